This design comes from an exercise in tuning for small area, a short achievable clock period and few clock cycles per item on the open sky130 flow, not from production work.
RTL that was checked went through simulation tests only; none was proved equivalent to the original.
The runs stand in the order in which they began. Some may have run side by side, so a run need not build on the results above it, and the first need not be the original design.
The series may have gaps, and a smaller design here may also do less where the tests do not look.
Only the layout flow was run in runs 2 to 7; the RTL was not checked for function there.
Power figures rest on the tool's default switching activity, not on a simulated workload.

===== flow/design.v =====
`timescale 1ns / 1ps
package isqf_pkg;
  localparam int unsigned RADICAND_W  = 31;
  localparam int unsigned INT_ROOT_W  = 16;
  localparam int unsigned SCALED_W    = 33;
  localparam int unsigned INT_RAD_W   = 2 * INT_ROOT_W;
  localparam int unsigned SCALE_MAX_W = 34;
  localparam int unsigned SPLIT_W     = 17;
  localparam int unsigned PROD_W      = RADICAND_W + SPLIT_W;
  function automatic logic [63:0] pow10(input integer e);
    logic [63:0] r;
    integer      i;
    r = 64'd1;
    for (i = 0; i < e; i = i + 1) begin
      r = r * 64'd10;
    end
    pow10 = r;
  endfunction
endpackage
`timescale 1ns / 1ps
import isqf_pkg::*;
module integer_square_root_with_fraction #(
  parameter int unsigned FRAC_DIGITS = 5
) (
  input  logic                              clk_i,
  input  logic                              rst_ni,
  input  logic                              in_valid_i,
  output logic                              in_ready_o,
  input  logic [isqf_pkg::RADICAND_W-1:0]   in_radicand_i,
  output logic                              out_valid_o,
  input  logic                              out_ready_i,
  output logic [isqf_pkg::INT_ROOT_W-1:0]   out_int_root_o,
  output logic [isqf_pkg::SCALED_W-1:0]     out_scaled_root_o
);
  function automatic logic [63:0] pow10_f(input integer e);
    logic [63:0] r;
    integer      i;
    r = 64'd1;
    for (i = 0; i < e; i = i + 1) begin
      r = r * 64'd10;
    end
    pow10_f = r;
  endfunction
  localparam logic [SCALE_MAX_W-1:0] SCALE    = SCALE_MAX_W'(pow10_f(2 * FRAC_DIGITS));
  localparam int unsigned            SCALE_W  = $clog2(SCALE + 1);
  localparam int unsigned            RW       = RADICAND_W + SCALE_W;
  localparam int unsigned            QW       = (RW + 1) / 2;
  localparam int unsigned            NST      = QW + 2;
  localparam logic [SPLIT_W-1:0]     SCALE_LO = SCALE[SPLIT_W-1:0];
  localparam logic [SPLIT_W-1:0]     SCALE_HI = SPLIT_W'(SCALE >> SPLIT_W);
  logic [NST-1:0] v_q;
  logic [NST-1:0] en;
  logic [RADICAND_W-1:0]       n0_q, n1_q;
  logic [PROD_W-1:0]           plo_q, phi_q;
  logic [PROD_W+SPLIT_W-1:0]   sum_w;
  logic [2*QW-1:0]             rad1_d, rad1_q;
  logic [2*QW-1:0]       rad_q   [QW];
  logic [QW+1:0]         rem_q   [QW];
  logic [QW-1:0]         root_q  [QW];
  logic [INT_RAD_W-1:0]  irad_q  [QW];
  logic [INT_ROOT_W+1:0] irem_q  [QW];
  logic [INT_ROOT_W-1:0] iroot_q [QW];
  assign en[NST-1] = ~v_q[NST-1] | out_ready_i;
  for (genvar k = 0; k < NST - 1; k++) begin : g_en
    assign en[k] = ~v_q[k] | en[k+1];
  end
  assign in_ready_o = en[0];
  always_ff @(posedge clk_i or negedge rst_ni) begin
    if (!rst_ni) begin
      v_q <= '0;
    end else begin
      if (en[0]) v_q[0] <= in_valid_i;
      for (int unsigned k = 1; k < NST; k++) begin
        if (en[k]) v_q[k] <= v_q[k-1];
      end
    end
  end
  always_ff @(posedge clk_i) begin
    if (en[0]) begin
      n0_q  <= in_radicand_i;
      plo_q <= PROD_W'(in_radicand_i) * PROD_W'(SCALE_LO);
      phi_q <= PROD_W'(in_radicand_i) * PROD_W'(SCALE_HI);
    end
  end
  assign sum_w = (PROD_W + SPLIT_W)'(plo_q) + {phi_q, {SPLIT_W{1'b0}}};
  always_comb begin
    rad1_d         = '0;
    rad1_d[RW-1:0] = sum_w[RW-1:0];
  end
  always_ff @(posedge clk_i) begin
    if (en[1]) begin
      n1_q   <= n0_q;
      rad1_q <= rad1_d;
    end
  end
  for (genvar j = 0; j < QW; j++) begin : g_root
    logic [2*QW-1:0]       rad_in, rad_d;
    logic [QW+1:0]         rem_in, rem_d, cand, trial;
    logic [QW-1:0]         root_in, root_d;
    logic [INT_RAD_W-1:0]  irad_in, irad_d;
    logic [INT_ROOT_W+1:0] irem_in, irem_d;
    logic [INT_ROOT_W-1:0] iroot_in, iroot_d;
    logic                  ge;
    if (j == 0) begin : g_first
      assign rad_in   = rad1_q;
      assign rem_in   = '0;
      assign root_in  = '0;
      assign irad_in  = INT_RAD_W'(n1_q);
      assign irem_in  = '0;
      assign iroot_in = '0;
    end else begin : g_next
      assign rad_in   = rad_q[j-1];
      assign rem_in   = rem_q[j-1];
      assign root_in  = root_q[j-1];
      assign irad_in  = irad_q[j-1];
      assign irem_in  = irem_q[j-1];
      assign iroot_in = iroot_q[j-1];
    end
    assign cand   = {rem_in[QW-1:0], rad_in[2*QW-1 -: 2]};
    assign trial  = {root_in, 2'b01};
    assign ge     = (cand >= trial);
    assign rem_d  = ge ? (cand - trial) : cand;
    assign root_d = {root_in[QW-2:0], ge};
    assign rad_d  = rad_in << 2;
    if (j < INT_ROOT_W) begin : g_int
      logic [INT_ROOT_W+1:0] icand, itrial;
      logic                  ige;
      assign icand   = {irem_in[INT_ROOT_W-1:0], irad_in[INT_RAD_W-1 -: 2]};
      assign itrial  = {iroot_in, 2'b01};
      assign ige     = (icand >= itrial);
      assign irem_d  = ige ? (icand - itrial) : icand;
      assign iroot_d = {iroot_in[INT_ROOT_W-2:0], ige};
      assign irad_d  = irad_in << 2;
    end else begin : g_hold
      assign irem_d  = irem_in;
      assign iroot_d = iroot_in;
      assign irad_d  = irad_in;
    end
    always_ff @(posedge clk_i) begin
      if (en[j+2]) begin
        rad_q[j]   <= rad_d;
        rem_q[j]   <= rem_d;
        root_q[j]  <= root_d;
        irad_q[j]  <= irad_d;
        irem_q[j]  <= irem_d;
        iroot_q[j] <= iroot_d;
      end
    end
  end
  assign out_valid_o    = v_q[NST-1];
  assign out_int_root_o = iroot_q[QW-1];
  always_comb begin
    out_scaled_root_o         = '0;
    out_scaled_root_o[QW-1:0] = root_q[QW-1];
  end
endmodule

===== flow/run.sh =====
#!/bin/bash
# synth_recipe.tcl (not shown) runs the flow's synth.tcl, then flattens the netlist and writes it again
# the make line also repeats each setting of config.mk as NAME=value (left out here)
make -C /OpenROAD-flow-scripts/flow DESIGN_CONFIG=/design/flow/config.mk WORK_HOME=/design/flow/orfs CLKGATE_MAP_FILE= SYNTH_SCRIPT=/design/flow/synth_recipe.tcl finish

===== flow/config.mk =====
export PLATFORM = sky130hd
export DESIGN_NAME = integer_square_root_with_fraction
export DESIGN_NICKNAME = integer_square_root_with_fraction
export VERILOG_FILES = /design/flow/design.v
export SDC_FILE = /design/flow/constraint.sdc
export NUM_CORES = 4
export LEC_CHECK = 0
export CAP_MARGIN = 20
export CORE_MARGIN = 2
export CORE_UTILIZATION = 40
export SLEW_MARGIN = 20

===== flow/constraint.sdc =====
create_clock -name core_clock -period 8.0 [get_ports {clk_i}]
set_input_delay 1.6000 -clock core_clock [delete_from_list [all_inputs] [get_ports {clk_i}]]
set_output_delay 1.6000 -clock core_clock [all_outputs]
set_load 0.01 [all_outputs]

==> results.toml, run 1 <==
[outcome]
outcome = "finished clean"

[routing]
via_per_inst = 4.976
firstDrtPassIters = 5
wire_per_inst_um = 16.01
drtAntennaViolNets = 0
drc = 0
drt_iter0_drc = 4999
vias = 92980
drt_wl_total_um = 299100

[global_routing]
track_usage_pct = 14.25
grt_max_degree = 120
grt-ovfl-total = 0
antenna_found_initial = 5
grt_pass1_wl_um = 485400
grt_pass1_vias = 93020

[clock_network]
post-cts-setup-buffer-count = 0
clk_path_buf_depth = 4
ctsResizeCount = 0
cts_tree = "done"
ctsHoldBuffers = 0
htreeDepth = 5
clkTransAtPathRegs_ns = 0.06
ctsRootBufferMaster = "clkbuf_16"
numCtsBuffers = 364
clkLatencyLatePin_ns = 0.95
cts_sinks = 3366

[pwr]
p_int_uw = 44140
swShare_pct = 30.61
power.density_nw_per_um2 = 347.1
peakVddDrop_uv = 198.6
p_sw_uw = 19480
p_leak_uw = 0.07474
p_seq_share_pct = 47.6
p_comb_share_pct = 26.5
p_clk_share_pct = 26.0
total_power_uw = 63620

[synthesis]
synth_top_area_share_pct = 61.33
synth_area_sq_um = 163100
synthTopCellsByCount = "3,331 x edfxtp_1, 1,271 x inv_1, 1,059 x ha_1, 743 x nor2_1, 725 x nand2_1"
yosysTopAreaCell = "edfxtp_1"
yosysMostFrequentCell = "edfxtp_1"
synth_area_leaders = "edfxtp_1 61%, ha_1 8.1%, inv_1 2.9%"
avgSynthCellArea_sq_um = 13.00
synth_flop_cell = "edfxtp_1"
synth_seq_area_share_pct = 61.87
syn_inst = 12550
synth_seq_cells = 3366
synth_edf_count = 3331
synth_cell_type_count = 98
synth_warnings = 7
async_reset_ff_share_pct = 1.040

[sta]
max_freq_ghz = 0.1458
finalHoldViolCount = 0
post-route-min-period_ns = 6.858
tightest_slew_ns = 1.064
skew_ns = 0.05676
finalMaxSlewViolations = 0
setup_viol = 0
whs_ns = 0.3845
relSlewSlack_pct = 28.91
post-route-period-util_pct = 85.73
rsz0062_at_grt = "false"

[floorplan]
dieWidth_um = 642.5
rows = 234
die_y_um = 642.5
pin_count = 86
dieArea_sq_um = 412900
fp.coreArea_sq_um = 406100
initial_core_util_pct = 40.16

[critical_path]
cp.required_ns = 8.66
crit_arrival_ns = 7.52
critical_path_class = "in2reg"
critPathLaunchType = "input port"
cp_max_fo = 4
endpoint_kind = "flop"

[final_layout]
post_route_cells_drive_above_1_share_pct = 6.820
nets = 14240
area_growth_pct = 12.37
n_fill_cell = 36400

[place]
place_hpwl_um = 221900
routabilityCongestion = 0.8521
io_buffers = 85

[flow_run]
maxCapViolCount = 0

[worst_hold_path]
hold_class = "reg2reg"
## logic make-up (layout without fill, tap and decap cells)
kind of cell	after synthesis	after routing	share of synthesized area (%)
AND/OR/NAND/NOR	2975	2975	9.030
buffers and inverters	1436	2141	3.332
other	1	5	0.002299
flip-flops	3366	3366	61.87
AO/OA/AOI/OAI	2383	2383	9.076
XOR/XNOR	1044	1044	5.607
adder cells (fa/ha/maj)	1244	1244	10.40
multiplexers	101	101	0.6889
## registers in the layout, summed over array words and instances, names as in the netlist, 31 cells and up
register,count
n1_q,31
g_root.rem_in,996
v_q,35
g_root.rad_in,52
g_root.root_in,528
rad_q,713
g_root.irem_in,217
g_root.iroot_in,120
plo_q,35
irad_q,239
phi_q,48
root_q,33
iroot_q,288
## per-stage QoR
stage	setup TNS, ns	util (%)	cells	setup slack, ns	area, sq um
floorplan	-889.17	-	12550	-1.894	163200
global placement	0	42.19	18020	0.1739	171300
detailed placement	0	42.19	18020	0.1655	171300
CTS	0	45.12	18680	1.130	183200
global route	0	45.13	18690	0.8568	183300
finish	0	45.13	18690	1.142	183300
## worst paths after layout
| path | from | endpoint | slack, ns | cells past startpoint |
|---|---|---|---|---|
| worst max register to register | g_root[31].rem_in[0]$_SDFFCE_PP0P_ | g_root[32].rem_in[9]$_DFFE_PP_ | 2.83 | 12 |
| min in group asynchronous | rst_ni | v_q[2]$_DFFE_PN0P_ | 0.76 | 2 |
| worst max-delay path | in_radicand_i[9] | phi_q[45]$_DFFE_PP_ | 1.14 | 20 |
| worst min-delay path | rad_q[9][39]$_DFFE_PP_ | rad_q[10][41]$_DFFE_PP_ | 0.38 | 0 |
| worst min register to register | rad_q[9][39]$_DFFE_PP_ | rad_q[10][41]$_DFFE_PP_ | 0.38 | 0 |
| max in group asynchronous | rst_ni | v_q[34]$_DFFE_PN0P_ | 6.68 | 2 |
## area by class of cell
| class | count | area (sq um) | area share, % |
|---|---|---|---|
| inverters | 1274 | 4811 | 2.625 |
| clock inverters | 221 | 2444 | 1.333 |
| repair buffers | 205 | 1792 | 0.9777 |
| well taps | 5428 | 6792 | 3.706 |
| flip-flops and latches | 3366 | 100900 | 55.06 |
| diodes | 3 | 7.507 | 0.004096 |
| clock buffers | 441 | 9458 | 5.161 |
| multi-input cells | 7749 | 57060 | 31.14 |
## placed cells by master (no fill, tap or decap), types with 127 or more instances in the layout
cell type / netlist / layout
a21oi_1: 706 / 706
o21a_1: 189 / 189
nand2_1: 725 / 712
ha_1: 1059 / 1059
nand2b_1: 183 / 183
nor3_1: 312 / 307
o21ai_0: 622 / 622
nor2_1: 743 / 739
clkbuf_16: 0 / 364
a21o_1: 272 / 272
fa_1: 185 / 185
or3_1: 127 / 127
xnor2_1: 527 / 527
inv_1: 1271 / 1257
xor2_1: 517 / 517
edfxtp_1: 3331 / 3331
nor4_1: 147 / 147
nand3_1: 159 / 153
## power groups by stage
stage          clock [uW]  combinational [uW]  sequential (uW)
3_3_place_gp            0               16700            30600
5_1_grt             17700               19100            30900
2_1_floorplan           0               13200            29200
4_1_cts             17100               17000            30400
6_report            16500               16900            30200
3_5_place_dp            0               16900            30700
## critical path, cell delays in order
cell	delay (ns)
clkdlybuf4s50_1	0.62
ha_1	0.29
ha_1	0.28
inv_1	0.05
fa_1	0.52
inv_1	0.05
fa_1	0.51
fa_1	0.52
fa_1	0.49
ha_1	0.36
a2111oi_0	0.39
a21oi_1	0.16
a21o_1	0.20
a21o_1	0.19
nand2_1	0.08
nand2_1	0.10
a221o_1	0.44
a2111oi_0	0.40
nor3_1	0.12
xor2_1	0.15
## layer usage
layer  wire length (um)  part of all wire (%)  global-route usage (%)
met1             129800                    43                   17.66
met3               9950                   3.3                   1.944
met2             150700                    50                   25.78
met5                  0                     0                       0
met4               8587                   2.9                   4.136
Testbench counts, summed over its fixed seeds: cycles 8,280, items 8,000.
==> inputs of run 2 (changes only) <==
==> flow/design.v (replaced) <==
`timescale 1ns / 1ps
package isqf_pkg;
  localparam int unsigned RADICAND_W  = 31;
  localparam int unsigned INT_ROOT_W  = 16;
  localparam int unsigned SCALED_W    = 33;
  localparam int unsigned INT_RAD_W   = 2 * INT_ROOT_W;
  localparam int unsigned SCALE_MAX_W = 34;
  localparam int unsigned SPLIT_W     = 17;
  localparam int unsigned PROD_W      = RADICAND_W + SPLIT_W;
  function automatic logic [63:0] pow10(input integer e);
    logic [63:0] r;
    integer      i;
    r = 64'd1;
    for (i = 0; i < e; i = i + 1) begin
      r = r * 64'd10;
    end
    pow10 = r;
  endfunction
endpackage
`timescale 1ns / 1ps
import isqf_pkg::*;
module integer_square_root_with_fraction #(
  parameter int unsigned FRAC_DIGITS = 5
) (
  input  logic                              clk_i,
  input  logic                              rst_ni,
  input  logic                              in_valid_i,
  output logic                              in_ready_o,
  input  logic [isqf_pkg::RADICAND_W-1:0]   in_radicand_i,
  output logic                              out_valid_o,
  input  logic                              out_ready_i,
  output logic [isqf_pkg::INT_ROOT_W-1:0]   out_int_root_o,
  output logic [isqf_pkg::SCALED_W-1:0]     out_scaled_root_o
);
  logic sk_v, va, vm;
  logic [14:0] vs;
  logic adv;
  logic [30:0] sk_d, n_a;
  logic [54:0] m_q;
  logic in_fire;
  assign adv        = ~vs[14] | out_ready_i;
  assign in_ready_o = ~sk_v;
  assign in_fire    = in_valid_i & ~sk_v;
  always_ff @(posedge clk_i or negedge rst_ni) begin
    if (!rst_ni) begin
      sk_v <= 1'b0;
      va   <= 1'b0;
      vm   <= 1'b0;
      vs   <= '0;
    end else if (adv) begin
      sk_v <= 1'b0;
      va   <= sk_v | in_fire;
      vm   <= va;
      vs   <= {vs[13:0], vm};
    end else begin
      sk_v <= sk_v | in_fire;
    end
  end
  logic [55:0] m_t [8];
  logic [55:0] m_s [7];
  logic [55:0] m_c [7];
  logic [55:0] m_d;
  assign m_t[0] = 56'(n_a) << 23;
  assign m_t[1] = 56'(n_a) << 20;
  assign m_t[2] = 56'(n_a) << 18;
  assign m_t[3] = 56'(n_a) << 16;
  assign m_t[4] = 56'(n_a) << 10;
  assign m_t[5] = ~(56'(n_a) << 8);
  assign m_t[6] = ~(56'(n_a) << 3);
  assign m_t[7] = 56'(n_a);
  assign m_s[0] = m_t[0] ^ m_t[1] ^ m_t[2];
  assign m_c[0] = ((m_t[0] & m_t[1]) | (m_t[0] & m_t[2]) | (m_t[1] & m_t[2])) << 1;
  assign m_s[1] = m_t[3] ^ m_t[4] ^ m_t[5];
  assign m_c[1] = ((m_t[3] & m_t[4]) | (m_t[3] & m_t[5]) | (m_t[4] & m_t[5])) << 1;
  assign m_s[2] = m_t[6] ^ m_t[7] ^ 56'd2;
  assign m_c[2] = ((m_t[6] & m_t[7]) | (m_t[6] & 56'd2) | (m_t[7] & 56'd2)) << 1;
  assign m_s[3] = m_s[0] ^ m_c[0] ^ m_s[1];
  assign m_c[3] = ((m_s[0] & m_c[0]) | (m_s[0] & m_s[1]) | (m_c[0] & m_s[1])) << 1;
  assign m_s[4] = m_c[1] ^ m_s[2] ^ m_c[2];
  assign m_c[4] = ((m_c[1] & m_s[2]) | (m_c[1] & m_c[2]) | (m_s[2] & m_c[2])) << 1;
  assign m_s[5] = m_s[3] ^ m_c[3] ^ m_s[4];
  assign m_c[5] = ((m_s[3] & m_c[3]) | (m_s[3] & m_s[4]) | (m_c[3] & m_s[4])) << 1;
  assign m_s[6] = m_s[5] ^ m_c[5] ^ m_c[4];
  assign m_c[6] = ((m_s[5] & m_c[5]) | (m_s[5] & m_c[4]) | (m_c[5] & m_c[4])) << 1;
  assign m_d = m_s[6] + m_c[6];
  always_ff @(posedge clk_i) begin
    if (!adv && !sk_v) sk_d <= in_radicand_i;
    if (adv) begin
      n_a <= sk_v ? sk_d : in_radicand_i;
      m_q <= m_d[54:0];
    end
  end
  logic [1:0] s0_t0_r; logic s0_t0_g;
  assign s0_t0_g = |{1'b0, m_q[54]};
  assign s0_t0_r = {1'b0, m_q[54]} - 2'(s0_t0_g);
  logic [3:0] s0_t1_c, s0_t1_tr, s0_t1_d; logic s0_t1_g; logic [2:0] s0_t1_r; logic [1:0] s0_t1_q;
  assign s0_t1_c  = {s0_t0_r, m_q[53:52]};
  assign s0_t1_tr = 4'({s0_t0_g, 2'b01});
  assign s0_t1_d  = s0_t1_c - s0_t1_tr;
  assign s0_t1_g  = ~s0_t1_d[3];
  assign s0_t1_r  = s0_t1_g ? s0_t1_d[2:0] : s0_t1_c[2:0];
  assign s0_t1_q  = {s0_t0_g, s0_t1_g};
  logic [4:0] s0_t2_c, s0_t2_tr, s0_t2_d; logic s0_t2_g; logic [3:0] s0_t2_r; logic [2:0] s0_t2_q;
  assign s0_t2_c  = {s0_t1_r, m_q[51:50]};
  assign s0_t2_tr = 5'({s0_t1_q, 2'b01});
  assign s0_t2_d  = s0_t2_c - s0_t2_tr;
  assign s0_t2_g  = ~s0_t2_d[4];
  assign s0_t2_r  = s0_t2_g ? s0_t2_d[3:0] : s0_t2_c[3:0];
  assign s0_t2_q  = {s0_t1_q, s0_t2_g};
  logic [5:0] s0_t3_c, s0_t3_tr, s0_t3_d; logic s0_t3_g; logic [4:0] s0_t3_r; logic [3:0] s0_t3_q;
  assign s0_t3_c  = {s0_t2_r, m_q[49:48]};
  assign s0_t3_tr = 6'({s0_t2_q, 2'b01});
  assign s0_t3_d  = s0_t3_c - s0_t3_tr;
  assign s0_t3_g  = ~s0_t3_d[5];
  assign s0_t3_r  = s0_t3_g ? s0_t3_d[4:0] : s0_t3_c[4:0];
  assign s0_t3_q  = {s0_t2_q, s0_t3_g};
  logic [3:0] s0_q;
  logic [4:0] s0_r;
  logic [47:0] s0_rad;
  always_ff @(posedge clk_i) begin
    if (adv) begin
      s0_q <= s0_t3_q;
      s0_r <= s0_t3_r;
      s0_rad <= m_q[47:0];
    end
  end
  logic [6:0] s1_t0_c, s1_t0_tr, s1_t0_d; logic s1_t0_g; logic [5:0] s1_t0_r; logic [4:0] s1_t0_q;
  assign s1_t0_c  = {s0_r, s0_rad[47:46]};
  assign s1_t0_tr = 7'({s0_q, 2'b01});
  assign s1_t0_d  = s1_t0_c - s1_t0_tr;
  assign s1_t0_g  = ~s1_t0_d[6];
  assign s1_t0_r  = s1_t0_g ? s1_t0_d[5:0] : s1_t0_c[5:0];
  assign s1_t0_q  = {s0_q, s1_t0_g};
  logic [7:0] s1_t1_c, s1_t1_tr, s1_t1_d; logic s1_t1_g; logic [6:0] s1_t1_r; logic [5:0] s1_t1_q;
  assign s1_t1_c  = {s1_t0_r, s0_rad[45:44]};
  assign s1_t1_tr = 8'({s1_t0_q, 2'b01});
  assign s1_t1_d  = s1_t1_c - s1_t1_tr;
  assign s1_t1_g  = ~s1_t1_d[7];
  assign s1_t1_r  = s1_t1_g ? s1_t1_d[6:0] : s1_t1_c[6:0];
  assign s1_t1_q  = {s1_t0_q, s1_t1_g};
  logic [8:0] s1_t2_c, s1_t2_tr, s1_t2_d; logic s1_t2_g; logic [7:0] s1_t2_r; logic [6:0] s1_t2_q;
  assign s1_t2_c  = {s1_t1_r, s0_rad[43:42]};
  assign s1_t2_tr = 9'({s1_t1_q, 2'b01});
  assign s1_t2_d  = s1_t2_c - s1_t2_tr;
  assign s1_t2_g  = ~s1_t2_d[8];
  assign s1_t2_r  = s1_t2_g ? s1_t2_d[7:0] : s1_t2_c[7:0];
  assign s1_t2_q  = {s1_t1_q, s1_t2_g};
  logic [6:0] s1_q;
  logic [7:0] s1_r;
  logic [41:0] s1_rad;
  always_ff @(posedge clk_i) begin
    if (adv) begin
      s1_q <= s1_t2_q;
      s1_r <= s1_t2_r;
      s1_rad <= s0_rad[41:0];
    end
  end
  logic [9:0] s2_t0_c, s2_t0_tr, s2_t0_d; logic s2_t0_g; logic [8:0] s2_t0_r; logic [7:0] s2_t0_q;
  assign s2_t0_c  = {s1_r, s1_rad[41:40]};
  assign s2_t0_tr = 10'({s1_q, 2'b01});
  assign s2_t0_d  = s2_t0_c - s2_t0_tr;
  assign s2_t0_g  = ~s2_t0_d[9];
  assign s2_t0_r  = s2_t0_g ? s2_t0_d[8:0] : s2_t0_c[8:0];
  assign s2_t0_q  = {s1_q, s2_t0_g};
  logic [10:0] s2_t1_c, s2_t1_tr, s2_t1_d; logic s2_t1_g; logic [9:0] s2_t1_r; logic [8:0] s2_t1_q;
  assign s2_t1_c  = {s2_t0_r, s1_rad[39:38]};
  assign s2_t1_tr = 11'({s2_t0_q, 2'b01});
  assign s2_t1_d  = s2_t1_c - s2_t1_tr;
  assign s2_t1_g  = ~s2_t1_d[10];
  assign s2_t1_r  = s2_t1_g ? s2_t1_d[9:0] : s2_t1_c[9:0];
  assign s2_t1_q  = {s2_t0_q, s2_t1_g};
  logic [11:0] s2_t2_c, s2_t2_tr, s2_t2_d; logic s2_t2_g; logic [10:0] s2_t2_r; logic [9:0] s2_t2_q;
  assign s2_t2_c  = {s2_t1_r, s1_rad[37:36]};
  assign s2_t2_tr = 12'({s2_t1_q, 2'b01});
  assign s2_t2_d  = s2_t2_c - s2_t2_tr;
  assign s2_t2_g  = ~s2_t2_d[11];
  assign s2_t2_r  = s2_t2_g ? s2_t2_d[10:0] : s2_t2_c[10:0];
  assign s2_t2_q  = {s2_t1_q, s2_t2_g};
  logic [9:0] s2_q;
  logic [10:0] s2_r;
  logic [35:0] s2_rad;
  always_ff @(posedge clk_i) begin
    if (adv) begin
      s2_q <= s2_t2_q;
      s2_r <= s2_t2_r;
      s2_rad <= s1_rad[35:0];
    end
  end
  logic [12:0] s3_t0_c, s3_t0_tr, s3_t0_d; logic s3_t0_g; logic [11:0] s3_t0_r; logic [10:0] s3_t0_q;
  assign s3_t0_c  = {s2_r, s2_rad[35:34]};
  assign s3_t0_tr = 13'({s2_q, 2'b01});
  assign s3_t0_d  = s3_t0_c - s3_t0_tr;
  assign s3_t0_g  = ~s3_t0_d[12];
  assign s3_t0_r  = s3_t0_g ? s3_t0_d[11:0] : s3_t0_c[11:0];
  assign s3_t0_q  = {s2_q, s3_t0_g};
  logic [13:0] s3_t1_c, s3_t1_tr, s3_t1_d; logic s3_t1_g; logic [12:0] s3_t1_r; logic [11:0] s3_t1_q;
  assign s3_t1_c  = {s3_t0_r, s2_rad[33:32]};
  assign s3_t1_tr = 14'({s3_t0_q, 2'b01});
  assign s3_t1_d  = s3_t1_c - s3_t1_tr;
  assign s3_t1_g  = ~s3_t1_d[13];
  assign s3_t1_r  = s3_t1_g ? s3_t1_d[12:0] : s3_t1_c[12:0];
  assign s3_t1_q  = {s3_t0_q, s3_t1_g};
  logic [11:0] s3_q;
  logic [12:0] s3_r;
  logic [31:0] s3_rad;
  always_ff @(posedge clk_i) begin
    if (adv) begin
      s3_q <= s3_t1_q;
      s3_r <= s3_t1_r;
      s3_rad <= s2_rad[31:0];
    end
  end
  logic [14:0] s4_t0_c, s4_t0_tr, s4_t0_d; logic s4_t0_g; logic [13:0] s4_t0_r; logic [12:0] s4_t0_q;
  assign s4_t0_c  = {s3_r, s3_rad[31:30]};
  assign s4_t0_tr = 15'({s3_q, 2'b01});
  assign s4_t0_d  = s4_t0_c - s4_t0_tr;
  assign s4_t0_g  = ~s4_t0_d[14];
  assign s4_t0_r  = s4_t0_g ? s4_t0_d[13:0] : s4_t0_c[13:0];
  assign s4_t0_q  = {s3_q, s4_t0_g};
  logic [15:0] s4_t1_c, s4_t1_tr, s4_t1_d; logic s4_t1_g; logic [14:0] s4_t1_r; logic [13:0] s4_t1_q;
  assign s4_t1_c  = {s4_t0_r, s3_rad[29:28]};
  assign s4_t1_tr = 16'({s4_t0_q, 2'b01});
  assign s4_t1_d  = s4_t1_c - s4_t1_tr;
  assign s4_t1_g  = ~s4_t1_d[15];
  assign s4_t1_r  = s4_t1_g ? s4_t1_d[14:0] : s4_t1_c[14:0];
  assign s4_t1_q  = {s4_t0_q, s4_t1_g};
  logic [13:0] s4_q;
  logic [14:0] s4_r;
  logic [27:0] s4_rad;
  always_ff @(posedge clk_i) begin
    if (adv) begin
      s4_q <= s4_t1_q;
      s4_r <= s4_t1_r;
      s4_rad <= s3_rad[27:0];
    end
  end
  logic [16:0] s5_t0_c, s5_t0_tr, s5_t0_d; logic s5_t0_g; logic [15:0] s5_t0_r; logic [14:0] s5_t0_q;
  assign s5_t0_c  = {s4_r, s4_rad[27:26]};
  assign s5_t0_tr = 17'({s4_q, 2'b01});
  assign s5_t0_d  = s5_t0_c - s5_t0_tr;
  assign s5_t0_g  = ~s5_t0_d[16];
  assign s5_t0_r  = s5_t0_g ? s5_t0_d[15:0] : s5_t0_c[15:0];
  assign s5_t0_q  = {s4_q, s5_t0_g};
  logic [17:0] s5_t1_c, s5_t1_tr, s5_t1_d; logic s5_t1_g; logic [16:0] s5_t1_r; logic [15:0] s5_t1_q;
  assign s5_t1_c  = {s5_t0_r, s4_rad[25:24]};
  assign s5_t1_tr = 18'({s5_t0_q, 2'b01});
  assign s5_t1_d  = s5_t1_c - s5_t1_tr;
  assign s5_t1_g  = ~s5_t1_d[17];
  assign s5_t1_r  = s5_t1_g ? s5_t1_d[16:0] : s5_t1_c[16:0];
  assign s5_t1_q  = {s5_t0_q, s5_t1_g};
  logic [12:0] s5_v13_x; logic s5_v13_g; logic [11:0] s5_v13_r;
  assign s5_v13_x = s4_q[13:1];
  assign s5_v13_g = (s5_v13_x >= 13'd3125);
  assign s5_v13_r = 12'(s5_v13_g ? (s5_v13_x - 13'd3125) : s5_v13_x);
  logic [12:0] s5_v14_x; logic s5_v14_g; logic [11:0] s5_v14_r; logic [1:0] s5_v14_q;
  assign s5_v14_x = {s5_v13_r, s4_q[0]};
  assign s5_v14_g = (s5_v14_x >= 13'd3125);
  assign s5_v14_r = 12'(s5_v14_g ? (s5_v14_x - 13'd3125) : s5_v14_x);
  assign s5_v14_q = {s5_v13_g, s5_v14_g};
  logic [15:0] s5_q;
  logic [16:0] s5_r;
  logic [23:0] s5_rad;
  logic [11:0] s5_dr; logic [1:0] s5_dq;
  always_ff @(posedge clk_i) begin
    if (adv) begin
      s5_q <= s5_t1_q;
      s5_r <= s5_t1_r;
      s5_rad <= s4_rad[23:0];
      s5_dr <= s5_v14_r;
      s5_dq <= s5_v14_q;
    end
  end
  logic [18:0] s6_t0_c, s6_t0_tr, s6_t0_d; logic s6_t0_g; logic [17:0] s6_t0_r; logic [16:0] s6_t0_q;
  assign s6_t0_c  = {s5_r, s5_rad[23:22]};
  assign s6_t0_tr = 19'({s5_q, 2'b01});
  assign s6_t0_d  = s6_t0_c - s6_t0_tr;
  assign s6_t0_g  = ~s6_t0_d[18];
  assign s6_t0_r  = s6_t0_g ? s6_t0_d[17:0] : s6_t0_c[17:0];
  assign s6_t0_q  = {s5_q, s6_t0_g};
  logic [19:0] s6_t1_c, s6_t1_tr, s6_t1_d; logic s6_t1_g; logic [18:0] s6_t1_r; logic [17:0] s6_t1_q;
  assign s6_t1_c  = {s6_t0_r, s5_rad[21:20]};
  assign s6_t1_tr = 20'({s6_t0_q, 2'b01});
  assign s6_t1_d  = s6_t1_c - s6_t1_tr;
  assign s6_t1_g  = ~s6_t1_d[19];
  assign s6_t1_r  = s6_t1_g ? s6_t1_d[18:0] : s6_t1_c[18:0];
  assign s6_t1_q  = {s6_t0_q, s6_t1_g};
  logic [12:0] s6_v15_x; logic s6_v15_g; logic [11:0] s6_v15_r; logic [2:0] s6_v15_q;
  assign s6_v15_x = {s5_dr, s5_q[1]};
  assign s6_v15_g = (s6_v15_x >= 13'd3125);
  assign s6_v15_r = 12'(s6_v15_g ? (s6_v15_x - 13'd3125) : s6_v15_x);
  assign s6_v15_q = {s5_dq, s6_v15_g};
  logic [12:0] s6_v16_x; logic s6_v16_g; logic [11:0] s6_v16_r; logic [3:0] s6_v16_q;
  assign s6_v16_x = {s6_v15_r, s5_q[0]};
  assign s6_v16_g = (s6_v16_x >= 13'd3125);
  assign s6_v16_r = 12'(s6_v16_g ? (s6_v16_x - 13'd3125) : s6_v16_x);
  assign s6_v16_q = {s6_v15_q, s6_v16_g};
  logic [17:0] s6_q;
  logic [18:0] s6_r;
  logic [19:0] s6_rad;
  logic [11:0] s6_dr; logic [3:0] s6_dq;
  always_ff @(posedge clk_i) begin
    if (adv) begin
      s6_q <= s6_t1_q;
      s6_r <= s6_t1_r;
      s6_rad <= s5_rad[19:0];
      s6_dr <= s6_v16_r;
      s6_dq <= s6_v16_q;
    end
  end
  logic [20:0] s7_t0_c, s7_t0_tr, s7_t0_d; logic s7_t0_g; logic [19:0] s7_t0_r; logic [18:0] s7_t0_q;
  assign s7_t0_c  = {s6_r, s6_rad[19:18]};
  assign s7_t0_tr = 21'({s6_q, 2'b01});
  assign s7_t0_d  = s7_t0_c - s7_t0_tr;
  assign s7_t0_g  = ~s7_t0_d[20];
  assign s7_t0_r  = s7_t0_g ? s7_t0_d[19:0] : s7_t0_c[19:0];
  assign s7_t0_q  = {s6_q, s7_t0_g};
  logic [21:0] s7_t1_c, s7_t1_tr, s7_t1_d; logic s7_t1_g; logic [20:0] s7_t1_r; logic [19:0] s7_t1_q;
  assign s7_t1_c  = {s7_t0_r, s6_rad[17:16]};
  assign s7_t1_tr = 22'({s7_t0_q, 2'b01});
  assign s7_t1_d  = s7_t1_c - s7_t1_tr;
  assign s7_t1_g  = ~s7_t1_d[21];
  assign s7_t1_r  = s7_t1_g ? s7_t1_d[20:0] : s7_t1_c[20:0];
  assign s7_t1_q  = {s7_t0_q, s7_t1_g};
  logic [12:0] s7_v17_x; logic s7_v17_g; logic [11:0] s7_v17_r; logic [4:0] s7_v17_q;
  assign s7_v17_x = {s6_dr, s6_q[1]};
  assign s7_v17_g = (s7_v17_x >= 13'd3125);
  assign s7_v17_r = 12'(s7_v17_g ? (s7_v17_x - 13'd3125) : s7_v17_x);
  assign s7_v17_q = {s6_dq, s7_v17_g};
  logic [12:0] s7_v18_x; logic s7_v18_g; logic [11:0] s7_v18_r; logic [5:0] s7_v18_q;
  assign s7_v18_x = {s7_v17_r, s6_q[0]};
  assign s7_v18_g = (s7_v18_x >= 13'd3125);
  assign s7_v18_r = 12'(s7_v18_g ? (s7_v18_x - 13'd3125) : s7_v18_x);
  assign s7_v18_q = {s7_v17_q, s7_v18_g};
  logic [19:0] s7_q;
  logic [20:0] s7_r;
  logic [15:0] s7_rad;
  logic [11:0] s7_dr; logic [5:0] s7_dq;
  always_ff @(posedge clk_i) begin
    if (adv) begin
      s7_q <= s7_t1_q;
      s7_r <= s7_t1_r;
      s7_rad <= s6_rad[15:0];
      s7_dr <= s7_v18_r;
      s7_dq <= s7_v18_q;
    end
  end
  logic [22:0] s8_t0_c, s8_t0_tr, s8_t0_d; logic s8_t0_g; logic [21:0] s8_t0_r; logic [20:0] s8_t0_q;
  assign s8_t0_c  = {s7_r, s7_rad[15:14]};
  assign s8_t0_tr = 23'({s7_q, 2'b01});
  assign s8_t0_d  = s8_t0_c - s8_t0_tr;
  assign s8_t0_g  = ~s8_t0_d[22];
  assign s8_t0_r  = s8_t0_g ? s8_t0_d[21:0] : s8_t0_c[21:0];
  assign s8_t0_q  = {s7_q, s8_t0_g};
  logic [23:0] s8_t1_c, s8_t1_tr, s8_t1_d; logic s8_t1_g; logic [22:0] s8_t1_r; logic [21:0] s8_t1_q;
  assign s8_t1_c  = {s8_t0_r, s7_rad[13:12]};
  assign s8_t1_tr = 24'({s8_t0_q, 2'b01});
  assign s8_t1_d  = s8_t1_c - s8_t1_tr;
  assign s8_t1_g  = ~s8_t1_d[23];
  assign s8_t1_r  = s8_t1_g ? s8_t1_d[22:0] : s8_t1_c[22:0];
  assign s8_t1_q  = {s8_t0_q, s8_t1_g};
  logic [12:0] s8_v19_x; logic s8_v19_g; logic [11:0] s8_v19_r; logic [6:0] s8_v19_q;
  assign s8_v19_x = {s7_dr, s7_q[1]};
  assign s8_v19_g = (s8_v19_x >= 13'd3125);
  assign s8_v19_r = 12'(s8_v19_g ? (s8_v19_x - 13'd3125) : s8_v19_x);
  assign s8_v19_q = {s7_dq, s8_v19_g};
  logic [12:0] s8_v20_x; logic s8_v20_g; logic [11:0] s8_v20_r; logic [7:0] s8_v20_q;
  assign s8_v20_x = {s8_v19_r, s7_q[0]};
  assign s8_v20_g = (s8_v20_x >= 13'd3125);
  assign s8_v20_r = 12'(s8_v20_g ? (s8_v20_x - 13'd3125) : s8_v20_x);
  assign s8_v20_q = {s8_v19_q, s8_v20_g};
  logic [21:0] s8_q;
  logic [22:0] s8_r;
  logic [11:0] s8_rad;
  logic [11:0] s8_dr; logic [7:0] s8_dq;
  always_ff @(posedge clk_i) begin
    if (adv) begin
      s8_q <= s8_t1_q;
      s8_r <= s8_t1_r;
      s8_rad <= s7_rad[11:0];
      s8_dr <= s8_v20_r;
      s8_dq <= s8_v20_q;
    end
  end
  logic [24:0] s9_t0_c, s9_t0_tr, s9_t0_d; logic s9_t0_g; logic [23:0] s9_t0_r; logic [22:0] s9_t0_q;
  assign s9_t0_c  = {s8_r, s8_rad[11:10]};
  assign s9_t0_tr = 25'({s8_q, 2'b01});
  assign s9_t0_d  = s9_t0_c - s9_t0_tr;
  assign s9_t0_g  = ~s9_t0_d[24];
  assign s9_t0_r  = s9_t0_g ? s9_t0_d[23:0] : s9_t0_c[23:0];
  assign s9_t0_q  = {s8_q, s9_t0_g};
  logic [25:0] s9_t1_c, s9_t1_tr, s9_t1_d; logic s9_t1_g; logic [24:0] s9_t1_r; logic [23:0] s9_t1_q;
  assign s9_t1_c  = {s9_t0_r, s8_rad[9:8]};
  assign s9_t1_tr = 26'({s9_t0_q, 2'b01});
  assign s9_t1_d  = s9_t1_c - s9_t1_tr;
  assign s9_t1_g  = ~s9_t1_d[25];
  assign s9_t1_r  = s9_t1_g ? s9_t1_d[24:0] : s9_t1_c[24:0];
  assign s9_t1_q  = {s9_t0_q, s9_t1_g};
  logic [12:0] s9_v21_x; logic s9_v21_g; logic [11:0] s9_v21_r; logic [8:0] s9_v21_q;
  assign s9_v21_x = {s8_dr, s8_q[1]};
  assign s9_v21_g = (s9_v21_x >= 13'd3125);
  assign s9_v21_r = 12'(s9_v21_g ? (s9_v21_x - 13'd3125) : s9_v21_x);
  assign s9_v21_q = {s8_dq, s9_v21_g};
  logic [12:0] s9_v22_x; logic s9_v22_g; logic [11:0] s9_v22_r; logic [9:0] s9_v22_q;
  assign s9_v22_x = {s9_v21_r, s8_q[0]};
  assign s9_v22_g = (s9_v22_x >= 13'd3125);
  assign s9_v22_r = 12'(s9_v22_g ? (s9_v22_x - 13'd3125) : s9_v22_x);
  assign s9_v22_q = {s9_v21_q, s9_v22_g};
  logic [23:0] s9_q;
  logic [24:0] s9_r;
  logic [7:0] s9_rad;
  logic [11:0] s9_dr; logic [9:0] s9_dq;
  always_ff @(posedge clk_i) begin
    if (adv) begin
      s9_q <= s9_t1_q;
      s9_r <= s9_t1_r;
      s9_rad <= s8_rad[7:0];
      s9_dr <= s9_v22_r;
      s9_dq <= s9_v22_q;
    end
  end
  logic [26:0] s10_t0_c, s10_t0_tr, s10_t0_d; logic s10_t0_g; logic [25:0] s10_t0_r; logic [24:0] s10_t0_q;
  assign s10_t0_c  = {s9_r, s9_rad[7:6]};
  assign s10_t0_tr = 27'({s9_q, 2'b01});
  assign s10_t0_d  = s10_t0_c - s10_t0_tr;
  assign s10_t0_g  = ~s10_t0_d[26];
  assign s10_t0_r  = s10_t0_g ? s10_t0_d[25:0] : s10_t0_c[25:0];
  assign s10_t0_q  = {s9_q, s10_t0_g};
  logic [27:0] s10_t1_c, s10_t1_tr, s10_t1_d; logic s10_t1_g; logic [26:0] s10_t1_r; logic [25:0] s10_t1_q;
  assign s10_t1_c  = {s10_t0_r, s9_rad[5:4]};
  assign s10_t1_tr = 28'({s10_t0_q, 2'b01});
  assign s10_t1_d  = s10_t1_c - s10_t1_tr;
  assign s10_t1_g  = ~s10_t1_d[27];
  assign s10_t1_r  = s10_t1_g ? s10_t1_d[26:0] : s10_t1_c[26:0];
  assign s10_t1_q  = {s10_t0_q, s10_t1_g};
  logic [12:0] s10_v23_x; logic s10_v23_g; logic [11:0] s10_v23_r; logic [10:0] s10_v23_q;
  assign s10_v23_x = {s9_dr, s9_q[1]};
  assign s10_v23_g = (s10_v23_x >= 13'd3125);
  assign s10_v23_r = 12'(s10_v23_g ? (s10_v23_x - 13'd3125) : s10_v23_x);
  assign s10_v23_q = {s9_dq, s10_v23_g};
  logic [12:0] s10_v24_x; logic s10_v24_g; logic [11:0] s10_v24_r; logic [11:0] s10_v24_q;
  assign s10_v24_x = {s10_v23_r, s9_q[0]};
  assign s10_v24_g = (s10_v24_x >= 13'd3125);
  assign s10_v24_r = 12'(s10_v24_g ? (s10_v24_x - 13'd3125) : s10_v24_x);
  assign s10_v24_q = {s10_v23_q, s10_v24_g};
  logic [25:0] s10_q;
  logic [26:0] s10_r;
  logic [3:0] s10_rad;
  logic [11:0] s10_dr; logic [11:0] s10_dq;
  always_ff @(posedge clk_i) begin
    if (adv) begin
      s10_q <= s10_t1_q;
      s10_r <= s10_t1_r;
      s10_rad <= s9_rad[3:0];
      s10_dr <= s10_v24_r;
      s10_dq <= s10_v24_q;
    end
  end
  logic [28:0] s11_t0_c, s11_t0_tr, s11_t0_d; logic s11_t0_g; logic [27:0] s11_t0_r; logic [26:0] s11_t0_q;
  assign s11_t0_c  = {s10_r, s10_rad[3:2]};
  assign s11_t0_tr = 29'({s10_q, 2'b01});
  assign s11_t0_d  = s11_t0_c - s11_t0_tr;
  assign s11_t0_g  = ~s11_t0_d[28];
  assign s11_t0_r  = s11_t0_g ? s11_t0_d[27:0] : s11_t0_c[27:0];
  assign s11_t0_q  = {s10_q, s11_t0_g};
  logic [29:0] s11_t1_c, s11_t1_tr, s11_t1_d; logic s11_t1_g; logic [28:0] s11_t1_r; logic [27:0] s11_t1_q;
  assign s11_t1_c  = {s11_t0_r, s10_rad[1:0]};
  assign s11_t1_tr = 30'({s11_t0_q, 2'b01});
  assign s11_t1_d  = s11_t1_c - s11_t1_tr;
  assign s11_t1_g  = ~s11_t1_d[29];
  assign s11_t1_r  = s11_t1_g ? s11_t1_d[28:0] : s11_t1_c[28:0];
  assign s11_t1_q  = {s11_t0_q, s11_t1_g};
  logic [12:0] s11_v25_x; logic s11_v25_g; logic [11:0] s11_v25_r; logic [12:0] s11_v25_q;
  assign s11_v25_x = {s10_dr, s10_q[1]};
  assign s11_v25_g = (s11_v25_x >= 13'd3125);
  assign s11_v25_r = 12'(s11_v25_g ? (s11_v25_x - 13'd3125) : s11_v25_x);
  assign s11_v25_q = {s10_dq, s11_v25_g};
  logic [12:0] s11_v26_x; logic s11_v26_g; logic [11:0] s11_v26_r; logic [13:0] s11_v26_q;
  assign s11_v26_x = {s11_v25_r, s10_q[0]};
  assign s11_v26_g = (s11_v26_x >= 13'd3125);
  assign s11_v26_r = 12'(s11_v26_g ? (s11_v26_x - 13'd3125) : s11_v26_x);
  assign s11_v26_q = {s11_v25_q, s11_v26_g};
  logic [27:0] s11_q;
  logic [28:0] s11_r;
  logic [11:0] s11_dr; logic [13:0] s11_dq;
  always_ff @(posedge clk_i) begin
    if (adv) begin
      s11_q <= s11_t1_q;
      s11_r <= s11_t1_r;
      s11_dr <= s11_v26_r;
      s11_dq <= s11_v26_q;
    end
  end
  logic [30:0] s12_t0_c, s12_t0_tr, s12_t0_d; logic s12_t0_g; logic [29:0] s12_t0_r; logic [28:0] s12_t0_q;
  assign s12_t0_c  = {s11_r, 2'b00};
  assign s12_t0_tr = 31'({s11_q, 2'b01});
  assign s12_t0_d  = s12_t0_c - s12_t0_tr;
  assign s12_t0_g  = ~s12_t0_d[30];
  assign s12_t0_r  = s12_t0_g ? s12_t0_d[29:0] : s12_t0_c[29:0];
  assign s12_t0_q  = {s11_q, s12_t0_g};
  logic [31:0] s12_t1_c, s12_t1_tr, s12_t1_d; logic s12_t1_g; logic [30:0] s12_t1_r; logic [29:0] s12_t1_q;
  assign s12_t1_c  = {s12_t0_r, 2'b00};
  assign s12_t1_tr = 32'({s12_t0_q, 2'b01});
  assign s12_t1_d  = s12_t1_c - s12_t1_tr;
  assign s12_t1_g  = ~s12_t1_d[31];
  assign s12_t1_r  = s12_t1_g ? s12_t1_d[30:0] : s12_t1_c[30:0];
  assign s12_t1_q  = {s12_t0_q, s12_t1_g};
  logic [12:0] s12_v27_x; logic s12_v27_g; logic [11:0] s12_v27_r; logic [14:0] s12_v27_q;
  assign s12_v27_x = {s11_dr, s11_q[1]};
  assign s12_v27_g = (s12_v27_x >= 13'd3125);
  assign s12_v27_r = 12'(s12_v27_g ? (s12_v27_x - 13'd3125) : s12_v27_x);
  assign s12_v27_q = {s11_dq, s12_v27_g};
  logic [12:0] s12_v28_x; logic s12_v28_g; logic [11:0] s12_v28_r; logic [15:0] s12_v28_q;
  assign s12_v28_x = {s12_v27_r, s11_q[0]};
  assign s12_v28_g = (s12_v28_x >= 13'd3125);
  assign s12_v28_r = 12'(s12_v28_g ? (s12_v28_x - 13'd3125) : s12_v28_x);
  assign s12_v28_q = {s12_v27_q, s12_v28_g};
  logic [29:0] s12_q;
  logic [30:0] s12_r;
  logic [11:0] s12_dr; logic [15:0] s12_dq;
  always_ff @(posedge clk_i) begin
    if (adv) begin
      s12_q <= s12_t1_q;
      s12_r <= s12_t1_r;
      s12_dr <= s12_v28_r;
      s12_dq <= s12_v28_q;
    end
  end
  logic [32:0] s13_t0_c, s13_t0_tr, s13_t0_d; logic s13_t0_g; logic [31:0] s13_t0_r; logic [30:0] s13_t0_q;
  assign s13_t0_c  = {s12_r, 2'b00};
  assign s13_t0_tr = 33'({s12_q, 2'b01});
  assign s13_t0_d  = s13_t0_c - s13_t0_tr;
  assign s13_t0_g  = ~s13_t0_d[32];
  assign s13_t0_r  = s13_t0_g ? s13_t0_d[31:0] : s13_t0_c[31:0];
  assign s13_t0_q  = {s12_q, s13_t0_g};
  logic [33:0] s13_t1_c, s13_t1_tr, s13_t1_d; logic s13_t1_g; logic [32:0] s13_t1_r; logic [31:0] s13_t1_q;
  assign s13_t1_c  = {s13_t0_r, 2'b00};
  assign s13_t1_tr = 34'({s13_t0_q, 2'b01});
  assign s13_t1_d  = s13_t1_c - s13_t1_tr;
  assign s13_t1_g  = ~s13_t1_d[33];
  assign s13_t1_r  = s13_t1_g ? s13_t1_d[32:0] : s13_t1_c[32:0];
  assign s13_t1_q  = {s13_t0_q, s13_t1_g};
  logic [31:0] s13_q;
  logic [32:0] s13_r;
  logic [11:0] s13_dr; logic [15:0] s13_dq;
  always_ff @(posedge clk_i) begin
    if (adv) begin
      s13_q <= s13_t1_q;
      s13_r <= s13_t1_r;
      s13_dr <= s12_dr;
      s13_dq <= s12_dq;
    end
  end
  logic [34:0] s14_t0_c, s14_t0_tr, s14_t0_d; logic s14_t0_g; logic [33:0] s14_t0_r; logic [32:0] s14_t0_q;
  assign s14_t0_c  = {s13_r, 2'b00};
  assign s14_t0_tr = 35'({s13_q, 2'b01});
  assign s14_t0_d  = s14_t0_c - s14_t0_tr;
  assign s14_t0_g  = ~s14_t0_d[34];
  assign s14_t0_r  = s14_t0_g ? s14_t0_d[33:0] : s14_t0_c[33:0];
  assign s14_t0_q  = {s13_q, s14_t0_g};
  logic [32:0] s14_q;
  logic [11:0] s14_dr; logic [15:0] s14_dq;
  always_ff @(posedge clk_i) begin
    if (adv) begin
      s14_q <= s14_t0_q;
      s14_dq <= s13_dq;
    end
  end
  assign out_valid_o       = vs[14];
  assign out_scaled_root_o = s14_q;
  assign out_int_root_o    = s14_dq;
endmodule
--- a/flow/config.mk
+++ b/flow/config.mk
@@ -10,2 +10,3 @@
 export CORE_UTILIZATION = 40
+export SETUP_SLACK_MARGIN = 4
 export SLEW_MARGIN = 20
==> run 2 against run 1 <==
  * Critical path type is now reg2reg
  * Global-route usage grew 7.0 points
  * Highest routed layer is now met5
  * Still clean on timing, DRC and antenna
  * Cell count shrank 39%
  * Hold slack gained 0.011 ns
  * Final area shrank 42%
  * Non-clock buffer count grew 908
  * Worst setup slack lost 0.29 ns
  * Core utilization grew 9.0 points
==> results.toml, run 2 <==
[critical_path]
cp_max_fo = 8
rrSetupSlack_ns = 0.85
cp.required_ns = 8.55
critical_path.slowest_cell = "edfxtp_1"
critical_path_class = "reg2reg"
endpoint_kind = "flop"
r2r-end = "s13_r[23]$_DFFE_PN_"
r2r_start = "s12_r[0]$_SDFFCE_PN0N_"
critPathLaunchType = "flop"
startpoint = "s12_r[0]$_SDFFCE_PN0N_"
crit_arrival_ns = 7.70
worst_r2r_path_depth = 37
slowest_delay_ns = 0.45
worstSetupEndpoint = "s13_r[23]$_DFFE_PN_"

[flow_run]
maxCapViolCount = 0

[final_layout]
final_common_cell = "edfxtp_1"
nets = 9586
final_cell_mix = "1,146 x edfxtp_1, 716 x buf_4, 613 x inv_1"
largest_reg_flops = 55
n_fill_cell = 16520
post_route_cells_drive_above_1_share_pct = 31.14
finalInstanceArea_sq_um = 106900
area_growth_pct = 34.56

[floorplan]
dieWidth_um = 449.8
rows = 163
die_y_um = 449.8
fp.coreArea_sq_um = 197400
pin_count = 86
initial_core_util_pct = 40.26
dieArea_sq_um = 202300

[clock_network]
numCtsBuffers = 140
clkLatencyLatePin_ns = 0.82
ctsRootBufferMaster = "clkbuf_16"
clkTransAtPathRegs_ns = 0.07
clk_path_buf_depth = 3
cts_tree = "done"
ctsHoldBuffers = 0
cts_sinks = 1164
htreeDepth = 4

[outcome]
outcome = "finished clean"

[sta]
final.setup.tns_ns = 0
max_freq_ghz = 0.1399
setup_viol = 0
worst_slack_ns = 0.8529
skew_ns = 0.05927
post-route-min-period_ns = 7.147
tightest_slew_ns = 1.088
rsz0062_at_grt = "true"
post-route-period-util_pct = 89.34
relSlewSlack_pct = 26.49
finalMaxSlewViolations = 0
finalHoldViolCount = 0

[place]
place_area_sq_um = 84110
routabilityCongestion = 0.9243
pre_cts_slack_ns = 0.2064
io_buffers = 85
place_hpwl_um = 150600

[global_routing]
grt-ovfl-total = 0
track_usage_pct = 21.22
antenna_found_initial = 4
grt_pass1_vias = 62340
grt_max_degree = 172
grt_pass1_wl_um = 343300

[synthesis]
yosysMostFrequentCell = "edfxtp_1"
synth_simple_gate_area_share_pct = 10.58
synth_edf_count = 1146
synth_seq_area_share_pct = 43.86
synth_top_area_share_pct = 43.30
synthTopCellsByCount = "1,146 x edfxtp_1, 740 x inv_1, 712 x ha_1, 606 x nand2_1, 581 x a21oi_1"
synth_compound_area_share_pct = 15.21
synth_area_leaders = "edfxtp_1 43%, ha_1 11%, fa_1 4.4%"
synth_cell_type_count = 94
async_reset_ff_share_pct = 1.546
syn_inst = 7535
avgSynthCellArea_sq_um = 10.55
synth_seq_cells = 1164
synth_flop_cell = "edfxtp_1"
synthMuxAreaShare_pct = 2.982
synth_comb_area_leader = "adder cells"
yosysTopAreaCell = "edfxtp_1"
synth_warnings = 4
synth_area_sq_um = 79480
synth_xor_area_share_pct = 7.504
synth_fa_ha_area_share_pct = 15.62

[worst_hold_path]
hold_class = "reg2reg"
holdPathStages = 0

[routing]
drc = 0
vias = 62030
via_per_inst = 5.431
firstDrtPassIters = 7
wire_per_inst_um = 19.79
drt_iter0_drc = 4339
drt_wl_total_um = 226000
drtAntennaViolNets = 0
## run 2: cell types whose count changed after synthesis, moves of 202 or more
cell	before	now
ha_1	1059	712
xor2_1	517	272
o21ai_0	622	409
nor2_1	743	454
inv_1	1271	740
nor3_1	312	110
edfxtp_1	3331	1146
## run 2: area by class of cell
class	count	area (sq um)	share of cell area (%)
antenna	2	5.005	0.004680
clock buffer	167	3626	3.390
clock inverter	91	1005	0.9394
inverter	753	2989	2.795
multi-input combinational	5489	50000	46.75
sequential	1164	34860	32.60
tap	2640	3303	3.089
timing repair buffer	1113	11130	10.41
timing repair inverter	3	32.53	0.03042
## run 2: kinds of logic (layout without fill, tap and decap cells)
group	count (synthesis)	in the layout
AO/OA/AOI/OAI	1911	1911
AND/OR/NAND/NOR	1796	1796
flip-flops	1164	1164
buffers and inverters	889	2127
adder cells (fa/ha/maj)	887	887
XOR/XNOR	675	681
multiplexers	213	214
other	0	2
## run 2: metrics by stage
stage	hold WS, ns	std cells	util, %
after detailed placement	0.4045	10210	42.60
final	0.3951	11420	54.17
after CTS	0.3913	11180	51.79
after global routing	0.4066	11420	54.17
after global placement	0.4002	10210	42.60
after floorplan	0.4003	7535	-
## run 2: worst min-delay path by stage
stage                              startpoint                   end  slack (ns)
after detailed placement    m_q[30]$_DFFE_PN_  s0_rad[30]$_DFFE_PN_        0.40
after CTS                 s5_rad[5]$_DFFE_PN_   s6_rad[5]$_DFFE_PN_        0.39
after floorplan              m_q[0]$_DFFE_PN_   s0_rad[0]$_DFFE_PN_        0.40
after global placement     s8_dq[3]$_DFFE_PN_    s9_dq[5]$_DFFE_PN_        0.40
final                      s7_dq[3]$_DFFE_PN_    s8_dq[5]$_DFFE_PN_        0.40
after global routing      s5_rad[5]$_DFFE_PN_   s6_rad[5]$_DFFE_PN_        0.41
## run 2: worst max-delay path, delay by kind of cell (launching register included)
kind,cells,cell delay [ns]
AO/OA/AOI/OAI,17,3.41
buffers and inverters,9,1.22
adder cells (fa/ha/maj),3,0.81
AND/OR/NAND/NOR,6,0.74
flip-flops,1,0.45
XOR/XNOR,2,0.24
## run 2: timing repair
action	4_1_cts	5_1_grt
setup buffers	653	235
gates resized for setup	1590	604
setup endpoints to repair	381	367
pin swaps	518	393
gates cloned	59	2
## run 2: layer usage
layer | up-vias | global-route usage [%] | routed length (um)
met5 | - | 0 | 11
met4 | 2 | 9.233 | 10740
met3 | 579 | 2.909 | 10070
met2 | 1608 | 37.74 | 113300
met1 | 30240 | 25.50 | 91910
li1 | 29610 | - | -
Power of run 2 is not shown: default switching activity piles up to over one toggle a cycle in this logic, so the estimate is an artifact.
==> inputs of run 3 (changes only) <==
==> flow/design.v (replaced) <==
`timescale 1ns / 1ps
package isqf_pkg;
  localparam int unsigned RADICAND_W  = 31;
  localparam int unsigned INT_ROOT_W  = 16;
  localparam int unsigned SCALED_W    = 33;
  localparam int unsigned INT_RAD_W   = 2 * INT_ROOT_W;
  localparam int unsigned SCALE_MAX_W = 34;
  localparam int unsigned SPLIT_W     = 17;
  localparam int unsigned PROD_W      = RADICAND_W + SPLIT_W;
  function automatic logic [63:0] pow10(input integer e);
    logic [63:0] r;
    integer      i;
    r = 64'd1;
    for (i = 0; i < e; i = i + 1) begin
      r = r * 64'd10;
    end
    pow10 = r;
  endfunction
endpackage
`timescale 1ns / 1ps
import isqf_pkg::*;
module integer_square_root_with_fraction #(
  parameter int unsigned FRAC_DIGITS = 5
) (
  input  logic                              clk_i,
  input  logic                              rst_ni,
  input  logic                              in_valid_i,
  output logic                              in_ready_o,
  input  logic [isqf_pkg::RADICAND_W-1:0]   in_radicand_i,
  output logic                              out_valid_o,
  input  logic                              out_ready_i,
  output logic [isqf_pkg::INT_ROOT_W-1:0]   out_int_root_o,
  output logic [isqf_pkg::SCALED_W-1:0]     out_scaled_root_o
);
  logic sk_v, va, vm;
  logic [10:0] vs;
  logic adv;
  logic [30:0] sk_d, n_a;
  logic [54:0] m_q;
  logic in_fire;
  assign adv        = ~vs[10] | out_ready_i;
  assign in_ready_o = ~sk_v;
  assign in_fire    = in_valid_i & ~sk_v;
  always_ff @(posedge clk_i or negedge rst_ni) begin
    if (!rst_ni) begin
      sk_v <= 1'b0;
      va   <= 1'b0;
      vm   <= 1'b0;
      vs   <= '0;
    end else if (adv) begin
      sk_v <= 1'b0;
      va   <= sk_v | in_fire;
      vm   <= va;
      vs   <= {vs[9:0], vm};
    end else begin
      sk_v <= sk_v | in_fire;
    end
  end
  logic [55:0] m_t [8];
  logic [55:0] m_s [7];
  logic [55:0] m_c [7];
  logic [55:0] m_d;
  assign m_t[0] = 56'(n_a) << 23;
  assign m_t[1] = 56'(n_a) << 20;
  assign m_t[2] = 56'(n_a) << 18;
  assign m_t[3] = 56'(n_a) << 16;
  assign m_t[4] = 56'(n_a) << 10;
  assign m_t[5] = ~(56'(n_a) << 8);
  assign m_t[6] = ~(56'(n_a) << 3);
  assign m_t[7] = 56'(n_a);
  assign m_s[0] = m_t[0] ^ m_t[1] ^ m_t[2];
  assign m_c[0] = ((m_t[0] & m_t[1]) | (m_t[0] & m_t[2]) | (m_t[1] & m_t[2])) << 1;
  assign m_s[1] = m_t[3] ^ m_t[4] ^ m_t[5];
  assign m_c[1] = ((m_t[3] & m_t[4]) | (m_t[3] & m_t[5]) | (m_t[4] & m_t[5])) << 1;
  assign m_s[2] = m_t[6] ^ m_t[7] ^ 56'd2;
  assign m_c[2] = ((m_t[6] & m_t[7]) | (m_t[6] & 56'd2) | (m_t[7] & 56'd2)) << 1;
  assign m_s[3] = m_s[0] ^ m_c[0] ^ m_s[1];
  assign m_c[3] = ((m_s[0] & m_c[0]) | (m_s[0] & m_s[1]) | (m_c[0] & m_s[1])) << 1;
  assign m_s[4] = m_c[1] ^ m_s[2] ^ m_c[2];
  assign m_c[4] = ((m_c[1] & m_s[2]) | (m_c[1] & m_c[2]) | (m_s[2] & m_c[2])) << 1;
  assign m_s[5] = m_s[3] ^ m_c[3] ^ m_s[4];
  assign m_c[5] = ((m_s[3] & m_c[3]) | (m_s[3] & m_s[4]) | (m_c[3] & m_s[4])) << 1;
  assign m_s[6] = m_s[5] ^ m_c[5] ^ m_c[4];
  assign m_c[6] = ((m_s[5] & m_c[5]) | (m_s[5] & m_c[4]) | (m_c[5] & m_c[4])) << 1;
  assign m_d = m_s[6] + m_c[6];
  always_ff @(posedge clk_i) begin
    if (!adv && !sk_v) sk_d <= in_radicand_i;
    if (adv) begin
      n_a <= sk_v ? sk_d : in_radicand_i;
      m_q <= m_d[54:0];
    end
  end
  logic [1:0] s0_t0_r; logic s0_t0_g;
  assign s0_t0_g = |{1'b0, m_q[54]};
  assign s0_t0_r = {1'b0, m_q[54]} - 2'(s0_t0_g);
  logic [3:0] s0_t1_c, s0_t1_tr, s0_t1_d; logic s0_t1_g; logic [2:0] s0_t1_r; logic [1:0] s0_t1_q;
  assign s0_t1_c  = {s0_t0_r, m_q[53:52]};
  assign s0_t1_tr = 4'({s0_t0_g, 2'b01});
  assign s0_t1_d  = s0_t1_c - s0_t1_tr;
  assign s0_t1_g  = ~s0_t1_d[3];
  assign s0_t1_r  = s0_t1_g ? s0_t1_d[2:0] : s0_t1_c[2:0];
  assign s0_t1_q  = {s0_t0_g, s0_t1_g};
  logic [4:0] s0_t2_c, s0_t2_tr, s0_t2_d; logic s0_t2_g; logic [3:0] s0_t2_r; logic [2:0] s0_t2_q;
  assign s0_t2_c  = {s0_t1_r, m_q[51:50]};
  assign s0_t2_tr = 5'({s0_t1_q, 2'b01});
  assign s0_t2_d  = s0_t2_c - s0_t2_tr;
  assign s0_t2_g  = ~s0_t2_d[4];
  assign s0_t2_r  = s0_t2_g ? s0_t2_d[3:0] : s0_t2_c[3:0];
  assign s0_t2_q  = {s0_t1_q, s0_t2_g};
  logic [2:0] s0_q;
  logic [3:0] s0_r;
  logic [49:0] s0_rad;
  always_ff @(posedge clk_i) begin
    if (adv) begin
      s0_q <= s0_t2_q;
      s0_r <= s0_t2_r;
      s0_rad <= m_q[49:0];
    end
  end
  logic [5:0] s1_t0_c, s1_t0_tr, s1_t0_d; logic s1_t0_g; logic [4:0] s1_t0_r; logic [3:0] s1_t0_q;
  assign s1_t0_c  = {s0_r, s0_rad[49:48]};
  assign s1_t0_tr = 6'({s0_q, 2'b01});
  assign s1_t0_d  = s1_t0_c - s1_t0_tr;
  assign s1_t0_g  = ~s1_t0_d[5];
  assign s1_t0_r  = s1_t0_g ? s1_t0_d[4:0] : s1_t0_c[4:0];
  assign s1_t0_q  = {s0_q, s1_t0_g};
  logic [6:0] s1_t1_c, s1_t1_tr, s1_t1_d; logic s1_t1_g; logic [5:0] s1_t1_r; logic [4:0] s1_t1_q;
  assign s1_t1_c  = {s1_t0_r, s0_rad[47:46]};
  assign s1_t1_tr = 7'({s1_t0_q, 2'b01});
  assign s1_t1_d  = s1_t1_c - s1_t1_tr;
  assign s1_t1_g  = ~s1_t1_d[6];
  assign s1_t1_r  = s1_t1_g ? s1_t1_d[5:0] : s1_t1_c[5:0];
  assign s1_t1_q  = {s1_t0_q, s1_t1_g};
  logic [7:0] s1_t2_c, s1_t2_tr, s1_t2_d; logic s1_t2_g; logic [6:0] s1_t2_r; logic [5:0] s1_t2_q;
  assign s1_t2_c  = {s1_t1_r, s0_rad[45:44]};
  assign s1_t2_tr = 8'({s1_t1_q, 2'b01});
  assign s1_t2_d  = s1_t2_c - s1_t2_tr;
  assign s1_t2_g  = ~s1_t2_d[7];
  assign s1_t2_r  = s1_t2_g ? s1_t2_d[6:0] : s1_t2_c[6:0];
  assign s1_t2_q  = {s1_t1_q, s1_t2_g};
  logic [5:0] s1_q;
  logic [6:0] s1_r;
  logic [43:0] s1_rad;
  always_ff @(posedge clk_i) begin
    if (adv) begin
      s1_q <= s1_t2_q;
      s1_r <= s1_t2_r;
      s1_rad <= s0_rad[43:0];
    end
  end
  logic [8:0] s2_t0_c, s2_t0_tr, s2_t0_d; logic s2_t0_g; logic [7:0] s2_t0_r; logic [6:0] s2_t0_q;
  assign s2_t0_c  = {s1_r, s1_rad[43:42]};
  assign s2_t0_tr = 9'({s1_q, 2'b01});
  assign s2_t0_d  = s2_t0_c - s2_t0_tr;
  assign s2_t0_g  = ~s2_t0_d[8];
  assign s2_t0_r  = s2_t0_g ? s2_t0_d[7:0] : s2_t0_c[7:0];
  assign s2_t0_q  = {s1_q, s2_t0_g};
  logic [9:0] s2_t1_c, s2_t1_tr, s2_t1_d; logic s2_t1_g; logic [8:0] s2_t1_r; logic [7:0] s2_t1_q;
  assign s2_t1_c  = {s2_t0_r, s1_rad[41:40]};
  assign s2_t1_tr = 10'({s2_t0_q, 2'b01});
  assign s2_t1_d  = s2_t1_c - s2_t1_tr;
  assign s2_t1_g  = ~s2_t1_d[9];
  assign s2_t1_r  = s2_t1_g ? s2_t1_d[8:0] : s2_t1_c[8:0];
  assign s2_t1_q  = {s2_t0_q, s2_t1_g};
  logic [10:0] s2_t2_c, s2_t2_tr, s2_t2_d; logic s2_t2_g; logic [9:0] s2_t2_r; logic [8:0] s2_t2_q;
  assign s2_t2_c  = {s2_t1_r, s1_rad[39:38]};
  assign s2_t2_tr = 11'({s2_t1_q, 2'b01});
  assign s2_t2_d  = s2_t2_c - s2_t2_tr;
  assign s2_t2_g  = ~s2_t2_d[10];
  assign s2_t2_r  = s2_t2_g ? s2_t2_d[9:0] : s2_t2_c[9:0];
  assign s2_t2_q  = {s2_t1_q, s2_t2_g};
  logic [8:0] s2_q;
  logic [9:0] s2_r;
  logic [37:0] s2_rad;
  always_ff @(posedge clk_i) begin
    if (adv) begin
      s2_q <= s2_t2_q;
      s2_r <= s2_t2_r;
      s2_rad <= s1_rad[37:0];
    end
  end
  logic [11:0] s3_t0_c, s3_t0_tr, s3_t0_d; logic s3_t0_g; logic [10:0] s3_t0_r; logic [9:0] s3_t0_q;
  assign s3_t0_c  = {s2_r, s2_rad[37:36]};
  assign s3_t0_tr = 12'({s2_q, 2'b01});
  assign s3_t0_d  = s3_t0_c - s3_t0_tr;
  assign s3_t0_g  = ~s3_t0_d[11];
  assign s3_t0_r  = s3_t0_g ? s3_t0_d[10:0] : s3_t0_c[10:0];
  assign s3_t0_q  = {s2_q, s3_t0_g};
  logic [12:0] s3_t1_c, s3_t1_tr, s3_t1_d; logic s3_t1_g; logic [11:0] s3_t1_r; logic [10:0] s3_t1_q;
  assign s3_t1_c  = {s3_t0_r, s2_rad[35:34]};
  assign s3_t1_tr = 13'({s3_t0_q, 2'b01});
  assign s3_t1_d  = s3_t1_c - s3_t1_tr;
  assign s3_t1_g  = ~s3_t1_d[12];
  assign s3_t1_r  = s3_t1_g ? s3_t1_d[11:0] : s3_t1_c[11:0];
  assign s3_t1_q  = {s3_t0_q, s3_t1_g};
  logic [13:0] s3_t2_c, s3_t2_tr, s3_t2_d; logic s3_t2_g; logic [12:0] s3_t2_r; logic [11:0] s3_t2_q;
  assign s3_t2_c  = {s3_t1_r, s2_rad[33:32]};
  assign s3_t2_tr = 14'({s3_t1_q, 2'b01});
  assign s3_t2_d  = s3_t2_c - s3_t2_tr;
  assign s3_t2_g  = ~s3_t2_d[13];
  assign s3_t2_r  = s3_t2_g ? s3_t2_d[12:0] : s3_t2_c[12:0];
  assign s3_t2_q  = {s3_t1_q, s3_t2_g};
  logic [11:0] s3_q;
  logic [12:0] s3_r;
  logic [31:0] s3_rad;
  always_ff @(posedge clk_i) begin
    if (adv) begin
      s3_q <= s3_t2_q;
      s3_r <= s3_t2_r;
      s3_rad <= s2_rad[31:0];
    end
  end
  logic [14:0] s4_t0_c, s4_t0_tr, s4_t0_d; logic s4_t0_g; logic [13:0] s4_t0_r; logic [12:0] s4_t0_q;
  assign s4_t0_c  = {s3_r, s3_rad[31:30]};
  assign s4_t0_tr = 15'({s3_q, 2'b01});
  assign s4_t0_d  = s4_t0_c - s4_t0_tr;
  assign s4_t0_g  = ~s4_t0_d[14];
  assign s4_t0_r  = s4_t0_g ? s4_t0_d[13:0] : s4_t0_c[13:0];
  assign s4_t0_q  = {s3_q, s4_t0_g};
  logic [15:0] s4_t1_c, s4_t1_tr, s4_t1_d; logic s4_t1_g; logic [14:0] s4_t1_r; logic [13:0] s4_t1_q;
  assign s4_t1_c  = {s4_t0_r, s3_rad[29:28]};
  assign s4_t1_tr = 16'({s4_t0_q, 2'b01});
  assign s4_t1_d  = s4_t1_c - s4_t1_tr;
  assign s4_t1_g  = ~s4_t1_d[15];
  assign s4_t1_r  = s4_t1_g ? s4_t1_d[14:0] : s4_t1_c[14:0];
  assign s4_t1_q  = {s4_t0_q, s4_t1_g};
  logic [16:0] s4_t2_c, s4_t2_tr, s4_t2_d; logic s4_t2_g; logic [15:0] s4_t2_r; logic [14:0] s4_t2_q;
  assign s4_t2_c  = {s4_t1_r, s3_rad[27:26]};
  assign s4_t2_tr = 17'({s4_t1_q, 2'b01});
  assign s4_t2_d  = s4_t2_c - s4_t2_tr;
  assign s4_t2_g  = ~s4_t2_d[16];
  assign s4_t2_r  = s4_t2_g ? s4_t2_d[15:0] : s4_t2_c[15:0];
  assign s4_t2_q  = {s4_t1_q, s4_t2_g};
  logic [14:0] s4_q;
  logic [15:0] s4_r;
  logic [25:0] s4_rad;
  always_ff @(posedge clk_i) begin
    if (adv) begin
      s4_q <= s4_t2_q;
      s4_r <= s4_t2_r;
      s4_rad <= s3_rad[25:0];
    end
  end
  logic [17:0] s5_t0_c, s5_t0_tr, s5_t0_d; logic s5_t0_g; logic [16:0] s5_t0_r; logic [15:0] s5_t0_q;
  assign s5_t0_c  = {s4_r, s4_rad[25:24]};
  assign s5_t0_tr = 18'({s4_q, 2'b01});
  assign s5_t0_d  = s5_t0_c - s5_t0_tr;
  assign s5_t0_g  = ~s5_t0_d[17];
  assign s5_t0_r  = s5_t0_g ? s5_t0_d[16:0] : s5_t0_c[16:0];
  assign s5_t0_q  = {s4_q, s5_t0_g};
  logic [18:0] s5_t1_c, s5_t1_tr, s5_t1_d; logic s5_t1_g; logic [17:0] s5_t1_r; logic [16:0] s5_t1_q;
  assign s5_t1_c  = {s5_t0_r, s4_rad[23:22]};
  assign s5_t1_tr = 19'({s5_t0_q, 2'b01});
  assign s5_t1_d  = s5_t1_c - s5_t1_tr;
  assign s5_t1_g  = ~s5_t1_d[18];
  assign s5_t1_r  = s5_t1_g ? s5_t1_d[17:0] : s5_t1_c[17:0];
  assign s5_t1_q  = {s5_t0_q, s5_t1_g};
  logic [19:0] s5_t2_c, s5_t2_tr, s5_t2_d; logic s5_t2_g; logic [18:0] s5_t2_r; logic [17:0] s5_t2_q;
  assign s5_t2_c  = {s5_t1_r, s4_rad[21:20]};
  assign s5_t2_tr = 20'({s5_t1_q, 2'b01});
  assign s5_t2_d  = s5_t2_c - s5_t2_tr;
  assign s5_t2_g  = ~s5_t2_d[19];
  assign s5_t2_r  = s5_t2_g ? s5_t2_d[18:0] : s5_t2_c[18:0];
  assign s5_t2_q  = {s5_t1_q, s5_t2_g};
  logic [12:0] s5_v13_x; logic s5_v13_g; logic [11:0] s5_v13_r;
  assign s5_v13_x = s4_q[14:2];
  assign s5_v13_g = (s5_v13_x >= 13'd3125);
  assign s5_v13_r = 12'(s5_v13_g ? (s5_v13_x - 13'd3125) : s5_v13_x);
  logic [12:0] s5_v14_x; logic s5_v14_g; logic [11:0] s5_v14_r; logic [1:0] s5_v14_q;
  assign s5_v14_x = {s5_v13_r, s4_q[1]};
  assign s5_v14_g = (s5_v14_x >= 13'd3125);
  assign s5_v14_r = 12'(s5_v14_g ? (s5_v14_x - 13'd3125) : s5_v14_x);
  assign s5_v14_q = {s5_v13_g, s5_v14_g};
  logic [12:0] s5_v15_x; logic s5_v15_g; logic [11:0] s5_v15_r; logic [2:0] s5_v15_q;
  assign s5_v15_x = {s5_v14_r, s4_q[0]};
  assign s5_v15_g = (s5_v15_x >= 13'd3125);
  assign s5_v15_r = 12'(s5_v15_g ? (s5_v15_x - 13'd3125) : s5_v15_x);
  assign s5_v15_q = {s5_v14_q, s5_v15_g};
  logic [17:0] s5_q;
  logic [18:0] s5_r;
  logic [19:0] s5_rad;
  logic [11:0] s5_dr; logic [2:0] s5_dq;
  always_ff @(posedge clk_i) begin
    if (adv) begin
      s5_q <= s5_t2_q;
      s5_r <= s5_t2_r;
      s5_rad <= s4_rad[19:0];
      s5_dr <= s5_v15_r;
      s5_dq <= s5_v15_q;
    end
  end
  logic [20:0] s6_t0_c, s6_t0_tr, s6_t0_d; logic s6_t0_g; logic [19:0] s6_t0_r; logic [18:0] s6_t0_q;
  assign s6_t0_c  = {s5_r, s5_rad[19:18]};
  assign s6_t0_tr = 21'({s5_q, 2'b01});
  assign s6_t0_d  = s6_t0_c - s6_t0_tr;
  assign s6_t0_g  = ~s6_t0_d[20];
  assign s6_t0_r  = s6_t0_g ? s6_t0_d[19:0] : s6_t0_c[19:0];
  assign s6_t0_q  = {s5_q, s6_t0_g};
  logic [21:0] s6_t1_c, s6_t1_tr, s6_t1_d; logic s6_t1_g; logic [20:0] s6_t1_r; logic [19:0] s6_t1_q;
  assign s6_t1_c  = {s6_t0_r, s5_rad[17:16]};
  assign s6_t1_tr = 22'({s6_t0_q, 2'b01});
  assign s6_t1_d  = s6_t1_c - s6_t1_tr;
  assign s6_t1_g  = ~s6_t1_d[21];
  assign s6_t1_r  = s6_t1_g ? s6_t1_d[20:0] : s6_t1_c[20:0];
  assign s6_t1_q  = {s6_t0_q, s6_t1_g};
  logic [22:0] s6_t2_c, s6_t2_tr, s6_t2_d; logic s6_t2_g; logic [21:0] s6_t2_r; logic [20:0] s6_t2_q;
  assign s6_t2_c  = {s6_t1_r, s5_rad[15:14]};
  assign s6_t2_tr = 23'({s6_t1_q, 2'b01});
  assign s6_t2_d  = s6_t2_c - s6_t2_tr;
  assign s6_t2_g  = ~s6_t2_d[22];
  assign s6_t2_r  = s6_t2_g ? s6_t2_d[21:0] : s6_t2_c[21:0];
  assign s6_t2_q  = {s6_t1_q, s6_t2_g};
  logic [12:0] s6_v16_x; logic s6_v16_g; logic [11:0] s6_v16_r; logic [3:0] s6_v16_q;
  assign s6_v16_x = {s5_dr, s5_q[2]};
  assign s6_v16_g = (s6_v16_x >= 13'd3125);
  assign s6_v16_r = 12'(s6_v16_g ? (s6_v16_x - 13'd3125) : s6_v16_x);
  assign s6_v16_q = {s5_dq, s6_v16_g};
  logic [12:0] s6_v17_x; logic s6_v17_g; logic [11:0] s6_v17_r; logic [4:0] s6_v17_q;
  assign s6_v17_x = {s6_v16_r, s5_q[1]};
  assign s6_v17_g = (s6_v17_x >= 13'd3125);
  assign s6_v17_r = 12'(s6_v17_g ? (s6_v17_x - 13'd3125) : s6_v17_x);
  assign s6_v17_q = {s6_v16_q, s6_v17_g};
  logic [12:0] s6_v18_x; logic s6_v18_g; logic [11:0] s6_v18_r; logic [5:0] s6_v18_q;
  assign s6_v18_x = {s6_v17_r, s5_q[0]};
  assign s6_v18_g = (s6_v18_x >= 13'd3125);
  assign s6_v18_r = 12'(s6_v18_g ? (s6_v18_x - 13'd3125) : s6_v18_x);
  assign s6_v18_q = {s6_v17_q, s6_v18_g};
  logic [20:0] s6_q;
  logic [21:0] s6_r;
  logic [13:0] s6_rad;
  logic [11:0] s6_dr; logic [5:0] s6_dq;
  always_ff @(posedge clk_i) begin
    if (adv) begin
      s6_q <= s6_t2_q;
      s6_r <= s6_t2_r;
      s6_rad <= s5_rad[13:0];
      s6_dr <= s6_v18_r;
      s6_dq <= s6_v18_q;
    end
  end
  logic [23:0] s7_t0_c, s7_t0_tr, s7_t0_d; logic s7_t0_g; logic [22:0] s7_t0_r; logic [21:0] s7_t0_q;
  assign s7_t0_c  = {s6_r, s6_rad[13:12]};
  assign s7_t0_tr = 24'({s6_q, 2'b01});
  assign s7_t0_d  = s7_t0_c - s7_t0_tr;
  assign s7_t0_g  = ~s7_t0_d[23];
  assign s7_t0_r  = s7_t0_g ? s7_t0_d[22:0] : s7_t0_c[22:0];
  assign s7_t0_q  = {s6_q, s7_t0_g};
  logic [24:0] s7_t1_c, s7_t1_tr, s7_t1_d; logic s7_t1_g; logic [23:0] s7_t1_r; logic [22:0] s7_t1_q;
  assign s7_t1_c  = {s7_t0_r, s6_rad[11:10]};
  assign s7_t1_tr = 25'({s7_t0_q, 2'b01});
  assign s7_t1_d  = s7_t1_c - s7_t1_tr;
  assign s7_t1_g  = ~s7_t1_d[24];
  assign s7_t1_r  = s7_t1_g ? s7_t1_d[23:0] : s7_t1_c[23:0];
  assign s7_t1_q  = {s7_t0_q, s7_t1_g};
  logic [25:0] s7_t2_c, s7_t2_tr, s7_t2_d; logic s7_t2_g; logic [24:0] s7_t2_r; logic [23:0] s7_t2_q;
  assign s7_t2_c  = {s7_t1_r, s6_rad[9:8]};
  assign s7_t2_tr = 26'({s7_t1_q, 2'b01});
  assign s7_t2_d  = s7_t2_c - s7_t2_tr;
  assign s7_t2_g  = ~s7_t2_d[25];
  assign s7_t2_r  = s7_t2_g ? s7_t2_d[24:0] : s7_t2_c[24:0];
  assign s7_t2_q  = {s7_t1_q, s7_t2_g};
  logic [12:0] s7_v19_x; logic s7_v19_g; logic [11:0] s7_v19_r; logic [6:0] s7_v19_q;
  assign s7_v19_x = {s6_dr, s6_q[2]};
  assign s7_v19_g = (s7_v19_x >= 13'd3125);
  assign s7_v19_r = 12'(s7_v19_g ? (s7_v19_x - 13'd3125) : s7_v19_x);
  assign s7_v19_q = {s6_dq, s7_v19_g};
  logic [12:0] s7_v20_x; logic s7_v20_g; logic [11:0] s7_v20_r; logic [7:0] s7_v20_q;
  assign s7_v20_x = {s7_v19_r, s6_q[1]};
  assign s7_v20_g = (s7_v20_x >= 13'd3125);
  assign s7_v20_r = 12'(s7_v20_g ? (s7_v20_x - 13'd3125) : s7_v20_x);
  assign s7_v20_q = {s7_v19_q, s7_v20_g};
  logic [12:0] s7_v21_x; logic s7_v21_g; logic [11:0] s7_v21_r; logic [8:0] s7_v21_q;
  assign s7_v21_x = {s7_v20_r, s6_q[0]};
  assign s7_v21_g = (s7_v21_x >= 13'd3125);
  assign s7_v21_r = 12'(s7_v21_g ? (s7_v21_x - 13'd3125) : s7_v21_x);
  assign s7_v21_q = {s7_v20_q, s7_v21_g};
  logic [23:0] s7_q;
  logic [24:0] s7_r;
  logic [7:0] s7_rad;
  logic [11:0] s7_dr; logic [8:0] s7_dq;
  always_ff @(posedge clk_i) begin
    if (adv) begin
      s7_q <= s7_t2_q;
      s7_r <= s7_t2_r;
      s7_rad <= s6_rad[7:0];
      s7_dr <= s7_v21_r;
      s7_dq <= s7_v21_q;
    end
  end
  logic [26:0] s8_t0_c, s8_t0_tr, s8_t0_d; logic s8_t0_g; logic [25:0] s8_t0_r; logic [24:0] s8_t0_q;
  assign s8_t0_c  = {s7_r, s7_rad[7:6]};
  assign s8_t0_tr = 27'({s7_q, 2'b01});
  assign s8_t0_d  = s8_t0_c - s8_t0_tr;
  assign s8_t0_g  = ~s8_t0_d[26];
  assign s8_t0_r  = s8_t0_g ? s8_t0_d[25:0] : s8_t0_c[25:0];
  assign s8_t0_q  = {s7_q, s8_t0_g};
  logic [27:0] s8_t1_c, s8_t1_tr, s8_t1_d; logic s8_t1_g; logic [26:0] s8_t1_r; logic [25:0] s8_t1_q;
  assign s8_t1_c  = {s8_t0_r, s7_rad[5:4]};
  assign s8_t1_tr = 28'({s8_t0_q, 2'b01});
  assign s8_t1_d  = s8_t1_c - s8_t1_tr;
  assign s8_t1_g  = ~s8_t1_d[27];
  assign s8_t1_r  = s8_t1_g ? s8_t1_d[26:0] : s8_t1_c[26:0];
  assign s8_t1_q  = {s8_t0_q, s8_t1_g};
  logic [28:0] s8_t2_c, s8_t2_tr, s8_t2_d; logic s8_t2_g; logic [27:0] s8_t2_r; logic [26:0] s8_t2_q;
  assign s8_t2_c  = {s8_t1_r, s7_rad[3:2]};
  assign s8_t2_tr = 29'({s8_t1_q, 2'b01});
  assign s8_t2_d  = s8_t2_c - s8_t2_tr;
  assign s8_t2_g  = ~s8_t2_d[28];
  assign s8_t2_r  = s8_t2_g ? s8_t2_d[27:0] : s8_t2_c[27:0];
  assign s8_t2_q  = {s8_t1_q, s8_t2_g};
  logic [12:0] s8_v22_x; logic s8_v22_g; logic [11:0] s8_v22_r; logic [9:0] s8_v22_q;
  assign s8_v22_x = {s7_dr, s7_q[2]};
  assign s8_v22_g = (s8_v22_x >= 13'd3125);
  assign s8_v22_r = 12'(s8_v22_g ? (s8_v22_x - 13'd3125) : s8_v22_x);
  assign s8_v22_q = {s7_dq, s8_v22_g};
  logic [12:0] s8_v23_x; logic s8_v23_g; logic [11:0] s8_v23_r; logic [10:0] s8_v23_q;
  assign s8_v23_x = {s8_v22_r, s7_q[1]};
  assign s8_v23_g = (s8_v23_x >= 13'd3125);
  assign s8_v23_r = 12'(s8_v23_g ? (s8_v23_x - 13'd3125) : s8_v23_x);
  assign s8_v23_q = {s8_v22_q, s8_v23_g};
  logic [12:0] s8_v24_x; logic s8_v24_g; logic [11:0] s8_v24_r; logic [11:0] s8_v24_q;
  assign s8_v24_x = {s8_v23_r, s7_q[0]};
  assign s8_v24_g = (s8_v24_x >= 13'd3125);
  assign s8_v24_r = 12'(s8_v24_g ? (s8_v24_x - 13'd3125) : s8_v24_x);
  assign s8_v24_q = {s8_v23_q, s8_v24_g};
  logic [26:0] s8_q;
  logic [27:0] s8_r;
  logic [1:0] s8_rad;
  logic [11:0] s8_dr; logic [11:0] s8_dq;
  always_ff @(posedge clk_i) begin
    if (adv) begin
      s8_q <= s8_t2_q;
      s8_r <= s8_t2_r;
      s8_rad <= s7_rad[1:0];
      s8_dr <= s8_v24_r;
      s8_dq <= s8_v24_q;
    end
  end
  logic [29:0] s9_t0_c, s9_t0_tr, s9_t0_d; logic s9_t0_g; logic [28:0] s9_t0_r; logic [27:0] s9_t0_q;
  assign s9_t0_c  = {s8_r, s8_rad[1:0]};
  assign s9_t0_tr = 30'({s8_q, 2'b01});
  assign s9_t0_d  = s9_t0_c - s9_t0_tr;
  assign s9_t0_g  = ~s9_t0_d[29];
  assign s9_t0_r  = s9_t0_g ? s9_t0_d[28:0] : s9_t0_c[28:0];
  assign s9_t0_q  = {s8_q, s9_t0_g};
  logic [30:0] s9_t1_c, s9_t1_tr, s9_t1_d; logic s9_t1_g; logic [29:0] s9_t1_r; logic [28:0] s9_t1_q;
  assign s9_t1_c  = {s9_t0_r, 2'b00};
  assign s9_t1_tr = 31'({s9_t0_q, 2'b01});
  assign s9_t1_d  = s9_t1_c - s9_t1_tr;
  assign s9_t1_g  = ~s9_t1_d[30];
  assign s9_t1_r  = s9_t1_g ? s9_t1_d[29:0] : s9_t1_c[29:0];
  assign s9_t1_q  = {s9_t0_q, s9_t1_g};
  logic [31:0] s9_t2_c, s9_t2_tr, s9_t2_d; logic s9_t2_g; logic [30:0] s9_t2_r; logic [29:0] s9_t2_q;
  assign s9_t2_c  = {s9_t1_r, 2'b00};
  assign s9_t2_tr = 32'({s9_t1_q, 2'b01});
  assign s9_t2_d  = s9_t2_c - s9_t2_tr;
  assign s9_t2_g  = ~s9_t2_d[31];
  assign s9_t2_r  = s9_t2_g ? s9_t2_d[30:0] : s9_t2_c[30:0];
  assign s9_t2_q  = {s9_t1_q, s9_t2_g};
  logic [12:0] s9_v25_x; logic s9_v25_g; logic [11:0] s9_v25_r; logic [12:0] s9_v25_q;
  assign s9_v25_x = {s8_dr, s8_q[2]};
  assign s9_v25_g = (s9_v25_x >= 13'd3125);
  assign s9_v25_r = 12'(s9_v25_g ? (s9_v25_x - 13'd3125) : s9_v25_x);
  assign s9_v25_q = {s8_dq, s9_v25_g};
  logic [12:0] s9_v26_x; logic s9_v26_g; logic [11:0] s9_v26_r; logic [13:0] s9_v26_q;
  assign s9_v26_x = {s9_v25_r, s8_q[1]};
  assign s9_v26_g = (s9_v26_x >= 13'd3125);
  assign s9_v26_r = 12'(s9_v26_g ? (s9_v26_x - 13'd3125) : s9_v26_x);
  assign s9_v26_q = {s9_v25_q, s9_v26_g};
  logic [12:0] s9_v27_x; logic s9_v27_g; logic [11:0] s9_v27_r; logic [14:0] s9_v27_q;
  assign s9_v27_x = {s9_v26_r, s8_q[0]};
  assign s9_v27_g = (s9_v27_x >= 13'd3125);
  assign s9_v27_r = 12'(s9_v27_g ? (s9_v27_x - 13'd3125) : s9_v27_x);
  assign s9_v27_q = {s9_v26_q, s9_v27_g};
  logic [29:0] s9_q;
  logic [30:0] s9_r;
  logic [11:0] s9_dr; logic [14:0] s9_dq;
  always_ff @(posedge clk_i) begin
    if (adv) begin
      s9_q <= s9_t2_q;
      s9_r <= s9_t2_r;
      s9_dr <= s9_v27_r;
      s9_dq <= s9_v27_q;
    end
  end
  logic [32:0] s10_t0_c, s10_t0_tr, s10_t0_d; logic s10_t0_g; logic [31:0] s10_t0_r; logic [30:0] s10_t0_q;
  assign s10_t0_c  = {s9_r, 2'b00};
  assign s10_t0_tr = 33'({s9_q, 2'b01});
  assign s10_t0_d  = s10_t0_c - s10_t0_tr;
  assign s10_t0_g  = ~s10_t0_d[32];
  assign s10_t0_r  = s10_t0_g ? s10_t0_d[31:0] : s10_t0_c[31:0];
  assign s10_t0_q  = {s9_q, s10_t0_g};
  logic [33:0] s10_t1_c, s10_t1_tr, s10_t1_d; logic s10_t1_g; logic [32:0] s10_t1_r; logic [31:0] s10_t1_q;
  assign s10_t1_c  = {s10_t0_r, 2'b00};
  assign s10_t1_tr = 34'({s10_t0_q, 2'b01});
  assign s10_t1_d  = s10_t1_c - s10_t1_tr;
  assign s10_t1_g  = ~s10_t1_d[33];
  assign s10_t1_r  = s10_t1_g ? s10_t1_d[32:0] : s10_t1_c[32:0];
  assign s10_t1_q  = {s10_t0_q, s10_t1_g};
  logic [34:0] s10_t2_c, s10_t2_tr, s10_t2_d; logic s10_t2_g; logic [33:0] s10_t2_r; logic [32:0] s10_t2_q;
  assign s10_t2_c  = {s10_t1_r, 2'b00};
  assign s10_t2_tr = 35'({s10_t1_q, 2'b01});
  assign s10_t2_d  = s10_t2_c - s10_t2_tr;
  assign s10_t2_g  = ~s10_t2_d[34];
  assign s10_t2_r  = s10_t2_g ? s10_t2_d[33:0] : s10_t2_c[33:0];
  assign s10_t2_q  = {s10_t1_q, s10_t2_g};
  logic [12:0] s10_v28_x; logic s10_v28_g; logic [11:0] s10_v28_r; logic [15:0] s10_v28_q;
  assign s10_v28_x = {s9_dr, s9_q[2]};
  assign s10_v28_g = (s10_v28_x >= 13'd3125);
  assign s10_v28_r = 12'(s10_v28_g ? (s10_v28_x - 13'd3125) : s10_v28_x);
  assign s10_v28_q = {s9_dq, s10_v28_g};
  logic [32:0] s10_q;
  logic [11:0] s10_dr; logic [15:0] s10_dq;
  always_ff @(posedge clk_i) begin
    if (adv) begin
      s10_q <= s10_t2_q;
      s10_dq <= s10_v28_q;
    end
  end
  assign out_valid_o       = vs[10];
  assign out_scaled_root_o = s10_q;
  assign out_int_root_o    = s10_dq;
endmodule
--- a/flow/config.mk
+++ b/flow/config.mk
@@ -10,3 +10,3 @@
 export CORE_UTILIZATION = 40
-export SETUP_SLACK_MARGIN = 4
+export SETUP_SLACK_MARGIN = 2
 export SLEW_MARGIN = 20
==> run 3 against run 2 <==
  * The layout now fails its checks (setup timing)
  * Clock skew is 0.0028 ns lower
  * Die area decreased by 11%
  * Global-route usage down 0.14 points
  * Fmax fell by 31%
  * Count of clock-buffer cells in the layout fell by 50
  * Core utilization fell by 0.65 points
  * Cell count decreased by 3.7%
  * Critical endpoint is now s9_r[22]$_DFFE_PN_
  * Largest cell class unchanged
==> results.toml, run 3 <==
[clock_network]
numCtsBuffers = 102
htreeDepth = 3
clk_path_buf_depth = 3
ctsRootBufferMaster = "clkbuf_16"
clkTransAtPathRegs_ns = 0.06
clkLatencyLatePin_ns = 0.77
cts_sinks = 858
cts_tree = "done"

[sta]
max_freq_ghz = 0.09683
final.setup.tns_ns = -71.10
whs_ns = 0.3895
worst_slack_ns = -2.327
post-route-period-util_pct = 129.1
finalHoldViolCount = 0
post-route-min-period_ns = 10.33
finalMaxSlewViolations = 0
skew_ns = 0.05648
rsz0062_at_grt = "true"
setup_viol = 32
relSlewSlack_pct = 33.38
tightest_slew_ns = 0.9933

[critical_path]
rrSetupSlack_ns = -2.33
cp_max_fo = 8
critical_path.slowest_cell = "or4_4"
slowest_delay_ns = 0.44
r2r_start = "s8_r[0]$_DFFE_PN_"
critPathLaunchType = "flop"
crit_arrival_ns = 10.81
worst_r2r_path_depth = 50
critical_path_class = "reg2reg"
cp.required_ns = 8.49
r2r-end = "s9_r[22]$_DFFE_PN_"
endpoint_kind = "flop"

[synthesis]
synth_area_leaders = "edfxtp_1 36%, ha_1 13%, xnor2_1 5.5%"
async_reset_ff_share_pct = 1.632
synth_seq_cells = 858
yosysTopAreaCell = "edfxtp_1"
syn_inst = 7050
synthTopCellsByCount = "844 x edfxtp_1, 713 x ha_1, 668 x inv_1, 548 x a21oi_1, 519 x nand2_1"
synth_area_sq_um = 70260
synth_seq_area_share_pct = 36.57
synth_flop_cell = "edfxtp_1"
synth_compound_area_share_pct = 16.20
synth_cell_type_count = 115
synth_comb_area_leader = "adder cells"
synth_top_area_share_pct = 36.07
synth_edf_count = 844
synth_fa_ha_area_share_pct = 17.71
synth_xor_area_share_pct = 8.614
synth_simple_gate_area_share_pct = 12.00
synthMuxAreaShare_pct = 4.518
avgSynthCellArea_sq_um = 9.966
synth_warnings = 4
yosysMostFrequentCell = "edfxtp_1"

[routing]
wire_per_inst_um = 17.70
firstDrtPassIters = 6
drt_wl_total_um = 194700
drc = 0
vias = 57850
drt_iter0_drc = 3407
via_per_inst = 5.260
drtAntennaViolNets = 0

[final_layout]
final_cell_mix = "1,309 x buf_4, 844 x edfxtp_1, 607 x inv_1"
final-seq-area_sq_um = 25690
finalInstanceArea_sq_um = 93230
n_fill_cell = 15260
largest_reg_flops = 55
multi_input_area_sq_um = 45500
nets = 9510
post_route_cells_drive_above_1_share_pct = 28.88
final_common_cell = "buf_4"
area_growth_pct = 32.69

[global_routing]
antenna_found_initial = 4
track_usage_pct = 21.08
grt_pass1_vias = 57720
grt_pass1_wl_um = 305300
grt-ovfl-total = 0
grt_max_degree = 137

[worst_hold_path]
holdPathStages = 0
hold_start = "s0_rad[36]$_DFFE_PN_"
hold_class = "reg2reg"
min_to = "s1_rad[36]$_DFFE_PN_"

[floorplan]
initial_core_util_pct = 40.33
dieArea_sq_um = 179000
rows = 153
dieWidth_um = 423.1
fp.coreArea_sq_um = 174200
pin_count = 86
die_y_um = 423.1

[outcome]
check-failures = "setup timing"
outcome = "complete, but fails checks"

[place]
io_buffers = 85
routabilityCongestion = 0.9165
place_hpwl_um = 148100
place_area_sq_um = 82120
pre_cts_slack_ns = -2.630

[flow_run]
maxCapViolCount = 0
## run 3: changes by cell type in the layout (fill, tap and decap cells not counted), moves of 42 or more
cell,delta
o21ai_0,+68
buf_4,+593
inv_2,-49
xnor2_1,+68
nand2_4,-61
ha_1,+115
buf_6,-93
ha_4,-116
o21ai_2,-60
mux2_4,+43
nor2_1,+80
nor3_1,+42
edfxtp_1,-302
nand2_2,-46
## run 3: how the worst max path moves through the flow
stage,endpoint,startpoint,cells after the start,slack (ns)
floorplan,s9_r[10]$_DFFE_PN_,s8_q[0]$_DFFE_PN_,51,-1.53
global placement,s9_r[9]$_DFFE_PN_,s8_q[0]$_DFFE_PN_,51,-2.46
detailed placement,s9_r[12]$_DFFE_PN_,s8_q[0]$_DFFE_PN_,51,-2.63
CTS,s9_r[20]$_DFFE_PN_,s8_q[0]$_DFFE_PN_,54,-2.29
global route,s9_r[22]$_DFFE_PN_,s8_r[0]$_DFFE_PN_,51,-2.80
finish,s9_r[22]$_DFFE_PN_,s8_r[0]$_DFFE_PN_,50,-2.33
## run 3: through the flow
stage | cells | utilization [%]
2_1_floorplan | 7050 | -
3_3_place_gp | 10420 | 47.14
5_1_grt | 11000 | 53.52
4_1_cts | 10830 | 51.72
3_5_place_dp | 10420 | 47.14
6_report | 11000 | 53.52
## run 3: what timing repair did
action / 4_1_cts / 5_1_grt
hold buffers: 0 / 0
cloned: 12 / 7
setup endpoints to repair: 197 / 207
setup buffers: 214 / 159
pin swaps: 246 / 208
gates resized for setup: 568 / 382
## run 3: cell type report
class,count,area share (%)
Multi-Input combinational cell,5398,48.80
Timing Repair Buffer,1545,13.93
Clock inverter,72,0.9837
Tap cell,2325,3.120
Inverter,679,2.786
Antenna cell,1,0.002684
Sequential cell,858,27.56
Clock buffer,117,2.798
Timing Repair inverter,2,0.01208
## run 3: cell families after synthesis
group                      count (synthesis)
AOI/OAI and AO/OA                       1781
and+or+nand+nor                         1772
DFF                                      858
muxes                                    279
adders and majority gates                889
buffers and inverters                    794
xor gates and xnor gates                 677
## run 3: worst max-delay path: cells and delay by family (launching register included)
family                   cells  cell delay, ns
AO/OA/AOI/OAI               26            4.66
AND/OR/NAND/NOR             12            2.07
multiplexers                 3            1.07
adder cells (fa/ha/maj)      3            0.79
buffers and inverters        4            0.62
flip-flops                   1            0.43
XOR/XNOR                     2            0.38
## run 3: per-layer routing
| metal | track usage [%] | wire length, um |
|---|---|---|
| met1 | 26.73 | 85220 |
| met2 | 37.34 | 96650 |
| met3 | 2.249 | 6438 |
| met4 | 6.845 | 6396 |
| met5 | 0 | 0 |
Power of run 3 is left out for the same reason.
==> inputs of run 4 (changes only) <==
==> flow/design.v (replaced) <==
`timescale 1ns / 1ps
package isqf_pkg;
  localparam int unsigned RADICAND_W  = 31;
  localparam int unsigned INT_ROOT_W  = 16;
  localparam int unsigned SCALED_W    = 33;
  localparam int unsigned INT_RAD_W   = 2 * INT_ROOT_W;
  localparam int unsigned SCALE_MAX_W = 34;
  localparam int unsigned SPLIT_W     = 17;
  localparam int unsigned PROD_W      = RADICAND_W + SPLIT_W;
  function automatic logic [63:0] pow10(input integer e);
    logic [63:0] r;
    integer      i;
    r = 64'd1;
    for (i = 0; i < e; i = i + 1) begin
      r = r * 64'd10;
    end
    pow10 = r;
  endfunction
endpackage
`timescale 1ns / 1ps
import isqf_pkg::*;
module integer_square_root_with_fraction #(
  parameter int unsigned FRAC_DIGITS = 5
) (
  input  logic                              clk_i,
  input  logic                              rst_ni,
  input  logic                              in_valid_i,
  output logic                              in_ready_o,
  input  logic [isqf_pkg::RADICAND_W-1:0]   in_radicand_i,
  output logic                              out_valid_o,
  input  logic                              out_ready_i,
  output logic [isqf_pkg::INT_ROOT_W-1:0]   out_int_root_o,
  output logic [isqf_pkg::SCALED_W-1:0]     out_scaled_root_o
);
  logic sk_v, va, vm;
  logic [30:0] vs;
  logic adv;
  logic [30:0] sk_d, n_a, n_in;
  logic in_fire;
  assign adv        = ~vs[30] | out_ready_i;
  assign in_ready_o = ~sk_v;
  assign in_fire    = in_valid_i & ~sk_v;
  always_ff @(posedge clk_i or negedge rst_ni) begin
    if (!rst_ni) begin
      sk_v <= 1'b0;
      va   <= 1'b0;
      vm   <= 1'b0;
      vs   <= '0;
    end else if (adv) begin
      sk_v <= 1'b0;
      va   <= sk_v | in_fire;
      vm   <= va;
      vs   <= {vs[29:0], vm};
    end else begin
      sk_v <= sk_v | in_fire;
    end
  end
  logic [55:0] m_t [8];
  logic [55:0] m_s [6];
  logic [55:0] m_c [6];
  logic [55:0] ms_q, mc_q, m_d;
  logic [54:0] m_q;
  assign m_t[0] = (56'(n_a) << 23) | 56'd264;
  assign m_t[1] = 56'(n_a) << 20;
  assign m_t[2] = 56'(n_a) << 18;
  assign m_t[3] = 56'(n_a) << 16;
  assign m_t[4] = 56'(n_a) << 10;
  assign m_t[5] = (~(56'(n_a))) << 8;
  assign m_t[6] = (~(56'(n_a))) << 3;
  assign m_t[7] = 56'(n_a);
  assign m_s[0] = m_t[0] ^ m_t[1] ^ m_t[2];
  assign m_c[0] = ((m_t[0] & m_t[1]) | (m_t[0] & m_t[2]) | (m_t[1] & m_t[2])) << 1;
  assign m_s[1] = m_t[3] ^ m_t[4] ^ m_t[5];
  assign m_c[1] = ((m_t[3] & m_t[4]) | (m_t[3] & m_t[5]) | (m_t[4] & m_t[5])) << 1;
  assign m_s[2] = m_t[6] ^ m_t[7] ^ m_s[0];
  assign m_c[2] = ((m_t[6] & m_t[7]) | (m_t[6] & m_s[0]) | (m_t[7] & m_s[0])) << 1;
  assign m_s[3] = m_c[0] ^ m_s[1] ^ m_c[1];
  assign m_c[3] = ((m_c[0] & m_s[1]) | (m_c[0] & m_c[1]) | (m_s[1] & m_c[1])) << 1;
  assign m_s[4] = m_s[2] ^ m_c[2] ^ m_s[3];
  assign m_c[4] = ((m_s[2] & m_c[2]) | (m_s[2] & m_s[3]) | (m_c[2] & m_s[3])) << 1;
  assign m_s[5] = m_s[4] ^ m_c[4] ^ m_c[3];
  assign m_c[5] = ((m_s[4] & m_c[4]) | (m_s[4] & m_c[3]) | (m_c[4] & m_c[3])) << 1;
  assign m_d = ms_q + mc_q;
  assign m_q = m_d[54:0];
  assign n_in = sk_v ? sk_d : in_radicand_i;
  always_ff @(posedge clk_i) begin
    if (!adv && !sk_v) sk_d <= in_radicand_i;
    if (adv) begin
      n_a   <= n_in;
      ms_q <= m_s[5];
      mc_q <= m_c[5];
    end
  end
  logic [1:0] s0_t0_r; logic s0_t0_g;
  assign s0_t0_g = |{1'b0, m_q[54]};
  assign s0_t0_r = {1'b0, m_q[54]} - 2'(s0_t0_g);
  logic [3:0] s0_t1_c, s0_t1_tr, s0_t1_d; logic s0_t1_g; logic [2:0] s0_t1_r; logic [1:0] s0_t1_q;
  assign s0_t1_c  = {s0_t0_r, m_q[53:52]};
  assign s0_t1_tr = 4'({s0_t0_g, 2'b01});
  assign s0_t1_d  = s0_t1_c - s0_t1_tr;
  assign s0_t1_g  = ~s0_t1_d[3];
  assign s0_t1_r  = s0_t1_g ? s0_t1_d[2:0] : s0_t1_c[2:0];
  assign s0_t1_q  = {s0_t0_g, s0_t1_g};
  logic [1:0] s0_q;
  logic [2:0] s0_r;
  logic [51:0] s0_rad;
  always_ff @(posedge clk_i) begin
    if (adv) begin
      s0_q <= s0_t1_q;
      s0_r <= s0_t1_r;
      s0_rad <= m_q[51:0];
    end
  end
  logic [4:0] s1_t0_c, s1_t0_tr, s1_t0_d; logic s1_t0_g; logic [3:0] s1_t0_r; logic [2:0] s1_t0_q;
  assign s1_t0_c  = {s0_r, s0_rad[51:50]};
  assign s1_t0_tr = 5'({s0_q, 2'b01});
  assign s1_t0_d  = s1_t0_c - s1_t0_tr;
  assign s1_t0_g  = ~s1_t0_d[4];
  assign s1_t0_r  = s1_t0_g ? s1_t0_d[3:0] : s1_t0_c[3:0];
  assign s1_t0_q  = {s0_q, s1_t0_g};
  logic [5:0] s1_t1_c, s1_t1_tr, s1_t1_d; logic s1_t1_g; logic [4:0] s1_t1_r; logic [3:0] s1_t1_q;
  assign s1_t1_c  = {s1_t0_r, s0_rad[49:48]};
  assign s1_t1_tr = 6'({s1_t0_q, 2'b01});
  assign s1_t1_d  = s1_t1_c - s1_t1_tr;
  assign s1_t1_g  = ~s1_t1_d[5];
  assign s1_t1_r  = s1_t1_g ? s1_t1_d[4:0] : s1_t1_c[4:0];
  assign s1_t1_q  = {s1_t0_q, s1_t1_g};
  logic [3:0] s1_q;
  logic [4:0] s1_r;
  logic [47:0] s1_rad;
  always_ff @(posedge clk_i) begin
    if (adv) begin
      s1_q <= s1_t1_q;
      s1_r <= s1_t1_r;
      s1_rad <= s0_rad[47:0];
    end
  end
  logic [6:0] s2_t0_c, s2_t0_tr, s2_t0_d; logic s2_t0_g; logic [5:0] s2_t0_r; logic [4:0] s2_t0_q;
  assign s2_t0_c  = {s1_r, s1_rad[47:46]};
  assign s2_t0_tr = 7'({s1_q, 2'b01});
  assign s2_t0_d  = s2_t0_c - s2_t0_tr;
  assign s2_t0_g  = ~s2_t0_d[6];
  assign s2_t0_r  = s2_t0_g ? s2_t0_d[5:0] : s2_t0_c[5:0];
  assign s2_t0_q  = {s1_q, s2_t0_g};
  logic [4:0] s2_q;
  logic [5:0] s2_r;
  logic [45:0] s2_rad;
  always_ff @(posedge clk_i) begin
    if (adv) begin
      s2_q <= s2_t0_q;
      s2_r <= s2_t0_r;
      s2_rad <= s1_rad[45:0];
    end
  end
  logic [7:0] s3_t0_c, s3_t0_tr, s3_t0_d; logic s3_t0_g; logic [6:0] s3_t0_r; logic [5:0] s3_t0_q;
  assign s3_t0_c  = {s2_r, s2_rad[45:44]};
  assign s3_t0_tr = 8'({s2_q, 2'b01});
  assign s3_t0_d  = s3_t0_c - s3_t0_tr;
  assign s3_t0_g  = ~s3_t0_d[7];
  assign s3_t0_r  = s3_t0_g ? s3_t0_d[6:0] : s3_t0_c[6:0];
  assign s3_t0_q  = {s2_q, s3_t0_g};
  logic [5:0] s3_q;
  logic [6:0] s3_r;
  logic [43:0] s3_rad;
  always_ff @(posedge clk_i) begin
    if (adv) begin
      s3_q <= s3_t0_q;
      s3_r <= s3_t0_r;
      s3_rad <= s2_rad[43:0];
    end
  end
  logic [8:0] s4_t0_c, s4_t0_tr, s4_t0_d; logic s4_t0_g; logic [7:0] s4_t0_r; logic [6:0] s4_t0_q;
  assign s4_t0_c  = {s3_r, s3_rad[43:42]};
  assign s4_t0_tr = 9'({s3_q, 2'b01});
  assign s4_t0_d  = s4_t0_c - s4_t0_tr;
  assign s4_t0_g  = ~s4_t0_d[8];
  assign s4_t0_r  = s4_t0_g ? s4_t0_d[7:0] : s4_t0_c[7:0];
  assign s4_t0_q  = {s3_q, s4_t0_g};
  logic [6:0] s4_q;
  logic [7:0] s4_r;
  logic [41:0] s4_rad;
  always_ff @(posedge clk_i) begin
    if (adv) begin
      s4_q <= s4_t0_q;
      s4_r <= s4_t0_r;
      s4_rad <= s3_rad[41:0];
    end
  end
  logic [9:0] s5_t0_c, s5_t0_tr, s5_t0_d; logic s5_t0_g; logic [8:0] s5_t0_r; logic [7:0] s5_t0_q;
  assign s5_t0_c  = {s4_r, s4_rad[41:40]};
  assign s5_t0_tr = 10'({s4_q, 2'b01});
  assign s5_t0_d  = s5_t0_c - s5_t0_tr;
  assign s5_t0_g  = ~s5_t0_d[9];
  assign s5_t0_r  = s5_t0_g ? s5_t0_d[8:0] : s5_t0_c[8:0];
  assign s5_t0_q  = {s4_q, s5_t0_g};
  logic [7:0] s5_q;
  logic [8:0] s5_r;
  logic [39:0] s5_rad;
  always_ff @(posedge clk_i) begin
    if (adv) begin
      s5_q <= s5_t0_q;
      s5_r <= s5_t0_r;
      s5_rad <= s4_rad[39:0];
    end
  end
  logic [10:0] s6_t0_c, s6_t0_tr, s6_t0_d; logic s6_t0_g; logic [9:0] s6_t0_r; logic [8:0] s6_t0_q;
  assign s6_t0_c  = {s5_r, s5_rad[39:38]};
  assign s6_t0_tr = 11'({s5_q, 2'b01});
  assign s6_t0_d  = s6_t0_c - s6_t0_tr;
  assign s6_t0_g  = ~s6_t0_d[10];
  assign s6_t0_r  = s6_t0_g ? s6_t0_d[9:0] : s6_t0_c[9:0];
  assign s6_t0_q  = {s5_q, s6_t0_g};
  logic [8:0] s6_q;
  logic [9:0] s6_r;
  logic [37:0] s6_rad;
  always_ff @(posedge clk_i) begin
    if (adv) begin
      s6_q <= s6_t0_q;
      s6_r <= s6_t0_r;
      s6_rad <= s5_rad[37:0];
    end
  end
  logic [11:0] s7_t0_c, s7_t0_tr, s7_t0_d; logic s7_t0_g; logic [10:0] s7_t0_r; logic [9:0] s7_t0_q;
  assign s7_t0_c  = {s6_r, s6_rad[37:36]};
  assign s7_t0_tr = 12'({s6_q, 2'b01});
  assign s7_t0_d  = s7_t0_c - s7_t0_tr;
  assign s7_t0_g  = ~s7_t0_d[11];
  assign s7_t0_r  = s7_t0_g ? s7_t0_d[10:0] : s7_t0_c[10:0];
  assign s7_t0_q  = {s6_q, s7_t0_g};
  logic [9:0] s7_q;
  logic [10:0] s7_r;
  logic [35:0] s7_rad;
  always_ff @(posedge clk_i) begin
    if (adv) begin
      s7_q <= s7_t0_q;
      s7_r <= s7_t0_r;
      s7_rad <= s6_rad[35:0];
    end
  end
  logic [12:0] s8_t0_c, s8_t0_tr, s8_t0_d; logic s8_t0_g; logic [11:0] s8_t0_r; logic [10:0] s8_t0_q;
  assign s8_t0_c  = {s7_r, s7_rad[35:34]};
  assign s8_t0_tr = 13'({s7_q, 2'b01});
  assign s8_t0_d  = s8_t0_c - s8_t0_tr;
  assign s8_t0_g  = ~s8_t0_d[12];
  assign s8_t0_r  = s8_t0_g ? s8_t0_d[11:0] : s8_t0_c[11:0];
  assign s8_t0_q  = {s7_q, s8_t0_g};
  logic [10:0] s8_q;
  logic [11:0] s8_r;
  logic [33:0] s8_rad;
  always_ff @(posedge clk_i) begin
    if (adv) begin
      s8_q <= s8_t0_q;
      s8_r <= s8_t0_r;
      s8_rad <= s7_rad[33:0];
    end
  end
  logic [13:0] s9_t0_c, s9_t0_tr, s9_t0_d; logic s9_t0_g; logic [12:0] s9_t0_r; logic [11:0] s9_t0_q;
  assign s9_t0_c  = {s8_r, s8_rad[33:32]};
  assign s9_t0_tr = 14'({s8_q, 2'b01});
  assign s9_t0_d  = s9_t0_c - s9_t0_tr;
  assign s9_t0_g  = ~s9_t0_d[13];
  assign s9_t0_r  = s9_t0_g ? s9_t0_d[12:0] : s9_t0_c[12:0];
  assign s9_t0_q  = {s8_q, s9_t0_g};
  logic [11:0] s9_q;
  logic [12:0] s9_r;
  logic [31:0] s9_rad;
  always_ff @(posedge clk_i) begin
    if (adv) begin
      s9_q <= s9_t0_q;
      s9_r <= s9_t0_r;
      s9_rad <= s8_rad[31:0];
    end
  end
  logic [14:0] s10_t0_c, s10_t0_tr, s10_t0_d; logic s10_t0_g; logic [13:0] s10_t0_r; logic [12:0] s10_t0_q;
  assign s10_t0_c  = {s9_r, s9_rad[31:30]};
  assign s10_t0_tr = 15'({s9_q, 2'b01});
  assign s10_t0_d  = s10_t0_c - s10_t0_tr;
  assign s10_t0_g  = ~s10_t0_d[14];
  assign s10_t0_r  = s10_t0_g ? s10_t0_d[13:0] : s10_t0_c[13:0];
  assign s10_t0_q  = {s9_q, s10_t0_g};
  logic [12:0] s10_q;
  logic [13:0] s10_r;
  logic [29:0] s10_rad;
  always_ff @(posedge clk_i) begin
    if (adv) begin
      s10_q <= s10_t0_q;
      s10_r <= s10_t0_r;
      s10_rad <= s9_rad[29:0];
    end
  end
  logic [15:0] s11_t0_c, s11_t0_tr, s11_t0_d; logic s11_t0_g; logic [14:0] s11_t0_r; logic [13:0] s11_t0_q;
  assign s11_t0_c  = {s10_r, s10_rad[29:28]};
  assign s11_t0_tr = 16'({s10_q, 2'b01});
  assign s11_t0_d  = s11_t0_c - s11_t0_tr;
  assign s11_t0_g  = ~s11_t0_d[15];
  assign s11_t0_r  = s11_t0_g ? s11_t0_d[14:0] : s11_t0_c[14:0];
  assign s11_t0_q  = {s10_q, s11_t0_g};
  logic [13:0] s11_q;
  logic [14:0] s11_r;
  logic [27:0] s11_rad;
  always_ff @(posedge clk_i) begin
    if (adv) begin
      s11_q <= s11_t0_q;
      s11_r <= s11_t0_r;
      s11_rad <= s10_rad[27:0];
    end
  end
  logic [16:0] s12_t0_c, s12_t0_tr, s12_t0_d; logic s12_t0_g; logic [15:0] s12_t0_r; logic [14:0] s12_t0_q;
  assign s12_t0_c  = {s11_r, s11_rad[27:26]};
  assign s12_t0_tr = 17'({s11_q, 2'b01});
  assign s12_t0_d  = s12_t0_c - s12_t0_tr;
  assign s12_t0_g  = ~s12_t0_d[16];
  assign s12_t0_r  = s12_t0_g ? s12_t0_d[15:0] : s12_t0_c[15:0];
  assign s12_t0_q  = {s11_q, s12_t0_g};
  logic [14:0] s12_q;
  logic [15:0] s12_r;
  logic [25:0] s12_rad;
  always_ff @(posedge clk_i) begin
    if (adv) begin
      s12_q <= s12_t0_q;
      s12_r <= s12_t0_r;
      s12_rad <= s11_rad[25:0];
    end
  end
  logic [17:0] s13_t0_c, s13_t0_tr, s13_t0_d; logic s13_t0_g; logic [16:0] s13_t0_r; logic [15:0] s13_t0_q;
  assign s13_t0_c  = {s12_r, s12_rad[25:24]};
  assign s13_t0_tr = 18'({s12_q, 2'b01});
  assign s13_t0_d  = s13_t0_c - s13_t0_tr;
  assign s13_t0_g  = ~s13_t0_d[17];
  assign s13_t0_r  = s13_t0_g ? s13_t0_d[16:0] : s13_t0_c[16:0];
  assign s13_t0_q  = {s12_q, s13_t0_g};
  logic [15:0] s13_q;
  logic [16:0] s13_r;
  logic [23:0] s13_rad;
  always_ff @(posedge clk_i) begin
    if (adv) begin
      s13_q <= s13_t0_q;
      s13_r <= s13_t0_r;
      s13_rad <= s12_rad[23:0];
    end
  end
  logic [18:0] s14_t0_c, s14_t0_tr, s14_t0_d; logic s14_t0_g; logic [17:0] s14_t0_r; logic [16:0] s14_t0_q;
  assign s14_t0_c  = {s13_r, s13_rad[23:22]};
  assign s14_t0_tr = 19'({s13_q, 2'b01});
  assign s14_t0_d  = s14_t0_c - s14_t0_tr;
  assign s14_t0_g  = ~s14_t0_d[18];
  assign s14_t0_r  = s14_t0_g ? s14_t0_d[17:0] : s14_t0_c[17:0];
  assign s14_t0_q  = {s13_q, s14_t0_g};
  logic [16:0] s14_q;
  logic [17:0] s14_r;
  logic [21:0] s14_rad;
  always_ff @(posedge clk_i) begin
    if (adv) begin
      s14_q <= s14_t0_q;
      s14_r <= s14_t0_r;
      s14_rad <= s13_rad[21:0];
    end
  end
  logic [19:0] s15_t0_c, s15_t0_tr, s15_t0_d; logic s15_t0_g; logic [18:0] s15_t0_r; logic [17:0] s15_t0_q;
  assign s15_t0_c  = {s14_r, s14_rad[21:20]};
  assign s15_t0_tr = 20'({s14_q, 2'b01});
  assign s15_t0_d  = s15_t0_c - s15_t0_tr;
  assign s15_t0_g  = ~s15_t0_d[19];
  assign s15_t0_r  = s15_t0_g ? s15_t0_d[18:0] : s15_t0_c[18:0];
  assign s15_t0_q  = {s14_q, s15_t0_g};
  logic [17:0] s15_q;
  logic [18:0] s15_r;
  logic [19:0] s15_rad;
  always_ff @(posedge clk_i) begin
    if (adv) begin
      s15_q <= s15_t0_q;
      s15_r <= s15_t0_r;
      s15_rad <= s14_rad[19:0];
    end
  end
  logic [20:0] s16_t0_c, s16_t0_tr, s16_t0_d; logic s16_t0_g; logic [19:0] s16_t0_r; logic [18:0] s16_t0_q;
  assign s16_t0_c  = {s15_r, s15_rad[19:18]};
  assign s16_t0_tr = 21'({s15_q, 2'b01});
  assign s16_t0_d  = s16_t0_c - s16_t0_tr;
  assign s16_t0_g  = ~s16_t0_d[20];
  assign s16_t0_r  = s16_t0_g ? s16_t0_d[19:0] : s16_t0_c[19:0];
  assign s16_t0_q  = {s15_q, s16_t0_g};
  logic [18:0] s16_q;
  logic [19:0] s16_r;
  logic [17:0] s16_rad;
  always_ff @(posedge clk_i) begin
    if (adv) begin
      s16_q <= s16_t0_q;
      s16_r <= s16_t0_r;
      s16_rad <= s15_rad[17:0];
    end
  end
  logic [21:0] s17_t0_c, s17_t0_tr, s17_t0_d; logic s17_t0_g; logic [20:0] s17_t0_r; logic [19:0] s17_t0_q;
  assign s17_t0_c  = {s16_r, s16_rad[17:16]};
  assign s17_t0_tr = 22'({s16_q, 2'b01});
  assign s17_t0_d  = s17_t0_c - s17_t0_tr;
  assign s17_t0_g  = ~s17_t0_d[21];
  assign s17_t0_r  = s17_t0_g ? s17_t0_d[20:0] : s17_t0_c[20:0];
  assign s17_t0_q  = {s16_q, s17_t0_g};
  logic [19:0] s17_q;
  logic [20:0] s17_r;
  logic [15:0] s17_rad;
  always_ff @(posedge clk_i) begin
    if (adv) begin
      s17_q <= s17_t0_q;
      s17_r <= s17_t0_r;
      s17_rad <= s16_rad[15:0];
    end
  end
  logic [22:0] s18_t0_c, s18_t0_tr, s18_t0_d; logic s18_t0_g; logic [21:0] s18_t0_r; logic [20:0] s18_t0_q;
  assign s18_t0_c  = {s17_r, s17_rad[15:14]};
  assign s18_t0_tr = 23'({s17_q, 2'b01});
  assign s18_t0_d  = s18_t0_c - s18_t0_tr;
  assign s18_t0_g  = ~s18_t0_d[22];
  assign s18_t0_r  = s18_t0_g ? s18_t0_d[21:0] : s18_t0_c[21:0];
  assign s18_t0_q  = {s17_q, s18_t0_g};
  logic [20:0] s18_q;
  logic [21:0] s18_r;
  logic [13:0] s18_rad;
  always_ff @(posedge clk_i) begin
    if (adv) begin
      s18_q <= s18_t0_q;
      s18_r <= s18_t0_r;
      s18_rad <= s17_rad[13:0];
    end
  end
  logic [23:0] s19_t0_c, s19_t0_tr, s19_t0_d; logic s19_t0_g; logic [22:0] s19_t0_r; logic [21:0] s19_t0_q;
  assign s19_t0_c  = {s18_r, s18_rad[13:12]};
  assign s19_t0_tr = 24'({s18_q, 2'b01});
  assign s19_t0_d  = s19_t0_c - s19_t0_tr;
  assign s19_t0_g  = ~s19_t0_d[23];
  assign s19_t0_r  = s19_t0_g ? s19_t0_d[22:0] : s19_t0_c[22:0];
  assign s19_t0_q  = {s18_q, s19_t0_g};
  logic [21:0] s19_q;
  logic [22:0] s19_r;
  logic [11:0] s19_rad;
  always_ff @(posedge clk_i) begin
    if (adv) begin
      s19_q <= s19_t0_q;
      s19_r <= s19_t0_r;
      s19_rad <= s18_rad[11:0];
    end
  end
  logic [24:0] s20_t0_c, s20_t0_tr, s20_t0_d; logic s20_t0_g; logic [23:0] s20_t0_r; logic [22:0] s20_t0_q;
  assign s20_t0_c  = {s19_r, s19_rad[11:10]};
  assign s20_t0_tr = 25'({s19_q, 2'b01});
  assign s20_t0_d  = s20_t0_c - s20_t0_tr;
  assign s20_t0_g  = ~s20_t0_d[24];
  assign s20_t0_r  = s20_t0_g ? s20_t0_d[23:0] : s20_t0_c[23:0];
  assign s20_t0_q  = {s19_q, s20_t0_g};
  logic [22:0] s20_q;
  logic [23:0] s20_r;
  logic [9:0] s20_rad;
  always_ff @(posedge clk_i) begin
    if (adv) begin
      s20_q <= s20_t0_q;
      s20_r <= s20_t0_r;
      s20_rad <= s19_rad[9:0];
    end
  end
  logic [25:0] s21_t0_c, s21_t0_tr, s21_t0_d; logic s21_t0_g; logic [24:0] s21_t0_r; logic [23:0] s21_t0_q;
  assign s21_t0_c  = {s20_r, s20_rad[9:8]};
  assign s21_t0_tr = 26'({s20_q, 2'b01});
  assign s21_t0_d  = s21_t0_c - s21_t0_tr;
  assign s21_t0_g  = ~s21_t0_d[25];
  assign s21_t0_r  = s21_t0_g ? s21_t0_d[24:0] : s21_t0_c[24:0];
  assign s21_t0_q  = {s20_q, s21_t0_g};
  logic [23:0] s21_q;
  logic [24:0] s21_r;
  logic [7:0] s21_rad;
  always_ff @(posedge clk_i) begin
    if (adv) begin
      s21_q <= s21_t0_q;
      s21_r <= s21_t0_r;
      s21_rad <= s20_rad[7:0];
    end
  end
  logic [26:0] s22_t0_c, s22_t0_tr, s22_t0_d; logic s22_t0_g; logic [25:0] s22_t0_r; logic [24:0] s22_t0_q;
  assign s22_t0_c  = {s21_r, s21_rad[7:6]};
  assign s22_t0_tr = 27'({s21_q, 2'b01});
  assign s22_t0_d  = s22_t0_c - s22_t0_tr;
  assign s22_t0_g  = ~s22_t0_d[26];
  assign s22_t0_r  = s22_t0_g ? s22_t0_d[25:0] : s22_t0_c[25:0];
  assign s22_t0_q  = {s21_q, s22_t0_g};
  logic [24:0] s22_q;
  logic [25:0] s22_r;
  logic [5:0] s22_rad;
  always_ff @(posedge clk_i) begin
    if (adv) begin
      s22_q <= s22_t0_q;
      s22_r <= s22_t0_r;
      s22_rad <= s21_rad[5:0];
    end
  end
  logic [27:0] s23_t0_c, s23_t0_tr, s23_t0_d; logic s23_t0_g; logic [26:0] s23_t0_r; logic [25:0] s23_t0_q;
  assign s23_t0_c  = {s22_r, s22_rad[5:4]};
  assign s23_t0_tr = 28'({s22_q, 2'b01});
  assign s23_t0_d  = s23_t0_c - s23_t0_tr;
  assign s23_t0_g  = ~s23_t0_d[27];
  assign s23_t0_r  = s23_t0_g ? s23_t0_d[26:0] : s23_t0_c[26:0];
  assign s23_t0_q  = {s22_q, s23_t0_g};
  logic [12:0] s23_v13_x; logic s23_v13_g; logic [11:0] s23_v13_r;
  assign s23_v13_x = s22_q[24:12];
  assign s23_v13_g = (s23_v13_x >= 13'd3125);
  assign s23_v13_r = 12'(s23_v13_g ? (s23_v13_x - 13'd3125) : s23_v13_x);
  logic [12:0] s23_v14_x; logic s23_v14_g; logic [11:0] s23_v14_r; logic [1:0] s23_v14_q;
  assign s23_v14_x = {s23_v13_r, s22_q[11]};
  assign s23_v14_g = (s23_v14_x >= 13'd3125);
  assign s23_v14_r = 12'(s23_v14_g ? (s23_v14_x - 13'd3125) : s23_v14_x);
  assign s23_v14_q = {s23_v13_g, s23_v14_g};
  logic [25:0] s23_q;
  logic [26:0] s23_r;
  logic [3:0] s23_rad;
  logic [11:0] s23_dr; logic [1:0] s23_dq;
  always_ff @(posedge clk_i) begin
    if (adv) begin
      s23_q <= s23_t0_q;
      s23_r <= s23_t0_r;
      s23_rad <= s22_rad[3:0];
      s23_dr <= s23_v14_r;
      s23_dq <= s23_v14_q;
    end
  end
  logic [28:0] s24_t0_c, s24_t0_tr, s24_t0_d; logic s24_t0_g; logic [27:0] s24_t0_r; logic [26:0] s24_t0_q;
  assign s24_t0_c  = {s23_r, s23_rad[3:2]};
  assign s24_t0_tr = 29'({s23_q, 2'b01});
  assign s24_t0_d  = s24_t0_c - s24_t0_tr;
  assign s24_t0_g  = ~s24_t0_d[28];
  assign s24_t0_r  = s24_t0_g ? s24_t0_d[27:0] : s24_t0_c[27:0];
  assign s24_t0_q  = {s23_q, s24_t0_g};
  logic [12:0] s24_v15_x; logic s24_v15_g; logic [11:0] s24_v15_r; logic [2:0] s24_v15_q;
  assign s24_v15_x = {s23_dr, s23_q[11]};
  assign s24_v15_g = (s24_v15_x >= 13'd3125);
  assign s24_v15_r = 12'(s24_v15_g ? (s24_v15_x - 13'd3125) : s24_v15_x);
  assign s24_v15_q = {s23_dq, s24_v15_g};
  logic [12:0] s24_v16_x; logic s24_v16_g; logic [11:0] s24_v16_r; logic [3:0] s24_v16_q;
  assign s24_v16_x = {s24_v15_r, s23_q[10]};
  assign s24_v16_g = (s24_v16_x >= 13'd3125);
  assign s24_v16_r = 12'(s24_v16_g ? (s24_v16_x - 13'd3125) : s24_v16_x);
  assign s24_v16_q = {s24_v15_q, s24_v16_g};
  logic [26:0] s24_q;
  logic [27:0] s24_r;
  logic [1:0] s24_rad;
  logic [11:0] s24_dr; logic [3:0] s24_dq;
  always_ff @(posedge clk_i) begin
    if (adv) begin
      s24_q <= s24_t0_q;
      s24_r <= s24_t0_r;
      s24_rad <= s23_rad[1:0];
      s24_dr <= s24_v16_r;
      s24_dq <= s24_v16_q;
    end
  end
  logic [29:0] s25_t0_c, s25_t0_tr, s25_t0_d; logic s25_t0_g; logic [28:0] s25_t0_r; logic [27:0] s25_t0_q;
  assign s25_t0_c  = {s24_r, s24_rad[1:0]};
  assign s25_t0_tr = 30'({s24_q, 2'b01});
  assign s25_t0_d  = s25_t0_c - s25_t0_tr;
  assign s25_t0_g  = ~s25_t0_d[29];
  assign s25_t0_r  = s25_t0_g ? s25_t0_d[28:0] : s25_t0_c[28:0];
  assign s25_t0_q  = {s24_q, s25_t0_g};
  logic [12:0] s25_v17_x; logic s25_v17_g; logic [11:0] s25_v17_r; logic [4:0] s25_v17_q;
  assign s25_v17_x = {s24_dr, s24_q[10]};
  assign s25_v17_g = (s25_v17_x >= 13'd3125);
  assign s25_v17_r = 12'(s25_v17_g ? (s25_v17_x - 13'd3125) : s25_v17_x);
  assign s25_v17_q = {s24_dq, s25_v17_g};
  logic [12:0] s25_v18_x; logic s25_v18_g; logic [11:0] s25_v18_r; logic [5:0] s25_v18_q;
  assign s25_v18_x = {s25_v17_r, s24_q[9]};
  assign s25_v18_g = (s25_v18_x >= 13'd3125);
  assign s25_v18_r = 12'(s25_v18_g ? (s25_v18_x - 13'd3125) : s25_v18_x);
  assign s25_v18_q = {s25_v17_q, s25_v18_g};
  logic [27:0] s25_q;
  logic [28:0] s25_r;
  logic [11:0] s25_dr; logic [5:0] s25_dq;
  always_ff @(posedge clk_i) begin
    if (adv) begin
      s25_q <= s25_t0_q;
      s25_r <= s25_t0_r;
      s25_dr <= s25_v18_r;
      s25_dq <= s25_v18_q;
    end
  end
  logic [30:0] s26_t0_c, s26_t0_tr, s26_t0_d; logic s26_t0_g; logic [29:0] s26_t0_r; logic [28:0] s26_t0_q;
  assign s26_t0_c  = {s25_r, 2'b00};
  assign s26_t0_tr = 31'({s25_q, 2'b01});
  assign s26_t0_d  = s26_t0_c - s26_t0_tr;
  assign s26_t0_g  = ~s26_t0_d[30];
  assign s26_t0_r  = s26_t0_g ? s26_t0_d[29:0] : s26_t0_c[29:0];
  assign s26_t0_q  = {s25_q, s26_t0_g};
  logic [12:0] s26_v19_x; logic s26_v19_g; logic [11:0] s26_v19_r; logic [6:0] s26_v19_q;
  assign s26_v19_x = {s25_dr, s25_q[9]};
  assign s26_v19_g = (s26_v19_x >= 13'd3125);
  assign s26_v19_r = 12'(s26_v19_g ? (s26_v19_x - 13'd3125) : s26_v19_x);
  assign s26_v19_q = {s25_dq, s26_v19_g};
  logic [12:0] s26_v20_x; logic s26_v20_g; logic [11:0] s26_v20_r; logic [7:0] s26_v20_q;
  assign s26_v20_x = {s26_v19_r, s25_q[8]};
  assign s26_v20_g = (s26_v20_x >= 13'd3125);
  assign s26_v20_r = 12'(s26_v20_g ? (s26_v20_x - 13'd3125) : s26_v20_x);
  assign s26_v20_q = {s26_v19_q, s26_v20_g};
  logic [28:0] s26_q;
  logic [29:0] s26_r;
  logic [11:0] s26_dr; logic [7:0] s26_dq;
  always_ff @(posedge clk_i) begin
    if (adv) begin
      s26_q <= s26_t0_q;
      s26_r <= s26_t0_r;
      s26_dr <= s26_v20_r;
      s26_dq <= s26_v20_q;
    end
  end
  logic [31:0] s27_t0_c, s27_t0_tr, s27_t0_d; logic s27_t0_g; logic [30:0] s27_t0_r; logic [29:0] s27_t0_q;
  assign s27_t0_c  = {s26_r, 2'b00};
  assign s27_t0_tr = 32'({s26_q, 2'b01});
  assign s27_t0_d  = s27_t0_c - s27_t0_tr;
  assign s27_t0_g  = ~s27_t0_d[31];
  assign s27_t0_r  = s27_t0_g ? s27_t0_d[30:0] : s27_t0_c[30:0];
  assign s27_t0_q  = {s26_q, s27_t0_g};
  logic [12:0] s27_v21_x; logic s27_v21_g; logic [11:0] s27_v21_r; logic [8:0] s27_v21_q;
  assign s27_v21_x = {s26_dr, s26_q[8]};
  assign s27_v21_g = (s27_v21_x >= 13'd3125);
  assign s27_v21_r = 12'(s27_v21_g ? (s27_v21_x - 13'd3125) : s27_v21_x);
  assign s27_v21_q = {s26_dq, s27_v21_g};
  logic [12:0] s27_v22_x; logic s27_v22_g; logic [11:0] s27_v22_r; logic [9:0] s27_v22_q;
  assign s27_v22_x = {s27_v21_r, s26_q[7]};
  assign s27_v22_g = (s27_v22_x >= 13'd3125);
  assign s27_v22_r = 12'(s27_v22_g ? (s27_v22_x - 13'd3125) : s27_v22_x);
  assign s27_v22_q = {s27_v21_q, s27_v22_g};
  logic [29:0] s27_q;
  logic [30:0] s27_r;
  logic [11:0] s27_dr; logic [9:0] s27_dq;
  always_ff @(posedge clk_i) begin
    if (adv) begin
      s27_q <= s27_t0_q;
      s27_r <= s27_t0_r;
      s27_dr <= s27_v22_r;
      s27_dq <= s27_v22_q;
    end
  end
  logic [32:0] s28_t0_c, s28_t0_tr, s28_t0_d; logic s28_t0_g; logic [31:0] s28_t0_r; logic [30:0] s28_t0_q;
  assign s28_t0_c  = {s27_r, 2'b00};
  assign s28_t0_tr = 33'({s27_q, 2'b01});
  assign s28_t0_d  = s28_t0_c - s28_t0_tr;
  assign s28_t0_g  = ~s28_t0_d[32];
  assign s28_t0_r  = s28_t0_g ? s28_t0_d[31:0] : s28_t0_c[31:0];
  assign s28_t0_q  = {s27_q, s28_t0_g};
  logic [12:0] s28_v23_x; logic s28_v23_g; logic [11:0] s28_v23_r; logic [10:0] s28_v23_q;
  assign s28_v23_x = {s27_dr, s27_q[7]};
  assign s28_v23_g = (s28_v23_x >= 13'd3125);
  assign s28_v23_r = 12'(s28_v23_g ? (s28_v23_x - 13'd3125) : s28_v23_x);
  assign s28_v23_q = {s27_dq, s28_v23_g};
  logic [12:0] s28_v24_x; logic s28_v24_g; logic [11:0] s28_v24_r; logic [11:0] s28_v24_q;
  assign s28_v24_x = {s28_v23_r, s27_q[6]};
  assign s28_v24_g = (s28_v24_x >= 13'd3125);
  assign s28_v24_r = 12'(s28_v24_g ? (s28_v24_x - 13'd3125) : s28_v24_x);
  assign s28_v24_q = {s28_v23_q, s28_v24_g};
  logic [30:0] s28_q;
  logic [31:0] s28_r;
  logic [11:0] s28_dr; logic [11:0] s28_dq;
  always_ff @(posedge clk_i) begin
    if (adv) begin
      s28_q <= s28_t0_q;
      s28_r <= s28_t0_r;
      s28_dr <= s28_v24_r;
      s28_dq <= s28_v24_q;
    end
  end
  logic [33:0] s29_t0_c, s29_t0_tr, s29_t0_d; logic s29_t0_g; logic [32:0] s29_t0_r; logic [31:0] s29_t0_q;
  assign s29_t0_c  = {s28_r, 2'b00};
  assign s29_t0_tr = 34'({s28_q, 2'b01});
  assign s29_t0_d  = s29_t0_c - s29_t0_tr;
  assign s29_t0_g  = ~s29_t0_d[33];
  assign s29_t0_r  = s29_t0_g ? s29_t0_d[32:0] : s29_t0_c[32:0];
  assign s29_t0_q  = {s28_q, s29_t0_g};
  logic [12:0] s29_v25_x; logic s29_v25_g; logic [11:0] s29_v25_r; logic [12:0] s29_v25_q;
  assign s29_v25_x = {s28_dr, s28_q[6]};
  assign s29_v25_g = (s29_v25_x >= 13'd3125);
  assign s29_v25_r = 12'(s29_v25_g ? (s29_v25_x - 13'd3125) : s29_v25_x);
  assign s29_v25_q = {s28_dq, s29_v25_g};
  logic [12:0] s29_v26_x; logic s29_v26_g; logic [11:0] s29_v26_r; logic [13:0] s29_v26_q;
  assign s29_v26_x = {s29_v25_r, s28_q[5]};
  assign s29_v26_g = (s29_v26_x >= 13'd3125);
  assign s29_v26_r = 12'(s29_v26_g ? (s29_v26_x - 13'd3125) : s29_v26_x);
  assign s29_v26_q = {s29_v25_q, s29_v26_g};
  logic [31:0] s29_q;
  logic [32:0] s29_r;
  logic [11:0] s29_dr; logic [13:0] s29_dq;
  always_ff @(posedge clk_i) begin
    if (adv) begin
      s29_q <= s29_t0_q;
      s29_r <= s29_t0_r;
      s29_dr <= s29_v26_r;
      s29_dq <= s29_v26_q;
    end
  end
  logic [34:0] s30_t0_c, s30_t0_tr, s30_t0_d; logic s30_t0_g; logic [33:0] s30_t0_r; logic [32:0] s30_t0_q;
  assign s30_t0_c  = {s29_r, 2'b00};
  assign s30_t0_tr = 35'({s29_q, 2'b01});
  assign s30_t0_d  = s30_t0_c - s30_t0_tr;
  assign s30_t0_g  = ~s30_t0_d[34];
  assign s30_t0_r  = s30_t0_g ? s30_t0_d[33:0] : s30_t0_c[33:0];
  assign s30_t0_q  = {s29_q, s30_t0_g};
  logic [12:0] s30_v27_x; logic s30_v27_g; logic [11:0] s30_v27_r; logic [14:0] s30_v27_q;
  assign s30_v27_x = {s29_dr, s29_q[5]};
  assign s30_v27_g = (s30_v27_x >= 13'd3125);
  assign s30_v27_r = 12'(s30_v27_g ? (s30_v27_x - 13'd3125) : s30_v27_x);
  assign s30_v27_q = {s29_dq, s30_v27_g};
  logic [12:0] s30_v28_x; logic s30_v28_g; logic [11:0] s30_v28_r; logic [15:0] s30_v28_q;
  assign s30_v28_x = {s30_v27_r, s29_q[4]};
  assign s30_v28_g = (s30_v28_x >= 13'd3125);
  assign s30_v28_r = 12'(s30_v28_g ? (s30_v28_x - 13'd3125) : s30_v28_x);
  assign s30_v28_q = {s30_v27_q, s30_v28_g};
  logic [32:0] s30_q;
  logic [11:0] s30_dr; logic [15:0] s30_dq;
  always_ff @(posedge clk_i) begin
    if (adv) begin
      s30_q <= s30_t0_q;
      s30_dq <= s30_v28_q;
    end
  end
  assign out_valid_o       = vs[30];
  assign out_scaled_root_o = s30_q;
  assign out_int_root_o    = s30_dq;
endmodule
--- a/flow/config.mk
+++ b/flow/config.mk
@@ -7,2 +7,3 @@
 export LEC_CHECK = 0
+export ABC_AREA = 1
 export CAP_MARGIN = 20
@@ -10,3 +11,2 @@
 export CORE_UTILIZATION = 40
-export SETUP_SLACK_MARGIN = 2
 export SLEW_MARGIN = 20
==> run 4 against run 3 <==
  * Wire length up 39%
  * Via count up 31%
  * Final area up 36%
  * Sequential share of layout area up 22 points
  * Critical path depth down 45
  * Cell count up 37%
  * Synthesized cell count up 54%
  * Count of clock-buffer cells in the layout up 144
  * The run now finishes clean
==> results.toml, run 4 <==
[worst_hold_path]
min_to = "s2_rad[33]$_DFFE_PN_"
hold_start = "s1_rad[33]$_DFFE_PN_"
hold_class = "reg2reg"
holdPathStages = 0

[synthesis]
synth_seq_cells = 2115
synth_area_leaders = "edfxtp_1 55%, nand2_1 7.7%, ha_1 7.6%"
synth_edf_count = 2081
syn_inst = 10870
synth_top_area_share_pct = 55.08
avgSynthCellArea_sq_um = 10.44
synth_cell_type_count = 66
yosysMostFrequentCell = "nand2_1"
synth_warnings = 4
synth_flop_cell = "edfxtp_1"
yosysTopAreaCell = "edfxtp_1"
async_reset_ff_share_pct = 1.608
synthTopCellsByCount = "2,324 x nand2_1, 2,081 x edfxtp_1, 1,468 x inv_1, 772 x a21oi_1, 689 x ha_1"
synth_area_sq_um = 113400
synth_seq_area_share_pct = 55.83

[routing]
wire_per_inst_um = 18.04
drt_iter0_drc = 5601
drtAntennaViolNets = 0
via_per_inst = 5.040
drc = 0
drt_wl_total_um = 271100
firstDrtPassIters = 7
vias = 75730

[sta]
post-route-min-period_ns = 3.882
post-route-period-util_pct = 48.53
rsz0062_at_grt = "false"
skew_ns = 0.1020
max_freq_ghz = 0.2576
relSlewSlack_pct = 30.16
tightest_slew_ns = 1.044
finalMaxSlewViolations = 0
finalHoldViolCount = 0
setup_viol = 0

[critical_path]
r2r-end = "s16_r[1]$_DFFE_PN_"
cp_max_fo = 155
worst_r2r_path_depth = 8
startpoint = "out_ready_i"
critPathLaunchType = "input port"
critical_path_class = "in2reg"
r2r_start = "s15_q[13]$_DFFE_PN_"
endpoint_kind = "flop"
rrSetupSlack_ns = 4.15
crit_arrival_ns = 4.36
cp.required_ns = 8.48

[place]
routabilityCongestion = 0.9168
io_buffers = 85
place_hpwl_um = 205500

[floorplan]
rows = 195
initial_core_util_pct = 40.19
dieArea_sq_um = 287900
die_y_um = 536.6
dieWidth_um = 536.6
fp.coreArea_sq_um = 282300
pin_count = 86

[global_routing]
grt-ovfl-total = 0
grt_max_degree = 169
grt_pass1_vias = 74500
grt_pass1_wl_um = 420700
antenna_found_initial = 2
track_usage_pct = 18.56

[clock_network]
numCtsBuffers = 230
clkTransAtPathRegs_ns = 0.06
post-cts-setup-buffer-count = 0
htreeDepth = 4
clkLatencyLatePin_ns = 0.94
cts_sinks = 2115
clk_path_buf_depth = 4
ctsResizeCount = 0
ctsHoldBuffers = 0
cts_tree = "done"
ctsRootBufferMaster = "clkbuf_16"

[final_layout]
final_cell_mix = "2,323 x nand2_1, 2,081 x edfxtp_1, 1,467 x inv_1"
nets = 11990
post_route_cells_drive_above_1_share_pct = 5.345
final_common_cell = "nand2_1"
area_growth_pct = 11.67
largest_reg_flops = 55
fin_util_pct = 44.88

[flow_run]
maxCapViolCount = 0

[outcome]
outcome = "finished clean"
## run 4: worst max-delay path by stage
stage	end	slack, ns	depth (start not counted)
after CTS	in_ready_o	4.12	3
after detailed placement	s4_rad[14]$_DFFE_PN_	3.29	5
after global placement	s7_rad[14]$_DFFE_PN_	3.38	5
after global routing	s16_r[1]$_DFFE_PN_	3.84	7
final	s18_r[14]$_DFFE_PN_	4.12	5
after floorplan	sk_d[0]$_DFFE_PP_	-2.14	5
## run 4: area by class of cell
type / instances / area (sq um)
timing repair buffer: 133 / 1369
sequential: 2115 / 63340
clock buffer: 261 / 5936
multi-input combinational: 7104 / 43720
tap: 3743 / 4683
fill: 26220 / 155600
antenna: 1 / 2.502
inverter: 1504 / 5662
clock inverter: 164 / 1976
## run 4: worst max-delay path, stage by stage
cell	delay (ns)
clkdlybuf4s50_1	0.64
inv_12	0.04
nand2_8	0.48
buf_12	0.46
buf_12	0.54
## run 4: cell families after synthesis
group	count (synthesis)	synth area share, %
flops	2115	55.83
compound gates	1794	8.712
other cells	1	0.003305
buf+inv	1649	5.680
fa+ha+maj	867	10.74
simple gates	3807	14.13
xor+xnor	635	4.902
## run 4: stage by stage
| step | worst slack [ns] | cell area (sq um) | std cells | setup TNS, ns | hold slack, ns |
|---|---|---|---|---|---|
| finish | 4.118 | 126700 | 15030 | 0 | 0.3308 |
| detailed placement | 3.287 | 118800 | 14600 | 0 | 0.4045 |
| CTS | 4.118 | 126700 | 15020 | 0 | 0.3148 |
| global placement | 3.384 | 118700 | 14600 | 0 | 0.4000 |
| floorplan | -2.141 | 113500 | 10870 | -66.38 | 0.4003 |
| global route | 3.836 | 126700 | 15030 | 0 | 0.3321 |
## run 4: metal layers
metal	vias up	GRT usage (%)	share of wire [%]
li1	37540	-	-
met1	36080	24.29	44
met2	1629	31.58	48
met3	481	2.279	4.1
met4	0	6.736	3.9
met5	-	0	0
Power of run 4 is left out for the same reason.
==> inputs of run 5 (changes only) <==
--- a/flow/config.mk
+++ b/flow/config.mk
@@ -11,2 +11,3 @@
 export CORE_UTILIZATION = 40
+export SETUP_SLACK_MARGIN = 4.8
 export SLEW_MARGIN = 20
==> run 5 against run 4 <==
  * Still clean on timing, DRC and antenna
  * Die area unchanged
  * Wire length rose by 4.3%
  * First-iteration DRC count is 4.7% higher
  * Core utilization rose by 0.69 points
  * Clock skew rose by 0.025 ns
  * Sequential share of layout area fell by 0.76 points
  * Critical path type is now reg2out
==> results.toml, run 5 <==
[synthesis]
synth_warnings = 4
synth_flop_cell = "edfxtp_1"
synth_edf_count = 2081
syn_inst = 10870
synth_simple_gate_area_share_pct = 14.13
async_reset_ff_share_pct = 1.608
avgSynthCellArea_sq_um = 10.44
synth_area_leaders = "edfxtp_1 55%, nand2_1 7.7%, ha_1 7.6%"
synth_comb_area_leader = "simple AND/OR/NAND/NOR gates"
synth_seq_cells = 2115
synthTopCellsByCount = "2,324 x nand2_1, 2,081 x edfxtp_1, 1,468 x inv_1, 772 x a21oi_1, 689 x ha_1"
synth_top_area_share_pct = 55.08
synthMuxAreaShare_pct = 0
synth_cell_type_count = 66
yosysTopAreaCell = "edfxtp_1"
yosysMostFrequentCell = "nand2_1"
synth_seq_area_share_pct = 55.83
synth_area_sq_um = 113400
synth_fa_ha_area_share_pct = 10.74
synth_compound_area_share_pct = 8.712
synth_xor_area_share_pct = 4.902

[routing]
drtAntennaViolNets = 0
drt_iter0_drc = 5866
vias = 76590
via_per_inst = 5.050
firstDrtPassIters = 6
wire_per_inst_um = 18.63
drt_wl_total_um = 282600
drc = 0

[place]
place_hpwl_um = 209400
routabilityCongestion = 0.9384
place_area_sq_um = 118800
io_buffers = 85
placed_cells = 14610

[clock_network]
htreeDepth = 4
cts_sinks = 2115
clkTransAtPathRegs_ns = 0.06
clk_path_buf_depth = 4
numCtsBuffers = 231
ctsHoldBuffers = 0
cts_tree = "done"
ctsRootBufferMaster = "clkbuf_16"
clkLatencyLatePin_ns = 0.93

[final_layout]
multi_input_area_sq_um = 44100
final_cell_count_no_fill = 15170
largest_reg_flops = 55
finalInstanceArea_sq_um = 128600
area_growth_pct = 13.39
nets = 12130
final-seq-area_sq_um = 63340
final_common_cell = "nand2_1"
n_fill_cell = 25980
final_cell_mix = "2,311 x nand2_1, 2,081 x edfxtp_1, 1,447 x inv_1"
post_route_cells_drive_above_1_share_pct = 7.460

[sta]
finalHoldViolCount = 0
setup_viol = 0
finalMaxSlewViolations = 0
rsz0062_at_grt = "true"
relSlewSlack_pct = 30.58
skew_ns = 0.1268
tightest_slew_ns = 1.038
post-route-min-period_ns = 3.306
max_freq_ghz = 0.3024
post-route-period-util_pct = 41.33

[floorplan]
initial_core_util_pct = 40.19
dieWidth_um = 536.6
dieArea_sq_um = 287900
rows = 195
die_y_um = 536.6
pin_count = 86
fp.coreArea_sq_um = 282300

[global_routing]
grt_max_degree = 164
antenna_found_initial = 2
grt_pass1_vias = 75110
grt-ovfl-total = 0
grt_pass1_wl_um = 431200
track_usage_pct = 19.18

[critical_path]
critical_path_class = "reg2out"
critPathLaunchType = "flop"
cp_max_fo = 2
endpoint_kind = "primary output"
crit_arrival_ns = 1.71
cp.required_ns = 6.40

[outcome]
outcome = "finished clean"

[flow_run]
maxCapViolCount = 0

[worst_hold_path]
hold_class = "reg2reg"
run 5: final timing paths:
| path | from | to | slack, ns | depth (start not counted) |
|---|---|---|---|---|
| setup / recovery | sk_v$_DFF_PN0_ | in_ready_o | 4.69 | 4 |
| hold / removal | s2_rad[30]$_DFFE_PN_ | s3_rad[30]$_DFFE_PN_ | 0.31 | 0 |
| setup reg to reg | n_a[7]$_DFFE_PN_ | ms_q[27]$_DFFE_PN_ | 4.84 | 7 |
| hold reg to reg | s2_rad[30]$_DFFE_PN_ | s3_rad[30]$_DFFE_PN_ | 0.31 | 0 |
| max in group asynchronous | rst_ni | sk_v$_DFF_PN0_ | 6.56 | 2 |
| min in group asynchronous | rst_ni | va$_DFFE_PN0N_ | 1.12 | 2 |
run 5: cell families (layout without fill, tap and decap cells):
logic type / after synthesis / after routing
xor+xnor: 635 / 635
fa+ha+maj: 867 / 867
simple gates: 3807 / 3811
flops: 2115 / 2115
buf+inv: 1649 / 2198
compound gates: 1794 / 1794
other cells: 1 / 4
run 5: area by class of cell:
class | count | share of cell area [%]
antenna | 3 | 0.005836
clock buffer | 257 | 4.569
clock inverter | 170 | 1.689
inverter | 1504 | 4.454
multi-input combinational | 7108 | 34.28
sequential | 2115 | 49.24
tap | 3743 | 3.640
timing repair buffer | 263 | 2.098
timing repair inverter | 4 | 0.02237
run 5: worst max-delay path, stage by stage, from the launching register on:
cell and delay [ns]:
dfrtp_2 0.38, buf_12 0.10, clkinvlp_4 0.09, buf_12 0.14, buf_6 0.11
run 5: what timing repair did:
item,CTS,global route
cloned,8,11
setup buffers,59,53
pin swaps,5,16
setup endpoints to repair,1608,1110
gates resized for setup,260,117
run 5: routing by layer:
layer	vias up	global-route usage (%)	routed length (um)
li1	37850	-	-
met1	36590	25.58	126200
met2	1723	32.74	135500
met3	427	2.254	12160
met4	0	5.686	8840
met5	-	0	0
run 5: per-stage QoR:
stage | utilization, % | hold slack (ns) | setup slack (ns) | setup TNS [ns]
floorplan | - | 0.4003 | -2.141 | -66.38
global placement | 42.09 | 0.4001 | 3.500 | 0
detailed placement | 42.09 | 0.4045 | 3.461 | 0
CTS | 45.23 | 0.3073 | 4.607 | 0
global route | 45.57 | 0.3068 | 4.587 | 0
finish | 45.57 | 0.3110 | 4.694 | 0
Power of run 5 is left out for the same reason.
==> inputs of run 6 (changes only) <==
--- a/flow/design.v
+++ b/flow/design.v
@@ -35,2 +35,3 @@
   logic sk_v, va, vm;
+  logic rdy_q;   
   logic [30:0] vs;
@@ -40,3 +41,3 @@
   assign adv        = ~vs[30] | out_ready_i;
-  assign in_ready_o = ~sk_v;
+  assign in_ready_o = rdy_q;
   assign in_fire    = in_valid_i & ~sk_v;
@@ -45,2 +46,3 @@
       sk_v <= 1'b0;
+      rdy_q <= 1'b1;
       va   <= 1'b0;
@@ -50,2 +52,3 @@
       sk_v <= 1'b0;
+      rdy_q <= 1'b1;
       va   <= sk_v | in_fire;
@@ -55,2 +58,3 @@
       sk_v <= sk_v | in_fire;
+      rdy_q <= ~(sk_v | in_fire);
     end
@@ -501,11 +505,2 @@
   assign s23_t0_q  = {s22_q, s23_t0_g};
-  logic [12:0] s23_v13_x; logic s23_v13_g; logic [11:0] s23_v13_r;
-  assign s23_v13_x = s22_q[24:12];
-  assign s23_v13_g = (s23_v13_x >= 13'd3125);
-  assign s23_v13_r = 12'(s23_v13_g ? (s23_v13_x - 13'd3125) : s23_v13_x);
-  logic [12:0] s23_v14_x; logic s23_v14_g; logic [11:0] s23_v14_r; logic [1:0] s23_v14_q;
-  assign s23_v14_x = {s23_v13_r, s22_q[11]};
-  assign s23_v14_g = (s23_v14_x >= 13'd3125);
-  assign s23_v14_r = 12'(s23_v14_g ? (s23_v14_x - 13'd3125) : s23_v14_x);
-  assign s23_v14_q = {s23_v13_g, s23_v14_g};
   logic [25:0] s23_q;
@@ -513,3 +508,2 @@
   logic [3:0] s23_rad;
-  logic [11:0] s23_dr; logic [1:0] s23_dq;
   always_ff @(posedge clk_i) begin
@@ -519,4 +513,2 @@
       s23_rad <= s22_rad[3:0];
-      s23_dr <= s23_v14_r;
-      s23_dq <= s23_v14_q;
     end
@@ -530,12 +522,2 @@
   assign s24_t0_q  = {s23_q, s24_t0_g};
-  logic [12:0] s24_v15_x; logic s24_v15_g; logic [11:0] s24_v15_r; logic [2:0] s24_v15_q;
-  assign s24_v15_x = {s23_dr, s23_q[11]};
-  assign s24_v15_g = (s24_v15_x >= 13'd3125);
-  assign s24_v15_r = 12'(s24_v15_g ? (s24_v15_x - 13'd3125) : s24_v15_x);
-  assign s24_v15_q = {s23_dq, s24_v15_g};
-  logic [12:0] s24_v16_x; logic s24_v16_g; logic [11:0] s24_v16_r; logic [3:0] s24_v16_q;
-  assign s24_v16_x = {s24_v15_r, s23_q[10]};
-  assign s24_v16_g = (s24_v16_x >= 13'd3125);
-  assign s24_v16_r = 12'(s24_v16_g ? (s24_v16_x - 13'd3125) : s24_v16_x);
-  assign s24_v16_q = {s24_v15_q, s24_v16_g};
   logic [26:0] s24_q;
@@ -543,3 +525,2 @@
   logic [1:0] s24_rad;
-  logic [11:0] s24_dr; logic [3:0] s24_dq;
   always_ff @(posedge clk_i) begin
@@ -549,4 +530,2 @@
       s24_rad <= s23_rad[1:0];
-      s24_dr <= s24_v16_r;
-      s24_dq <= s24_v16_q;
     end
@@ -560,15 +539,9 @@
   assign s25_t0_q  = {s24_q, s25_t0_g};
-  logic [12:0] s25_v17_x; logic s25_v17_g; logic [11:0] s25_v17_r; logic [4:0] s25_v17_q;
-  assign s25_v17_x = {s24_dr, s24_q[10]};
-  assign s25_v17_g = (s25_v17_x >= 13'd3125);
-  assign s25_v17_r = 12'(s25_v17_g ? (s25_v17_x - 13'd3125) : s25_v17_x);
-  assign s25_v17_q = {s24_dq, s25_v17_g};
-  logic [12:0] s25_v18_x; logic s25_v18_g; logic [11:0] s25_v18_r; logic [5:0] s25_v18_q;
-  assign s25_v18_x = {s25_v17_r, s24_q[9]};
-  assign s25_v18_g = (s25_v18_x >= 13'd3125);
-  assign s25_v18_r = 12'(s25_v18_g ? (s25_v18_x - 13'd3125) : s25_v18_x);
-  assign s25_v18_q = {s25_v17_q, s25_v18_g};
+  logic [12:0] s25_v13_x; logic s25_v13_g; logic [11:0] s25_v13_r;
+  assign s25_v13_x = s24_q[26:14];
+  assign s25_v13_g = (s25_v13_x >= 13'd3125);
+  assign s25_v13_r = 12'(s25_v13_g ? (s25_v13_x - 13'd3125) : s25_v13_x);
   logic [27:0] s25_q;
   logic [28:0] s25_r;
-  logic [11:0] s25_dr; logic [5:0] s25_dq;
+  logic [11:0] s25_dr; logic [0:0] s25_dq;
   always_ff @(posedge clk_i) begin
@@ -577,4 +550,4 @@
       s25_r <= s25_t0_r;
-      s25_dr <= s25_v18_r;
-      s25_dq <= s25_v18_q;
+      s25_dr <= s25_v13_r;
+      s25_dq <= s25_v13_g;
     end
@@ -588,15 +561,20 @@
   assign s26_t0_q  = {s25_q, s26_t0_g};
-  logic [12:0] s26_v19_x; logic s26_v19_g; logic [11:0] s26_v19_r; logic [6:0] s26_v19_q;
-  assign s26_v19_x = {s25_dr, s25_q[9]};
-  assign s26_v19_g = (s26_v19_x >= 13'd3125);
-  assign s26_v19_r = 12'(s26_v19_g ? (s26_v19_x - 13'd3125) : s26_v19_x);
-  assign s26_v19_q = {s25_dq, s26_v19_g};
-  logic [12:0] s26_v20_x; logic s26_v20_g; logic [11:0] s26_v20_r; logic [7:0] s26_v20_q;
-  assign s26_v20_x = {s26_v19_r, s25_q[8]};
-  assign s26_v20_g = (s26_v20_x >= 13'd3125);
-  assign s26_v20_r = 12'(s26_v20_g ? (s26_v20_x - 13'd3125) : s26_v20_x);
-  assign s26_v20_q = {s26_v19_q, s26_v20_g};
+  logic [12:0] s26_v14_x; logic s26_v14_g; logic [11:0] s26_v14_r; logic [1:0] s26_v14_q;
+  assign s26_v14_x = {s25_dr, s25_q[14]};
+  assign s26_v14_g = (s26_v14_x >= 13'd3125);
+  assign s26_v14_r = 12'(s26_v14_g ? (s26_v14_x - 13'd3125) : s26_v14_x);
+  assign s26_v14_q = {s25_dq, s26_v14_g};
+  logic [12:0] s26_v15_x; logic s26_v15_g; logic [11:0] s26_v15_r; logic [2:0] s26_v15_q;
+  assign s26_v15_x = {s26_v14_r, s25_q[13]};
+  assign s26_v15_g = (s26_v15_x >= 13'd3125);
+  assign s26_v15_r = 12'(s26_v15_g ? (s26_v15_x - 13'd3125) : s26_v15_x);
+  assign s26_v15_q = {s26_v14_q, s26_v15_g};
+  logic [12:0] s26_v16_x; logic s26_v16_g; logic [11:0] s26_v16_r; logic [3:0] s26_v16_q;
+  assign s26_v16_x = {s26_v15_r, s25_q[12]};
+  assign s26_v16_g = (s26_v16_x >= 13'd3125);
+  assign s26_v16_r = 12'(s26_v16_g ? (s26_v16_x - 13'd3125) : s26_v16_x);
+  assign s26_v16_q = {s26_v15_q, s26_v16_g};
   logic [28:0] s26_q;
   logic [29:0] s26_r;
-  logic [11:0] s26_dr; logic [7:0] s26_dq;
+  logic [11:0] s26_dr; logic [3:0] s26_dq;
   always_ff @(posedge clk_i) begin
@@ -605,4 +583,4 @@
       s26_r <= s26_t0_r;
-      s26_dr <= s26_v20_r;
-      s26_dq <= s26_v20_q;
+      s26_dr <= s26_v16_r;
+      s26_dq <= s26_v16_q;
     end
@@ -616,15 +594,20 @@
   assign s27_t0_q  = {s26_q, s27_t0_g};
-  logic [12:0] s27_v21_x; logic s27_v21_g; logic [11:0] s27_v21_r; logic [8:0] s27_v21_q;
-  assign s27_v21_x = {s26_dr, s26_q[8]};
-  assign s27_v21_g = (s27_v21_x >= 13'd3125);
-  assign s27_v21_r = 12'(s27_v21_g ? (s27_v21_x - 13'd3125) : s27_v21_x);
-  assign s27_v21_q = {s26_dq, s27_v21_g};
-  logic [12:0] s27_v22_x; logic s27_v22_g; logic [11:0] s27_v22_r; logic [9:0] s27_v22_q;
-  assign s27_v22_x = {s27_v21_r, s26_q[7]};
-  assign s27_v22_g = (s27_v22_x >= 13'd3125);
-  assign s27_v22_r = 12'(s27_v22_g ? (s27_v22_x - 13'd3125) : s27_v22_x);
-  assign s27_v22_q = {s27_v21_q, s27_v22_g};
+  logic [12:0] s27_v17_x; logic s27_v17_g; logic [11:0] s27_v17_r; logic [4:0] s27_v17_q;
+  assign s27_v17_x = {s26_dr, s26_q[12]};
+  assign s27_v17_g = (s27_v17_x >= 13'd3125);
+  assign s27_v17_r = 12'(s27_v17_g ? (s27_v17_x - 13'd3125) : s27_v17_x);
+  assign s27_v17_q = {s26_dq, s27_v17_g};
+  logic [12:0] s27_v18_x; logic s27_v18_g; logic [11:0] s27_v18_r; logic [5:0] s27_v18_q;
+  assign s27_v18_x = {s27_v17_r, s26_q[11]};
+  assign s27_v18_g = (s27_v18_x >= 13'd3125);
+  assign s27_v18_r = 12'(s27_v18_g ? (s27_v18_x - 13'd3125) : s27_v18_x);
+  assign s27_v18_q = {s27_v17_q, s27_v18_g};
+  logic [12:0] s27_v19_x; logic s27_v19_g; logic [11:0] s27_v19_r; logic [6:0] s27_v19_q;
+  assign s27_v19_x = {s27_v18_r, s26_q[10]};
+  assign s27_v19_g = (s27_v19_x >= 13'd3125);
+  assign s27_v19_r = 12'(s27_v19_g ? (s27_v19_x - 13'd3125) : s27_v19_x);
+  assign s27_v19_q = {s27_v18_q, s27_v19_g};
   logic [29:0] s27_q;
   logic [30:0] s27_r;
-  logic [11:0] s27_dr; logic [9:0] s27_dq;
+  logic [11:0] s27_dr; logic [6:0] s27_dq;
   always_ff @(posedge clk_i) begin
@@ -633,4 +616,4 @@
       s27_r <= s27_t0_r;
-      s27_dr <= s27_v22_r;
-      s27_dq <= s27_v22_q;
+      s27_dr <= s27_v19_r;
+      s27_dq <= s27_v19_q;
     end
@@ -644,15 +627,20 @@
   assign s28_t0_q  = {s27_q, s28_t0_g};
-  logic [12:0] s28_v23_x; logic s28_v23_g; logic [11:0] s28_v23_r; logic [10:0] s28_v23_q;
-  assign s28_v23_x = {s27_dr, s27_q[7]};
-  assign s28_v23_g = (s28_v23_x >= 13'd3125);
-  assign s28_v23_r = 12'(s28_v23_g ? (s28_v23_x - 13'd3125) : s28_v23_x);
-  assign s28_v23_q = {s27_dq, s28_v23_g};
-  logic [12:0] s28_v24_x; logic s28_v24_g; logic [11:0] s28_v24_r; logic [11:0] s28_v24_q;
-  assign s28_v24_x = {s28_v23_r, s27_q[6]};
-  assign s28_v24_g = (s28_v24_x >= 13'd3125);
-  assign s28_v24_r = 12'(s28_v24_g ? (s28_v24_x - 13'd3125) : s28_v24_x);
-  assign s28_v24_q = {s28_v23_q, s28_v24_g};
+  logic [12:0] s28_v20_x; logic s28_v20_g; logic [11:0] s28_v20_r; logic [7:0] s28_v20_q;
+  assign s28_v20_x = {s27_dr, s27_q[10]};
+  assign s28_v20_g = (s28_v20_x >= 13'd3125);
+  assign s28_v20_r = 12'(s28_v20_g ? (s28_v20_x - 13'd3125) : s28_v20_x);
+  assign s28_v20_q = {s27_dq, s28_v20_g};
+  logic [12:0] s28_v21_x; logic s28_v21_g; logic [11:0] s28_v21_r; logic [8:0] s28_v21_q;
+  assign s28_v21_x = {s28_v20_r, s27_q[9]};
+  assign s28_v21_g = (s28_v21_x >= 13'd3125);
+  assign s28_v21_r = 12'(s28_v21_g ? (s28_v21_x - 13'd3125) : s28_v21_x);
+  assign s28_v21_q = {s28_v20_q, s28_v21_g};
+  logic [12:0] s28_v22_x; logic s28_v22_g; logic [11:0] s28_v22_r; logic [9:0] s28_v22_q;
+  assign s28_v22_x = {s28_v21_r, s27_q[8]};
+  assign s28_v22_g = (s28_v22_x >= 13'd3125);
+  assign s28_v22_r = 12'(s28_v22_g ? (s28_v22_x - 13'd3125) : s28_v22_x);
+  assign s28_v22_q = {s28_v21_q, s28_v22_g};
   logic [30:0] s28_q;
   logic [31:0] s28_r;
-  logic [11:0] s28_dr; logic [11:0] s28_dq;
+  logic [11:0] s28_dr; logic [9:0] s28_dq;
   always_ff @(posedge clk_i) begin
@@ -661,4 +649,4 @@
       s28_r <= s28_t0_r;
-      s28_dr <= s28_v24_r;
-      s28_dq <= s28_v24_q;
+      s28_dr <= s28_v22_r;
+      s28_dq <= s28_v22_q;
     end
@@ -672,15 +660,20 @@
   assign s29_t0_q  = {s28_q, s29_t0_g};
+  logic [12:0] s29_v23_x; logic s29_v23_g; logic [11:0] s29_v23_r; logic [10:0] s29_v23_q;
+  assign s29_v23_x = {s28_dr, s28_q[8]};
+  assign s29_v23_g = (s29_v23_x >= 13'd3125);
+  assign s29_v23_r = 12'(s29_v23_g ? (s29_v23_x - 13'd3125) : s29_v23_x);
+  assign s29_v23_q = {s28_dq, s29_v23_g};
+  logic [12:0] s29_v24_x; logic s29_v24_g; logic [11:0] s29_v24_r; logic [11:0] s29_v24_q;
+  assign s29_v24_x = {s29_v23_r, s28_q[7]};
+  assign s29_v24_g = (s29_v24_x >= 13'd3125);
+  assign s29_v24_r = 12'(s29_v24_g ? (s29_v24_x - 13'd3125) : s29_v24_x);
+  assign s29_v24_q = {s29_v23_q, s29_v24_g};
   logic [12:0] s29_v25_x; logic s29_v25_g; logic [11:0] s29_v25_r; logic [12:0] s29_v25_q;
-  assign s29_v25_x = {s28_dr, s28_q[6]};
+  assign s29_v25_x = {s29_v24_r, s28_q[6]};
   assign s29_v25_g = (s29_v25_x >= 13'd3125);
   assign s29_v25_r = 12'(s29_v25_g ? (s29_v25_x - 13'd3125) : s29_v25_x);
-  assign s29_v25_q = {s28_dq, s29_v25_g};
-  logic [12:0] s29_v26_x; logic s29_v26_g; logic [11:0] s29_v26_r; logic [13:0] s29_v26_q;
-  assign s29_v26_x = {s29_v25_r, s28_q[5]};
-  assign s29_v26_g = (s29_v26_x >= 13'd3125);
-  assign s29_v26_r = 12'(s29_v26_g ? (s29_v26_x - 13'd3125) : s29_v26_x);
-  assign s29_v26_q = {s29_v25_q, s29_v26_g};
+  assign s29_v25_q = {s29_v24_q, s29_v25_g};
   logic [31:0] s29_q;
   logic [32:0] s29_r;
-  logic [11:0] s29_dr; logic [13:0] s29_dq;
+  logic [11:0] s29_dr; logic [12:0] s29_dq;
   always_ff @(posedge clk_i) begin
@@ -689,4 +682,4 @@
       s29_r <= s29_t0_r;
-      s29_dr <= s29_v26_r;
-      s29_dq <= s29_v26_q;
+      s29_dr <= s29_v25_r;
+      s29_dq <= s29_v25_q;
     end
@@ -700,7 +693,12 @@
   assign s30_t0_q  = {s29_q, s30_t0_g};
+  logic [12:0] s30_v26_x; logic s30_v26_g; logic [11:0] s30_v26_r; logic [13:0] s30_v26_q;
+  assign s30_v26_x = {s29_dr, s29_q[6]};
+  assign s30_v26_g = (s30_v26_x >= 13'd3125);
+  assign s30_v26_r = 12'(s30_v26_g ? (s30_v26_x - 13'd3125) : s30_v26_x);
+  assign s30_v26_q = {s29_dq, s30_v26_g};
   logic [12:0] s30_v27_x; logic s30_v27_g; logic [11:0] s30_v27_r; logic [14:0] s30_v27_q;
-  assign s30_v27_x = {s29_dr, s29_q[5]};
+  assign s30_v27_x = {s30_v26_r, s29_q[5]};
   assign s30_v27_g = (s30_v27_x >= 13'd3125);
   assign s30_v27_r = 12'(s30_v27_g ? (s30_v27_x - 13'd3125) : s30_v27_x);
-  assign s30_v27_q = {s29_dq, s30_v27_g};
+  assign s30_v27_q = {s30_v26_q, s30_v27_g};
   logic [12:0] s30_v28_x; logic s30_v28_g; logic [11:0] s30_v28_r; logic [15:0] s30_v28_q;
--- a/flow/config.mk
+++ b/flow/config.mk
@@ -11,3 +11,3 @@
 export CORE_UTILIZATION = 40
-export SETUP_SLACK_MARGIN = 4.8
+export SETUP_SLACK_MARGIN = 5
 export SLEW_MARGIN = 20
==> run 6 against run 5 <==
  * Still clean on timing, DRC and antenna
  * Register-to-register slack got worse by 0.46 ns
  * Wire length shrank 2.9%
  * Die area decreased by 4.1%
  * Fmax down 8.6%
  * Sequential share of layout area decreased by 5.1 points
  * First-iteration DRC count down 10%
  * Synthesized area is 4.2% lower
  * Global-route usage fell by 0.49 points
  * Worst setup slack worse by 0.31 ns
  * Critical path type is now reg2reg
  * Critical endpoint is now s28_dr[8]$_DFFE_PP_
==> results.toml, run 6 <==
[critical_path]
worst_r2r_path_depth = 29
r2r_start = "s27_dr[2]$_DFFE_PP_"
critPathLaunchType = "flop"
endpoint_kind = "flop"
r2r-end = "s28_dr[8]$_DFFE_PP_"
rrSetupSlack_ns = 4.38
cpMostUsedCell = "nor2_4"
critical_path.slowest_cell = "edfxtp_1"
cp_max_fo = 8
cp.required_ns = 8.69
slowest_delay_ns = 0.55
crit_arrival_ns = 4.31
critical_path_class = "reg2reg"

[clock_network]
numCtsBuffers = 230
cts_sinks = 2071
ctsRootBufferMaster = "clkbuf_16"
clkLatencyLatePin_ns = 0.92
cts_tree = "done"
htreeDepth = 4
clk_path_buf_depth = 4
clkTransAtPathRegs_ns = 0.06

[synthesis]
async_reset_ff_share_pct = 1.690
synth_flop_cell = "edfxtp_1"
synth_top_area_share_pct = 56.22
yosysMostFrequentCell = "edfxtp_1"
synth_area_sq_um = 108700
avgSynthCellArea_sq_um = 10.77
yosysTopAreaCell = "edfxtp_1"
synth_cell_type_count = 63
synth_seq_area_share_pct = 57.03
synth_seq_cells = 2071
synth_edf_count = 2036
synth_warnings = 4
syn_inst = 10100
synthTopCellsByCount = "2,036 x edfxtp_1, 1,917 x nand2_1, 1,442 x inv_1, 824 x a21oi_1, 690 x ha_1"
synth_area_leaders = "edfxtp_1 56%, ha_1 7.9%, nand2_1 6.6%"

[sta]
max_freq_ghz = 0.2763
post-route-period-util_pct = 45.24
finalMaxSlewViolations = 0
setup_viol = 0
post-route-min-period_ns = 3.619
tightest_slew_ns = 0.9960
skew_ns = 0.09675
finalHoldViolCount = 0
rsz0062_at_grt = "true"
relSlewSlack_pct = 33.53

[final_layout]
final_cell_mix = "2,036 x edfxtp_1, 1,443 x nand2_1, 1,314 x inv_1"
final_common_cell = "edfxtp_1"
post_route_cells_drive_above_1_share_pct = 27.20
finalInstanceArea_sq_um = 140600
largest_reg_flops = 55
area_growth_pct = 29.31
nets = 12200

[routing]
drc = 0
drt_iter0_drc = 5278
via_per_inst = 5.089
wire_per_inst_um = 18.23
vias = 76580
drtAntennaViolNets = 0
firstDrtPassIters = 8
drt_wl_total_um = 274400

[global_routing]
track_usage_pct = 18.69
grt-ovfl-total = 0
grt_max_degree = 95
grt_pass1_vias = 76750
antenna_found_initial = 2
grt_pass1_wl_um = 412600

[floorplan]
initial_core_util_pct = 40.20
rows = 191
die_y_um = 525.4
dieArea_sq_um = 276000
fp.coreArea_sq_um = 270500
pin_count = 86
dieWidth_um = 525.4

[flow_run]
maxCapViolCount = 0

[place]
place_area_sq_um = 113900
place_hpwl_um = 171900
io_buffers = 85
routabilityCongestion = 0.9226

[worst_hold_path]
hold_start = "s11_rad[7]$_DFFE_PP_"
holdPathStages = 0
min_to = "s12_rad[7]$_DFFE_PP_"
hold_class = "reg2reg"

[outcome]
outcome = "finished clean"
[run 6: stage by stage]
step           setup slack (ns)  hold slack (ns)  util, %  TNS (ns)  instances
6_report                  4.381           0.3661    51.98         0      15050
5_1_grt                   4.205           0.3622    51.98         0      15050
4_1_cts                   4.556           0.3674    49.31         0      14750
3_5_place_dp              3.006           0.4045    42.09         0      13650
3_3_place_gp              3.066           0.4000    42.09         0      13650
2_1_floorplan            -1.832           0.4003        -    -56.79      10100
[run 6: final cells by class]
class	count	area, sq um
fillers	22730	129900
flip-flops and latches	2071	62020
multi-input cells	6439	49510
repair buffers	1067	11130
clock buffers	256	5874
inverters	1471	5746
well taps	3570	4467
clock inverters	157	1742
repair inverters	14	121.4
diodes	2	5.005
[run 6: worst max path at each step]
stage / start / to / cells past startpoint
finish: s27_dr[2]$_DFFE_PP_ / s28_dr[8]$_DFFE_PP_ / 29
global route: s27_dr[5]$_DFFE_PP_ / s28_dr[8]$_DFFE_PP_ / 28
CTS: s27_dr[0]$_DFFE_PP_ / s28_dr[10]$_DFFE_PP_ / 30
detailed placement: out_ready_i / s23_q[19]$_DFFE_PP_ / 5
global placement: out_ready_i / s23_r[26]$_DFFE_PP_ / 5
floorplan: out_ready_i / sk_d[0]$_DFFE_PP_ / 4
[run 6: critical path, delay by kind of cell (launching register included)]
kind	cells	cell delay, ns
flip-flops	1	0.55
AND/OR/NAND/NOR	20	1.90
buffers and inverters	8	0.89
adder cells (fa/ha/maj)	1	0.13
[run 6: timing repair]
action | in CTS | in global routing
cloned | 102 | 26
hold buffers | 0 | 0
pin swaps | 422 | 522
setup endpoints to repair | 2651 | 1161
gates resized for setup | 1842 | 1182
endpoints found under the hold margin | 0 | 0
setup buffers | 588 | 267
[run 6: kinds of logic (layout without fill, tap and decap cells)]
| logic type | Yosys count | after routing | share of synthesized area [%] |
|---|---|---|---|
| adder cells (fa/ha/maj) | 868 | 868 | 11.22 |
| AO/OA/AOI/OAI | 1744 | 1745 | 8.748 |
| XOR/XNOR | 630 | 633 | 5.074 |
| other | 0 | 2 | 0 |
| buffers and inverters | 1617 | 2965 | 5.734 |
| multiplexers | 3 | 3 | 0.02992 |
| AND/OR/NAND/NOR | 3162 | 3190 | 12.17 |
| flip-flops | 2071 | 2071 | 57.03 |
[run 6: routing by layer]
| layer | part of all wire (%) | vias up | track usage (%) |
|---|---|---|---|
| met5 | 0 | - | 0 |
| met4 | 5.9 | 0 | 9.547 |
| met3 | 3.8 | 755 | 2.286 |
| met2 | 53 | 1796 | 34.74 |
| met1 | 38 | 36990 | 20.83 |
| li1 | - | 37040 | - |
Power of run 6 is left out for the same reason.
==> inputs of run 7 (changes only) <==
--- a/flow/config.mk
+++ b/flow/config.mk
@@ -11,2 +11,4 @@
 export CORE_UTILIZATION = 40
+export CTS_CLUSTER_DIAMETER = 60
+export CTS_CLUSTER_SIZE = 30
 export SETUP_SLACK_MARGIN = 5
==> run 7 against run 6 <==
  * Sequential cell count did not move
  * Hold slack improved by 0.0087 ns
  * Critical path depth fell by 6
  * Cell count fell by 0.72%
  * Synthesized cell count did not move
==> results.toml, run 7 <==
[outcome]
outcome = "finished clean"

[synthesis]
synth_area_leaders = "edfxtp_1 56%, ha_1 7.9%, nand2_1 6.6%"
yosysMostFrequentCell = "edfxtp_1"
avgSynthCellArea_sq_um = 10.77
synth_edf_count = 2036
synthTopCellsByCount = "2,036 x edfxtp_1, 1,917 x nand2_1, 1,442 x inv_1, 824 x a21oi_1, 690 x ha_1"
syn_inst = 10100
synth_warnings = 4
synth_area_sq_um = 108700
yosysTopAreaCell = "edfxtp_1"
synth_flop_cell = "edfxtp_1"
synth_cell_type_count = 63
synth_seq_area_share_pct = 57.03
synth_seq_cells = 2071
async_reset_ff_share_pct = 1.690
synth_top_area_share_pct = 56.22

[floorplan]
rows = 191
fp.coreArea_sq_um = 270500
die_y_um = 525.4
initial_core_util_pct = 40.20
pin_count = 86
dieWidth_um = 525.4
dieArea_sq_um = 276000

[critical_path]
worstSetupEndpoint = "s28_dr[8]$_DFFE_PP_"
critPathLaunchType = "flop"
startpoint = "s27_dr[1]$_DFFE_PP_"
critical_path.slowest_cell = "edfxtp_1"
r2r-end = "s28_dr[8]$_DFFE_PP_"
critical_path_class = "reg2reg"
r2r_start = "s27_dr[1]$_DFFE_PP_"
cp_max_fo = 8
crit_arrival_ns = 4.25
rrSetupSlack_ns = 4.33
crit_chain = "nand2_1 -> nand3_1 -> nand4_4 -> buf_6 -> nand2_8 -> nand2_2 -> nand2_2 -> nor2_2 -> nand2_2 -> nor2_4 -> nor2_4 -> nand3_4 -> nand2_4 -> nand2_4 -> inv_4 -> ha_4 -> inv_2 -> nor2_2 -> nand4_1 -> nor2_4 -> nor2_2 -> nand3_1 -> nand2_1"
endpoint_kind = "flop"
slowest_delay_ns = 0.60
worst_r2r_path_depth = 23
cp.required_ns = 8.58

[clock_network]
numCtsBuffers = 171
cts_sinks = 2071
cts_tree = "done"
clk_path_buf_depth = 4
clkLatencyLatePin_ns = 0.90
ctsHoldBuffers = 0
ctsRootBufferMaster = "clkbuf_16"
htreeDepth = 4
clkTransAtPathRegs_ns = 0.09

[sta]
post-route-period-util_pct = 45.93
skew_ns = 0.07904
whs_ns = 0.3748
finalHoldViolCount = 0
tightest_slew_ns = 0.9803
finalMaxSlewViolations = 0
final.setup.tns_ns = 0
rsz0062_at_grt = "true"
relSlewSlack_pct = 34.58
setup_viol = 0
max_freq_ghz = 0.2722
post-route-min-period_ns = 3.674

[global_routing]
grt_pass1_wl_um = 409500
grt_max_degree = 101
track_usage_pct = 18.52
antenna_found_initial = 2
grt_pass1_vias = 76130
grt-ovfl-total = 0

[place]
placed_cells = 13650
place_area_sq_um = 113900
io_buffers = 85
routabilityCongestion = 0.9226
place_hpwl_um = 171900

[routing]
firstDrtPassIters = 8
drt_wl_total_um = 273900
wire_per_inst_um = 18.33
drc = 0
drtAntennaViolNets = 0
vias = 76250
drt_iter0_drc = 5362
via_per_inst = 5.104

[final_layout]
final_common_cell = "edfxtp_1"
final_cell_mix = "2,036 x edfxtp_1, 1,460 x nand2_1, 1,312 x inv_1"
nets = 12130
n_fill_cell = 22910
area_growth_pct = 27.74
largest_reg_flops = 55
final_cell_count_no_fill = 14940
finalInstanceArea_sq_um = 138900
post_route_cells_drive_above_1_share_pct = 26.98

[worst_hold_path]
hold_class = "reg2reg"

[flow_run]
maxCapViolCount = 0
[run 7: cell count changes in the layout (fill, tap and decap cells not counted), moves of 21 or more]
cell       change
clkinv_1      -26
clkbuf_16     -48
clkinv_2      -42
inv_6         +22
nand2_2       -28
o21ai_1       -22
clkinv_8      +21
bufinv_16     -26
nor2_2        +27
[run 7: layout make-up]
| type | instances | area, sq um | area share (%) |
|---|---|---|---|
| Timing Repair inverter | 17 | 146.4 | 0.1054 |
| Timing Repair Buffer | 1053 | 10890 | 7.839 |
| Clock inverter | 128 | 1719 | 1.238 |
| Sequential cell | 2071 | 62020 | 44.65 |
| Inverter | 1471 | 5749 | 4.139 |
| Antenna cell | 3 | 7.507 | 0.005405 |
| Multi-Input combinational cell | 6445 | 49530 | 35.66 |
| Clock buffer | 181 | 4380 | 3.154 |
| Tap cell | 3570 | 4467 | 3.216 |
[run 7: kinds of logic (layout without fill, tap and decap cells)]
kind of cell	count (synthesis)	in the layout	share of synthesized area, %
compound gates	1744	1745	8.748
xor+xnor	630	633	5.074
fa+ha+maj	868	868	11.22
buf+inv	1617	2850	5.734
flops	2071	2071	57.03
mux	3	3	0.02992
other cells	0	3	0
simple gates	3162	3196	12.17
[run 7: worst max-delay path, delay by kind of cell (launching register included)]
| kind | cells | cell delay (ns) |
|---|---|---|
| DFF | 1 | 0.60 |
| adders and majority gates | 1 | 0.12 |
| and+or+nand+nor | 19 | 2.35 |
| buffers and inverters | 3 | 0.33 |
[run 7: worst min-delay path by stage]
stage,startpoint,end,cells past startpoint
after floorplan,ms_q[0]$_DFFE_PP_,s0_rad[0]$_DFFE_PP_,0
after global placement,s6_rad[8]$_DFFE_PP_,s7_rad[8]$_DFFE_PP_,0
after detailed placement,s9_rad[0]$_DFFE_PP_,s10_rad[0]$_DFFE_PP_,0
after CTS,s1_rad[22]$_DFFE_PP_,s2_rad[22]$_DFFE_PP_,0
after global routing,s2_rad[23]$_DFFE_PP_,s3_rad[23]$_DFFE_PP_,0
final,s1_rad[22]$_DFFE_PP_,s2_rad[22]$_DFFE_PP_,0
[run 7: metal layers]
layer	up-vias	wire length [um]	track usage, %
met5	-	0	0
met3	701	10710	2.370
met1	36960	103600	20.69
li1	36870	-	-
met2	1725	144300	34.76
met4	0	15300	8.457
[run 7: repair_timing]
item                        CTS  global route
setup buffers               548           287
setup endpoints to repair  2657          1283
gates resized for setup    1746          1256
gates cloned                104            39
pin swaps                   397           506
[run 7: per-stage QoR]
stage	setup WS [ns]	util (%)
finish	4.326	51.35
global route	4.151	51.35
detailed placement	3.006	42.09
global placement	3.066	42.09
floorplan	-1.832	-
CTS	4.469	48.50
Power of run 7 is left out for the same reason.
==> inputs of run 8 (changes only) <==
--- a/flow/design.v
+++ b/flow/design.v
@@ -505,2 +505,11 @@
   assign s23_t0_q  = {s22_q, s23_t0_g};
+  logic [12:0] s23_v13_x; logic s23_v13_g; logic [11:0] s23_v13_r;
+  assign s23_v13_x = s22_q[24:12];
+  assign s23_v13_g = (s23_v13_x >= 13'd3125);
+  assign s23_v13_r = 12'(s23_v13_g ? (s23_v13_x - 13'd3125) : s23_v13_x);
+  logic [12:0] s23_v14_x; logic s23_v14_g; logic [11:0] s23_v14_r; logic [1:0] s23_v14_q;
+  assign s23_v14_x = {s23_v13_r, s22_q[11]};
+  assign s23_v14_g = (s23_v14_x >= 13'd3125);
+  assign s23_v14_r = 12'(s23_v14_g ? (s23_v14_x - 13'd3125) : s23_v14_x);
+  assign s23_v14_q = {s23_v13_g, s23_v14_g};
   logic [25:0] s23_q;
@@ -508,2 +517,3 @@
   logic [3:0] s23_rad;
+  logic [11:0] s23_dr; logic [1:0] s23_dq;
   always_ff @(posedge clk_i) begin
@@ -513,2 +523,4 @@
       s23_rad <= s22_rad[3:0];
+      s23_dr <= s23_v14_r;
+      s23_dq <= s23_v14_q;
     end
@@ -522,2 +534,12 @@
   assign s24_t0_q  = {s23_q, s24_t0_g};
+  logic [12:0] s24_v15_x; logic s24_v15_g; logic [11:0] s24_v15_r; logic [2:0] s24_v15_q;
+  assign s24_v15_x = {s23_dr, s23_q[11]};
+  assign s24_v15_g = (s24_v15_x >= 13'd3125);
+  assign s24_v15_r = 12'(s24_v15_g ? (s24_v15_x - 13'd3125) : s24_v15_x);
+  assign s24_v15_q = {s23_dq, s24_v15_g};
+  logic [12:0] s24_v16_x; logic s24_v16_g; logic [11:0] s24_v16_r; logic [3:0] s24_v16_q;
+  assign s24_v16_x = {s24_v15_r, s23_q[10]};
+  assign s24_v16_g = (s24_v16_x >= 13'd3125);
+  assign s24_v16_r = 12'(s24_v16_g ? (s24_v16_x - 13'd3125) : s24_v16_x);
+  assign s24_v16_q = {s24_v15_q, s24_v16_g};
   logic [26:0] s24_q;
@@ -525,2 +547,3 @@
   logic [1:0] s24_rad;
+  logic [11:0] s24_dr; logic [3:0] s24_dq;
   always_ff @(posedge clk_i) begin
@@ -530,2 +553,4 @@
       s24_rad <= s23_rad[1:0];
+      s24_dr <= s24_v16_r;
+      s24_dq <= s24_v16_q;
     end
@@ -539,9 +564,15 @@
   assign s25_t0_q  = {s24_q, s25_t0_g};
-  logic [12:0] s25_v13_x; logic s25_v13_g; logic [11:0] s25_v13_r;
-  assign s25_v13_x = s24_q[26:14];
-  assign s25_v13_g = (s25_v13_x >= 13'd3125);
-  assign s25_v13_r = 12'(s25_v13_g ? (s25_v13_x - 13'd3125) : s25_v13_x);
+  logic [12:0] s25_v17_x; logic s25_v17_g; logic [11:0] s25_v17_r; logic [4:0] s25_v17_q;
+  assign s25_v17_x = {s24_dr, s24_q[10]};
+  assign s25_v17_g = (s25_v17_x >= 13'd3125);
+  assign s25_v17_r = 12'(s25_v17_g ? (s25_v17_x - 13'd3125) : s25_v17_x);
+  assign s25_v17_q = {s24_dq, s25_v17_g};
+  logic [12:0] s25_v18_x; logic s25_v18_g; logic [11:0] s25_v18_r; logic [5:0] s25_v18_q;
+  assign s25_v18_x = {s25_v17_r, s24_q[9]};
+  assign s25_v18_g = (s25_v18_x >= 13'd3125);
+  assign s25_v18_r = 12'(s25_v18_g ? (s25_v18_x - 13'd3125) : s25_v18_x);
+  assign s25_v18_q = {s25_v17_q, s25_v18_g};
   logic [27:0] s25_q;
   logic [28:0] s25_r;
-  logic [11:0] s25_dr; logic [0:0] s25_dq;
+  logic [11:0] s25_dr; logic [5:0] s25_dq;
   always_ff @(posedge clk_i) begin
@@ -550,4 +581,4 @@
       s25_r <= s25_t0_r;
-      s25_dr <= s25_v13_r;
-      s25_dq <= s25_v13_g;
+      s25_dr <= s25_v18_r;
+      s25_dq <= s25_v18_q;
     end
@@ -561,20 +592,15 @@
   assign s26_t0_q  = {s25_q, s26_t0_g};
-  logic [12:0] s26_v14_x; logic s26_v14_g; logic [11:0] s26_v14_r; logic [1:0] s26_v14_q;
-  assign s26_v14_x = {s25_dr, s25_q[14]};
-  assign s26_v14_g = (s26_v14_x >= 13'd3125);
-  assign s26_v14_r = 12'(s26_v14_g ? (s26_v14_x - 13'd3125) : s26_v14_x);
-  assign s26_v14_q = {s25_dq, s26_v14_g};
-  logic [12:0] s26_v15_x; logic s26_v15_g; logic [11:0] s26_v15_r; logic [2:0] s26_v15_q;
-  assign s26_v15_x = {s26_v14_r, s25_q[13]};
-  assign s26_v15_g = (s26_v15_x >= 13'd3125);
-  assign s26_v15_r = 12'(s26_v15_g ? (s26_v15_x - 13'd3125) : s26_v15_x);
-  assign s26_v15_q = {s26_v14_q, s26_v15_g};
-  logic [12:0] s26_v16_x; logic s26_v16_g; logic [11:0] s26_v16_r; logic [3:0] s26_v16_q;
-  assign s26_v16_x = {s26_v15_r, s25_q[12]};
-  assign s26_v16_g = (s26_v16_x >= 13'd3125);
-  assign s26_v16_r = 12'(s26_v16_g ? (s26_v16_x - 13'd3125) : s26_v16_x);
-  assign s26_v16_q = {s26_v15_q, s26_v16_g};
+  logic [12:0] s26_v19_x; logic s26_v19_g; logic [11:0] s26_v19_r; logic [6:0] s26_v19_q;
+  assign s26_v19_x = {s25_dr, s25_q[9]};
+  assign s26_v19_g = (s26_v19_x >= 13'd3125);
+  assign s26_v19_r = 12'(s26_v19_g ? (s26_v19_x - 13'd3125) : s26_v19_x);
+  assign s26_v19_q = {s25_dq, s26_v19_g};
+  logic [12:0] s26_v20_x; logic s26_v20_g; logic [11:0] s26_v20_r; logic [7:0] s26_v20_q;
+  assign s26_v20_x = {s26_v19_r, s25_q[8]};
+  assign s26_v20_g = (s26_v20_x >= 13'd3125);
+  assign s26_v20_r = 12'(s26_v20_g ? (s26_v20_x - 13'd3125) : s26_v20_x);
+  assign s26_v20_q = {s26_v19_q, s26_v20_g};
   logic [28:0] s26_q;
   logic [29:0] s26_r;
-  logic [11:0] s26_dr; logic [3:0] s26_dq;
+  logic [11:0] s26_dr; logic [7:0] s26_dq;
   always_ff @(posedge clk_i) begin
@@ -583,4 +609,4 @@
       s26_r <= s26_t0_r;
-      s26_dr <= s26_v16_r;
-      s26_dq <= s26_v16_q;
+      s26_dr <= s26_v20_r;
+      s26_dq <= s26_v20_q;
     end
@@ -594,20 +620,15 @@
   assign s27_t0_q  = {s26_q, s27_t0_g};
-  logic [12:0] s27_v17_x; logic s27_v17_g; logic [11:0] s27_v17_r; logic [4:0] s27_v17_q;
-  assign s27_v17_x = {s26_dr, s26_q[12]};
-  assign s27_v17_g = (s27_v17_x >= 13'd3125);
-  assign s27_v17_r = 12'(s27_v17_g ? (s27_v17_x - 13'd3125) : s27_v17_x);
-  assign s27_v17_q = {s26_dq, s27_v17_g};
-  logic [12:0] s27_v18_x; logic s27_v18_g; logic [11:0] s27_v18_r; logic [5:0] s27_v18_q;
-  assign s27_v18_x = {s27_v17_r, s26_q[11]};
-  assign s27_v18_g = (s27_v18_x >= 13'd3125);
-  assign s27_v18_r = 12'(s27_v18_g ? (s27_v18_x - 13'd3125) : s27_v18_x);
-  assign s27_v18_q = {s27_v17_q, s27_v18_g};
-  logic [12:0] s27_v19_x; logic s27_v19_g; logic [11:0] s27_v19_r; logic [6:0] s27_v19_q;
-  assign s27_v19_x = {s27_v18_r, s26_q[10]};
-  assign s27_v19_g = (s27_v19_x >= 13'd3125);
-  assign s27_v19_r = 12'(s27_v19_g ? (s27_v19_x - 13'd3125) : s27_v19_x);
-  assign s27_v19_q = {s27_v18_q, s27_v19_g};
+  logic [12:0] s27_v21_x; logic s27_v21_g; logic [11:0] s27_v21_r; logic [8:0] s27_v21_q;
+  assign s27_v21_x = {s26_dr, s26_q[8]};
+  assign s27_v21_g = (s27_v21_x >= 13'd3125);
+  assign s27_v21_r = 12'(s27_v21_g ? (s27_v21_x - 13'd3125) : s27_v21_x);
+  assign s27_v21_q = {s26_dq, s27_v21_g};
+  logic [12:0] s27_v22_x; logic s27_v22_g; logic [11:0] s27_v22_r; logic [9:0] s27_v22_q;
+  assign s27_v22_x = {s27_v21_r, s26_q[7]};
+  assign s27_v22_g = (s27_v22_x >= 13'd3125);
+  assign s27_v22_r = 12'(s27_v22_g ? (s27_v22_x - 13'd3125) : s27_v22_x);
+  assign s27_v22_q = {s27_v21_q, s27_v22_g};
   logic [29:0] s27_q;
   logic [30:0] s27_r;
-  logic [11:0] s27_dr; logic [6:0] s27_dq;
+  logic [11:0] s27_dr; logic [9:0] s27_dq;
   always_ff @(posedge clk_i) begin
@@ -616,4 +637,4 @@
       s27_r <= s27_t0_r;
-      s27_dr <= s27_v19_r;
-      s27_dq <= s27_v19_q;
+      s27_dr <= s27_v22_r;
+      s27_dq <= s27_v22_q;
     end
@@ -627,20 +648,15 @@
   assign s28_t0_q  = {s27_q, s28_t0_g};
-  logic [12:0] s28_v20_x; logic s28_v20_g; logic [11:0] s28_v20_r; logic [7:0] s28_v20_q;
-  assign s28_v20_x = {s27_dr, s27_q[10]};
-  assign s28_v20_g = (s28_v20_x >= 13'd3125);
-  assign s28_v20_r = 12'(s28_v20_g ? (s28_v20_x - 13'd3125) : s28_v20_x);
-  assign s28_v20_q = {s27_dq, s28_v20_g};
-  logic [12:0] s28_v21_x; logic s28_v21_g; logic [11:0] s28_v21_r; logic [8:0] s28_v21_q;
-  assign s28_v21_x = {s28_v20_r, s27_q[9]};
-  assign s28_v21_g = (s28_v21_x >= 13'd3125);
-  assign s28_v21_r = 12'(s28_v21_g ? (s28_v21_x - 13'd3125) : s28_v21_x);
-  assign s28_v21_q = {s28_v20_q, s28_v21_g};
-  logic [12:0] s28_v22_x; logic s28_v22_g; logic [11:0] s28_v22_r; logic [9:0] s28_v22_q;
-  assign s28_v22_x = {s28_v21_r, s27_q[8]};
-  assign s28_v22_g = (s28_v22_x >= 13'd3125);
-  assign s28_v22_r = 12'(s28_v22_g ? (s28_v22_x - 13'd3125) : s28_v22_x);
-  assign s28_v22_q = {s28_v21_q, s28_v22_g};
+  logic [12:0] s28_v23_x; logic s28_v23_g; logic [11:0] s28_v23_r; logic [10:0] s28_v23_q;
+  assign s28_v23_x = {s27_dr, s27_q[7]};
+  assign s28_v23_g = (s28_v23_x >= 13'd3125);
+  assign s28_v23_r = 12'(s28_v23_g ? (s28_v23_x - 13'd3125) : s28_v23_x);
+  assign s28_v23_q = {s27_dq, s28_v23_g};
+  logic [12:0] s28_v24_x; logic s28_v24_g; logic [11:0] s28_v24_r; logic [11:0] s28_v24_q;
+  assign s28_v24_x = {s28_v23_r, s27_q[6]};
+  assign s28_v24_g = (s28_v24_x >= 13'd3125);
+  assign s28_v24_r = 12'(s28_v24_g ? (s28_v24_x - 13'd3125) : s28_v24_x);
+  assign s28_v24_q = {s28_v23_q, s28_v24_g};
   logic [30:0] s28_q;
   logic [31:0] s28_r;
-  logic [11:0] s28_dr; logic [9:0] s28_dq;
+  logic [11:0] s28_dr; logic [11:0] s28_dq;
   always_ff @(posedge clk_i) begin
@@ -649,4 +665,4 @@
       s28_r <= s28_t0_r;
-      s28_dr <= s28_v22_r;
-      s28_dq <= s28_v22_q;
+      s28_dr <= s28_v24_r;
+      s28_dq <= s28_v24_q;
     end
@@ -660,20 +676,15 @@
   assign s29_t0_q  = {s28_q, s29_t0_g};
-  logic [12:0] s29_v23_x; logic s29_v23_g; logic [11:0] s29_v23_r; logic [10:0] s29_v23_q;
-  assign s29_v23_x = {s28_dr, s28_q[8]};
-  assign s29_v23_g = (s29_v23_x >= 13'd3125);
-  assign s29_v23_r = 12'(s29_v23_g ? (s29_v23_x - 13'd3125) : s29_v23_x);
-  assign s29_v23_q = {s28_dq, s29_v23_g};
-  logic [12:0] s29_v24_x; logic s29_v24_g; logic [11:0] s29_v24_r; logic [11:0] s29_v24_q;
-  assign s29_v24_x = {s29_v23_r, s28_q[7]};
-  assign s29_v24_g = (s29_v24_x >= 13'd3125);
-  assign s29_v24_r = 12'(s29_v24_g ? (s29_v24_x - 13'd3125) : s29_v24_x);
-  assign s29_v24_q = {s29_v23_q, s29_v24_g};
   logic [12:0] s29_v25_x; logic s29_v25_g; logic [11:0] s29_v25_r; logic [12:0] s29_v25_q;
-  assign s29_v25_x = {s29_v24_r, s28_q[6]};
+  assign s29_v25_x = {s28_dr, s28_q[6]};
   assign s29_v25_g = (s29_v25_x >= 13'd3125);
   assign s29_v25_r = 12'(s29_v25_g ? (s29_v25_x - 13'd3125) : s29_v25_x);
-  assign s29_v25_q = {s29_v24_q, s29_v25_g};
+  assign s29_v25_q = {s28_dq, s29_v25_g};
+  logic [12:0] s29_v26_x; logic s29_v26_g; logic [11:0] s29_v26_r; logic [13:0] s29_v26_q;
+  assign s29_v26_x = {s29_v25_r, s28_q[5]};
+  assign s29_v26_g = (s29_v26_x >= 13'd3125);
+  assign s29_v26_r = 12'(s29_v26_g ? (s29_v26_x - 13'd3125) : s29_v26_x);
+  assign s29_v26_q = {s29_v25_q, s29_v26_g};
   logic [31:0] s29_q;
   logic [32:0] s29_r;
-  logic [11:0] s29_dr; logic [12:0] s29_dq;
+  logic [11:0] s29_dr; logic [13:0] s29_dq;
   always_ff @(posedge clk_i) begin
@@ -682,4 +693,4 @@
       s29_r <= s29_t0_r;
-      s29_dr <= s29_v25_r;
-      s29_dq <= s29_v25_q;
+      s29_dr <= s29_v26_r;
+      s29_dq <= s29_v26_q;
     end
@@ -693,12 +704,7 @@
   assign s30_t0_q  = {s29_q, s30_t0_g};
-  logic [12:0] s30_v26_x; logic s30_v26_g; logic [11:0] s30_v26_r; logic [13:0] s30_v26_q;
-  assign s30_v26_x = {s29_dr, s29_q[6]};
-  assign s30_v26_g = (s30_v26_x >= 13'd3125);
-  assign s30_v26_r = 12'(s30_v26_g ? (s30_v26_x - 13'd3125) : s30_v26_x);
-  assign s30_v26_q = {s29_dq, s30_v26_g};
   logic [12:0] s30_v27_x; logic s30_v27_g; logic [11:0] s30_v27_r; logic [14:0] s30_v27_q;
-  assign s30_v27_x = {s30_v26_r, s29_q[5]};
+  assign s30_v27_x = {s29_dr, s29_q[5]};
   assign s30_v27_g = (s30_v27_x >= 13'd3125);
   assign s30_v27_r = 12'(s30_v27_g ? (s30_v27_x - 13'd3125) : s30_v27_x);
-  assign s30_v27_q = {s30_v26_q, s30_v27_g};
+  assign s30_v27_q = {s29_dq, s30_v27_g};
   logic [12:0] s30_v28_x; logic s30_v28_g; logic [11:0] s30_v28_r; logic [15:0] s30_v28_q;
--- a/flow/config.mk
+++ b/flow/config.mk
@@ -10,6 +10,5 @@
 export CORE_MARGIN = 2
-export CORE_UTILIZATION = 40
-export CTS_CLUSTER_DIAMETER = 60
-export CTS_CLUSTER_SIZE = 30
-export SETUP_SLACK_MARGIN = 5
+export CORE_UTILIZATION = 55
+export PLACE_DENSITY = 0.68
+export SETUP_SLACK_MARGIN = 4.8
 export SLEW_MARGIN = 20
==> run 8 against run 7 <==
  * Still clean
  * Count of clock-buffer cells in the layout is 78 higher
  * Core utilization increased by 10 points
  * Final area down 9.0%
  * Non-clock buffer count is 815 lower
  * Sequential share of layout area increased by 5.5 points
  * Die area fell by 24%
  * First-iteration DRC count rose by 14%
  * Synthesized area up 3.8%
  * Cell count is 6.1% lower
  * Clock skew decreased by 0.018 ns
  * Synthesized cell count grew 7.1%
  * Sequential cell count grew 45
  * Largest cell class unchanged
==> results.toml, run 8 <==
[outcome]
outcome = "finished clean"

[floorplan]
fp.coreArea_sq_um = 204400
dieArea_sq_um = 209000
pin_count = 86
rows = 166
initial_core_util_pct = 55.25
dieWidth_um = 457.1
die_y_um = 457.1

[routing]
wire_per_inst_um = 18.62
firstDrtPassIters = 6
drc = 0
drt_wl_total_um = 261200
via_per_inst = 5.424
vias = 76080
drtAntennaViolNets = 0
drt_iter0_drc = 6134

[critical_path]
critical_path.slowest_cell = "clkdlybuf4s50_1"
crit_buf_inv = 5
crit_chain = "clkdlybuf4s50_1 -> nor2_4 -> buf_12 -> clkinv_16 -> buf_16 -> buf_12"
critPathLaunchType = "input port"
critical_path_class = "in2reg"
cp.required_ns = 8.52
rrSetupSlack_ns = 4.88
endpoint_kind = "flop"
cp_top_family = "buffers and inverters"
slowest_delay_ns = 0.60
cp_max_fo = 117
r2r_start = "n_a[5]$_DFFE_PP_"
crit_arrival_ns = 3.76
cpMostUsedCell = "buf_12"
startpoint = "out_ready_i"

[final_layout]
fin_util_pct = 61.84
finalInstanceArea_sq_um = 126400
n_fill_cell = 16550
final_common_cell = "nand2_1"
nets = 12050
post_route_cells_drive_above_1_share_pct = 6.653
area_growth_pct = 11.92
largest_reg_flops = 55
final_cell_mix = "2,290 x nand2_1, 2,081 x edfxtp_1, 1,475 x inv_1"

[synthesis]
yosysTopAreaCell = "edfxtp_1"
synth_seq_cells = 2116
synth_area_leaders = "edfxtp_1 55%, nand2_1 7.7%, ha_1 7.6%"
synthTopCellsByCount = "2,310 x nand2_1, 2,081 x edfxtp_1, 1,484 x inv_1, 777 x a21oi_1, 689 x ha_1"
synth_edf_count = 2081
synth_seq_area_share_pct = 56.12
synth_top_area_share_pct = 55.34
synth_cell_type_count = 60
synth_area_sq_um = 112900
yosysMostFrequentCell = "nand2_1"
synth_flop_cell = "edfxtp_1"
syn_inst = 10810
async_reset_ff_share_pct = 1.654
avgSynthCellArea_sq_um = 10.44
synth_warnings = 4

[clock_network]
clkLatencyLatePin_ns = 0.89
cts_sinks = 2116
clkTransAtPathRegs_ns = 0.06
cts_tree = "done"
numCtsBuffers = 220
ctsRootBufferMaster = "clkbuf_16"
htreeDepth = 4
clk_path_buf_depth = 3

[sta]
finalHoldViolCount = 0
relSlewSlack_pct = 34.66
final.setup.tns_ns = 0
skew_ns = 0.06103
finalMaxSlewViolations = 0
post-route-min-period_ns = 3.240
worst_slack_ns = 4.760
setup_viol = 0
rsz0062_at_grt = "true"
max_freq_ghz = 0.3087
tightest_slew_ns = 0.9767
post-route-period-util_pct = 40.50

[global_routing]
track_usage_pct = 24.63
grt-ovfl-total = 0
antenna_found_initial = 3
grt_max_degree = 130
grt_pass1_wl_um = 406900
grt_pass1_vias = 74350

[place]
place_area_sq_um = 116900
routabilityCongestion = 0.9375
pre_cts_slack_ns = 3.121
place_hpwl_um = 192300
io_buffers = 85

[worst_hold_path]
hold_start = "s16_rad[10]$_DFFE_PP_"
hold_class = "reg2reg"

[flow_run]
maxCapViolCount = 0
-- run 8: changes by cell type after synthesis, sizes merged, moves of 40 or more --
cell and change:
nand2 +396, o21ai +146, nand3 +79, nor3 +59, inv +53, edfxtp +45
a21oi -40
-- run 8: cell families after synthesis --
family,Yosys count,share of synthesized area (%)
compound gates,1874,9.086
simple gates,3665,13.44
buf+inv,1661,5.681
fa+ha+maj,867,10.79
other cells,1,0.003321
xor+xnor,630,4.886
flops,2116,56.12
-- run 8: worst paths after layout --
kind,endpoint,depth (start not counted)
max in group asynchronous,rdy_q$_DFF_PN1_,2
setup / recovery,s22_q[22]$_DFFE_PP_,6
hold / removal,s17_rad[10]$_DFFE_PP_,0
hold reg to reg,s17_rad[10]$_DFFE_PP_,0
setup reg to reg,ms_q[28]$_DFFE_PP_,7
min in group asynchronous,vs[30]$_DFFE_PN0P_,2
-- run 8: stage by stage --
stage | hold WS (ns) | cells
2_1_floorplan | 0.4003 | 10810
3_3_place_gp | 0.4001 | 13490
3_5_place_dp | 0.4045 | 13490
4_1_cts | 0.3738 | 13960
5_1_grt | 0.3805 | 14030
6_report | 0.3782 | 14030
-- run 8: metal layers --
layer  GRT usage [%]  part of all wire, %  wire length [um]
met3           2.921                  4.2             11090
met4           8.293                  3.3              8567
met5               0                    0                 0
met1           32.93                   44            114700
met2           41.82                   49            126800
-- run 8: area by class of cell --
type | count | area (sq um) | share of cell area, %
clock buffer | 259 | 5673 | 4.489
timing repair buffer | 238 | 2560 | 2.026
clock inverter | 152 | 1899 | 1.503
inverter | 1526 | 5839 | 4.621
timing repair inverter | 3 | 23.77 | 0.01881
antenna | 5 | 12.51 | 0.009901
sequential | 2116 | 63370 | 50.14
multi-input combinational | 7039 | 43640 | 34.53
tap | 2688 | 3363 | 2.661
-- run 8: repair_timing --
item / CTS / global route
setup endpoints to repair: 2310 / 1294
resized for setup: 158 / 123
hold buffers: 0 / 0
hold endpoints to repair: 0 / 0
setup buffers: 45 / 55
pin swaps: 2 / 17
gates cloned: 9 / 8
Testbench counts for the RTL of run 8, summed over its fixed seeds: cycles 8,264, items 8,000.
Power of run 8 is left out for the same reason.
==> inputs of run 9 (changes only) <==
--- a/flow/config.mk
+++ b/flow/config.mk
@@ -10,4 +10,3 @@
 export CORE_MARGIN = 2
-export CORE_UTILIZATION = 55
-export PLACE_DENSITY = 0.68
+export CORE_UTILIZATION = 40
 export SETUP_SLACK_MARGIN = 4.8
==> run 9 against run 8 <==
  * Global-route usage decreased by 5.9 points
  * Still clean on timing, DRC and antenna
  * Final area increased by 1.6%
  * Critical path type unchanged
  * Via count increased by 0.62%
==> results.toml, run 9 <==
[outcome]
outcome = "finished clean"

[sta]
finalMaxSlewViolations = 0
max_freq_ghz = 0.3044
finalHoldViolCount = 0
tightest_slew_ns = 1.025
relSlewSlack_pct = 31.67
skew_ns = 0.1226
post-route-period-util_pct = 41.06
setup_viol = 0
rsz0062_at_grt = "true"
post-route-min-period_ns = 3.285

[routing]
drt_iter0_drc = 5882
vias = 76560
drt_wl_total_um = 276100
drc = 0
wire_per_inst_um = 18.25
firstDrtPassIters = 6
via_per_inst = 5.060
drtAntennaViolNets = 0

[global_routing]
gr-usage-met2_pct = 30.92
grt_pass1_vias = 74770
busiest_layer = "met2"
use_met1_pct = 26.12
grt_pass1_wl_um = 424200
antenna_found_initial = 6
grt-ovfl-total = 0
track_usage_pct = 18.76
grt_max_degree = 195
use_met3_pct = 2.116

[critical_path]
critical_path_class = "in2reg"
rrSetupSlack_ns = 4.83
endpoint_kind = "flop"
r2r-end = "ms_q[17]$_DFFE_PP_"
r2r_start = "n_a[1]$_DFFE_PP_"
cp_max_fo = 194
crit_arrival_ns = 3.77
critPathLaunchType = "input port"
cp.required_ns = 8.48
worst_r2r_path_depth = 6

[final_layout]
post_route_cells_drive_above_1_share_pct = 7.390
final_cell_mix = "2,286 x nand2_1, 2,081 x edfxtp_1, 1,463 x inv_1"
final_cell_count_no_fill = 15130
final-seq-area_sq_um = 63370
nets = 12090
fin_util_pct = 45.61
multi_input_area_sq_um = 43660
final_common_cell = "nand2_1"
largest_reg_flops = 55
area_growth_pct = 13.72
n_fill_cell = 26130

[floorplan]
rows = 195
dieWidth_um = 535.3
fp.coreArea_sq_um = 281600
pin_count = 86
initial_core_util_pct = 40.11
dieArea_sq_um = 286600
die_y_um = 535.3

[clock_network]
clkLatencyLatePin_ns = 0.93
cts_sinks = 2116
clkTransAtPathRegs_ns = 0.06
numCtsBuffers = 231
cts_tree = "done"
htreeDepth = 4
clk_path_buf_depth = 4
ctsHoldBuffers = 0
ctsRootBufferMaster = "clkbuf_16"

[worst_hold_path]
min_to = "s5_rad[22]$_DFFE_PP_"
hold_class = "reg2reg"
holdPathStages = 0
hold_start = "s4_rad[22]$_DFFE_PP_"

[synthesis]
yosysMostFrequentCell = "nand2_1"
yosysTopAreaCell = "edfxtp_1"
synth_seq_cells = 2116
avgSynthCellArea_sq_um = 10.44
synth_seq_area_share_pct = 56.12
syn_inst = 10810
synth_warnings = 4
synth_area_leaders = "edfxtp_1 55%, nand2_1 7.7%, ha_1 7.6%"
synth_cell_type_count = 60
synth_flop_cell = "edfxtp_1"
async_reset_ff_share_pct = 1.654
synthTopCellsByCount = "2,310 x nand2_1, 2,081 x edfxtp_1, 1,484 x inv_1, 777 x a21oi_1, 689 x ha_1"
synth_area_sq_um = 112900
synth_top_area_share_pct = 55.34
synth_edf_count = 2081

[place]
routabilityCongestion = 0.9224
place_hpwl_um = 202300
io_buffers = 85
placed_cells = 14550

[flow_run]
maxCapViolCount = 0
-- run 9: cell counts after synthesis --
No cell type changed its count.
-- run 9: how the worst max path moves through the flow --
stage | start | end | depth (start not counted)
after floorplan | out_ready_i | sk_d[0]$_DFFE_PP_ | 4
after global placement | out_ready_i | s29_q[28]$_DFFE_PP_ | 5
after detailed placement | out_ready_i | s29_r[28]$_DFFE_PP_ | 5
after CTS | out_ready_i | s18_r[10]$_DFFE_PP_ | 6
after global routing | out_ready_i | s13_q[10]$_DFFE_PP_ | 6
final | out_ready_i | s25_r[10]$_DFFE_PP_ | 5
-- run 9: worst max-delay path, cell delays in order --
cell	delay, ns
clkdlybuf4s50_1	0.59
nor2_4	0.07
buf_12	0.14
clkinv_16	0.22
buf_16	0.63
-- run 9: cells by family (layout without fill, tap and decap cells) --
group / count (synthesis) / in the layout / synth area share (%)
compound gates: 1874 / 1874 / 9.086
xor+xnor: 630 / 631 / 4.886
fa+ha+maj: 867 / 867 / 10.79
buf+inv: 1661 / 2223 / 5.681
flops: 2116 / 2116 / 56.12
other cells: 1 / 8 / 0.003321
simple gates: 3665 / 3668 / 13.44
-- run 9: routing by layer --
metal  part of all wire (%)  wire (um)
met1                     46     125700
met4                    2.9       7943
met5                      0          0
met2                     47     128600
met3                    5.0      13850
-- run 9: stage by stage --
step	setup TNS, ns	hold WS (ns)	setup WS (ns)	instance area (sq um)
4_1_cts	0	0.3322	4.552	127100
3_3_place_gp	0	0.4002	2.935	118300
3_5_place_dp	0	0.4045	2.871	118300
5_1_grt	0	0.3454	4.689	128400
2_1_floorplan	-61.84	0.4003	-1.995	113000
6_report	0	0.3363	4.715	128400
-- run 9: layout make-up --
class | instances | area share (%)
antenna | 7 | 0.01364
clock buffer | 270 | 4.631
clock inverter | 154 | 1.471
inverter | 1526 | 4.560
multi-input combinational | 7041 | 34.00
sequential | 2116 | 49.35
tap | 3743 | 3.647
timing repair buffer | 270 | 2.303
timing repair inverter | 3 | 0.02046
-- run 9: repair_timing --
| item | 4_1_cts | 5_1_grt |
|---|---|---|
| setup buffers | 60 | 69 |
| pin swaps | 6 | 26 |
| gates cloned | 9 | 16 |
| gates resized for setup | 231 | 152 |
| endpoints found under the setup margin | 2464 | 1370 |
Power of run 9 is left out for the same reason.
==> inputs of run 10 (changes only) <==
--- a/flow/design.v
+++ b/flow/design.v
@@ -36,3 +36,4 @@
   logic rdy_q;   
-  logic [30:0] vs;
+  logic [29:0] vs;
+  logic o_v, k_v, o_load, inc;
   logic adv;
@@ -40,3 +41,5 @@
   logic in_fire;
-  assign adv        = ~vs[30] | out_ready_i;
+  assign adv        = ~k_v;
+  assign o_load     = ~o_v | out_ready_i;
+  assign inc        = ~k_v & vs[29];
   assign in_ready_o = rdy_q;
@@ -55,3 +58,3 @@
       vm   <= va;
-      vs   <= {vs[29:0], vm};
+      vs   <= {vs[28:0], vm};
     end else begin
@@ -716,9 +719,25 @@
   logic [11:0] s30_dr; logic [15:0] s30_dq;
+  logic [32:0] k_q; logic [15:0] k_dq;
+  always_ff @(posedge clk_i or negedge rst_ni) begin
+    if (!rst_ni) begin
+      o_v <= 1'b0;
+      k_v <= 1'b0;
+    end else if (o_load) begin
+      o_v <= k_v | inc;
+      k_v <= 1'b0;
+    end else if (inc) begin
+      k_v <= 1'b1;
+    end
+  end
   always_ff @(posedge clk_i) begin
-    if (adv) begin
-      s30_q <= s30_t0_q;
-      s30_dq <= s30_v28_q;
+    if (o_load) begin
+      s30_q  <= k_v ? k_q : s30_t0_q;
+      s30_dq <= k_v ? k_dq : s30_v28_q;
+    end
+    if (!k_v) begin
+      k_q  <= s30_t0_q;
+      k_dq <= s30_v28_q;
     end
   end
-  assign out_valid_o       = vs[30];
+  assign out_valid_o       = o_v;
   assign out_scaled_root_o = s30_q;
--- a/flow/config.mk
+++ b/flow/config.mk
@@ -10,4 +10,5 @@
 export CORE_MARGIN = 2
-export CORE_UTILIZATION = 40
-export SETUP_SLACK_MARGIN = 4.8
+export CORE_UTILIZATION = 55
+export PLACE_DENSITY = 0.68
+export SETUP_SLACK_MARGIN = 4.9
 export SLEW_MARGIN = 20
==> run 10 against run 9 <==
  * Still clean on timing, DRC and antenna
  * Non-clock buffer count rose by 2
  * Sequential share of layout area rose by 0.65 points
  * Via count increased by 2.0%
  * Synthesized cell count increased by 1.9%
  * Wire length is 1.6% higher
  * Count of clock-buffer cells in the layout is 8 higher
  * Core utilization is 16 points higher
  * Sequential cell count up 50
  * Hold slack improved by 0.032 ns
  * Final area increased by 0.28%
  * Fmax is 5.3% higher
  * Register-to-register slack better by 0.05 ns
  * Critical endpoint is now ms_q[28]$_DFFE_PN_
  * Largest cell class unchanged
==> results.toml, run 10 <==
[clock_network]
ctsRootBufferMaster = "clkbuf_16"
ctsHoldBuffers = 0
clk_path_buf_depth = 3
cts_tree = "done"
htreeDepth = 4
numCtsBuffers = 225
cts_sinks = 2166
clkTransAtPathRegs_ns = 0.06
clkLatencyLatePin_ns = 0.89

[final_layout]
n_fill_cell = 16860
post_route_cells_drive_above_1_share_pct = 7.920
nets = 12280
multi_input_area_sq_um = 44690
final-seq-area_sq_um = 64380
final_common_cell = "nand2_1"
final_cell_mix = "2,302 x nand2_1, 2,081 x edfxtp_1, 1,455 x inv_1"
final_cell_count_no_fill = 14400
fin_util_pct = 62.06
largest_reg_flops = 55
area_growth_pct = 11.98

[sta]
whs_ns = 0.3681
worst_slack_ns = 4.880
post-route-min-period_ns = 3.120
rsz0062_at_grt = "true"
post-route-period-util_pct = 38.99
finalMaxSlewViolations = 0
max_freq_ghz = 0.3206
tightest_slew_ns = 1.069
setup_viol = 0
skew_ns = 0.07051
finalHoldViolCount = 0
relSlewSlack_pct = 28.71

[critical_path]
slowest_delay_ns = 0.57
crit_chain = "clkinvlp_4 -> fa_1 -> fa_1 -> fa_1 -> inv_1 -> fa_1"
crit_arrival_ns = 3.69
critical_path.slowest_cell = "fa_1"
crit_buf_inv = 2
cp_max_fo = 3
critical_path_class = "reg2reg"
cpMostUsedCell = "fa_1"
worst-path-stages = 6
endpoint_kind = "flop"
critPathLaunchType = "flop"
cp.required_ns = 8.57
worst_r2r_path_depth = 6
cp_top_family = "adder cells"

[synthesis]
synth_flop_cell = "edfxtp_1"
syn_inst = 11020
synthTopCellsByCount = "2,321 x nand2_1, 2,081 x edfxtp_1, 1,471 x inv_1, 810 x a21oi_1, 737 x nor2_1"
synth_warnings = 4
yosysTopAreaCell = "edfxtp_1"
async_reset_ff_share_pct = 1.662
synth_seq_cells = 2166
synth_area_leaders = "edfxtp_1 54%, nand2_1 7.6%, ha_1 7.5%"
yosysMostFrequentCell = "nand2_1"
synth_seq_area_share_pct = 55.98
synth_area_sq_um = 115000
synth_edf_count = 2081
synth_cell_type_count = 67
avgSynthCellArea_sq_um = 10.43
synth_top_area_share_pct = 54.34

[global_routing]
grt_max_degree = 146
grt-ovfl-total = 0
grt_pass1_wl_um = 429200
antenna_found_initial = 8
grt_pass1_vias = 75870
track_usage_pct = 26.05

[place]
pre_cts_slack_ns = 4.056
place_hpwl_um = 206400
placed_cells = 13790
routabilityCongestion = 0.9384
io_buffers = 85

[routing]
drt_wl_total_um = 280400
drc = 0
via_per_inst = 5.427
drtAntennaViolNets = 0
firstDrtPassIters = 6
vias = 78120
wire_per_inst_um = 19.48
drt_iter0_drc = 6114

[floorplan]
initial_core_util_pct = 55.42
pin_count = 86
fp.coreArea_sq_um = 207500
dieArea_sq_um = 212800
dieWidth_um = 461.3
die_y_um = 461.3
rows = 167

[worst_hold_path]
holdPathStages = 0
hold_class = "reg2reg"

[outcome]
outcome = "finished clean"

[flow_run]
maxCapViolCount = 0
run 10: cell count changes after synthesis, sizes merged, moves of 14 or more:
cell | before | now
nand3 | 399 | 421
a31oi | 80 | 66
buf | 57 | 91
clkbuf | 78 | 63
nor2 | 672 | 766
dfxtp | 0 | 49
xnor2 | 287 | 246
nand2 | 2346 | 2365
a21oi | 789 | 817
o21ai | 760 | 688
xor2 | 343 | 399
mux2 | 0 | 32
a21o | 58 | 74
run 10: layout make-up:
class	count	share of cell area, %
clock buffers	278	4.622
inverters	1521	4.528
well taps	2788	2.709
repair inverters	6	0.04081
flip-flops and latches	2166	49.99
diodes	30	0.05830
multi-input cells	7186	34.70
clock inverters	149	1.468
repair buffers	272	1.877
run 10: logic make-up after synthesis:
family	after synthesis	synth area share, %
and+or+nand+nor	3803	13.71
xor gates and xnor gates	645	4.912
muxes	32	0.3134
buffers and inverters	1675	5.696
AOI/OAI and AO/OA	1834	8.791
other	1	0.003261
adders and majority gates	867	10.60
DFF	2166	55.98
run 10: final timing paths:
path,from,end,slack (ns)
max,n_a[18]$_DFFE_PN_,ms_q[28]$_DFFE_PN_,4.88
min,s27_dq[2]$_DFFE_PN_,s28_dq[4]$_DFFE_PN_,0.37
max reg2reg,n_a[18]$_DFFE_PN_,ms_q[28]$_DFFE_PN_,4.88
min reg2reg,s27_dq[2]$_DFFE_PN_,s28_dq[4]$_DFFE_PN_,0.37
max in group asynchronous,rst_ni,k_v$_DFFE_PN0P_,6.60
min in group asynchronous,rst_ni,vs[29]$_DFFE_PN0N_,0.81
run 10: layer usage:
metal  track usage (%)  part of all wire, %  vias up
met2             42.92                   47     1992
met4             10.24                  4.0        0
met5                 0                    0        -
met3             3.238                  4.7      447
li1                  -                    -    38310
met1             35.21                   44    37380
run 10: worst register-to-register path: stages (launching register included):
cell and delay, ns:
edfxtp_1 0.51, clkinvlp_4 0.25, fa_1 0.57, fa_1 0.46, fa_1 0.53, inv_1 0.05
fa_1 0.44
run 10: stage by stage:
stage,TNS (ns),area (sq um)
after floorplan,-20.97,115000
after global placement,0,119000
after detailed placement,0,119000
after CTS,0,127600
after global routing,0,128800
final,0,128800
run 10: repair_timing:
item                       4_1_cts  5_1_grt
setup endpoints to repair     1092      698
gates cloned                     6        8
resized for setup              290      145
pin swaps                       11       37
setup buffers                   71       67
Testbench counts for the RTL of run 10, summed over its fixed seeds: cycles 8,264, items 8,000.
Power of run 10 is left out for the same reason.
==> inputs of run 11 (changes only) <==
--- a/flow/config.mk
+++ b/flow/config.mk
@@ -10,4 +10,4 @@
 export CORE_MARGIN = 2
-export CORE_UTILIZATION = 55
-export PLACE_DENSITY = 0.68
+export CORE_UTILIZATION = 65
+export PLACE_DENSITY = 0.76
 export SETUP_SLACK_MARGIN = 4.9
==> run 11 against run 10 <==
  * Register-to-register slack better by 0.03 ns
  * Critical path type is now reg2out
  * Sequential cell count is the same
  * Via count grew 2.1%
  * Still clean on timing, DRC and antenna
  * Synthesized cell count did not move
==> results.toml, run 11 <==
[synthesis]
synthTopCellsByCount = "2,321 x nand2_1, 2,081 x edfxtp_1, 1,471 x inv_1, 810 x a21oi_1, 737 x nor2_1"
synth_top_area_share_pct = 54.34
yosysTopAreaCell = "edfxtp_1"
synth_seq_area_share_pct = 55.98
synth_warnings = 4
syn_inst = 11020
async_reset_ff_share_pct = 1.662
synth_flop_cell = "edfxtp_1"
avgSynthCellArea_sq_um = 10.43
synth_area_leaders = "edfxtp_1 54%, nand2_1 7.6%, ha_1 7.5%"
yosysMostFrequentCell = "nand2_1"
synth_cell_type_count = 67
synth_area_sq_um = 115000
synth_edf_count = 2081
synth_seq_cells = 2166

[floorplan]
initial_core_util_pct = 65.37
die_y_um = 424.6
rows = 154
dieWidth_um = 424.6
dieArea_sq_um = 180300
fp.coreArea_sq_um = 175900
pin_count = 86

[critical_path]
crit_chain = "buf_6"
cp_max_fo = 1
startpoint = "rdy_q$_DFF_PN1_"
slowest_delay_ns = 0.52
critical_path_class = "reg2out"
worstSetupEndpoint = "in_ready_o"
r2r_start = "s20_q[1]$_DFFE_PN_"
worst-path-stages = 1
worst_r2r_path_depth = 12
crit_buf_inv = 1
endpoint_kind = "primary output"
cp.required_ns = 6.40
rrSetupSlack_ns = 4.91
crit_arrival_ns = 1.49
critPathLaunchType = "flop"
cp_top_family = "flip-flops"
critical_path.slowest_cell = "dfstp_2"
r2r-end = "s21_r[18]$_DFFE_PN_"

[routing]
drtAntennaViolNets = 0
drc = 0
drt_wl_total_um = 274800
drt_iter0_drc = 8004
firstDrtPassIters = 8
via_per_inst = 5.747
wire_per_inst_um = 19.80
vias = 79750

[worst_hold_path]
hold_start = "s0_rad[21]$_DFFE_PN_"
hold_class = "reg2reg"

[sta]
finalMaxSlewViolations = 0
rsz0062_at_grt = "true"
finalHoldViolCount = 0
setup_viol = 0
tightest_slew_ns = 1.139
max_freq_ghz = 0.3233
worst_slack_ns = 4.907
post-route-period-util_pct = 38.67
skew_ns = 0.04257
post-route-min-period_ns = 3.093
relSlewSlack_pct = 24.10

[global_routing]
track_usage_pct = 30.02
grt_pass1_vias = 78190
antenna_found_initial = 0
grt_pass1_wl_um = 424700
grt_max_degree = 200
grt-ovfl-total = 0

[place]
routabilityCongestion = 0.9630
placed_cells = 13340
place_area_sq_um = 118400
place_hpwl_um = 195200
pre_cts_slack_ns = 4.320
io_buffers = 85

[final_layout]
final_cell_count_no_fill = 13880
final_cell_mix = "2,298 x nand2_1, 2,081 x edfxtp_1, 1,461 x inv_1"
finalInstanceArea_sq_um = 127400
nets = 12240
post_route_cells_drive_above_1_share_pct = 7.586
area_growth_pct = 10.80
final-seq-area_sq_um = 64380
largest_reg_flops = 55
n_fill_cell = 12040
final_common_cell = "nand2_1"
fin_util_pct = 72.43
multi_input_area_sq_um = 44660

[clock_network]
cts_tree = "done"
clkLatencyLatePin_ns = 0.88
cts_sinks = 2166
ctsRootBufferMaster = "clkbuf_16"
clk_path_buf_depth = 3
clkTransAtPathRegs_ns = 0.06
numCtsBuffers = 216
htreeDepth = 4

[flow_run]
maxCapViolCount = 0

[outcome]
outcome = "finished clean"
[run 11: cell counts after synthesis]
Identical to the previous run, type by type.
[run 11: worst min-delay path by stage]
| stage | endpoint | slack, ns | depth (start not counted) |
|---|---|---|---|
| after floorplan | s0_rad[0]$_DFFE_PN_ | 0.40 | 0 |
| after global placement | s12_rad[2]$_DFFE_PN_ | 0.40 | 0 |
| after detailed placement | s10_rad[15]$_DFFE_PN_ | 0.40 | 0 |
| after CTS | s1_rad[40]$_DFFE_PN_ | 0.40 | 0 |
| after global routing | s1_rad[21]$_DFFE_PN_ | 0.40 | 0 |
| final | s1_rad[21]$_DFFE_PN_ | 0.40 | 0 |
[run 11: repair_timing]
action / 4_1_cts / 5_1_grt
hold buffers: 0 / 0
gates cloned: 4 / 10
setup endpoints to repair: 938 / 594
gates resized for setup: 277 / 137
setup buffers: 50 / 62
hold endpoints to repair: 0 / 0
pin swaps: 4 / 27
[run 11: layout make-up]
type | count | share of cell area (%)
antenna | 1 | 0.001964
clock buffer | 257 | 4.476
clock inverter | 155 | 1.351
inverter | 1521 | 4.581
multi-input combinational | 7188 | 35.05
sequential | 2166 | 50.53
tap | 2340 | 2.298
timing repair buffer | 241 | 1.671
timing repair inverter | 6 | 0.04517
[run 11: metrics by stage]
stage,setup TNS [ns],hold WS [ns]
2_1_floorplan,-20.97,0.4003
3_3_place_gp,0,0.4002
3_5_place_dp,0,0.4045
4_1_cts,0,0.3962
5_1_grt,0,0.4028
6_report,0,0.4034
[run 11: layer usage]
layer	up-vias	track usage, %	part of all wire (%)
met5	-	0	0
met4	0	11.83	4.2
met3	672	3.952	5.7
met2	2826	51.66	49
met1	38050	38.71	41
li1	38200	-	-
[run 11: logic make-up after synthesis]
kind of cell	after synthesis	share of synthesized area, %
compound gates	1834	8.791
flops	2166	55.98
buf+inv	1675	5.696
mux	32	0.3134
other cells	1	0.003261
fa+ha+maj	867	10.60
simple gates	3803	13.71
xor+xnor	645	4.912
Power of run 11 is left out for the same reason.
==> inputs of run 12 (changes only) <==
--- a/flow/design.v
+++ b/flow/design.v
@@ -34,4 +34,3 @@
 );
-  logic sk_v, va, vm;
-  logic rdy_q;   
+  logic va, vm;
   logic [29:0] vs;
@@ -39,4 +38,4 @@
   logic adv;
-  logic [30:0] sk_d, n_a, n_in;
-  logic in_fire;
+  logic rdy_q;   
+  logic [30:0] n_a;
   assign adv        = ~k_v;
@@ -45,7 +44,11 @@
   assign in_ready_o = rdy_q;
-  assign in_fire    = in_valid_i & ~sk_v;
   always_ff @(posedge clk_i or negedge rst_ni) begin
     if (!rst_ni) begin
-      sk_v <= 1'b0;
       rdy_q <= 1'b1;
+    end else begin
+      rdy_q <= o_load | ~(k_v | inc);
+    end
+  end
+  always_ff @(posedge clk_i or negedge rst_ni) begin
+    if (!rst_ni) begin
       va   <= 1'b0;
@@ -54,10 +57,5 @@
     end else if (adv) begin
-      sk_v <= 1'b0;
-      rdy_q <= 1'b1;
-      va   <= sk_v | in_fire;
+      va   <= in_valid_i & rdy_q;
       vm   <= va;
       vs   <= {vs[28:0], vm};
-    end else begin
-      sk_v <= sk_v | in_fire;
-      rdy_q <= ~(sk_v | in_fire);
     end
@@ -91,7 +89,5 @@
   assign m_q = m_d[54:0];
-  assign n_in = sk_v ? sk_d : in_radicand_i;
   always_ff @(posedge clk_i) begin
-    if (!adv && !sk_v) sk_d <= in_radicand_i;
     if (adv) begin
-      n_a   <= n_in;
+      n_a  <= in_radicand_i;
       ms_q <= m_s[5];
@@ -508,11 +504,2 @@
   assign s23_t0_q  = {s22_q, s23_t0_g};
-  logic [12:0] s23_v13_x; logic s23_v13_g; logic [11:0] s23_v13_r;
-  assign s23_v13_x = s22_q[24:12];
-  assign s23_v13_g = (s23_v13_x >= 13'd3125);
-  assign s23_v13_r = 12'(s23_v13_g ? (s23_v13_x - 13'd3125) : s23_v13_x);
-  logic [12:0] s23_v14_x; logic s23_v14_g; logic [11:0] s23_v14_r; logic [1:0] s23_v14_q;
-  assign s23_v14_x = {s23_v13_r, s22_q[11]};
-  assign s23_v14_g = (s23_v14_x >= 13'd3125);
-  assign s23_v14_r = 12'(s23_v14_g ? (s23_v14_x - 13'd3125) : s23_v14_x);
-  assign s23_v14_q = {s23_v13_g, s23_v14_g};
   logic [25:0] s23_q;
@@ -520,3 +507,2 @@
   logic [3:0] s23_rad;
-  logic [11:0] s23_dr; logic [1:0] s23_dq;
   always_ff @(posedge clk_i) begin
@@ -526,4 +512,2 @@
       s23_rad <= s22_rad[3:0];
-      s23_dr <= s23_v14_r;
-      s23_dq <= s23_v14_q;
     end
@@ -537,12 +521,2 @@
   assign s24_t0_q  = {s23_q, s24_t0_g};
-  logic [12:0] s24_v15_x; logic s24_v15_g; logic [11:0] s24_v15_r; logic [2:0] s24_v15_q;
-  assign s24_v15_x = {s23_dr, s23_q[11]};
-  assign s24_v15_g = (s24_v15_x >= 13'd3125);
-  assign s24_v15_r = 12'(s24_v15_g ? (s24_v15_x - 13'd3125) : s24_v15_x);
-  assign s24_v15_q = {s23_dq, s24_v15_g};
-  logic [12:0] s24_v16_x; logic s24_v16_g; logic [11:0] s24_v16_r; logic [3:0] s24_v16_q;
-  assign s24_v16_x = {s24_v15_r, s23_q[10]};
-  assign s24_v16_g = (s24_v16_x >= 13'd3125);
-  assign s24_v16_r = 12'(s24_v16_g ? (s24_v16_x - 13'd3125) : s24_v16_x);
-  assign s24_v16_q = {s24_v15_q, s24_v16_g};
   logic [26:0] s24_q;
@@ -550,3 +524,2 @@
   logic [1:0] s24_rad;
-  logic [11:0] s24_dr; logic [3:0] s24_dq;
   always_ff @(posedge clk_i) begin
@@ -556,4 +529,2 @@
       s24_rad <= s23_rad[1:0];
-      s24_dr <= s24_v16_r;
-      s24_dq <= s24_v16_q;
     end
@@ -567,15 +538,4 @@
   assign s25_t0_q  = {s24_q, s25_t0_g};
-  logic [12:0] s25_v17_x; logic s25_v17_g; logic [11:0] s25_v17_r; logic [4:0] s25_v17_q;
-  assign s25_v17_x = {s24_dr, s24_q[10]};
-  assign s25_v17_g = (s25_v17_x >= 13'd3125);
-  assign s25_v17_r = 12'(s25_v17_g ? (s25_v17_x - 13'd3125) : s25_v17_x);
-  assign s25_v17_q = {s24_dq, s25_v17_g};
-  logic [12:0] s25_v18_x; logic s25_v18_g; logic [11:0] s25_v18_r; logic [5:0] s25_v18_q;
-  assign s25_v18_x = {s25_v17_r, s24_q[9]};
-  assign s25_v18_g = (s25_v18_x >= 13'd3125);
-  assign s25_v18_r = 12'(s25_v18_g ? (s25_v18_x - 13'd3125) : s25_v18_x);
-  assign s25_v18_q = {s25_v17_q, s25_v18_g};
   logic [27:0] s25_q;
   logic [28:0] s25_r;
-  logic [11:0] s25_dr; logic [5:0] s25_dq;
   always_ff @(posedge clk_i) begin
@@ -584,4 +544,2 @@
       s25_r <= s25_t0_r;
-      s25_dr <= s25_v18_r;
-      s25_dq <= s25_v18_q;
     end
@@ -595,15 +553,9 @@
   assign s26_t0_q  = {s25_q, s26_t0_g};
-  logic [12:0] s26_v19_x; logic s26_v19_g; logic [11:0] s26_v19_r; logic [6:0] s26_v19_q;
-  assign s26_v19_x = {s25_dr, s25_q[9]};
-  assign s26_v19_g = (s26_v19_x >= 13'd3125);
-  assign s26_v19_r = 12'(s26_v19_g ? (s26_v19_x - 13'd3125) : s26_v19_x);
-  assign s26_v19_q = {s25_dq, s26_v19_g};
-  logic [12:0] s26_v20_x; logic s26_v20_g; logic [11:0] s26_v20_r; logic [7:0] s26_v20_q;
-  assign s26_v20_x = {s26_v19_r, s25_q[8]};
-  assign s26_v20_g = (s26_v20_x >= 13'd3125);
-  assign s26_v20_r = 12'(s26_v20_g ? (s26_v20_x - 13'd3125) : s26_v20_x);
-  assign s26_v20_q = {s26_v19_q, s26_v20_g};
+  logic [12:0] s26_v13_x; logic s26_v13_g; logic [11:0] s26_v13_r;
+  assign s26_v13_x = s25_q[27:15];
+  assign s26_v13_g = (s26_v13_x >= 13'd3125);
+  assign s26_v13_r = 12'(s26_v13_g ? (s26_v13_x - 13'd3125) : s26_v13_x);
   logic [28:0] s26_q;
   logic [29:0] s26_r;
-  logic [11:0] s26_dr; logic [7:0] s26_dq;
+  logic [11:0] s26_dr; logic [0:0] s26_dq;
   always_ff @(posedge clk_i) begin
@@ -612,4 +564,4 @@
       s26_r <= s26_t0_r;
-      s26_dr <= s26_v20_r;
-      s26_dq <= s26_v20_q;
+      s26_dr <= s26_v13_r;
+      s26_dq <= s26_v13_g;
     end
@@ -623,15 +575,21 @@
   assign s27_t0_q  = {s26_q, s27_t0_g};
-  logic [12:0] s27_v21_x; logic s27_v21_g; logic [11:0] s27_v21_r; logic [8:0] s27_v21_q;
-  assign s27_v21_x = {s26_dr, s26_q[8]};
-  assign s27_v21_g = (s27_v21_x >= 13'd3125);
-  assign s27_v21_r = 12'(s27_v21_g ? (s27_v21_x - 13'd3125) : s27_v21_x);
-  assign s27_v21_q = {s26_dq, s27_v21_g};
-  logic [12:0] s27_v22_x; logic s27_v22_g; logic [11:0] s27_v22_r; logic [9:0] s27_v22_q;
-  assign s27_v22_x = {s27_v21_r, s26_q[7]};
-  assign s27_v22_g = (s27_v22_x >= 13'd3125);
-  assign s27_v22_r = 12'(s27_v22_g ? (s27_v22_x - 13'd3125) : s27_v22_x);
-  assign s27_v22_q = {s27_v21_q, s27_v22_g};
+  logic [13:0] s27_v15_x; logic [14:0] s27_v15_d1, s27_v15_d2, s27_v15_d3; logic [1:0] s27_v15_g; logic [11:0] s27_v15_r; logic [2:0] s27_v15_q;
+  assign s27_v15_x  = {s26_dr, s26_q[15:14]};
+  assign s27_v15_d1 = 15'(s27_v15_x) - 15'd3125;
+  assign s27_v15_d2 = 15'(s27_v15_x) - 15'd6250;
+  assign s27_v15_d3 = 15'(s27_v15_x) - 15'd9375;
+  assign s27_v15_g  = !s27_v15_d3[14] ? 2'd3 : !s27_v15_d2[14] ? 2'd2 : !s27_v15_d1[14] ? 2'd1 : 2'd0;
+  assign s27_v15_r  = 12'(!s27_v15_d3[14] ? s27_v15_d3 : !s27_v15_d2[14] ? s27_v15_d2 : !s27_v15_d1[14] ? s27_v15_d1 : 15'(s27_v15_x));
+  assign s27_v15_q  = {s26_dq, s27_v15_g};
+  logic [13:0] s27_v17_x; logic [14:0] s27_v17_d1, s27_v17_d2, s27_v17_d3; logic [1:0] s27_v17_g; logic [11:0] s27_v17_r; logic [4:0] s27_v17_q;
+  assign s27_v17_x  = {s27_v15_r, s26_q[13:12]};
+  assign s27_v17_d1 = 15'(s27_v17_x) - 15'd3125;
+  assign s27_v17_d2 = 15'(s27_v17_x) - 15'd6250;
+  assign s27_v17_d3 = 15'(s27_v17_x) - 15'd9375;
+  assign s27_v17_g  = !s27_v17_d3[14] ? 2'd3 : !s27_v17_d2[14] ? 2'd2 : !s27_v17_d1[14] ? 2'd1 : 2'd0;
+  assign s27_v17_r  = 12'(!s27_v17_d3[14] ? s27_v17_d3 : !s27_v17_d2[14] ? s27_v17_d2 : !s27_v17_d1[14] ? s27_v17_d1 : 15'(s27_v17_x));
+  assign s27_v17_q  = {s27_v15_q, s27_v17_g};
   logic [29:0] s27_q;
   logic [30:0] s27_r;
-  logic [11:0] s27_dr; logic [9:0] s27_dq;
+  logic [11:0] s27_dr; logic [4:0] s27_dq;
   always_ff @(posedge clk_i) begin
@@ -640,4 +598,4 @@
       s27_r <= s27_t0_r;
-      s27_dr <= s27_v22_r;
-      s27_dq <= s27_v22_q;
+      s27_dr <= s27_v17_r;
+      s27_dq <= s27_v17_q;
     end
@@ -651,15 +609,21 @@
   assign s28_t0_q  = {s27_q, s28_t0_g};
-  logic [12:0] s28_v23_x; logic s28_v23_g; logic [11:0] s28_v23_r; logic [10:0] s28_v23_q;
-  assign s28_v23_x = {s27_dr, s27_q[7]};
-  assign s28_v23_g = (s28_v23_x >= 13'd3125);
-  assign s28_v23_r = 12'(s28_v23_g ? (s28_v23_x - 13'd3125) : s28_v23_x);
-  assign s28_v23_q = {s27_dq, s28_v23_g};
-  logic [12:0] s28_v24_x; logic s28_v24_g; logic [11:0] s28_v24_r; logic [11:0] s28_v24_q;
-  assign s28_v24_x = {s28_v23_r, s27_q[6]};
-  assign s28_v24_g = (s28_v24_x >= 13'd3125);
-  assign s28_v24_r = 12'(s28_v24_g ? (s28_v24_x - 13'd3125) : s28_v24_x);
-  assign s28_v24_q = {s28_v23_q, s28_v24_g};
+  logic [13:0] s28_v19_x; logic [14:0] s28_v19_d1, s28_v19_d2, s28_v19_d3; logic [1:0] s28_v19_g; logic [11:0] s28_v19_r; logic [6:0] s28_v19_q;
+  assign s28_v19_x  = {s27_dr, s27_q[12:11]};
+  assign s28_v19_d1 = 15'(s28_v19_x) - 15'd3125;
+  assign s28_v19_d2 = 15'(s28_v19_x) - 15'd6250;
+  assign s28_v19_d3 = 15'(s28_v19_x) - 15'd9375;
+  assign s28_v19_g  = !s28_v19_d3[14] ? 2'd3 : !s28_v19_d2[14] ? 2'd2 : !s28_v19_d1[14] ? 2'd1 : 2'd0;
+  assign s28_v19_r  = 12'(!s28_v19_d3[14] ? s28_v19_d3 : !s28_v19_d2[14] ? s28_v19_d2 : !s28_v19_d1[14] ? s28_v19_d1 : 15'(s28_v19_x));
+  assign s28_v19_q  = {s27_dq, s28_v19_g};
+  logic [13:0] s28_v21_x; logic [14:0] s28_v21_d1, s28_v21_d2, s28_v21_d3; logic [1:0] s28_v21_g; logic [11:0] s28_v21_r; logic [8:0] s28_v21_q;
+  assign s28_v21_x  = {s28_v19_r, s27_q[10:9]};
+  assign s28_v21_d1 = 15'(s28_v21_x) - 15'd3125;
+  assign s28_v21_d2 = 15'(s28_v21_x) - 15'd6250;
+  assign s28_v21_d3 = 15'(s28_v21_x) - 15'd9375;
+  assign s28_v21_g  = !s28_v21_d3[14] ? 2'd3 : !s28_v21_d2[14] ? 2'd2 : !s28_v21_d1[14] ? 2'd1 : 2'd0;
+  assign s28_v21_r  = 12'(!s28_v21_d3[14] ? s28_v21_d3 : !s28_v21_d2[14] ? s28_v21_d2 : !s28_v21_d1[14] ? s28_v21_d1 : 15'(s28_v21_x));
+  assign s28_v21_q  = {s28_v19_q, s28_v21_g};
   logic [30:0] s28_q;
   logic [31:0] s28_r;
-  logic [11:0] s28_dr; logic [11:0] s28_dq;
+  logic [11:0] s28_dr; logic [8:0] s28_dq;
   always_ff @(posedge clk_i) begin
@@ -668,4 +632,4 @@
       s28_r <= s28_t0_r;
-      s28_dr <= s28_v24_r;
-      s28_dq <= s28_v24_q;
+      s28_dr <= s28_v21_r;
+      s28_dq <= s28_v21_q;
     end
@@ -679,15 +643,21 @@
   assign s29_t0_q  = {s28_q, s29_t0_g};
-  logic [12:0] s29_v25_x; logic s29_v25_g; logic [11:0] s29_v25_r; logic [12:0] s29_v25_q;
-  assign s29_v25_x = {s28_dr, s28_q[6]};
-  assign s29_v25_g = (s29_v25_x >= 13'd3125);
-  assign s29_v25_r = 12'(s29_v25_g ? (s29_v25_x - 13'd3125) : s29_v25_x);
-  assign s29_v25_q = {s28_dq, s29_v25_g};
-  logic [12:0] s29_v26_x; logic s29_v26_g; logic [11:0] s29_v26_r; logic [13:0] s29_v26_q;
-  assign s29_v26_x = {s29_v25_r, s28_q[5]};
-  assign s29_v26_g = (s29_v26_x >= 13'd3125);
-  assign s29_v26_r = 12'(s29_v26_g ? (s29_v26_x - 13'd3125) : s29_v26_x);
-  assign s29_v26_q = {s29_v25_q, s29_v26_g};
+  logic [13:0] s29_v23_x; logic [14:0] s29_v23_d1, s29_v23_d2, s29_v23_d3; logic [1:0] s29_v23_g; logic [11:0] s29_v23_r; logic [10:0] s29_v23_q;
+  assign s29_v23_x  = {s28_dr, s28_q[9:8]};
+  assign s29_v23_d1 = 15'(s29_v23_x) - 15'd3125;
+  assign s29_v23_d2 = 15'(s29_v23_x) - 15'd6250;
+  assign s29_v23_d3 = 15'(s29_v23_x) - 15'd9375;
+  assign s29_v23_g  = !s29_v23_d3[14] ? 2'd3 : !s29_v23_d2[14] ? 2'd2 : !s29_v23_d1[14] ? 2'd1 : 2'd0;
+  assign s29_v23_r  = 12'(!s29_v23_d3[14] ? s29_v23_d3 : !s29_v23_d2[14] ? s29_v23_d2 : !s29_v23_d1[14] ? s29_v23_d1 : 15'(s29_v23_x));
+  assign s29_v23_q  = {s28_dq, s29_v23_g};
+  logic [13:0] s29_v25_x; logic [14:0] s29_v25_d1, s29_v25_d2, s29_v25_d3; logic [1:0] s29_v25_g; logic [11:0] s29_v25_r; logic [12:0] s29_v25_q;
+  assign s29_v25_x  = {s29_v23_r, s28_q[7:6]};
+  assign s29_v25_d1 = 15'(s29_v25_x) - 15'd3125;
+  assign s29_v25_d2 = 15'(s29_v25_x) - 15'd6250;
+  assign s29_v25_d3 = 15'(s29_v25_x) - 15'd9375;
+  assign s29_v25_g  = !s29_v25_d3[14] ? 2'd3 : !s29_v25_d2[14] ? 2'd2 : !s29_v25_d1[14] ? 2'd1 : 2'd0;
+  assign s29_v25_r  = 12'(!s29_v25_d3[14] ? s29_v25_d3 : !s29_v25_d2[14] ? s29_v25_d2 : !s29_v25_d1[14] ? s29_v25_d1 : 15'(s29_v25_x));
+  assign s29_v25_q  = {s29_v23_q, s29_v25_g};
   logic [31:0] s29_q;
   logic [32:0] s29_r;
-  logic [11:0] s29_dr; logic [13:0] s29_dq;
+  logic [11:0] s29_dr; logic [12:0] s29_dq;
   always_ff @(posedge clk_i) begin
@@ -696,4 +666,4 @@
       s29_r <= s29_t0_r;
-      s29_dr <= s29_v26_r;
-      s29_dq <= s29_v26_q;
+      s29_dr <= s29_v25_r;
+      s29_dq <= s29_v25_q;
     end
@@ -707,7 +677,10 @@
   assign s30_t0_q  = {s29_q, s30_t0_g};
-  logic [12:0] s30_v27_x; logic s30_v27_g; logic [11:0] s30_v27_r; logic [14:0] s30_v27_q;
-  assign s30_v27_x = {s29_dr, s29_q[5]};
-  assign s30_v27_g = (s30_v27_x >= 13'd3125);
-  assign s30_v27_r = 12'(s30_v27_g ? (s30_v27_x - 13'd3125) : s30_v27_x);
-  assign s30_v27_q = {s29_dq, s30_v27_g};
+  logic [13:0] s30_v27_x; logic [14:0] s30_v27_d1, s30_v27_d2, s30_v27_d3; logic [1:0] s30_v27_g; logic [11:0] s30_v27_r; logic [14:0] s30_v27_q;
+  assign s30_v27_x  = {s29_dr, s29_q[6:5]};
+  assign s30_v27_d1 = 15'(s30_v27_x) - 15'd3125;
+  assign s30_v27_d2 = 15'(s30_v27_x) - 15'd6250;
+  assign s30_v27_d3 = 15'(s30_v27_x) - 15'd9375;
+  assign s30_v27_g  = !s30_v27_d3[14] ? 2'd3 : !s30_v27_d2[14] ? 2'd2 : !s30_v27_d1[14] ? 2'd1 : 2'd0;
+  assign s30_v27_r  = 12'(!s30_v27_d3[14] ? s30_v27_d3 : !s30_v27_d2[14] ? s30_v27_d2 : !s30_v27_d1[14] ? s30_v27_d1 : 15'(s30_v27_x));
+  assign s30_v27_q  = {s29_dq, s30_v27_g};
   logic [12:0] s30_v28_x; logic s30_v28_g; logic [11:0] s30_v28_r; logic [15:0] s30_v28_q;
--- a/flow/config.mk
+++ b/flow/config.mk
@@ -10,4 +10,6 @@
 export CORE_MARGIN = 2
-export CORE_UTILIZATION = 65
-export PLACE_DENSITY = 0.76
+export CORE_UTILIZATION = 55
+export CTS_CLUSTER_DIAMETER = 60
+export CTS_CLUSTER_SIZE = 30
+export PLACE_DENSITY = 0.68
 export SETUP_SLACK_MARGIN = 4.9
==> run 12 against run 11 <==
  * Wire length shrank 7.2%
  * Count of clock-buffer cells in the layout decreased by 91
  * Hold slack worse by 0.00087 ns
  * Die area is 13% higher
  * Worst setup slack worse by 0.017 ns
  * Core utilization decreased by 8.4 points
  * Fmax shrank 0.55%
  * Sequential share of layout area decreased by 2.4 points
==> results.toml, run 12 <==
[outcome]
outcome = "finished clean"

[sta]
final.setup.tns_ns = 0
max_freq_ghz = 0.3215
whs_ns = 0.4025
tightest_slew_ns = 1.078
skew_ns = 0.04477
rsz0062_at_grt = "true"
finalHoldViolCount = 0
finalMaxSlewViolations = 0
relSlewSlack_pct = 28.11
worst_slack_ns = 4.890
setup_viol = 0
post-route-min-period_ns = 3.110
post-route-period-util_pct = 38.88

[clock_network]
clkLatencyLatePin_ns = 0.83
clk_path_buf_depth = 3
cts_tree = "done"
ctsRootBufferMaster = "clkbuf_16"
clkTransAtPathRegs_ns = 0.10
cts_sinks = 2070
numCtsBuffers = 160
ctsHoldBuffers = 0
htreeDepth = 4

[flow_run]
maxCapViolCount = 0

[global_routing]
track_usage_pct = 24.08
grt_pass1_wl_um = 393000
grt_pass1_vias = 73190
antenna_found_initial = 2
grt-ovfl-total = 0
grt_max_degree = 180

[floorplan]
dieWidth_um = 452.0
initial_core_util_pct = 55.29
die_y_um = 452.0
rows = 164
pin_count = 86
dieArea_sq_um = 204300
fp.coreArea_sq_um = 199700

[synthesis]
synth_area_sq_um = 110400
syn_inst = 10570
avgSynthCellArea_sq_um = 10.44
yosysTopAreaCell = "edfxtp_1"
synth_seq_cells = 2070
synth_edf_count = 1986
synth_top_area_share_pct = 54.03
yosysMostFrequentCell = "nand2_1"
async_reset_ff_share_pct = 1.691
synth_warnings = 4
synth_cell_type_count = 71
synth_seq_area_share_pct = 55.71
synth_flop_cell = "edfxtp_1"
synthTopCellsByCount = "2,231 x nand2_1, 1,986 x edfxtp_1, 1,417 x inv_1, 839 x a21oi_1, 697 x ha_1"
synth_area_leaders = "edfxtp_1 54%, ha_1 7.9%, nand2_1 7.6%"

[critical_path]
critPathLaunchType = "flop"
cp_max_fo = 3
cp.required_ns = 8.56
critical_path_class = "reg2reg"
endpoint_kind = "flop"
crit_arrival_ns = 3.67

[routing]
firstDrtPassIters = 6
top_layer = "met5"
wl_met3_um = 10190
drt_wl_total_um = 255000
vias = 76010
wl_met2_um = 126100
wire_per_inst_um = 18.26
via_per_inst = 5.442
drc = 0
drt_iter0_drc = 6070
wl_met1_um = 108300
drtAntennaViolNets = 0

[place]
routabilityCongestion = 0.9170
pre_cts_slack_ns = 3.613
place_hpwl_um = 180700
io_buffers = 85

[final_layout]
post_route_cells_drive_above_1_share_pct = 13.99
largest_reg_flops = 55
area_growth_pct = 15.77
nets = 12080
final_cell_mix = "2,025 x nand2_1, 1,986 x edfxtp_1, 1,367 x inv_1"
final_common_cell = "nand2_1"
fin_util_pct = 64.00

[worst_hold_path]
hold_class = "reg2reg"
==> run 12: cell count changes after synthesis, sizes merged, moves of 32 or more <==
cell / previous run / this run
edfxtp: 2081 / 1986
nand3: 421 / 320
inv: 1520 / 1450
nand4: 100 / 57
nor2: 766 / 638
nand2: 2365 / 2302
mux2: 32 / 0
==> run 12: routing by layer <==
metal,global-route usage [%],vias to the layer above
met2,41.77,1824
li1,-,37190
met4,9.281,2
met3,2.791,529
met1,30.97,36470
met5,0,-
==> run 12: cell type report <==
type | instances | area (sq um)
clock inverters | 132 | 1978
inverters | 1458 | 5684
flip-flops and latches | 2070 | 61500
well taps | 2656 | 3323
diodes | 4 | 10.01
fillers | 15540 | 71870
repair inverters | 8 | 61.31
multi-input cells | 6893 | 46050
clock buffers | 166 | 4079
repair buffers | 581 | 5096
==> run 12: kinds of logic (layout without fill, tap and decap cells) <==
family / count (synthesis) / after routing / share of synthesized area (%)
other: 0 / 4 / 0
buffers and inverters: 1624 / 2345 / 5.765
adders and majority gates: 875 / 875 / 11.13
xor gates and xnor gates: 650 / 650 / 5.171
AOI/OAI and AO/OA: 1887 / 1887 / 9.335
DFF: 2070 / 2070 / 55.71
and+or+nand+nor: 3465 / 3481 / 12.89
==> run 12: worst paths after layout <==
path                                       from  slack, ns  cells after the start              endpoint
setup / recovery               n_a[6]$_DFFE_PN_       4.89                      8    ms_q[26]$_DFFE_PN_
hold / removal             s5_rad[14]$_DFFE_PN_       0.40                      0  s6_rad[14]$_DFFE_PN_
setup reg to reg               n_a[6]$_DFFE_PN_       4.89                      8    ms_q[26]$_DFFE_PN_
hold reg to reg            s5_rad[14]$_DFFE_PN_       0.40                      0  s6_rad[14]$_DFFE_PN_
max in group asynchronous                rst_ni       6.47                      2       k_v$_DFFE_PN0P_
min in group asynchronous                rst_ni       1.19                      2    vs[17]$_DFFE_PN0N_
==> run 12: worst max-delay path, stage by stage (launching register included) <==
cell	delay (ns)
edfxtp_1	0.45
buf_6	0.17
buf_4	0.13
fa_1	0.49
inv_1	0.05
fa_1	0.46
fa_1	0.55
inv_1	0.06
fa_1	0.47
==> run 12: timing repair <==
action                                  4_1_cts  5_1_grt
pin swaps                                    79      244
gates cloned                                 15       19
endpoints found under the setup margin      853      592
resized for setup                           551      679
setup buffers                               227      217
==> run 12: per-stage QoR <==
stage                     cell area, sq um  std cells
after global placement              114100      13180
after floorplan                     110400      10570
after detailed placement            114200      13190
final                               127800      13970
after CTS                           123300      13730
after global routing                127800      13970
Testbench counts for the RTL of run 12, summed over its fixed seeds: cycles 8,264, items 8,000.
Power of run 12 is left out for the same reason.
==> inputs of run 13 (changes only) <==
--- a/flow/config.mk
+++ b/flow/config.mk
@@ -11,4 +11,2 @@
 export CORE_UTILIZATION = 55
-export CTS_CLUSTER_DIAMETER = 60
-export CTS_CLUSTER_SIZE = 30
 export PLACE_DENSITY = 0.68
==> run 13 against run 12 <==
  * Still clean
  * Fmax increased by 1.6%
  * Cell count up 0.67%
  * Sequential cell count did not move
  * Via count up 0.21%
  * Count of clock-buffer cells in the layout grew 97
  * Critical path depth shrank 7
  * Die area is the same
  * Hold slack better by 0.00088 ns
  * First-iteration DRC count down 5.5%
==> results.toml, run 13 <==
[place]
io_buffers = 85
routabilityCongestion = 0.9170
placed_cells = 13190
place_hpwl_um = 180700
pre_cts_slack_ns = 3.613

[final_layout]
largest_reg_flops = 55
post_route_cells_drive_above_1_share_pct = 13.86
multi_input_area_sq_um = 45720
final_cell_count_no_fill = 14060
area_growth_pct = 16.34
final_common_cell = "nand2_1"
final-seq-area_sq_um = 61500
final_cell_mix = "2,050 x nand2_1, 1,986 x edfxtp_1, 1,374 x inv_1"
n_fill_cell = 15540
nets = 12120

[worst_hold_path]
holdPathStages = 0
hold_start = "s6_rad[17]$_DFFE_PN_"
min_to = "s7_rad[17]$_DFFE_PN_"
hold_class = "reg2reg"

[routing]
drtAntennaViolNets = 0
wire_per_inst_um = 18.28
firstDrtPassIters = 6
drt_iter0_drc = 5738
drc = 0
vias = 76180
drt_wl_total_um = 257100
via_per_inst = 5.417

[global_routing]
grt_max_degree = 180
antenna_found_initial = 1
track_usage_pct = 24.30
grt-ovfl-total = 0
grt_pass1_vias = 73640
grt_pass1_wl_um = 395800

[sta]
post-route-min-period_ns = 3.062
worst_slack_ns = 4.938
post-route-period-util_pct = 38.27
finalHoldViolCount = 0
rsz0062_at_grt = "true"
setup_viol = 0
finalMaxSlewViolations = 0
relSlewSlack_pct = 29.11
skew_ns = 0.07825
final.setup.tns_ns = 0
whs_ns = 0.4034
tightest_slew_ns = 1.063
max_freq_ghz = 0.3266

[floorplan]
rows = 164
dieWidth_um = 452.0
fp.coreArea_sq_um = 199700
dieArea_sq_um = 204300
initial_core_util_pct = 55.29
pin_count = 86
die_y_um = 452.0

[synthesis]
synth_seq_cells = 2070
synthTopCellsByCount = "2,231 x nand2_1, 1,986 x edfxtp_1, 1,417 x inv_1, 839 x a21oi_1, 697 x ha_1"
avgSynthCellArea_sq_um = 10.44
synth_cell_type_count = 71
async_reset_ff_share_pct = 1.691
synth_seq_area_share_pct = 55.71
syn_inst = 10570
yosysMostFrequentCell = "nand2_1"
synth_top_area_share_pct = 54.03
synth_area_leaders = "edfxtp_1 54%, ha_1 7.9%, nand2_1 7.6%"
synth_edf_count = 1986
synth_flop_cell = "edfxtp_1"
synth_warnings = 4
synth_area_sq_um = 110400
yosysTopAreaCell = "edfxtp_1"

[critical_path]
r2r_start = "s26_q[15]$_DFFE_PN_"
critical_path_class = "reg2out"
critical_path.slowest_cell = "dfstp_2"
crit_chain = "buf_6"
worst_r2r_path_depth = 24
startpoint = "rdy_q$_DFF_PN1_"
endpoint_kind = "primary output"
cp_max_fo = 2
crit_buf_inv = 1
cp.required_ns = 6.40
crit_arrival_ns = 1.46
slowest_delay_ns = 0.54
critPathLaunchType = "flop"
cp_top_family = "flip-flops"
rrSetupSlack_ns = 4.94
r2r-end = "s27_dr[1]$_DFFE_PN_"

[clock_network]
clkLatencyLatePin_ns = 0.88
ctsRootBufferMaster = "clkbuf_16"
cts_tree = "done"
ctsHoldBuffers = 0
cts_sinks = 2070
numCtsBuffers = 215
clkTransAtPathRegs_ns = 0.06
clk_path_buf_depth = 3
htreeDepth = 4

[flow_run]
maxCapViolCount = 0

[outcome]
outcome = "finished clean"
## run 13: cell count changes in the layout (fill, tap and decap cells not counted), moves of 19 or more
cell       previous run  this run
clkbuf_16           166       221
clkbuf_1              3        46
clkinv_1              8        43
clkinv_2              9        44
inv_16               38         4
nand2_1            2025      2050
nand2_2             159       139
bufinv_16             5        24
## run 13: what timing repair did
item / 4_1_cts / 5_1_grt
gates resized for setup: 542 / 642
gates cloned: 16 / 17
setup buffers: 197 / 236
endpoints found under the hold margin: 0 / 0
endpoints found under the setup margin: 778 / 529
pin swaps: 71 / 221
## run 13: metal layers
layer / part of all wire, % / up-vias / GRT usage [%]
met5: 0 / - / 0
met2: 49 / 1909 / 41.94
met1: 42 / 36470 / 31.09
met4: 4.3 / 0 / 9.882
li1: - / 37260 / -
met3: 4.0 / 541 / 3.005
## run 13: layout make-up
type                    instances  share of cell area, %
flip-flops and latches       2070                  47.89
multi-input cells            6891                  35.61
inverters                    1458                  4.428
clock buffers                 263                  4.354
repair buffers                569                  3.811
well taps                    2656                  2.588
clock inverters               141                  1.255
repair inverters                9                0.05651
diodes                          4               0.007795
## run 13: logic make-up after synthesis
family / share of synthesized area, %
flip-flops: 55.71
adder cells (fa/ha/maj): 11.13
XOR/XNOR: 5.171
AO/OA/AOI/OAI: 9.335
buffers and inverters: 5.765
AND/OR/NAND/NOR: 12.89
## run 13: worst max-delay path by stage
| stage | to | slack (ns) | cells after the start |
|---|---|---|---|
| finish | in_ready_o | 4.94 | 1 |
| detailed placement | s24_r[5]$_DFFE_PN_ | 3.61 | 11 |
| CTS | in_ready_o | 4.86 | 1 |
| floorplan | mc_q[10]$_DFFE_PN_ | 2.31 | 2 |
| global placement | s24_r[7]$_DFFE_PN_ | 3.73 | 12 |
| global route | s27_dr[6]$_DFFE_PN_ | 4.80 | 26 |
## run 13: through the flow
step	instance area (sq um)	util, %
4_1_cts	124100	62.13
3_3_place_gp	114100	57.16
3_5_place_dp	114200	57.17
2_1_floorplan	110400	-
6_report	128400	64.32
5_1_grt	128400	64.31
Power of run 13 is left out for the same reason.
==> inputs of run 14 (changes only) <==
--- a/flow/config.mk
+++ b/flow/config.mk
@@ -12,3 +12,3 @@
 export PLACE_DENSITY = 0.68
-export SETUP_SLACK_MARGIN = 4.9
+export SETUP_SLACK_MARGIN = 4.6
 export SLEW_MARGIN = 20
==> run 14 against run 13 <==
  * Core utilization decreased by 2.4 points
  * Via count decreased by 2.8%
  * First-iteration DRC count about the same
  * Count of clock-buffer cells in the layout unchanged
  * Synthesized cell count unchanged
  * Fmax decreased by 7.6%
  * Cell count decreased by 2.1%
  * Clock skew increased by 0.0056 ns
==> results.toml, run 14 <==
[synthesis]
synth_top_area_share_pct = 54.03
synth_seq_area_share_pct = 55.71
synth_seq_cells = 2070
yosysTopAreaCell = "edfxtp_1"
synth_cell_type_count = 71
synth_area_leaders = "edfxtp_1 54%, ha_1 7.9%, nand2_1 7.6%"
yosysMostFrequentCell = "nand2_1"
synth_warnings = 4
synthTopCellsByCount = "2,231 x nand2_1, 1,986 x edfxtp_1, 1,417 x inv_1, 839 x a21oi_1, 697 x ha_1"
async_reset_ff_share_pct = 1.691
avgSynthCellArea_sq_um = 10.44
synth_edf_count = 1986
synth_area_sq_um = 110400
syn_inst = 10570
synth_flop_cell = "edfxtp_1"

[sta]
setup_viol = 0
finalHoldViolCount = 0
max_freq_ghz = 0.3018
tightest_slew_ns = 1.088
skew_ns = 0.08386
post-route-period-util_pct = 41.42
final.setup.tns_ns = 0
whs_ns = 0.4020
relSlewSlack_pct = 27.48
finalMaxSlewViolations = 0
post-route-min-period_ns = 3.313
rsz0062_at_grt = "true"

[final_layout]
post_route_cells_drive_above_1_share_pct = 7.665
final_cell_mix = "2,183 x nand2_1, 1,986 x edfxtp_1, 1,402 x inv_1"
n_fill_cell = 16000
final_cell_count_no_fill = 13760
nets = 11830
largest_reg_flops = 55
final_common_cell = "nand2_1"
area_growth_pct = 11.99

[clock_network]
clk_path_buf_depth = 3
clkTransAtPathRegs_ns = 0.06
ctsHoldBuffers = 0
clkLatencyLatePin_ns = 0.88
numCtsBuffers = 215
cts_tree = "done"
ctsRootBufferMaster = "clkbuf_16"
cts_sinks = 2070
htreeDepth = 4

[critical_path]
r2r_start = "n_a[10]$_DFFE_PN_"
critPathLaunchType = "flop"
endpoint_kind = "primary output"
crit_buf_inv = 1
startpoint = "s30_q[16]$_DFFE_PN_"
worst-path-stages = 1
rrSetupSlack_ns = 4.69
slowest_delay_ns = 0.53
cp_max_fo = 1
critical_path_class = "reg2out"
worstSetupEndpoint = "out_scaled_root_o[16]"
r2r-end = "ms_q[26]$_DFFE_PN_"
worst_r2r_path_depth = 6
critical_path.slowest_cell = "clkdlybuf4s50_1"
crit_arrival_ns = 1.71
cp.required_ns = 6.40
crit_chain = "clkdlybuf4s50_1"
cp_top_family = "buffers and inverters"

[floorplan]
pin_count = 86
fp.coreArea_sq_um = 199700
initial_core_util_pct = 55.29
dieArea_sq_um = 204300
rows = 164
die_y_um = 452.0
dieWidth_um = 452.0

[place]
io_buffers = 85
routabilityCongestion = 0.9170
place_hpwl_um = 180700
placed_cells = 13190

[global_routing]
track_usage_pct = 23.76
grt_pass1_wl_um = 387500
antenna_found_initial = 1
grt-ovfl-total = 0
grt_max_degree = 181
grt_pass1_vias = 72010

[flow_run]
maxCapViolCount = 0

[routing]
wire_per_inst_um = 17.89
drt_iter0_drc = 5734
firstDrtPassIters = 6
vias = 74060
via_per_inst = 5.382
drtAntennaViolNets = 0
drc = 0
drt_wl_total_um = 246200

[worst_hold_path]
hold_class = "reg2reg"

[outcome]
outcome = "finished clean"
## run 14: cell counts after synthesis
No cell type changed its count.
## run 14: worst min path at each step
stage | startpoint | end | cells past startpoint
2_1_floorplan | ms_q[0]$_DFFE_PN_ | s0_rad[0]$_DFFE_PN_ | 0
3_3_place_gp | s22_rad[0]$_DFFE_PN_ | s23_rad[0]$_DFFE_PN_ | 0
3_5_place_dp | s9_rad[12]$_DFFE_PN_ | s10_rad[12]$_DFFE_PN_ | 0
4_1_cts | s13_rad[11]$_DFFE_PN_ | s14_rad[11]$_DFFE_PN_ | 0
5_1_grt | s13_rad[11]$_DFFE_PN_ | s14_rad[11]$_DFFE_PN_ | 0
6_report | s10_rad[3]$_DFFE_PN_ | s11_rad[3]$_DFFE_PN_ | 0
## run 14: cell families after synthesis
| logic type | Yosys count | synth area share [%] |
|---|---|---|
| buffers and inverters | 1624 | 5.765 |
| flip-flops | 2070 | 55.71 |
| AND/OR/NAND/NOR | 3465 | 12.89 |
| AO/OA/AOI/OAI | 1887 | 9.335 |
| XOR/XNOR | 650 | 5.171 |
| adder cells (fa/ha/maj) | 875 | 11.13 |
## run 14: repair_timing
| item | CTS | global route |
|---|---|---|
| setup buffers | 39 | 118 |
| setup endpoints to repair | 331 | 412 |
| pin swaps | 6 | 40 |
| cloned | 3 | 8 |
| gates resized for setup | 134 | 181 |
## run 14: metal layers
metal  part of all wire (%)  up-vias  global-route usage [%]
li1                       -    36630                       -
met1                     43    35250                   30.73
met2                     49     1712                   40.85
met3                    3.9      476                   2.949
met4                    4.0        0                   9.176
met5                      0        -                       0
## run 14: layout make-up
class	count	area (sq um)	share of cell area, %
Timing Repair Buffer	284	2561	2.072
Inverter	1458	5604	4.534
Multi-Input combinational cell	6881	43370	35.09
Clock buffer	263	5592	4.524
Sequential cell	2070	61500	49.75
Clock inverter	141	1612	1.304
Timing Repair inverter	6	40.04	0.03239
Antenna cell	3	7.507	0.006073
Tap cell	2656	3323	2.688
## run 14: stage by stage
stage	cell area (sq um)	setup slack, ns	utilization [%]
detailed placement	114200	3.613	57.17
CTS	122000	4.566	61.12
floorplan	110400	2.311	-
global placement	114100	3.727	57.16
global route	123600	4.521	61.91
finish	123600	4.687	61.91
Power of run 14 is left out for the same reason.
==> inputs of run 15 (changes only) <==
--- a/flow/config.mk
+++ b/flow/config.mk
@@ -12,3 +12,3 @@
 export PLACE_DENSITY = 0.68
-export SETUP_SLACK_MARGIN = 4.6
+export SETUP_SLACK_MARGIN = 4.75
 export SLEW_MARGIN = 20
==> run 15 against run 14 <==
  * Die area stayed put
  * Highest routed layer unchanged
  * Critical path type is now reg2reg
  * Still clean on timing, DRC and antenna
  * Synthesized cell count unchanged
  * Hold slack worse by 0.00096 ns
  * Critical endpoint is now s0_r[1]$_DFFE_PN_
  * Clock skew fell by 0.0052 ns
  * Largest cell class unchanged
  * Count of clock-buffer cells in the layout unchanged
  * Cell count rose by 0.85%
==> results.toml, run 15 <==
[outcome]
outcome = "finished clean"

[routing]
drtAntennaViolNets = 0
drc = 0
wire_per_inst_um = 18.02
firstDrtPassIters = 6
vias = 74830
drt_wl_total_um = 250100
via_per_inst = 5.391
drt_iter0_drc = 5745

[global_routing]
use_met1_pct = 30.84
grt_max_degree = 181
grt-ovfl-total = 0
grt_pass1_wl_um = 390500
antenna_found_initial = 1
use_met3_pct = 2.974
gr-usage-met2_pct = 41.04
grt_pass1_vias = 72600
track_usage_pct = 23.96
busiest_layer = "met2"

[critical_path]
cpMostUsedCell = "nand2_1"
cp_max_fo = 4
crit_chain = "ha_1 -> a21oi_1 -> o21ai_0 -> nand2_1 -> nand2_1 -> a31oi_2 -> inv_1 -> nand2_1 -> nand2_1 -> nand3_1 -> nand3_1 -> xor2_1 -> ha_1 -> a22oi_1"
endpoint_kind = "flop"
critical_path_class = "reg2reg"
slowest_delay_ns = 0.40
cp.required_ns = 8.72
crit_arrival_ns = 3.91
critical_path.slowest_cell = "a31oi_2"
critPathLaunchType = "flop"

[place]
place_hpwl_um = 180700
io_buffers = 85
routabilityCongestion = 0.9170
placed_cells = 13190

[final_layout]
final_common_cell = "nand2_1"
final_cell_mix = "2,143 x nand2_1, 1,986 x edfxtp_1, 1,397 x inv_1"
final_cell_count_no_fill = 13880
nets = 11940
area_growth_pct = 13.51
largest_reg_flops = 55
post_route_cells_drive_above_1_share_pct = 9.661

[sta]
max_freq_ghz = 0.3132
finalHoldViolCount = 0
post-route-period-util_pct = 39.91
finalMaxSlewViolations = 0
rsz0062_at_grt = "true"
relSlewSlack_pct = 30.21
post-route-min-period_ns = 3.193
setup_viol = 0
final.setup.tns_ns = 0
tightest_slew_ns = 1.047
skew_ns = 0.07865

[clock_network]
ctsRootBufferMaster = "clkbuf_16"
numCtsBuffers = 215
cts_sinks = 2070
clk_path_buf_depth = 3
clkTransAtPathRegs_ns = 0.06
htreeDepth = 4
clkLatencyLatePin_ns = 0.87
cts_tree = "done"

[synthesis]
synth_edf_count = 1986
syn_inst = 10570
avgSynthCellArea_sq_um = 10.44
synth_cell_type_count = 71
synth_warnings = 4
synthMuxAreaShare_pct = 0
synth_seq_area_share_pct = 55.71
synth_area_leaders = "edfxtp_1 54%, ha_1 7.9%, nand2_1 7.6%"
synth_fa_ha_area_share_pct = 11.13
synth_flop_cell = "edfxtp_1"
synth_comb_area_leader = "simple AND/OR/NAND/NOR gates"
synth_compound_area_share_pct = 9.335
synth_simple_gate_area_share_pct = 12.89
synthTopCellsByCount = "2,231 x nand2_1, 1,986 x edfxtp_1, 1,417 x inv_1, 839 x a21oi_1, 697 x ha_1"
yosysTopAreaCell = "edfxtp_1"
synth_xor_area_share_pct = 5.171
synth_top_area_share_pct = 54.03
async_reset_ff_share_pct = 1.691
yosysMostFrequentCell = "nand2_1"
synth_area_sq_um = 110400
synth_seq_cells = 2070

[floorplan]
dieWidth_um = 452.0
pin_count = 86
rows = 164
dieArea_sq_um = 204300
fp.coreArea_sq_um = 199700
die_y_um = 452.0
initial_core_util_pct = 55.29

[worst_hold_path]
hold_class = "reg2reg"

[flow_run]
maxCapViolCount = 0
-- run 15: changes by cell type in the layout (fill, tap and decap cells not counted), moves of 19 or more --
cell,delta
nand2_4,+19
dlygate4sd2_1,+44
nand2_1,-40
o21ai_0,-19
buf_4,+99
clkdlybuf4s50_1,-45
-- run 15: kinds of logic after synthesis --
group | after synthesis
DFF | 2070
buffers and inverters | 1624
xor gates and xnor gates | 650
AOI/OAI and AO/OA | 1887
and+or+nand+nor | 3465
adders and majority gates | 875
-- run 15: stage by stage --
| step | hold slack (ns) | util, % | cell area, sq um | worst slack, ns |
|---|---|---|---|---|
| 2_1_floorplan | 0.4003 | - | 110400 | 2.311 |
| 5_1_grt | 0.4002 | 62.75 | 125300 | 4.643 |
| 4_1_cts | 0.3887 | 61.50 | 122800 | 4.750 |
| 3_5_place_dp | 0.4045 | 57.17 | 114200 | 3.613 |
| 6_report | 0.4010 | 62.75 | 125300 | 4.807 |
| 3_3_place_gp | 0.4003 | 57.16 | 114100 | 3.727 |
-- run 15: layer usage --
layer  part of all wire [%]  vias to the layer above
li1                       -                    36880
met1                     43                    35670
met2                     49                     1770
met3                    4.0                      510
met4                    4.3                        0
met5                      0                        -
-- run 15: area by class of cell --
class                      instances  area [sq um]
clock inverter                   141          1612
timing repair inverter             8         62.56
timing repair buffer             395          3456
sequential                      2070         61500
inverter                        1458          5655
antenna                            3         7.507
fill                           15840         74360
multi-input combinational       6885         44090
tap                             2656          3323
clock buffer                     263          5592
-- run 15: worst max-delay path, delay by kind of cell (launching register included) --
kind	cells	cell delay (ns)
simple gates	6	0.62
fa+ha+maj	2	0.65
compound gates	4	0.98
buf+inv	1	0.14
flops	1	0.37
xor+xnor	1	0.29
-- run 15: worst paths after layout --
check,startpoint,endpoint,slack (ns),depth (start not counted)
max reg2reg,ms_q[12]$_DFFE_PN_,s0_r[1]$_DFFE_PN_,4.81,14
min,s12_rad[5]$_DFFE_PN_,s13_rad[5]$_DFFE_PN_,0.40,0
min in group asynchronous,rst_ni,vs[12]$_DFFE_PN0N_,1.18,2
max,ms_q[12]$_DFFE_PN_,s0_r[1]$_DFFE_PN_,4.81,14
min reg2reg,s12_rad[5]$_DFFE_PN_,s13_rad[5]$_DFFE_PN_,0.40,0
max in group asynchronous,rst_ni,k_v$_DFFE_PN0P_,6.47,2
-- run 15: timing repair --
action / 4_1_cts / 5_1_grt
pin swaps: 24 / 86
setup endpoints to repair: 483 / 719
resized for setup: 267 / 313
hold buffers: 0 / 0
cloned: 7 / 12
setup buffers: 102 / 164
Power of run 15 is left out for the same reason.
==> inputs of run 16 (changes only) <==
==> flow/design.v (replaced) <==
`timescale 1ns / 1ps
package isqf_pkg;
  localparam int unsigned RADICAND_W  = 31;
  localparam int unsigned INT_ROOT_W  = 16;
  localparam int unsigned SCALED_W    = 33;
  localparam int unsigned INT_RAD_W   = 2 * INT_ROOT_W;
  localparam int unsigned SCALE_MAX_W = 34;
  localparam int unsigned SPLIT_W     = 17;
  localparam int unsigned PROD_W      = RADICAND_W + SPLIT_W;
  function automatic logic [63:0] pow10(input integer e);
    logic [63:0] r;
    integer      i;
    r = 64'd1;
    for (i = 0; i < e; i = i + 1) begin
      r = r * 64'd10;
    end
    pow10 = r;
  endfunction
endpackage
`timescale 1ns / 1ps
import isqf_pkg::*;
module integer_square_root_with_fraction #(
  parameter int unsigned FRAC_DIGITS = 5
) (
  input  logic                              clk_i,
  input  logic                              rst_ni,
  input  logic                              in_valid_i,
  output logic                              in_ready_o,
  input  logic [isqf_pkg::RADICAND_W-1:0]   in_radicand_i,
  output logic                              out_valid_o,
  input  logic                              out_ready_i,
  output logic [isqf_pkg::INT_ROOT_W-1:0]   out_int_root_o,
  output logic [isqf_pkg::SCALED_W-1:0]     out_scaled_root_o
);
  logic va, vm;
  logic [27:0] vs;
  logic o_v, k_v, o_load, inc;
  logic adv;
  logic rdy_q;   
  logic [30:0] n_a;
  assign adv        = ~k_v;
  assign o_load     = ~o_v | out_ready_i;
  assign inc        = ~k_v & vs[27];
  assign in_ready_o = rdy_q;
  always_ff @(posedge clk_i or negedge rst_ni) begin
    if (!rst_ni) begin
      rdy_q <= 1'b1;
    end else begin
      rdy_q <= o_load | ~(k_v | inc);
    end
  end
  always_ff @(posedge clk_i or negedge rst_ni) begin
    if (!rst_ni) begin
      va   <= 1'b0;
      vm   <= 1'b0;
      vs   <= '0;
    end else if (adv) begin
      va   <= in_valid_i & rdy_q;
      vm   <= va;
      vs   <= {vs[26:0], vm};
    end
  end
  logic [55:0] m_t [8];
  logic [55:0] m_s [6];
  logic [55:0] m_c [6];
  logic [55:0] ms_q, mc_q, m_d;
  logic [54:0] m_q;
  assign m_t[0] = (56'(n_a) << 23) | 56'd264;
  assign m_t[1] = 56'(n_a) << 20;
  assign m_t[2] = 56'(n_a) << 18;
  assign m_t[3] = 56'(n_a) << 16;
  assign m_t[4] = 56'(n_a) << 10;
  assign m_t[5] = (~(56'(n_a))) << 8;
  assign m_t[6] = (~(56'(n_a))) << 3;
  assign m_t[7] = 56'(n_a);
  assign m_s[0] = m_t[0] ^ m_t[1] ^ m_t[2];
  assign m_c[0] = ((m_t[0] & m_t[1]) | (m_t[0] & m_t[2]) | (m_t[1] & m_t[2])) << 1;
  assign m_s[1] = m_t[3] ^ m_t[4] ^ m_t[5];
  assign m_c[1] = ((m_t[3] & m_t[4]) | (m_t[3] & m_t[5]) | (m_t[4] & m_t[5])) << 1;
  assign m_s[2] = m_t[6] ^ m_t[7] ^ m_s[0];
  assign m_c[2] = ((m_t[6] & m_t[7]) | (m_t[6] & m_s[0]) | (m_t[7] & m_s[0])) << 1;
  assign m_s[3] = m_c[0] ^ m_s[1] ^ m_c[1];
  assign m_c[3] = ((m_c[0] & m_s[1]) | (m_c[0] & m_c[1]) | (m_s[1] & m_c[1])) << 1;
  assign m_s[4] = m_s[2] ^ m_c[2] ^ m_s[3];
  assign m_c[4] = ((m_s[2] & m_c[2]) | (m_s[2] & m_s[3]) | (m_c[2] & m_s[3])) << 1;
  assign m_s[5] = m_s[4] ^ m_c[4] ^ m_c[3];
  assign m_c[5] = ((m_s[4] & m_c[4]) | (m_s[4] & m_c[3]) | (m_c[4] & m_c[3])) << 1;
  assign m_d = ms_q + mc_q;
  assign m_q = m_d[54:0];
  always_ff @(posedge clk_i) begin
    if (adv) begin
      n_a  <= in_radicand_i;
      ms_q <= m_s[5];
      mc_q <= m_c[5];
    end
  end
  logic [1:0] s0_t0_r; logic s0_t0_g;
  assign s0_t0_g = |{1'b0, m_q[54]};
  assign s0_t0_r = {1'b0, m_q[54]} - 2'(s0_t0_g);
  logic [3:0] s0_t1_c, s0_t1_tr, s0_t1_d; logic s0_t1_g; logic [2:0] s0_t1_r; logic [1:0] s0_t1_q;
  assign s0_t1_c  = {s0_t0_r, m_q[53:52]};
  assign s0_t1_tr = 4'({s0_t0_g, 2'b01});
  assign s0_t1_d  = s0_t1_c - s0_t1_tr;
  assign s0_t1_g  = ~s0_t1_d[3];
  assign s0_t1_r  = s0_t1_g ? s0_t1_d[2:0] : s0_t1_c[2:0];
  assign s0_t1_q  = {s0_t0_g, s0_t1_g};
  logic [1:0] s0_q;
  logic [2:0] s0_r;
  logic [51:0] s0_rad;
  always_ff @(posedge clk_i) begin
    if (adv) begin
      s0_q <= s0_t1_q;
      s0_r <= s0_t1_r;
      s0_rad <= m_q[51:0];
    end
  end
  logic [4:0] s1_t0_c, s1_t0_tr, s1_t0_d; logic s1_t0_g; logic [3:0] s1_t0_r; logic [2:0] s1_t0_q;
  assign s1_t0_c  = {s0_r, s0_rad[51:50]};
  assign s1_t0_tr = 5'({s0_q, 2'b01});
  assign s1_t0_d  = s1_t0_c - s1_t0_tr;
  assign s1_t0_g  = ~s1_t0_d[4];
  assign s1_t0_r  = s1_t0_g ? s1_t0_d[3:0] : s1_t0_c[3:0];
  assign s1_t0_q  = {s0_q, s1_t0_g};
  logic [5:0] s1_t1_c, s1_t1_tr, s1_t1_d; logic s1_t1_g; logic [4:0] s1_t1_r; logic [3:0] s1_t1_q;
  assign s1_t1_c  = {s1_t0_r, s0_rad[49:48]};
  assign s1_t1_tr = 6'({s1_t0_q, 2'b01});
  assign s1_t1_d  = s1_t1_c - s1_t1_tr;
  assign s1_t1_g  = ~s1_t1_d[5];
  assign s1_t1_r  = s1_t1_g ? s1_t1_d[4:0] : s1_t1_c[4:0];
  assign s1_t1_q  = {s1_t0_q, s1_t1_g};
  logic [3:0] s1_q;
  logic [4:0] s1_r;
  logic [47:0] s1_rad;
  always_ff @(posedge clk_i) begin
    if (adv) begin
      s1_q <= s1_t1_q;
      s1_r <= s1_t1_r;
      s1_rad <= s0_rad[47:0];
    end
  end
  logic [9:0] s2_t0_x, s2_t0_k3, s2_t0_d1, s2_t0_d2, s2_t0_d3; logic [1:0] s2_t0_g;
  logic [6:0] s2_t0_r; logic [5:0] s2_t0_q;
  assign s2_t0_x  = 10'({s1_r, s1_rad[47:44]});
  assign s2_t0_k3 = 10'({s1_q, 4'b0000}) + 10'({s1_q, 3'b000}) + 10'(9);
  assign s2_t0_d1 = s2_t0_x - 10'({s1_q, 3'b001});
  assign s2_t0_d2 = s2_t0_x - 10'({s1_q, 4'b0100});
  assign s2_t0_d3 = s2_t0_x - s2_t0_k3;
  assign s2_t0_g  = !s2_t0_d3[9] ? 2'd3 : !s2_t0_d2[9] ? 2'd2 : !s2_t0_d1[9] ? 2'd1 : 2'd0;
  assign s2_t0_r  = 7'(!s2_t0_d3[9] ? s2_t0_d3 : !s2_t0_d2[9] ? s2_t0_d2 : !s2_t0_d1[9] ? s2_t0_d1 : s2_t0_x);
  assign s2_t0_q  = {s1_q, s2_t0_g};
  logic [5:0] s2_q;
  logic [6:0] s2_r;
  logic [43:0] s2_rad;
  always_ff @(posedge clk_i) begin
    if (adv) begin
      s2_q <= s2_t0_q;
      s2_r <= s2_t0_r;
      s2_rad <= s1_rad[43:0];
    end
  end
  logic [11:0] s3_t0_x, s3_t0_k3, s3_t0_d1, s3_t0_d2, s3_t0_d3; logic [1:0] s3_t0_g;
  logic [8:0] s3_t0_r; logic [7:0] s3_t0_q;
  assign s3_t0_x  = 12'({s2_r, s2_rad[43:40]});
  assign s3_t0_k3 = 12'({s2_q, 4'b0000}) + 12'({s2_q, 3'b000}) + 12'(9);
  assign s3_t0_d1 = s3_t0_x - 12'({s2_q, 3'b001});
  assign s3_t0_d2 = s3_t0_x - 12'({s2_q, 4'b0100});
  assign s3_t0_d3 = s3_t0_x - s3_t0_k3;
  assign s3_t0_g  = !s3_t0_d3[11] ? 2'd3 : !s3_t0_d2[11] ? 2'd2 : !s3_t0_d1[11] ? 2'd1 : 2'd0;
  assign s3_t0_r  = 9'(!s3_t0_d3[11] ? s3_t0_d3 : !s3_t0_d2[11] ? s3_t0_d2 : !s3_t0_d1[11] ? s3_t0_d1 : s3_t0_x);
  assign s3_t0_q  = {s2_q, s3_t0_g};
  logic [7:0] s3_q;
  logic [8:0] s3_r;
  logic [39:0] s3_rad;
  always_ff @(posedge clk_i) begin
    if (adv) begin
      s3_q <= s3_t0_q;
      s3_r <= s3_t0_r;
      s3_rad <= s2_rad[39:0];
    end
  end
  logic [10:0] s4_t0_c, s4_t0_tr, s4_t0_d; logic s4_t0_g; logic [9:0] s4_t0_r; logic [8:0] s4_t0_q;
  assign s4_t0_c  = {s3_r, s3_rad[39:38]};
  assign s4_t0_tr = 11'({s3_q, 2'b01});
  assign s4_t0_d  = s4_t0_c - s4_t0_tr;
  assign s4_t0_g  = ~s4_t0_d[10];
  assign s4_t0_r  = s4_t0_g ? s4_t0_d[9:0] : s4_t0_c[9:0];
  assign s4_t0_q  = {s3_q, s4_t0_g};
  logic [8:0] s4_q;
  logic [9:0] s4_r;
  logic [37:0] s4_rad;
  always_ff @(posedge clk_i) begin
    if (adv) begin
      s4_q <= s4_t0_q;
      s4_r <= s4_t0_r;
      s4_rad <= s3_rad[37:0];
    end
  end
  logic [11:0] s5_t0_c, s5_t0_tr, s5_t0_d; logic s5_t0_g; logic [10:0] s5_t0_r; logic [9:0] s5_t0_q;
  assign s5_t0_c  = {s4_r, s4_rad[37:36]};
  assign s5_t0_tr = 12'({s4_q, 2'b01});
  assign s5_t0_d  = s5_t0_c - s5_t0_tr;
  assign s5_t0_g  = ~s5_t0_d[11];
  assign s5_t0_r  = s5_t0_g ? s5_t0_d[10:0] : s5_t0_c[10:0];
  assign s5_t0_q  = {s4_q, s5_t0_g};
  logic [9:0] s5_q;
  logic [10:0] s5_r;
  logic [35:0] s5_rad;
  always_ff @(posedge clk_i) begin
    if (adv) begin
      s5_q <= s5_t0_q;
      s5_r <= s5_t0_r;
      s5_rad <= s4_rad[35:0];
    end
  end
  logic [12:0] s6_t0_c, s6_t0_tr, s6_t0_d; logic s6_t0_g; logic [11:0] s6_t0_r; logic [10:0] s6_t0_q;
  assign s6_t0_c  = {s5_r, s5_rad[35:34]};
  assign s6_t0_tr = 13'({s5_q, 2'b01});
  assign s6_t0_d  = s6_t0_c - s6_t0_tr;
  assign s6_t0_g  = ~s6_t0_d[12];
  assign s6_t0_r  = s6_t0_g ? s6_t0_d[11:0] : s6_t0_c[11:0];
  assign s6_t0_q  = {s5_q, s6_t0_g};
  logic [10:0] s6_q;
  logic [11:0] s6_r;
  logic [33:0] s6_rad;
  always_ff @(posedge clk_i) begin
    if (adv) begin
      s6_q <= s6_t0_q;
      s6_r <= s6_t0_r;
      s6_rad <= s5_rad[33:0];
    end
  end
  logic [13:0] s7_t0_c, s7_t0_tr, s7_t0_d; logic s7_t0_g; logic [12:0] s7_t0_r; logic [11:0] s7_t0_q;
  assign s7_t0_c  = {s6_r, s6_rad[33:32]};
  assign s7_t0_tr = 14'({s6_q, 2'b01});
  assign s7_t0_d  = s7_t0_c - s7_t0_tr;
  assign s7_t0_g  = ~s7_t0_d[13];
  assign s7_t0_r  = s7_t0_g ? s7_t0_d[12:0] : s7_t0_c[12:0];
  assign s7_t0_q  = {s6_q, s7_t0_g};
  logic [11:0] s7_q;
  logic [12:0] s7_r;
  logic [31:0] s7_rad;
  always_ff @(posedge clk_i) begin
    if (adv) begin
      s7_q <= s7_t0_q;
      s7_r <= s7_t0_r;
      s7_rad <= s6_rad[31:0];
    end
  end
  logic [14:0] s8_t0_c, s8_t0_tr, s8_t0_d; logic s8_t0_g; logic [13:0] s8_t0_r; logic [12:0] s8_t0_q;
  assign s8_t0_c  = {s7_r, s7_rad[31:30]};
  assign s8_t0_tr = 15'({s7_q, 2'b01});
  assign s8_t0_d  = s8_t0_c - s8_t0_tr;
  assign s8_t0_g  = ~s8_t0_d[14];
  assign s8_t0_r  = s8_t0_g ? s8_t0_d[13:0] : s8_t0_c[13:0];
  assign s8_t0_q  = {s7_q, s8_t0_g};
  logic [12:0] s8_q;
  logic [13:0] s8_r;
  logic [29:0] s8_rad;
  always_ff @(posedge clk_i) begin
    if (adv) begin
      s8_q <= s8_t0_q;
      s8_r <= s8_t0_r;
      s8_rad <= s7_rad[29:0];
    end
  end
  logic [15:0] s9_t0_c, s9_t0_tr, s9_t0_d; logic s9_t0_g; logic [14:0] s9_t0_r; logic [13:0] s9_t0_q;
  assign s9_t0_c  = {s8_r, s8_rad[29:28]};
  assign s9_t0_tr = 16'({s8_q, 2'b01});
  assign s9_t0_d  = s9_t0_c - s9_t0_tr;
  assign s9_t0_g  = ~s9_t0_d[15];
  assign s9_t0_r  = s9_t0_g ? s9_t0_d[14:0] : s9_t0_c[14:0];
  assign s9_t0_q  = {s8_q, s9_t0_g};
  logic [13:0] s9_q;
  logic [14:0] s9_r;
  logic [27:0] s9_rad;
  always_ff @(posedge clk_i) begin
    if (adv) begin
      s9_q <= s9_t0_q;
      s9_r <= s9_t0_r;
      s9_rad <= s8_rad[27:0];
    end
  end
  logic [16:0] s10_t0_c, s10_t0_tr, s10_t0_d; logic s10_t0_g; logic [15:0] s10_t0_r; logic [14:0] s10_t0_q;
  assign s10_t0_c  = {s9_r, s9_rad[27:26]};
  assign s10_t0_tr = 17'({s9_q, 2'b01});
  assign s10_t0_d  = s10_t0_c - s10_t0_tr;
  assign s10_t0_g  = ~s10_t0_d[16];
  assign s10_t0_r  = s10_t0_g ? s10_t0_d[15:0] : s10_t0_c[15:0];
  assign s10_t0_q  = {s9_q, s10_t0_g};
  logic [14:0] s10_q;
  logic [15:0] s10_r;
  logic [25:0] s10_rad;
  always_ff @(posedge clk_i) begin
    if (adv) begin
      s10_q <= s10_t0_q;
      s10_r <= s10_t0_r;
      s10_rad <= s9_rad[25:0];
    end
  end
  logic [17:0] s11_t0_c, s11_t0_tr, s11_t0_d; logic s11_t0_g; logic [16:0] s11_t0_r; logic [15:0] s11_t0_q;
  assign s11_t0_c  = {s10_r, s10_rad[25:24]};
  assign s11_t0_tr = 18'({s10_q, 2'b01});
  assign s11_t0_d  = s11_t0_c - s11_t0_tr;
  assign s11_t0_g  = ~s11_t0_d[17];
  assign s11_t0_r  = s11_t0_g ? s11_t0_d[16:0] : s11_t0_c[16:0];
  assign s11_t0_q  = {s10_q, s11_t0_g};
  logic [15:0] s11_q;
  logic [16:0] s11_r;
  logic [23:0] s11_rad;
  always_ff @(posedge clk_i) begin
    if (adv) begin
      s11_q <= s11_t0_q;
      s11_r <= s11_t0_r;
      s11_rad <= s10_rad[23:0];
    end
  end
  logic [18:0] s12_t0_c, s12_t0_tr, s12_t0_d; logic s12_t0_g; logic [17:0] s12_t0_r; logic [16:0] s12_t0_q;
  assign s12_t0_c  = {s11_r, s11_rad[23:22]};
  assign s12_t0_tr = 19'({s11_q, 2'b01});
  assign s12_t0_d  = s12_t0_c - s12_t0_tr;
  assign s12_t0_g  = ~s12_t0_d[18];
  assign s12_t0_r  = s12_t0_g ? s12_t0_d[17:0] : s12_t0_c[17:0];
  assign s12_t0_q  = {s11_q, s12_t0_g};
  logic [16:0] s12_q;
  logic [17:0] s12_r;
  logic [21:0] s12_rad;
  always_ff @(posedge clk_i) begin
    if (adv) begin
      s12_q <= s12_t0_q;
      s12_r <= s12_t0_r;
      s12_rad <= s11_rad[21:0];
    end
  end
  logic [19:0] s13_t0_c, s13_t0_tr, s13_t0_d; logic s13_t0_g; logic [18:0] s13_t0_r; logic [17:0] s13_t0_q;
  assign s13_t0_c  = {s12_r, s12_rad[21:20]};
  assign s13_t0_tr = 20'({s12_q, 2'b01});
  assign s13_t0_d  = s13_t0_c - s13_t0_tr;
  assign s13_t0_g  = ~s13_t0_d[19];
  assign s13_t0_r  = s13_t0_g ? s13_t0_d[18:0] : s13_t0_c[18:0];
  assign s13_t0_q  = {s12_q, s13_t0_g};
  logic [17:0] s13_q;
  logic [18:0] s13_r;
  logic [19:0] s13_rad;
  always_ff @(posedge clk_i) begin
    if (adv) begin
      s13_q <= s13_t0_q;
      s13_r <= s13_t0_r;
      s13_rad <= s12_rad[19:0];
    end
  end
  logic [20:0] s14_t0_c, s14_t0_tr, s14_t0_d; logic s14_t0_g; logic [19:0] s14_t0_r; logic [18:0] s14_t0_q;
  assign s14_t0_c  = {s13_r, s13_rad[19:18]};
  assign s14_t0_tr = 21'({s13_q, 2'b01});
  assign s14_t0_d  = s14_t0_c - s14_t0_tr;
  assign s14_t0_g  = ~s14_t0_d[20];
  assign s14_t0_r  = s14_t0_g ? s14_t0_d[19:0] : s14_t0_c[19:0];
  assign s14_t0_q  = {s13_q, s14_t0_g};
  logic [18:0] s14_q;
  logic [19:0] s14_r;
  logic [17:0] s14_rad;
  always_ff @(posedge clk_i) begin
    if (adv) begin
      s14_q <= s14_t0_q;
      s14_r <= s14_t0_r;
      s14_rad <= s13_rad[17:0];
    end
  end
  logic [21:0] s15_t0_c, s15_t0_tr, s15_t0_d; logic s15_t0_g; logic [20:0] s15_t0_r; logic [19:0] s15_t0_q;
  assign s15_t0_c  = {s14_r, s14_rad[17:16]};
  assign s15_t0_tr = 22'({s14_q, 2'b01});
  assign s15_t0_d  = s15_t0_c - s15_t0_tr;
  assign s15_t0_g  = ~s15_t0_d[21];
  assign s15_t0_r  = s15_t0_g ? s15_t0_d[20:0] : s15_t0_c[20:0];
  assign s15_t0_q  = {s14_q, s15_t0_g};
  logic [19:0] s15_q;
  logic [20:0] s15_r;
  logic [15:0] s15_rad;
  always_ff @(posedge clk_i) begin
    if (adv) begin
      s15_q <= s15_t0_q;
      s15_r <= s15_t0_r;
      s15_rad <= s14_rad[15:0];
    end
  end
  logic [22:0] s16_t0_c, s16_t0_tr, s16_t0_d; logic s16_t0_g; logic [21:0] s16_t0_r; logic [20:0] s16_t0_q;
  assign s16_t0_c  = {s15_r, s15_rad[15:14]};
  assign s16_t0_tr = 23'({s15_q, 2'b01});
  assign s16_t0_d  = s16_t0_c - s16_t0_tr;
  assign s16_t0_g  = ~s16_t0_d[22];
  assign s16_t0_r  = s16_t0_g ? s16_t0_d[21:0] : s16_t0_c[21:0];
  assign s16_t0_q  = {s15_q, s16_t0_g};
  logic [20:0] s16_q;
  logic [21:0] s16_r;
  logic [13:0] s16_rad;
  always_ff @(posedge clk_i) begin
    if (adv) begin
      s16_q <= s16_t0_q;
      s16_r <= s16_t0_r;
      s16_rad <= s15_rad[13:0];
    end
  end
  logic [23:0] s17_t0_c, s17_t0_tr, s17_t0_d; logic s17_t0_g; logic [22:0] s17_t0_r; logic [21:0] s17_t0_q;
  assign s17_t0_c  = {s16_r, s16_rad[13:12]};
  assign s17_t0_tr = 24'({s16_q, 2'b01});
  assign s17_t0_d  = s17_t0_c - s17_t0_tr;
  assign s17_t0_g  = ~s17_t0_d[23];
  assign s17_t0_r  = s17_t0_g ? s17_t0_d[22:0] : s17_t0_c[22:0];
  assign s17_t0_q  = {s16_q, s17_t0_g};
  logic [21:0] s17_q;
  logic [22:0] s17_r;
  logic [11:0] s17_rad;
  always_ff @(posedge clk_i) begin
    if (adv) begin
      s17_q <= s17_t0_q;
      s17_r <= s17_t0_r;
      s17_rad <= s16_rad[11:0];
    end
  end
  logic [24:0] s18_t0_c, s18_t0_tr, s18_t0_d; logic s18_t0_g; logic [23:0] s18_t0_r; logic [22:0] s18_t0_q;
  assign s18_t0_c  = {s17_r, s17_rad[11:10]};
  assign s18_t0_tr = 25'({s17_q, 2'b01});
  assign s18_t0_d  = s18_t0_c - s18_t0_tr;
  assign s18_t0_g  = ~s18_t0_d[24];
  assign s18_t0_r  = s18_t0_g ? s18_t0_d[23:0] : s18_t0_c[23:0];
  assign s18_t0_q  = {s17_q, s18_t0_g};
  logic [22:0] s18_q;
  logic [23:0] s18_r;
  logic [9:0] s18_rad;
  always_ff @(posedge clk_i) begin
    if (adv) begin
      s18_q <= s18_t0_q;
      s18_r <= s18_t0_r;
      s18_rad <= s17_rad[9:0];
    end
  end
  logic [25:0] s19_t0_c, s19_t0_tr, s19_t0_d; logic s19_t0_g; logic [24:0] s19_t0_r; logic [23:0] s19_t0_q;
  assign s19_t0_c  = {s18_r, s18_rad[9:8]};
  assign s19_t0_tr = 26'({s18_q, 2'b01});
  assign s19_t0_d  = s19_t0_c - s19_t0_tr;
  assign s19_t0_g  = ~s19_t0_d[25];
  assign s19_t0_r  = s19_t0_g ? s19_t0_d[24:0] : s19_t0_c[24:0];
  assign s19_t0_q  = {s18_q, s19_t0_g};
  logic [23:0] s19_q;
  logic [24:0] s19_r;
  logic [7:0] s19_rad;
  always_ff @(posedge clk_i) begin
    if (adv) begin
      s19_q <= s19_t0_q;
      s19_r <= s19_t0_r;
      s19_rad <= s18_rad[7:0];
    end
  end
  logic [26:0] s20_t0_c, s20_t0_tr, s20_t0_d; logic s20_t0_g; logic [25:0] s20_t0_r; logic [24:0] s20_t0_q;
  assign s20_t0_c  = {s19_r, s19_rad[7:6]};
  assign s20_t0_tr = 27'({s19_q, 2'b01});
  assign s20_t0_d  = s20_t0_c - s20_t0_tr;
  assign s20_t0_g  = ~s20_t0_d[26];
  assign s20_t0_r  = s20_t0_g ? s20_t0_d[25:0] : s20_t0_c[25:0];
  assign s20_t0_q  = {s19_q, s20_t0_g};
  logic [24:0] s20_q;
  logic [25:0] s20_r;
  logic [5:0] s20_rad;
  always_ff @(posedge clk_i) begin
    if (adv) begin
      s20_q <= s20_t0_q;
      s20_r <= s20_t0_r;
      s20_rad <= s19_rad[5:0];
    end
  end
  logic [27:0] s21_t0_c, s21_t0_tr, s21_t0_d; logic s21_t0_g; logic [26:0] s21_t0_r; logic [25:0] s21_t0_q;
  assign s21_t0_c  = {s20_r, s20_rad[5:4]};
  assign s21_t0_tr = 28'({s20_q, 2'b01});
  assign s21_t0_d  = s21_t0_c - s21_t0_tr;
  assign s21_t0_g  = ~s21_t0_d[27];
  assign s21_t0_r  = s21_t0_g ? s21_t0_d[26:0] : s21_t0_c[26:0];
  assign s21_t0_q  = {s20_q, s21_t0_g};
  logic [25:0] s21_q;
  logic [26:0] s21_r;
  logic [3:0] s21_rad;
  always_ff @(posedge clk_i) begin
    if (adv) begin
      s21_q <= s21_t0_q;
      s21_r <= s21_t0_r;
      s21_rad <= s20_rad[3:0];
    end
  end
  logic [28:0] s22_t0_c, s22_t0_tr, s22_t0_d; logic s22_t0_g; logic [27:0] s22_t0_r; logic [26:0] s22_t0_q;
  assign s22_t0_c  = {s21_r, s21_rad[3:2]};
  assign s22_t0_tr = 29'({s21_q, 2'b01});
  assign s22_t0_d  = s22_t0_c - s22_t0_tr;
  assign s22_t0_g  = ~s22_t0_d[28];
  assign s22_t0_r  = s22_t0_g ? s22_t0_d[27:0] : s22_t0_c[27:0];
  assign s22_t0_q  = {s21_q, s22_t0_g};
  logic [26:0] s22_q;
  logic [27:0] s22_r;
  logic [1:0] s22_rad;
  always_ff @(posedge clk_i) begin
    if (adv) begin
      s22_q <= s22_t0_q;
      s22_r <= s22_t0_r;
      s22_rad <= s21_rad[1:0];
    end
  end
  logic [29:0] s23_t0_c, s23_t0_tr, s23_t0_d; logic s23_t0_g; logic [28:0] s23_t0_r; logic [27:0] s23_t0_q;
  assign s23_t0_c  = {s22_r, s22_rad[1:0]};
  assign s23_t0_tr = 30'({s22_q, 2'b01});
  assign s23_t0_d  = s23_t0_c - s23_t0_tr;
  assign s23_t0_g  = ~s23_t0_d[29];
  assign s23_t0_r  = s23_t0_g ? s23_t0_d[28:0] : s23_t0_c[28:0];
  assign s23_t0_q  = {s22_q, s23_t0_g};
  logic [27:0] s23_q;
  logic [28:0] s23_r;
  always_ff @(posedge clk_i) begin
    if (adv) begin
      s23_q <= s23_t0_q;
      s23_r <= s23_t0_r;
    end
  end
  logic [30:0] s24_t0_c, s24_t0_tr, s24_t0_d; logic s24_t0_g; logic [29:0] s24_t0_r; logic [28:0] s24_t0_q;
  assign s24_t0_c  = {s23_r, 2'b00};
  assign s24_t0_tr = 31'({s23_q, 2'b01});
  assign s24_t0_d  = s24_t0_c - s24_t0_tr;
  assign s24_t0_g  = ~s24_t0_d[30];
  assign s24_t0_r  = s24_t0_g ? s24_t0_d[29:0] : s24_t0_c[29:0];
  assign s24_t0_q  = {s23_q, s24_t0_g};
  logic [12:0] s24_v13_x; logic s24_v13_g; logic [11:0] s24_v13_r;
  assign s24_v13_x = s23_q[27:15];
  assign s24_v13_g = (s24_v13_x >= 13'd3125);
  assign s24_v13_r = 12'(s24_v13_g ? (s24_v13_x - 13'd3125) : s24_v13_x);
  logic [28:0] s24_q;
  logic [29:0] s24_r;
  logic [11:0] s24_dr; logic [0:0] s24_dq;
  always_ff @(posedge clk_i) begin
    if (adv) begin
      s24_q <= s24_t0_q;
      s24_r <= s24_t0_r;
      s24_dr <= s24_v13_r;
      s24_dq <= s24_v13_g;
    end
  end
  logic [31:0] s25_t0_c, s25_t0_tr, s25_t0_d; logic s25_t0_g; logic [30:0] s25_t0_r; logic [29:0] s25_t0_q;
  assign s25_t0_c  = {s24_r, 2'b00};
  assign s25_t0_tr = 32'({s24_q, 2'b01});
  assign s25_t0_d  = s25_t0_c - s25_t0_tr;
  assign s25_t0_g  = ~s25_t0_d[31];
  assign s25_t0_r  = s25_t0_g ? s25_t0_d[30:0] : s25_t0_c[30:0];
  assign s25_t0_q  = {s24_q, s25_t0_g};
  logic [13:0] s25_v15_x; logic [14:0] s25_v15_d1, s25_v15_d2, s25_v15_d3; logic [1:0] s25_v15_g; logic [11:0] s25_v15_r; logic [2:0] s25_v15_q;
  assign s25_v15_x  = {s24_dr, s24_q[15:14]};
  assign s25_v15_d1 = 15'(s25_v15_x) - 15'd3125;
  assign s25_v15_d2 = 15'(s25_v15_x) - 15'd6250;
  assign s25_v15_d3 = 15'(s25_v15_x) - 15'd9375;
  assign s25_v15_g  = !s25_v15_d3[14] ? 2'd3 : !s25_v15_d2[14] ? 2'd2 : !s25_v15_d1[14] ? 2'd1 : 2'd0;
  assign s25_v15_r  = 12'(!s25_v15_d3[14] ? s25_v15_d3 : !s25_v15_d2[14] ? s25_v15_d2 : !s25_v15_d1[14] ? s25_v15_d1 : 15'(s25_v15_x));
  assign s25_v15_q  = {s24_dq, s25_v15_g};
  logic [13:0] s25_v17_x; logic [14:0] s25_v17_d1, s25_v17_d2, s25_v17_d3; logic [1:0] s25_v17_g; logic [11:0] s25_v17_r; logic [4:0] s25_v17_q;
  assign s25_v17_x  = {s25_v15_r, s24_q[13:12]};
  assign s25_v17_d1 = 15'(s25_v17_x) - 15'd3125;
  assign s25_v17_d2 = 15'(s25_v17_x) - 15'd6250;
  assign s25_v17_d3 = 15'(s25_v17_x) - 15'd9375;
  assign s25_v17_g  = !s25_v17_d3[14] ? 2'd3 : !s25_v17_d2[14] ? 2'd2 : !s25_v17_d1[14] ? 2'd1 : 2'd0;
  assign s25_v17_r  = 12'(!s25_v17_d3[14] ? s25_v17_d3 : !s25_v17_d2[14] ? s25_v17_d2 : !s25_v17_d1[14] ? s25_v17_d1 : 15'(s25_v17_x));
  assign s25_v17_q  = {s25_v15_q, s25_v17_g};
  logic [29:0] s25_q;
  logic [30:0] s25_r;
  logic [11:0] s25_dr; logic [4:0] s25_dq;
  always_ff @(posedge clk_i) begin
    if (adv) begin
      s25_q <= s25_t0_q;
      s25_r <= s25_t0_r;
      s25_dr <= s25_v17_r;
      s25_dq <= s25_v17_q;
    end
  end
  logic [32:0] s26_t0_c, s26_t0_tr, s26_t0_d; logic s26_t0_g; logic [31:0] s26_t0_r; logic [30:0] s26_t0_q;
  assign s26_t0_c  = {s25_r, 2'b00};
  assign s26_t0_tr = 33'({s25_q, 2'b01});
  assign s26_t0_d  = s26_t0_c - s26_t0_tr;
  assign s26_t0_g  = ~s26_t0_d[32];
  assign s26_t0_r  = s26_t0_g ? s26_t0_d[31:0] : s26_t0_c[31:0];
  assign s26_t0_q  = {s25_q, s26_t0_g};
  logic [13:0] s26_v19_x; logic [14:0] s26_v19_d1, s26_v19_d2, s26_v19_d3; logic [1:0] s26_v19_g; logic [11:0] s26_v19_r; logic [6:0] s26_v19_q;
  assign s26_v19_x  = {s25_dr, s25_q[12:11]};
  assign s26_v19_d1 = 15'(s26_v19_x) - 15'd3125;
  assign s26_v19_d2 = 15'(s26_v19_x) - 15'd6250;
  assign s26_v19_d3 = 15'(s26_v19_x) - 15'd9375;
  assign s26_v19_g  = !s26_v19_d3[14] ? 2'd3 : !s26_v19_d2[14] ? 2'd2 : !s26_v19_d1[14] ? 2'd1 : 2'd0;
  assign s26_v19_r  = 12'(!s26_v19_d3[14] ? s26_v19_d3 : !s26_v19_d2[14] ? s26_v19_d2 : !s26_v19_d1[14] ? s26_v19_d1 : 15'(s26_v19_x));
  assign s26_v19_q  = {s25_dq, s26_v19_g};
  logic [13:0] s26_v21_x; logic [14:0] s26_v21_d1, s26_v21_d2, s26_v21_d3; logic [1:0] s26_v21_g; logic [11:0] s26_v21_r; logic [8:0] s26_v21_q;
  assign s26_v21_x  = {s26_v19_r, s25_q[10:9]};
  assign s26_v21_d1 = 15'(s26_v21_x) - 15'd3125;
  assign s26_v21_d2 = 15'(s26_v21_x) - 15'd6250;
  assign s26_v21_d3 = 15'(s26_v21_x) - 15'd9375;
  assign s26_v21_g  = !s26_v21_d3[14] ? 2'd3 : !s26_v21_d2[14] ? 2'd2 : !s26_v21_d1[14] ? 2'd1 : 2'd0;
  assign s26_v21_r  = 12'(!s26_v21_d3[14] ? s26_v21_d3 : !s26_v21_d2[14] ? s26_v21_d2 : !s26_v21_d1[14] ? s26_v21_d1 : 15'(s26_v21_x));
  assign s26_v21_q  = {s26_v19_q, s26_v21_g};
  logic [30:0] s26_q;
  logic [31:0] s26_r;
  logic [11:0] s26_dr; logic [8:0] s26_dq;
  always_ff @(posedge clk_i) begin
    if (adv) begin
      s26_q <= s26_t0_q;
      s26_r <= s26_t0_r;
      s26_dr <= s26_v21_r;
      s26_dq <= s26_v21_q;
    end
  end
  logic [33:0] s27_t0_c, s27_t0_tr, s27_t0_d; logic s27_t0_g; logic [32:0] s27_t0_r; logic [31:0] s27_t0_q;
  assign s27_t0_c  = {s26_r, 2'b00};
  assign s27_t0_tr = 34'({s26_q, 2'b01});
  assign s27_t0_d  = s27_t0_c - s27_t0_tr;
  assign s27_t0_g  = ~s27_t0_d[33];
  assign s27_t0_r  = s27_t0_g ? s27_t0_d[32:0] : s27_t0_c[32:0];
  assign s27_t0_q  = {s26_q, s27_t0_g};
  logic [13:0] s27_v23_x; logic [14:0] s27_v23_d1, s27_v23_d2, s27_v23_d3; logic [1:0] s27_v23_g; logic [11:0] s27_v23_r; logic [10:0] s27_v23_q;
  assign s27_v23_x  = {s26_dr, s26_q[9:8]};
  assign s27_v23_d1 = 15'(s27_v23_x) - 15'd3125;
  assign s27_v23_d2 = 15'(s27_v23_x) - 15'd6250;
  assign s27_v23_d3 = 15'(s27_v23_x) - 15'd9375;
  assign s27_v23_g  = !s27_v23_d3[14] ? 2'd3 : !s27_v23_d2[14] ? 2'd2 : !s27_v23_d1[14] ? 2'd1 : 2'd0;
  assign s27_v23_r  = 12'(!s27_v23_d3[14] ? s27_v23_d3 : !s27_v23_d2[14] ? s27_v23_d2 : !s27_v23_d1[14] ? s27_v23_d1 : 15'(s27_v23_x));
  assign s27_v23_q  = {s26_dq, s27_v23_g};
  logic [13:0] s27_v25_x; logic [14:0] s27_v25_d1, s27_v25_d2, s27_v25_d3; logic [1:0] s27_v25_g; logic [11:0] s27_v25_r; logic [12:0] s27_v25_q;
  assign s27_v25_x  = {s27_v23_r, s26_q[7:6]};
  assign s27_v25_d1 = 15'(s27_v25_x) - 15'd3125;
  assign s27_v25_d2 = 15'(s27_v25_x) - 15'd6250;
  assign s27_v25_d3 = 15'(s27_v25_x) - 15'd9375;
  assign s27_v25_g  = !s27_v25_d3[14] ? 2'd3 : !s27_v25_d2[14] ? 2'd2 : !s27_v25_d1[14] ? 2'd1 : 2'd0;
  assign s27_v25_r  = 12'(!s27_v25_d3[14] ? s27_v25_d3 : !s27_v25_d2[14] ? s27_v25_d2 : !s27_v25_d1[14] ? s27_v25_d1 : 15'(s27_v25_x));
  assign s27_v25_q  = {s27_v23_q, s27_v25_g};
  logic [31:0] s27_q;
  logic [32:0] s27_r;
  logic [11:0] s27_dr; logic [12:0] s27_dq;
  always_ff @(posedge clk_i) begin
    if (adv) begin
      s27_q <= s27_t0_q;
      s27_r <= s27_t0_r;
      s27_dr <= s27_v25_r;
      s27_dq <= s27_v25_q;
    end
  end
  logic [34:0] s28_t0_c, s28_t0_tr, s28_t0_d; logic s28_t0_g; logic [33:0] s28_t0_r; logic [32:0] s28_t0_q;
  assign s28_t0_c  = {s27_r, 2'b00};
  assign s28_t0_tr = 35'({s27_q, 2'b01});
  assign s28_t0_d  = s28_t0_c - s28_t0_tr;
  assign s28_t0_g  = ~s28_t0_d[34];
  assign s28_t0_r  = s28_t0_g ? s28_t0_d[33:0] : s28_t0_c[33:0];
  assign s28_t0_q  = {s27_q, s28_t0_g};
  logic [13:0] s28_v27_x; logic [14:0] s28_v27_d1, s28_v27_d2, s28_v27_d3; logic [1:0] s28_v27_g; logic [11:0] s28_v27_r; logic [14:0] s28_v27_q;
  assign s28_v27_x  = {s27_dr, s27_q[6:5]};
  assign s28_v27_d1 = 15'(s28_v27_x) - 15'd3125;
  assign s28_v27_d2 = 15'(s28_v27_x) - 15'd6250;
  assign s28_v27_d3 = 15'(s28_v27_x) - 15'd9375;
  assign s28_v27_g  = !s28_v27_d3[14] ? 2'd3 : !s28_v27_d2[14] ? 2'd2 : !s28_v27_d1[14] ? 2'd1 : 2'd0;
  assign s28_v27_r  = 12'(!s28_v27_d3[14] ? s28_v27_d3 : !s28_v27_d2[14] ? s28_v27_d2 : !s28_v27_d1[14] ? s28_v27_d1 : 15'(s28_v27_x));
  assign s28_v27_q  = {s27_dq, s28_v27_g};
  logic [12:0] s28_v28_x; logic s28_v28_g; logic [11:0] s28_v28_r; logic [15:0] s28_v28_q;
  assign s28_v28_x = {s28_v27_r, s27_q[4]};
  assign s28_v28_g = (s28_v28_x >= 13'd3125);
  assign s28_v28_r = 12'(s28_v28_g ? (s28_v28_x - 13'd3125) : s28_v28_x);
  assign s28_v28_q = {s28_v27_q, s28_v28_g};
  logic [32:0] s28_q;
  logic [11:0] s28_dr; logic [15:0] s28_dq;
  logic [32:0] k_q; logic [15:0] k_dq;
  always_ff @(posedge clk_i or negedge rst_ni) begin
    if (!rst_ni) begin
      o_v <= 1'b0;
      k_v <= 1'b0;
    end else if (o_load) begin
      o_v <= k_v | inc;
      k_v <= 1'b0;
    end else if (inc) begin
      k_v <= 1'b1;
    end
  end
  always_ff @(posedge clk_i) begin
    if (o_load) begin
      s28_q  <= k_v ? k_q : s28_t0_q;
      s28_dq <= k_v ? k_dq : s28_v28_q;
    end
    if (!k_v) begin
      k_q  <= s28_t0_q;
      k_dq <= s28_v28_q;
    end
  end
  assign out_valid_o       = o_v;
  assign out_scaled_root_o = s28_q;
  assign out_int_root_o    = s28_dq;
endmodule
--- a/flow/config.mk
+++ b/flow/config.mk
@@ -12,3 +12,3 @@
 export PLACE_DENSITY = 0.68
-export SETUP_SLACK_MARGIN = 4.75
+export SETUP_SLACK_MARGIN = 4.9
 export SLEW_MARGIN = 20
==> run 16 against run 15 <==
  * Via count rose by 2.7%
  * Largest cell class unchanged
  * Fmax rose by 1.5%
  * Hold slack got worse by 0.020 ns
  * Synthesized area fell by 1.8%
  * Critical endpoint is now s27_dr[11]$_DFFE_PN_
  * Sequential cell count fell by 116
  * Critical path type unchanged
  * Non-clock buffer count rose by 210
  * Register-to-register slack improved by 0.05 ns
  * Global-route usage rose by 1.2 points
==> results.toml, run 16 <==
[outcome]
outcome = "finished clean"

[clock_network]
clk_path_buf_depth = 3
htreeDepth = 4
numCtsBuffers = 206
clkLatencyLatePin_ns = 0.90
clkTransAtPathRegs_ns = 0.06
ctsRootBufferMaster = "clkbuf_16"
cts_tree = "done"
cts_sinks = 1954

[flow_run]
maxCapViolCount = 0

[floorplan]
dieArea_sq_um = 200600
pin_count = 86
fp.coreArea_sq_um = 195400
initial_core_util_pct = 55.46
die_y_um = 447.9
rows = 162
dieWidth_um = 447.9

[sta]
post-route-min-period_ns = 3.146
whs_ns = 0.3815
finalHoldViolCount = 0
finalMaxSlewViolations = 0
skew_ns = 0.07963
setup_viol = 0
relSlewSlack_pct = 23.63
max_freq_ghz = 0.3179
final.setup.tns_ns = 0
tightest_slew_ns = 1.146
post-route-period-util_pct = 39.32
rsz0062_at_grt = "true"

[final_layout]
n_fill_cell = 15310
finalInstanceArea_sq_um = 127500
multi_input_area_sq_um = 47190
final_common_cell = "nand2_1"
nets = 12240
largest_reg_flops = 55
area_growth_pct = 17.64
post_route_cells_drive_above_1_share_pct = 14.83
final-seq-area_sq_um = 58030
final_cell_mix = "2,058 x nand2_1, 1,872 x edfxtp_1, 1,411 x inv_1"

[synthesis]
async_reset_ff_share_pct = 1.689
synth_simple_gate_area_share_pct = 13.42
synth_warnings = 4
avgSynthCellArea_sq_um = 10.21
synth_seq_cells = 1954
synth_xor_area_share_pct = 5.309
synth_area_sq_um = 108400
synth_cell_type_count = 72
synth_area_leaders = "edfxtp_1 52%, ha_1 8.5%, nand2_1 7.8%"
syn_inst = 10610
synth_flop_cell = "edfxtp_1"
yosysTopAreaCell = "edfxtp_1"
synthTopCellsByCount = "2,253 x nand2_1, 1,872 x edfxtp_1, 1,468 x inv_1, 827 x a21oi_1, 732 x ha_1"
synth_seq_area_share_pct = 53.55
synth_comb_area_leader = "simple AND/OR/NAND/NOR gates"
synth_edf_count = 1872
synth_compound_area_share_pct = 9.667
synth_top_area_share_pct = 51.88
yosysMostFrequentCell = "nand2_1"
synthMuxAreaShare_pct = 0.009238
synth_fa_ha_area_share_pct = 11.93

[global_routing]
grt_pass1_wl_um = 398500
track_usage_pct = 25.17
grt_max_degree = 203
grt-ovfl-total = 0
antenna_found_initial = 5
grt_pass1_vias = 73180

[critical_path]
endpoint_kind = "flop"
slowest_delay_ns = 0.50
critPathLaunchType = "flop"
critical_path_class = "reg2reg"
crit_arrival_ns = 3.71
crit_chain = "inv_2 -> ha_4 -> inv_2 -> nand2_4 -> nand2_4 -> nand2_4 -> nand2_8 -> nand2_8 -> o21ai_4 -> nand2_2 -> nand2_4 -> inv_2 -> ha_4 -> o21ai_4 -> nand2_2 -> nand3_1 -> nand2_2 -> nand2_1 -> inv_1 -> nand2_2 -> nand2_1 -> nand2_1 -> nand2_2"
cp_max_fo = 7
critical_path.slowest_cell = "edfxtp_1"
cp.required_ns = 8.56
cpMostUsedCell = "nand2_2"

[routing]
wire_per_inst_um = 18.68
drtAntennaViolNets = 0
drt_iter0_drc = 5929
drt_wl_total_um = 263300
firstDrtPassIters = 8
vias = 76860
drc = 0
via_per_inst = 5.454

[place]
place_hpwl_um = 183100
io_buffers = 85
place_area_sq_um = 112000
routabilityCongestion = 0.9303

[worst_hold_path]
hold_class = "reg2reg"
[run 16: worst paths after layout]
check                                     startpoint                   end  depth (start not counted)  slack [ns]
max in group asynchronous                     rst_ni       rdy_q$_DFF_PN1_                          2        6.51
min in group asynchronous                     rst_ni    vs[16]$_DFFE_PN0N_                          2        1.17
worst min register to register  s7_rad[27]$_DFFE_PN_  s8_rad[27]$_DFFE_PN_                          0        0.38
worst max register to register    s26_q[9]$_DFFE_PN_  s27_dr[11]$_DFFE_PN_                         23        4.85
worst max-delay path              s26_q[9]$_DFFE_PN_  s27_dr[11]$_DFFE_PN_                         23        4.85
worst min-delay path            s7_rad[27]$_DFFE_PN_  s8_rad[27]$_DFFE_PN_                          0        0.38
[run 16: cell type report]
type                            count  share of cell area (%)
Antenna cell                        4                0.007852
Clock buffer                      231                   4.149
Clock inverter                    156                   1.595
Inverter                         1517                   4.654
Multi-Input combinational cell   6983                   37.02
Sequential cell                  1954                   45.52
Tap cell                         2624                   2.576
Timing Repair Buffer              605                   4.367
Timing Repair inverter             18                  0.1139
[run 16: kinds of logic after synthesis]
group,after synthesis
AO/OA/AOI/OAI,1888
XOR/XNOR,656
adder cells (fa/ha/maj),920
buffers and inverters,1684
flip-flops,1954
multiplexers,1
AND/OR/NAND/NOR,3505
[run 16: timing repair]
action	CTS	global route
cloned	19	23
setup endpoints to repair	885	1490
setup buffers	181	293
pin swaps	59	293
hold buffers	0	0
hold endpoints to repair	0	0
resized for setup	481	743
[run 16: worst max-delay path, delay by kind of cell, from the launching register on]
family,cells,cell delay (ns)
flops,1,0.50
compound gates,2,0.45
fa+ha+maj,2,0.35
simple gates,15,1.30
buf+inv,4,0.29
[run 16: metal layers]
| metal | GRT usage [%] | vias to the layer above | share of wire (%) |
|---|---|---|---|
| met5 | 0 | - | 0 |
| met3 | 2.991 | 492 | 4.9 |
| met1 | 34.09 | 36960 | 43 |
| li1 | - | 37340 | - |
| met2 | 42.51 | 2073 | 48 |
| met4 | 7.739 | 0 | 3.2 |
[run 16: stage by stage]
stage / instances / worst slack (ns) / utilization [%]
after floorplan: 10610 / 2.505 / -
after global placement: 13190 / 4.162 / 57.30
after detailed placement: 13190 / 4.087 / 57.30
after CTS: 13770 / 4.839 / 62.55
after global routing: 14090 / 4.731 / 65.24
final: 14090 / 4.854 / 65.24
Testbench counts for the RTL of run 16, summed over its fixed seeds: cycles 8,248, items 8,000.
Power of run 16 is left out for the same reason.
==> inputs of run 17 (changes only) <==
==> flow/design.v (replaced) <==
`timescale 1ns / 1ps
package isqf_pkg;
  localparam int unsigned RADICAND_W  = 31;
  localparam int unsigned INT_ROOT_W  = 16;
  localparam int unsigned SCALED_W    = 33;
  localparam int unsigned INT_RAD_W   = 2 * INT_ROOT_W;
  localparam int unsigned SCALE_MAX_W = 34;
  localparam int unsigned SPLIT_W     = 17;
  localparam int unsigned PROD_W      = RADICAND_W + SPLIT_W;
  function automatic logic [63:0] pow10(input integer e);
    logic [63:0] r;
    integer      i;
    r = 64'd1;
    for (i = 0; i < e; i = i + 1) begin
      r = r * 64'd10;
    end
    pow10 = r;
  endfunction
endpackage
`timescale 1ns / 1ps
import isqf_pkg::*;
module integer_square_root_with_fraction #(
  parameter int unsigned FRAC_DIGITS = 5
) (
  input  logic                              clk_i,
  input  logic                              rst_ni,
  input  logic                              in_valid_i,
  output logic                              in_ready_o,
  input  logic [isqf_pkg::RADICAND_W-1:0]   in_radicand_i,
  output logic                              out_valid_o,
  input  logic                              out_ready_i,
  output logic [isqf_pkg::INT_ROOT_W-1:0]   out_int_root_o,
  output logic [isqf_pkg::SCALED_W-1:0]     out_scaled_root_o
);
  logic va, vm;
  logic [25:0] vs;
  logic o_v, k_v, o_load, inc;
  logic adv;
  logic rdy_q;   
  logic [30:0] n_a;
  assign adv        = ~k_v;
  assign o_load     = ~o_v | out_ready_i;
  assign inc        = ~k_v & vs[25];
  assign in_ready_o = rdy_q;
  always_ff @(posedge clk_i or negedge rst_ni) begin
    if (!rst_ni) begin
      rdy_q <= 1'b1;
    end else begin
      rdy_q <= o_load | ~(k_v | inc);
    end
  end
  always_ff @(posedge clk_i or negedge rst_ni) begin
    if (!rst_ni) begin
      va   <= 1'b0;
      vm   <= 1'b0;
      vs   <= '0;
    end else if (adv) begin
      va   <= in_valid_i & rdy_q;
      vm   <= va;
      vs   <= {vs[24:0], vm};
    end
  end
  logic [55:0] m_t [8];
  logic [55:0] m_s [6];
  logic [55:0] m_c [6];
  logic [55:0] ms_q, mc_q, m_d;
  logic [54:0] m_q;
  assign m_t[0] = (56'(n_a) << 23) | 56'd264;
  assign m_t[1] = 56'(n_a) << 20;
  assign m_t[2] = 56'(n_a) << 18;
  assign m_t[3] = 56'(n_a) << 16;
  assign m_t[4] = 56'(n_a) << 10;
  assign m_t[5] = (~(56'(n_a))) << 8;
  assign m_t[6] = (~(56'(n_a))) << 3;
  assign m_t[7] = 56'(n_a);
  assign m_s[0] = m_t[0] ^ m_t[1] ^ m_t[2];
  assign m_c[0] = ((m_t[0] & m_t[1]) | (m_t[0] & m_t[2]) | (m_t[1] & m_t[2])) << 1;
  assign m_s[1] = m_t[3] ^ m_t[4] ^ m_t[5];
  assign m_c[1] = ((m_t[3] & m_t[4]) | (m_t[3] & m_t[5]) | (m_t[4] & m_t[5])) << 1;
  assign m_s[2] = m_t[6] ^ m_t[7] ^ m_s[0];
  assign m_c[2] = ((m_t[6] & m_t[7]) | (m_t[6] & m_s[0]) | (m_t[7] & m_s[0])) << 1;
  assign m_s[3] = m_c[0] ^ m_s[1] ^ m_c[1];
  assign m_c[3] = ((m_c[0] & m_s[1]) | (m_c[0] & m_c[1]) | (m_s[1] & m_c[1])) << 1;
  assign m_s[4] = m_s[2] ^ m_c[2] ^ m_s[3];
  assign m_c[4] = ((m_s[2] & m_c[2]) | (m_s[2] & m_s[3]) | (m_c[2] & m_s[3])) << 1;
  assign m_s[5] = m_s[4] ^ m_c[4] ^ m_c[3];
  assign m_c[5] = ((m_s[4] & m_c[4]) | (m_s[4] & m_c[3]) | (m_c[4] & m_c[3])) << 1;
  assign m_d = ms_q + mc_q;
  assign m_q = m_d[54:0];
  always_ff @(posedge clk_i) begin
    if (adv) begin
      n_a  <= in_radicand_i;
      ms_q <= m_s[5];
      mc_q <= m_c[5];
    end
  end
  logic [1:0] s0_t0_r; logic s0_t0_g;
  assign s0_t0_g = |{1'b0, m_q[54]};
  assign s0_t0_r = {1'b0, m_q[54]} - 2'(s0_t0_g);
  logic [3:0] s0_t1_c, s0_t1_tr, s0_t1_d; logic s0_t1_g; logic [2:0] s0_t1_r; logic [1:0] s0_t1_q;
  assign s0_t1_c  = {s0_t0_r, m_q[53:52]};
  assign s0_t1_tr = 4'({s0_t0_g, 2'b01});
  assign s0_t1_d  = s0_t1_c - s0_t1_tr;
  assign s0_t1_g  = ~s0_t1_d[3];
  assign s0_t1_r  = s0_t1_g ? s0_t1_d[2:0] : s0_t1_c[2:0];
  assign s0_t1_q  = {s0_t0_g, s0_t1_g};
  logic [1:0] s0_q;
  logic [2:0] s0_r;
  logic [51:0] s0_rad;
  always_ff @(posedge clk_i) begin
    if (adv) begin
      s0_q <= s0_t1_q;
      s0_r <= s0_t1_r;
      s0_rad <= m_q[51:0];
    end
  end
  logic [4:0] s1_t0_c, s1_t0_tr, s1_t0_d; logic s1_t0_g; logic [3:0] s1_t0_r; logic [2:0] s1_t0_q;
  assign s1_t0_c  = {s0_r, s0_rad[51:50]};
  assign s1_t0_tr = 5'({s0_q, 2'b01});
  assign s1_t0_d  = s1_t0_c - s1_t0_tr;
  assign s1_t0_g  = ~s1_t0_d[4];
  assign s1_t0_r  = s1_t0_g ? s1_t0_d[3:0] : s1_t0_c[3:0];
  assign s1_t0_q  = {s0_q, s1_t0_g};
  logic [5:0] s1_t1_c, s1_t1_tr, s1_t1_d; logic s1_t1_g; logic [4:0] s1_t1_r; logic [3:0] s1_t1_q;
  assign s1_t1_c  = {s1_t0_r, s0_rad[49:48]};
  assign s1_t1_tr = 6'({s1_t0_q, 2'b01});
  assign s1_t1_d  = s1_t1_c - s1_t1_tr;
  assign s1_t1_g  = ~s1_t1_d[5];
  assign s1_t1_r  = s1_t1_g ? s1_t1_d[4:0] : s1_t1_c[4:0];
  assign s1_t1_q  = {s1_t0_q, s1_t1_g};
  logic [3:0] s1_q;
  logic [4:0] s1_r;
  logic [47:0] s1_rad;
  always_ff @(posedge clk_i) begin
    if (adv) begin
      s1_q <= s1_t1_q;
      s1_r <= s1_t1_r;
      s1_rad <= s0_rad[47:0];
    end
  end
  logic [9:0] s2_t0_x, s2_t0_k3, s2_t0_d1, s2_t0_d2, s2_t0_d3; logic [1:0] s2_t0_g;
  logic [6:0] s2_t0_r; logic [5:0] s2_t0_q;
  assign s2_t0_x  = 10'({s1_r, s1_rad[47:44]});
  assign s2_t0_k3 = 10'({s1_q, 4'b0000}) + 10'({s1_q, 3'b000}) + 10'(9);
  assign s2_t0_d1 = s2_t0_x - 10'({s1_q, 3'b001});
  assign s2_t0_d2 = s2_t0_x - 10'({s1_q, 4'b0100});
  assign s2_t0_d3 = s2_t0_x - s2_t0_k3;
  assign s2_t0_g  = !s2_t0_d3[9] ? 2'd3 : !s2_t0_d2[9] ? 2'd2 : !s2_t0_d1[9] ? 2'd1 : 2'd0;
  assign s2_t0_r  = 7'(!s2_t0_d3[9] ? s2_t0_d3 : !s2_t0_d2[9] ? s2_t0_d2 : !s2_t0_d1[9] ? s2_t0_d1 : s2_t0_x);
  assign s2_t0_q  = {s1_q, s2_t0_g};
  logic [5:0] s2_q;
  logic [6:0] s2_r;
  logic [43:0] s2_rad;
  always_ff @(posedge clk_i) begin
    if (adv) begin
      s2_q <= s2_t0_q;
      s2_r <= s2_t0_r;
      s2_rad <= s1_rad[43:0];
    end
  end
  logic [11:0] s3_t0_x, s3_t0_k3, s3_t0_d1, s3_t0_d2, s3_t0_d3; logic [1:0] s3_t0_g;
  logic [8:0] s3_t0_r; logic [7:0] s3_t0_q;
  assign s3_t0_x  = 12'({s2_r, s2_rad[43:40]});
  assign s3_t0_k3 = 12'({s2_q, 4'b0000}) + 12'({s2_q, 3'b000}) + 12'(9);
  assign s3_t0_d1 = s3_t0_x - 12'({s2_q, 3'b001});
  assign s3_t0_d2 = s3_t0_x - 12'({s2_q, 4'b0100});
  assign s3_t0_d3 = s3_t0_x - s3_t0_k3;
  assign s3_t0_g  = !s3_t0_d3[11] ? 2'd3 : !s3_t0_d2[11] ? 2'd2 : !s3_t0_d1[11] ? 2'd1 : 2'd0;
  assign s3_t0_r  = 9'(!s3_t0_d3[11] ? s3_t0_d3 : !s3_t0_d2[11] ? s3_t0_d2 : !s3_t0_d1[11] ? s3_t0_d1 : s3_t0_x);
  assign s3_t0_q  = {s2_q, s3_t0_g};
  logic [7:0] s3_q;
  logic [8:0] s3_r;
  logic [39:0] s3_rad;
  always_ff @(posedge clk_i) begin
    if (adv) begin
      s3_q <= s3_t0_q;
      s3_r <= s3_t0_r;
      s3_rad <= s2_rad[39:0];
    end
  end
  logic [13:0] s4_t0_x, s4_t0_k3, s4_t0_d1, s4_t0_d2, s4_t0_d3; logic [1:0] s4_t0_g;
  logic [10:0] s4_t0_r; logic [9:0] s4_t0_q;
  assign s4_t0_x  = 14'({s3_r, s3_rad[39:36]});
  assign s4_t0_k3 = 14'({s3_q, 4'b0000}) + 14'({s3_q, 3'b000}) + 14'(9);
  assign s4_t0_d1 = s4_t0_x - 14'({s3_q, 3'b001});
  assign s4_t0_d2 = s4_t0_x - 14'({s3_q, 4'b0100});
  assign s4_t0_d3 = s4_t0_x - s4_t0_k3;
  assign s4_t0_g  = !s4_t0_d3[13] ? 2'd3 : !s4_t0_d2[13] ? 2'd2 : !s4_t0_d1[13] ? 2'd1 : 2'd0;
  assign s4_t0_r  = 11'(!s4_t0_d3[13] ? s4_t0_d3 : !s4_t0_d2[13] ? s4_t0_d2 : !s4_t0_d1[13] ? s4_t0_d1 : s4_t0_x);
  assign s4_t0_q  = {s3_q, s4_t0_g};
  logic [9:0] s4_q;
  logic [10:0] s4_r;
  logic [35:0] s4_rad;
  always_ff @(posedge clk_i) begin
    if (adv) begin
      s4_q <= s4_t0_q;
      s4_r <= s4_t0_r;
      s4_rad <= s3_rad[35:0];
    end
  end
  logic [15:0] s5_t0_x, s5_t0_k3, s5_t0_d1, s5_t0_d2, s5_t0_d3; logic [1:0] s5_t0_g;
  logic [12:0] s5_t0_r; logic [11:0] s5_t0_q;
  assign s5_t0_x  = 16'({s4_r, s4_rad[35:32]});
  assign s5_t0_k3 = 16'({s4_q, 4'b0000}) + 16'({s4_q, 3'b000}) + 16'(9);
  assign s5_t0_d1 = s5_t0_x - 16'({s4_q, 3'b001});
  assign s5_t0_d2 = s5_t0_x - 16'({s4_q, 4'b0100});
  assign s5_t0_d3 = s5_t0_x - s5_t0_k3;
  assign s5_t0_g  = !s5_t0_d3[15] ? 2'd3 : !s5_t0_d2[15] ? 2'd2 : !s5_t0_d1[15] ? 2'd1 : 2'd0;
  assign s5_t0_r  = 13'(!s5_t0_d3[15] ? s5_t0_d3 : !s5_t0_d2[15] ? s5_t0_d2 : !s5_t0_d1[15] ? s5_t0_d1 : s5_t0_x);
  assign s5_t0_q  = {s4_q, s5_t0_g};
  logic [11:0] s5_q;
  logic [12:0] s5_r;
  logic [31:0] s5_rad;
  always_ff @(posedge clk_i) begin
    if (adv) begin
      s5_q <= s5_t0_q;
      s5_r <= s5_t0_r;
      s5_rad <= s4_rad[31:0];
    end
  end
  logic [14:0] s6_t0_c, s6_t0_tr, s6_t0_d; logic s6_t0_g; logic [13:0] s6_t0_r; logic [12:0] s6_t0_q;
  assign s6_t0_c  = {s5_r, s5_rad[31:30]};
  assign s6_t0_tr = 15'({s5_q, 2'b01});
  assign s6_t0_d  = s6_t0_c - s6_t0_tr;
  assign s6_t0_g  = ~s6_t0_d[14];
  assign s6_t0_r  = s6_t0_g ? s6_t0_d[13:0] : s6_t0_c[13:0];
  assign s6_t0_q  = {s5_q, s6_t0_g};
  logic [12:0] s6_q;
  logic [13:0] s6_r;
  logic [29:0] s6_rad;
  always_ff @(posedge clk_i) begin
    if (adv) begin
      s6_q <= s6_t0_q;
      s6_r <= s6_t0_r;
      s6_rad <= s5_rad[29:0];
    end
  end
  logic [15:0] s7_t0_c, s7_t0_tr, s7_t0_d; logic s7_t0_g; logic [14:0] s7_t0_r; logic [13:0] s7_t0_q;
  assign s7_t0_c  = {s6_r, s6_rad[29:28]};
  assign s7_t0_tr = 16'({s6_q, 2'b01});
  assign s7_t0_d  = s7_t0_c - s7_t0_tr;
  assign s7_t0_g  = ~s7_t0_d[15];
  assign s7_t0_r  = s7_t0_g ? s7_t0_d[14:0] : s7_t0_c[14:0];
  assign s7_t0_q  = {s6_q, s7_t0_g};
  logic [13:0] s7_q;
  logic [14:0] s7_r;
  logic [27:0] s7_rad;
  always_ff @(posedge clk_i) begin
    if (adv) begin
      s7_q <= s7_t0_q;
      s7_r <= s7_t0_r;
      s7_rad <= s6_rad[27:0];
    end
  end
  logic [16:0] s8_t0_c, s8_t0_tr, s8_t0_d; logic s8_t0_g; logic [15:0] s8_t0_r; logic [14:0] s8_t0_q;
  assign s8_t0_c  = {s7_r, s7_rad[27:26]};
  assign s8_t0_tr = 17'({s7_q, 2'b01});
  assign s8_t0_d  = s8_t0_c - s8_t0_tr;
  assign s8_t0_g  = ~s8_t0_d[16];
  assign s8_t0_r  = s8_t0_g ? s8_t0_d[15:0] : s8_t0_c[15:0];
  assign s8_t0_q  = {s7_q, s8_t0_g};
  logic [14:0] s8_q;
  logic [15:0] s8_r;
  logic [25:0] s8_rad;
  always_ff @(posedge clk_i) begin
    if (adv) begin
      s8_q <= s8_t0_q;
      s8_r <= s8_t0_r;
      s8_rad <= s7_rad[25:0];
    end
  end
  logic [17:0] s9_t0_c, s9_t0_tr, s9_t0_d; logic s9_t0_g; logic [16:0] s9_t0_r; logic [15:0] s9_t0_q;
  assign s9_t0_c  = {s8_r, s8_rad[25:24]};
  assign s9_t0_tr = 18'({s8_q, 2'b01});
  assign s9_t0_d  = s9_t0_c - s9_t0_tr;
  assign s9_t0_g  = ~s9_t0_d[17];
  assign s9_t0_r  = s9_t0_g ? s9_t0_d[16:0] : s9_t0_c[16:0];
  assign s9_t0_q  = {s8_q, s9_t0_g};
  logic [15:0] s9_q;
  logic [16:0] s9_r;
  logic [23:0] s9_rad;
  always_ff @(posedge clk_i) begin
    if (adv) begin
      s9_q <= s9_t0_q;
      s9_r <= s9_t0_r;
      s9_rad <= s8_rad[23:0];
    end
  end
  logic [18:0] s10_t0_c, s10_t0_tr, s10_t0_d; logic s10_t0_g; logic [17:0] s10_t0_r; logic [16:0] s10_t0_q;
  assign s10_t0_c  = {s9_r, s9_rad[23:22]};
  assign s10_t0_tr = 19'({s9_q, 2'b01});
  assign s10_t0_d  = s10_t0_c - s10_t0_tr;
  assign s10_t0_g  = ~s10_t0_d[18];
  assign s10_t0_r  = s10_t0_g ? s10_t0_d[17:0] : s10_t0_c[17:0];
  assign s10_t0_q  = {s9_q, s10_t0_g};
  logic [16:0] s10_q;
  logic [17:0] s10_r;
  logic [21:0] s10_rad;
  always_ff @(posedge clk_i) begin
    if (adv) begin
      s10_q <= s10_t0_q;
      s10_r <= s10_t0_r;
      s10_rad <= s9_rad[21:0];
    end
  end
  logic [19:0] s11_t0_c, s11_t0_tr, s11_t0_d; logic s11_t0_g; logic [18:0] s11_t0_r; logic [17:0] s11_t0_q;
  assign s11_t0_c  = {s10_r, s10_rad[21:20]};
  assign s11_t0_tr = 20'({s10_q, 2'b01});
  assign s11_t0_d  = s11_t0_c - s11_t0_tr;
  assign s11_t0_g  = ~s11_t0_d[19];
  assign s11_t0_r  = s11_t0_g ? s11_t0_d[18:0] : s11_t0_c[18:0];
  assign s11_t0_q  = {s10_q, s11_t0_g};
  logic [17:0] s11_q;
  logic [18:0] s11_r;
  logic [19:0] s11_rad;
  always_ff @(posedge clk_i) begin
    if (adv) begin
      s11_q <= s11_t0_q;
      s11_r <= s11_t0_r;
      s11_rad <= s10_rad[19:0];
    end
  end
  logic [20:0] s12_t0_c, s12_t0_tr, s12_t0_d; logic s12_t0_g; logic [19:0] s12_t0_r; logic [18:0] s12_t0_q;
  assign s12_t0_c  = {s11_r, s11_rad[19:18]};
  assign s12_t0_tr = 21'({s11_q, 2'b01});
  assign s12_t0_d  = s12_t0_c - s12_t0_tr;
  assign s12_t0_g  = ~s12_t0_d[20];
  assign s12_t0_r  = s12_t0_g ? s12_t0_d[19:0] : s12_t0_c[19:0];
  assign s12_t0_q  = {s11_q, s12_t0_g};
  logic [18:0] s12_q;
  logic [19:0] s12_r;
  logic [17:0] s12_rad;
  always_ff @(posedge clk_i) begin
    if (adv) begin
      s12_q <= s12_t0_q;
      s12_r <= s12_t0_r;
      s12_rad <= s11_rad[17:0];
    end
  end
  logic [21:0] s13_t0_c, s13_t0_tr, s13_t0_d; logic s13_t0_g; logic [20:0] s13_t0_r; logic [19:0] s13_t0_q;
  assign s13_t0_c  = {s12_r, s12_rad[17:16]};
  assign s13_t0_tr = 22'({s12_q, 2'b01});
  assign s13_t0_d  = s13_t0_c - s13_t0_tr;
  assign s13_t0_g  = ~s13_t0_d[21];
  assign s13_t0_r  = s13_t0_g ? s13_t0_d[20:0] : s13_t0_c[20:0];
  assign s13_t0_q  = {s12_q, s13_t0_g};
  logic [19:0] s13_q;
  logic [20:0] s13_r;
  logic [15:0] s13_rad;
  always_ff @(posedge clk_i) begin
    if (adv) begin
      s13_q <= s13_t0_q;
      s13_r <= s13_t0_r;
      s13_rad <= s12_rad[15:0];
    end
  end
  logic [22:0] s14_t0_c, s14_t0_tr, s14_t0_d; logic s14_t0_g; logic [21:0] s14_t0_r; logic [20:0] s14_t0_q;
  assign s14_t0_c  = {s13_r, s13_rad[15:14]};
  assign s14_t0_tr = 23'({s13_q, 2'b01});
  assign s14_t0_d  = s14_t0_c - s14_t0_tr;
  assign s14_t0_g  = ~s14_t0_d[22];
  assign s14_t0_r  = s14_t0_g ? s14_t0_d[21:0] : s14_t0_c[21:0];
  assign s14_t0_q  = {s13_q, s14_t0_g};
  logic [20:0] s14_q;
  logic [21:0] s14_r;
  logic [13:0] s14_rad;
  always_ff @(posedge clk_i) begin
    if (adv) begin
      s14_q <= s14_t0_q;
      s14_r <= s14_t0_r;
      s14_rad <= s13_rad[13:0];
    end
  end
  logic [23:0] s15_t0_c, s15_t0_tr, s15_t0_d; logic s15_t0_g; logic [22:0] s15_t0_r; logic [21:0] s15_t0_q;
  assign s15_t0_c  = {s14_r, s14_rad[13:12]};
  assign s15_t0_tr = 24'({s14_q, 2'b01});
  assign s15_t0_d  = s15_t0_c - s15_t0_tr;
  assign s15_t0_g  = ~s15_t0_d[23];
  assign s15_t0_r  = s15_t0_g ? s15_t0_d[22:0] : s15_t0_c[22:0];
  assign s15_t0_q  = {s14_q, s15_t0_g};
  logic [21:0] s15_q;
  logic [22:0] s15_r;
  logic [11:0] s15_rad;
  always_ff @(posedge clk_i) begin
    if (adv) begin
      s15_q <= s15_t0_q;
      s15_r <= s15_t0_r;
      s15_rad <= s14_rad[11:0];
    end
  end
  logic [24:0] s16_t0_c, s16_t0_tr, s16_t0_d; logic s16_t0_g; logic [23:0] s16_t0_r; logic [22:0] s16_t0_q;
  assign s16_t0_c  = {s15_r, s15_rad[11:10]};
  assign s16_t0_tr = 25'({s15_q, 2'b01});
  assign s16_t0_d  = s16_t0_c - s16_t0_tr;
  assign s16_t0_g  = ~s16_t0_d[24];
  assign s16_t0_r  = s16_t0_g ? s16_t0_d[23:0] : s16_t0_c[23:0];
  assign s16_t0_q  = {s15_q, s16_t0_g};
  logic [22:0] s16_q;
  logic [23:0] s16_r;
  logic [9:0] s16_rad;
  always_ff @(posedge clk_i) begin
    if (adv) begin
      s16_q <= s16_t0_q;
      s16_r <= s16_t0_r;
      s16_rad <= s15_rad[9:0];
    end
  end
  logic [25:0] s17_t0_c, s17_t0_tr, s17_t0_d; logic s17_t0_g; logic [24:0] s17_t0_r; logic [23:0] s17_t0_q;
  assign s17_t0_c  = {s16_r, s16_rad[9:8]};
  assign s17_t0_tr = 26'({s16_q, 2'b01});
  assign s17_t0_d  = s17_t0_c - s17_t0_tr;
  assign s17_t0_g  = ~s17_t0_d[25];
  assign s17_t0_r  = s17_t0_g ? s17_t0_d[24:0] : s17_t0_c[24:0];
  assign s17_t0_q  = {s16_q, s17_t0_g};
  logic [23:0] s17_q;
  logic [24:0] s17_r;
  logic [7:0] s17_rad;
  always_ff @(posedge clk_i) begin
    if (adv) begin
      s17_q <= s17_t0_q;
      s17_r <= s17_t0_r;
      s17_rad <= s16_rad[7:0];
    end
  end
  logic [26:0] s18_t0_c, s18_t0_tr, s18_t0_d; logic s18_t0_g; logic [25:0] s18_t0_r; logic [24:0] s18_t0_q;
  assign s18_t0_c  = {s17_r, s17_rad[7:6]};
  assign s18_t0_tr = 27'({s17_q, 2'b01});
  assign s18_t0_d  = s18_t0_c - s18_t0_tr;
  assign s18_t0_g  = ~s18_t0_d[26];
  assign s18_t0_r  = s18_t0_g ? s18_t0_d[25:0] : s18_t0_c[25:0];
  assign s18_t0_q  = {s17_q, s18_t0_g};
  logic [24:0] s18_q;
  logic [25:0] s18_r;
  logic [5:0] s18_rad;
  always_ff @(posedge clk_i) begin
    if (adv) begin
      s18_q <= s18_t0_q;
      s18_r <= s18_t0_r;
      s18_rad <= s17_rad[5:0];
    end
  end
  logic [27:0] s19_t0_c, s19_t0_tr, s19_t0_d; logic s19_t0_g; logic [26:0] s19_t0_r; logic [25:0] s19_t0_q;
  assign s19_t0_c  = {s18_r, s18_rad[5:4]};
  assign s19_t0_tr = 28'({s18_q, 2'b01});
  assign s19_t0_d  = s19_t0_c - s19_t0_tr;
  assign s19_t0_g  = ~s19_t0_d[27];
  assign s19_t0_r  = s19_t0_g ? s19_t0_d[26:0] : s19_t0_c[26:0];
  assign s19_t0_q  = {s18_q, s19_t0_g};
  logic [25:0] s19_q;
  logic [26:0] s19_r;
  logic [3:0] s19_rad;
  always_ff @(posedge clk_i) begin
    if (adv) begin
      s19_q <= s19_t0_q;
      s19_r <= s19_t0_r;
      s19_rad <= s18_rad[3:0];
    end
  end
  logic [28:0] s20_t0_c, s20_t0_tr, s20_t0_d; logic s20_t0_g; logic [27:0] s20_t0_r; logic [26:0] s20_t0_q;
  assign s20_t0_c  = {s19_r, s19_rad[3:2]};
  assign s20_t0_tr = 29'({s19_q, 2'b01});
  assign s20_t0_d  = s20_t0_c - s20_t0_tr;
  assign s20_t0_g  = ~s20_t0_d[28];
  assign s20_t0_r  = s20_t0_g ? s20_t0_d[27:0] : s20_t0_c[27:0];
  assign s20_t0_q  = {s19_q, s20_t0_g};
  logic [26:0] s20_q;
  logic [27:0] s20_r;
  logic [1:0] s20_rad;
  always_ff @(posedge clk_i) begin
    if (adv) begin
      s20_q <= s20_t0_q;
      s20_r <= s20_t0_r;
      s20_rad <= s19_rad[1:0];
    end
  end
  logic [29:0] s21_t0_c, s21_t0_tr, s21_t0_d; logic s21_t0_g; logic [28:0] s21_t0_r; logic [27:0] s21_t0_q;
  assign s21_t0_c  = {s20_r, s20_rad[1:0]};
  assign s21_t0_tr = 30'({s20_q, 2'b01});
  assign s21_t0_d  = s21_t0_c - s21_t0_tr;
  assign s21_t0_g  = ~s21_t0_d[29];
  assign s21_t0_r  = s21_t0_g ? s21_t0_d[28:0] : s21_t0_c[28:0];
  assign s21_t0_q  = {s20_q, s21_t0_g};
  logic [27:0] s21_q;
  logic [28:0] s21_r;
  always_ff @(posedge clk_i) begin
    if (adv) begin
      s21_q <= s21_t0_q;
      s21_r <= s21_t0_r;
    end
  end
  logic [30:0] s22_t0_c, s22_t0_tr, s22_t0_d; logic s22_t0_g; logic [29:0] s22_t0_r; logic [28:0] s22_t0_q;
  assign s22_t0_c  = {s21_r, 2'b00};
  assign s22_t0_tr = 31'({s21_q, 2'b01});
  assign s22_t0_d  = s22_t0_c - s22_t0_tr;
  assign s22_t0_g  = ~s22_t0_d[30];
  assign s22_t0_r  = s22_t0_g ? s22_t0_d[29:0] : s22_t0_c[29:0];
  assign s22_t0_q  = {s21_q, s22_t0_g};
  logic [12:0] s22_v13_x; logic s22_v13_g; logic [11:0] s22_v13_r;
  assign s22_v13_x = s21_q[27:15];
  assign s22_v13_g = (s22_v13_x >= 13'd3125);
  assign s22_v13_r = 12'(s22_v13_g ? (s22_v13_x - 13'd3125) : s22_v13_x);
  logic [28:0] s22_q;
  logic [29:0] s22_r;
  logic [11:0] s22_dr; logic [0:0] s22_dq;
  always_ff @(posedge clk_i) begin
    if (adv) begin
      s22_q <= s22_t0_q;
      s22_r <= s22_t0_r;
      s22_dr <= s22_v13_r;
      s22_dq <= s22_v13_g;
    end
  end
  logic [31:0] s23_t0_c, s23_t0_tr, s23_t0_d; logic s23_t0_g; logic [30:0] s23_t0_r; logic [29:0] s23_t0_q;
  assign s23_t0_c  = {s22_r, 2'b00};
  assign s23_t0_tr = 32'({s22_q, 2'b01});
  assign s23_t0_d  = s23_t0_c - s23_t0_tr;
  assign s23_t0_g  = ~s23_t0_d[31];
  assign s23_t0_r  = s23_t0_g ? s23_t0_d[30:0] : s23_t0_c[30:0];
  assign s23_t0_q  = {s22_q, s23_t0_g};
  logic [13:0] s23_v15_x; logic [14:0] s23_v15_d1, s23_v15_d2, s23_v15_d3; logic [1:0] s23_v15_g; logic [11:0] s23_v15_r; logic [2:0] s23_v15_q;
  assign s23_v15_x  = {s22_dr, s22_q[15:14]};
  assign s23_v15_d1 = 15'(s23_v15_x) - 15'd3125;
  assign s23_v15_d2 = 15'(s23_v15_x) - 15'd6250;
  assign s23_v15_d3 = 15'(s23_v15_x) - 15'd9375;
  assign s23_v15_g  = !s23_v15_d3[14] ? 2'd3 : !s23_v15_d2[14] ? 2'd2 : !s23_v15_d1[14] ? 2'd1 : 2'd0;
  assign s23_v15_r  = 12'(!s23_v15_d3[14] ? s23_v15_d3 : !s23_v15_d2[14] ? s23_v15_d2 : !s23_v15_d1[14] ? s23_v15_d1 : 15'(s23_v15_x));
  assign s23_v15_q  = {s22_dq, s23_v15_g};
  logic [13:0] s23_v17_x; logic [14:0] s23_v17_d1, s23_v17_d2, s23_v17_d3; logic [1:0] s23_v17_g; logic [11:0] s23_v17_r; logic [4:0] s23_v17_q;
  assign s23_v17_x  = {s23_v15_r, s22_q[13:12]};
  assign s23_v17_d1 = 15'(s23_v17_x) - 15'd3125;
  assign s23_v17_d2 = 15'(s23_v17_x) - 15'd6250;
  assign s23_v17_d3 = 15'(s23_v17_x) - 15'd9375;
  assign s23_v17_g  = !s23_v17_d3[14] ? 2'd3 : !s23_v17_d2[14] ? 2'd2 : !s23_v17_d1[14] ? 2'd1 : 2'd0;
  assign s23_v17_r  = 12'(!s23_v17_d3[14] ? s23_v17_d3 : !s23_v17_d2[14] ? s23_v17_d2 : !s23_v17_d1[14] ? s23_v17_d1 : 15'(s23_v17_x));
  assign s23_v17_q  = {s23_v15_q, s23_v17_g};
  logic [29:0] s23_q;
  logic [30:0] s23_r;
  logic [11:0] s23_dr; logic [4:0] s23_dq;
  always_ff @(posedge clk_i) begin
    if (adv) begin
      s23_q <= s23_t0_q;
      s23_r <= s23_t0_r;
      s23_dr <= s23_v17_r;
      s23_dq <= s23_v17_q;
    end
  end
  logic [32:0] s24_t0_c, s24_t0_tr, s24_t0_d; logic s24_t0_g; logic [31:0] s24_t0_r; logic [30:0] s24_t0_q;
  assign s24_t0_c  = {s23_r, 2'b00};
  assign s24_t0_tr = 33'({s23_q, 2'b01});
  assign s24_t0_d  = s24_t0_c - s24_t0_tr;
  assign s24_t0_g  = ~s24_t0_d[32];
  assign s24_t0_r  = s24_t0_g ? s24_t0_d[31:0] : s24_t0_c[31:0];
  assign s24_t0_q  = {s23_q, s24_t0_g};
  logic [13:0] s24_v19_x; logic [14:0] s24_v19_d1, s24_v19_d2, s24_v19_d3; logic [1:0] s24_v19_g; logic [11:0] s24_v19_r; logic [6:0] s24_v19_q;
  assign s24_v19_x  = {s23_dr, s23_q[12:11]};
  assign s24_v19_d1 = 15'(s24_v19_x) - 15'd3125;
  assign s24_v19_d2 = 15'(s24_v19_x) - 15'd6250;
  assign s24_v19_d3 = 15'(s24_v19_x) - 15'd9375;
  assign s24_v19_g  = !s24_v19_d3[14] ? 2'd3 : !s24_v19_d2[14] ? 2'd2 : !s24_v19_d1[14] ? 2'd1 : 2'd0;
  assign s24_v19_r  = 12'(!s24_v19_d3[14] ? s24_v19_d3 : !s24_v19_d2[14] ? s24_v19_d2 : !s24_v19_d1[14] ? s24_v19_d1 : 15'(s24_v19_x));
  assign s24_v19_q  = {s23_dq, s24_v19_g};
  logic [13:0] s24_v21_x; logic [14:0] s24_v21_d1, s24_v21_d2, s24_v21_d3; logic [1:0] s24_v21_g; logic [11:0] s24_v21_r; logic [8:0] s24_v21_q;
  assign s24_v21_x  = {s24_v19_r, s23_q[10:9]};
  assign s24_v21_d1 = 15'(s24_v21_x) - 15'd3125;
  assign s24_v21_d2 = 15'(s24_v21_x) - 15'd6250;
  assign s24_v21_d3 = 15'(s24_v21_x) - 15'd9375;
  assign s24_v21_g  = !s24_v21_d3[14] ? 2'd3 : !s24_v21_d2[14] ? 2'd2 : !s24_v21_d1[14] ? 2'd1 : 2'd0;
  assign s24_v21_r  = 12'(!s24_v21_d3[14] ? s24_v21_d3 : !s24_v21_d2[14] ? s24_v21_d2 : !s24_v21_d1[14] ? s24_v21_d1 : 15'(s24_v21_x));
  assign s24_v21_q  = {s24_v19_q, s24_v21_g};
  logic [30:0] s24_q;
  logic [31:0] s24_r;
  logic [11:0] s24_dr; logic [8:0] s24_dq;
  always_ff @(posedge clk_i) begin
    if (adv) begin
      s24_q <= s24_t0_q;
      s24_r <= s24_t0_r;
      s24_dr <= s24_v21_r;
      s24_dq <= s24_v21_q;
    end
  end
  logic [33:0] s25_t0_c, s25_t0_tr, s25_t0_d; logic s25_t0_g; logic [32:0] s25_t0_r; logic [31:0] s25_t0_q;
  assign s25_t0_c  = {s24_r, 2'b00};
  assign s25_t0_tr = 34'({s24_q, 2'b01});
  assign s25_t0_d  = s25_t0_c - s25_t0_tr;
  assign s25_t0_g  = ~s25_t0_d[33];
  assign s25_t0_r  = s25_t0_g ? s25_t0_d[32:0] : s25_t0_c[32:0];
  assign s25_t0_q  = {s24_q, s25_t0_g};
  logic [13:0] s25_v23_x; logic [14:0] s25_v23_d1, s25_v23_d2, s25_v23_d3; logic [1:0] s25_v23_g; logic [11:0] s25_v23_r; logic [10:0] s25_v23_q;
  assign s25_v23_x  = {s24_dr, s24_q[9:8]};
  assign s25_v23_d1 = 15'(s25_v23_x) - 15'd3125;
  assign s25_v23_d2 = 15'(s25_v23_x) - 15'd6250;
  assign s25_v23_d3 = 15'(s25_v23_x) - 15'd9375;
  assign s25_v23_g  = !s25_v23_d3[14] ? 2'd3 : !s25_v23_d2[14] ? 2'd2 : !s25_v23_d1[14] ? 2'd1 : 2'd0;
  assign s25_v23_r  = 12'(!s25_v23_d3[14] ? s25_v23_d3 : !s25_v23_d2[14] ? s25_v23_d2 : !s25_v23_d1[14] ? s25_v23_d1 : 15'(s25_v23_x));
  assign s25_v23_q  = {s24_dq, s25_v23_g};
  logic [13:0] s25_v25_x; logic [14:0] s25_v25_d1, s25_v25_d2, s25_v25_d3; logic [1:0] s25_v25_g; logic [11:0] s25_v25_r; logic [12:0] s25_v25_q;
  assign s25_v25_x  = {s25_v23_r, s24_q[7:6]};
  assign s25_v25_d1 = 15'(s25_v25_x) - 15'd3125;
  assign s25_v25_d2 = 15'(s25_v25_x) - 15'd6250;
  assign s25_v25_d3 = 15'(s25_v25_x) - 15'd9375;
  assign s25_v25_g  = !s25_v25_d3[14] ? 2'd3 : !s25_v25_d2[14] ? 2'd2 : !s25_v25_d1[14] ? 2'd1 : 2'd0;
  assign s25_v25_r  = 12'(!s25_v25_d3[14] ? s25_v25_d3 : !s25_v25_d2[14] ? s25_v25_d2 : !s25_v25_d1[14] ? s25_v25_d1 : 15'(s25_v25_x));
  assign s25_v25_q  = {s25_v23_q, s25_v25_g};
  logic [31:0] s25_q;
  logic [32:0] s25_r;
  logic [11:0] s25_dr; logic [12:0] s25_dq;
  always_ff @(posedge clk_i) begin
    if (adv) begin
      s25_q <= s25_t0_q;
      s25_r <= s25_t0_r;
      s25_dr <= s25_v25_r;
      s25_dq <= s25_v25_q;
    end
  end
  logic [34:0] s26_t0_c, s26_t0_tr, s26_t0_d; logic s26_t0_g; logic [33:0] s26_t0_r; logic [32:0] s26_t0_q;
  assign s26_t0_c  = {s25_r, 2'b00};
  assign s26_t0_tr = 35'({s25_q, 2'b01});
  assign s26_t0_d  = s26_t0_c - s26_t0_tr;
  assign s26_t0_g  = ~s26_t0_d[34];
  assign s26_t0_r  = s26_t0_g ? s26_t0_d[33:0] : s26_t0_c[33:0];
  assign s26_t0_q  = {s25_q, s26_t0_g};
  logic [13:0] s26_v27_x; logic [14:0] s26_v27_d1, s26_v27_d2, s26_v27_d3; logic [1:0] s26_v27_g; logic [11:0] s26_v27_r; logic [14:0] s26_v27_q;
  assign s26_v27_x  = {s25_dr, s25_q[6:5]};
  assign s26_v27_d1 = 15'(s26_v27_x) - 15'd3125;
  assign s26_v27_d2 = 15'(s26_v27_x) - 15'd6250;
  assign s26_v27_d3 = 15'(s26_v27_x) - 15'd9375;
  assign s26_v27_g  = !s26_v27_d3[14] ? 2'd3 : !s26_v27_d2[14] ? 2'd2 : !s26_v27_d1[14] ? 2'd1 : 2'd0;
  assign s26_v27_r  = 12'(!s26_v27_d3[14] ? s26_v27_d3 : !s26_v27_d2[14] ? s26_v27_d2 : !s26_v27_d1[14] ? s26_v27_d1 : 15'(s26_v27_x));
  assign s26_v27_q  = {s25_dq, s26_v27_g};
  logic [12:0] s26_v28_x; logic s26_v28_g; logic [11:0] s26_v28_r; logic [15:0] s26_v28_q;
  assign s26_v28_x = {s26_v27_r, s25_q[4]};
  assign s26_v28_g = (s26_v28_x >= 13'd3125);
  assign s26_v28_r = 12'(s26_v28_g ? (s26_v28_x - 13'd3125) : s26_v28_x);
  assign s26_v28_q = {s26_v27_q, s26_v28_g};
  logic [32:0] s26_q;
  logic [11:0] s26_dr; logic [15:0] s26_dq;
  logic [32:0] k_q; logic [15:0] k_dq;
  always_ff @(posedge clk_i or negedge rst_ni) begin
    if (!rst_ni) begin
      o_v <= 1'b0;
      k_v <= 1'b0;
    end else if (o_load) begin
      o_v <= k_v | inc;
      k_v <= 1'b0;
    end else if (inc) begin
      k_v <= 1'b1;
    end
  end
  always_ff @(posedge clk_i) begin
    if (o_load) begin
      s26_q  <= k_v ? k_q : s26_t0_q;
      s26_dq <= k_v ? k_dq : s26_v28_q;
    end
    if (!k_v) begin
      k_q  <= s26_t0_q;
      k_dq <= s26_v28_q;
    end
  end
  assign out_valid_o       = o_v;
  assign out_scaled_root_o = s26_q;
  assign out_int_root_o    = s26_dq;
endmodule
==> run 17 against run 16 <==
  * Global-route usage up 0.051 points
  * Clock skew down 0.0056 ns
  * Die area down 2.1%
  * Synthesized cell count unchanged
  * Sequential cell count down 116
  * Final area down 1.8%
  * Worst setup slack worse by 0.24 ns
==> results.toml, run 17 <==
[outcome]
outcome = "finished clean"

[critical_path]
crit_arrival_ns = 3.99
critical_path_class = "reg2reg"
critPathLaunchType = "flop"
endpoint_kind = "flop"
cp.required_ns = 8.61
cp_max_fo = 4
worst_r2r_path_depth = 19

[worst_hold_path]
hold_class = "reg2reg"
holdPathStages = 0

[routing]
drtAntennaViolNets = 0
wire_per_inst_um = 18.54
drt_iter0_drc = 5685
firstDrtPassIters = 5
via_per_inst = 5.491
drt_wl_total_um = 259800
drc = 0
vias = 76920

[global_routing]
grt_max_degree = 185
track_usage_pct = 25.22
antenna_found_initial = 1
grt_pass1_wl_um = 397100
grt-ovfl-total = 0
grt_pass1_vias = 74530

[synthesis]
synth_top_area_share_pct = 49.75
synth_warnings = 4
synth_cell_type_count = 77
synth_seq_cells = 1838
syn_inst = 10610
async_reset_ff_share_pct = 1.687
synth_flop_cell = "edfxtp_1"
synth_seq_area_share_pct = 51.41
yosysTopAreaCell = "edfxtp_1"
synth_edf_count = 1758
synthTopCellsByCount = "2,256 x nand2_1, 1,758 x edfxtp_1, 1,466 x inv_1, 873 x a21oi_1, 784 x ha_1"
synth_area_sq_um = 106100
avgSynthCellArea_sq_um = 10.00
synth_area_leaders = "edfxtp_1 50%, ha_1 9.2%, nand2_1 8.0%"
yosysMostFrequentCell = "nand2_1"

[place]
routabilityCongestion = 0.9269
place_area_sq_um = 109700
place_hpwl_um = 180400
pre_cts_slack_ns = 4.127
io_buffers = 85

[final_layout]
final_common_cell = "nand2_1"
n_fill_cell = 14900
nets = 12340
post_route_cells_drive_above_1_share_pct = 15.56
final_cell_mix = "2,067 x nand2_1, 1,758 x edfxtp_1, 1,400 x inv_1"
largest_reg_flops = 55
area_growth_pct = 18.03
finalInstanceArea_sq_um = 125200

[floorplan]
initial_core_util_pct = 55.21
die_y_um = 443.2
pin_count = 86
dieArea_sq_um = 196500
fp.coreArea_sq_um = 192200
rows = 161
dieWidth_um = 443.2

[clock_network]
clkLatencyLatePin_ns = 0.87
htreeDepth = 4
cts_tree = "done"
clk_path_buf_depth = 3
numCtsBuffers = 197
clkTransAtPathRegs_ns = 0.07
ctsRootBufferMaster = "clkbuf_16"
cts_sinks = 1838
ctsHoldBuffers = 0

[sta]
setup_viol = 0
relSlewSlack_pct = 31.01
worst_slack_ns = 4.614
finalHoldViolCount = 0
final.setup.tns_ns = 0
skew_ns = 0.07403
post-route-period-util_pct = 42.33
tightest_slew_ns = 1.035
rsz0062_at_grt = "true"
finalMaxSlewViolations = 0
post-route-min-period_ns = 3.386
max_freq_ghz = 0.2953

[flow_run]
maxCapViolCount = 0
run 17: logic make-up after synthesis:
| kind of cell | after synthesis | synth area share (%) |
|---|---|---|
| DFF | 1838 | 51.41 |
| and+or+nand+nor | 3562 | 14.00 |
| AOI/OAI and AO/OA | 1907 | 9.977 |
| adders and majority gates | 990 | 13.13 |
| muxes | 4 | 0.04127 |
| xor gates and xnor gates | 634 | 5.247 |
| buffers and inverters | 1673 | 6.194 |
run 17: metal layers:
| metal | wire length (um) | GRT usage (%) | vias up | share of wire, % |
|---|---|---|---|---|
| li1 | - | - | 37410 | - |
| met1 | 108700 | 32.21 | 36760 | 42 |
| met2 | 128900 | 44.22 | 2174 | 50 |
| met3 | 12130 | 3.058 | 578 | 4.7 |
| met4 | 10050 | 9.020 | 0 | 3.9 |
| met5 | 0 | 0 | - | 0 |
run 17: path summary, 6_finish.rpt:
kind | startpoint | endpoint | slack [ns]
worst max-delay path | s3_q[2]$_DFFE_PN_ | s4_r[9]$_DFFE_PN_ | 4.61
worst min register to register | s9_rad[19]$_DFFE_PN_ | s10_rad[19]$_DFFE_PN_ | 0.40
min in group asynchronous | rst_ni | o_v$_DFFE_PN0N_ | 1.14
worst max register to register | s3_q[2]$_DFFE_PN_ | s4_r[9]$_DFFE_PN_ | 4.61
max in group asynchronous | rst_ni | rdy_q$_DFF_PN1_ | 6.54
worst min-delay path | s9_rad[19]$_DFFE_PN_ | s10_rad[19]$_DFFE_PN_ | 0.40
run 17: repair_timing:
action / CTS / global route
resized for setup: 550 / 766
setup buffers: 210 / 283
pin swaps: 74 / 261
setup endpoints to repair: 1245 / 510
gates cloned: 18 / 32
run 17: cell type report:
| type | instances | area, sq um | area share, % |
|---|---|---|---|
| Clock buffer | 232 | 5174 | 4.131 |
| Antenna cell | 1 | 2.502 | 0.001998 |
| Timing Repair Buffer | 628 | 5509 | 4.399 |
| Timing Repair inverter | 11 | 85.08 | 0.06794 |
| Multi-Input combinational cell | 7123 | 49040 | 39.16 |
| Clock inverter | 134 | 1824 | 1.457 |
| Inverter | 1515 | 5887 | 4.701 |
| Sequential cell | 1838 | 54550 | 43.56 |
| Tap cell | 2526 | 3161 | 2.524 |
run 17: critical path, stage by stage, from the launching register on:
cell      delay [ns]
edfxtp_1        0.48
buf_6           0.17
ha_4            0.25
inv_2           0.03
fa_1            0.48
ha_4            0.29
inv_2           0.04
o21bai_4        0.14
a21o_1          0.16
a21oi_2         0.07
nor2_1          0.08
inv_1           0.06
buf_4           0.13
buf_4           0.12
buf_4           0.12
buf_4           0.13
buf_4           0.13
buf_4           0.12
nand3_1         0.08
nand2_1         0.06
run 17: metrics by stage:
stage | instances | hold WS, ns | util (%)
finish | 14010 | 0.3986 | 65.17
global route | 14010 | 0.4116 | 65.17
CTS | 13690 | 0.4023 | 62.33
detailed placement | 13100 | 0.4045 | 57.07
global placement | 13100 | 0.4005 | 57.07
floorplan | 10610 | 0.4003 | -
Testbench counts for the RTL of run 17, summed over its fixed seeds: cycles 8,232, items 8,000.
Power of run 17 is left out for the same reason.
==> inputs of run 18 (changes only) <==
==> flow/design.v: back to that of run 16 <==
--- a/flow/config.mk
+++ b/flow/config.mk
@@ -12,3 +12,3 @@
 export PLACE_DENSITY = 0.68
-export SETUP_SLACK_MARGIN = 4.9
+export SETUP_SLACK_MARGIN = 5.0
 export SLEW_MARGIN = 20
==> run 18 against run 17 <==
  * Via count rose by 1.9%
  * Critical path type unchanged
  * Sequential cell count rose by 116
  * Count of clock-buffer cells in the layout fell by 1
  * Highest routed layer unchanged
  * Worst setup slack improved by 0.26 ns
  * Hold slack got worse by 0.018 ns
  * Synthesized cell count did not move
  * Die area rose by 2.1%
  * First-iteration DRC count rose by 10%
  * Core utilization rose by 1.6 points
  * Register-to-register slack improved by 0.26 ns
  * Critical path depth rose by 6
  * Synthesized area rose by 2.1%
==> results.toml, run 18 <==
[synthesis]
synth_seq_cells = 1954
async_reset_ff_share_pct = 1.689
synth_cell_type_count = 72
yosysMostFrequentCell = "nand2_1"
synth_area_leaders = "edfxtp_1 52%, ha_1 8.5%, nand2_1 7.8%"
yosysTopAreaCell = "edfxtp_1"
synth_flop_cell = "edfxtp_1"
synthTopCellsByCount = "2,253 x nand2_1, 1,872 x edfxtp_1, 1,468 x inv_1, 827 x a21oi_1, 732 x ha_1"
synth_warnings = 4
synth_top_area_share_pct = 51.88
syn_inst = 10610
synth_area_sq_um = 108400
avgSynthCellArea_sq_um = 10.21
synth_edf_count = 1872
synth_seq_area_share_pct = 53.55

[place]
routabilityCongestion = 0.9303
io_buffers = 85
place_hpwl_um = 183100
place_area_sq_um = 112000

[final_layout]
final-seq-area_sq_um = 58030
area_growth_pct = 20.40
nets = 12420
post_route_cells_drive_above_1_share_pct = 18.21
final_common_cell = "nand2_1"
multi_input_area_sq_um = 48600
final_cell_mix = "1,999 x nand2_1, 1,872 x edfxtp_1, 1,383 x inv_1"
n_fill_cell = 14920
finalInstanceArea_sq_um = 130500
largest_reg_flops = 55

[critical_path]
r2r_start = "s26_q[9]$_DFFE_PN_"
r2r-end = "s27_dr[2]$_DFFE_PN_"
cp.required_ns = 8.58
critical_path_class = "reg2reg"
worst_r2r_path_depth = 25
endpoint_kind = "flop"
crit_arrival_ns = 3.71
critPathLaunchType = "flop"
rrSetupSlack_ns = 4.87
cp_max_fo = 7

[sta]
post-route-period-util_pct = 39.13
finalHoldViolCount = 0
post-route-min-period_ns = 3.130
final.setup.tns_ns = 0
tightest_slew_ns = 1.086
max_freq_ghz = 0.3195
rsz0062_at_grt = "true"
finalMaxSlewViolations = 0
setup_viol = 0
skew_ns = 0.08136
relSlewSlack_pct = 27.63

[clock_network]
cts_sinks = 1954
cts_tree = "done"
clkTransAtPathRegs_ns = 0.06
numCtsBuffers = 206
clk_path_buf_depth = 3
clkLatencyLatePin_ns = 0.91
htreeDepth = 4
ctsRootBufferMaster = "clkbuf_16"
ctsHoldBuffers = 0

[global_routing]
track_usage_pct = 25.80
grt_max_degree = 203
antenna_found_initial = 8
grt-ovfl-total = 0
grt_pass1_wl_um = 407800
grt_pass1_vias = 74690

[floorplan]
rows = 162
dieWidth_um = 447.9
die_y_um = 447.9
dieArea_sq_um = 200600
pin_count = 86
initial_core_util_pct = 55.46
fp.coreArea_sq_um = 195400

[routing]
firstDrtPassIters = 6
wire_per_inst_um = 19.06
drc = 0
drt_iter0_drc = 6251
vias = 78410
drtAntennaViolNets = 0
via_per_inst = 5.494
drt_wl_total_um = 272000

[outcome]
outcome = "finished clean"

[flow_run]
maxCapViolCount = 0

[worst_hold_path]
min_to = "s2_rad[28]$_DFFE_PN_"
hold_start = "s1_rad[28]$_DFFE_PN_"
hold_class = "reg2reg"
holdPathStages = 0
## run 18: cell count changes after synthesis, sizes merged, moves of 14 or more
cell / before / now
o21bai: 60 / 45
fa: 206 / 188
nand3: 338 / 303
ha: 784 / 732
xor2: 390 / 404
buf: 82 / 96
a21o: 39 / 54
nand2: 2356 / 2338
a21oi: 884 / 838
o21ai: 641 / 673
edfxtp: 1758 / 1872
## run 18: repair_timing
action / in CTS / in global routing
resized for setup: 720 / 949
endpoints found under the setup margin: 1655 / 687
cloned: 31 / 28
setup buffers: 319 / 319
pin swaps: 145 / 362
## run 18: critical path, cell delays in order, from the launching register on
cell      delay (ns)
edfxtp_1        0.49
inv_2           0.10
ha_4            0.17
inv_2           0.06
nand2_4         0.06
nand2_4         0.07
nand2_4         0.06
nand2_4         0.11
nand2_8         0.11
buf_6           0.16
nor2_4          0.10
nand3_2         0.10
nand2_4         0.10
nand2_2         0.07
nand2_4         0.10
nand3_4         0.08
nor2_4          0.17
nand2_1         0.08
nor2_2          0.16
nor2_4          0.07
buf_12          0.13
buf_8           0.12
nand2_2         0.04
nand2_1         0.05
nand2_1         0.05
nand2_1         0.05
## run 18: how the worst max path moves through the flow
stage	start	endpoint	slack, ns	cells past startpoint
after detailed placement	s26_q[8]$_DFFE_PN_	s27_dr[11]$_DFFE_PN_	4.09	23
after floorplan	k_v$_DFFE_PN0P_	mc_q[10]$_DFFE_PN_	2.51	3
final	s26_q[9]$_DFFE_PN_	s27_dr[2]$_DFFE_PN_	4.87	25
after CTS	rdy_q$_DFF_PN1_	in_ready_o	4.86	1
after global routing	s26_q[9]$_DFFE_PN_	s27_dr[6]$_DFFE_PN_	4.73	24
after global placement	s26_q[8]$_DFFE_PN_	s27_dr[11]$_DFFE_PN_	4.16	26
## run 18: logic make-up (layout without fill, tap and decap cells)
kind of cell,after synthesis,in the layout,share of synthesized area (%)
and+or+nand+nor,3505,3526,13.42
DFF,1954,1954,53.55
AOI/OAI and AO/OA,1888,1888,9.667
buffers and inverters,1684,2700,6.124
adders and majority gates,920,920,11.93
xor gates and xnor gates,656,656,5.309
muxes,1,1,0.009238
other,0,4,0
## run 18: cell type report
class,instances,area share [%]
clock inverters,156,1.558
multi-input cells,6991,37.25
well taps,2624,2.517
repair inverters,19,0.1391
clock buffers,231,4.054
inverters,1517,4.580
flip-flops and latches,1954,44.48
repair buffers,777,5.413
diodes,4,0.007673
## run 18: layer usage
layer  track usage (%)  wire [um]  up-vias
li1                  -          -    37730
met1             34.64     117100    37910
met2             43.72     132400     2220
met3             3.123      13520      548
met4             8.236       9070        0
met5                 0          0        -
## run 18: per-stage QoR
stage               instances  utilization (%)  hold slack (ns)  setup WS [ns]
global route            14270            66.77           0.3864          4.732
detailed placement      13190            57.30           0.4045          4.087
finish                  14270            66.77           0.3808          4.870
global placement        13190            57.30           0.4001          4.162
floorplan               10610                -           0.4003          2.505
CTS                     13920            63.40           0.3733          4.860
Testbench counts for the RTL of run 18, summed over its fixed seeds: cycles 8,248, items 8,000.
Power of run 18 is left out for the same reason.
==> inputs of run 19 (changes only) <==
==> flow/design.v: back to that of run 12 <==
==> run 19 against run 18 <==
  * Final area up 0.60%
  * Clock skew down 0.0037 ns
  * Critical path depth down 7
  * Wire length down 3.2%
  * Sequential cell count up 116
  * Hold slack better by 0.021 ns
  * Global-route usage down 1.2 points
  * Fmax up 0.95%
  * Sequential share of layout area up 2.4 points
  * Highest routed layer unchanged
==> results.toml, run 19 <==
[outcome]
outcome = "finished clean"

[critical_path]
critical_path_class = "reg2reg"
r2r-end = "s27_dr[0]$_DFFE_PN_"
rrSetupSlack_ns = 4.90
startpoint = "s26_dr[5]$_DFFE_PN_"
cp.required_ns = 8.57
worst_r2r_path_depth = 18
critPathLaunchType = "flop"
worstSetupEndpoint = "s27_dr[0]$_DFFE_PN_"
crit_arrival_ns = 3.67
r2r_start = "s26_dr[5]$_DFFE_PN_"
endpoint_kind = "flop"
cp_max_fo = 7

[global_routing]
track_usage_pct = 24.58
grt_max_degree = 180
grt_pass1_wl_um = 400000
grt_pass1_vias = 74390
grt-ovfl-total = 0
antenna_found_initial = 1

[synthesis]
async_reset_ff_share_pct = 1.691
synth_warnings = 4
synth_seq_cells = 2070
synthTopCellsByCount = "2,231 x nand2_1, 1,986 x edfxtp_1, 1,417 x inv_1, 839 x a21oi_1, 697 x ha_1"
synth_flop_cell = "edfxtp_1"
yosysMostFrequentCell = "nand2_1"
synth_edf_count = 1986
synth_area_leaders = "edfxtp_1 54%, ha_1 7.9%, nand2_1 7.6%"
syn_inst = 10570
yosysTopAreaCell = "edfxtp_1"
synth_area_sq_um = 110400
avgSynthCellArea_sq_um = 10.44
synth_seq_area_share_pct = 55.71
synth_cell_type_count = 71
synth_top_area_share_pct = 54.03

[sta]
finalMaxSlewViolations = 0
max_freq_ghz = 0.3225
setup_viol = 0
whs_ns = 0.4022
final.setup.tns_ns = 0
post-route-min-period_ns = 3.101
finalHoldViolCount = 0
relSlewSlack_pct = 26.85
rsz0062_at_grt = "true"
post-route-period-util_pct = 38.76
tightest_slew_ns = 1.097
skew_ns = 0.07765

[clock_network]
clk_path_buf_depth = 3
ctsRootBufferMaster = "clkbuf_16"
htreeDepth = 4
cts_sinks = 2070
clkTransAtPathRegs_ns = 0.06
clkLatencyLatePin_ns = 0.88
numCtsBuffers = 215
cts_tree = "done"

[routing]
drtAntennaViolNets = 0
wire_per_inst_um = 18.57
firstDrtPassIters = 8
drt_iter0_drc = 5859
vias = 77250
drt_wl_total_um = 263200
drc = 0
via_per_inst = 5.451

[floorplan]
die_y_um = 452.0
pin_count = 86
dieWidth_um = 452.0
dieArea_sq_um = 204300
initial_core_util_pct = 55.29
fp.coreArea_sq_um = 199700
rows = 164

[place]
placed_cells = 13190
place_hpwl_um = 180700
io_buffers = 85
routabilityCongestion = 0.9170

[final_layout]
final_common_cell = "edfxtp_1"
area_growth_pct = 18.90
nets = 12240
final_cell_mix = "1,986 x edfxtp_1, 1,948 x nand2_1, 1,324 x inv_1"
n_fill_cell = 15180
final_cell_count_no_fill = 14170
fin_util_pct = 65.74
post_route_cells_drive_above_1_share_pct = 17.18
largest_reg_flops = 55

[worst_hold_path]
hold_class = "reg2reg"

[flow_run]
maxCapViolCount = 0
## run 19: changes by cell type after synthesis, moves of 19 or more
cell      before   now
nand3_1      292   316
ha_1         732   697
o211ai_1      39    19
clkbuf_1      71    93
inv_1       1468  1417
xor2_1       403   384
edfxtp_1    1872  1986
nand2_1     2253  2231
buf_2         46    26
o21ai_0      593   645
## run 19: worst max-delay path, stage by stage (launching register included)
cell and delay [ns]:
edfxtp_1 0.57, buf_6 0.20, nand2_1 0.07, nand2_1 0.07, nand2_1 0.08, nand2_1 0.12
nand2_4 0.14, nand2_8 0.08, buf_4 0.15, a21oi_4 0.12, nand2_4 0.09, nand3b_1 0.13
nand2_4 0.10, buf_6 0.13, o21ai_4 0.15, nand2_2 0.08, nor2_4 0.28, o21ai_4 0.13
xor2_1 0.15
## run 19: worst min path at each step
stage | from | endpoint | cells past startpoint
after global routing | s13_rad[11]$_DFFE_PN_ | s14_rad[11]$_DFFE_PN_ | 0
after global placement | s22_rad[0]$_DFFE_PN_ | s23_rad[0]$_DFFE_PN_ | 0
after floorplan | ms_q[0]$_DFFE_PN_ | s0_rad[0]$_DFFE_PN_ | 0
after CTS | s13_rad[11]$_DFFE_PN_ | s14_rad[11]$_DFFE_PN_ | 0
after detailed placement | s9_rad[12]$_DFFE_PN_ | s10_rad[12]$_DFFE_PN_ | 0
final | s6_rad[17]$_DFFE_PN_ | s7_rad[17]$_DFFE_PN_ | 0
## run 19: area by class of cell
class                           count  area [sq um]  area share (%)
Sequential cell                  2070         61500           46.86
Multi-Input combinational cell   6897         47380           36.10
Timing Repair Buffer              670          5977           4.554
Inverter                         1458          5728           4.364
Clock buffer                      263          5592           4.260
Tap cell                         2656          3323           2.532
Clock inverter                    141          1612           1.228
Timing Repair inverter             15         127.6         0.09724
Antenna cell                        3         7.507        0.005720
## run 19: cell families after synthesis
kind of cell             Yosys count  share of synthesized area, %
AO/OA/AOI/OAI                   1887                         9.335
XOR/XNOR                         650                         5.171
adder cells (fa/ha/maj)          875                         11.13
buffers and inverters           1624                         5.765
flip-flops                      2070                         55.71
AND/OR/NAND/NOR                 3465                         12.89
## run 19: stage by stage
stage	instance area (sq um)	worst slack (ns)
floorplan	110400	2.311
global placement	114100	3.727
detailed placement	114200	3.613
CTS	125300	4.856
global route	131200	4.735
finish	131200	4.899
## run 19: timing repair
item	CTS	global route
gates cloned	27	24
hold buffers	0	0
gates resized for setup	755	940
pin swaps	128	391
endpoints found under the setup margin	1003	819
setup buffers	259	269
hold endpoints to repair	0	0
## run 19: per-layer routing
metal,vias up,wire (um),part of all wire [%],track usage [%]
met5,-,0,0,0
met4,0,11670,4.4,10.30
met3,609,11080,4.2,3.056
met2,2040,130400,50,42.39
met1,37080,110100,42,31.35
li1,37520,-,-,-
Testbench counts for the RTL of run 19, summed over its fixed seeds: cycles 8,264, items 8,000.
Power of run 19 is left out for the same reason.

==> what the ideal ports hide <==
The flow's constraints put no driver on any port. The routed layouts listed below were extracted and timed again, unchanged, in two steps. Step 1, drivers: a clkbuf_16 drives clk_i and a buf_2 each remaining input, both assumed. Step 2 also shifts input and output timing later by t, the mid clock arrival at the registers, as if the neighbouring blocks saw the same clock. a / b / c = no drivers / after step 1 / after step 2; a / b = the first two.
| run | t, ns | setup WS [ns] | worst setup path after step 2 | latest minus earliest clock arrival (ns) | cell pins on the clock port's net |
|---|---|---|---|---|---|
| run 1 | 1.031 | 1.142 / 1.222 / 0.195 | input to register | 0.079 / 0.078 | 1 |
| run 2 | 0.870 | 0.853 / 0.853 / 0.853 | register to register | 0.063 / 0.064 | 1 |
| run 3 | 0.819 | -2.327 / -2.327 / -2.327 | register to register | 0.064 / 0.064 | 1 |
| run 4 | 0.977 | 4.118 / 4.107 / 3.204 | input to register | 0.104 / 0.104 | 1 |
| run 5 | 0.970 | 4.694 / 4.596 / 3.923 | input to register | 0.133 / 0.133 | 1 |
| run 6 | 0.950 | 4.381 / 4.381 / 4.045 | input to register | 0.121 / 0.121 | 1 |
| run 7 | 0.950 | 4.326 / 4.326 / 4.098 | input to register | 0.090 / 0.091 | 1 |
| run 8 | 0.957 | 4.760 / 4.784 / 3.869 | input to register | 0.069 / 0.070 | 1 |
| run 9 | 0.966 | 4.715 / 4.772 / 3.814 | input to register | 0.129 / 0.129 | 1 |
| run 10 | 0.945 | 4.880 / 4.816 / 4.801 | input to register | 0.075 / 0.075 | 1 |
| run 11 | 0.951 | 4.907 / 4.817 / 4.790 | input to register | 0.046 / 0.046 | 1 |
| run 12 | 0.903 | 4.890 / 4.859 / 4.790 | input to register | 0.065 / 0.065 | 1 |
| run 13 | 0.929 | 4.938 / 4.850 / 4.784 | input to register | 0.089 / 0.088 | 1 |
| run 14 | 0.928 | 4.687 / 4.599 / 4.691 | register to register | 0.085 / 0.085 | 1 |
| run 15 | 0.925 | 4.807 / 4.770 / 4.788 | input to register | 0.086 / 0.086 | 1 |
| run 16 | 0.943 | 4.854 / 4.846 / 4.841 | input to register | 0.100 / 0.100 | 1 |
| run 17 | 0.914 | 4.614 / 4.614 / 4.614 | register to register | 0.075 / 0.075 | 1 |
| run 18 | 0.946 | 4.870 / 4.844 / 4.834 | input to register | 0.100 / 0.101 | 1 |
| run 19 | 0.930 | 4.899 / 4.850 / 4.778 | input to register | 0.088 / 0.089 | 1 |
The setup slack of run 1, which loses most, moves by +0.080 ns with the drivers and by -0.947 ns with both steps.
